What follows belongs to an exercise in optimizing a design on an open flow for small area, a short achievable clock period and few clock cycles per item; a production flow would make more cautious choices. Where RTL was checked, it was by simulation tests only, not by an equivalence proof against the original. The runs stand in the order in which they began. Some may have run side by side, so a run need not build on the results above it, and the first need not be the original design. Not every run is shown, and edits may drop behaviour that the tests do not exercise. For runs 3 to 9, 14, 15, 17, 18, 21 and 23, only the layout was checked, not whether the RTL still works.

===== flow/config.mk =====
export PLATFORM = sky130hd
export DESIGN_NAME = ir_pulse_distance_transmitter
export DESIGN_NICKNAME = ir_pulse_distance_transmitter
export VERILOG_FILES = /design/flow/design.v
export SDC_FILE = /design/flow/constraint.sdc
export NUM_CORES = 4
export LEC_CHECK = 0
export CAP_MARGIN = 20
export CORE_MARGIN = 2
export CORE_UTILIZATION = 40
export SLEW_MARGIN = 20

===== flow/constraint.sdc =====
create_clock -name core_clock -period 8.0 [get_ports {clock}]
set_input_delay 1.6000 -clock core_clock [delete_from_list [all_inputs] [get_ports {clock}]]
set_output_delay 1.6000 -clock core_clock [all_outputs]
set_load 0.01 [all_outputs]

===== flow/design.v =====
package ipdt_pkg;
   localparam int FRAME_BITS = 72;
   localparam int BIT_IDX_W  = $clog2(FRAME_BITS + 1);
   localparam int HIGH_BITS  = FRAME_BITS - 64;
   localparam int HALF_W     = 8;
   localparam int CYC_W      = 10;
   localparam int SPACE_W    = 16;
   localparam int CSR_DATA_W = 16;
   localparam int CSR_IDX_W  = 3;
   localparam logic [HALF_W-1:0]  CARRIER_HALF_RST = 8'd13;
   localparam logic [CYC_W-1:0]   LEAD_BURST_RST   = 10'd322;
   localparam logic [SPACE_W-1:0] LEAD_SPACE_RST   = 16'd4500;
   localparam logic [CYC_W-1:0]   BIT_BURST_RST    = 10'd19;
   localparam logic [SPACE_W-1:0] ONE_SPACE_RST    = 16'd1750;
   localparam logic [SPACE_W-1:0] ZERO_SPACE_RST   = 16'd638;
   localparam logic [CYC_W-1:0]   END_BURST_RST    = 10'd19;
   typedef enum logic [CSR_IDX_W-1:0] {
      REG_CARRIER_HALF = 3'd0,
      REG_LEAD_BURST   = 3'd1,
      REG_LEAD_SPACE   = 3'd2,
      REG_BIT_BURST    = 3'd3,
      REG_ONE_SPACE    = 3'd4,
      REG_ZERO_SPACE   = 3'd5,
      REG_END_BURST    = 3'd6
   } csr_index_type;
   typedef enum logic {
      KIND_TICK  = 1'b0,
      KIND_START = 1'b1
   } kind_type;
   typedef enum logic [5:0] {
      PH_IDLE   = 6'b000001,
      PH_LEAD_B = 6'b000010,
      PH_LEAD_S = 6'b000100,
      PH_BIT_B  = 6'b001000,
      PH_BIT_S  = 6'b010000,
      PH_END_B  = 6'b100000
   } phase_type;
endpackage
import ipdt_pkg::*;
module ir_pulse_distance_transmitter (
   input  logic                  clock,
   input  logic                  reset,
   input  logic                  req_valid,
   output logic                  req_ready,
   input  logic                  req_kind,
   input  logic [63:0]           req_frame_low,
   input  logic [HIGH_BITS-1:0]  req_frame_high,
   output logic                  rsp_valid,
   input  logic                  rsp_ready,
   output logic                  rsp_ir_level,
   output logic                  rsp_busy_res,
   output logic                  rsp_frame_done,
   input  logic                  csr_we,
   input  logic [CSR_IDX_W-1:0]  csr_index,
   input  logic [CSR_DATA_W-1:0] csr_wdata
);
   logic [HALF_W-1:0]  carrier_half_ff;
   logic [CYC_W-1:0]   lead_burst_ff;
   logic [SPACE_W-1:0] lead_space_ff;
   logic [CYC_W-1:0]   bit_burst_ff;
   logic [SPACE_W-1:0] one_space_ff;
   logic [SPACE_W-1:0] zero_space_ff;
   logic [CYC_W-1:0]   end_burst_ff;
   logic                 s1_vld_ff, s1_vld_in;
   logic                 s1_kind_ff;
   logic [63:0]          s1_frame_low_ff;
   logic [HIGH_BITS-1:0] s1_frame_high_ff;
   logic rsp_vld_ff, rsp_vld_in;
   logic rsp_level_ff, rsp_busy_ff, rsp_done_ff;
   ipdt_pkg::phase_type             phase_ff;
   ipdt_pkg::phase_type             phase_in;
   logic [FRAME_BITS-1:0] frame_ff, frame_in;
   logic [BIT_IDX_W-1:0]  bit_index_ff, bit_index_in;
   logic [CYC_W-1:0]      cycle_count_ff, cycle_count_in;
   logic [HALF_W-1:0]     half_count_ff, half_count_in;
   logic                  carrier_phase_ff, carrier_phase_in;
   logic [SPACE_W-1:0]    space_count_ff, space_count_in;
   logic advance;
   logic fire;
   logic req_accept;
   logic                  is_start;
   logic                  is_tick;
   logic                  seg_end;
   ipdt_pkg::phase_type             ent_from;
   logic                  do_enter;
   logic [HALF_W-1:0]     half_eff;
   logic [HALF_W-1:0]     half_inc;
   logic [CYC_W-1:0]      cycle_inc;
   logic [CYC_W-1:0]      burst_len;
   logic [SPACE_W-1:0]    space_dec;
   logic                  out_level;
   logic                  out_busy;
   logic                  out_done;
   logic               ent_burst_start;
   logic               ent_load_space;
   logic [SPACE_W-1:0] ent_space;
   logic [FRAME_BITS-1:0] srch_frame;
   logic [FRAME_BITS-1:0] cand;
   logic [FRAME_BITS-1:0] lowest;
   logic [BIT_IDX_W-1:0]  srch_start;
   logic [BIT_IDX_W-1:0]  srch_idx;
   logic                  srch_found;
   logic [SPACE_W-1:0]    srch_len;
   logic [SPACE_W-1:0]    cur_len;
   assign advance      = !rsp_vld_ff || rsp_ready;
   assign req_ready = !s1_vld_ff || advance;
   assign req_accept   = req_valid && req_ready;
   assign fire         = s1_vld_ff && advance;
   assign is_start = fire && (s1_kind_ff == KIND_START);
   assign is_tick  = fire && (s1_kind_ff == KIND_TICK) && (phase_ff != PH_IDLE);
   assign s1_vld_in  = req_accept || (s1_vld_ff && !fire);
   assign rsp_vld_in = fire || (rsp_vld_ff && !rsp_ready);
   assign rsp_valid      = rsp_vld_ff;
   assign rsp_ir_level   = rsp_level_ff;
   assign rsp_busy_res   = rsp_busy_ff;
   assign rsp_frame_done = rsp_done_ff;
   always_ff @(posedge clock) begin
      if (reset) begin
         carrier_half_ff <= CARRIER_HALF_RST;
         lead_burst_ff   <= LEAD_BURST_RST;
         lead_space_ff   <= LEAD_SPACE_RST;
         bit_burst_ff    <= BIT_BURST_RST;
         one_space_ff    <= ONE_SPACE_RST;
         zero_space_ff   <= ZERO_SPACE_RST;
         end_burst_ff    <= END_BURST_RST;
      end else if (csr_we) begin
         unique case (csr_index)
            REG_CARRIER_HALF: carrier_half_ff <= csr_wdata[HALF_W-1:0];
            REG_LEAD_BURST:   lead_burst_ff   <= csr_wdata[CYC_W-1:0];
            REG_LEAD_SPACE:   lead_space_ff   <= csr_wdata[SPACE_W-1:0];
            REG_BIT_BURST:    bit_burst_ff    <= csr_wdata[CYC_W-1:0];
            REG_ONE_SPACE:    one_space_ff    <= csr_wdata[SPACE_W-1:0];
            REG_ZERO_SPACE:   zero_space_ff   <= csr_wdata[SPACE_W-1:0];
            REG_END_BURST:    end_burst_ff    <= csr_wdata[CYC_W-1:0];
            default: ;
         endcase
      end
   end
   always_comb begin
      half_eff  = (carrier_half_ff == '0) ? HALF_W'(1) : carrier_half_ff;
      half_inc  = half_count_ff + HALF_W'(1);
      cycle_inc = cycle_count_ff + CYC_W'(1);
      space_dec = space_count_ff - SPACE_W'(1);
      unique case (phase_ff)
         PH_LEAD_B: burst_len = lead_burst_ff;
         PH_BIT_B:  burst_len = bit_burst_ff;
         default:   burst_len = end_burst_ff;
      endcase
      half_count_in    = half_count_ff;
      carrier_phase_in = carrier_phase_ff;
      cycle_count_in   = cycle_count_ff;
      space_count_in   = space_count_ff;
      seg_end          = 1'b0;
      out_level        = 1'b0;
      if (is_tick) begin
         unique case (phase_ff)
            PH_LEAD_S, PH_BIT_S: begin
               space_count_in = space_dec;
               seg_end        = (space_dec == '0);
            end
            PH_LEAD_B, PH_BIT_B, PH_END_B: begin
               out_level = !carrier_phase_ff;
               if (half_inc >= half_eff) begin
                  half_count_in = '0;
                  if (!carrier_phase_ff) begin
                     carrier_phase_in = 1'b1;
                  end else begin
                     carrier_phase_in = 1'b0;
                     cycle_count_in   = cycle_inc;
                     seg_end          = (cycle_inc >= burst_len);
                  end
               end else begin
                  half_count_in = half_inc;
               end
            end
            default: ;
         endcase
      end
   end
   always_comb begin
      do_enter = 1'b0;
      ent_from = PH_IDLE;
      if (is_start && (phase_ff == PH_IDLE)) begin
         do_enter = 1'b1;
         ent_from = PH_LEAD_B;
      end else if (seg_end) begin
         do_enter = 1'b1;
         unique case (phase_ff)
            PH_LEAD_B: ent_from = PH_LEAD_S;
            PH_LEAD_S: ent_from = PH_BIT_B;
            PH_BIT_B:  ent_from = PH_BIT_S;
            PH_BIT_S:  ent_from = PH_BIT_B;
            default:   ent_from = PH_IDLE;
         endcase
      end
   end
   always_comb begin
      srch_frame = (s1_kind_ff == KIND_START) ? {s1_frame_high_ff, s1_frame_low_ff}
                                              : frame_ff;
      if (phase_ff == PH_IDLE || phase_ff == PH_LEAD_B || phase_ff == PH_LEAD_S) begin
         srch_start = '0;
      end else begin
         srch_start = bit_index_ff + BIT_IDX_W'(1);
      end
      for (int i = 0; i < FRAME_BITS; i++) begin
         cand[i] = (BIT_IDX_W'(i) >= srch_start) &&
                   (srch_frame[i] ? (one_space_ff != '0) : (zero_space_ff != '0));
      end
      lowest     = cand & (~cand + FRAME_BITS'(1));
      srch_found = |cand;
      srch_idx   = '0;
      for (int i = 0; i < FRAME_BITS; i++) begin
         if (lowest[i]) begin
            srch_idx = srch_idx | BIT_IDX_W'(i);
         end
      end
      srch_len = srch_frame[srch_idx] ? one_space_ff : zero_space_ff;
      cur_len  = frame_ff[bit_index_ff] ? one_space_ff : zero_space_ff;
   end
   always_comb begin
      ipdt_pkg::phase_type nxt_phase;
      logic      burst_start;
      logic      use_bits;
      logic      use_end;
      nxt_phase    = phase_ff;
      burst_start  = 1'b0;
      use_bits     = 1'b0;
      use_end      = 1'b0;
      frame_in     = frame_ff;
      bit_index_in = bit_index_ff;
      if (is_start && (phase_ff == PH_IDLE)) begin
         frame_in     = srch_frame;
         bit_index_in = '0;
      end
      if (do_enter) begin
         unique case (ent_from)
            PH_LEAD_B: begin
               if (lead_burst_ff != '0) begin
                  nxt_phase   = PH_LEAD_B;
                  burst_start = 1'b1;
               end else if (lead_space_ff != '0) begin
                  nxt_phase = PH_LEAD_S;
               end else begin
                  use_bits = 1'b1;
               end
            end
            PH_LEAD_S: begin
               if (lead_space_ff != '0) begin
                  nxt_phase = PH_LEAD_S;
               end else begin
                  use_bits = 1'b1;
               end
            end
            PH_BIT_B: use_bits = 1'b1;
            PH_BIT_S: begin
               if (cur_len != '0) begin
                  nxt_phase = PH_BIT_S;
               end else begin
                  use_bits = 1'b1;
               end
            end
            default: nxt_phase = PH_IDLE;
         endcase
         if (use_bits) begin
            if (srch_start >= BIT_IDX_W'(FRAME_BITS)) begin
               use_end = 1'b1;
            end else if (bit_burst_ff != '0) begin
               nxt_phase    = PH_BIT_B;
               burst_start  = 1'b1;
               bit_index_in = srch_start;
            end else if (srch_found) begin
               nxt_phase    = PH_BIT_S;
               bit_index_in = srch_idx;
            end else begin
               use_end = 1'b1;
            end
         end
         if (use_end) begin
            bit_index_in = BIT_IDX_W'(FRAME_BITS);
            if (end_burst_ff != '0) begin
               nxt_phase   = PH_END_B;
               burst_start = 1'b1;
            end else begin
               nxt_phase = PH_IDLE;
            end
         end
      end
      phase_in = nxt_phase;
      ent_burst_start = burst_start;
      ent_load_space  = do_enter && !burst_start &&
                        (nxt_phase == PH_LEAD_S || nxt_phase == PH_BIT_S);
      if (nxt_phase == PH_LEAD_S) begin
         ent_space = lead_space_ff;
      end else if (use_bits) begin
         ent_space = srch_len;
      end else begin
         ent_space = cur_len;
      end
   end
   always_comb begin
      out_busy = 1'b0;
      out_done = 1'b0;
      if (fire) begin
         if (s1_kind_ff == KIND_START) begin
            out_busy = (phase_in != PH_IDLE);
            out_done = (phase_ff == PH_IDLE) && (phase_in == PH_IDLE);
         end else if (phase_ff != PH_IDLE) begin
            out_busy = 1'b1;
            out_done = (phase_in == PH_IDLE);
         end
      end
   end
   always_ff @(posedge clock) begin
      if (reset) begin
         s1_vld_ff        <= 1'b0;
         rsp_vld_ff       <= 1'b0;
         phase_ff         <= PH_IDLE;
         bit_index_ff     <= '0;
         cycle_count_ff   <= '0;
         half_count_ff    <= '0;
         carrier_phase_ff <= 1'b0;
         space_count_ff   <= '0;
      end else begin
         s1_vld_ff  <= s1_vld_in;
         rsp_vld_ff <= rsp_vld_in;
         if (fire) begin
            phase_ff     <= phase_in;
            bit_index_ff <= bit_index_in;
            if (ent_burst_start) begin
               cycle_count_ff   <= '0;
               half_count_ff    <= '0;
               carrier_phase_ff <= 1'b0;
            end else begin
               cycle_count_ff   <= cycle_count_in;
               half_count_ff    <= half_count_in;
               carrier_phase_ff <= carrier_phase_in;
            end
            if (ent_load_space) begin
               space_count_ff <= ent_space;
            end else begin
               space_count_ff <= space_count_in;
            end
         end
      end
   end
   always_ff @(posedge clock) begin
      if (req_accept) begin
         s1_kind_ff       <= req_kind;
         s1_frame_low_ff  <= req_frame_low;
         s1_frame_high_ff <= req_frame_high;
      end
      if (fire) begin
         frame_ff     <= frame_in;
         rsp_level_ff <= out_level;
         rsp_busy_ff  <= out_busy;
         rsp_done_ff  <= out_done;
      end
   end
endmodule

===== flow/run.sh =====
#!/bin/bash
# synth_recipe.tcl (not shown) runs the flow's synth.tcl, then flattens the netlist and writes it again
# the make line also repeats each setting of config.mk as NAME=value (left out here)
make -C /OpenROAD-flow-scripts/flow DESIGN_CONFIG=/design/flow/config.mk WORK_HOME=/design/flow/orfs CLKGATE_MAP_FILE= SYNTH_SCRIPT=/design/flow/synth_recipe.tcl finish

==> results_dict.tcl, run 1 <==
set metrics [dict create \
    port_buffers 101 \
    status "finished clean" \
    postRouteAntennaNets 0 \
    fin_crit_sh 0.941 \
    grt_max_degree 97 \
    crit_fanout 24 \
    synth_top_cell_area_share 0.237 \
    required_ns 8.47 \
    cts_tree "built" \
    synth_cell_types 99 \
    period_minus_slack_ns 7.52 \
    grt_overflow 0 \
    timing.fmax_mhz 133 \
    clkSinkCount 284 \
    die_x_um 221 \
    slowest_delay_ns 0.99 \
    crit_path_start_kind "flop" \
    avgSynthCellArea_um2 8.70 \
    tns_ns 0 \
    ys_ff_latch 284 \
    antenna_cells 0 \
    postRouteWirelength_um 72500 \
    via_per_inst 6.21 \
    relSlewSlack 0.211 \
    critical_path_class "reg -> reg" \
    ys_top_cells_by_area "edfxtp_1 24%, dfxtp_1 14%, mux2i_1 6.3%" \
    syn_inst 2159 \
    root_buffer "clkbuf_16" \
    cts_hold_buf 0 \
    grt_pass1_vias 17200 \
    gp_congestion 1.07 \
    synthFlopType "edfxtp_1" \
    synthTopCellsByCount "307 x nand2_1, 186 x nor2_1, 148 x edfxtp_1" \
    final-hold-violation-count 0 \
    hpwlAfterDp_um 56000 \
    cpMaxStageDelayCell "nor4_1" \
    cp.arrival_ns 8.00 \
    h-tree-depth 2 \
    num_vias 17900 \
    rsz0062_at_grt "false" \
    maxSlewViolCount 0 \
    critPathCaptureType "flop" \
    wire_per_inst_um 25.1 \
    async_reset_ff_frac 0 \
    synth_area_leader_cell "edfxtp_1" \
    hold_class "reg -> reg" \
    cap_violations 0 \
    post_dp_cell_area_um2 20600 \
    antenna_found_initial 1 \
    syn_to_final_growth_pct 16.1 \
    design_area_um2 21800 \
    tightest_slew_ns 1.17 \
    syn-cell-area_um2 18800 \
    fin_nets 2377 \
    yosysSeqAreaShare 0.382 \
    synth-edff-count 148 \
    grt_first_pass_wirelength_um 108000 \
    first_iter_violations 1683 \
    yosysMostFrequentCell "nand2_1" \
    setup_violations 0 \
    clk_path_buf_depth 3 \
    drive_gt1_frac 0.101 \
    cts_setup_buffers 0 \
    holdWs_ns 0.467 \
    syn_nets 2279 \
    path_clk_slew_ns 0.06 \
    insertion_delay_ns 0.58 \
    finClkSkew_ns 0.0291 \
    core.rowCount 79 \
    cts_buffers 35 \
    crit_chain "buf_4, and3_1, o32ai_1, nor3_2, a2111oi_0, a31oi_1, nand3_1, buf_4, nor4_1, a311o_1, or3_1, nor4_4, buf_6, buf_6, mux2i_1, nor3_1, o31ai_1, o221ai_1, o311ai_4, buf_12, nor4b_2, nor3_2" \
    cts-resized-gates 0 \
    route.detailed.drc 0 \
    instances_no_fill 2891 \
    dr.pass1.iters 6 \
    grt_usage 0.294 \
    fp.dieH_um 221 \
    yosysWarnings 1 \
    ios 102 \
    fp.dieArea_um2 48700 \
    start_util 0.404 \
    place_inst 2827 \
    core_area_um2 46500 \
]
sequential cells by signal, summed over array words and instances (netlist names), 10 cells and up:
register / flops
frame_ff: 72
s1_frame_low_ff: 64
lead_space_ff: 16
one_space_ff: 16
space_count_ff: 16
zero_space_ff: 16
bit_burst_ff: 10
cycle_count_ff: 10
end_burst_ff: 10
lead_burst_ff: 10
cells in the final DEF, fill, tap and decap left out, types with 18 or more instances in the layout:
| cell type | n |
|---|---|
| nor4_1 | 39 |
| nand2b_1 | 23 |
| nand4_1 | 28 |
| xor2_1 | 23 |
| a211oi_1 | 32 |
| inv_1 | 99 |
| nand3b_1 | 33 |
| mux4_2 | 22 |
| mux2i_1 | 118 |
| o211ai_1 | 42 |
| ha_1 | 23 |
| dfxtp_1 | 135 |
| buf_4 | 85 |
| nand3_1 | 47 |
| o21ai_0 | 79 |
| a21oi_1 | 138 |
| nand2_1 | 307 |
| nor2b_1 | 21 |
| and3_1 | 21 |
| edfxtp_1 | 148 |
| nor2_1 | 185 |
| a21o_1 | 18 |
| clkdlybuf4s50_1 | 100 |
| o22ai_1 | 22 |
| nor3_1 | 84 |
| clkbuf_16 | 37 |
logic make-up (layout without fill, tap and decap cells):
logic type,count (synthesis),count (layout),share of synthesized area
buffers and inverters,230,355,0.0550
adders and majority gates,23,23,0.0153
DFF,284,284,0.382
muxes,153,153,0.0970
AOI/OAI and AO/OA,535,535,0.196
and+or+nand+nor,895,895,0.236
xor gates and xnor gates,39,39,0.0182
routing by layer:
| metal | track usage | vias to the layer above | part of all wire |
|---|---|---|---|
| met3 | 0.0436 | 208 | 0.066 |
| li1 | - | 8269 | - |
| met1 | 0.366 | 8654 | 0.41 |
| met5 | 0 | - | 0 |
| met4 | 0.180 | 0 | 0.066 |
| met2 | 0.481 | 815 | 0.46 |
worst max-delay path, delay by kind of cell, from the launching register on:
family	cells	cell delay (ns)
AO/OA/AOI/OAI	7	2.22
buffers and inverters	5	1.26
flip-flops	1	0.51
AND/OR/NAND/NOR	9	2.99
multiplexers	1	0.40
layout make-up:
cell class	count	area [um2]
repair buffers	190	1710
inverters	101	379
multi-input cells	1645	10600
flip-flops and latches	284	7170
clock inverters	21	193
fillers	4531	24600
well taps	607	759
clock buffers	43	978
worst paths after layout:
| kind | from | end | slack (ns) | cells after the start |
|---|---|---|---|---|
| worst max-delay path | bit_index_ff[2]$_SDFFE_PP0P_ | space_count_ff[9]$_SDFFE_PP0P_ | 0.48 | 22 |
| worst min-delay path | cycle_count_ff[9]$_SDFFE_PP0P_ | cycle_count_ff[9]$_SDFFE_PP0P_ | 0.47 | 2 |
| worst max register to register | bit_index_ff[2]$_SDFFE_PP0P_ | space_count_ff[9]$_SDFFE_PP0P_ | 0.48 | 22 |
| worst min register to register | cycle_count_ff[9]$_SDFFE_PP0P_ | cycle_count_ff[9]$_SDFFE_PP0P_ | 0.47 | 2 |
metrics by stage:
| stage | setup slack, ns | util |
|---|---|---|
| after floorplan | 2.40 | - |
| after global placement | 0.226 | 0.443 |
| after detailed placement | 0.839 | 0.444 |
| after CTS | 0.822 | 0.469 |
| after global routing | 0.243 | 0.469 |
| final | 0.475 | 0.469 |
Testbench counts, summed over its fixed seeds: cycles 48,768, beats 48,704.
Power of run 1 is not shown: the default activity estimate is doubtful for this run.
==> run 2, diff against run 1 <==
==> flow/design.v (replaced) <==
package ipdt_pkg;
   localparam int FRAME_BITS = 72;
   localparam int BIT_IDX_W  = $clog2(FRAME_BITS + 1);
   localparam int HIGH_BITS  = FRAME_BITS - 64;
   localparam int HALF_W     = 8;
   localparam int CYC_W      = 10;
   localparam int SPACE_W    = 16;
   localparam int CSR_DATA_W = 16;
   localparam int CSR_IDX_W  = 3;
   localparam logic [HALF_W-1:0]  CARRIER_HALF_RST = 8'd13;
   localparam logic [CYC_W-1:0]   LEAD_BURST_RST   = 10'd322;
   localparam logic [SPACE_W-1:0] LEAD_SPACE_RST   = 16'd4500;
   localparam logic [CYC_W-1:0]   BIT_BURST_RST    = 10'd19;
   localparam logic [SPACE_W-1:0] ONE_SPACE_RST    = 16'd1750;
   localparam logic [SPACE_W-1:0] ZERO_SPACE_RST   = 16'd638;
   localparam logic [CYC_W-1:0]   END_BURST_RST    = 10'd19;
   typedef enum logic [CSR_IDX_W-1:0] {
      REG_CARRIER_HALF = 3'd0,
      REG_LEAD_BURST   = 3'd1,
      REG_LEAD_SPACE   = 3'd2,
      REG_BIT_BURST    = 3'd3,
      REG_ONE_SPACE    = 3'd4,
      REG_ZERO_SPACE   = 3'd5,
      REG_END_BURST    = 3'd6
   } csr_index_type;
   typedef enum logic {
      KIND_TICK  = 1'b0,
      KIND_START = 1'b1
   } kind_type;
   typedef enum logic [5:0] {
      PH_IDLE   = 6'b000001,
      PH_LEAD_B = 6'b000010,
      PH_LEAD_S = 6'b000100,
      PH_BIT_B  = 6'b001000,
      PH_BIT_S  = 6'b010000,
      PH_END_B  = 6'b100000
   } phase_type;
endpackage
import ipdt_pkg::*;
module ir_pulse_distance_transmitter (
   input  logic                  clock,
   input  logic                  reset,
   input  logic                  req_valid,
   output logic                  req_ready,
   input  logic                  req_kind,
   input  logic [63:0]           req_frame_low,
   input  logic [HIGH_BITS-1:0]  req_frame_high,
   output logic                  rsp_valid,
   input  logic                  rsp_ready,
   output logic                  rsp_ir_level,
   output logic                  rsp_busy_res,
   output logic                  rsp_frame_done,
   input  logic                  csr_we,
   input  logic [CSR_IDX_W-1:0]  csr_index,
   input  logic [CSR_DATA_W-1:0] csr_wdata
);
   logic [HALF_W-1:0]  hlim;
   logic [CYC_W-1:0]   lbm, bbm, ebm;
   logic [SPACE_W-1:0] lsm, osm, zsm;
   always_ff @(posedge clock) begin
      if (reset) begin
         hlim <= CARRIER_HALF_RST - HALF_W'(1);
         lbm  <= LEAD_BURST_RST - CYC_W'(1);
         lsm  <= LEAD_SPACE_RST - SPACE_W'(1);
         bbm  <= BIT_BURST_RST - CYC_W'(1);
         osm  <= ONE_SPACE_RST - SPACE_W'(1);
         zsm  <= ZERO_SPACE_RST - SPACE_W'(1);
         ebm  <= END_BURST_RST - CYC_W'(1);
      end else if (csr_we) begin
         case (csr_index)
            REG_CARRIER_HALF: hlim <= (csr_wdata[HALF_W-1:0] == '0) ? '0
                                      : csr_wdata[HALF_W-1:0] - HALF_W'(1);
            REG_LEAD_BURST:   lbm  <= csr_wdata[CYC_W-1:0] - CYC_W'(1);
            REG_LEAD_SPACE:   lsm  <= csr_wdata[SPACE_W-1:0] - SPACE_W'(1);
            REG_BIT_BURST:    bbm  <= csr_wdata[CYC_W-1:0] - CYC_W'(1);
            REG_ONE_SPACE:    osm  <= csr_wdata[SPACE_W-1:0] - SPACE_W'(1);
            REG_ZERO_SPACE:   zsm  <= csr_wdata[SPACE_W-1:0] - SPACE_W'(1);
            REG_END_BURST:    ebm  <= csr_wdata[CYC_W-1:0] - CYC_W'(1);
            default: ;
         endcase
      end
   end
   logic lb_nz, ls_nz, bb_nz, os_nz, zs_nz, eb_nz, skip;
   assign lb_nz = ~&lbm;
   assign ls_nz = ~&lsm;
   assign bb_nz = ~&bbm;
   assign os_nz = ~&osm;
   assign zs_nz = ~&zsm;
   assign eb_nz = ~&ebm;
   assign skip  = !bb_nz && !(os_nz && zs_nz);
   logic ph_lb, ph_ls, ph_bb, ph_bs, ph_eb, ph_be;    
   logic [17:0] cnt;
   logic        cp;                                    
   logic [FRAME_BITS:0] f;
   logic        curbit;                                
   logic        rdy_ff;
   logic        ov, ol, ob, od;                        
   logic        sv, sl, sb, sd;                        
   logic busy, burst, space;
   assign busy  = ph_lb | ph_ls | ph_bb | ph_bs | ph_eb;
   assign burst = ph_lb | ph_bb | ph_eb;
   assign space = ph_ls | ph_bs;
   logic [CYC_W-1:0]   nsel;
   logic [SPACE_W-1:0] lsel;
   logic [17:0]        tgt;
   logic               bitsel, eq_lo, eq_hi, seg_end;
   assign bitsel = skip ? os_nz : curbit;
   assign nsel   = ph_lb ? lbm : (ph_bb ? bbm : ebm);
   assign lsel   = ph_ls ? lsm : (bitsel ? osm : zsm);
   assign tgt    = space ? {2'b00, lsel} : {nsel, hlim};
   assign eq_lo  = (cnt[7:0] == tgt[7:0]);
   assign eq_hi  = (cnt[17:8] == tgt[17:8]);
   assign seg_end = eq_lo && eq_hi && (space || cp);
   logic [7:0] lo_inc;
   logic [9:0] hi_inc;
   logic [17:0] cnt_step;
   logic        cp_step;
   assign lo_inc = cnt[7:0] + 8'd1;
   assign hi_inc = cnt[17:8] + 10'd1;
   assign cnt_step[7:0]  = (burst && eq_lo) ? 8'd0 : lo_inc;
   assign cnt_step[17:8] = (space ? (&cnt[7:0]) : (eq_lo && cp)) ? hi_inc : cnt[17:8];
   assign cp_step        = burst && (cp ^ eq_lo);
   logic exists;
   logic [FRAME_BITS:0] pre, f_skip, f_walk;
   assign exists = (|f[FRAME_BITS:1]) || (skip && f[0]);
   localparam int NG = (FRAME_BITS + 1 + 7) / 8;
   logic [NG-1:0] gany, gpre;
   logic [8*NG-1:0] fz;
   assign fz = {{(8*NG-FRAME_BITS-1){1'b0}}, f};
   always_comb begin
      for (int g = 0; g < NG; g++) gany[g] = |fz[8*g +: 8];
      gpre[0] = 1'b0;
      for (int g = 1; g < NG; g++) gpre[g] = gpre[g-1] | gany[g-1];
      for (int i = 0; i <= FRAME_BITS; i++) begin
         logic l;
         l = 1'b0;
         for (int j = (i / 8) * 8; j < i; j++) l = l | f[j];
         pre[i] = gpre[i/8] | l;
      end
   end
   assign f_skip = f & pre;
   assign f_walk = {1'b0, f[FRAME_BITS:1]};
   logic accept, is_tick, is_start, start_idle, start_be;
   assign accept     = req_valid && rdy_ff;
   assign is_tick    = accept && !req_kind;
   assign is_start   = accept && req_kind;
   assign start_idle = is_start && !busy;
   assign start_be   = start_idle && !lb_nz && !ls_nz;
   logic tick_busy;
   assign tick_busy = is_tick && busy;
   logic go_ls, go_bs_cur, go_entry;
   assign go_ls     = ph_lb && ls_nz;
   assign go_bs_cur = ph_bb && (curbit ? os_nz : zs_nz);
   assign go_entry  = (ph_lb && !ls_nz) || ph_ls || (ph_bb && !go_bs_cur) || ph_bs;
   logic enter;       
   assign enter = ((tick_busy && seg_end && go_entry) || ph_be) && exists;
   logic done_tick;
   assign done_tick = seg_end && (ph_eb || (go_entry && !exists && !eb_nz));
   logic push, r_l, r_b, r_d, be_busy;
   assign be_busy = exists || eb_nz;
   assign push = (accept && !start_be) || ph_be;
   assign r_l  = tick_busy && burst && !cp;
   assign r_b  = ph_be ? be_busy : (busy || is_start);
   assign r_d  = ph_be ? !be_busy : (tick_busy && done_tick);
   logic pop, sv_next;
   assign pop     = ov && rsp_ready;
   assign sv_next = (sv || push) && ov && !pop;
   logic [FRAME_BITS-1:0] fr_in;
   logic [FRAME_BITS:0]   f_load;
   assign fr_in = {req_frame_high, req_frame_low};
   always_comb begin
      for (int i = 0; i < FRAME_BITS; i++)
         f_load[i] = fr_in[i] ? (!skip || os_nz) : (skip && zs_nz);
      f_load[FRAME_BITS] = !skip;
   end
   always_ff @(posedge clock) begin
      if (reset) begin
         ph_lb  <= 1'b0;
         ph_ls  <= 1'b0;
         ph_bb  <= 1'b0;
         ph_bs  <= 1'b0;
         ph_eb  <= 1'b0;
         ph_be  <= 1'b0;
         rdy_ff <= 1'b1;
         ov     <= 1'b0;
         sv     <= 1'b0;
      end else begin
         rdy_ff <= !sv_next && !start_be;
         if (!ov || pop) begin
            ov <= sv || push;
            sv <= 1'b0;
         end else if (push) begin
            sv <= 1'b1;
         end
         if (start_idle) begin
            ph_lb <= lb_nz;
            ph_ls <= !lb_nz && ls_nz;
            ph_be <= !lb_nz && !ls_nz;
         end else if (ph_be || (tick_busy && seg_end)) begin
            ph_be <= 1'b0;
            ph_lb <= 1'b0;
            ph_ls <= go_ls;
            ph_bb <= enter && bb_nz;
            ph_bs <= go_bs_cur || (enter && !bb_nz);
            ph_eb <= (ph_be || go_entry) && !exists && eb_nz;
         end
      end
   end
   always_ff @(posedge clock) begin
      if (!ov || pop) begin
         ol <= sv ? sl : r_l;
         ob <= sv ? sb : r_b;
         od <= sv ? sd : r_d;
      end else if (push && !sv) begin
         sl <= r_l;
         sb <= r_b;
         sd <= r_d;
      end
      if (start_idle || (tick_busy && seg_end)) begin
         cnt <= '0;
         cp  <= 1'b0;
      end else if (tick_busy) begin
         cnt <= cnt_step;
         cp  <= cp_step;
      end
      if (start_idle) begin
         f <= f_load;
      end else if (enter) begin
         f <= skip ? f_skip : f_walk;
         curbit <= f[0];
      end
   end
   assign req_ready      = rdy_ff;
   assign rsp_valid      = ov;
   assign rsp_ir_level   = ol;
   assign rsp_busy_res   = ob;
   assign rsp_frame_done = od;
endmodule
==> results_dict.tcl, run 2 <==
set metrics [dict create \
    synth_area_leader_cell "edfxtp_1" \
    final-hold-violation-count 0 \
    grt_max_degree 108 \
    port_buffers 101 \
    insertion_delay_ns 0.44 \
    cts_buffers 17 \
    core.rowCount 60 \
    cap_violations 0 \
    grt_first_pass_wirelength_um 50000 \
    cts_tree "built" \
    wire_per_inst_um 18.6 \
    h-tree-depth 4 \
    whs_endpoint "lsm[4]$_SDFFE_PP1P_" \
    relSlewSlack 0.272 \
    ys_ff_latch 194 \
    setup_violations 0 \
    cts-resized-gates 0 \
    slowest_delay_ns 0.73 \
    path_common_cell "nand2_1" \
    cts_setup_buffers 0 \
    crit_chain "clkdlybuf4s50_1, nand2_1, or2_1, a221o_1, a2111oi_0, nand4b_1, nor4_1, a21o_1, nand2_1, nand2_4" \
    syn_to_final_growth_pct 16.8 \
    reg.largest.list "f (73), cnt (18)" \
    holdWs_ns 0.510 \
    tightest_slew_ns 1.09 \
    clk_path_buf_depth 2 \
    cpMaxStageDelayCell "nand2_4" \
    r2r_cells 10 \
    antenna_cells 0 \
    die_x_um 171 \
    period_minus_slack_ns 5.21 \
    clkSinkCount 194 \
    r2r_start "zsm[2]$_SDFFE_PP1P_" \
    rsz0062_at_grt "false" \
    num_vias 10200 \
    hold_class "reg -> reg" \
    fp.dieH_um 171 \
    syn_nets 1401 \
    min_path_cells 1 \
    layout_commonest_cell "nor2_1" \
    yosysWarnings 1 \
    async_reset_ff_frac 0 \
    postRouteAntennaNets 0 \
    rrSetupSlack_ns 2.96 \
    cp_top_family "simple AND/OR/NAND/NOR gates" \
    fin_nets 1442 \
    root_buffer "clkbuf_16" \
    tns_ns 0 \
    fin_util 0.479 \
    maxSlewViolCount 0 \
    crit_path_start_kind "primary input" \
    synth_top_cell_area_share 0.216 \
    avgSynthCellArea_um2 8.54 \
    finClkSkew_ns 0.0162 \
    grt_overflow 0 \
    via_per_inst 5.90 \
    core_area_um2 27100 \
    crit_buf_inv 1 \
    syn_inst 1300 \
    largest-register "f" \
    yosysSeqAreaShare 0.422 \
    final_cell_mix "215 x nor2_1, 124 x a211oi_1, 114 x dfxtp_1" \
    grt_pass1_vias 9237 \
    min_from "lsm[4]$_SDFFE_PP1P_" \
    synthTopCellsByCount "218 x nor2_1, 124 x a211oi_1, 117 x nand2_1" \
    route.detailed.drc 0 \
    setup_ws_ns 2.79 \
    reg2reg_to "f[46]$_DFFE_PP_" \
    first_iter_violations 996 \
    hpwlAfterDp_um 22100 \
    cp.arrival_ns 5.26 \
    synth-edff-count 80 \
    required_ns 8.06 \
    yosysMostFrequentCell "nor2_1" \
    gp_congestion 0.897 \
    crit_fanout 73 \
    fillers 2598 \
    status "finished clean" \
    start_util 0.410 \
    cts_hold_buf 0 \
    path_clk_slew_ns 0.07 \
    ys_top_cells_by_area "edfxtp_1 22%, dfxtp_1 21%, a211oi_1 8.4%" \
    post-place-ws_ns 2.38 \
    critPathCaptureType "flop" \
    largest_reg_flops 73 \
    fin_crit_sh 0.651 \
    syn-cell-area_um2 11100 \
    grt_usage 0.217 \
    synthFlopType "dfxtp_1" \
    dr.pass1.iters 5 \
    timing.fmax_mhz 192 \
    postRouteWirelength_um 32000 \
    antenna_found_initial 0 \
    drive_gt1_frac 0.0598 \
    synth_cell_types 75 \
    ios 102 \
    cp.depth 10 \
    fp.dieArea_um2 29100 \
    critical_path_class "in -> reg" \
]
## run 2: final cells by class
| cell class | instances | area, um2 | share of cell area |
|---|---|---|---|
| Timing Repair Buffer | 116 | 1120 | 0.0862 |
| Inverter | 13 | 48.8 | 0.00376 |
| Tap cell | 372 | 465 | 0.0359 |
| Clock inverter | 12 | 134 | 0.0103 |
| Sequential cell | 194 | 4680 | 0.361 |
| Multi-Input combinational cell | 999 | 6050 | 0.466 |
| Clock buffer | 20 | 479 | 0.0369 |
## run 2: cells by family (layout without fill, tap and decap cells)
logic type,after synthesis,after routing,share of synthesized area
simple gates,550,550,0.236
compound gates,393,393,0.257
flops,194,194,0.422
buf+inv,107,161,0.0368
xor+xnor,30,30,0.0237
mux,22,22,0.0204
fa+ha+maj,4,4,0.00451
## run 2: per-layer routing
layer  up-vias  global-route usage  wire length [um]
met4         0              0.0613               566
met1      4811               0.299             15000
met3        36              0.0342              1640
li1       5043                   -                 -
met2       288               0.354             14800
met5         -                   0                 0
## run 2: through the flow
stage | instances | area [um2]
2_1_floorplan | 1300 | 11100
3_3_place_gp | 1694 | 12400
3_5_place_dp | 1694 | 12400
4_1_cts | 1726 | 13000
5_1_grt | 1726 | 13000
6_report | 1726 | 13000
## run 2: worst max path at each step
stage / from / end / slack [ns]
detailed placement: req_valid / f[61]$_DFFE_PP_ / 2.38
CTS: req_valid / f[36]$_DFFE_PP_ / 2.85
global placement: req_valid / f[47]$_DFFE_PP_ / 2.56
finish: req_valid / f[46]$_DFFE_PP_ / 2.79
floorplan: req_valid / f[0]$_DFFE_PP_ / 2.43
global route: zsm[2]$_SDFFE_PP1P_ / f[47]$_DFFE_PP_ / 2.52
Testbench counts for the RTL of run 2, summed over its fixed seeds: cycles 48,736, beats 48,704.
Power of run 2 is not shown: the default activity estimate is doubtful for this run.
==> run 3, diff against run 2 <==
--- a/flow/design.v
+++ b/flow/design.v
@@ -109,8 +109,8 @@
    assign lsel   = ph_ls ? lsm : (bitsel ? osm : zsm);
    assign tgt    = space ? {2'b00, lsel} : {nsel, hlim};
    assign eq_lo  = (cnt[7:0] == tgt[7:0]);
-   assign eq_hi  = (cnt[17:8] == tgt[17:8]);
-   assign seg_end = eq_lo && eq_hi && (space || cp);
+   logic lt;
+   assign seg_end = lt;
    logic [7:0] lo_inc;
    logic [9:0] hi_inc;
    logic [17:0] cnt_step;
@@ -120,6 +120,12 @@
    assign cnt_step[7:0]  = (burst && eq_lo) ? 8'd0 : lo_inc;
    assign cnt_step[17:8] = (space ? (&cnt[7:0]) : (eq_lo && cp)) ? hi_inc : cnt[17:8];
    assign cp_step        = burst && (cp ^ eq_lo);
+   logic lt_step;
+   assign lt_step = (cnt_step == tgt) && (space || cp_step);
+   logic ls_is1, os_is1, zs_is1;
+   assign ls_is1 = (lsm == '0);
+   assign os_is1 = (osm == '0);
+   assign zs_is1 = (zsm == '0);
    logic exists;
    logic [FRAME_BITS:0] pre, f_skip, f_walk;
    assign exists = (|f[FRAME_BITS:1]) || (skip && f[0]);
@@ -206,7 +212,19 @@
          end
       end
    end
+   logic lt_new;
+   assign lt_new = (go_ls && ls_is1)
+                || (go_bs_cur && (curbit ? os_is1 : zs_is1))
+                || (enter && !bb_nz && (skip ? (os_nz ? os_is1 : zs_is1)
+                                              : (f[0] ? os_is1 : zs_is1)));
    always_ff @(posedge clock) begin
+      if (start_idle) begin
+         lt <= !lb_nz && ls_nz && ls_is1;
+      end else if (ph_be || (tick_busy && seg_end)) begin
+         lt <= lt_new;
+      end else if (tick_busy) begin
+         lt <= lt_step;
+      end
       if (!ov || pop) begin
          ol <= sv ? sl : r_l;
          ob <= sv ? sb : r_b;
--- a/flow/config.mk
+++ b/flow/config.mk
@@ -7,5 +7,6 @@
 export LEC_CHECK = 0
 export CAP_MARGIN = 20
 export CORE_MARGIN = 2
-export CORE_UTILIZATION = 40
+export CORE_UTILIZATION = 60
+export SETUP_SLACK_MARGIN = 5
 export SLEW_MARGIN = 20
==> results_dict.tcl, run 3 <==
set metrics [dict create \
    status "finished clean" \
    required_ns 8.26 \
    rrSetupSlack_ns 2.75 \
    setup_violations 0 \
    crit_chain "nand4_1, or4_4, o21ai_4, buf_4, a41o_1, o21ai_0, a222oi_1, o211ai_1, nor2_1, ha_2, or3b_4, o31ai_4, nand2_2, nor2_2, xnor2_2, xnor2_1, a21oi_1, o21ai_1, or4_1, a2111o_1, o31ai_1" \
    core.rowCount 50 \
    r2r_start "zsm[0]$_SDFFE_PP1P_" \
    post-place-ws_ns 2.34 \
    antenna_cells 0 \
    synth_cell_types 67 \
    ys_ff_latch 195 \
    postRouteWirelength_um 41600 \
    synth_top_cell_area_share 0.210 \
    path_clk_slew_ns 0.07 \
    critPathCaptureType "flop" \
    grt_first_pass_wirelength_um 59300 \
    syn_inst 1409 \
    core_area_um2 18800 \
    dr.pass1.iters 10 \
    largest_reg_flops 73 \
    r2r_cells 21 \
    cts_hold_buf 0 \
    grt_overflow 0 \
    tightest_slew_ns 1.15 \
    root_buffer "clkbuf_16" \
    min_from "zsm[9]$_SDFFE_PP1P_" \
    crit_fanout 7 \
    slowest_delay_ns 0.56 \
    syn-cell-area_um2 11600 \
    tns_ns 0 \
    grt_usage 0.371 \
    maxSlewViolCount 0 \
    largest-register "f" \
    fp.dieH_um 143 \
    yosysSeqAreaShare 0.407 \
    via_per_inst 6.83 \
    fin_util 0.838 \
    yosysMostFrequentCell "nor2_1" \
    cpMaxStageDelayCell "or4_4" \
    reg.largest.list "f (73), cnt (18)" \
    h-tree-depth 4 \
    final_cell_mix "187 x nor2_1, 146 x nand2_1, 93 x buf_4" \
    async_reset_ff_frac 0 \
    critical_path_class "reg -> reg" \
    gp_congestion 1.02 \
    drive_gt1_frac 0.260 \
    postRouteAntennaNets 0 \
    hold_class "reg -> reg" \
    crit_path_start_kind "flop" \
    syn_nets 1510 \
    cts_buffers 17 \
    avgSynthCellArea_um2 8.23 \
    layout_commonest_cell "nor2_1" \
    die_x_um 143 \
    clk_path_buf_depth 2 \
    cp.arrival_ns 5.51 \
    wire_per_inst_um 22.5 \
    grt_max_degree 96 \
    antenna_found_initial 0 \
    ys_top_cells_by_area "edfxtp_1 21%, dfxtp_1 20%, nor2_1 6.7%" \
    timing.fmax_mhz 191 \
    clkSinkCount 195 \
    setup_ws_ns 2.75 \
    period_minus_slack_ns 5.25 \
    whs_endpoint "zsm[9]$_SDFFE_PP1P_" \
    start_util 0.616 \
    min_path_cells 1 \
    hpwlAfterDp_um 23600 \
    cap_violations 0 \
    fin_nets 1676 \
    port_buffers 101 \
    first_iter_violations 1830 \
    synth-edff-count 81 \
    fp.dieArea_um2 20500 \
    finClkSkew_ns 0.0145 \
    yosysWarnings 1 \
    final-hold-violation-count 0 \
    rsz0062_at_grt "true" \
    holdWs_ns 0.489 \
    relSlewSlack 0.236 \
    insertion_delay_ns 0.44 \
    reg2reg_to "lt$_DFFE_PP_" \
    ios 102 \
    synthFlopType "dfxtp_1" \
    cts_tree "built" \
    fin_crit_sh 0.656 \
    synth_area_leader_cell "edfxtp_1" \
    syn_to_final_growth_pct 36.0 \
    num_vias 12600 \
    grt_pass1_vias 11200 \
    route.detailed.drc 0 \
    synthTopCellsByCount "206 x nor2_1, 163 x nand2_1, 114 x dfxtp_1" \
]
[run 3: per-layer routing]
metal / vias up / share of wire / global-route usage / routed length [um]
met1: 5962 / 0.37 / 0.472 / 15500
met5: - / 0 / 0 / 0
met2: 830 / 0.48 / 0.624 / 19900
li1: 5662 / - / - / -
met4: 0 / 0.053 / 0.169 / 2200
met3: 170 / 0.096 / 0.0553 / 4010
[run 3: logic make-up (layout without fill, tap and decap cells)]
| group | after synthesis | after routing | synth area share |
|---|---|---|---|
| compound gates | 415 | 415 | 0.247 |
| fa+ha+maj | 4 | 4 | 0.00432 |
| mux | 29 | 29 | 0.0262 |
| flops | 195 | 195 | 0.407 |
| xor+xnor | 45 | 45 | 0.0340 |
| simple gates | 610 | 617 | 0.246 |
| buf+inv | 111 | 283 | 0.0364 |
[run 3: worst max path at each step]
| stage | from | end | cells after the start |
|---|---|---|---|
| after global routing | zsm[0]$_SDFFE_PP1P_ | lt$_DFFE_PP_ | 21 |
| after detailed placement | zsm[1]$_SDFFE_PP0P_ | lt$_DFFE_PP_ | 20 |
| after global placement | zsm[5]$_SDFFE_PP1P_ | lt$_DFFE_PP_ | 20 |
| after CTS | bbm[0]$_SDFFE_PP0P_ | lt$_DFFE_PP_ | 20 |
| after floorplan | bbm[7]$_SDFFE_PP0P_ | lt$_DFFE_PP_ | 22 |
| final | zsm[0]$_SDFFE_PP1P_ | lt$_DFFE_PP_ | 21 |
[run 3: timing repair]
action / CTS / global route
cloned: 10 / 2
setup endpoints to repair: 252 / 221
endpoints found under the hold margin: 0 / 0
pin swaps: 57 / 81
gates resized for setup: 180 / 127
setup buffers: 74 / 32
[run 3: cell type report]
class | count | area [um2]
timing repair buffer | 232 | 2230
sequential | 195 | 4760
clock inverter | 13 | 136
clock buffer | 19 | 464
fill | 1078 | 3060
tap | 260 | 325
multi-input combinational | 1110 | 7780
inverter | 19 | 76.3
[run 3: worst max-delay path: cells and delay by family (launching register included)]
family,cells,cell delay [ns]
AO/OA/AOI/OAI,10,1.94
flip-flops,1,0.42
XOR/XNOR,2,0.28
buffers and inverters,1,0.17
AND/OR/NAND/NOR,7,2.05
adder cells (fa/ha/maj),1,0.19
[run 3: through the flow]
step	std cells	cell area, um2
floorplan	1409	11900
finish	1848	15800
detailed placement	1698	13000
global placement	1698	13000
CTS	1814	14900
global route	1848	15800
Power of run 3 is not shown: the default activity estimate is doubtful for this run.
==> run 4, diff against run 3 <==
--- a/flow/config.mk
+++ b/flow/config.mk
@@ -7,6 +7,5 @@
 export LEC_CHECK = 0
 export CAP_MARGIN = 20
 export CORE_MARGIN = 2
-export CORE_UTILIZATION = 60
-export SETUP_SLACK_MARGIN = 5
+export CORE_UTILIZATION = 40
 export SLEW_MARGIN = 20
==> results_dict.tcl, run 4 <==
set metrics [dict create \
    port_buffers 101 \
    grt_usage 0.237 \
    syn_to_final_growth_pct 17.4 \
    first_iter_violations 861 \
    status "finished clean" \
    timing.fmax_mhz 163 \
    syn-cell-area_um2 11600 \
    drive_gt1_frac 0.0664 \
    synth_area_leader_cell "edfxtp_1" \
    path_clk_slew_ns 0.07 \
    start_util 0.405 \
    required_ns 8.27 \
    fp.dieArea_um2 30400 \
    finClkSkew_ns 0.0119 \
    synth-edff-count 81 \
    cts_hold_buf 0 \
    dr.pass1.iters 5 \
    period_minus_slack_ns 6.15 \
    critPathCaptureType "flop" \
    grt_pass1_vias 10300 \
    cpMaxStageDelayCell "or4_1" \
    cts_buffers 17 \
    hold_class "reg -> reg" \
    final-hold-violation-count 0 \
    h-tree-depth 4 \
    die_x_um 174 \
    via_per_inst 5.93 \
    synth_cell_types 67 \
    fin_crit_sh 0.769 \
    cts-resized-gates 0 \
    rsz0062_at_grt "false" \
    route.detailed.drc 0 \
    clkSinkCount 195 \
    ys_ff_latch 195 \
    reg.largest.list "f (73), cnt (18)" \
    crit_fanout 13 \
    fp.dieH_um 174 \
    synthFlopType "dfxtp_1" \
    ys_top_cells_by_area "edfxtp_1 21%, dfxtp_1 20%, nor2_1 6.7%" \
    antenna_found_initial 0 \
    tns_ns 0 \
    layout_commonest_cell "nor2_1" \
    num_vias 11000 \
    ios 102 \
    largest_reg_flops 73 \
    crit_path_start_kind "flop" \
    cap_violations 0 \
    cts_tree "built" \
    crit_chain "nand4_1, or4_1, o21ai_2, a21oi_1, or3_1, a222oi_1, o211ai_1, nor2_1, ha_1, or3b_2, o31ai_1, buf_4, nand3_1, inv_1, nand3_1, a311oi_1, o211ai_1, nor4_1, nand4_1, a2111o_1, o31ai_1" \
    cp_top_family "simple AND/OR/NAND/NOR gates" \
    syn_inst 1409 \
    setup_violations 0 \
    clk_path_buf_depth 2 \
    crit_buf_inv 2 \
    final_cell_mix "203 x nor2_1, 162 x nand2_1, 114 x dfxtp_1" \
    critical_path_class "reg -> reg" \
    grt_overflow 0 \
    slowest_delay_ns 0.69 \
    root_buffer "clkbuf_16" \
    cts_setup_buffers 0 \
    tightest_slew_ns 1.15 \
    core_area_um2 28600 \
    cp.arrival_ns 6.42 \
    postRouteWirelength_um 36200 \
    antenna_cells 0 \
    yosysWarnings 1 \
    yosysMostFrequentCell "nor2_1" \
    postRouteAntennaNets 0 \
    grt_max_degree 96 \
    insertion_delay_ns 0.45 \
    largest-register "f" \
    synth_top_cell_area_share 0.210 \
    yosysSeqAreaShare 0.407 \
    fin_nets 1565 \
    core.rowCount 62 \
    hpwlAfterDp_um 25500 \
    gp_congestion 0.900 \
    grt_first_pass_wirelength_um 57100 \
    synthTopCellsByCount "206 x nor2_1, 163 x nand2_1, 114 x dfxtp_1" \
    syn_nets 1510 \
    async_reset_ff_frac 0 \
    avgSynthCellArea_um2 8.23 \
    maxSlewViolCount 0 \
    wire_per_inst_um 19.4 \
    relSlewSlack 0.230 \
]
-- run 4: area by class of cell --
type | count | area [um2]
Clock buffer | 21 | 482
Fill cell | 2799 | 15000
Tap cell | 384 | 480
Sequential cell | 195 | 4710
Timing Repair Buffer | 128 | 1210
Multi-Input combinational cell | 1103 | 6510
Clock inverter | 11 | 139
Inverter | 19 | 71.3
-- run 4: logic make-up (layout without fill, tap and decap cells) --
group | count (synthesis) | count (layout) | synth area share
AO/OA/AOI/OAI | 415 | 415 | 0.247
XOR/XNOR | 45 | 45 | 0.0340
buffers and inverters | 111 | 179 | 0.0364
adder cells (fa/ha/maj) | 4 | 4 | 0.00432
flip-flops | 195 | 195 | 0.407
AND/OR/NAND/NOR | 610 | 610 | 0.246
multiplexers | 29 | 29 | 0.0262
-- run 4: per-layer routing --
| metal | track usage | part of all wire |
|---|---|---|
| met1 | 0.324 | 0.46 |
| met2 | 0.386 | 0.47 |
| met3 | 0.0385 | 0.051 |
| met4 | 0.0711 | 0.021 |
| met5 | 0 | 0 |
-- run 4: worst register-to-register path, delay by kind of cell, from the launching register on --
family / cells / cell delay [ns]
buffers and inverters: 2 / 0.32
flip-flops: 1 / 0.39
AND/OR/NAND/NOR: 9 / 2.62
adder cells (fa/ha/maj): 1 / 0.14
AO/OA/AOI/OAI: 9 / 2.49
-- run 4: path summary, 6_finish.rpt --
path                        start                   end  slack [ns]  cells after the start
max reg2reg   zsm[3]$_SDFFE_PP1P_          lt$_DFFE_PP_        1.85                     21
max           zsm[3]$_SDFFE_PP1P_          lt$_DFFE_PP_        1.85                     21
min          hlim[3]$_SDFFE_PP1P_  hlim[3]$_SDFFE_PP1P_        0.48                      2
min reg2reg  hlim[3]$_SDFFE_PP1P_  hlim[3]$_SDFFE_PP1P_        0.48                      2
-- run 4: per-stage QoR --
step	util	setup slack, ns	instances	hold WS (ns)	instance area (um2)
after floorplan	-	2.64	1409	0.440	11600
after global routing	0.475	1.41	1861	0.528	13600
after CTS	0.475	1.73	1861	0.487	13600
after detailed placement	0.453	1.75	1829	0.470	13000
final	0.475	1.85	1861	0.481	13600
after global placement	0.453	2.03	1829	0.457	13000
Power of run 4 is not shown: the default activity estimate is doubtful for this run.
==> run 5, diff against run 4 <==
--- a/flow/design.v
+++ b/flow/design.v
@@ -54,40 +54,43 @@
    input  logic [CSR_IDX_W-1:0]  csr_index,
    input  logic [CSR_DATA_W-1:0] csr_wdata
 );
-   logic [HALF_W-1:0]  hlim;
-   logic [CYC_W-1:0]   lbm, bbm, ebm;
-   logic [SPACE_W-1:0] lsm, osm, zsm;
+   logic [HALF_W-1:0]  half_r;
+   logic [CYC_W-1:0]   lb_r, bb_r, eb_r;
+   logic [SPACE_W-1:0] ls_r, os_r, zs_r;
+   logic lb_nz, ls_nz, bb_nz, os_nz, zs_nz, eb_nz;
+   logic wd_nz10, wd_nz16;
+   assign wd_nz10 = |csr_wdata[CYC_W-1:0];
+   assign wd_nz16 = |csr_wdata[SPACE_W-1:0];
    always_ff @(posedge clock) begin
       if (reset) begin
-         hlim <= CARRIER_HALF_RST - HALF_W'(1);
-         lbm  <= LEAD_BURST_RST - CYC_W'(1);
-         lsm  <= LEAD_SPACE_RST - SPACE_W'(1);
-         bbm  <= BIT_BURST_RST - CYC_W'(1);
-         osm  <= ONE_SPACE_RST - SPACE_W'(1);
-         zsm  <= ZERO_SPACE_RST - SPACE_W'(1);
-         ebm  <= END_BURST_RST - CYC_W'(1);
+         half_r <= CARRIER_HALF_RST;
+         lb_r   <= LEAD_BURST_RST;
+         ls_r   <= LEAD_SPACE_RST;
+         bb_r   <= BIT_BURST_RST;
+         os_r   <= ONE_SPACE_RST;
+         zs_r   <= ZERO_SPACE_RST;
+         eb_r   <= END_BURST_RST;
+         lb_nz  <= 1'b1;
+         ls_nz  <= 1'b1;
+         bb_nz  <= 1'b1;
+         os_nz  <= 1'b1;
+         zs_nz  <= 1'b1;
+         eb_nz  <= 1'b1;
       end else if (csr_we) begin
          case (csr_index)
-            REG_CARRIER_HALF: hlim <= (csr_wdata[HALF_W-1:0] == '0) ? '0
-                                      : csr_wdata[HALF_W-1:0] - HALF_W'(1);
-            REG_LEAD_BURST:   lbm  <= csr_wdata[CYC_W-1:0] - CYC_W'(1);
-            REG_LEAD_SPACE:   lsm  <= csr_wdata[SPACE_W-1:0] - SPACE_W'(1);
-            REG_BIT_BURST:    bbm  <= csr_wdata[CYC_W-1:0] - CYC_W'(1);
-            REG_ONE_SPACE:    osm  <= csr_wdata[SPACE_W-1:0] - SPACE_W'(1);
-            REG_ZERO_SPACE:   zsm  <= csr_wdata[SPACE_W-1:0] - SPACE_W'(1);
-            REG_END_BURST:    ebm  <= csr_wdata[CYC_W-1:0] - CYC_W'(1);
+            REG_CARRIER_HALF: half_r <= csr_wdata[HALF_W-1:0];
+            REG_LEAD_BURST:   begin lb_r <= csr_wdata[CYC_W-1:0];   lb_nz <= wd_nz10; end
+            REG_LEAD_SPACE:   begin ls_r <= csr_wdata[SPACE_W-1:0]; ls_nz <= wd_nz16; end
+            REG_BIT_BURST:    begin bb_r <= csr_wdata[CYC_W-1:0];   bb_nz <= wd_nz10; end
+            REG_ONE_SPACE:    begin os_r <= csr_wdata[SPACE_W-1:0]; os_nz <= wd_nz16; end
+            REG_ZERO_SPACE:   begin zs_r <= csr_wdata[SPACE_W-1:0]; zs_nz <= wd_nz16; end
+            REG_END_BURST:    begin eb_r <= csr_wdata[CYC_W-1:0];   eb_nz <= wd_nz10; end
             default: ;
          endcase
       end
    end
-   logic lb_nz, ls_nz, bb_nz, os_nz, zs_nz, eb_nz, skip;
-   assign lb_nz = ~&lbm;
-   assign ls_nz = ~&lsm;
-   assign bb_nz = ~&bbm;
-   assign os_nz = ~&osm;
-   assign zs_nz = ~&zsm;
-   assign eb_nz = ~&ebm;
-   assign skip  = !bb_nz && !(os_nz && zs_nz);
+   logic skip;
+   assign skip = !bb_nz && !(os_nz && zs_nz);
    logic ph_lb, ph_ls, ph_bb, ph_bs, ph_eb, ph_be;    
    logic [17:0] cnt;
    logic        cp;                                    
@@ -100,32 +103,22 @@
    assign busy  = ph_lb | ph_ls | ph_bb | ph_bs | ph_eb;
    assign burst = ph_lb | ph_bb | ph_eb;
    assign space = ph_ls | ph_bs;
-   logic [CYC_W-1:0]   nsel;
-   logic [SPACE_W-1:0] lsel;
-   logic [17:0]        tgt;
-   logic               bitsel, eq_lo, eq_hi, seg_end;
-   assign bitsel = skip ? os_nz : curbit;
-   assign nsel   = ph_lb ? lbm : (ph_bb ? bbm : ebm);
-   assign lsel   = ph_ls ? lsm : (bitsel ? osm : zsm);
-   assign tgt    = space ? {2'b00, lsel} : {nsel, hlim};
-   assign eq_lo  = (cnt[7:0] == tgt[7:0]);
-   logic lt;
-   assign seg_end = lt;
-   logic [7:0] lo_inc;
-   logic [9:0] hi_inc;
+   logic [7:0] lo;
+   logic [9:0] hi;
+   assign lo = cnt[7:0];
+   assign hi = cnt[17:8];
+   logic lo_is0, lo_is1, hi_is0, hi_is1, half_end, seg_end;
+   assign lo_is0   = (lo == 8'd0);
+   assign lo_is1   = (lo == 8'd1);
+   assign hi_is0   = (hi[7:0] == 8'd0);
+   assign hi_is1   = (hi == 10'd1);
+   assign half_end = lo_is0 || lo_is1;
+   assign seg_end  = space ? (lo_is1 && hi_is0) : (half_end && cp && hi_is1);
    logic [17:0] cnt_step;
    logic        cp_step;
-   assign lo_inc = cnt[7:0] + 8'd1;
-   assign hi_inc = cnt[17:8] + 10'd1;
-   assign cnt_step[7:0]  = (burst && eq_lo) ? 8'd0 : lo_inc;
-   assign cnt_step[17:8] = (space ? (&cnt[7:0]) : (eq_lo && cp)) ? hi_inc : cnt[17:8];
-   assign cp_step        = burst && (cp ^ eq_lo);
-   logic lt_step;
-   assign lt_step = (cnt_step == tgt) && (space || cp_step);
-   logic ls_is1, os_is1, zs_is1;
-   assign ls_is1 = (lsm == '0);
-   assign os_is1 = (osm == '0);
-   assign zs_is1 = (zsm == '0);
+   assign cnt_step[7:0]  = (burst && half_end) ? half_r : lo - 8'd1;
+   assign cnt_step[17:8] = (space ? lo_is0 : (half_end && cp)) ? hi - 10'd1 : hi;
+   assign cp_step        = burst && (cp ^ half_end);
    logic exists;
    logic [FRAME_BITS:0] pre, f_skip, f_walk;
    assign exists = (|f[FRAME_BITS:1]) || (skip && f[0]);
@@ -152,16 +145,37 @@
    assign is_start   = accept && req_kind;
    assign start_idle = is_start && !busy;
    assign start_be   = start_idle && !lb_nz && !ls_nz;
-   logic tick_busy;
+   logic tick_busy, tick_end;
    assign tick_busy = is_tick && busy;
+   assign tick_end  = tick_busy && seg_end;
    logic go_ls, go_bs_cur, go_entry;
    assign go_ls     = ph_lb && ls_nz;
    assign go_bs_cur = ph_bb && (curbit ? os_nz : zs_nz);
    assign go_entry  = (ph_lb && !ls_nz) || ph_ls || (ph_bb && !go_bs_cur) || ph_bs;
-   logic enter;       
-   assign enter = ((tick_busy && seg_end && go_entry) || ph_be) && exists;
+   logic try_enter, enter, go_eb;
+   assign try_enter = (tick_end && go_entry) || ph_be;
+   assign enter     = try_enter && exists;
+   assign go_eb     = try_enter && !exists && eb_nz;
    logic done_tick;
    assign done_tick = seg_end && (ph_eb || (go_entry && !exists && !eb_nz));
+   logic        bitsel;
+   logic [17:0] cnt_init;
+   logic        new_ls, new_bs;
+   assign new_ls = start_idle ? !lb_nz : go_ls;
+   assign new_bs = go_bs_cur || (enter && !bb_nz);
+   assign bitsel = go_bs_cur ? curbit : (skip ? os_nz : f[0]);
+   always_comb begin
+      if (new_ls)
+         cnt_init = {2'b00, ls_r};
+      else if (new_bs)
+         cnt_init = {2'b00, bitsel ? os_r : zs_r};
+      else if (start_idle)
+         cnt_init = {lb_r, half_r};
+      else if (enter)
+         cnt_init = {bb_r, half_r};
+      else
+         cnt_init = {eb_r, half_r};
+   end
    logic push, r_l, r_b, r_d, be_busy;
    assign be_busy = exists || eb_nz;
    assign push = (accept && !start_be) || ph_be;
@@ -202,29 +216,17 @@
             ph_lb <= lb_nz;
             ph_ls <= !lb_nz && ls_nz;
             ph_be <= !lb_nz && !ls_nz;
-         end else if (ph_be || (tick_busy && seg_end)) begin
+         end else if (ph_be || tick_end) begin
             ph_be <= 1'b0;
             ph_lb <= 1'b0;
             ph_ls <= go_ls;
             ph_bb <= enter && bb_nz;
-            ph_bs <= go_bs_cur || (enter && !bb_nz);
-            ph_eb <= (ph_be || go_entry) && !exists && eb_nz;
+            ph_bs <= new_bs;
+            ph_eb <= go_eb;
          end
       end
    end
-   logic lt_new;
-   assign lt_new = (go_ls && ls_is1)
-                || (go_bs_cur && (curbit ? os_is1 : zs_is1))
-                || (enter && !bb_nz && (skip ? (os_nz ? os_is1 : zs_is1)
-                                              : (f[0] ? os_is1 : zs_is1)));
    always_ff @(posedge clock) begin
-      if (start_idle) begin
-         lt <= !lb_nz && ls_nz && ls_is1;
-      end else if (ph_be || (tick_busy && seg_end)) begin
-         lt <= lt_new;
-      end else if (tick_busy) begin
-         lt <= lt_step;
-      end
       if (!ov || pop) begin
          ol <= sv ? sl : r_l;
          ob <= sv ? sb : r_b;
@@ -234,8 +236,8 @@
          sb <= r_b;
          sd <= r_d;
       end
-      if (start_idle || (tick_busy && seg_end)) begin
-         cnt <= '0;
+      if (start_idle || ph_be || tick_end) begin
+         cnt <= cnt_init;
          cp  <= 1'b0;
       end else if (tick_busy) begin
          cnt <= cnt_step;
==> results_dict.tcl, run 5 <==
set metrics [dict create \
    setup_violations 0 \
    period_minus_slack_ns 4.50 \
    synth_comb_area_leader "simple AND/OR/NAND/NOR gates" \
    cts-resized-gates 0 \
    final-hold-violation-count 0 \
    postRouteAntennaNets 0 \
    gp_congestion 0.799 \
    cts_tree "built" \
    final_cell_mix "325 x nand2_1, 118 x nor2_1, 103 x a21oi_1" \
    hold_class "reg -> reg" \
    finClkSkew_ns 0.0197 \
    via_per_inst 5.67 \
    critPathCaptureType "flop" \
    multiInputGateArea_um2 5870 \
    crit_fanout 20 \
    root_buffer "clkbuf_16" \
    syn_to_final_growth_pct 16.7 \
    first_iter_violations 972 \
    synthSimpleGateAreaFrac 0.267 \
    crit_path_start_kind "primary input" \
    grt_max_degree 101 \
    clk_path_buf_depth 2 \
    largest_reg_flops 73 \
    syn_inst 1348 \
    cts_setup_buffers 0 \
    layout_commonest_cell "nand2_1" \
    critical_path_class "in -> reg" \
    insertion_delay_ns 0.45 \
    synth_cell_types 66 \
    dr.pass1.iters 6 \
    hpwlAfterDp_um 21400 \
    synth_area_leader_cell "edfxtp_1" \
    wire_per_inst_um 18.1 \
    relSlewSlack 0.292 \
    status "finished clean" \
    synth-edff-count 98 \
    tightest_slew_ns 1.06 \
    seqCellArea_um2 4980 \
    num_vias 10100 \
    tns_ns 0 \
    fin_nets 1484 \
    cts_hold_buf 0 \
    cap_violations 0 \
    async_reset_ff_frac 0 \
    largest-register "f" \
    reg.largest.list "f (73), cnt (18)" \
    die_x_um 171 \
    yosysWarnings 1 \
    muxShareOfSynthArea 0.0416 \
    syn_nets 1451 \
    synthFlopType "dfxtp_1" \
    yosysMostFrequentCell "nand2_1" \
    core.rowCount 61 \
    avgSynthCellArea_um2 8.32 \
    fp.dieArea_um2 29400 \
    ios 102 \
    antenna_found_initial 0 \
    antenna_cells 0 \
    synth_fa_ha_area_frac 0.00669 \
    cp.arrival_ns 4.69 \
    h-tree-depth 4 \
    cts_buffers 17 \
    core_area_um2 27700 \
    path_clk_slew_ns 0.08 \
    fillers 2750 \
    fin_crit_sh 0.563 \
    required_ns 8.19 \
    maxSlewViolCount 0 \
    synthTopCellsByCount "327 x nand2_1, 119 x nor2_1, 104 x a21oi_1" \
    synth_xor_area_frac 0.0102 \
    port_buffers 101 \
    rsz0062_at_grt "false" \
    clkSinkCount 200 \
    synth_top_cell_area_share 0.262 \
    synth_compound_area_frac 0.193 \
    ys_top_cells_by_area "edfxtp_1 26%, dfxtp_1 18%, nand2_1 11%" \
    grt_first_pass_wirelength_um 50300 \
    grt_pass1_vias 9133 \
    fp.dieH_um 171 \
    route.detailed.drc 0 \
    grt_overflow 0 \
    start_util 0.405 \
    drive_gt1_frac 0.0610 \
    ys_ff_latch 200 \
    timing.fmax_mhz 222 \
    syn-cell-area_um2 11200 \
    postRouteWirelength_um 32100 \
    grt_usage 0.218 \
    yosysSeqAreaShare 0.445 \
]
[run 5: kinds of logic after synthesis]
family / count (synthesis)
AND/OR/NAND/NOR: 654
AO/OA/AOI/OAI: 323
flip-flops: 200
buffers and inverters: 107
multiplexers: 45
XOR/XNOR: 13
adder cells (fa/ha/maj): 6
[run 5: final cells by class]
class	instances	share of cell area
Multi-Input combinational cell	1041	0.449
Timing Repair Buffer	112	0.0832
Clock buffer	18	0.0344
Tap cell	378	0.0361
Sequential cell	200	0.381
Inverter	9	0.00258
Clock inverter	14	0.0143
[run 5: worst paths after layout]
path / from / endpoint / slack [ns] / cells past startpoint
worst max-delay path: req_valid / cnt[12]$_DFFE_PP_ / 3.50 / 8
worst min-delay path: os_r[15]$_SDFFE_PP0P_ / os_r[15]$_SDFFE_PP0P_ / 0.46 / 2
worst max register to register: cnt[4]$_DFFE_PP_ / cnt[12]$_DFFE_PP_ / 3.81 / 9
worst min register to register: os_r[15]$_SDFFE_PP0P_ / os_r[15]$_SDFFE_PP0P_ / 0.46 / 2
[run 5: stage by stage]
step                      instance area, um2  std cells   util  hold slack, ns  worst slack, ns
after global routing                   13100       1772  0.472           0.470             3.25
after global placement                 12400       1740  0.449           0.439             3.10
after detailed placement               12400       1740  0.449           0.445             3.05
after floorplan                        11200       1348      -           0.432             3.23
after CTS                              13100       1772  0.472           0.458             3.49
final                                  13100       1772  0.472           0.456             3.50
[run 5: metal layers]
layer  vias to the layer above  track usage  routed length (um)
met5                         -            0                   0
met4                         0       0.0549                 433
met3                        24       0.0308                1680
met2                       303        0.329               14300
met1                      4751        0.325               15700
li1                       4972            -                   -
[run 5: critical path: stages]
cell and delay [ns]:
clkdlybuf4s50_1 0.50, nand2_1 0.09, a211o_1 0.37, a2111oi_4 0.44, o22ai_4 0.29, o21ai_2 0.88
nor4_1 0.16, o31a_1 0.35
Power of run 5 is not shown: the default activity estimate is doubtful for this run.
==> run 6, diff against run 5 <==
--- a/flow/config.mk
+++ b/flow/config.mk
@@ -5,6 +5,7 @@
 export SDC_FILE = /design/flow/constraint.sdc
 export NUM_CORES = 4
 export LEC_CHECK = 0
+export ABC_CLOCK_PERIOD_IN_PS = 2500
 export CAP_MARGIN = 20
 export CORE_MARGIN = 2
 export CORE_UTILIZATION = 40
==> results_dict.tcl, run 6 <==
set metrics [dict create \
    timing.fmax_mhz 222 \
    post_dp_cell_area_um2 12400 \
    root_buffer "clkbuf_16" \
    synth_compound_area_frac 0.193 \
    cts_hold_buf 0 \
    reg.largest.list "f (73), cnt (18)" \
    synth_fa_ha_area_frac 0.00669 \
    drive_gt1_frac 0.0610 \
    insertion_delay_ns 0.45 \
    yosysMostFrequentCell "nand2_1" \
    yosysWarnings 1 \
    syn_nets 1451 \
    synth_xor_area_frac 0.0102 \
    cts_tree "built" \
    cp.arrival_ns 4.69 \
    design_area_um2 13100 \
    cap_violations 0 \
    period_minus_slack_ns 4.50 \
    syn-cell-area_um2 11200 \
    clkSinkCount 200 \
    avgSynthCellArea_um2 8.32 \
    ys_ff_latch 200 \
    largest_reg_flops 73 \
    critPathCaptureType "flop" \
    min_path_cells 2 \
    reg2reg_to "cnt[12]$_DFFE_PP_" \
    core_area_um2 27700 \
    ios 102 \
    hold_class "reg -> reg" \
    fin_crit_sh 0.563 \
    postRouteAntennaNets 0 \
    synthTopCellsByCount "327 x nand2_1, 119 x nor2_1, 104 x a21oi_1" \
    fillers 2750 \
    critPathCapture "cnt[12]$_DFFE_PP_" \
    tns_ns 0 \
    muxShareOfSynthArea 0.0416 \
    r2r_cells 9 \
    grt_pass1_vias 9133 \
    instances_no_fill 1772 \
    h-tree-depth 4 \
    ys_top_cells_by_area "edfxtp_1 26%, dfxtp_1 18%, nand2_1 11%" \
    finClkSkew_ns 0.0197 \
    synth_cell_types 66 \
    crit_fanout 20 \
    cp-startpoint "req_valid" \
    setup_violations 0 \
    first_iter_violations 972 \
    die_x_um 171 \
    num_vias 10100 \
    synth_area_leader_cell "edfxtp_1" \
    rrSetupSlack_ns 3.81 \
    hpwlAfterDp_um 21400 \
    rsz0062_at_grt "false" \
    synthSimpleGateAreaFrac 0.267 \
    post-place-ws_ns 3.05 \
    path_clk_slew_ns 0.08 \
    crit_path_start_kind "primary input" \
    critical_path_class "in -> reg" \
    fin_nets 1484 \
    antenna_found_initial 0 \
    grt_first_pass_wirelength_um 50300 \
    cts_setup_buffers 0 \
    via_per_inst 5.67 \
    clk_path_buf_depth 2 \
    antenna_cells 0 \
    synth_comb_area_leader "simple AND/OR/NAND/NOR gates" \
    gp_congestion 0.799 \
    dr.pass1.iters 6 \
    layout_commonest_cell "nand2_1" \
    maxSlewViolCount 0 \
    status "finished clean" \
    largest-register "f" \
    r2r_start "cnt[4]$_DFFE_PP_" \
    relSlewSlack 0.292 \
    cts_buffers 17 \
    route.detailed.drc 0 \
    grt_usage 0.218 \
    syn_to_final_growth_pct 16.7 \
    postRouteWirelength_um 32100 \
    syn_inst 1348 \
    start_util 0.405 \
    fp.dieH_um 171 \
    core.rowCount 61 \
    synth_top_cell_area_share 0.262 \
    port_buffers 101 \
    tightest_slew_ns 1.06 \
    fp.dieArea_um2 29400 \
    cts-resized-gates 0 \
    synthFlopType "dfxtp_1" \
    final-hold-violation-count 0 \
    async_reset_ff_frac 0 \
    grt_max_degree 101 \
    synth-edff-count 98 \
    grt_overflow 0 \
    place_inst 1740 \
    setup_ws_ns 3.50 \
    wire_per_inst_um 18.1 \
    yosysSeqAreaShare 0.445 \
    required_ns 8.19 \
    final_cell_mix "325 x nand2_1, 118 x nor2_1, 103 x a21oi_1" \
]
## run 6: final cells by class
class                      instances  area [um2]  area share
timing repair buffer             112        1090      0.0832
tap                              378         473      0.0361
sequential                       200        4980       0.381
inverter                           9        33.8     0.00258
clock inverter                    14         188      0.0143
multi-input combinational       1041        5870       0.449
clock buffer                      18         450      0.0344
## run 6: worst min path at each step
stage / start / end / slack (ns)
floorplan: ls_r[5]$_SDFFE_PP0P_ / ls_r[5]$_SDFFE_PP0P_ / 0.43
global placement: os_r[0]$_SDFFE_PP0P_ / os_r[0]$_SDFFE_PP0P_ / 0.44
detailed placement: ls_r[6]$_SDFFE_PP0P_ / ls_r[6]$_SDFFE_PP0P_ / 0.45
CTS: ls_r[6]$_SDFFE_PP0P_ / ls_r[6]$_SDFFE_PP0P_ / 0.46
global route: zs_r[12]$_SDFFE_PP0P_ / zs_r[12]$_SDFFE_PP0P_ / 0.47
finish: os_r[15]$_SDFFE_PP0P_ / os_r[15]$_SDFFE_PP0P_ / 0.46
## run 6: stage by stage
| step | util | hold WS, ns |
|---|---|---|
| floorplan | - | 0.432 |
| global placement | 0.449 | 0.439 |
| detailed placement | 0.449 | 0.445 |
| CTS | 0.472 | 0.458 |
| global route | 0.472 | 0.470 |
| finish | 0.472 | 0.456 |
## run 6: logic make-up after synthesis
family | Yosys count
and+or+nand+nor | 654
DFF | 200
muxes | 45
adders and majority gates | 6
xor gates and xnor gates | 13
buffers and inverters | 107
AOI/OAI and AO/OA | 323
## run 6: worst max-delay path, cell delays in order
cell	delay, ns
clkdlybuf4s50_1	0.50
nand2_1	0.09
a211o_1	0.37
a2111oi_4	0.44
o22ai_4	0.29
o21ai_2	0.88
nor4_1	0.16
o31a_1	0.35
## run 6: metal layers
| metal | wire [um] | global-route usage |
|---|---|---|
| met5 | 0 | 0 |
| met3 | 1680 | 0.0308 |
| met2 | 14300 | 0.329 |
| met1 | 15700 | 0.325 |
| met4 | 433 | 0.0549 |
Power of run 6 is not shown: the default activity estimate is doubtful for this run.
==> run 7, diff against run 6 <==
--- a/flow/config.mk
+++ b/flow/config.mk
@@ -5,8 +5,8 @@
 export SDC_FILE = /design/flow/constraint.sdc
 export NUM_CORES = 4
 export LEC_CHECK = 0
-export ABC_CLOCK_PERIOD_IN_PS = 2500
 export CAP_MARGIN = 20
 export CORE_MARGIN = 2
-export CORE_UTILIZATION = 40
+export CORE_UTILIZATION = 50
+export SETUP_SLACK_MARGIN = 4.5
 export SLEW_MARGIN = 20
==> results_dict.tcl, run 7 <==
set metrics [dict create \
    postRouteAntennaNets 0 \
    dr.pass1.iters 5 \
    synthTopCellsByCount "327 x nand2_1, 119 x nor2_1, 104 x a21oi_1" \
    relSlewSlack 0.302 \
    cts_hold_buf 0 \
    core_area_um2 21900 \
    antenna_found_initial 0 \
    drive_gt1_frac 0.0987 \
    avgSynthCellArea_um2 8.32 \
    min_path_cells 2 \
    hpwlAfterDp_um 20700 \
    fillers 1920 \
    tns_ns 0 \
    largest-register "f" \
    wire_per_inst_um 19.4 \
    ys_top_cells_by_area "edfxtp_1 26%, dfxtp_1 18%, nand2_1 11%" \
    critical_path_class "in -> reg" \
    h-tree-depth 4 \
    antenna_cells 0 \
    required_ns 8.21 \
    via_per_inst 6.12 \
    yosysSeqAreaShare 0.445 \
    syn_inst 1348 \
    synth-edff-count 98 \
    rsz0062_at_grt "true" \
    cp.arrival_ns 3.63 \
    status "finished clean" \
    yosysMostFrequentCell "nand2_1" \
    crit_fanout 6 \
    cts_tree "built" \
    crit_path_start_kind "primary input" \
    syn_nets 1451 \
    finClkSkew_ns 0.0166 \
    path_clk_slew_ns 0.08 \
    async_reset_ff_frac 0 \
    port_buffers 101 \
    fp.dieH_um 154 \
    start_util 0.512 \
    crit_buf_inv 3 \
    ys_ff_latch 200 \
    syn_to_final_growth_pct 20.2 \
    ios 102 \
    grt_usage 0.279 \
    fp.dieArea_um2 23600 \
    syn-cell-area_um2 11200 \
    period_minus_slack_ns 3.42 \
    grt_max_degree 101 \
    core.rowCount 54 \
    slowest_delay_ns 0.35 \
    grt_first_pass_wirelength_um 52500 \
    cap_violations 0 \
    die_x_um 154 \
    num_vias 10500 \
    crit_chain "dlygate4sd2_1, a211o_4, a2111oi_4, o22ai_4, buf_12, buf_4, mux2i_2, o211ai_1, a31o_1" \
    cts_buffers 17 \
    hold_class "reg -> reg" \
    synth_cell_types 66 \
    largest_reg_flops 73 \
    synth_top_cell_area_share 0.262 \
    critPathCaptureType "flop" \
    layout_commonest_cell "nand2_1" \
    timing.fmax_mhz 292 \
    synth_area_leader_cell "edfxtp_1" \
    cpMaxStageDelayCell "a211o_4" \
    final-hold-violation-count 0 \
    fin_crit_sh 0.428 \
    setup_violations 0 \
    fin_nets 1519 \
    first_iter_violations 1086 \
    r2r_cells 11 \
    cp.depth 9 \
    cp_top_family "compound AO/OA/AOI/OAI gates" \
    route.detailed.drc 0 \
    final_cell_mix "324 x nand2_1, 118 x nor2_1, 103 x a21oi_1" \
    clkSinkCount 200 \
    synthFlopType "dfxtp_1" \
    root_buffer "clkbuf_16" \
    yosysWarnings 1 \
    gp_congestion 0.866 \
    grt_overflow 0 \
    postRouteWirelength_um 33200 \
    insertion_delay_ns 0.45 \
    grt_pass1_vias 9521 \
    clk_path_buf_depth 2 \
    reg.largest.list "f (73), cnt (18)" \
    tightest_slew_ns 1.05 \
    maxSlewViolCount 0 \
]
[run 7: changes by cell type in the layout (fill, tap and decap cells not counted), sizes merged]
cell | before | now
bufbuf | 0 | 1
inv | 18 | 20
o21ai | 25 | 26
clkdlybuf4s50 | 100 | 90
clkbuf | 18 | 17
buf | 12 | 43
clkdlybuf4s15 | 0 | 1
clkinv | 5 | 4
dlymetal6s2s | 0 | 7
nand3 | 53 | 55
dlygate4sd2 | 0 | 2
[run 7: routing by layer]
layer  vias to the layer above  GRT usage  wire (um)
met3                        34     0.0426       2260
met4                         0     0.0682        448
met2                       395      0.397      14200
met1                      4972      0.440      16200
met5                         -          0          0
li1                       5053          -          -
[run 7: cell families after synthesis]
kind of cell,count (synthesis),synth area share
compound gates,323,0.193
xor+xnor,13,0.0102
fa+ha+maj,6,0.00669
buf+inv,107,0.0370
flops,200,0.445
mux,45,0.0416
simple gates,654,0.267
[run 7: layout make-up]
cell class              instances  area (um2)  area share
multi-input cells            1044        6040       0.448
flip-flops and latches        200        4990       0.370
repair buffers                144        1430       0.106
clock buffers                  17         425      0.0316
well taps                     280         350      0.0260
clock inverters                15         210      0.0156
inverters                       9        33.8     0.00251
[run 7: worst paths after layout]
kind / start / end / slack, ns
max: req_kind / cnt[9]$_DFFE_PP_ / 4.58
max reg2reg: cnt[4]$_DFFE_PP_ / cnt[9]$_DFFE_PP_ / 4.60
min: eb_r[9]$_SDFFE_PP0P_ / eb_r[9]$_SDFFE_PP0P_ / 0.46
min reg2reg: eb_r[9]$_SDFFE_PP0P_ / eb_r[9]$_SDFFE_PP0P_ / 0.46
[run 7: repair_timing]
action                     4_1_cts  5_1_grt
cloned                           4        0
setup endpoints to repair      180       94
setup buffers                   11       19
pin swaps                        7       10
gates resized for setup         28       19
[run 7: worst register-to-register path, delay by kind of cell (launching register included)]
kind,cells,cell delay [ns]
AO/OA/AOI/OAI,4,1.06
flip-flops,1,0.45
AND/OR/NAND/NOR,3,0.89
buffers and inverters,2,0.30
adder cells (fa/ha/maj),1,0.22
multiplexers,1,0.25
[run 7: metrics by stage]
step	setup slack (ns)	util	instance area, um2	hold WS, ns	std cells
2_1_floorplan	4.52	-	11200	0.432	1348
3_3_place_gp	3.14	0.564	12300	0.439	1643
3_5_place_dp	3.07	0.564	12300	0.447	1643
4_1_cts	4.50	0.605	13200	0.458	1690
5_1_grt	4.46	0.616	13500	0.474	1709
6_report	4.58	0.616	13500	0.458	1709
Power of run 7 is not shown: the default activity estimate is doubtful for this run.
==> run 8, diff against run 7 <==
--- a/flow/design.v
+++ b/flow/design.v
@@ -107,13 +107,17 @@
    logic [9:0] hi;
    assign lo = cnt[7:0];
    assign hi = cnt[17:8];
-   logic lo_is0, lo_is1, hi_is0, hi_is1, half_end, seg_end;
+   logic lt;
+   logic lo_is0, lo_is2, hi_is1, half_end, seg_end;
    assign lo_is0   = (lo == 8'd0);
-   assign lo_is1   = (lo == 8'd1);
-   assign hi_is0   = (hi[7:0] == 8'd0);
+   assign lo_is2   = (lo == 8'd2);
    assign hi_is1   = (hi == 10'd1);
-   assign half_end = lo_is0 || lo_is1;
-   assign seg_end  = space ? (lo_is1 && hi_is0) : (half_end && cp && hi_is1);
+   assign half_end = (lo[7:1] == 7'd0);
+   assign seg_end  = lt;
+   logic lt_step;
+   assign lt_step = space ? (lo_is2 && (hi[7:0] == 8'd0))
+                          : (hi_is1 && ((lo_is2 && cp) ||
+                                        (half_end && !cp && (half_r[7:1] == 7'd0))));
    logic [17:0] cnt_step;
    logic        cp_step;
    assign cnt_step[7:0]  = (burst && half_end) ? half_r : lo - 8'd1;
@@ -164,6 +168,9 @@
    assign new_ls = start_idle ? !lb_nz : go_ls;
    assign new_bs = go_bs_cur || (enter && !bb_nz);
    assign bitsel = go_bs_cur ? curbit : (skip ? os_nz : f[0]);
+   logic lt_init;
+   assign lt_init = new_ls ? (ls_r == 16'd1)
+                           : (new_bs && (bitsel ? (os_r == 16'd1) : (zs_r == 16'd1)));
    always_comb begin
       if (new_ls)
          cnt_init = {2'b00, ls_r};
@@ -239,9 +246,11 @@
       if (start_idle || ph_be || tick_end) begin
          cnt <= cnt_init;
          cp  <= 1'b0;
+         lt  <= lt_init;
       end else if (tick_busy) begin
          cnt <= cnt_step;
          cp  <= cp_step;
+         lt  <= lt_step;
       end
       if (start_idle) begin
          f <= f_load;
--- a/flow/config.mk
+++ b/flow/config.mk
@@ -8,5 +8,5 @@
 export CAP_MARGIN = 20
 export CORE_MARGIN = 2
 export CORE_UTILIZATION = 50
-export SETUP_SLACK_MARGIN = 4.5
+export SETUP_SLACK_MARGIN = 5
 export SLEW_MARGIN = 20
==> results_dict.tcl, run 8 <==
set metrics [dict create \
    hold_class "reg -> reg" \
    syn_to_final_growth_pct 25.2 \
    fp.dieArea_um2 24200 \
    seqCellArea_um2 5020 \
    core_area_um2 22600 \
    timing.fmax_mhz 332 \
    port_buffers 101 \
    wl_met2_um 18000 \
    postRouteWirelength_um 37600 \
    r2r_cells 7 \
    cpMaxStageDelayCell "or4b_4" \
    top_layer_used "met4" \
    drive_gt1_frac 0.146 \
    largest_reg_flops 73 \
    ys_top_cells_by_area "edfxtp_1 26%, dfxtp_1 18%, nand2_1 12%" \
    cts_hold_buf 0 \
    synthFlopType "dfxtp_1" \
    avgSynthCellArea_um2 8.31 \
    clkSinkCount 201 \
    wl_met3_um 2510 \
    critPathCaptureType "flop" \
    die_x_um 156 \
    crit_chain "buf_6, and3b_2, a21boi_4, a31o_4, o31ai_4, buf_12, o22ai_4, or4b_4, o211ai_1" \
    h-tree-depth 1 \
    slowest_delay_ns 0.49 \
    r2r_start "f[25]$_DFFE_PP_" \
    via_per_inst 6.25 \
    clk_path_buf_depth 3 \
    reg.largest.list "f (73), cnt (18)" \
    cap_violations 0 \
    rsz0062_at_grt "true" \
    synth-edff-count 99 \
    cp-startpoint "req_kind" \
    insertion_delay_ns 0.54 \
    gp_congestion 0.872 \
    cp.arrival_ns 3.39 \
    hpwlAfterDp_um 22600 \
    critPathCapture "lt$_DFFE_PP_" \
    critical_path_class "in -> reg" \
    wl_met1_um 15200 \
    setup_violations 0 \
    grt_max_degree 101 \
    syn_nets 1486 \
    status "finished clean" \
    grt_pass1_vias 10300 \
    path_clk_slew_ns 0.06 \
    async_reset_ff_frac 0 \
    ios 102 \
    synth_top_cell_area_share 0.259 \
    first_iter_violations 1127 \
    start_util 0.509 \
    num_vias 11200 \
    fin_nets 1591 \
    grt_overflow 0 \
    yosysMostFrequentCell "nand2_1" \
    grt_usage 0.302 \
    antenna_cells 0 \
    reg2reg_to "f[72]$_DFFE_PP_" \
    syn_inst 1382 \
    final-hold-violation-count 0 \
    root_buffer "clkbuf_16" \
    core.rowCount 55 \
    period_minus_slack_ns 3.01 \
    ys_ff_latch 201 \
    grt_first_pass_wirelength_um 57800 \
    largest-register "f" \
    cts_tree "built" \
    final_cell_mix "364 x nand2_1, 101 x dfxtp_1, 99 x edfxtp_1" \
    syn-cell-area_um2 11500 \
    antenna_found_initial 0 \
    fillers 2014 \
    fin_crit_sh 0.376 \
    required_ns 8.38 \
    route.detailed.drc 0 \
    layout_commonest_cell "nand2_1" \
    synth_area_leader_cell "edfxtp_1" \
    postRouteAntennaNets 0 \
    fp.dieH_um 156 \
    yosysWarnings 1 \
    synth_cell_types 66 \
    maxSlewViolCount 0 \
    wire_per_inst_um 21.0 \
    rrSetupSlack_ns 5.03 \
    crit_fanout 6 \
    multiInputGateArea_um2 6540 \
    synthTopCellsByCount "371 x nand2_1, 105 x nor2_1, 102 x dfxtp_1" \
    yosysSeqAreaShare 0.437 \
    dr.pass1.iters 6 \
    cts_buffers 24 \
    finClkSkew_ns 0.0239 \
    tightest_slew_ns 0.975 \
    crit_path_start_kind "primary input" \
    relSlewSlack 0.350 \
    tns_ns 0 \
]
## run 8: repair_timing
action                                  CTS  global route
gates resized for setup                 100            31
gates cloned                              7             1
setup buffers                            36            20
endpoints found under the setup margin  241            67
pin swaps                                23            15
## run 8: critical path, delay by kind of cell
kind / cells / cell delay [ns]
AND/OR/NAND/NOR: 2 / 0.73
AO/OA/AOI/OAI: 5 / 0.82
buffers and inverters: 2 / 0.24
## run 8: kinds of logic (layout without fill, tap and decap cells)
kind of cell	after synthesis	count (layout)	share of synthesized area
buffers and inverters	109	226	0.0369
xor gates and xnor gates	13	13	0.00992
and+or+nand+nor	660	665	0.263
DFF	201	201	0.437
muxes	43	43	0.0395
AOI/OAI and AO/OA	349	350	0.206
adders and majority gates	7	7	0.00763
## run 8: area by class of cell
cell class,instances,share of cell area
clock buffers,32,0.0467
clock inverters,12,0.00583
inverters,10,0.00261
multi-input cells,1078,0.455
flip-flops and latches,201,0.349
well taps,285,0.0248
repair buffers,172,0.115
## run 8: worst min path at each step
stage,startpoint,to,slack (ns),cells after the start
2_1_floorplan,os_r[11]$_SDFFE_PP0P_,os_r[11]$_SDFFE_PP0P_,0.43,2
3_3_place_gp,eb_r[8]$_SDFFE_PP0P_,eb_r[8]$_SDFFE_PP0P_,0.44,2
3_5_place_dp,os_r[11]$_SDFFE_PP0P_,os_r[11]$_SDFFE_PP0P_,0.45,2
4_1_cts,os_r[11]$_SDFFE_PP0P_,os_r[11]$_SDFFE_PP0P_,0.45,2
5_1_grt,os_r[9]$_SDFFE_PP1P_,os_r[9]$_SDFFE_PP1P_,0.49,2
6_report,os_r[11]$_SDFFE_PP0P_,os_r[11]$_SDFFE_PP0P_,0.46,2
## run 8: metrics by stage
step / instance area [um2] / setup WS (ns) / instances / util / hold WS (ns)
2_1_floorplan: 11600 / 4.67 / 1382 / - / 0.433
3_3_place_gp: 12600 / 3.35 / 1681 / 0.560 / 0.441
3_5_place_dp: 12600 / 3.27 / 1681 / 0.560 / 0.445
4_1_cts: 14100 / 4.98 / 1768 / 0.625 / 0.455
5_1_grt: 14400 / 4.92 / 1790 / 0.637 / 0.485
6_report: 14400 / 4.99 / 1790 / 0.637 / 0.455
## run 8: routing by layer
layer	vias up	GRT usage
li1	5312	-
met1	5284	0.392
met2	481	0.501
met3	107	0.0387
met4	0	0.147
met5	-	0
Power of run 8 is not shown: the default activity estimate is doubtful for this run.
==> run 9, diff against run 8 <==
--- a/flow/config.mk
+++ b/flow/config.mk
@@ -8,5 +8,5 @@
 export CAP_MARGIN = 20
 export CORE_MARGIN = 2
 export CORE_UTILIZATION = 50
-export SETUP_SLACK_MARGIN = 5
+export SETUP_SLACK_MARGIN = 4.5
 export SLEW_MARGIN = 20
==> results_dict.tcl, run 9 <==
set metrics [dict create \
    final-hold-violation-count 0 \
    syn-cell-area_um2 11500 \
    grt.busiest_layer "met2" \
    core.rowCount 55 \
    grtUsageMet1 0.384 \
    h-tree-depth 1 \
    cp_top_family "compound AO/OA/AOI/OAI gates" \
    post-place-ws_ns 3.04 \
    synthFlopType "dfxtp_1" \
    period_minus_slack_ns 3.44 \
    setup_ws_ns 4.56 \
    critPathCapture "cnt[9]$_DFFE_PP_" \
    r2r_cells 9 \
    fin_crit_sh 0.430 \
    cap_violations 0 \
    instances_no_fill 1744 \
    wire_per_inst_um 20.8 \
    min_from "bb_r[3]$_SDFFE_PP0P_" \
    drive_gt1_frac 0.0891 \
    fp.dieArea_um2 24200 \
    critical_path_class "in -> reg" \
    grt_overflow 0 \
    root_buffer "clkbuf_16" \
    final_cell_mix "368 x nand2_1, 102 x dfxtp_1, 100 x nor2_1" \
    grt_usage 0.295 \
    r2r_start "f[66]$_DFFE_PP_" \
    critPathCaptureType "flop" \
    clkSinkCount 201 \
    place_inst 1685 \
    synth_cell_types 66 \
    fp.dieH_um 156 \
    timing.fmax_mhz 291 \
    yosysWarnings 1 \
    hold_class "reg -> reg" \
    design_area_um2 13700 \
    port_buffers 101 \
    relSlewSlack 0.257 \
    yosysSeqAreaShare 0.437 \
    antenna_found_initial 0 \
    fillers 2097 \
    syn_inst 1382 \
    dr.pass1.iters 9 \
    ys_top_cells_by_area "edfxtp_1 26%, dfxtp_1 18%, nand2_1 12%" \
    layout_commonest_cell "nand2_1" \
    crit_path_start_kind "primary input" \
    synthTopCellsByCount "371 x nand2_1, 105 x nor2_1, 102 x dfxtp_1" \
    globalRouteMet3Util 0.0331 \
    async_reset_ff_frac 0 \
    cpMaxStageDelayCell "o22ai_2" \
    reg2reg_to "cnt[15]$_DFFE_PP_" \
    required_ns 8.27 \
    start_util 0.509 \
    reg.largest.list "f (73), cnt (18)" \
    grt_first_pass_wirelength_um 57000 \
    grt_max_degree 101 \
    grt_pass1_vias 10400 \
    ios 102 \
    cts_tree "built" \
    rsz0062_at_grt "true" \
    synth-edff-count 99 \
    via_per_inst 6.24 \
    num_vias 10900 \
    syn_to_final_growth_pct 19.7 \
    syn_nets 1486 \
    tns_ns 0 \
    hpwlAfterDp_um 22800 \
    antenna_cells 0 \
    tightest_slew_ns 1.11 \
    synth_top_cell_area_share 0.259 \
    status "finished clean" \
    seqCellArea_um2 5010 \
    postRouteAntennaNets 0 \
    maxSlewViolCount 0 \
    path_clk_slew_ns 0.06 \
    crit_fanout 13 \
    crit_chain "clkdlybuf4s50_1, and3b_2, a21boi_4, a31o_4, o31ai_4, buf_12, o22ai_2, a211o_1, a21oi_1" \
    first_iter_violations 1124 \
    die_x_um 156 \
    route.detailed.drc 0 \
    cts_buffers 24 \
    largest_reg_flops 73 \
    cp-startpoint "req_kind" \
    cp.arrival_ns 3.71 \
    core_area_um2 22600 \
    ys_ff_latch 201 \
    cp.depth 9 \
    finClkSkew_ns 0.0123 \
    slowest_delay_ns 0.51 \
    grt.met2_usage 0.520 \
    multiInputGateArea_um2 6210 \
    gp_congestion 0.841 \
    setup_violations 0 \
    fin_nets 1545 \
    yosysMostFrequentCell "nand2_1" \
    largest-register "f" \
    clk_path_buf_depth 3 \
    insertion_delay_ns 0.52 \
    synth_area_leader_cell "edfxtp_1" \
    rrSetupSlack_ns 4.62 \
    crit_buf_inv 2 \
    post_dp_cell_area_um2 12600 \
    avgSynthCellArea_um2 8.31 \
    postRouteWirelength_um 36300 \
]
run 9: layout make-up:
class | instances | share of cell area
clock buffer | 36 | 0.0559
timing repair buffer | 128 | 0.0950
clock inverter | 8 | 0.00337
multi-input combinational | 1076 | 0.452
sequential | 201 | 0.365
tap | 285 | 0.0260
inverter | 10 | 0.00273
run 9: layer usage:
metal	share of wire	vias up
met5	0	-
met4	0.026	0
met3	0.059	54
met2	0.49	405
met1	0.42	5193
li1	-	5225
run 9: logic make-up (layout without fill, tap and decap cells):
group / count (synthesis) / count (layout) / synth area share
xor+xnor: 13 / 13 / 0.00992
mux: 43 / 43 / 0.0395
flops: 201 / 201 / 0.437
fa+ha+maj: 7 / 7 / 0.00763
buf+inv: 109 / 182 / 0.0369
simple gates: 660 / 663 / 0.263
compound gates: 349 / 350 / 0.206
run 9: worst min-delay path by stage:
stage               cells past startpoint                    end  slack, ns
finish                                  2   bb_r[3]$_SDFFE_PP0P_       0.45
global route                            2   bb_r[7]$_SDFFE_PP0P_       0.48
CTS                                     2   eb_r[6]$_SDFFE_PP0P_       0.46
detailed placement                      2   bb_r[3]$_SDFFE_PP0P_       0.45
global placement                        2   bb_r[9]$_SDFFE_PP0P_       0.44
floorplan                               2  os_r[11]$_SDFFE_PP0P_       0.43
run 9: per-stage QoR:
stage / utilization / hold WS (ns)
2_1_floorplan: - / 0.433
3_3_place_gp: 0.559 / 0.441
3_5_place_dp: 0.559 / 0.447
4_1_cts: 0.604 / 0.456
5_1_grt: 0.609 / 0.479
6_report: 0.609 / 0.452
run 9: worst reg2reg max path, stage by stage, from the launching register on:
cell	delay [ns]
edfxtp_1	0.48
or4_4	0.61
a2111oi_2	0.46
nand4_1	0.32
o31ai_4	0.37
buf_12	0.18
buf_4	0.15
mux2i_1	0.32
a211o_1	0.18
a21oi_1	0.06
run 9: what timing repair did:
action                     in CTS  in global routing
pin swaps                       3                  4
setup endpoints to repair     173                 41
cloned                          4                  2
setup buffers                   6                  2
resized for setup              26                 14
hold buffers                    0                  0
Power of run 9 is not shown: the default activity estimate is doubtful for this run.
==> run 10, diff against run 9 <==
--- a/flow/design.v
+++ b/flow/design.v
@@ -89,11 +89,13 @@
          endcase
       end
    end
-   logic skip;
-   assign skip = !bb_nz && !(os_nz && zs_nz);
+   logic ne_one, ne_zero;
+   assign ne_one  = bb_nz || os_nz;
+   assign ne_zero = bb_nz || zs_nz;
    logic ph_lb, ph_ls, ph_bb, ph_bs, ph_eb, ph_be;    
    logic [17:0] cnt;
    logic        cp;                                    
+   logic        lt;                                    
    logic [FRAME_BITS:0] f;
    logic        curbit;                                
    logic        rdy_ff;
@@ -107,42 +109,28 @@
    logic [9:0] hi;
    assign lo = cnt[7:0];
    assign hi = cnt[17:8];
-   logic lt;
-   logic lo_is0, lo_is2, hi_is1, half_end, seg_end;
+   logic lo_is0, lo_is2, hi_is1, half_end;
    assign lo_is0   = (lo == 8'd0);
    assign lo_is2   = (lo == 8'd2);
    assign hi_is1   = (hi == 10'd1);
    assign half_end = (lo[7:1] == 7'd0);
-   assign seg_end  = lt;
-   logic lt_step;
+   logic [17:0] cnt_step;
+   logic        cp_step, lt_step;
+   assign cnt_step[7:0]  = (burst && half_end) ? half_r : lo - 8'd1;
+   assign cnt_step[17:8] = (space ? lo_is0 : (half_end && cp)) ? hi - 10'd1 : hi;
+   assign cp_step        = burst && (cp ^ half_end);
    assign lt_step = space ? (lo_is2 && (hi[7:0] == 8'd0))
                           : (hi_is1 && ((lo_is2 && cp) ||
                                         (half_end && !cp && (half_r[7:1] == 7'd0))));
-   logic [17:0] cnt_step;
-   logic        cp_step;
-   assign cnt_step[7:0]  = (burst && half_end) ? half_r : lo - 8'd1;
-   assign cnt_step[17:8] = (space ? lo_is0 : (half_end && cp)) ? hi - 10'd1 : hi;
-   assign cp_step        = burst && (cp ^ half_end);
-   logic exists;
-   logic [FRAME_BITS:0] pre, f_skip, f_walk;
-   assign exists = (|f[FRAME_BITS:1]) || (skip && f[0]);
-   localparam int NG = (FRAME_BITS + 1 + 7) / 8;
-   logic [NG-1:0] gany, gpre;
-   logic [8*NG-1:0] fz;
-   assign fz = {{(8*NG-FRAME_BITS-1){1'b0}}, f};
-   always_comb begin
-      for (int g = 0; g < NG; g++) gany[g] = |fz[8*g +: 8];
-      gpre[0] = 1'b0;
-      for (int g = 1; g < NG; g++) gpre[g] = gpre[g-1] | gany[g-1];
-      for (int i = 0; i <= FRAME_BITS; i++) begin
-         logic l;
-         l = 1'b0;
-         for (int j = (i / 8) * 8; j < i; j++) l = l | f[j];
-         pre[i] = gpre[i/8] | l;
-      end
-   end
-   assign f_skip = f & pre;
-   assign f_walk = {1'b0, f[FRAME_BITS:1]};
+   logic [FRAME_BITS:0] ne;
+   always_comb
+      for (int i = 0; i <= FRAME_BITS; i++) ne[i] = f[i] ? ne_one : ne_zero;
+   logic real0, real7, known, skip1, skip8;
+   assign real7 = |f[FRAME_BITS:8];                    
+   assign real0 = real7 || (|f[7:1]);                  
+   assign known = !real0 || ne[0];                     
+   assign skip8 = real7 && !(|ne[7:0]);
+   assign skip1 = (busy || ph_be) && !known;
    logic accept, is_tick, is_start, start_idle, start_be;
    assign accept     = req_valid && rdy_ff;
    assign is_tick    = accept && !req_kind;
@@ -151,26 +139,24 @@
    assign start_be   = start_idle && !lb_nz && !ls_nz;
    logic tick_busy, tick_end;
    assign tick_busy = is_tick && busy;
-   assign tick_end  = tick_busy && seg_end;
+   assign tick_end  = tick_busy && lt;
    logic go_ls, go_bs_cur, go_entry;
    assign go_ls     = ph_lb && ls_nz;
    assign go_bs_cur = ph_bb && (curbit ? os_nz : zs_nz);
    assign go_entry  = (ph_lb && !ls_nz) || ph_ls || (ph_bb && !go_bs_cur) || ph_bs;
-   logic try_enter, enter, go_eb;
-   assign try_enter = (tick_end && go_entry) || ph_be;
-   assign enter     = try_enter && exists;
-   assign go_eb     = try_enter && !exists && eb_nz;
+   logic be_go, try_enter, enter, go_eb;
+   assign be_go     = ph_be && known;
+   assign try_enter = (tick_end && go_entry) || be_go;
+   assign enter     = try_enter && real0;
+   assign go_eb     = try_enter && !real0 && eb_nz;
    logic done_tick;
-   assign done_tick = seg_end && (ph_eb || (go_entry && !exists && !eb_nz));
+   assign done_tick = lt && (ph_eb || (go_entry && !real0 && !eb_nz));
    logic        bitsel;
    logic [17:0] cnt_init;
-   logic        new_ls, new_bs;
+   logic        new_ls, new_bs, lt_init;
    assign new_ls = start_idle ? !lb_nz : go_ls;
    assign new_bs = go_bs_cur || (enter && !bb_nz);
-   assign bitsel = go_bs_cur ? curbit : (skip ? os_nz : f[0]);
-   logic lt_init;
-   assign lt_init = new_ls ? (ls_r == 16'd1)
-                           : (new_bs && (bitsel ? (os_r == 16'd1) : (zs_r == 16'd1)));
+   assign bitsel = go_bs_cur ? curbit : f[0];
    always_comb begin
       if (new_ls)
          cnt_init = {2'b00, ls_r};
@@ -183,23 +169,42 @@
       else
          cnt_init = {eb_r, half_r};
    end
+   assign lt_init = new_ls ? (ls_r == 16'd1)
+                           : (new_bs && (bitsel ? (os_r == 16'd1) : (zs_r == 16'd1)));
+   logic n_lb, n_ls, n_bb, n_bs, n_eb, n_be;
+   always_comb begin
+      n_lb = ph_lb; n_ls = ph_ls; n_bb = ph_bb; n_bs = ph_bs; n_eb = ph_eb; n_be = ph_be;
+      if (start_idle) begin
+         n_lb = lb_nz;
+         n_ls = !lb_nz && ls_nz;
+         n_be = !lb_nz && !ls_nz;
+      end else if (be_go || tick_end) begin
+         n_be = 1'b0;
+         n_lb = 1'b0;
+         n_ls = go_ls;
+         n_bb = enter && bb_nz;
+         n_bs = new_bs;
+         n_eb = go_eb;
+      end
+   end
+   logic lt_next;
+   assign lt_next = (start_idle || be_go || tick_end) ? lt_init
+                  : (tick_busy ? lt_step : lt);
+   logic shift, known_next;
+   assign shift = enter || skip1;
+   assign known_next = start_idle ? 1'b0
+                     : (shift ? (skip8 && skip1 ? ne[8] : ne[1]) : known);
+   logic stall_next;
+   assign stall_next = lt_next && (n_ls || n_bs || (n_lb && !ls_nz)) && !known_next;
    logic push, r_l, r_b, r_d, be_busy;
-   assign be_busy = exists || eb_nz;
-   assign push = (accept && !start_be) || ph_be;
+   assign be_busy = real0 || eb_nz;
+   assign push = (accept && !start_be) || be_go;
    assign r_l  = tick_busy && burst && !cp;
-   assign r_b  = ph_be ? be_busy : (busy || is_start);
-   assign r_d  = ph_be ? !be_busy : (tick_busy && done_tick);
+   assign r_b  = be_go ? be_busy : (busy || is_start);
+   assign r_d  = be_go ? !be_busy : (tick_busy && done_tick);
    logic pop, sv_next;
    assign pop     = ov && rsp_ready;
    assign sv_next = (sv || push) && ov && !pop;
-   logic [FRAME_BITS-1:0] fr_in;
-   logic [FRAME_BITS:0]   f_load;
-   assign fr_in = {req_frame_high, req_frame_low};
-   always_comb begin
-      for (int i = 0; i < FRAME_BITS; i++)
-         f_load[i] = fr_in[i] ? (!skip || os_nz) : (skip && zs_nz);
-      f_load[FRAME_BITS] = !skip;
-   end
    always_ff @(posedge clock) begin
       if (reset) begin
          ph_lb  <= 1'b0;
@@ -212,25 +217,19 @@
          ov     <= 1'b0;
          sv     <= 1'b0;
       end else begin
-         rdy_ff <= !sv_next && !start_be;
+         rdy_ff <= !sv_next && !n_be && !stall_next;
          if (!ov || pop) begin
             ov <= sv || push;
             sv <= 1'b0;
          end else if (push) begin
             sv <= 1'b1;
          end
-         if (start_idle) begin
-            ph_lb <= lb_nz;
-            ph_ls <= !lb_nz && ls_nz;
-            ph_be <= !lb_nz && !ls_nz;
-         end else if (ph_be || tick_end) begin
-            ph_be <= 1'b0;
-            ph_lb <= 1'b0;
-            ph_ls <= go_ls;
-            ph_bb <= enter && bb_nz;
-            ph_bs <= new_bs;
-            ph_eb <= go_eb;
-         end
+         ph_lb <= n_lb;
+         ph_ls <= n_ls;
+         ph_bb <= n_bb;
+         ph_bs <= n_bs;
+         ph_eb <= n_eb;
+         ph_be <= n_be;
       end
    end
    always_ff @(posedge clock) begin
@@ -243,21 +242,22 @@
          sb <= r_b;
          sd <= r_d;
       end
-      if (start_idle || ph_be || tick_end) begin
+      if (start_idle || be_go || tick_end) begin
          cnt <= cnt_init;
          cp  <= 1'b0;
-         lt  <= lt_init;
       end else if (tick_busy) begin
          cnt <= cnt_step;
          cp  <= cp_step;
-         lt  <= lt_step;
-      end
+      end
+      lt <= lt_next;
       if (start_idle) begin
-         f <= f_load;
-      end else if (enter) begin
-         f <= skip ? f_skip : f_walk;
-         curbit <= f[0];
-      end
+         f <= {1'b1, req_frame_high, req_frame_low};
+      end else if (skip1 && skip8) begin
+         f <= {8'd0, f[FRAME_BITS:8]};
+      end else if (shift) begin
+         f <= {1'b0, f[FRAME_BITS:1]};
+      end
+      if (enter) curbit <= f[0];
    end
    assign req_ready      = rdy_ff;
    assign rsp_valid      = ov;
--- a/flow/config.mk
+++ b/flow/config.mk
@@ -7,6 +7,6 @@
 export LEC_CHECK = 0
 export CAP_MARGIN = 20
 export CORE_MARGIN = 2
-export CORE_UTILIZATION = 50
-export SETUP_SLACK_MARGIN = 4.5
+export CORE_UTILIZATION = 60
+export SETUP_SLACK_MARGIN = 5
 export SLEW_MARGIN = 20
==> results_dict.tcl, run 10 <==
set metrics [dict create \
    reg.largest.list "f (73), cnt (18)" \
    status "finished clean" \
    clk_path_buf_depth 3 \
    required_ns 8.25 \
    cap_violations 0 \
    fp.dieArea_um2 18100 \
    route.detailed.drc 0 \
    synth_cell_types 58 \
    synthTopCellsByCount "281 x nand2_1, 104 x dfxtp_1, 99 x mux2i_1" \
    gp_congestion 0.991 \
    syn-cell-area_um2 10200 \
    async_reset_ff_frac 0 \
    yosysWarnings 1 \
    via_per_inst 6.18 \
    grt_pass1_vias 8469 \
    syn_to_final_growth_pct 23.9 \
    yosysSeqAreaShare 0.489 \
    synth-edff-count 97 \
    first_iter_violations 781 \
    fin_nets 1324 \
    r2r_start "f[43]$_DFFE_PP_" \
    reg2reg_to "f[3]$_DFFE_PP_" \
    critPathCaptureType "flop" \
    insertion_delay_ns 0.51 \
    r2r_cells 7 \
    num_vias 9005 \
    core_area_um2 16600 \
    synthFlopType "dfxtp_1" \
    multiInputGateArea_um2 5190 \
    syn_nets 1240 \
    avgSynthCellArea_um2 9.00 \
    h-tree-depth 1 \
    critical_path_class "in -> reg" \
    ys_ff_latch 201 \
    synth_area_leader_cell "edfxtp_1" \
    cts_tree "built" \
    fillers 1226 \
    ios 102 \
    grt_max_degree 103 \
    final-hold-violation-count 0 \
    post_dp_cell_area_um2 11300 \
    seqCellArea_um2 4990 \
    min_path_cells 2 \
    hpwlAfterDp_um 18900 \
    clkSinkCount 201 \
    crit_path_start_kind "primary input" \
    dr.pass1.iters 7 \
    relSlewSlack 0.301 \
    rsz0062_at_grt "true" \
    tns_ns 0 \
    design_area_um2 12700 \
    path_clk_slew_ns 0.06 \
    yosysMostFrequentCell "nand2_1" \
    syn_inst 1136 \
    layout_commonest_cell "nand2_1" \
    whs_endpoint "lb_r[5]$_SDFFE_PP0P_" \
    ys_top_cells_by_area "edfxtp_1 28%, dfxtp_1 20%, nand2_1 10%" \
    grt_usage 0.311 \
    core.rowCount 47 \
    antenna_found_initial 0 \
    cts_buffers 22 \
    root_buffer "clkbuf_16" \
    fin_crit_sh 0.381 \
    cp.arrival_ns 3.30 \
    cts_hold_buf 0 \
    drive_gt1_frac 0.110 \
    crit_fanout 11 \
    grt_overflow 0 \
    largest-register "f" \
    rrSetupSlack_ns 5.06 \
    wire_per_inst_um 20.1 \
    postRouteWirelength_um 29300 \
    port_buffers 101 \
    timing.fmax_mhz 328 \
    antenna_cells 0 \
    setup_violations 0 \
    grt_first_pass_wirelength_um 45000 \
    final_cell_mix "279 x nand2_1, 104 x dfxtp_1, 97 x edfxtp_1" \
    period_minus_slack_ns 3.05 \
    tightest_slew_ns 1.05 \
    postRouteAntennaNets 0 \
    finClkSkew_ns 0.0134 \
    start_util 0.614 \
    largest_reg_flops 73 \
    die_x_um 135 \
    synth_top_cell_area_share 0.285 \
    fp.dieH_um 135 \
    maxSlewViolCount 0 \
    min_from "lb_r[5]$_SDFFE_PP0P_" \
    hold_class "reg -> reg" \
]
[run 10: cell count changes in the layout (fill, tap and decap cells not counted), moves of 10 or more]
| cell | before | now |
|---|---|---|
| nand3b_1 | 28 | 0 |
| o21ai_0 | 46 | 74 |
| a31oi_1 | 37 | 11 |
| or3_1 | 16 | 3 |
| a222oi_1 | 28 | 0 |
| a211o_1 | 18 | 8 |
| a21oi_1 | 90 | 64 |
| nor2_1 | 100 | 60 |
| mux2i_1 | 25 | 95 |
| nand2_1 | 368 | 279 |
| o311ai_0 | 12 | 0 |
| a211oi_1 | 42 | 4 |
| mux2_2 | 18 | 5 |
| o211ai_1 | 31 | 15 |
[run 10: layout make-up]
cell class                 instances  share of cell area
clock inverter                     4             0.00178
multi-input combinational        849               0.410
clock buffer                      36              0.0569
timing repair buffer             134               0.112
sequential                       201               0.394
inverter                          12             0.00356
tap                              220              0.0217
[run 10: worst max path at each step]
stage / start / end / cells past startpoint
global route: req_valid / cnt[9]$_DFFE_PP_ / 8
CTS: csr_index[2] / half_r[3]$_SDFFE_PP1P_ / 5
floorplan: req_kind / f[0]$_DFFE_PP_ / 6
detailed placement: req_valid / cnt[10]$_DFFE_PP_ / 8
finish: req_kind / cnt[14]$_DFFE_PP_ / 10
global placement: req_valid / cnt[9]$_DFFE_PP_ / 8
[run 10: through the flow]
step	utilization	std cells	setup slack, ns	hold WS [ns]
2_1_floorplan	-	1136	4.02	0.432
3_3_place_gp	0.682	1389	3.30	0.443
3_5_place_dp	0.682	1389	3.21	0.448
4_1_cts	0.749	1451	4.97	0.456
5_1_grt	0.761	1456	4.87	0.472
6_report	0.761	1456	4.95	0.455
[run 10: logic make-up (layout without fill, tap and decap cells)]
kind of cell / Yosys count / in the layout / synth area share
XOR/XNOR: 12 / 12 / 0.0103
adder cells (fa/ha/maj): 7 / 7 / 0.00857
multiplexers: 104 / 104 / 0.102
AO/OA/AOI/OAI: 242 / 243 / 0.141
buffers and inverters: 88 / 186 / 0.0409
flip-flops: 201 / 201 / 0.489
AND/OR/NAND/NOR: 482 / 483 / 0.209
[run 10: worst max-delay path, cell delays in order]
cell and delay (ns):
buf_2 0.10, and3b_2 0.24, o211ai_1 0.14, o21a_2 0.27
buf_12 0.13, a21oi_4 0.15, buf_12 0.17, mux2i_2 0.26
a211o_1 0.16, a22oi_1 0.05
[run 10: routing by layer]
layer  wire length (um)  vias to the layer above  track usage  part of all wire
li1                   -                     4265            -                 -
met1              11800                     4284        0.404              0.40
met2              14700                      389        0.549              0.50
met3               1960                       67       0.0360             0.067
met4                830                        0       0.0953             0.028
met5                  0                        -            0                 0
[run 10: timing repair]
item / in CTS / in global routing
cloned: 3 / 3
resized for setup: 54 / 24
setup endpoints to repair: 217 / 187
pin swaps: 14 / 10
setup buffers: 19 / 2
Testbench counts for the RTL of run 10, summed over its fixed seeds: cycles 48,765, beats 48,704.
Power of run 10 is not shown: the default activity estimate is doubtful for this run.
==> run 11, diff against run 10 <==
--- a/flow/config.mk
+++ b/flow/config.mk
@@ -7,6 +7,6 @@
 export LEC_CHECK = 0
 export CAP_MARGIN = 20
 export CORE_MARGIN = 2
-export CORE_UTILIZATION = 60
+export CORE_UTILIZATION = 50
 export SETUP_SLACK_MARGIN = 5
 export SLEW_MARGIN = 20
==> results_dict.tcl, run 11 <==
set metrics [dict create \
    status "finished clean" \
    cts_tree "built" \
    grt_overflow 0 \
    die_x_um 147 \
    r2r_cells 8 \
    cts_buffers 23 \
    critPathCaptureType "flop" \
    synth_comb_area_leader "simple AND/OR/NAND/NOR gates" \
    hold_class "reg -> reg" \
    antenna_cells 0 \
    critical_path_class "in -> reg" \
    relSlewSlack 0.281 \
    final-hold-violation-count 0 \
    syn_nets 1240 \
    grt_pass1_vias 8630 \
    cp_top_family "simple AND/OR/NAND/NOR gates" \
    seqCellArea_um2 5000 \
    route.detailed.drc 0 \
    crit_fanout 8 \
    insertion_delay_ns 0.51 \
    maxSlewViolCount 0 \
    slowest_delay_ns 0.82 \
    async_reset_ff_frac 0 \
    h-tree-depth 1 \
    setup_violations 0 \
    cts_hold_buf 0 \
    crit_chain "clkdlybuf4s50_1, nand2b_1, nor3_2, mux2i_1, nand2_1" \
    synth_fa_ha_area_frac 0.00857 \
    synthTopCellsByCount "281 x nand2_1, 104 x dfxtp_1, 99 x mux2i_1" \
    muxShareOfSynthArea 0.102 \
    port_buffers 101 \
    reg.largest.list "f (73), cnt (18)" \
    syn_inst 1136 \
    yosysWarnings 1 \
    grt_max_degree 74 \
    r2r_start "f[69]$_DFFE_PP_" \
    grt_first_pass_wirelength_um 48100 \
    tns_ns 0 \
    dr.pass1.iters 5 \
    layout_commonest_cell "nand2_1" \
    synth-edff-count 97 \
    cap_violations 0 \
    via_per_inst 5.84 \
    fin_nets 1345 \
    reg2reg_to "f[22]$_DFFE_PP_" \
    yosysMostFrequentCell "nand2_1" \
    syn_to_final_growth_pct 26.8 \
    synth_area_leader_cell "edfxtp_1" \
    syn-cell-area_um2 10200 \
    wire_per_inst_um 20.5 \
    drive_gt1_frac 0.132 \
    cpMaxStageDelayCell "nor3_2" \
    hpwlAfterDp_um 20100 \
    required_ns 8.38 \
    ys_top_cells_by_area "edfxtp_1 28%, dfxtp_1 20%, nand2_1 10%" \
    first_iter_violations 584 \
    ios 102 \
    antenna_found_initial 0 \
    largest_reg_flops 73 \
    fin_crit_sh 0.385 \
    rsz0062_at_grt "true" \
    num_vias 8906 \
    start_util 0.507 \
    synth_xor_area_frac 0.0103 \
    largest-register "f" \
    gp_congestion 0.848 \
    ys_ff_latch 201 \
    synth_cell_types 58 \
    cp.arrival_ns 3.45 \
    postRouteAntennaNets 0 \
    synth_compound_area_frac 0.141 \
    tightest_slew_ns 1.07 \
    whs_endpoint "lb_r[9]$_SDFFE_PP0P_" \
    synthSimpleGateAreaFrac 0.209 \
    core.rowCount 52 \
    fillers 1720 \
    root_buffer "clkbuf_16" \
    min_from "lb_r[9]$_SDFFE_PP0P_" \
    avgSynthCellArea_um2 9.00 \
    synth_top_cell_area_share 0.285 \
    crit_path_start_kind "primary input" \
    fp.dieH_um 147 \
    multiInputGateArea_um2 5270 \
    timing.fmax_mhz 325 \
    clk_path_buf_depth 3 \
    core_area_um2 20200 \
    clkSinkCount 201 \
    fp.dieArea_um2 21600 \
    postRouteWirelength_um 31200 \
    synthFlopType "dfxtp_1" \
    path_clk_slew_ns 0.06 \
    final_cell_mix "278 x nand2_1, 103 x dfxtp_1, 98 x mux2i_1" \
    crit_buf_inv 1 \
    grt_usage 0.280 \
    finClkSkew_ns 0.00731 \
    min_path_cells 2 \
    yosysSeqAreaShare 0.489 \
    period_minus_slack_ns 3.08 \
    rrSetupSlack_ns 5.04 \
]
[run 11: worst min-delay path, stage by stage, from the launching register on]
cell and delay, ns:
dfxtp_1 0.31, nand2_1 0.05, a21oi_1 0.05
[run 11: worst max path at each step]
stage,startpoint,endpoint,slack (ns),depth (start not counted)
detailed placement,req_valid,cnt[13]$_DFFE_PP_,3.54,8
finish,csr_index[2],half_r[3]$_SDFFE_PP1P_,4.92,5
global route,csr_index[2],half_r[2]$_SDFFE_PP1P_,4.77,5
floorplan,req_kind,f[0]$_DFFE_PP_,4.02,6
global placement,req_valid,cnt[15]$_DFFE_PP_,3.58,8
CTS,csr_index[2],half_r[3]$_SDFFE_PP1P_,4.91,5
[run 11: final cells by class]
cell class              instances  share of cell area
inverters                      12             0.00348
well taps                     270              0.0261
clock buffers                  31              0.0488
flip-flops and latches        201               0.385
clock inverters                 9             0.00821
repair buffers                151               0.121
multi-input cells             852               0.407
[run 11: what timing repair did]
| item | in CTS | in global routing |
|---|---|---|
| setup buffers | 24 | 11 |
| gates cloned | 7 | 3 |
| resized for setup | 55 | 50 |
| pin swaps | 12 | 25 |
| setup endpoints to repair | 230 | 169 |
[run 11: routing by layer]
| layer | track usage | part of all wire | vias to the layer above |
|---|---|---|---|
| met5 | 0 | 0 | - |
| met4 | 0.0938 | 0.028 | 0 |
| met3 | 0.0345 | 0.058 | 58 |
| met2 | 0.484 | 0.49 | 302 |
| met1 | 0.368 | 0.42 | 4236 |
| li1 | - | - | 4310 |
[run 11: logic make-up (layout without fill, tap and decap cells)]
kind of cell / count (synthesis) / count (layout)
compound gates: 242 / 244
xor+xnor: 12 / 12
fa+ha+maj: 7 / 7
buf+inv: 88 / 203
flops: 201 / 201
mux: 104 / 104
simple gates: 482 / 485
[run 11: per-stage QoR]
stage / cells / hold WS (ns) / setup slack, ns / utilization / area, um2
after floorplan: 1136 / 0.432 / 4.02 / - / 10400
after global placement: 1441 / 0.450 / 3.58 / 0.566 / 11400
after detailed placement: 1441 / 0.452 / 3.54 / 0.566 / 11400
after CTS: 1512 / 0.460 / 4.91 / 0.625 / 12600
after global routing: 1526 / 0.487 / 4.77 / 0.643 / 13000
final: 1526 / 0.461 / 4.92 / 0.643 / 13000
Power of run 11 is not shown: the default activity estimate is doubtful for this run.
==> run 12, diff against run 11 <==
==> flow/flow/run.sh (new file) <==
#!/bin/bash
# Layout flow: the standard ORFS flow (standard synthesis unchanged), with the I/O port
# buffers made of plain buffers (sky130_fd_sc_hd__buf_2) instead of the cell buffer_ports
# picks by default (a delay buffer). Every port still gets its own buffer.
set -euo pipefail
bash standard.sh "BUFFER_PORTS_ARGS=-buffer_cell sky130_fd_sc_hd__buf_2" finish > flow_orfs.log 2>&1
==> flow/standard.sh (new file) <==
#!/bin/bash
# synth_recipe.tcl (not shown) runs the flow's synth.tcl, then flattens the netlist and writes it again
# the make line also repeats each setting of config.mk as NAME=value (left out here)
make -C /OpenROAD-flow-scripts/flow DESIGN_CONFIG=/design/flow/config.mk WORK_HOME=/design/flow/orfs CLKGATE_MAP_FILE= SYNTH_SCRIPT=/design/flow/synth_recipe.tcl "${@:-finish}"
removed: flow/run.sh
==> results_dict.tcl, run 12 <==
set metrics [dict create \
    via_per_inst 5.74 \
    clkSinkCount 201 \
    ys_ff_latch 201 \
    dr.pass1.iters 5 \
    yosysWarnings 1 \
    syn_to_final_growth_pct 20.5 \
    instances_no_fill 1512 \
    syn_inst 1136 \
    synth-edff-count 97 \
    hold_class "reg -> reg" \
    synth_top_cell_area_share 0.285 \
    start_util 0.507 \
    ios 102 \
    drive_gt1_frac 0.193 \
    ys_top_cells_by_area "edfxtp_1 28%, dfxtp_1 20%, nand2_1 10%" \
    yosysMostFrequentCell "nand2_1" \
    critPathCaptureType "flop" \
    insertion_delay_ns 0.52 \
    place_inst 1441 \
    synth_area_leader_cell "edfxtp_1" \
    postRouteAntennaNets 0 \
    route.detailed.drc 0 \
    grt_overflow 0 \
    relSlewSlack 0.287 \
    cts_tree "built" \
    grt_first_pass_wirelength_um 45500 \
    yosysSeqAreaShare 0.489 \
    antenna_found_initial 0 \
    fp.dieArea_um2 21600 \
    largest-register "f" \
    cts_hold_buf 0 \
    port_buffers 101 \
    status "finished clean" \
    syn_nets 1240 \
    core.rowCount 52 \
    antenna_cells 0 \
    synthTopCellsByCount "281 x nand2_1, 104 x dfxtp_1, 99 x mux2i_1" \
    num_vias 8676 \
    syn-cell-area_um2 10200 \
    core_area_um2 20200 \
    async_reset_ff_frac 0 \
    fin_nets 1328 \
    grt_max_degree 79 \
    critical_path_class "in -> reg" \
    cp.arrival_ns 3.36 \
    tightest_slew_ns 1.07 \
    synthFlopType "dfxtp_1" \
    avgSynthCellArea_um2 9.00 \
    path_clk_slew_ns 0.06 \
    cts_buffers 24 \
    first_iter_violations 526 \
    root_buffer "clkbuf_16" \
    gp_congestion 0.858 \
    tns_ns 0 \
    largest_reg_flops 73 \
    postRouteWirelength_um 29400 \
    grt_pass1_vias 8231 \
    synth_cell_types 58 \
    fin_crit_sh 0.386 \
    fp.dieH_um 147 \
    crit_fanout 8 \
    layout_commonest_cell "nand2_1" \
    clk_path_buf_depth 3 \
    fillers 1819 \
    grt_usage 0.265 \
    crit_path_start_kind "primary input" \
    maxSlewViolCount 0 \
    final-hold-violation-count 0 \
    final_cell_mix "278 x nand2_1, 104 x dfxtp_1, 101 x buf_2" \
    rrSetupSlack_ns 5.09 \
    timing.fmax_mhz 323 \
    hpwlAfterDp_um 19500 \
    setup_violations 0 \
    finClkSkew_ns 0.0216 \
    wire_per_inst_um 19.4 \
    die_x_um 147 \
    cap_violations 0 \
    required_ns 8.27 \
    period_minus_slack_ns 3.09 \
    reg.largest.list "f (73), cnt (18)" \
    rsz0062_at_grt "true" \
    h-tree-depth 1 \
]
==> run 12: cell counts after synthesis <==
No cell type changed its count.
==> run 12: what timing repair did <==
item	in CTS	in global routing
setup buffers	9	10
endpoints found under the setup margin	177	87
resized for setup	32	31
pin swaps	10	16
gates cloned	5	3
==> run 12: cells by family after synthesis <==
| family | after synthesis | synth area share |
|---|---|---|
| XOR/XNOR | 12 | 0.0103 |
| buffers and inverters | 88 | 0.0409 |
| multiplexers | 104 | 0.102 |
| AO/OA/AOI/OAI | 242 | 0.141 |
| flip-flops | 201 | 0.489 |
| adder cells (fa/ha/maj) | 7 | 0.00857 |
| AND/OR/NAND/NOR | 482 | 0.209 |
==> run 12: layout make-up <==
cell class                 instances  area, um2  share of cell area
clock buffer                      35        682              0.0553
clock inverter                     9        129              0.0105
inverter                          12       45.0             0.00366
multi-input combinational        852       5250               0.426
sequential                       201       4990               0.405
tap                              270        338              0.0274
timing repair buffer             133        881              0.0715
==> run 12: through the flow <==
step | area (um2) | worst slack (ns) | utilization | hold slack, ns
2_1_floorplan | 10400 | 4.02 | - | 0.432
3_3_place_gp | 10900 | 3.63 | 0.542 | 0.441
3_5_place_dp | 10900 | 3.56 | 0.542 | 0.445
4_1_cts | 12100 | 4.94 | 0.598 | 0.455
5_1_grt | 12300 | 4.85 | 0.611 | 0.473
6_report | 12300 | 4.91 | 0.611 | 0.454
==> run 12: path summary, 6_finish.rpt <==
| check | from | to | cells after the start |
|---|---|---|---|
| setup / recovery | req_kind | cnt[14]$_DFFE_PP_ | 9 |
| hold / removal | bb_r[9]$_SDFFE_PP0P_ | bb_r[9]$_SDFFE_PP0P_ | 2 |
| setup reg to reg | f[71]$_DFFE_PP_ | f[62]$_DFFE_PP_ | 8 |
| hold reg to reg | bb_r[9]$_SDFFE_PP0P_ | bb_r[9]$_SDFFE_PP0P_ | 2 |
==> run 12: metal layers <==
layer,global-route usage,routed length (um),part of all wire,vias up
li1,-,-,-,4281
met5,0,0,0,-
met1,0.359,12900,0.44,4108
met4,0.0736,736,0.025,0
met3,0.0348,1470,0.050,45
met2,0.449,14200,0.48,242
==> run 12: critical path: stages <==
cell and delay, ns:
buf_6 0.09, and3b_2 0.26, o211ai_1 0.15, o21a_2 0.29, a21oi_4 0.24, buf_12 0.19, mux2i_2 0.24, a211o_1 0.22
a22oi_2 0.06
Power of run 12 is not shown: the default activity estimate is doubtful for this run.
==> run 13, diff against run 12 <==
--- a/flow/config.mk
+++ b/flow/config.mk
@@ -7,6 +7,6 @@
 export LEC_CHECK = 0
 export CAP_MARGIN = 20
 export CORE_MARGIN = 2
-export CORE_UTILIZATION = 50
+export CORE_UTILIZATION = 60
 export SETUP_SLACK_MARGIN = 5
 export SLEW_MARGIN = 20
==> results_dict.tcl, run 13 <==
set metrics [dict create \
    root_buffer "clkbuf_16" \
    grt_max_degree 110 \
    reg.largest.list "f (73), cnt (18)" \
    via_per_inst 6.13 \
    cts_buffers 22 \
    ios 102 \
    r2r_start "f[37]$_DFFE_PP_" \
    port_buffers 101 \
    required_ns 8.25 \
    largest-register "f" \
    grt_pass1_vias 8129 \
    cp-startpoint "req_kind" \
    postRouteAntennaNets 0 \
    syn-cell-area_um2 10200 \
    h-tree-depth 1 \
    setup_ws_ns 4.90 \
    synth_top_cell_area_share 0.285 \
    drive_gt1_frac 0.193 \
    fin_util 0.735 \
    rsz0062_at_grt "true" \
    antenna_found_initial 0 \
    fp.dieArea_um2 18100 \
    route.detailed.drc 0 \
    syn_inst 1136 \
    core.rowCount 47 \
    timing.fmax_mhz 323 \
    crit_fanout 5 \
    insertion_delay_ns 0.51 \
    synth-edff-count 97 \
    critical_path_class "in -> reg" \
    synth_area_leader_cell "edfxtp_1" \
    grt_usage 0.306 \
    cts_hold_buf 0 \
    num_vias 8950 \
    clkSinkCount 201 \
    period_minus_slack_ns 3.10 \
    place_inst 1389 \
    r2r_cells 8 \
    cap_violations 0 \
    ys_top_cells_by_area "edfxtp_1 28%, dfxtp_1 20%, nand2_1 10%" \
    layout_commonest_cell "nand2_1" \
    cts_tree "built" \
    post-place-ws_ns 3.61 \
    antenna_cells 0 \
    ys_ff_latch 201 \
    grt_overflow 0 \
    maxSlewViolCount 0 \
    yosysMostFrequentCell "nand2_1" \
    clk_path_buf_depth 3 \
    tns_ns 0 \
    fin_crit_sh 0.388 \
    first_iter_violations 678 \
    die_x_um 135 \
    async_reset_ff_frac 0 \
    relSlewSlack 0.125 \
    critPathCaptureType "flop" \
    setup_violations 0 \
    fillers 1296 \
    synthFlopType "dfxtp_1" \
    start_util 0.614 \
    wire_per_inst_um 19.6 \
    dr.pass1.iters 5 \
    hpwlAfterDp_um 18600 \
    yosysSeqAreaShare 0.489 \
    rrSetupSlack_ns 5.07 \
    fin_nets 1329 \
    instances_no_fill 1461 \
    tightest_slew_ns 1.31 \
    synthTopCellsByCount "281 x nand2_1, 104 x dfxtp_1, 99 x mux2i_1" \
    final_cell_mix "279 x nand2_1, 104 x dfxtp_1, 99 x buf_2" \
    status "finished clean" \
    postRouteWirelength_um 28600 \
    crit_path_start_kind "primary input" \
    yosysWarnings 1 \
    grt_first_pass_wirelength_um 43700 \
    final-hold-violation-count 0 \
    largest_reg_flops 73 \
    fp.dieH_um 135 \
    hold_class "reg -> reg" \
    syn_nets 1240 \
    finClkSkew_ns 0.0162 \
    path_clk_slew_ns 0.06 \
    reg2reg_to "cnt[9]$_DFFE_PP_" \
    cp.arrival_ns 3.35 \
    critPathCapture "cnt[9]$_DFFE_PP_" \
    core_area_um2 16600 \
    gp_congestion 0.958 \
    avgSynthCellArea_um2 9.00 \
    synth_cell_types 58 \
    syn_to_final_growth_pct 19.6 \
]
==> run 13: critical path: stages <==
cell and delay [ns]:
buf_6 0.09, and3b_2 0.23, o211ai_1 0.15, o21a_2 0.29, buf_6 0.13, a21oi_4 0.14
buf_12 0.15, buf_12 0.11, mux2i_4 0.24, a211o_1 0.17, a22oi_2 0.06
==> run 13: worst min-delay path by stage <==
| stage | from | to | depth (start not counted) |
|---|---|---|---|
| after global routing | lb_r[7]$_SDFFE_PP0P_ | lb_r[7]$_SDFFE_PP0P_ | 2 |
| after global placement | eb_r[3]$_SDFFE_PP0P_ | eb_r[3]$_SDFFE_PP0P_ | 2 |
| final | bb_r[5]$_SDFFE_PP0P_ | bb_r[5]$_SDFFE_PP0P_ | 2 |
| after CTS | eb_r[9]$_SDFFE_PP0P_ | eb_r[9]$_SDFFE_PP0P_ | 2 |
| after floorplan | eb_r[8]$_SDFFE_PP0P_ | eb_r[8]$_SDFFE_PP0P_ | 2 |
| after detailed placement | eb_r[9]$_SDFFE_PP0P_ | eb_r[9]$_SDFFE_PP0P_ | 2 |
==> run 13: final cells by class <==
cell class / count / area [um2] / area share
Clock inverter: 3 / 13.8 / 0.00113
Sequential cell: 201 / 4990 / 0.408
Clock buffer: 37 / 701 / 0.0573
Tap cell: 220 / 275 / 0.0225
Inverter: 12 / 45.0 / 0.00368
Multi-Input combinational cell: 848 / 5230 / 0.428
Timing Repair Buffer: 140 / 970 / 0.0793
==> run 13: per-stage QoR <==
step / hold WS (ns) / cell area (um2)
after floorplan: 0.432 / 10400
after detailed placement: 0.447 / 10800
after global routing: 0.483 / 12200
after CTS: 0.455 / 11800
final: 0.457 / 12200
after global placement: 0.441 / 10800
==> run 13: logic make-up after synthesis <==
logic type      count (synthesis)  synth area share
compound gates                242             0.141
xor+xnor                       12            0.0103
fa+ha+maj                       7           0.00857
buf+inv                        88            0.0409
flops                         201             0.489
mux                           104             0.102
simple gates                  482             0.209
==> run 13: what timing repair did <==
| item | 4_1_cts | 5_1_grt |
|---|---|---|
| pin swaps | 6 | 30 |
| resized for setup | 28 | 55 |
| endpoints found under the setup margin | 182 | 165 |
| cloned | 2 | 1 |
| setup buffers | 10 | 19 |
==> run 13: per-layer routing <==
metal  vias to the layer above  part of all wire  GRT usage
met5                         -                 0    0.00278
met4                         0             0.032     0.0895
met3                        61             0.066     0.0387
met2                       382              0.49      0.536
met1                      4232              0.41      0.398
li1                       4275                 -          -
Power of run 13 is not shown: the default activity estimate is doubtful for this run.
==> run 14, diff against run 13 <==
--- a/flow/design.v
+++ b/flow/design.v
@@ -61,32 +61,35 @@
    logic wd_nz10, wd_nz16;
    assign wd_nz10 = |csr_wdata[CYC_W-1:0];
    assign wd_nz16 = |csr_wdata[SPACE_W-1:0];
+   logic [6:0] cfg_en;
+   always_comb
+      for (int k = 0; k < 7; k++) cfg_en[k] = reset || (csr_we && (csr_index == 3'(k)));
    always_ff @(posedge clock) begin
-      if (reset) begin
-         half_r <= CARRIER_HALF_RST;
-         lb_r   <= LEAD_BURST_RST;
-         ls_r   <= LEAD_SPACE_RST;
-         bb_r   <= BIT_BURST_RST;
-         os_r   <= ONE_SPACE_RST;
-         zs_r   <= ZERO_SPACE_RST;
-         eb_r   <= END_BURST_RST;
-         lb_nz  <= 1'b1;
-         ls_nz  <= 1'b1;
-         bb_nz  <= 1'b1;
-         os_nz  <= 1'b1;
-         zs_nz  <= 1'b1;
-         eb_nz  <= 1'b1;
-      end else if (csr_we) begin
-         case (csr_index)
-            REG_CARRIER_HALF: half_r <= csr_wdata[HALF_W-1:0];
-            REG_LEAD_BURST:   begin lb_r <= csr_wdata[CYC_W-1:0];   lb_nz <= wd_nz10; end
-            REG_LEAD_SPACE:   begin ls_r <= csr_wdata[SPACE_W-1:0]; ls_nz <= wd_nz16; end
-            REG_BIT_BURST:    begin bb_r <= csr_wdata[CYC_W-1:0];   bb_nz <= wd_nz10; end
-            REG_ONE_SPACE:    begin os_r <= csr_wdata[SPACE_W-1:0]; os_nz <= wd_nz16; end
-            REG_ZERO_SPACE:   begin zs_r <= csr_wdata[SPACE_W-1:0]; zs_nz <= wd_nz16; end
-            REG_END_BURST:    begin eb_r <= csr_wdata[CYC_W-1:0];   eb_nz <= wd_nz10; end
-            default: ;
-         endcase
+      if (cfg_en[REG_CARRIER_HALF])
+         half_r <= reset ? CARRIER_HALF_RST : csr_wdata[HALF_W-1:0];
+      if (cfg_en[REG_LEAD_BURST]) begin
+         lb_r  <= reset ? LEAD_BURST_RST : csr_wdata[CYC_W-1:0];
+         lb_nz <= reset || wd_nz10;
+      end
+      if (cfg_en[REG_LEAD_SPACE]) begin
+         ls_r  <= reset ? LEAD_SPACE_RST : csr_wdata[SPACE_W-1:0];
+         ls_nz <= reset || wd_nz16;
+      end
+      if (cfg_en[REG_BIT_BURST]) begin
+         bb_r  <= reset ? BIT_BURST_RST : csr_wdata[CYC_W-1:0];
+         bb_nz <= reset || wd_nz10;
+      end
+      if (cfg_en[REG_ONE_SPACE]) begin
+         os_r  <= reset ? ONE_SPACE_RST : csr_wdata[SPACE_W-1:0];
+         os_nz <= reset || wd_nz16;
+      end
+      if (cfg_en[REG_ZERO_SPACE]) begin
+         zs_r  <= reset ? ZERO_SPACE_RST : csr_wdata[SPACE_W-1:0];
+         zs_nz <= reset || wd_nz16;
+      end
+      if (cfg_en[REG_END_BURST]) begin
+         eb_r  <= reset ? END_BURST_RST : csr_wdata[CYC_W-1:0];
+         eb_nz <= reset || wd_nz10;
       end
    end
    logic ne_one, ne_zero;
@@ -140,62 +143,68 @@
    logic tick_busy, tick_end;
    assign tick_busy = is_tick && busy;
    assign tick_end  = tick_busy && lt;
-   logic go_ls, go_bs_cur, go_entry;
+   logic go_ls, go_bs_cur, go_entry, be_go;
    assign go_ls     = ph_lb && ls_nz;
    assign go_bs_cur = ph_bb && (curbit ? os_nz : zs_nz);
-   assign go_entry  = (ph_lb && !ls_nz) || ph_ls || (ph_bb && !go_bs_cur) || ph_bs;
-   logic be_go, try_enter, enter, go_eb;
+   assign go_entry  = (ph_lb && !ls_nz) || ph_ls || (ph_bb && !go_bs_cur) || ph_bs || ph_be;
    assign be_go     = ph_be && known;
-   assign try_enter = (tick_end && go_entry) || be_go;
-   assign enter     = try_enter && real0;
-   assign go_eb     = try_enter && !real0 && eb_nz;
+   logic t_bb, t_bs, t_eb, t_enter;
+   assign t_enter = go_entry && real0;
+   assign t_bb    = t_enter && bb_nz;
+   assign t_bs    = go_bs_cur || (t_enter && !bb_nz);
+   assign t_eb    = go_entry && !real0 && eb_nz;
    logic done_tick;
    assign done_tick = lt && (ph_eb || (go_entry && !real0 && !eb_nz));
-   logic        bitsel;
-   logic [17:0] cnt_init;
-   logic        new_ls, new_bs, lt_init;
-   assign new_ls = start_idle ? !lb_nz : go_ls;
-   assign new_bs = go_bs_cur || (enter && !bb_nz);
+   logic        bitsel, t_lt;
+   logic [17:0] t_cnt;
    assign bitsel = go_bs_cur ? curbit : f[0];
    always_comb begin
-      if (new_ls)
-         cnt_init = {2'b00, ls_r};
-      else if (new_bs)
-         cnt_init = {2'b00, bitsel ? os_r : zs_r};
-      else if (start_idle)
-         cnt_init = {lb_r, half_r};
-      else if (enter)
-         cnt_init = {bb_r, half_r};
+      if (go_ls)
+         t_cnt = {2'b00, ls_r};
+      else if (t_bs)
+         t_cnt = {2'b00, bitsel ? os_r : zs_r};
+      else if (t_bb)
+         t_cnt = {bb_r, half_r};
       else
-         cnt_init = {eb_r, half_r};
-   end
-   assign lt_init = new_ls ? (ls_r == 16'd1)
-                           : (new_bs && (bitsel ? (os_r == 16'd1) : (zs_r == 16'd1)));
-   logic n_lb, n_ls, n_bb, n_bs, n_eb, n_be;
-   always_comb begin
-      n_lb = ph_lb; n_ls = ph_ls; n_bb = ph_bb; n_bs = ph_bs; n_eb = ph_eb; n_be = ph_be;
-      if (start_idle) begin
-         n_lb = lb_nz;
-         n_ls = !lb_nz && ls_nz;
-         n_be = !lb_nz && !ls_nz;
-      end else if (be_go || tick_end) begin
-         n_be = 1'b0;
-         n_lb = 1'b0;
-         n_ls = go_ls;
-         n_bb = enter && bb_nz;
-         n_bs = new_bs;
-         n_eb = go_eb;
-      end
-   end
-   logic lt_next;
-   assign lt_next = (start_idle || be_go || tick_end) ? lt_init
-                  : (tick_busy ? lt_step : lt);
-   logic shift, known_next;
-   assign shift = enter || skip1;
-   assign known_next = start_idle ? 1'b0
-                     : (shift ? (skip8 && skip1 ? ne[8] : ne[1]) : known);
+         t_cnt = {eb_r, half_r};
+   end
+   assign t_lt = go_ls ? (ls_r == 16'd1)
+                       : (t_bs && (bitsel ? (os_r == 16'd1) : (zs_r == 16'd1)));
+   logic [17:0] s_cnt;
+   logic        s_lt;
+   assign s_cnt = lb_nz ? {lb_r, half_r} : {2'b00, ls_r};
+   assign s_lt  = !lb_nz && (ls_r == 16'd1);
+   logic        seg_done;
+   logic [17:0] k_cnt;
+   logic        k_cp, k_lt;
+   assign seg_done = lt || ph_be;
+   assign k_cnt = seg_done ? t_cnt : cnt_step;
+   assign k_cp  = !seg_done && cp_step;
+   assign k_lt  = seg_done ? t_lt : lt_step;
+   logic kind_sel, upd;
+   assign kind_sel = req_kind && !busy && !ph_be;
+   assign upd      = be_go || (accept && (req_kind ? !busy : busy));
+   logic s_lb, s_ls, s_be;
+   assign s_lb = lb_nz;
+   assign s_ls = !lb_nz && ls_nz;
+   assign s_be = !lb_nz && !ls_nz;
+   logic ph_upd;
+   assign ph_upd = be_go || start_idle || tick_end;
+   logic known_sh, f_tick_shift, f_idle_shift;
+   assign known_sh     = (skip1 && skip8) ? ne[8] : ne[1];
+   assign f_idle_shift = skip1 || (be_go && real0);
+   assign f_tick_shift = skip1 || (lt && t_enter);
+   logic entry_lb;
+   assign entry_lb = !ls_nz;
+   logic stall_s, stall_t, stall_n;
+   assign stall_s = s_lt && s_ls;
+   assign stall_t = (lt ? t_lt : (lt_step && (ph_ls || ph_bs || (ph_lb && entry_lb))))
+                    && !(f_tick_shift ? known_sh : known);
+   assign stall_n = (be_go ? t_lt
+                           : (lt && (ph_ls || ph_bs || (ph_lb && entry_lb))))
+                    && !(f_idle_shift ? known_sh : known);
    logic stall_next;
-   assign stall_next = lt_next && (n_ls || n_bs || (n_lb && !ls_nz)) && !known_next;
+   assign stall_next = start_idle ? stall_s : (tick_busy ? stall_t : stall_n);
    logic push, r_l, r_b, r_d, be_busy;
    assign be_busy = real0 || eb_nz;
    assign push = (accept && !start_be) || be_go;
@@ -205,6 +214,8 @@
    logic pop, sv_next;
    assign pop     = ov && rsp_ready;
    assign sv_next = (sv || push) && ov && !pop;
+   logic n_be;
+   assign n_be = ph_upd ? (kind_sel && s_be) : ph_be;
    always_ff @(posedge clock) begin
       if (reset) begin
          ph_lb  <= 1'b0;
@@ -224,12 +235,14 @@
          end else if (push) begin
             sv <= 1'b1;
          end
-         ph_lb <= n_lb;
-         ph_ls <= n_ls;
-         ph_bb <= n_bb;
-         ph_bs <= n_bs;
-         ph_eb <= n_eb;
-         ph_be <= n_be;
+         if (ph_upd) begin
+            ph_lb <= kind_sel ? s_lb : 1'b0;
+            ph_ls <= kind_sel ? s_ls : go_ls;
+            ph_bb <= kind_sel ? 1'b0 : t_bb;
+            ph_bs <= kind_sel ? 1'b0 : t_bs;
+            ph_eb <= kind_sel ? 1'b0 : t_eb;
+            ph_be <= kind_sel ? s_be : 1'b0;
+         end
       end
    end
    always_ff @(posedge clock) begin
@@ -242,22 +255,20 @@
          sb <= r_b;
          sd <= r_d;
       end
-      if (start_idle || be_go || tick_end) begin
-         cnt <= cnt_init;
-         cp  <= 1'b0;
-      end else if (tick_busy) begin
-         cnt <= cnt_step;
-         cp  <= cp_step;
-      end
-      lt <= lt_next;
-      if (start_idle) begin
-         f <= {1'b1, req_frame_high, req_frame_low};
-      end else if (skip1 && skip8) begin
-         f <= {8'd0, f[FRAME_BITS:8]};
-      end else if (shift) begin
-         f <= {1'b0, f[FRAME_BITS:1]};
-      end
-      if (enter) curbit <= f[0];
+      if (upd) begin
+         cnt <= kind_sel ? s_cnt : k_cnt;
+         cp  <= !kind_sel && k_cp;
+         lt  <= kind_sel ? s_lt : k_lt;
+      end
+      if (start_idle || (tick_busy ? f_tick_shift : f_idle_shift)) begin
+         if (kind_sel)
+            f <= {1'b1, req_frame_high, req_frame_low};
+         else if (skip1 && skip8)
+            f <= {8'd0, f[FRAME_BITS:8]};
+         else
+            f <= {1'b0, f[FRAME_BITS:1]};
+      end
+      if ((tick_end || be_go) && t_enter) curbit <= f[0];
    end
    assign req_ready      = rdy_ff;
    assign rsp_valid      = ov;
==> results_dict.tcl, run 14 <==
set metrics [dict create \
    postRouteWirelength_um 27700 \
    grt_first_pass_wirelength_um 41100 \
    route.detailed.drc 0 \
    gp_congestion 0.908 \
    globalRouteMet3Util 0.0426 \
    wire_per_inst_um 21.8 \
    syn_to_final_growth_pct 18.1 \
    finClkSkew_ns 0.0141 \
    rsz0062_at_grt "true" \
    syn-cell-area_um2 10400 \
    crit_chain "buf_2, ha_1, nand2_1, buf_4, nor4_1, a41oi_1, a21o_1, o2111ai_1, a21oi_1" \
    grt_usage 0.290 \
    async_reset_ff_frac 0 \
    path_clk_slew_ns 0.06 \
    insertion_delay_ns 0.51 \
    grt.busiest_layer "met1" \
    clk_path_buf_depth 3 \
    tightest_slew_ns 1.09 \
    start_util 0.607 \
    relSlewSlack 0.273 \
    grt.met2_usage 0.437 \
    grtUsageMet1 0.452 \
    fin_crit_sh 0.376 \
    port_buffers 101 \
    tns_ns 0 \
    largest-register "f" \
    grt_overflow 0 \
    drive_gt1_frac 0.231 \
    slowest_delay_ns 0.43 \
    die_x_um 136 \
    num_vias 8068 \
    fin_util 0.717 \
    status "finished clean" \
    via_per_inst 6.37 \
    largest_reg_flops 73 \
    critPathCaptureType "flop" \
    grt_pass1_vias 7410 \
    syn_nets 1023 \
    crit_fanout 33 \
    h-tree-depth 1 \
    fp.dieH_um 136 \
    reg.largest.list "f (73), cnt (18)" \
    avgSynthCellArea_um2 11.3 \
    core_area_um2 17100 \
    ys_ff_latch 201 \
    hold_class "reg -> reg" \
    synthTopCellsByCount "192 x edfxtp_1, 131 x nand2_1, 94 x mux2i_1" \
    cap_violations 0 \
    synth-edff-count 192 \
    core.rowCount 48 \
    layout_commonest_cell "edfxtp_1" \
    design_area_um2 12300 \
    antenna_cells 0 \
    ys_top_cells_by_area "edfxtp_1 56%, mux2i_1 9.1%, nand2_1 4.7%" \
    fp.dieArea_um2 18400 \
    cts_buffers 22 \
    yosysSeqAreaShare 0.573 \
    required_ns 8.41 \
    ios 102 \
    antenna_found_initial 0 \
    critical_path_class "in -> reg" \
    period_minus_slack_ns 3.01 \
    cts_tree "built" \
    root_buffer "clkbuf_16" \
    final_cell_mix "192 x edfxtp_1, 129 x nand2_1, 101 x buf_2" \
    fin_nets 1131 \
    synth_area_leader_cell "edfxtp_1" \
    maxSlewViolCount 0 \
    syn_inst 918 \
    post_dp_cell_area_um2 11100 \
    crit_path_start_kind "primary input" \
    synthFlopType "edfxtp_1" \
    cp.arrival_ns 3.42 \
    setup_violations 0 \
    yosysMostFrequentCell "edfxtp_1" \
    clkSinkCount 201 \
    cpMaxStageDelayCell "buf_4" \
    final-hold-violation-count 0 \
    dr.pass1.iters 8 \
    synth_cell_types 64 \
    yosysWarnings 1 \
    first_iter_violations 990 \
    grt_max_degree 84 \
    hpwlAfterDp_um 18200 \
    synth_top_cell_area_share 0.555 \
    timing.fmax_mhz 332 \
    postRouteAntennaNets 0 \
]
## run 14: cell count changes after synthesis, moves of 24 or more
| cell | change |
|---|---|
| nand3_1 | -24 |
| dfxtp_1 | -95 |
| edfxtp_1 | +95 |
| nand2_1 | -150 |
| nor2_1 | -31 |
| a21oi_1 | -37 |
## run 14: metal layers
| layer | up-vias | part of all wire |
|---|---|---|
| met5 | - | 0 |
| met4 | 0 | 0.016 |
| met3 | 47 | 0.094 |
| met2 | 437 | 0.45 |
| met1 | 3877 | 0.44 |
| li1 | 3707 | - |
## run 14: metrics by stage
stage	setup WS, ns	cells	hold WS (ns)
final	4.99	1267	0.545
after global placement	4.13	1201	0.495
after global routing	4.88	1267	0.567
after floorplan	4.91	918	0.467
after detailed placement	3.99	1201	0.508
after CTS	4.99	1248	0.535
## run 14: final timing paths
check	slack (ns)	endpoint	depth (start not counted)	start
worst max register to register	5.00	cnt[14]$_DFFE_PP_	9	f[5]$_DFFE_PP_
worst min-delay path	0.54	ph_bs$_SDFFE_PP0N_	2	ph_bs$_SDFFE_PP0N_
worst max-delay path	4.99	rdy_ff$_SDFF_PP1_	9	req_kind
worst min register to register	0.54	ph_bs$_SDFFE_PP0N_	2	ph_bs$_SDFFE_PP0N_
## run 14: worst max-delay path: cells and delay by family
family	cells	cell delay, ns
fa+ha+maj	1	0.25
compound gates	4	0.69
buf+inv	2	0.57
simple gates	2	0.31
## run 14: kinds of logic after synthesis
| kind of cell | share of synthesized area |
|---|---|
| AND/OR/NAND/NOR | 0.151 |
| AO/OA/AOI/OAI | 0.119 |
| flip-flops | 0.573 |
| multiplexers | 0.111 |
| buffers and inverters | 0.0275 |
| XOR/XNOR | 0.00928 |
| adder cells (fa/ha/maj) | 0.00964 |
## run 14: what timing repair did
item,CTS,global route
pin swaps,3,19
setup buffers,5,18
endpoints found under the setup margin,196,169
gates cloned,2,1
gates resized for setup,18,29
hold buffers,0,0
## run 14: final cells by class
| type | count | area (um2) |
|---|---|---|
| clock buffer | 31 | 626 |
| multi-input combinational | 648 | 4430 |
| tap | 225 | 282 |
| inverter | 20 | 87.6 |
| timing repair buffer | 133 | 823 |
| sequential | 201 | 5950 |
| clock inverter | 9 | 70.1 |
| fill | 1258 | 4850 |
Power of run 14 is not shown: the default activity estimate is doubtful for this run.
==> run 15, diff against run 14 <==
==> flow/flow/run.sh (replaced) <==
#!/bin/bash
# Layout flow: the standard ORFS flow (standard synthesis unchanged), with
#  - the I/O port buffers made of plain buffers (sky130_fd_sc_hd__buf_2) instead of the
#    delay buffer buffer_ports picks by default; every port still gets its own buffer;
#  - timing repair aiming at 5.5 ns of setup slack.
set -euo pipefail
bash standard.sh "BUFFER_PORTS_ARGS=-buffer_cell sky130_fd_sc_hd__buf_2" SETUP_SLACK_MARGIN=5.5 finish > flow_orfs.log 2>&1
==> results_dict.tcl, run 15 <==
set metrics [dict create \
    status "finished clean" \
    die_x_um 136 \
    synth-edff-count 192 \
    setup_violations 0 \
    setup_ws_ns 5.03 \
    via_per_inst 6.59 \
    core.rowCount 48 \
    wire_per_inst_um 23.6 \
    fin_util 0.770 \
    wl_met2_um 14100 \
    grt_max_degree 67 \
    num_vias 8604 \
    ios 102 \
    synthTopCellsByCount "192 x edfxtp_1, 131 x nand2_1, 94 x mux2i_1" \
    yosysMostFrequentCell "edfxtp_1" \
    required_ns 8.22 \
    cpMaxStageDelayCell "or4_4" \
    crit_buf_inv 2 \
    crit_fanout 6 \
    hpwlAfterDp_um 18600 \
    fillers 1116 \
    insertion_delay_ns 0.51 \
    antenna_cells 0 \
    core_area_um2 17100 \
    min_from "sb$_DFFE_PP_" \
    wl_met1_um 12700 \
    clk_path_buf_depth 3 \
    critical_path_class "reg -> reg" \
    finClkSkew_ns 0.0118 \
    synth_cell_types 64 \
    period_minus_slack_ns 2.97 \
    yosysWarnings 1 \
    post_dp_cell_area_um2 11300 \
    yosysSeqAreaShare 0.573 \
    grt_first_pass_wirelength_um 45700 \
    cap_violations 0 \
    fp.dieH_um 136 \
    cp_top_family "simple AND/OR/NAND/NOR gates" \
    syn-cell-area_um2 10400 \
    largest-register "f" \
    design_area_um2 13200 \
    largest_reg_flops 73 \
    final-hold-violation-count 0 \
    syn_inst 918 \
    first_iter_violations 953 \
    synthFlopType "edfxtp_1" \
    h-tree-depth 1 \
    antenna_found_initial 0 \
    crit_chain "or4_4, nor4b_4, nor4b_4, buf_4, a21oi_4, buf_6, mux2i_2, a221oi_2, a21oi_1, a21oi_1" \
    rsz0062_at_grt "true" \
    port_buffers 101 \
    seqCellArea_um2 5950 \
    drive_gt1_frac 0.300 \
    crit_path_start_kind "flop" \
    cts_hold_buf 0 \
    fin_crit_sh 0.372 \
    async_reset_ff_frac 0 \
    postRouteWirelength_um 30900 \
    dr.pass1.iters 6 \
    grt_overflow 0 \
    maxSlewViolCount 0 \
    start_util 0.607 \
    cp.arrival_ns 3.20 \
    cp-startpoint "f[4]$_DFFE_PP_" \
    grt_usage 0.325 \
    timing.fmax_mhz 336 \
    top_layer_used "met4" \
    avgSynthCellArea_um2 11.3 \
    slowest_delay_ns 0.58 \
    relSlewSlack 0.282 \
    wl_met3_um 3240 \
    root_buffer "clkbuf_16" \
    ys_top_cells_by_area "edfxtp_1 56%, mux2i_1 9.1%, nand2_1 4.7%" \
    synth_area_leader_cell "edfxtp_1" \
    hold_class "reg -> reg" \
    cts_tree "built" \
    tns_ns 0 \
    post-place-ws_ns 4.08 \
    fp.dieArea_um2 18400 \
    path_clk_slew_ns 0.06 \
    fin_nets 1170 \
    route.detailed.drc 0 \
    postRouteAntennaNets 0 \
    reg.largest.list "f (73), cnt (18)" \
    final_cell_mix "192 x edfxtp_1, 127 x nand2_1, 98 x buf_2" \
    tightest_slew_ns 1.08 \
    cts_buffers 22 \
    syn_nets 1023 \
    synth_top_cell_area_share 0.555 \
    syn_to_final_growth_pct 26.9 \
    ys_ff_latch 201 \
    grt_pass1_vias 8177 \
    r2r_start "f[4]$_DFFE_PP_" \
    gp_congestion 0.934 \
    multiInputGateArea_um2 4770 \
    critPathCaptureType "flop" \
    clkSinkCount 201 \
    layout_commonest_cell "edfxtp_1" \
]
==> run 15: cell types whose count changed in the layout (fill, tap and decap cells not counted), moves of 6 or more <==
| cell | change |
|---|---|
| nor4_1 | -6 |
| buf_6 | +13 |
| o21ai_0 | -72 |
| o21ai_1 | +72 |
| buf_4 | +13 |
==> run 15: layout make-up <==
type	instances	area share
Sequential cell	201	0.452
Multi-Input combinational cell	650	0.362
Timing Repair Buffer	170	0.106
Clock buffer	27	0.0448
Tap cell	225	0.0214
Clock inverter	13	0.00769
Inverter	20	0.00665
==> run 15: repair_timing <==
action	CTS	global route
setup buffers	38	14
pin swaps	23	23
gates resized for setup	74	35
setup endpoints to repair	210	209
gates cloned	11	3
==> run 15: path summary, 6_finish.rpt <==
| kind | cells after the start | slack (ns) | endpoint |
|---|---|---|---|
| setup / recovery | 10 | 5.03 | cnt[15]$_DFFE_PP_ |
| hold reg to reg | 1 | 0.55 | ob$_DFFE_PP_ |
| setup reg to reg | 10 | 5.03 | cnt[15]$_DFFE_PP_ |
| hold / removal | 1 | 0.55 | ob$_DFFE_PP_ |
==> run 15: per-layer routing <==
metal,track usage,vias up
li1,-,3798
met1,0.474,4161
met2,0.493,565
met3,0.0688,80
met4,0.0972,0
met5,0,-
==> run 15: cell families after synthesis <==
logic type                 after synthesis  share of synthesized area
xor gates and xnor gates                11                    0.00928
AOI/OAI and AO/OA                      203                      0.119
adders and majority gates                8                    0.00964
muxes                                  113                      0.111
DFF                                    201                      0.573
and+or+nand+nor                        311                      0.151
buffers and inverters                   71                     0.0275
==> run 15: through the flow <==
step,hold slack (ns),instances
2_1_floorplan,0.467,918
3_3_place_gp,0.499,1200
3_5_place_dp,0.513,1200
4_1_cts,0.536,1289
5_1_grt,0.577,1306
6_report,0.554,1306
Power of run 15 is not shown: the default activity estimate is doubtful for this run.
==> run 16, diff against run 15 <==
--- a/flow/design.v
+++ b/flow/design.v
@@ -61,35 +61,32 @@
    logic wd_nz10, wd_nz16;
    assign wd_nz10 = |csr_wdata[CYC_W-1:0];
    assign wd_nz16 = |csr_wdata[SPACE_W-1:0];
-   logic [6:0] cfg_en;
-   always_comb
-      for (int k = 0; k < 7; k++) cfg_en[k] = reset || (csr_we && (csr_index == 3'(k)));
    always_ff @(posedge clock) begin
-      if (cfg_en[REG_CARRIER_HALF])
-         half_r <= reset ? CARRIER_HALF_RST : csr_wdata[HALF_W-1:0];
-      if (cfg_en[REG_LEAD_BURST]) begin
-         lb_r  <= reset ? LEAD_BURST_RST : csr_wdata[CYC_W-1:0];
-         lb_nz <= reset || wd_nz10;
-      end
-      if (cfg_en[REG_LEAD_SPACE]) begin
-         ls_r  <= reset ? LEAD_SPACE_RST : csr_wdata[SPACE_W-1:0];
-         ls_nz <= reset || wd_nz16;
-      end
-      if (cfg_en[REG_BIT_BURST]) begin
-         bb_r  <= reset ? BIT_BURST_RST : csr_wdata[CYC_W-1:0];
-         bb_nz <= reset || wd_nz10;
-      end
-      if (cfg_en[REG_ONE_SPACE]) begin
-         os_r  <= reset ? ONE_SPACE_RST : csr_wdata[SPACE_W-1:0];
-         os_nz <= reset || wd_nz16;
-      end
-      if (cfg_en[REG_ZERO_SPACE]) begin
-         zs_r  <= reset ? ZERO_SPACE_RST : csr_wdata[SPACE_W-1:0];
-         zs_nz <= reset || wd_nz16;
-      end
-      if (cfg_en[REG_END_BURST]) begin
-         eb_r  <= reset ? END_BURST_RST : csr_wdata[CYC_W-1:0];
-         eb_nz <= reset || wd_nz10;
+      if (reset) begin
+         half_r <= CARRIER_HALF_RST;
+         lb_r   <= LEAD_BURST_RST;
+         ls_r   <= LEAD_SPACE_RST;
+         bb_r   <= BIT_BURST_RST;
+         os_r   <= ONE_SPACE_RST;
+         zs_r   <= ZERO_SPACE_RST;
+         eb_r   <= END_BURST_RST;
+         lb_nz  <= 1'b1;
+         ls_nz  <= 1'b1;
+         bb_nz  <= 1'b1;
+         os_nz  <= 1'b1;
+         zs_nz  <= 1'b1;
+         eb_nz  <= 1'b1;
+      end else if (csr_we) begin
+         case (csr_index)
+            REG_CARRIER_HALF: half_r <= csr_wdata[HALF_W-1:0];
+            REG_LEAD_BURST:   begin lb_r <= csr_wdata[CYC_W-1:0];   lb_nz <= wd_nz10; end
+            REG_LEAD_SPACE:   begin ls_r <= csr_wdata[SPACE_W-1:0]; ls_nz <= wd_nz16; end
+            REG_BIT_BURST:    begin bb_r <= csr_wdata[CYC_W-1:0];   bb_nz <= wd_nz10; end
+            REG_ONE_SPACE:    begin os_r <= csr_wdata[SPACE_W-1:0]; os_nz <= wd_nz16; end
+            REG_ZERO_SPACE:   begin zs_r <= csr_wdata[SPACE_W-1:0]; zs_nz <= wd_nz16; end
+            REG_END_BURST:    begin eb_r <= csr_wdata[CYC_W-1:0];   eb_nz <= wd_nz10; end
+            default: ;
+         endcase
       end
    end
    logic ne_one, ne_zero;
==> flow/flow/run.sh (replaced) <==
#!/bin/bash
# Layout flow: the standard ORFS flow (standard synthesis unchanged), with the I/O port
# buffers made of plain buffers (sky130_fd_sc_hd__buf_2) instead of the cell buffer_ports
# picks by default (a delay buffer). Every port still gets its own buffer.
set -euo pipefail
bash standard.sh "BUFFER_PORTS_ARGS=-buffer_cell sky130_fd_sc_hd__buf_2" finish > flow_orfs.log 2>&1
==> results_dict.tcl, run 16 <==
set metrics [dict create \
    rsz0062_at_grt "false" \
    port_buffers 101 \
    largest_reg_flops 73 \
    whs_endpoint "bb_r[3]$_SDFFE_PP0P_" \
    hold_class "reg -> reg" \
    fin_nets 1326 \
    gp_congestion 0.926 \
    min_from "bb_r[3]$_SDFFE_PP0P_" \
    syn_inst 1156 \
    synth_area_leader_cell "edfxtp_1" \
    min_path_cells 2 \
    relSlewSlack 0.482 \
    hpwlAfterDp_um 19600 \
    tightest_slew_ns 0.774 \
    grt_usage 0.306 \
    finClkSkew_ns 0.0240 \
    rrSetupSlack_ns 5.15 \
    clk_path_buf_depth 3 \
    maxSlewViolCount 0 \
    async_reset_ff_frac 0 \
    critPathCaptureType "flop" \
    clkSinkCount 201 \
    critical_path_class "in -> reg" \
    fin_util 0.700 \
    timing.fmax_mhz 340 \
    fin_crit_sh 0.368 \
    fillers 1421 \
    grt_first_pass_wirelength_um 45200 \
    postRouteWirelength_um 29300 \
    yosysSeqAreaShare 0.470 \
    grt_max_degree 121 \
    syn_to_final_growth_pct 13.7 \
    h-tree-depth 1 \
    dr.pass1.iters 5 \
    via_per_inst 6.17 \
    ys_top_cells_by_area "edfxtp_1 28%, dfxtp_1 19%, mux2i_1 10%" \
    grt_pass1_vias 8498 \
    layout_commonest_cell "nand2_1" \
    insertion_delay_ns 0.52 \
    route.detailed.drc 0 \
    die_x_um 137 \
    yosysWarnings 1 \
    reg.largest.list "f (73), cnt (18)" \
    cap_violations 0 \
    antenna_cells 0 \
    r2r_start "f[54]$_DFFE_PP_" \
    final-hold-violation-count 0 \
    syn-cell-area_um2 10700 \
    start_util 0.616 \
    cp.arrival_ns 3.35 \
    first_iter_violations 598 \
    core_area_um2 17400 \
    final_cell_mix "274 x nand2_1, 107 x mux2i_1, 101 x dfxtp_1, 101 x buf_2, 100 x edfxtp_1" \
    tns_ns 0 \
    drive_gt1_frac 0.162 \
    ys_ff_latch 201 \
    ios 102 \
    cts_hold_buf 0 \
    r2r_cells 6 \
    cts_buffers 23 \
    cts_tree "built" \
    crit_fanout 8 \
    root_buffer "clkbuf_16" \
    fp.dieArea_um2 18900 \
    core.rowCount 48 \
    syn_nets 1261 \
    synth_top_cell_area_share 0.281 \
    fp.dieH_um 137 \
    grt_overflow 0 \
    antenna_found_initial 1 \
    status "finished clean" \
    postRouteAntennaNets 0 \
    setup_violations 0 \
    synthFlopType "dfxtp_1" \
    avgSynthCellArea_um2 9.24 \
    crit_path_start_kind "primary input" \
    wire_per_inst_um 20.0 \
    synth-edff-count 100 \
    num_vias 9021 \
    period_minus_slack_ns 2.94 \
    synth_cell_types 68 \
    yosysMostFrequentCell "nand2_1" \
    synthTopCellsByCount "276 x nand2_1, 107 x mux2i_1, 101 x dfxtp_1" \
    largest-register "f" \
    required_ns 8.41 \
    path_clk_slew_ns 0.06 \
    reg2reg_to "f[66]$_DFFE_PP_" \
]
run 16: worst max path at each step:
stage	start	endpoint	cells after the start
2_1_floorplan	csr_wdata[3]	zs_nz$_SDFFE_PP1P_	6
3_3_place_gp	req_kind	f[14]$_DFFE_PP_	6
3_5_place_dp	req_kind	f[25]$_DFFE_PP_	6
4_1_cts	ph_bb$_SDFFE_PP0N_	f[27]$_DFFE_PP_	8
5_1_grt	f[26]$_DFFE_PP_	cnt[15]$_DFFE_PP_	7
6_report	csr_wdata[7]	os_nz$_SDFFE_PP1P_	6
run 16: worst max-delay path: stages:
cell	delay (ns)
buf_2	0.19
or4_1	0.61
nor4_4	0.34
and3_1	0.30
nor2_1	0.07
a211o_1	0.24
run 16: cells by family (layout without fill, tap and decap cells):
| kind of cell | count (synthesis) | in the layout | synth area share |
|---|---|---|---|
| compound gates | 257 | 258 | 0.150 |
| xor+xnor | 12 | 12 | 0.00984 |
| fa+ha+maj | 8 | 8 | 0.00937 |
| buf+inv | 90 | 171 | 0.0417 |
| flops | 201 | 201 | 0.470 |
| mux | 118 | 118 | 0.112 |
| simple gates | 470 | 470 | 0.207 |
run 16: per-layer routing:
layer	routed length, um	global-route usage	share of wire
met3	1930	0.0453	0.066
met2	13900	0.510	0.47
met1	12200	0.399	0.42
met4	1290	0.125	0.044
met5	13	0	0.00044
run 16: cell type report:
type                       count  area (um2)  share of cell area
clock buffer                  37         689              0.0567
clock inverter                 5        31.3             0.00257
inverter                      11        53.8             0.00443
multi-input combinational    866        5380               0.443
sequential                   201        5020               0.414
tap                          225         282              0.0232
timing repair buffer         118         689              0.0567
run 16: repair_timing:
item / CTS / global route
endpoints found under the hold margin: 0 / 0
cloned: 1 / 0
pin swaps: 3 / 1
setup endpoints to repair: 171 / 82
setup buffers: 5 / 1
gates resized for setup: 11 / 11
run 16: per-stage QoR:
stage / setup slack (ns) / instance area [um2] / hold WS [ns] / std cells
6_report: 5.06 / 12100 / 0.451 / 1463
3_5_place_dp: 3.62 / 11200 / 0.445 / 1414
5_1_grt: 5.01 / 12100 / 0.475 / 1463
3_3_place_gp: 3.78 / 11200 / 0.440 / 1414
4_1_cts: 5.01 / 12100 / 0.453 / 1462
2_1_floorplan: 4.83 / 10800 / 0.431 / 1156
Testbench counts for the RTL of run 16, summed over its fixed seeds: cycles 48,765, beats 48,704.
Power of run 16 is not shown: the default activity estimate is doubtful for this run.
==> run 17, diff against run 16 <==
--- a/flow/design.v
+++ b/flow/design.v
@@ -58,9 +58,6 @@
    logic [CYC_W-1:0]   lb_r, bb_r, eb_r;
    logic [SPACE_W-1:0] ls_r, os_r, zs_r;
    logic lb_nz, ls_nz, bb_nz, os_nz, zs_nz, eb_nz;
-   logic wd_nz10, wd_nz16;
-   assign wd_nz10 = |csr_wdata[CYC_W-1:0];
-   assign wd_nz16 = |csr_wdata[SPACE_W-1:0];
    always_ff @(posedge clock) begin
       if (reset) begin
          half_r <= CARRIER_HALF_RST;
@@ -70,25 +67,39 @@
          os_r   <= ONE_SPACE_RST;
          zs_r   <= ZERO_SPACE_RST;
          eb_r   <= END_BURST_RST;
-         lb_nz  <= 1'b1;
-         ls_nz  <= 1'b1;
-         bb_nz  <= 1'b1;
-         os_nz  <= 1'b1;
-         zs_nz  <= 1'b1;
-         eb_nz  <= 1'b1;
       end else if (csr_we) begin
          case (csr_index)
             REG_CARRIER_HALF: half_r <= csr_wdata[HALF_W-1:0];
-            REG_LEAD_BURST:   begin lb_r <= csr_wdata[CYC_W-1:0];   lb_nz <= wd_nz10; end
-            REG_LEAD_SPACE:   begin ls_r <= csr_wdata[SPACE_W-1:0]; ls_nz <= wd_nz16; end
-            REG_BIT_BURST:    begin bb_r <= csr_wdata[CYC_W-1:0];   bb_nz <= wd_nz10; end
-            REG_ONE_SPACE:    begin os_r <= csr_wdata[SPACE_W-1:0]; os_nz <= wd_nz16; end
-            REG_ZERO_SPACE:   begin zs_r <= csr_wdata[SPACE_W-1:0]; zs_nz <= wd_nz16; end
-            REG_END_BURST:    begin eb_r <= csr_wdata[CYC_W-1:0];   eb_nz <= wd_nz10; end
+            REG_LEAD_BURST:   lb_r   <= csr_wdata[CYC_W-1:0];
+            REG_LEAD_SPACE:   ls_r   <= csr_wdata[SPACE_W-1:0];
+            REG_BIT_BURST:    bb_r   <= csr_wdata[CYC_W-1:0];
+            REG_ONE_SPACE:    os_r   <= csr_wdata[SPACE_W-1:0];
+            REG_ZERO_SPACE:   zs_r   <= csr_wdata[SPACE_W-1:0];
+            REG_END_BURST:    eb_r   <= csr_wdata[CYC_W-1:0];
             default: ;
          endcase
       end
    end
+   always_ff @(posedge clock) begin
+      if (reset) begin
+         lb_nz <= 1'b1;
+         ls_nz <= 1'b1;
+         bb_nz <= 1'b1;
+         os_nz <= 1'b1;
+         zs_nz <= 1'b1;
+         eb_nz <= 1'b1;
+      end else begin
+         lb_nz <= |lb_r;
+         ls_nz <= |ls_r;
+         bb_nz <= |bb_r;
+         os_nz <= |os_r;
+         zs_nz <= |zs_r;
+         eb_nz <= |eb_r;
+      end
+   end
+   logic lb_nz_now, ls_nz_now;
+   assign lb_nz_now = |lb_r;
+   assign ls_nz_now = |ls_r;
    logic ne_one, ne_zero;
    assign ne_one  = bb_nz || os_nz;
    assign ne_zero = bb_nz || zs_nz;
@@ -126,8 +137,10 @@
    always_comb
       for (int i = 0; i <= FRAME_BITS; i++) ne[i] = f[i] ? ne_one : ne_zero;
    logic real0, real7, known, skip1, skip8;
-   assign real7 = |f[FRAME_BITS:8];                    
-   assign real0 = real7 || (|f[7:1]);                  
+   logic or16, or9, or2;
+   assign or16 = |f[FRAME_BITS:16];
+   assign or9  = or16 || (|f[15:9]);
+   assign or2  = or9 || (|f[8:2]);
    assign known = !real0 || ne[0];                     
    assign skip8 = real7 && !(|ne[7:0]);
    assign skip1 = (busy || ph_be) && !known;
@@ -136,7 +149,7 @@
    assign is_tick    = accept && !req_kind;
    assign is_start   = accept && req_kind;
    assign start_idle = is_start && !busy;
-   assign start_be   = start_idle && !lb_nz && !ls_nz;
+   assign start_be   = start_idle && !lb_nz_now && !ls_nz_now;
    logic tick_busy, tick_end;
    assign tick_busy = is_tick && busy;
    assign tick_end  = tick_busy && lt;
@@ -169,8 +182,8 @@
                        : (t_bs && (bitsel ? (os_r == 16'd1) : (zs_r == 16'd1)));
    logic [17:0] s_cnt;
    logic        s_lt;
-   assign s_cnt = lb_nz ? {lb_r, half_r} : {2'b00, ls_r};
-   assign s_lt  = !lb_nz && (ls_r == 16'd1);
+   assign s_cnt = lb_nz_now ? {lb_r, half_r} : {2'b00, ls_r};
+   assign s_lt  = !lb_nz_now && (ls_r == 16'd1);
    logic        seg_done;
    logic [17:0] k_cnt;
    logic        k_cp, k_lt;
@@ -182,9 +195,9 @@
    assign kind_sel = req_kind && !busy && !ph_be;
    assign upd      = be_go || (accept && (req_kind ? !busy : busy));
    logic s_lb, s_ls, s_be;
-   assign s_lb = lb_nz;
-   assign s_ls = !lb_nz && ls_nz;
-   assign s_be = !lb_nz && !ls_nz;
+   assign s_lb = lb_nz_now;
+   assign s_ls = !lb_nz_now && ls_nz_now;
+   assign s_be = !lb_nz_now && !ls_nz_now;
    logic ph_upd;
    assign ph_upd = be_go || start_idle || tick_end;
    logic known_sh, f_tick_shift, f_idle_shift;
@@ -258,12 +271,19 @@
          lt  <= kind_sel ? s_lt : k_lt;
       end
       if (start_idle || (tick_busy ? f_tick_shift : f_idle_shift)) begin
-         if (kind_sel)
-            f <= {1'b1, req_frame_high, req_frame_low};
-         else if (skip1 && skip8)
-            f <= {8'd0, f[FRAME_BITS:8]};
-         else
-            f <= {1'b0, f[FRAME_BITS:1]};
+         if (kind_sel) begin
+            f     <= {1'b1, req_frame_high, req_frame_low};
+            real0 <= 1'b1;
+            real7 <= 1'b1;
+         end else if (skip1 && skip8) begin
+            f     <= {8'd0, f[FRAME_BITS:8]};
+            real0 <= or9;
+            real7 <= or16;
+         end else begin
+            f     <= {1'b0, f[FRAME_BITS:1]};
+            real0 <= or2;
+            real7 <= or9;
+         end
       end
       if ((tick_end || be_go) && t_enter) curbit <= f[0];
    end
==> results_dict.tcl, run 17 <==
set metrics [dict create \
    insertion_delay_ns 0.52 \
    first_iter_violations 941 \
    slowest_delay_ns 0.66 \
    largest-register "f" \
    critical_path_class "in -> reg" \
    hold_class "reg -> reg" \
    num_vias 9342 \
    fp.dieH_um 136 \
    synthTopCellsByCount "271 x nand2_1, 102 x edfxtp_1, 100 x dfxtp_1" \
    cpMaxStageDelayCell "a221o_4" \
    tns_ns 0 \
    cap_violations 0 \
    clkSinkCount 202 \
    syn-cell-area_um2 10400 \
    path_clk_slew_ns 0.06 \
    hpwlAfterDp_um 19600 \
    critPathCaptureType "flop" \
    relSlewSlack 0.341 \
    crit_chain "buf_2, nand2_8, a211oi_4, nand3_1, o21ai_1, a221o_4" \
    ios 102 \
    postRouteAntennaNets 0 \
    grt_overflow 0 \
    grt_pass1_vias 8378 \
    fin_nets 1338 \
    cts_tree "built" \
    required_ns 8.15 \
    yosysSeqAreaShare 0.486 \
    cp.arrival_ns 3.27 \
    setup_violations 0 \
    min_path_cells 2 \
    instances_no_fill 1475 \
    grt_max_degree 112 \
    grt_usage 0.313 \
    clk_path_buf_depth 3 \
    synthFlopType "edfxtp_1" \
    period_minus_slack_ns 3.13 \
    post_dp_cell_area_um2 11000 \
    fin_crit_sh 0.391 \
    dr.pass1.iters 5 \
    place_inst 1413 \
    die_x_um 136 \
    reg.largest.list "f (73), cnt (18)" \
    layout_commonest_cell "nand2_1" \
    synth_area_leader_cell "edfxtp_1" \
    final_cell_mix "269 x nand2_1, 102 x edfxtp_1, 101 x buf_2" \
    rsz0062_at_grt "true" \
    cts_buffers 23 \
    final-hold-violation-count 0 \
    synth-edff-count 102 \
    maxSlewViolCount 0 \
    fin_util 0.707 \
    crit_path_start_kind "primary input" \
    synth_top_cell_area_share 0.294 \
    largest_reg_flops 73 \
    h-tree-depth 1 \
    root_buffer "clkbuf_16" \
    design_area_um2 12100 \
    syn_to_final_growth_pct 16.1 \
    core.rowCount 48 \
    antenna_cells 0 \
    grt_first_pass_wirelength_um 45100 \
    status "finished clean" \
    fp.dieArea_um2 18400 \
    ys_ff_latch 202 \
    ys_top_cells_by_area "edfxtp_1 29%, dfxtp_1 19%, nand2_1 9.8%" \
    syn_nets 1250 \
    yosysWarnings 1 \
    syn_inst 1145 \
    avgSynthCellArea_um2 9.09 \
    port_buffers 101 \
    yosysMostFrequentCell "nand2_1" \
    synth_cell_types 67 \
    via_per_inst 6.33 \
    antenna_found_initial 0 \
    postRouteWirelength_um 30500 \
    finClkSkew_ns 0.0133 \
    wire_per_inst_um 20.7 \
    drive_gt1_frac 0.168 \
    timing.fmax_mhz 320 \
    async_reset_ff_frac 0 \
    start_util 0.608 \
    tightest_slew_ns 0.978 \
    crit_fanout 37 \
    r2r_cells 8 \
    core_area_um2 17100 \
    route.detailed.drc 0 \
    gp_congestion 0.911 \
]
-- run 17: changes by cell type after synthesis, moves of 10 or more --
cell      change
a211o_1      -10
nand3b_1     -30
o21ai_0      -58
a21oi_1      +13
o21ai_1      +56
mux2i_1      -19
nand3_1      +29
-- run 17: layout make-up --
class / instances / area, um2
tap: 225 / 282
sequential: 202 / 5060
fill: 1389 / 5020
clock buffer: 33 / 683
clock inverter: 9 / 82.6
multi-input combinational: 862 / 5140
inverter: 19 / 87.6
timing repair buffer: 124 / 746
timing repair inverter: 1 / 7.51
-- run 17: repair_timing --
action / in CTS / in global routing
gates resized for setup: 11 / 11
endpoints found under the setup margin: 155 / 142
cloned: 2 / 3
setup buffers: 5 / 10
pin swaps: 1 / 3
hold buffers: 0 / 0
-- run 17: worst max-delay path: cells and delay by family --
family / cells / cell delay, ns
buffers and inverters: 1 / 0.15
AND/OR/NAND/NOR: 2 / 0.19
AO/OA/AOI/OAI: 3 / 1.32
-- run 17: worst paths after layout --
path | endpoint | from | slack (ns)
worst max register to register | f[26]$_DFFE_PP_ | f[3]$_DFFE_PP_ | 5.10
worst max-delay path | f[22]$_DFFE_PP_ | req_valid | 4.87
worst min-delay path | eb_r[7]$_SDFFE_PP0P_ | eb_r[7]$_SDFFE_PP0P_ | 0.47
worst min register to register | eb_r[7]$_SDFFE_PP0P_ | eb_r[7]$_SDFFE_PP0P_ | 0.47
-- run 17: cell families after synthesis --
group                      count (synthesis)  share of synthesized area
muxes                                     99                     0.0965
buffers and inverters                     84                     0.0416
AOI/OAI and AO/OA                        259                      0.147
and+or+nand+nor                          481                      0.209
xor gates and xnor gates                  12                     0.0101
DFF                                      202                      0.486
adders and majority gates                  8                    0.00961
-- run 17: metal layers --
layer  vias to the layer above  global-route usage  part of all wire  wire [um]
met5                         -                   0                 0          0
met3                        53              0.0520             0.095       2890
li1                       4358                   -                 -          -
met4                         0              0.0804             0.025        748
met2                       464               0.477              0.44      13500
met1                      4467               0.465              0.44      13400
-- run 17: stage by stage --
stage | hold slack (ns) | setup slack (ns)
6_report | 0.474 | 4.87
5_1_grt | 0.494 | 4.84
4_1_cts | 0.473 | 4.88
3_5_place_dp | 0.463 | 3.85
3_3_place_gp | 0.456 | 3.94
2_1_floorplan | 0.440 | 4.93
Power of run 17 is not shown: the default activity estimate is doubtful for this run.
==> run 18, diff against run 17 <==
--- a/flow/config.mk
+++ b/flow/config.mk
@@ -7,6 +7,6 @@
 export LEC_CHECK = 0
 export CAP_MARGIN = 20
 export CORE_MARGIN = 2
-export CORE_UTILIZATION = 60
+export CORE_UTILIZATION = 70
 export SETUP_SLACK_MARGIN = 5
 export SLEW_MARGIN = 20
==> results_dict.tcl, run 18 <==
set metrics [dict create \
    syn-cell-area_um2 10400 \
    insertion_delay_ns 0.51 \
    final_cell_mix "269 x nand2_1, 102 x edfxtp_1, 101 x buf_2" \
    status "finished clean" \
    cts_tree "built" \
    yosysSeqAreaShare 0.486 \
    synthFlopType "edfxtp_1" \
    syn_nets 1250 \
    cp.arrival_ns 3.09 \
    postRouteWirelength_um 30300 \
    grt_max_degree 77 \
    gp_congestion 0.899 \
    relSlewSlack 0.268 \
    synth_area_leader_cell "edfxtp_1" \
    path_clk_slew_ns 0.06 \
    route.detailed.drc 0 \
    crit_path_start_kind "primary input" \
    dr.pass1.iters 6 \
    start_util 0.717 \
    grt_pass1_vias 8779 \
    ys_ff_latch 202 \
    crit_fanout 38 \
    port_buffers 101 \
    maxSlewViolCount 0 \
    cts_buffers 21 \
    grt_usage 0.368 \
    core_area_um2 14500 \
    synth_cell_types 67 \
    finClkSkew_ns 0.0124 \
    tns_ns 0 \
    fp.dieH_um 126 \
    largest_reg_flops 73 \
    hpwlAfterDp_um 19200 \
    critical_path_class "in -> reg" \
    critPathCaptureType "flop" \
    cap_violations 0 \
    reg.largest.list "f (73), cnt (18)" \
    tightest_slew_ns 1.09 \
    largest-register "f" \
    wire_per_inst_um 21.2 \
    rsz0062_at_grt "false" \
    grt_overflow 0 \
    yosysMostFrequentCell "nand2_1" \
    instances_no_fill 1426 \
    grt_first_pass_wirelength_um 46600 \
    die_x_um 126 \
    cp-startpoint "req_valid" \
    first_iter_violations 1209 \
    antenna_found_initial 1 \
    fin_crit_sh 0.368 \
    period_minus_slack_ns 2.95 \
    num_vias 9394 \
    layout_commonest_cell "nand2_1" \
    ios 102 \
    r2r_start "ph_lb$_SDFFE_PP0N_" \
    synth_top_cell_area_share 0.294 \
    synthTopCellsByCount "271 x nand2_1, 102 x edfxtp_1, 100 x dfxtp_1" \
    setup_violations 0 \
    fp.dieArea_um2 15900 \
    clkSinkCount 202 \
    min_from "lb_r[7]$_SDFFE_PP0P_" \
    h-tree-depth 1 \
    hold_class "reg -> reg" \
    drive_gt1_frac 0.161 \
    antenna_cells 0 \
    fin_util 0.819 \
    core.rowCount 44 \
    ys_top_cells_by_area "edfxtp_1 29%, dfxtp_1 19%, nand2_1 9.8%" \
    postRouteAntennaNets 0 \
    via_per_inst 6.59 \
    syn_inst 1145 \
    root_buffer "clkbuf_16" \
    yosysWarnings 1 \
    clk_path_buf_depth 3 \
    fillers 941 \
    final-hold-violation-count 0 \
    avgSynthCellArea_um2 9.09 \
    async_reset_ff_frac 0 \
    syn_to_final_growth_pct 14.3 \
    timing.fmax_mhz 339 \
    required_ns 8.14 \
    place_inst 1370 \
    fin_nets 1333 \
    synth-edff-count 102 \
]
run 18: cell counts after synthesis:
No cell type changed its count.
run 18: what timing repair did:
item / in CTS / in global routing
pin swaps: 3 / 1
setup endpoints to repair: 172 / 97
setup buffers: 4 / 9
resized for setup: 9 / 10
hold buffers: 0 / 0
gates cloned: 4 / 2
run 18: metrics by stage:
step,hold WS [ns],setup slack (ns),cell area [um2]
floorplan,0.440,4.93,10500
global placement,0.456,3.17,10900
detailed placement,0.463,3.11,10900
CTS,0.474,4.92,11700
global route,0.497,5.00,11900
finish,0.476,5.05,11900
run 18: final timing paths:
kind / depth (start not counted) / slack (ns) / endpoint
worst max-delay path: 6 / 5.05 / f[59]$_DFFE_PP_
worst min-delay path: 2 / 0.48 / lb_r[7]$_SDFFE_PP0P_
worst max register to register: 5 / 5.13 / cnt[16]$_DFFE_PP_
worst min register to register: 2 / 0.48 / lb_r[7]$_SDFFE_PP0P_
run 18: logic make-up after synthesis:
kind of cell,synth area share
adders and majority gates,0.00961
xor gates and xnor gates,0.0101
buffers and inverters,0.0416
muxes,0.0965
AOI/OAI and AO/OA,0.147
DFF,0.486
and+or+nand+nor,0.209
run 18: cell type report:
cell class	instances	area, um2	share of cell area
Timing Repair Buffer	119	653	0.0549
Timing Repair inverter	4	51.3	0.00431
Sequential cell	202	5060	0.426
Multi-Input combinational cell	861	5140	0.432
Inverter	19	101	0.00852
Clock inverter	8	67.6	0.00568
Clock buffer	29	597	0.0501
Tap cell	184	230	0.0193
run 18: critical path, cell delays in order:
cell,delay (ns)
buf_2,0.15
nand2_8,0.08
a211oi_4,0.24
nand3_1,0.11
o21ai_1,0.26
a221o_4,0.61
run 18: layer usage:
metal,track usage,part of all wire,up-vias
met4,0.107,0.034,0
met5,0,0,-
met1,0.527,0.40,4362
met3,0.0752,0.11,84
met2,0.572,0.45,607
li1,-,-,4341
Power of run 18 is not shown: the default activity estimate is doubtful for this run.
==> run 19, diff against run 18 <==
==> flow/design.v: back to that of run 16 <==
==> results_dict.tcl, run 19 <==
set metrics [dict create \
    first_iter_violations 982 \
    min_path_cells 2 \
    crit_fanout 10 \
    postRouteWirelength_um 29000 \
    largest_reg_flops 73 \
    cap_violations 0 \
    syn-cell-area_um2 10700 \
    grt_pass1_vias 8674 \
    final-hold-violation-count 0 \
    maxSlewViolCount 0 \
    reg.largest.list "f (73), cnt (18)" \
    start_util 0.711 \
    syn_to_final_growth_pct 12.3 \
    hold_class "reg -> reg" \
    yosysMostFrequentCell "nand2_1" \
    yosysWarnings 1 \
    h-tree-depth 1 \
    hpwlAfterDp_um 19200 \
    via_per_inst 6.48 \
    post_dp_cell_area_um2 11200 \
    fp.dieArea_um2 16300 \
    design_area_um2 12000 \
    critPathCaptureType "flop" \
    grt_max_degree 103 \
    insertion_delay_ns 0.52 \
    fp.dieH_um 128 \
    drive_gt1_frac 0.164 \
    antenna_cells 0 \
    clk_path_buf_depth 3 \
    cp.arrival_ns 3.23 \
    relSlewSlack 0.337 \
    grt_usage 0.353 \
    clkSinkCount 201 \
    finClkSkew_ns 0.0138 \
    largest-register "f" \
    rsz0062_at_grt "true" \
    status "finished clean" \
    instances_no_fill 1417 \
    cts_buffers 22 \
    die_x_um 128 \
    core.rowCount 45 \
    synthFlopType "dfxtp_1" \
    avgSynthCellArea_um2 9.24 \
    syn_nets 1261 \
    grt_overflow 0 \
    rrSetupSlack_ns 5.03 \
    cts_tree "built" \
    root_buffer "clkbuf_16" \
    postRouteAntennaNets 0 \
    ios 102 \
    yosysSeqAreaShare 0.470 \
    synth_cell_types 68 \
    synth_top_cell_area_share 0.281 \
    synth_area_leader_cell "edfxtp_1" \
    tightest_slew_ns 0.995 \
    wire_per_inst_um 20.5 \
    r2r_cells 9 \
    fin_nets 1320 \
    tns_ns 0 \
    gp_congestion 0.954 \
    cts_hold_buf 0 \
    synthTopCellsByCount "276 x nand2_1, 107 x mux2i_1, 101 x dfxtp_1" \
    syn_inst 1156 \
    setup_violations 0 \
    timing.fmax_mhz 337 \
    layout_commonest_cell "nand2_1" \
    place_inst 1376 \
    critical_path_class "reg -> reg" \
    period_minus_slack_ns 2.97 \
    final_cell_mix "274 x nand2_1, 103 x mux2i_1, 101 x dfxtp_1, 101 x buf_2, 100 x edfxtp_1" \
    port_buffers 101 \
    r2r_start "f[55]$_DFFE_PP_" \
    reg2reg_to "cnt[10]$_DFFE_PP_" \
    whs_endpoint "bb_r[7]$_SDFFE_PP0P_" \
    antenna_found_initial 0 \
    path_clk_slew_ns 0.06 \
    synth-edff-count 100 \
    required_ns 8.25 \
    num_vias 9187 \
    min_from "bb_r[7]$_SDFFE_PP0P_" \
    ys_ff_latch 201 \
    grt_first_pass_wirelength_um 45700 \
    dr.pass1.iters 5 \
    holdWs_ns 0.453 \
    fin_crit_sh 0.371 \
    core_area_um2 15000 \
    ys_top_cells_by_area "edfxtp_1 28%, dfxtp_1 19%, mux2i_1 10%" \
    async_reset_ff_frac 0 \
    route.detailed.drc 0 \
    crit_path_start_kind "flop" \
]
[run 19: cell types whose count changed after synthesis, moves of 8 or more]
cell / previous run / this run
a211o_1: 0 / 10
a21oi_1: 94 / 81
mux2i_1: 88 / 107
nand3_1: 45 / 16
nand3b_1: 0 / 30
nor4_1: 38 / 30
o21ai_0: 30 / 88
o21ai_1: 60 / 4
[run 19: per-layer routing]
metal | vias to the layer above | track usage | wire [um]
met3 | 100 | 0.0477 | 2310
met1 | 4282 | 0.471 | 11600
met4 | 0 | 0.165 | 1570
met5 | - | 0 | 0
li1 | 4316 | - | -
met2 | 489 | 0.573 | 13500
[run 19: worst max path at each step]
stage	startpoint	to	cells after the start
floorplan	csr_wdata[3]	zs_nz$_SDFFE_PP1P_	6
global placement	req_kind	f[48]$_DFFE_PP_	6
detailed placement	req_kind	f[45]$_DFFE_PP_	6
CTS	ph_bb$_SDFFE_PP0N_	f[51]$_DFFE_PP_	8
global route	f[66]$_DFFE_PP_	f[53]$_DFFE_PP_	7
finish	f[55]$_DFFE_PP_	cnt[10]$_DFFE_PP_	9
[run 19: area by class of cell]
type | count | area, um2
Inverter | 11 | 57.6
Multi-Input combinational cell | 866 | 5400
Clock inverter | 7 | 43.8
Clock buffer | 31 | 614
Tap cell | 188 | 235
Fill cell | 1063 | 3040
Sequential cell | 201 | 5020
Timing Repair Buffer | 113 | 621
[run 19: kinds of logic (layout without fill, tap and decap cells)]
family / Yosys count / count (layout) / synth area share
xor gates and xnor gates: 12 / 12 / 0.00984
and+or+nand+nor: 470 / 470 / 0.207
AOI/OAI and AO/OA: 257 / 258 / 0.150
adders and majority gates: 8 / 8 / 0.00937
muxes: 118 / 118 / 0.112
DFF: 201 / 201 / 0.470
buffers and inverters: 90 / 162 / 0.0417
[run 19: critical path, cell delays in order, from the launching register on]
cell and delay, ns:
edfxtp_1 0.43, nor4_1 0.37, nand3_1 0.28, nor2_2 0.35, a31oi_1 0.19, buf_4 0.25
mux2i_1 0.39, a221oi_1 0.20, a21oi_1 0.17, a21oi_1 0.08
[run 19: metrics by stage]
step / worst slack, ns / utilization
CTS: 4.96 / 0.794
global placement: 3.74 / 0.743
global route: 4.97 / 0.798
finish: 5.03 / 0.798
detailed placement: 3.62 / 0.743
floorplan: 4.83 / -
[run 19: what timing repair did]
action                                  4_1_cts  5_1_grt
endpoints found under the setup margin      183      172
gates resized for setup                      16       17
pin swaps                                     4        4
cloned                                        1        0
setup buffers                                 2        0
Testbench counts for the RTL of run 19, summed over its fixed seeds: cycles 48,765, beats 48,704.
Power of run 19 is not shown: the default activity estimate is doubtful for this run.
==> run 20, diff against run 19 <==
--- a/flow/design.v
+++ b/flow/design.v
@@ -58,9 +58,6 @@
    logic [CYC_W-1:0]   lb_r, bb_r, eb_r;
    logic [SPACE_W-1:0] ls_r, os_r, zs_r;
    logic lb_nz, ls_nz, bb_nz, os_nz, zs_nz, eb_nz;
-   logic wd_nz10, wd_nz16;
-   assign wd_nz10 = |csr_wdata[CYC_W-1:0];
-   assign wd_nz16 = |csr_wdata[SPACE_W-1:0];
    always_ff @(posedge clock) begin
       if (reset) begin
          half_r <= CARRIER_HALF_RST;
@@ -70,25 +67,39 @@
          os_r   <= ONE_SPACE_RST;
          zs_r   <= ZERO_SPACE_RST;
          eb_r   <= END_BURST_RST;
-         lb_nz  <= 1'b1;
-         ls_nz  <= 1'b1;
-         bb_nz  <= 1'b1;
-         os_nz  <= 1'b1;
-         zs_nz  <= 1'b1;
-         eb_nz  <= 1'b1;
       end else if (csr_we) begin
          case (csr_index)
             REG_CARRIER_HALF: half_r <= csr_wdata[HALF_W-1:0];
-            REG_LEAD_BURST:   begin lb_r <= csr_wdata[CYC_W-1:0];   lb_nz <= wd_nz10; end
-            REG_LEAD_SPACE:   begin ls_r <= csr_wdata[SPACE_W-1:0]; ls_nz <= wd_nz16; end
-            REG_BIT_BURST:    begin bb_r <= csr_wdata[CYC_W-1:0];   bb_nz <= wd_nz10; end
-            REG_ONE_SPACE:    begin os_r <= csr_wdata[SPACE_W-1:0]; os_nz <= wd_nz16; end
-            REG_ZERO_SPACE:   begin zs_r <= csr_wdata[SPACE_W-1:0]; zs_nz <= wd_nz16; end
-            REG_END_BURST:    begin eb_r <= csr_wdata[CYC_W-1:0];   eb_nz <= wd_nz10; end
+            REG_LEAD_BURST:   lb_r   <= csr_wdata[CYC_W-1:0];
+            REG_LEAD_SPACE:   ls_r   <= csr_wdata[SPACE_W-1:0];
+            REG_BIT_BURST:    bb_r   <= csr_wdata[CYC_W-1:0];
+            REG_ONE_SPACE:    os_r   <= csr_wdata[SPACE_W-1:0];
+            REG_ZERO_SPACE:   zs_r   <= csr_wdata[SPACE_W-1:0];
+            REG_END_BURST:    eb_r   <= csr_wdata[CYC_W-1:0];
             default: ;
          endcase
       end
    end
+   always_ff @(posedge clock) begin
+      if (reset) begin
+         lb_nz <= 1'b1;
+         ls_nz <= 1'b1;
+         bb_nz <= 1'b1;
+         os_nz <= 1'b1;
+         zs_nz <= 1'b1;
+         eb_nz <= 1'b1;
+      end else begin
+         lb_nz <= |lb_r;
+         ls_nz <= |ls_r;
+         bb_nz <= |bb_r;
+         os_nz <= |os_r;
+         zs_nz <= |zs_r;
+         eb_nz <= |eb_r;
+      end
+   end
+   logic lb_nz_now, ls_nz_now;
+   assign lb_nz_now = |lb_r;
+   assign ls_nz_now = |ls_r;
    logic ne_one, ne_zero;
    assign ne_one  = bb_nz || os_nz;
    assign ne_zero = bb_nz || zs_nz;
@@ -125,18 +136,27 @@
    logic [FRAME_BITS:0] ne;
    always_comb
       for (int i = 0; i <= FRAME_BITS; i++) ne[i] = f[i] ? ne_one : ne_zero;
-   logic real0, real7, known, skip1, skip8;
-   assign real7 = |f[FRAME_BITS:8];                    
-   assign real0 = real7 || (|f[7:1]);                  
-   assign known = !real0 || ne[0];                     
-   assign skip8 = real7 && !(|ne[7:0]);
-   assign skip1 = (busy || ph_be) && !known;
+   logic used0, real1, real2, real8;
+   logic or16, or10, or9, or3, or2;
+   assign or16 = |f[FRAME_BITS:16];
+   assign or10 = or16 || (|f[15:10]);
+   assign or9  = or10 || f[9];
+   assign or3  = or9 || (|f[8:3]);
+   assign or2  = or3 || f[2];
+   logic idle, nbit, real0, known, skip1, skip8, f_shift;
+   assign idle    = !busy && !ph_be;
+   assign nbit    = used0 ? f[1] : f[0];               
+   assign real0   = used0 ? real2 : real1;             
+   assign known   = !real0 || (nbit ? ne_one : ne_zero);
+   assign skip1   = !idle && !used0 && !known;
+   assign skip8   = real8 && !(|ne[7:0]);
+   assign f_shift = !idle && (used0 || skip1);
    logic accept, is_tick, is_start, start_idle, start_be;
    assign accept     = req_valid && rdy_ff;
    assign is_tick    = accept && !req_kind;
    assign is_start   = accept && req_kind;
    assign start_idle = is_start && !busy;
-   assign start_be   = start_idle && !lb_nz && !ls_nz;
+   assign start_be   = start_idle && !lb_nz_now && !ls_nz_now;
    logic tick_busy, tick_end;
    assign tick_busy = is_tick && busy;
    assign tick_end  = tick_busy && lt;
@@ -154,7 +174,7 @@
    assign done_tick = lt && (ph_eb || (go_entry && !real0 && !eb_nz));
    logic        bitsel, t_lt;
    logic [17:0] t_cnt;
-   assign bitsel = go_bs_cur ? curbit : f[0];
+   assign bitsel = go_bs_cur ? curbit : nbit;
    always_comb begin
       if (go_ls)
          t_cnt = {2'b00, ls_r};
@@ -169,8 +189,8 @@
                        : (t_bs && (bitsel ? (os_r == 16'd1) : (zs_r == 16'd1)));
    logic [17:0] s_cnt;
    logic        s_lt;
-   assign s_cnt = lb_nz ? {lb_r, half_r} : {2'b00, ls_r};
-   assign s_lt  = !lb_nz && (ls_r == 16'd1);
+   assign s_cnt = lb_nz_now ? {lb_r, half_r} : {2'b00, ls_r};
+   assign s_lt  = !lb_nz_now && (ls_r == 16'd1);
    logic        seg_done;
    logic [17:0] k_cnt;
    logic        k_cp, k_lt;
@@ -182,24 +202,26 @@
    assign kind_sel = req_kind && !busy && !ph_be;
    assign upd      = be_go || (accept && (req_kind ? !busy : busy));
    logic s_lb, s_ls, s_be;
-   assign s_lb = lb_nz;
-   assign s_ls = !lb_nz && ls_nz;
-   assign s_be = !lb_nz && !ls_nz;
+   assign s_lb = lb_nz_now;
+   assign s_ls = !lb_nz_now && ls_nz_now;
+   assign s_be = !lb_nz_now && !ls_nz_now;
    logic ph_upd;
    assign ph_upd = be_go || start_idle || tick_end;
-   logic known_sh, f_tick_shift, f_idle_shift;
-   assign known_sh     = (skip1 && skip8) ? ne[8] : ne[1];
-   assign f_idle_shift = skip1 || (be_go && real0);
-   assign f_tick_shift = skip1 || (lt && t_enter);
+   logic known_ent, known_stay;
+   assign known_ent  = used0 ? ne[2] : ne[1];
+   assign known_stay = f_shift ? ((skip1 && skip8) ? ne[8] : ne[1]) : known;
+   logic f_tick_shift, f_idle_shift;
+   assign f_idle_shift = be_go && real0;
+   assign f_tick_shift = lt && t_enter;
    logic entry_lb;
    assign entry_lb = !ls_nz;
    logic stall_s, stall_t, stall_n;
    assign stall_s = s_lt && s_ls;
    assign stall_t = (lt ? t_lt : (lt_step && (ph_ls || ph_bs || (ph_lb && entry_lb))))
-                    && !(f_tick_shift ? known_sh : known);
+                    && !(f_tick_shift ? known_ent : known_stay);
    assign stall_n = (be_go ? t_lt
                            : (lt && (ph_ls || ph_bs || (ph_lb && entry_lb))))
-                    && !(f_idle_shift ? known_sh : known);
+                    && !(f_idle_shift ? known_ent : known_stay);
    logic stall_next;
    assign stall_next = start_idle ? stall_s : (tick_busy ? stall_t : stall_n);
    logic push, r_l, r_b, r_d, be_busy;
@@ -221,11 +243,13 @@
          ph_bs  <= 1'b0;
          ph_eb  <= 1'b0;
          ph_be  <= 1'b0;
+         used0  <= 1'b0;
          rdy_ff <= 1'b1;
          ov     <= 1'b0;
          sv     <= 1'b0;
       end else begin
          rdy_ff <= !sv_next && !n_be && !stall_next;
+         used0  <= (tick_busy ? f_tick_shift : f_idle_shift);
          if (!ov || pop) begin
             ov <= sv || push;
             sv <= 1'b0;
@@ -257,15 +281,23 @@
          cp  <= !kind_sel && k_cp;
          lt  <= kind_sel ? s_lt : k_lt;
       end
-      if (start_idle || (tick_busy ? f_tick_shift : f_idle_shift)) begin
-         if (kind_sel)
-            f <= {1'b1, req_frame_high, req_frame_low};
-         else if (skip1 && skip8)
-            f <= {8'd0, f[FRAME_BITS:8]};
-         else
-            f <= {1'b0, f[FRAME_BITS:1]};
-      end
-      if ((tick_end || be_go) && t_enter) curbit <= f[0];
+      if (idle) begin
+         f     <= {1'b1, req_frame_high, req_frame_low};
+         real1 <= 1'b1;
+         real2 <= 1'b1;
+         real8 <= 1'b1;
+      end else if (skip1 && skip8) begin
+         f     <= {8'd0, f[FRAME_BITS:8]};
+         real1 <= or9;
+         real2 <= or10;
+         real8 <= or16;
+      end else if (f_shift) begin
+         f     <= {1'b0, f[FRAME_BITS:1]};
+         real1 <= or2;
+         real2 <= or3;
+         real8 <= or9;
+      end
+      if ((tick_end || be_go) && t_enter) curbit <= nbit;
    end
    assign req_ready      = rdy_ff;
    assign rsp_valid      = ov;
==> results_dict.tcl, run 20 <==
set metrics [dict create \
    cts_hold_buf 0 \
    hold_class "reg -> reg" \
    port_buffers 101 \
    path_clk_slew_ns 0.06 \
    synthFlopType "dfxtp_1" \
    cts_tree "built" \
    fin_nets 1369 \
    holdWs_ns 0.475 \
    synthTopCellsByCount "287 x nand2_1, 108 x mux2i_1, 105 x dfxtp_1" \
    yosysSeqAreaShare 0.469 \
    num_vias 9553 \
    period_minus_slack_ns 2.92 \
    status "finished clean" \
    place_inst 1426 \
    postRouteWirelength_um 29400 \
    cap_violations 0 \
    hpwlAfterDp_um 19800 \
    grt_pass1_vias 8962 \
    finClkSkew_ns 0.0108 \
    syn-cell-area_um2 10800 \
    fin_util 0.800 \
    yosysWarnings 1 \
    ios 102 \
    grt_overflow 0 \
    fp.dieArea_um2 16500 \
    synth-edff-count 99 \
    relSlewSlack 0.303 \
    tns_ns 0 \
    syn_nets 1298 \
    syn_inst 1193 \
    reg.largest.list "f (73), cnt (18)" \
    route.detailed.drc 0 \
    core.rowCount 45 \
    crit_fanout 15 \
    cp.arrival_ns 3.18 \
    async_reset_ff_frac 0 \
    die_x_um 128 \
    synth_top_cell_area_share 0.275 \
    synth_cell_types 74 \
    timing.fmax_mhz 342 \
    required_ns 8.26 \
    layout_commonest_cell "nand2_1" \
    first_iter_violations 947 \
    largest_reg_flops 73 \
    final-hold-violation-count 0 \
    largest-register "f" \
    grt_usage 0.351 \
    yosysMostFrequentCell "nand2_1" \
    critPathCaptureType "flop" \
    ys_ff_latch 204 \
    grt_first_pass_wirelength_um 45900 \
    antenna_cells 0 \
    h-tree-depth 1 \
    gp_congestion 0.911 \
    avgSynthCellArea_um2 9.07 \
    grt_max_degree 104 \
    critical_path_class "reg -> reg" \
    synth_area_leader_cell "edfxtp_1" \
    via_per_inst 6.51 \
    dr.pass1.iters 5 \
    instances_no_fill 1468 \
    clk_path_buf_depth 3 \
    setup_violations 0 \
    fp.dieH_um 128 \
    insertion_delay_ns 0.51 \
    cts_setup_buffers 0 \
    rsz0062_at_grt "true" \
    final_cell_mix "284 x nand2_1, 108 x mux2i_1, 105 x dfxtp_1" \
    drive_gt1_frac 0.143 \
    antenna_found_initial 0 \
    clkSinkCount 204 \
    tightest_slew_ns 1.04 \
    crit_path_start_kind "flop" \
    start_util 0.715 \
    maxSlewViolCount 0 \
    postRouteAntennaNets 0 \
    core_area_um2 15100 \
    wire_per_inst_um 20.1 \
    cts_buffers 22 \
    syn_to_final_growth_pct 11.9 \
    root_buffer "clkbuf_16" \
    fin_crit_sh 0.366 \
    ys_top_cells_by_area "edfxtp_1 27%, dfxtp_1 19%, mux2i_1 10%" \
]
-- run 20: cell count changes after synthesis, moves of 9 or more --
cell / before / now
nor3_1: 16 / 31
clkbuf_1: 58 / 42
o21ai_0: 88 / 32
nand2_1: 276 / 287
a31oi_1: 7 / 16
nand2b_1: 13 / 4
o21ai_1: 4 / 60
nor2_1: 44 / 56
-- run 20: worst paths after layout --
check | startpoint | depth (start not counted) | slack [ns] | endpoint
max | used0$_SDFF_PP0_ | 7 | 5.08 | cnt[2]$_DFFE_PP_
min | zs_r[8]$_SDFFE_PP0P_ | 2 | 0.47 | zs_r[8]$_SDFFE_PP0P_
max reg2reg | used0$_SDFF_PP0_ | 7 | 5.08 | cnt[2]$_DFFE_PP_
min reg2reg | zs_r[8]$_SDFFE_PP0P_ | 2 | 0.47 | zs_r[8]$_SDFFE_PP0P_
-- run 20: cell families (layout without fill, tap and decap cells) --
kind of cell,Yosys count,count (layout),share of synthesized area
buffers and inverters,81,166,0.0363
AND/OR/NAND/NOR,518,520,0.224
multiplexers,116,116,0.110
flip-flops,204,204,0.469
XOR/XNOR,14,14,0.0113
AO/OA/AOI/OAI,252,252,0.140
adder cells (fa/ha/maj),8,8,0.00925
-- run 20: per-layer routing --
metal  wire length, um  vias to the layer above  GRT usage
met4              1280                        0      0.146
li1                  -                     4477          -
met2             14400                      484      0.596
met5                 0                        -          0
met1             11500                     4494      0.458
met3              2200                       98     0.0432
-- run 20: layout make-up --
type / instances / area, um2
Multi-Input combinational cell: 910 / 5420
Sequential cell: 204 / 5070
Fill cell: 1037 / 3030
Clock buffer: 27 / 611
Timing Repair Buffer: 110 / 593
Tap cell: 188 / 235
Clock inverter: 13 / 120
Inverter: 16 / 62.6
-- run 20: stage by stage --
stage               area [um2]  worst slack, ns
floorplan                10800             5.01
global placement         11300             4.58
detailed placement       11300             4.56
CTS                      12100             5.03
global route             12100             4.99
finish                   12100             5.08
-- run 20: critical path, cell delays in order, from the launching register on --
cell	delay, ns
dfxtp_1	0.57
mux2i_4	0.41
inv_4	0.11
a21oi_4	0.56
mux2i_1	0.51
a31oi_1	0.17
o221ai_1	0.25
a21oi_1	0.09
-- run 20: timing repair --
action,4_1_cts,5_1_grt
setup endpoints to repair,85,93
gates cloned,1,1
gates resized for setup,4,7
pin swaps,1,1
Testbench counts for the RTL of run 20, summed over its fixed seeds: cycles 48,788, beats 48,704.
Power of run 20 is not shown: the default activity estimate is doubtful for this run.
==> run 21, diff against run 20 <==
==> flow/design.v: back to that of run 17 <==
==> flow/flow/run.sh (replaced) <==
#!/bin/bash
# Layout flow: the standard ORFS flow (standard synthesis unchanged), with
#  - the I/O port buffers made of plain buffers (sky130_fd_sc_hd__buf_2) instead of the
#    delay buffer buffer_ports picks by default; every port still gets its own buffer;
#  - timing repair aiming at 5.25 ns of setup slack.
set -euo pipefail
bash standard.sh "BUFFER_PORTS_ARGS=-buffer_cell sky130_fd_sc_hd__buf_2" SETUP_SLACK_MARGIN=5.25 finish > flow_orfs.log 2>&1
==> results_dict.tcl, run 21 <==
set metrics [dict create \
    slowest_delay_ns 0.36 \
    period_minus_slack_ns 2.89 \
    path_clk_slew_ns 0.06 \
    fp.dieH_um 126 \
    root_buffer "clkbuf_16" \
    start_util 0.717 \
    synth_cell_types 67 \
    wire_per_inst_um 23.6 \
    tns_ns 0 \
    synth-edff-count 102 \
    ys_ff_latch 202 \
    rrSetupSlack_ns 5.16 \
    crit_path_start_kind "primary input" \
    drive_gt1_frac 0.189 \
    grt.busiest_layer "met2" \
    hold_class "reg -> reg" \
    final_cell_mix "269 x nand2_1, 102 x edfxtp_1, 100 x buf_2" \
    ys_top_cells_by_area "edfxtp_1 29%, dfxtp_1 19%, nand2_1 9.8%" \
    syn-cell-area_um2 10400 \
    critPathCaptureType "flop" \
    antenna_found_initial 0 \
    clkSinkCount 202 \
    antenna_cells 0 \
    core.rowCount 44 \
    required_ns 8.38 \
    setup_violations 0 \
    relSlewSlack 0.337 \
    cp.arrival_ns 3.27 \
    crit_chain "buf_2, nand3_1, nor3_4, buf_4, nor4b_2, a31oi_1, a2111oi_0, a211oi_1" \
    cap_violations 0 \
    crit_fanout 6 \
    postRouteWirelength_um 34200 \
    syn_nets 1250 \
    cts_buffers 22 \
    async_reset_ff_frac 0 \
    fillers 830 \
    status "finished clean" \
    syn_inst 1145 \
    grt_first_pass_wirelength_um 48800 \
    grt_overflow 0 \
    synthTopCellsByCount "271 x nand2_1, 102 x edfxtp_1, 100 x dfxtp_1" \
    via_per_inst 7.00 \
    rsz0062_at_grt "true" \
    maxSlewViolCount 0 \
    synthFlopType "edfxtp_1" \
    syn_to_final_growth_pct 19.7 \
    layout_commonest_cell "nand2_1" \
    tightest_slew_ns 0.985 \
    ios 102 \
    final-hold-violation-count 0 \
    post-place-ws_ns 4.12 \
    fin_crit_sh 0.361 \
    finClkSkew_ns 0.0131 \
    critical_path_class "in -> reg" \
    grt_pass1_vias 9199 \
    core_area_um2 14500 \
    fin_nets 1358 \
    port_buffers 101 \
    gp_congestion 0.951 \
    die_x_um 126 \
    avgSynthCellArea_um2 9.09 \
    timing.fmax_mhz 346 \
    first_iter_violations 1660 \
    num_vias 10200 \
    yosysSeqAreaShare 0.486 \
    clk_path_buf_depth 3 \
    cts_hold_buf 0 \
    synth_area_leader_cell "edfxtp_1" \
    grt.met2_usage 0.596 \
    grt_max_degree 108 \
    fp.dieArea_um2 15900 \
    insertion_delay_ns 0.51 \
    yosysWarnings 1 \
    largest-register "f" \
    largest_reg_flops 73 \
    yosysMostFrequentCell "nand2_1" \
    grt_usage 0.385 \
    postRouteAntennaNets 0 \
    h-tree-depth 1 \
    globalRouteMet3Util 0.0718 \
    route.detailed.drc 0 \
    cts_tree "built" \
    reg.largest.list "f (73), cnt (18)" \
    cpMaxStageDelayCell "nor4b_2" \
    setup_ws_ns 5.11 \
    dr.pass1.iters 6 \
    synth_top_cell_area_share 0.294 \
    grtUsageMet1 0.542 \
    hpwlAfterDp_um 19200 \
]
==> run 21: cell types whose count changed after synthesis, sizes merged, moves of 6 or more <==
cell and change:
nand2 -17, a31oi -9, nor4 +7, buf -10, nor3 -11, nand3b -29
nor2 -12, nand3 +28, mux2i -22, a21oi +12, a211o -6, clkbuf +10
==> run 21: final timing paths <==
kind | from | endpoint | cells past startpoint
worst min-delay path | lb_r[4]$_SDFFE_PP0P_ | lb_r[4]$_SDFFE_PP0P_ | 2
worst max register to register | ph_bb$_SDFFE_PP0N_ | f[41]$_DFFE_PP_ | 7
worst min register to register | lb_r[4]$_SDFFE_PP0P_ | lb_r[4]$_SDFFE_PP0P_ | 2
worst max-delay path | req_valid | rdy_ff$_SDFF_PP1_ | 8
==> run 21: final cells by class <==
type	count	area (um2)	share of cell area
tap	184	230	0.0185
inverter	19	101	0.00813
clock inverter	5	46.3	0.00372
multi-input combinational	863	5320	0.427
timing repair buffer	142	1020	0.0816
timing repair inverter	3	40.0	0.00321
clock buffer	35	641	0.0514
sequential	202	5070	0.407
==> run 21: logic make-up after synthesis <==
logic type      after synthesis  share of synthesized area
xor+xnor                     12                     0.0101
flops                       202                      0.486
mux                          99                     0.0965
fa+ha+maj                     8                    0.00961
simple gates                481                      0.209
buf+inv                      84                     0.0416
compound gates              259                      0.147
==> run 21: worst max-delay path: cells and delay by family <==
kind | cells | cell delay [ns]
compound gates | 3 | 0.59
simple gates | 3 | 0.72
buf+inv | 2 | 0.36
==> run 21: through the flow <==
step	hold slack, ns	area (um2)	util	std cells
after floorplan	0.440	10600	-	1145
after global placement	0.456	11000	0.754	1370
after detailed placement	0.464	11000	0.755	1371
after CTS	0.472	12000	0.828	1433
after global routing	0.502	12500	0.857	1453
final	0.473	12500	0.857	1453
==> run 21: timing repair <==
| action | 4_1_cts | 5_1_grt |
|---|---|---|
| gates cloned | 7 | 7 |
| pin swaps | 8 | 5 |
| resized for setup | 28 | 34 |
| hold endpoints to repair | 0 | 0 |
| setup buffers | 15 | 13 |
| endpoints found under the setup margin | 198 | 197 |
==> run 21: layer usage <==
layer,vias up,part of all wire
met5,-,0
met4,0,0.048
met3,181,0.14
met2,886,0.45
met1,4686,0.37
li1,4413,-
Power of run 21 is not shown: the default activity estimate is doubtful for this run.
==> run 22, diff against run 21 <==
==> flow/design.v: back to that of run 20 <==
==> results_dict.tcl, run 22 <==
set metrics [dict create \
    ys_ff_latch 204 \
    avgSynthCellArea_um2 9.07 \
    fp.dieArea_um2 16500 \
    clk_path_buf_depth 3 \
    largest-register "f" \
    globalRouteMet3Util 0.0453 \
    setup_violations 0 \
    rsz0062_at_grt "true" \
    grt_usage 0.351 \
    route.detailed.drc 0 \
    syn_to_final_growth_pct 14.0 \
    path_clk_slew_ns 0.06 \
    synth_fa_ha_area_frac 0.00925 \
    largest_reg_flops 73 \
    fin_util 0.815 \
    grt_first_pass_wirelength_um 46000 \
    status "finished clean" \
    grt.busiest_layer "met2" \
    ys_top_cells_by_area "edfxtp_1 27%, dfxtp_1 19%, mux2i_1 10%" \
    fp.dieH_um 128 \
    fin_nets 1382 \
    clkSinkCount 204 \
    relSlewSlack 0.321 \
    num_vias 9586 \
    synth_top_cell_area_share 0.275 \
    critical_path_class "reg -> reg" \
    required_ns 8.38 \
    maxSlewViolCount 0 \
    grt_overflow 0 \
    antenna_cells 0 \
    cap_violations 0 \
    yosysSeqAreaShare 0.469 \
    r2r_start "cnt[5]$_DFFE_PP_" \
    wire_per_inst_um 20.0 \
    place_inst 1427 \
    r2r_cells 11 \
    cts_tree "built" \
    cts_hold_buf 0 \
    syn_nets 1298 \
    yosysMostFrequentCell "nand2_1" \
    reg2reg_to "rdy_ff$_SDFF_PP1_" \
    grt.met2_usage 0.613 \
    synthSimpleGateAreaFrac 0.224 \
    root_buffer "clkbuf_16" \
    final-hold-violation-count 0 \
    core_area_um2 15100 \
    rrSetupSlack_ns 5.32 \
    antenna_found_initial 0 \
    synth_compound_area_frac 0.140 \
    layout_commonest_cell "nand2_1" \
    first_iter_violations 977 \
    synth_area_leader_cell "edfxtp_1" \
    drive_gt1_frac 0.157 \
    timing.fmax_mhz 373 \
    critPathCapture "rdy_ff$_SDFF_PP1_" \
    fin_crit_sh 0.336 \
    fillers 998 \
    synthTopCellsByCount "287 x nand2_1, 108 x mux2i_1, 105 x dfxtp_1" \
    async_reset_ff_frac 0 \
    postRouteWirelength_um 29600 \
    crit_fanout 4 \
    yosysWarnings 1 \
    hpwlAfterDp_um 20100 \
    tns_ns 0 \
    start_util 0.715 \
    port_buffers 101 \
    crit_path_start_kind "flop" \
    grtUsageMet1 0.448 \
    synth_cell_types 74 \
    synth-edff-count 99 \
    muxShareOfSynthArea 0.110 \
    finClkSkew_ns 0.00892 \
    synthFlopType "dfxtp_1" \
    synth_xor_area_frac 0.0113 \
    cp.arrival_ns 3.07 \
    critPathCaptureType "flop" \
    insertion_delay_ns 0.50 \
    grt_pass1_vias 9034 \
    die_x_um 128 \
    postRouteAntennaNets 0 \
    grt_max_degree 104 \
    cp-startpoint "cnt[5]$_DFFE_PP_" \
    synth_comb_area_leader "simple AND/OR/NAND/NOR gates" \
    period_minus_slack_ns 2.68 \
    final_cell_mix "285 x nand2_1, 108 x mux2i_1, 104 x dfxtp_1" \
    instances_no_fill 1481 \
    syn-cell-area_um2 10800 \
    dr.pass1.iters 5 \
    tightest_slew_ns 1.02 \
    core.rowCount 45 \
    reg.largest.list "f (73), cnt (18)" \
    h-tree-depth 1 \
    hold_class "reg -> reg" \
    via_per_inst 6.47 \
    gp_congestion 0.901 \
    syn_inst 1193 \
    cts_buffers 23 \
    ios 102 \
]
run 22: layout make-up:
class | instances | area [um2] | share of cell area
multi-input combinational | 909 | 5460 | 0.443
sequential | 204 | 5080 | 0.411
timing repair buffer | 123 | 724 | 0.0587
clock buffer | 28 | 636 | 0.0515
tap | 188 | 235 | 0.0191
clock inverter | 13 | 146 | 0.0119
inverter | 16 | 62.6 | 0.00507
run 22: metrics by stage:
| step | cell area (um2) | hold slack (ns) | worst slack, ns |
|---|---|---|---|
| CTS | 12200 | 0.475 | 5.22 |
| finish | 12300 | 0.476 | 5.32 |
| global placement | 11300 | 0.456 | 4.54 |
| detailed placement | 11400 | 0.467 | 4.48 |
| floorplan | 10900 | 0.443 | 5.25 |
| global route | 12300 | 0.494 | 5.20 |
run 22: worst min path at each step:
stage | startpoint | end | cells after the start
finish | lb_r[3]$_SDFFE_PP0P_ | lb_r[3]$_SDFFE_PP0P_ | 2
global route | lb_r[0]$_SDFFE_PP0P_ | lb_r[0]$_SDFFE_PP0P_ | 2
CTS | lb_r[3]$_SDFFE_PP0P_ | lb_r[3]$_SDFFE_PP0P_ | 2
detailed placement | lb_r[3]$_SDFFE_PP0P_ | lb_r[3]$_SDFFE_PP0P_ | 2
global placement | os_r[13]$_SDFFE_PP0P_ | os_r[13]$_SDFFE_PP0P_ | 2
floorplan | os_r[13]$_SDFFE_PP0P_ | os_r[13]$_SDFFE_PP0P_ | 2
run 22: logic make-up (layout without fill, tap and decap cells):
kind of cell / after synthesis / after routing
buffers and inverters: 81 / 180
multiplexers: 116 / 116
XOR/XNOR: 14 / 14
AO/OA/AOI/OAI: 252 / 252
flip-flops: 204 / 204
AND/OR/NAND/NOR: 518 / 519
adder cells (fa/ha/maj): 8 / 8
run 22: what timing repair did:
action / in CTS / in global routing
hold endpoints to repair: 0 / 0
cloned: 1 / 1
resized for setup: 11 / 8
setup buffers: 1 / 9
setup endpoints to repair: 132 / 144
pin swaps: 1 / 3
run 22: per-layer routing:
metal | routed length [um] | up-vias
li1 | - | 4503
met1 | 11700 | 4528
met2 | 14700 | 472
met3 | 2100 | 83
met4 | 1130 | 0
met5 | 0 | -
run 22: worst max-delay path, stage by stage (launching register included):
cell,delay [ns]
edfxtp_1,0.42
or4_4,0.56
or3_4,0.38
nor2_2,0.12
ha_1,0.17
nor4b_2,0.19
nand4_1,0.13
nor2_1,0.12
a21oi_1,0.08
nor3_1,0.15
o311a_1,0.21
nor3_2,0.05
Testbench counts for the RTL of run 22, summed over its fixed seeds: cycles 48,788, beats 48,704.
Power of run 22 is not shown: the default activity estimate is doubtful for this run.
==> run 23, diff against run 22 <==
--- a/flow/design.v
+++ b/flow/design.v
@@ -58,27 +58,17 @@
    logic [CYC_W-1:0]   lb_r, bb_r, eb_r;
    logic [SPACE_W-1:0] ls_r, os_r, zs_r;
    logic lb_nz, ls_nz, bb_nz, os_nz, zs_nz, eb_nz;
+   logic [6:0] cfg_en;
+   always_comb
+      for (int k = 0; k < 7; k++) cfg_en[k] = reset || (csr_we && (csr_index == 3'(k)));
    always_ff @(posedge clock) begin
-      if (reset) begin
-         half_r <= CARRIER_HALF_RST;
-         lb_r   <= LEAD_BURST_RST;
-         ls_r   <= LEAD_SPACE_RST;
-         bb_r   <= BIT_BURST_RST;
-         os_r   <= ONE_SPACE_RST;
-         zs_r   <= ZERO_SPACE_RST;
-         eb_r   <= END_BURST_RST;
-      end else if (csr_we) begin
-         case (csr_index)
-            REG_CARRIER_HALF: half_r <= csr_wdata[HALF_W-1:0];
-            REG_LEAD_BURST:   lb_r   <= csr_wdata[CYC_W-1:0];
-            REG_LEAD_SPACE:   ls_r   <= csr_wdata[SPACE_W-1:0];
-            REG_BIT_BURST:    bb_r   <= csr_wdata[CYC_W-1:0];
-            REG_ONE_SPACE:    os_r   <= csr_wdata[SPACE_W-1:0];
-            REG_ZERO_SPACE:   zs_r   <= csr_wdata[SPACE_W-1:0];
-            REG_END_BURST:    eb_r   <= csr_wdata[CYC_W-1:0];
-            default: ;
-         endcase
-      end
+      if (cfg_en[REG_CARRIER_HALF]) half_r <= reset ? CARRIER_HALF_RST : csr_wdata[HALF_W-1:0];
+      if (cfg_en[REG_LEAD_BURST])   lb_r   <= reset ? LEAD_BURST_RST : csr_wdata[CYC_W-1:0];
+      if (cfg_en[REG_LEAD_SPACE])   ls_r   <= reset ? LEAD_SPACE_RST : csr_wdata[SPACE_W-1:0];
+      if (cfg_en[REG_BIT_BURST])    bb_r   <= reset ? BIT_BURST_RST : csr_wdata[CYC_W-1:0];
+      if (cfg_en[REG_ONE_SPACE])    os_r   <= reset ? ONE_SPACE_RST : csr_wdata[SPACE_W-1:0];
+      if (cfg_en[REG_ZERO_SPACE])   zs_r   <= reset ? ZERO_SPACE_RST : csr_wdata[SPACE_W-1:0];
+      if (cfg_en[REG_END_BURST])    eb_r   <= reset ? END_BURST_RST : csr_wdata[CYC_W-1:0];
    end
    always_ff @(posedge clock) begin
       if (reset) begin
==> results_dict.tcl, run 23 <==
set metrics [dict create \
    status "finished clean" \
    yosysWarnings 1 \
    post-place-ws_ns 4.06 \
    clkSinkCount 204 \
    cp_top_family "compound AO/OA/AOI/OAI gates" \
    crit_fanout 11 \
    fp.dieArea_um2 16000 \
    fp.dieH_um 127 \
    final_cell_mix "185 x edfxtp_1, 149 x nand2_1, 100 x buf_2" \
    post_dp_cell_area_um2 11100 \
    setup_ws_ns 5.22 \
    antenna_found_initial 0 \
    dr.pass1.iters 6 \
    largest_reg_flops 73 \
    avgSynthCellArea_um2 11.1 \
    hpwlAfterDp_um 18200 \
    syn_to_final_growth_pct 13.8 \
    relSlewSlack 0.315 \
    synth_cell_types 64 \
    grt_pass1_vias 7932 \
    syn_inst 947 \
    postRouteWirelength_um 27500 \
    hold_class "reg -> reg" \
    die_x_um 127 \
    gp_congestion 0.934 \
    maxSlewViolCount 0 \
    setup_violations 0 \
    insertion_delay_ns 0.51 \
    route.detailed.drc 0 \
    r2r_cells 9 \
    start_util 0.722 \
    grt_max_degree 86 \
    critPathCapture "rdy_ff$_SDFF_PP1_" \
    port_buffers 101 \
    clk_path_buf_depth 3 \
    cp-startpoint "req_valid" \
    synth_top_cell_area_share 0.528 \
    synth-edff-count 185 \
    syn-cell-area_um2 10500 \
    num_vias 8353 \
    finClkSkew_ns 0.0138 \
    syn_nets 1052 \
    reg2reg_to "rdy_ff$_SDFF_PP1_" \
    wire_per_inst_um 22.2 \
    antenna_cells 0 \
    postRouteAntennaNets 0 \
    layout_commonest_cell "edfxtp_1" \
    grt_first_pass_wirelength_um 42300 \
    design_area_um2 12000 \
    required_ns 8.41 \
    critical_path_class "in -> reg" \
    synthFlopType "edfxtp_1" \
    fin_crit_sh 0.348 \
    r2r_start "f[1]$_DFFE_PP_" \
    period_minus_slack_ns 2.78 \
    h-tree-depth 1 \
    cap_violations 0 \
    async_reset_ff_frac 0 \
    yosysSeqAreaShare 0.564 \
    cpMaxStageDelayCell "o31ai_2" \
    crit_buf_inv 1 \
    ys_ff_latch 204 \
    largest-register "f" \
    seqCellArea_um2 5940 \
    via_per_inst 6.75 \
    first_iter_violations 1096 \
    cp.arrival_ns 3.19 \
    multiInputGateArea_um2 4410 \
    fillers 882 \
    synth_area_leader_cell "edfxtp_1" \
    path_clk_slew_ns 0.06 \
    cts_tree "built" \
    slowest_delay_ns 0.31 \
    drive_gt1_frac 0.198 \
    rsz0062_at_grt "true" \
    tightest_slew_ns 1.03 \
    reg.largest.list "f (73), cnt (18)" \
    fin_nets 1143 \
    core.rowCount 44 \
    crit_chain "buf_2, nand2_8, a211oi_4, nand2_2, and3_4, mux2i_1, o221ai_1, o31ai_2" \
    final-hold-violation-count 0 \
    rrSetupSlack_ns 5.27 \
    grt_usage 0.337 \
    critPathCaptureType "flop" \
    cts_hold_buf 0 \
    tns_ns 0 \
    ys_top_cells_by_area "edfxtp_1 53%, mux2i_1 9.5%, nand2_1 5.5%" \
    cp.depth 8 \
    core_area_um2 14600 \
    crit_path_start_kind "primary input" \
    cts_buffers 21 \
    ios 102 \
    timing.fmax_mhz 360 \
    holdWs_ns 0.488 \
    yosysMostFrequentCell "edfxtp_1" \
    grt_overflow 0 \
    root_buffer "clkbuf_16" \
    synthTopCellsByCount "185 x edfxtp_1, 155 x nand2_1, 100 x mux2i_1" \
]
[run 23: cell types whose count changed in the layout (fill, tap and decap cells not counted), moves of 19 or more]
cell      delta
a21oi_1     -47
dfxtp_1     -87
edfxtp_1    +86
nand2_1    -136
nand3b_1    -28
nor2b_1     +19
[run 23: what timing repair did]
item / CTS / global route
setup buffers: 3 / 5
pin swaps: 3 / 1
cloned: 2 / 1
resized for setup: 19 / 9
endpoints found under the setup margin: 183 / 153
hold endpoints to repair: 0 / 0
[run 23: worst min path at each step]
| stage | from | endpoint | slack, ns | cells past startpoint |
|---|---|---|---|---|
| after global routing | eb_r[3]$_DFFE_PP_ | eb_nz$_SDFF_PP1_ | 0.51 | 2 |
| after floorplan | bb_r[4]$_DFFE_PP_ | bb_nz$_SDFF_PP1_ | 0.44 | 2 |
| after global placement | eb_r[4]$_DFFE_PP_ | eb_nz$_SDFF_PP1_ | 0.47 | 2 |
| after CTS | eb_r[3]$_DFFE_PP_ | eb_nz$_SDFF_PP1_ | 0.49 | 2 |
| after detailed placement | eb_r[0]$_DFFE_PP_ | eb_nz$_SDFF_PP1_ | 0.48 | 2 |
| final | eb_r[3]$_DFFE_PP_ | eb_nz$_SDFF_PP1_ | 0.49 | 2 |
[run 23: metrics by stage]
step                      std cells   util
after floorplan                 947      -
after global placement         1188  0.758
after detailed placement       1188  0.758
after CTS                      1231  0.814
after global routing           1237  0.822
final                          1237  0.822
[run 23: metal layers]
layer | wire [um] | global-route usage
met5 | 0 | 0
met4 | 1270 | 0.141
met3 | 2450 | 0.0443
met2 | 13500 | 0.574
met1 | 10200 | 0.440
[run 23: worst reg2reg max path: stages (launching register included)]
cell and delay (ns):
edfxtp_1 0.44, buf_4 0.18, mux2i_4 0.19, inv_2 0.11, mux2_4 0.33, o21ai_4 0.31, and3_4 0.33, mux2i_1 0.26
o221ai_1 0.17, o31ai_2 0.31
[run 23: area by class of cell]
type,instances,area share
Tap cell,184,0.0192
Sequential cell,204,0.495
Inverter,8,0.00261
Multi-Input combinational cell,687,0.368
Clock buffer,23,0.0445
Clock inverter,15,0.0129
Timing Repair Buffer,116,0.0576
[run 23: cells by family (layout without fill, tap and decap cells)]
| logic type | count (synthesis) | after routing | synth area share |
|---|---|---|---|
| xor gates and xnor gates | 13 | 13 | 0.0108 |
| muxes | 106 | 106 | 0.103 |
| DFF | 204 | 204 | 0.564 |
| adders and majority gates | 8 | 8 | 0.00951 |
| and+or+nand+nor | 372 | 373 | 0.170 |
| AOI/OAI and AO/OA | 187 | 187 | 0.110 |
| buffers and inverters | 57 | 162 | 0.0333 |
Power of run 23 is not shown: the default activity estimate is doubtful for this run.
==> run 24, diff against run 23 <==
--- a/flow/design.v
+++ b/flow/design.v
@@ -212,8 +212,6 @@
    assign stall_n = (be_go ? t_lt
                            : (lt && (ph_ls || ph_bs || (ph_lb && entry_lb))))
                     && !(f_idle_shift ? known_ent : known_stay);
-   logic stall_next;
-   assign stall_next = start_idle ? stall_s : (tick_busy ? stall_t : stall_n);
    logic push, r_l, r_b, r_d, be_busy;
    assign be_busy = real0 || eb_nz;
    assign push = (accept && !start_be) || be_go;
@@ -223,6 +221,13 @@
    logic pop, sv_next;
    assign pop     = ov && rsp_ready;
    assign sv_next = (sv || push) && ov && !pop;
+   logic blocked, rdy_start, rdy_tick, rdy_none, rdy_next;
+   assign blocked   = ov && !rsp_ready;
+   assign rdy_start = busy ? !stall_n : (!s_be && !stall_s);
+   assign rdy_tick  = busy ? !stall_t : !stall_n;
+   assign rdy_none  = !(ph_be && !be_go) && !stall_n;
+   assign rdy_next  = accept ? (!blocked && (req_kind ? rdy_start : rdy_tick))
+                             : (rdy_none && !((sv || be_go) && blocked));
    logic n_be;
    assign n_be = ph_upd ? (kind_sel && s_be) : ph_be;
    always_ff @(posedge clock) begin
@@ -238,7 +243,7 @@
          ov     <= 1'b0;
          sv     <= 1'b0;
       end else begin
-         rdy_ff <= !sv_next && !n_be && !stall_next;
+         rdy_ff <= rdy_next;
          used0  <= (tick_busy ? f_tick_shift : f_idle_shift);
          if (!ov || pop) begin
             ov <= sv || push;
==> results_dict.tcl, run 24 <==
set metrics [dict create \
    postRouteWirelength_um 27200 \
    synthTopCellsByCount "185 x edfxtp_1, 132 x nand2_1, 84 x o21ai_0" \
    critPathCaptureType "flop" \
    crit_fanout 8 \
    hpwlAfterDp_um 19000 \
    largest_reg_flops 73 \
    cpMaxStageDelayCell "dfxtp_2" \
    clkSinkCount 204 \
    layout_commonest_cell "edfxtp_1" \
    grtUsageMet1 0.527 \
    finClkSkew_ns 0.0165 \
    fin_nets 1151 \
    synth-edff-count 185 \
    yosysWarnings 1 \
    cts_hold_buf 0 \
    post-place-ws_ns 4.17 \
    largest-register "f" \
    required_ns 8.35 \
    ys_ff_latch 204 \
    path_clk_slew_ns 0.06 \
    synth_top_cell_area_share 0.527 \
    ys_top_cells_by_area "edfxtp_1 53%, mux2i_1 7.4%, nand2_1 4.7%" \
    ios 102 \
    core_area_um2 14600 \
    maxSlewViolCount 0 \
    setup_violations 0 \
    fp.dieH_um 127 \
    antenna_found_initial 0 \
    route.detailed.drc 0 \
    h-tree-depth 1 \
    start_util 0.720 \
    crit_path_start_kind "flop" \
    port_buffers 101 \
    grt_usage 0.337 \
    yosysMostFrequentCell "edfxtp_1" \
    grt.busiest_layer "met1" \
    slowest_delay_ns 0.47 \
    grt_max_degree 132 \
    relSlewSlack 0.246 \
    crit_buf_inv 1 \
    tightest_slew_ns 1.13 \
    synth_cell_types 68 \
    cap_violations 0 \
    reg.largest.list "f (73), cnt (18)" \
    num_vias 8342 \
    grt.met2_usage 0.498 \
    first_iter_violations 1396 \
    syn-cell-area_um2 10500 \
    hold_class "reg -> reg" \
    tns_ns 0 \
    drive_gt1_frac 0.201 \
    fp.dieArea_um2 16100 \
    syn_inst 961 \
    final-hold-violation-count 0 \
    grt_first_pass_wirelength_um 42400 \
    period_minus_slack_ns 2.70 \
    min_from "real8$_SDFFE_PP1P_" \
    fin_crit_sh 0.338 \
    dr.pass1.iters 6 \
    async_reset_ff_frac 0 \
    cts_tree "built" \
    insertion_delay_ns 0.50 \
    clk_path_buf_depth 3 \
    die_x_um 127 \
    postRouteAntennaNets 0 \
    syn_to_final_growth_pct 14.7 \
    grt_pass1_vias 7764 \
    gp_congestion 1.04 \
    globalRouteMet3Util 0.0582 \
    rsz0062_at_grt "true" \
    holdWs_ns 0.506 \
    root_buffer "clkbuf_16" \
    wire_per_inst_um 21.9 \
    cp-startpoint "used0$_SDFF_PP0_" \
    yosysSeqAreaShare 0.563 \
    r2r_start "used0$_SDFF_PP0_" \
    grt_overflow 0 \
    crit_chain "mux2i_4, inv_4, o21ai_4, nand4_1, a2111oi_4, a31oi_1, o31ai_1, o211ai_1" \
    cts_buffers 21 \
    critical_path_class "reg -> reg" \
    core.rowCount 44 \
    antenna_cells 0 \
    syn_nets 1066 \
    cp.arrival_ns 3.06 \
    cp_top_family "compound AO/OA/AOI/OAI gates" \
    status "finished clean" \
    synthFlopType "edfxtp_1" \
    final_cell_mix "185 x edfxtp_1, 123 x nand2_1, 100 x buf_2" \
    via_per_inst 6.71 \
    setup_ws_ns 5.30 \
    timing.fmax_mhz 370 \
    synth_area_leader_cell "edfxtp_1" \
    avgSynthCellArea_um2 11.0 \
]
-- run 24: changes by cell type after synthesis, moves of 9 or more --
cell      before  now
nand2_1      155  132
a211oi_1       4   21
o21ai_0       31   84
nor2_1        52   43
o21ai_1       51    2
nand3_1       16   29
mux2i_1      100   78
a311oi_1       0    9
-- run 24: what timing repair did --
item                                    4_1_cts  5_1_grt
pin swaps                                     0        6
setup buffers                                 1        8
resized for setup                            23       17
endpoints found under the setup margin      243      154
-- run 24: layout make-up --
cell class | count | area, um2
flip-flops and latches | 204 | 5940
multi-input cells | 689 | 4510
fillers | 856 | 2540
repair buffers | 115 | 644
clock buffers | 26 | 544
well taps | 184 | 230
clock inverters | 11 | 175
inverters | 15 | 60.1
-- run 24: worst paths after layout --
check                                     endpoint  slack, ns  cells past startpoint
worst max-delay path             rdy_ff$_SDFF_PP1_       5.30                      8
worst min-delay path            real8$_SDFFE_PP1P_       0.51                      2
worst max register to register   rdy_ff$_SDFF_PP1_       5.30                      8
worst min register to register  real8$_SDFFE_PP1P_       0.51                      2
-- run 24: routing by layer --
metal | vias to the layer above | wire length (um) | share of wire
li1 | 3817 | - | -
met1 | 3903 | 11400 | 0.42
met2 | 573 | 12100 | 0.45
met3 | 49 | 3120 | 0.11
met4 | 0 | 593 | 0.022
met5 | - | 0 | 0
-- run 24: cell families (layout without fill, tap and decap cells) --
logic type               after synthesis  in the layout  synth area share
flip-flops                           204            204             0.563
AND/OR/NAND/NOR                      363            363             0.175
XOR/XNOR                              14             14            0.0116
adder cells (fa/ha/maj)                8              8           0.00949
buffers and inverters                 68            167            0.0285
multiplexers                          86             86            0.0839
AO/OA/AOI/OAI                        218            218             0.129
-- run 24: through the flow --
| stage | utilization | area, um2 | instances |
|---|---|---|---|
| after CTS | 0.817 | 12000 | 1236 |
| after floorplan | - | 10600 | 961 |
| after detailed placement | 0.760 | 11100 | 1198 |
| final | 0.826 | 12100 | 1244 |
| after global placement | 0.760 | 11100 | 1198 |
| after global routing | 0.826 | 12100 | 1244 |
-- run 24: worst min-delay path: cells and delay by family (launching register included) --
kind / cells / cell delay [ns]
DFF: 1 / 0.33
AOI/OAI and AO/OA: 1 / 0.09
and+or+nand+nor: 1 / 0.06
Testbench counts for the RTL of run 24, summed over its fixed seeds: cycles 48,788, beats 48,704.
Power of run 24 is not shown: the default activity estimate is doubtful for this run.
==> run 25, diff against run 24 <==
--- a/flow/config.mk
+++ b/flow/config.mk
@@ -8,5 +8,6 @@
 export CAP_MARGIN = 20
 export CORE_MARGIN = 2
 export CORE_UTILIZATION = 70
+export CTS_BUF_LIST = sky130_fd_sc_hd__clkbuf_8
 export SETUP_SLACK_MARGIN = 5
 export SLEW_MARGIN = 20
==> results_dict.tcl, run 25 <==
set metrics [dict create \
    period_minus_slack_ns 2.73 \
    grt_first_pass_wirelength_um 41700 \
    synth-edff-count 185 \
    maxSlewViolCount 0 \
    cap_violations 0 \
    postRouteWirelength_um 26600 \
    largest-register "f" \
    die_x_um 127 \
    globalRouteMet3Util 0.0650 \
    cp_top_family "compound AO/OA/AOI/OAI gates" \
    seqCellArea_um2 5940 \
    num_vias 8334 \
    avgSynthCellArea_um2 11.0 \
    crit_fanout 8 \
    ys_ff_latch 204 \
    cts_tree "built" \
    grt_overflow 0 \
    antenna_cells 0 \
    status "finished clean" \
    synth_area_leader_cell "edfxtp_1" \
    postRouteAntennaNets 0 \
    start_util 0.720 \
    crit_path_start_kind "flop" \
    antenna_found_initial 0 \
    port_buffers 101 \
    ios 102 \
    syn_to_final_growth_pct 13.6 \
    yosysSeqAreaShare 0.563 \
    cp.arrival_ns 3.08 \
    cp.depth 8 \
    required_ns 8.35 \
    synth_top_cell_area_share 0.527 \
    multiInputGateArea_um2 4490 \
    tightest_slew_ns 1.05 \
    grt_pass1_vias 7719 \
    min_path_cells 2 \
    grt_max_degree 132 \
    async_reset_ff_frac 0 \
    yosysMostFrequentCell "edfxtp_1" \
    reg.largest.list "f (73), cnt (18)" \
    core.rowCount 44 \
    setup_violations 0 \
    fillers 901 \
    critPathCaptureType "flop" \
    grt.busiest_layer "met1" \
    grtUsageMet1 0.524 \
    hold_class "reg -> reg" \
    insertion_delay_ns 0.51 \
    yosysWarnings 1 \
    fp.dieH_um 127 \
    largest_reg_flops 73 \
    synthTopCellsByCount "185 x edfxtp_1, 132 x nand2_1, 84 x o21ai_0" \
    core_area_um2 14600 \
    wire_per_inst_um 21.1 \
    gp_congestion 1.04 \
    h-tree-depth 2 \
    final_cell_mix "185 x edfxtp_1, 124 x nand2_1, 100 x buf_2" \
    finClkSkew_ns 0.0215 \
    ys_top_cells_by_area "edfxtp_1 53%, mux2i_1 7.4%, nand2_1 4.7%" \
    relSlewSlack 0.298 \
    syn_nets 1066 \
    route.detailed.drc 0 \
    grt.met2_usage 0.478 \
    r2r_cells 8 \
    final-hold-violation-count 0 \
    synth_cell_types 68 \
    timing.fmax_mhz 366 \
    cts_hold_buf 0 \
    crit_buf_inv 1 \
    path_clk_slew_ns 0.06 \
    fin_crit_sh 0.341 \
    root_buffer "clkbuf_8" \
    fp.dieArea_um2 16100 \
    first_iter_violations 1334 \
    dr.pass1.iters 8 \
    crit_chain "mux2i_4, inv_4, o21ai_4, nand4_1, a2111oi_4, a31oi_1, o31ai_1, o211ai_1" \
    slowest_delay_ns 0.51 \
    clk_path_buf_depth 3 \
    syn_inst 961 \
    critical_path_class "reg -> reg" \
    rsz0062_at_grt "true" \
    grt_usage 0.332 \
    cts_buffers 34 \
    layout_commonest_cell "edfxtp_1" \
    drive_gt1_frac 0.207 \
    cpMaxStageDelayCell "edfxtp_1" \
    hpwlAfterDp_um 19000 \
    clkSinkCount 204 \
    tns_ns 0 \
    synthFlopType "edfxtp_1" \
    via_per_inst 6.59 \
    fin_nets 1163 \
    syn-cell-area_um2 10500 \
]
run 25: cell count changes in the layout (fill, tap and decap cells not counted), moves of 2 or more:
cell       change
clkinv_2       +3
a311oi_1       +2
a311oi_2       -2
clkbuf_1       -5
inv_1         +13
bufinv_16      -5
buf_8          -2
clkbuf_8      +38
buf_12         +2
clkbuf_16     -21
dfxtp_2        -2
run 25: layer usage:
metal  share of wire  wire length [um]
met4           0.024               643
met1            0.43             11300
met3            0.12              3110
met2            0.43             11500
met5               0                 0
run 25: cell type report:
cell class | count | area share
flip-flops and latches | 204 | 0.496
well taps | 184 | 0.0192
repair buffers | 114 | 0.0540
clock buffers | 38 | 0.0437
inverters | 15 | 0.00501
multi-input cells | 689 | 0.375
clock inverters | 21 | 0.00710
run 25: logic make-up (layout without fill, tap and decap cells):
kind of cell               Yosys count  count (layout)  synth area share
and+or+nand+nor                    363             363             0.175
AOI/OAI and AO/OA                  218             218             0.129
DFF                                204             204             0.563
muxes                               86              86            0.0839
buffers and inverters               68             188            0.0285
xor gates and xnor gates            14              14            0.0116
adders and majority gates            8               8           0.00949
run 25: timing repair:
| action | 4_1_cts | 5_1_grt |
|---|---|---|
| pin swaps | 0 | 5 |
| gates resized for setup | 19 | 22 |
| setup buffers | 1 | 7 |
| setup endpoints to repair | 240 | 165 |
run 25: path summary, 6_finish.rpt:
path                          start           endpoint  slack [ns]
setup / recovery     f[1]$_DFFE_PP_  rdy_ff$_SDFF_PP1_        5.27
hold / removal    bb_r[4]$_DFFE_PP_   bb_nz$_SDFF_PP1_        0.50
setup reg to reg     f[1]$_DFFE_PP_  rdy_ff$_SDFF_PP1_        5.27
hold reg to reg   bb_r[4]$_DFFE_PP_   bb_nz$_SDFF_PP1_        0.50
run 25: stage by stage:
| stage | instances | worst slack (ns) | cell area (um2) | hold WS [ns] | utilization |
|---|---|---|---|---|---|
| 3_5_place_dp | 1198 | 4.17 | 11100 | 0.479 | 0.760 |
| 3_3_place_gp | 1198 | 4.30 | 11100 | 0.456 | 0.760 |
| 5_1_grt | 1265 | 5.20 | 12000 | 0.508 | 0.818 |
| 4_1_cts | 1258 | 5.23 | 11800 | 0.495 | 0.807 |
| 2_1_floorplan | 961 | 5.25 | 10600 | 0.441 | - |
| 6_report | 1265 | 5.27 | 12000 | 0.500 | 0.818 |
run 25: worst register-to-register path, delay by kind of cell, from the launching register on:
family / cells / cell delay, ns
flops: 1 / 0.51
simple gates: 1 / 0.22
compound gates: 5 / 1.46
mux: 1 / 0.31
buf+inv: 1 / 0.09
Power of run 25 is not shown: the default activity estimate is doubtful for this run.
==> run 26, diff against run 25 <==
==> flow/flow/run.sh (replaced) <==
#!/bin/bash
# Layout flow: the standard ORFS flow (standard synthesis unchanged), with
#  - the I/O port buffers made of plain buffers (sky130_fd_sc_hd__buf_2) instead of the
#    delay buffer buffer_ports picks by default; every port still gets its own buffer;
#  - timing repair aiming at 5.35 ns of setup slack.
set -euo pipefail
bash standard.sh "BUFFER_PORTS_ARGS=-buffer_cell sky130_fd_sc_hd__buf_2" SETUP_SLACK_MARGIN=5.35 finish > flow_orfs.log 2>&1
--- a/flow/config.mk
+++ b/flow/config.mk
@@ -8,6 +8,5 @@
 export CAP_MARGIN = 20
 export CORE_MARGIN = 2
 export CORE_UTILIZATION = 70
-export CTS_BUF_LIST = sky130_fd_sc_hd__clkbuf_8
 export SETUP_SLACK_MARGIN = 5
 export SLEW_MARGIN = 20
==> results_dict.tcl, run 26 <==
set metrics [dict create \
    crit_chain "buf_2" \
    cp_top_family "flip-flops" \
    slowest_delay_ns 0.38 \
    fp.dieArea_um2 16100 \
    core_area_um2 14600 \
    wire_per_inst_um 22.6 \
    syn_inst 961 \
    antenna_found_initial 0 \
    hold_class "reg -> reg" \
    num_vias 8524 \
    grt_first_pass_wirelength_um 44200 \
    synthFlopType "edfxtp_1" \
    drive_gt1_frac 0.227 \
    fp.dieH_um 127 \
    postRouteWirelength_um 28300 \
    crit_buf_inv 1 \
    tns_ns 0 \
    syn_to_final_growth_pct 17.3 \
    setup_violations 0 \
    yosysWarnings 1 \
    cp.arrival_ns 1.04 \
    layout_commonest_cell "edfxtp_1" \
    cpMaxStageDelayCell "dfxtp_2" \
    rsz0062_at_grt "true" \
    fin_crit_sh 0.330 \
    period_minus_slack_ns 2.64 \
    antenna_cells 0 \
    reg.largest.list "f (73), cnt (18)" \
    timing.fmax_mhz 379 \
    final_cell_mix "185 x edfxtp_1, 120 x nand2_1, 101 x buf_2" \
    ios 102 \
    async_reset_ff_frac 0 \
    path_clk_slew_ns 0.06 \
    core.rowCount 44 \
    h-tree-depth 1 \
    critical_path_class "reg -> out" \
    route.detailed.drc 0 \
    grt_max_degree 77 \
    required_ns 6.40 \
    cts_buffers 22 \
    final-hold-violation-count 0 \
    postRouteAntennaNets 0 \
    relSlewSlack 0.491 \
    yosysMostFrequentCell "edfxtp_1" \
    ys_top_cells_by_area "edfxtp_1 53%, mux2i_1 7.4%, nand2_1 4.7%" \
    cap_violations 0 \
    synthTopCellsByCount "185 x edfxtp_1, 132 x nand2_1, 84 x o21ai_0" \
    ys_ff_latch 204 \
    largest_reg_flops 73 \
    synth_cell_types 68 \
    start_util 0.720 \
    tightest_slew_ns 0.758 \
    clkSinkCount 204 \
    fin_util 0.844 \
    port_buffers 101 \
    grt_usage 0.355 \
    grt_overflow 0 \
    avgSynthCellArea_um2 11.0 \
    synth-edff-count 185 \
    maxSlewViolCount 0 \
    first_iter_violations 1579 \
    yosysSeqAreaShare 0.563 \
    crit_fanout 3 \
    hpwlAfterDp_um 19300 \
    die_x_um 127 \
    synth_area_leader_cell "edfxtp_1" \
    syn_nets 1066 \
    crit_path_start_kind "flop" \
    status "finished clean" \
    fin_nets 1159 \
    syn-cell-area_um2 10500 \
    grt_pass1_vias 7947 \
    synth_top_cell_area_share 0.527 \
    design_area_um2 12400 \
    root_buffer "clkbuf_16" \
    dr.pass1.iters 12 \
    largest-register "f" \
    clk_path_buf_depth 3 \
    gp_congestion 1.02 \
    insertion_delay_ns 0.53 \
    critPathCaptureType "output port" \
    finClkSkew_ns 0.0212 \
    post_dp_cell_area_um2 11200 \
    cts_tree "built" \
    cts_hold_buf 0 \
    via_per_inst 6.80 \
]
[run 26: cell counts after synthesis]
No cell type changed its count.
[run 26: what timing repair did]
| action | CTS | global route |
|---|---|---|
| pin swaps | 1 | 6 |
| endpoints found under the setup margin | 261 | 260 |
| endpoints found under the hold margin | 0 | 0 |
| gates resized for setup | 30 | 30 |
| setup buffers | 3 | 10 |
[run 26: layout make-up]
cell class                      count  area, um2
Clock buffer                       23        564
Tap cell                          184        230
Fill cell                         827       2280
Multi-Input combinational cell    689       4590
Clock inverter                     17        250
Sequential cell                   204       5940
Timing Repair Buffer              122        733
Inverter                           15       61.3
[run 26: per-stage QoR]
| step | hold slack [ns] | setup WS (ns) | instances |
|---|---|---|---|
| 6_report | 0.473 | 5.36 | 1254 |
| 5_1_grt | 0.508 | 5.25 | 1254 |
| 4_1_cts | 0.473 | 5.35 | 1243 |
| 3_5_place_dp | 0.459 | 4.36 | 1200 |
| 3_3_place_gp | 0.452 | 4.43 | 1200 |
| 2_1_floorplan | 0.441 | 5.25 | 961 |
[run 26: kinds of logic (layout without fill, tap and decap cells)]
group / after synthesis / after routing / synth area share
AO/OA/AOI/OAI: 218 / 218 / 0.129
flip-flops: 204 / 204 / 0.563
XOR/XNOR: 14 / 14 / 0.0116
AND/OR/NAND/NOR: 363 / 363 / 0.175
adder cells (fa/ha/maj): 8 / 8 / 0.00949
multiplexers: 86 / 86 / 0.0839
buffers and inverters: 68 / 177 / 0.0285
[run 26: final timing paths]
| check | cells past startpoint | slack, ns | to | start |
|---|---|---|---|---|
| hold reg to reg | 2 | 0.47 | bb_nz$_SDFF_PP1_ | bb_r[4]$_DFFE_PP_ |
| setup / recovery | 1 | 5.36 | req_ready | rdy_ff$_SDFF_PP1_ |
| hold / removal | 2 | 0.47 | bb_nz$_SDFF_PP1_ | bb_r[4]$_DFFE_PP_ |
| setup reg to reg | 8 | 5.37 | cnt[10]$_DFFE_PP_ | ph_bb$_SDFFE_PP0P_ |
[run 26: per-layer routing]
| layer | share of wire | track usage |
|---|---|---|
| met5 | 0 | 0 |
| met4 | 0.036 | 0.109 |
| met3 | 0.12 | 0.0616 |
| met2 | 0.44 | 0.525 |
| met1 | 0.41 | 0.544 |
Power of run 26 is not shown: the default activity estimate is doubtful for this run.
==> run 27, diff against run 26 <==
==> flow/flow/run.sh (replaced) <==
#!/bin/bash
# Layout flow: the standard ORFS flow (standard synthesis unchanged), with
#  - the I/O port buffers made of plain buffers (sky130_fd_sc_hd__buf_2) instead of the
#    delay buffer buffer_ports picks by default; every port still gets its own buffer;
#  - timing repair aiming at 5.3 ns of setup slack.
set -euo pipefail
bash standard.sh "BUFFER_PORTS_ARGS=-buffer_cell sky130_fd_sc_hd__buf_2" SETUP_SLACK_MARGIN=5.3 finish > flow_orfs.log 2>&1
--- a/flow/config.mk
+++ b/flow/config.mk
@@ -5,8 +5,10 @@
 export SDC_FILE = /design/flow/constraint.sdc
 export NUM_CORES = 4
 export LEC_CHECK = 0
+export ABC_AREA = 1
 export CAP_MARGIN = 20
 export CORE_MARGIN = 2
 export CORE_UTILIZATION = 70
+export CTS_BUF_LIST = sky130_fd_sc_hd__clkbuf_8
 export SETUP_SLACK_MARGIN = 5
 export SLEW_MARGIN = 20
==> results_dict.tcl, run 27 <==
set metrics [dict create \
    crit_chain "buf_2, ha_4, inv_1, nor2_4, clkinvlp_4, buf_4, nor2_4, buf_4, a22oi_2, nand2_1" \
    crit_path_start_kind "primary input" \
    ys_ff_latch 204 \
    synth-edff-count 185 \
    status "finished clean" \
    dr.pass1.iters 6 \
    cpMaxStageDelayCell "buf_4" \
    ys_top_cells_by_area "edfxtp_1 53%, nand2_1 12%, nor2_1 5.2%" \
    largest-register "f" \
    final_cell_mix "325 x nand2_1, 185 x edfxtp_1, 141 x nor2_1" \
    syn-cell-area_um2 10600 \
    cts_buffers 35 \
    async_reset_ff_frac 0 \
    maxSlewViolCount 0 \
    start_util 0.720 \
    crit_buf_inv 5 \
    grt_usage 0.348 \
    insertion_delay_ns 0.52 \
    syn_inst 1181 \
    finClkSkew_ns 0.0193 \
    grt_overflow 0 \
    antenna_cells 0 \
    cp_top_family "buffers and inverters" \
    die_x_um 127 \
    grt_max_degree 116 \
    syn_to_final_growth_pct 14.9 \
    core_area_um2 14600 \
    root_buffer "clkbuf_8" \
    h-tree-depth 2 \
    place_inst 1425 \
    synthFlopType "edfxtp_1" \
    tightest_slew_ns 0.957 \
    setup_ws_ns 5.36 \
    first_iter_violations 1261 \
    via_per_inst 6.25 \
    syn_nets 1286 \
    instances_no_fill 1498 \
    grt_pass1_vias 8647 \
    grt_first_pass_wirelength_um 43700 \
    postRouteAntennaNets 0 \
    ios 102 \
    yosysMostFrequentCell "nand2_1" \
    cap_violations 0 \
    tns_ns 0 \
    path_clk_slew_ns 0.06 \
    fin_nets 1393 \
    synth_cell_types 45 \
    drive_gt1_frac 0.170 \
    synthTopCellsByCount "327 x nand2_1, 185 x edfxtp_1, 146 x nor2_1" \
    layout_commonest_cell "nand2_1" \
    largest_reg_flops 73 \
    route.detailed.drc 0 \
    crit_fanout 8 \
    cp.arrival_ns 3.02 \
    clkSinkCount 204 \
    gp_congestion 0.973 \
    yosysWarnings 1 \
    postRouteWirelength_um 28000 \
    avgSynthCellArea_um2 8.93 \
    synth_area_leader_cell "edfxtp_1" \
    clk_path_buf_depth 3 \
    core.rowCount 44 \
    post-place-ws_ns 3.77 \
    hpwlAfterDp_um 19200 \
    num_vias 9359 \
    cts_tree "built" \
    wire_per_inst_um 18.7 \
    period_minus_slack_ns 2.64 \
    slowest_delay_ns 0.23 \
    reg.largest.list "f (73), cnt (18)" \
    required_ns 8.38 \
    synth_top_cell_area_share 0.527 \
    critical_path_class "in -> reg" \
    rsz0062_at_grt "true" \
    fp.dieH_um 127 \
    timing.fmax_mhz 379 \
    yosysSeqAreaShare 0.563 \
    relSlewSlack 0.362 \
    cts_hold_buf 0 \
    setup_violations 0 \
    final-hold-violation-count 0 \
    hold_class "reg -> reg" \
    port_buffers 101 \
    rrSetupSlack_ns 5.45 \
    critPathCaptureType "flop" \
    fp.dieArea_um2 16100 \
    antenna_found_initial 1 \
    fin_crit_sh 0.330 \
]
run 27: cell count changes in the layout (fill, tap and decap cells not counted), moves of 49 or more:
cell / before / now
inv_1: 13 / 108
a31oi_1: 6 / 71
mux2i_1: 77 / 0
nand2_1: 120 / 325
o21ai_0: 81 / 32
nor2_1: 39 / 141
run 27: what timing repair did:
item / 4_1_cts / 5_1_grt
gates cloned: 1 / 1
gates resized for setup: 10 / 16
setup endpoints to repair: 190 / 161
setup buffers: 3 / 5
pin swaps: 2 / 1
run 27: worst register-to-register path, cell delays in order, from the launching register on:
cell and delay, ns:
dfxtp_1 0.37, nor2_1 0.12, nand2_1 0.18, nor2_4 0.25, nand2_8 0.17, nand2_1 0.11, nor2_1 0.06, nand2_2 0.07
buf_8 0.34, inv_2 0.18, clkbuf_16 0.24, nand2_1 0.10, a31oi_1 0.08
run 27: cell families after synthesis:
group                      Yosys count  synth area share
and+or+nand+nor                    612             0.246
xor gates and xnor gates             5           0.00415
AOI/OAI and AO/OA                  202             0.120
buffers and inverters              150            0.0578
DFF                                204             0.563
adders and majority gates            8           0.00949
run 27: metal layers:
| layer | global-route usage | wire length, um |
|---|---|---|
| met1 | 0.478 | 11000 |
| met2 | 0.557 | 13000 |
| met5 | 0 | 0 |
| met4 | 0.133 | 971 |
| met3 | 0.0709 | 3090 |
run 27: through the flow:
stage          utilization  hold slack, ns  area, um2
4_1_cts              0.820           0.471      12000
3_5_place_dp         0.768           0.462      11200
6_report             0.828           0.474      12100
3_3_place_gp         0.768           0.454      11200
2_1_floorplan            -           0.433      10700
5_1_grt              0.828           0.494      12100
run 27: path summary, 6_finish.rpt:
| path | from | to | cells after the start |
|---|---|---|---|
| worst min register to register | ph_eb$_SDFFE_PP0P_ | ph_eb$_SDFFE_PP0P_ | 2 |
| worst max register to register | ph_bb$_SDFFE_PP0P_ | f[20]$_DFFE_PP_ | 12 |
| worst max-delay path | req_kind | cnt[15]$_DFFE_PP_ | 10 |
| worst min-delay path | ph_eb$_SDFFE_PP0P_ | ph_eb$_SDFFE_PP0P_ | 2 |
run 27: area by class of cell:
cell class | instances | area (um2)
fill | 919 | 2520
sequential | 204 | 5940
tap | 184 | 230
clock buffer | 39 | 537
timing repair buffer | 119 | 701
timing repair inverter | 1 | 7.51
clock inverter | 24 | 161
multi-input combinational | 827 | 4170
inverter | 100 | 384
Power of run 27 is not shown: the default activity estimate is doubtful for this run.
==> run 28, diff against run 27 <==
--- a/flow/config.mk
+++ b/flow/config.mk
@@ -9,6 +9,5 @@
 export CAP_MARGIN = 20
 export CORE_MARGIN = 2
 export CORE_UTILIZATION = 70
-export CTS_BUF_LIST = sky130_fd_sc_hd__clkbuf_8
 export SETUP_SLACK_MARGIN = 5
 export SLEW_MARGIN = 20
==> results_dict.tcl, run 28 <==
set metrics [dict create \
    fin_crit_sh 0.330 \
    grt_pass1_vias 8663 \
    syn-cell-area_um2 10600 \
    antenna_cells 0 \
    yosysMostFrequentCell "nand2_1" \
    cts_buffers 22 \
    core_area_um2 14600 \
    fp.dieArea_um2 16100 \
    synthFlopType "edfxtp_1" \
    timing.fmax_mhz 379 \
    num_vias 9235 \
    first_iter_violations 1240 \
    synth_top_cell_area_share 0.527 \
    synthTopCellsByCount "327 x nand2_1, 185 x edfxtp_1, 146 x nor2_1" \
    port_buffers 101 \
    synth-edff-count 185 \
    tns_ns 0 \
    hpwlAfterDp_um 19200 \
    ys_ff_latch 204 \
    core.rowCount 44 \
    via_per_inst 6.27 \
    slowest_delay_ns 0.45 \
    period_minus_slack_ns 2.64 \
    ys_top_cells_by_area "edfxtp_1 53%, nand2_1 12%, nor2_1 5.2%" \
    async_reset_ff_frac 0 \
    maxSlewViolCount 0 \
    rrSetupSlack_ns 5.45 \
    grt_usage 0.345 \
    grt_max_degree 116 \
    synth_cell_types 45 \
    syn_inst 1181 \
    root_buffer "clkbuf_16" \
    crit_fanout 34 \
    path_clk_slew_ns 0.06 \
    finClkSkew_ns 0.0270 \
    largest-register "f" \
    largest_reg_flops 73 \
    synth_area_leader_cell "edfxtp_1" \
    seqCellArea_um2 5940 \
    critPathCaptureType "flop" \
    postRouteWirelength_um 27700 \
    crit_path_start_kind "primary input" \
    cpMaxStageDelayCell "o21ai_2" \
    cts_tree "built" \
    clkSinkCount 204 \
    fillers 923 \
    wire_per_inst_um 18.8 \
    cap_violations 0 \
    relSlewSlack 0.373 \
    route.detailed.drc 0 \
    final-hold-violation-count 0 \
    die_x_um 127 \
    multiInputGateArea_um2 4170 \
    syn_nets 1286 \
    tightest_slew_ns 0.940 \
    holdWs_ns 0.475 \
    antenna_found_initial 0 \
    crit_chain "buf_4, clkinv_4, o21ai_2" \
    grt_overflow 0 \
    ios 102 \
    status "finished clean" \
    drive_gt1_frac 0.161 \
    cp.arrival_ns 2.76 \
    insertion_delay_ns 0.52 \
    critical_path_class "in -> reg" \
    clk_path_buf_depth 3 \
    start_util 0.720 \
    yosysWarnings 1 \
    rsz0062_at_grt "true" \
    avgSynthCellArea_um2 8.93 \
    dr.pass1.iters 6 \
    reg.largest.list "f (73), cnt (18)" \
    syn_to_final_growth_pct 14.4 \
    hold_class "reg -> reg" \
    yosysSeqAreaShare 0.563 \
    layout_commonest_cell "nand2_1" \
    h-tree-depth 1 \
    final_cell_mix "324 x nand2_1, 185 x edfxtp_1, 141 x nor2_1" \
    postRouteAntennaNets 0 \
    fin_nets 1379 \
    gp_congestion 0.973 \
    fp.dieH_um 127 \
    setup_violations 0 \
    grt_first_pass_wirelength_um 43700 \
    required_ns 8.12 \
]
[run 28: area by class of cell]
| class | count | share of cell area |
|---|---|---|
| Clock buffer | 25 | 0.0466 |
| Clock inverter | 14 | 0.00716 |
| Inverter | 100 | 0.0322 |
| Multi-Input combinational cell | 827 | 0.346 |
| Sequential cell | 204 | 0.492 |
| Tap cell | 184 | 0.0191 |
| Timing Repair Buffer | 117 | 0.0563 |
| Timing Repair inverter | 2 | 0.00104 |
[run 28: metal layers]
metal  part of all wire  vias up  global-route usage
li1                   -     4316                   -
met4              0.031        0               0.111
met1               0.39     4263               0.471
met3               0.11       78              0.0768
met2               0.47      578               0.561
met5                  0        -                   0
[run 28: worst max-delay path: cells and delay by family]
kind            cells  cell delay (ns)
compound gates      1             0.45
buf+inv             2             0.69
[run 28: path summary, 6_finish.rpt]
| check | from | to | cells after the start |
|---|---|---|---|
| worst max-delay path | reset | ls_r[14]$_SDFFCE_PP0P_ | 3 |
| worst min-delay path | ph_bs$_SDFFE_PP0P_ | ph_bs$_SDFFE_PP0P_ | 2 |
| worst min register to register | ph_bs$_SDFFE_PP0P_ | ph_bs$_SDFFE_PP0P_ | 2 |
| worst max register to register | ph_bb$_SDFFE_PP0P_ | f[26]$_DFFE_PP_ | 12 |
[run 28: what timing repair did]
| action | 4_1_cts | 5_1_grt |
|---|---|---|
| cloned | 2 | 0 |
| hold buffers | 0 | 0 |
| resized for setup | 14 | 16 |
| setup buffers | 6 | 1 |
| pin swaps | 2 | 0 |
| endpoints found under the setup margin | 191 | 162 |
[run 28: metrics by stage]
step,utilization,cells,instance area (um2),worst slack (ns)
floorplan,-,1181,10700,5.04
global placement,0.768,1425,11200,3.92
detailed placement,0.768,1425,11200,3.77
CTS,0.819,1472,12000,5.23
global route,0.824,1473,12100,5.29
finish,0.824,1473,12100,5.36
[run 28: cells by family (layout without fill, tap and decap cells)]
| group | after synthesis | in the layout | synth area share |
|---|---|---|---|
| fa+ha+maj | 8 | 8 | 0.00949 |
| simple gates | 612 | 612 | 0.246 |
| flops | 204 | 204 | 0.563 |
| buf+inv | 150 | 258 | 0.0578 |
| compound gates | 202 | 202 | 0.120 |
| xor+xnor | 5 | 5 | 0.00415 |
Power of run 28 is not shown: the default activity estimate is doubtful for this run.
==> run 29, diff against run 28 <==
==> flow/flow/run.sh (replaced) <==
#!/bin/bash
# Layout flow: the standard ORFS flow (standard synthesis unchanged), with
#  - the I/O port buffers made of plain buffers (sky130_fd_sc_hd__buf_1) instead of the
#    delay buffer buffer_ports picks by default; every port still gets its own buffer;
#  - timing repair aiming at 5.3 ns of setup slack.
set -euo pipefail
bash standard.sh "BUFFER_PORTS_ARGS=-buffer_cell sky130_fd_sc_hd__buf_1" SETUP_SLACK_MARGIN=5.3 finish > flow_orfs.log 2>&1
==> results_dict.tcl, run 29 <==
set metrics [dict create \
    grt_usage 0.347 \
    synth-edff-count 185 \
    core.rowCount 44 \
    rsz0062_at_grt "true" \
    ios 102 \
    crit_buf_inv 5 \
    maxSlewViolCount 0 \
    syn-cell-area_um2 10600 \
    hold_class "reg -> reg" \
    tightest_slew_ns 0.971 \
    clk_path_buf_depth 3 \
    grt_first_pass_wirelength_um 43800 \
    synthTopCellsByCount "327 x nand2_1, 185 x edfxtp_1, 146 x nor2_1" \
    setup_violations 0 \
    wire_per_inst_um 18.8 \
    path_clk_slew_ns 0.06 \
    h-tree-depth 1 \
    cpMaxStageDelayCell "buf_4" \
    largest-register "f" \
    yosysSeqAreaShare 0.563 \
    fp.dieArea_um2 16100 \
    required_ns 8.38 \
    grt_overflow 0 \
    dr.pass1.iters 6 \
    antenna_cells 0 \
    async_reset_ff_frac 0 \
    grt_pass1_vias 8632 \
    first_iter_violations 1149 \
    gp_congestion 0.960 \
    status "finished clean" \
    drive_gt1_frac 0.0838 \
    slowest_delay_ns 0.23 \
    via_per_inst 6.32 \
    postRouteAntennaNets 0 \
    yosysWarnings 1 \
    die_x_um 127 \
    antenna_found_initial 1 \
    cp.arrival_ns 3.05 \
    ys_top_cells_by_area "edfxtp_1 53%, nand2_1 12%, nor2_1 5.2%" \
    timing.fmax_mhz 373 \
    clkSinkCount 204 \
    port_buffers 101 \
    synth_top_cell_area_share 0.527 \
    cts_buffers 22 \
    critical_path_class "in -> reg" \
    final-hold-violation-count 0 \
    cap_violations 0 \
    crit_path_start_kind "primary input" \
    reg.largest.list "f (73), cnt (18)" \
    start_util 0.720 \
    postRouteWirelength_um 27800 \
    num_vias 9312 \
    core_area_um2 14600 \
    grt_max_degree 116 \
    avgSynthCellArea_um2 8.93 \
    relSlewSlack 0.353 \
    yosysMostFrequentCell "nand2_1" \
    root_buffer "clkbuf_16" \
    synth_area_leader_cell "edfxtp_1" \
    period_minus_slack_ns 2.68 \
    crit_chain "buf_2, ha_4, inv_1, nor2_4, clkinvlp_4, buf_4, nor2_4, buf_4, a22oi_2, nand2_1" \
    syn_to_final_growth_pct 13.7 \
    fp.dieH_um 127 \
    critPathCaptureType "flop" \
    largest_reg_flops 73 \
    layout_commonest_cell "nand2_1" \
    ys_ff_latch 204 \
    crit_fanout 8 \
    hpwlAfterDp_um 19400 \
    insertion_delay_ns 0.51 \
    syn_nets 1286 \
    route.detailed.drc 0 \
    final_cell_mix "325 x nand2_1, 185 x edfxtp_1, 142 x nor2_1" \
    synthFlopType "edfxtp_1" \
    syn_inst 1181 \
    cp_top_family "buffers and inverters" \
    fin_crit_sh 0.335 \
    synth_cell_types 45 \
    finClkSkew_ns 0.0153 \
    cts_tree "built" \
    fillers 899 \
    tns_ns 0 \
    fin_nets 1380 \
]
==> run 29: cell counts after synthesis <==
Identical to the previous run, type by type.
==> run 29: per-stage QoR <==
| step | area [um2] | hold WS, ns | util | setup slack [ns] | cells |
|---|---|---|---|---|---|
| 2_1_floorplan | 10700 | 0.433 | - | 5.04 | 1181 |
| 3_3_place_gp | 11100 | 0.455 | 0.759 | 3.62 | 1425 |
| 3_5_place_dp | 11100 | 0.466 | 0.759 | 3.53 | 1425 |
| 4_1_cts | 11900 | 0.473 | 0.815 | 5.35 | 1472 |
| 5_1_grt | 12000 | 0.496 | 0.819 | 5.19 | 1473 |
| 6_report | 12000 | 0.476 | 0.819 | 5.32 | 1473 |
==> run 29: timing repair <==
item                                    in CTS  in global routing
hold buffers                                 0                  0
setup buffers                                8                  1
endpoints found under the hold margin        0                  0
pin swaps                                    3                  1
endpoints found under the setup margin     173                156
resized for setup                           14                 15
cloned                                       1                  0
==> run 29: kinds of logic (layout without fill, tap and decap cells) <==
logic type,Yosys count,count (layout),synth area share
adders and majority gates,8,8,0.00949
and+or+nand+nor,612,612,0.246
buffers and inverters,150,258,0.0578
xor gates and xnor gates,5,5,0.00415
AOI/OAI and AO/OA,202,202,0.120
DFF,204,204,0.563
==> run 29: layout make-up <==
cell class	instances	area, um2	area share
flip-flops and latches	204	5940	0.495
multi-input cells	827	4170	0.348
clock buffers	27	569	0.0474
repair buffers	119	548	0.0457
inverters	100	410	0.0342
well taps	184	230	0.0192
clock inverters	11	128	0.0106
repair inverters	1	7.51	0.000626
==> run 29: metal layers <==
layer | global-route usage | wire [um] | vias to the layer above
met1 | 0.486 | 11000 | 4335
li1 | - | - | 4313
met2 | 0.568 | 13100 | 587
met3 | 0.0599 | 2890 | 75
met5 | 0 | 7 | -
met4 | 0.103 | 768 | 2
==> run 29: tightest hold or removal path: cells and delay by family (launching register included) <==
kind	cells	cell delay [ns]
AND/OR/NAND/NOR	1	0.06
flip-flops	1	0.32
AO/OA/AOI/OAI	1	0.05
==> run 29: path summary, 6_finish.rpt <==
| path | startpoint | slack [ns] | to | depth (start not counted) |
|---|---|---|---|---|
| max | req_kind | 5.32 | cnt[14]$_DFFE_PP_ | 10 |
| max reg2reg | lt$_DFFE_PP_ | 5.36 | cnt[12]$_DFFE_PP_ | 4 |
| min | ph_bs$_SDFFE_PP0P_ | 0.48 | ph_bs$_SDFFE_PP0P_ | 2 |
| min reg2reg | ph_bs$_SDFFE_PP0P_ | 0.48 | ph_bs$_SDFFE_PP0P_ | 2 |
Power of run 29 is not shown: the default activity estimate is doubtful for this run.
==> run 30, diff against run 29 <==
==> flow/flow/run.sh (replaced) <==
#!/bin/bash
# Layout flow: the standard ORFS flow (standard synthesis unchanged), with
#  - the I/O port buffers made of plain buffers (sky130_fd_sc_hd__buf_2) instead of the
#    delay buffer buffer_ports picks by default; every port still gets its own buffer;
#  - timing repair aiming at 5.3 ns of setup slack.
set -euo pipefail
bash standard.sh "BUFFER_PORTS_ARGS=-buffer_cell sky130_fd_sc_hd__buf_2" SETUP_SLACK_MARGIN=5.3 finish > flow_orfs.log 2>&1
--- a/flow/config.mk
+++ b/flow/config.mk
@@ -8,6 +8,6 @@
 export ABC_AREA = 1
 export CAP_MARGIN = 20
 export CORE_MARGIN = 2
-export CORE_UTILIZATION = 70
+export CORE_UTILIZATION = 75
 export SETUP_SLACK_MARGIN = 5
 export SLEW_MARGIN = 20
==> results_dict.tcl, run 30 <==
set metrics [dict create \
    status "finished clean" \
    fp.dieH_um 123 \
    core.rowCount 43 \
    h-tree-depth 1 \
    post-place-ws_ns 3.81 \
    setup_violations 0 \
    async_reset_ff_frac 0 \
    antenna_found_initial 1 \
    maxSlewViolCount 0 \
    yosysWarnings 1 \
    grt_pass1_vias 8864 \
    cp.arrival_ns 2.80 \
    synth_top_cell_area_share 0.527 \
    ys_top_cells_by_area "edfxtp_1 53%, nand2_1 12%, nor2_1 5.2%" \
    hpwlAfterDp_um 19100 \
    postRouteAntennaNets 0 \
    clk_path_buf_depth 3 \
    via_per_inst 6.59 \
    syn_nets 1286 \
    tightest_slew_ns 0.932 \
    final-hold-violation-count 0 \
    first_iter_violations 1462 \
    cap_violations 0 \
    drive_gt1_frac 0.163 \
    yosysMostFrequentCell "nand2_1" \
    final_cell_mix "325 x nand2_1, 185 x edfxtp_1, 141 x nor2_1" \
    fin_util 0.875 \
    rrSetupSlack_ns 5.47 \
    syn-cell-area_um2 10600 \
    critical_path_class "in -> reg" \
    instances_no_fill 1468 \
    antenna_cells 0 \
    ys_ff_latch 204 \
    synth-edff-count 185 \
    synth_area_leader_cell "edfxtp_1" \
    synthFlopType "edfxtp_1" \
    grt_usage 0.387 \
    rsz0062_at_grt "true" \
    gp_congestion 1.03 \
    crit_path_start_kind "primary input" \
    fin_nets 1377 \
    timing.fmax_mhz 374 \
    cts_buffers 22 \
    crit_fanout 34 \
    place_inst 1419 \
    slowest_delay_ns 0.46 \
    grt_max_degree 122 \
    fin_crit_sh 0.334 \
    insertion_delay_ns 0.52 \
    start_util 0.763 \
    relSlewSlack 0.375 \
    ios 102 \
    core_area_um2 13800 \
    hold_class "reg -> reg" \
    period_minus_slack_ns 2.67 \
    die_x_um 123 \
    clkSinkCount 204 \
    largest-register "f" \
    root_buffer "clkbuf_16" \
    syn_inst 1181 \
    path_clk_slew_ns 0.06 \
    layout_commonest_cell "nand2_1" \
    synth_cell_types 45 \
    port_buffers 101 \
    dr.pass1.iters 6 \
    cpMaxStageDelayCell "o21ai_2" \
    avgSynthCellArea_um2 8.93 \
    largest_reg_flops 73 \
    syn_to_final_growth_pct 14.7 \
    yosysSeqAreaShare 0.563 \
    grt_first_pass_wirelength_um 44700 \
    critPathCaptureType "flop" \
    tns_ns 0 \
    crit_chain "buf_4, clkinv_4, o21ai_2" \
    num_vias 9677 \
    reg.largest.list "f (73), cnt (18)" \
    required_ns 8.13 \
    cts_tree "built" \
    postRouteWirelength_um 29300 \
    synthTopCellsByCount "327 x nand2_1, 185 x edfxtp_1, 146 x nor2_1" \
    setup_ws_ns 5.33 \
    route.detailed.drc 0 \
    wire_per_inst_um 20.0 \
    finClkSkew_ns 0.0295 \
    grt_overflow 0 \
    fp.dieArea_um2 15000 \
]
==> run 30: cell types whose count changed in the layout (fill, tap and decap cells not counted), sizes merged <==
| cell | previous run | this run |
|---|---|---|
| buf | 119 | 115 |
| bufinv | 2 | 1 |
| clkinv | 10 | 8 |
| clkbuf | 27 | 32 |
| inv | 97 | 98 |
==> run 30: what timing repair did <==
item / in CTS / in global routing
endpoints found under the setup margin: 252 / 169
cloned: 1 / 0
gates resized for setup: 12 / 21
pin swaps: 2 / 6
hold buffers: 0 / 0
setup buffers: 7 / 1
==> run 30: cells by family after synthesis <==
family	synth area share
adders and majority gates	0.00949
xor gates and xnor gates	0.00415
AOI/OAI and AO/OA	0.120
DFF	0.563
and+or+nand+nor	0.246
buffers and inverters	0.0578
==> run 30: layer usage <==
layer  share of wire  GRT usage
met4           0.049      0.160
met2            0.47      0.626
met5         0.00051          0
met3            0.13      0.101
met1            0.35      0.500
==> run 30: path summary, 6_finish.rpt <==
| kind | depth (start not counted) | from | end |
|---|---|---|---|
| max | 3 | reset | zs_r[11]$_SDFFCE_PP0P_ |
| max reg2reg | 13 | curbit$_DFFE_PP_ | cnt[11]$_DFFE_PP_ |
| min reg2reg | 2 | real2$_SDFFE_PP1P_ | real2$_SDFFE_PP1P_ |
| min | 2 | real2$_SDFFE_PP1P_ | real2$_SDFFE_PP1P_ |
==> run 30: cell type report <==
cell class,instances,area (um2)
well taps,180,225
inverters,100,397
multi-input cells,827,4170
fillers,674,1730
flip-flops and latches,204,5940
repair buffers,116,666
repair inverters,1,5.00
clock buffers,31,614
clock inverters,9,86.3
==> run 30: worst max-delay path: cells and delay by family <==
kind	cells	cell delay, ns
AO/OA/AOI/OAI	1	0.46
buffers and inverters	2	0.71
==> run 30: stage by stage <==
stage | area, um2 | hold WS [ns]
floorplan | 10700 | 0.433
global placement | 11200 | 0.453
detailed placement | 11200 | 0.469
CTS | 12000 | 0.478
global route | 12100 | 0.505
finish | 12100 | 0.487
Power of run 30 is not shown: the default activity estimate is doubtful for this run.
==> run 31, diff against run 30 <==
==> flow/flow/run.sh (replaced) <==
#!/bin/bash
# Layout flow: the standard ORFS flow (standard synthesis unchanged), with
#  - the I/O port buffers made of plain buffers (sky130_fd_sc_hd__buf_2) instead of the
#    delay buffer buffer_ports picks by default; every port still gets its own buffer;
#  - timing repair aiming at 5.35 ns of setup slack.
set -euo pipefail
bash standard.sh "BUFFER_PORTS_ARGS=-buffer_cell sky130_fd_sc_hd__buf_2" SETUP_SLACK_MARGIN=5.35 finish > flow_orfs.log 2>&1
--- a/flow/config.mk
+++ b/flow/config.mk
@@ -8,6 +8,6 @@
 export ABC_AREA = 1
 export CAP_MARGIN = 20
 export CORE_MARGIN = 2
-export CORE_UTILIZATION = 75
+export CORE_UTILIZATION = 70
 export SETUP_SLACK_MARGIN = 5
 export SLEW_MARGIN = 20
==> results_dict.tcl, run 31 <==
set metrics [dict create \
    status "finished clean" \
    tightest_slew_ns 0.840 \
    timing.fmax_mhz 384 \
    ys_ff_latch 204 \
    design_area_um2 12100 \
    gp_congestion 0.965 \
    yosysSeqAreaShare 0.563 \
    syn_to_final_growth_pct 15.0 \
    yosysWarnings 1 \
    first_iter_violations 1390 \
    rsz0062_at_grt "true" \
    synth_area_leader_cell "edfxtp_1" \
    fin_crit_sh 0.325 \
    cp.arrival_ns 3.03 \
    multiInputGateArea_um2 4200 \
    synth_top_cell_area_share 0.527 \
    synth_cell_types 45 \
    route.detailed.drc 0 \
    seqCellArea_um2 5940 \
    fp.dieH_um 127 \
    final-hold-violation-count 0 \
    cts_buffers 21 \
    ios 102 \
    antenna_found_initial 1 \
    ys_top_cells_by_area "edfxtp_1 53%, nand2_1 12%, nor2_1 5.2%" \
    yosysMostFrequentCell "nand2_1" \
    grt_max_degree 115 \
    port_buffers 101 \
    core_area_um2 14600 \
    r2r_start "used0$_SDFF_PP0_" \
    cap_violations 0 \
    avgSynthCellArea_um2 8.93 \
    cts_tree "built" \
    insertion_delay_ns 0.50 \
    grt_overflow 0 \
    maxSlewViolCount 0 \
    r2r_cells 10 \
    relSlewSlack 0.440 \
    via_per_inst 6.37 \
    hold_class "reg -> reg" \
    largest_reg_flops 73 \
    path_clk_slew_ns 0.06 \
    grt_usage 0.351 \
    wire_per_inst_um 19.7 \
    core.rowCount 44 \
    fillers 882 \
    largest-register "f" \
    critical_path_class "in -> reg" \
    async_reset_ff_frac 0 \
    hpwlAfterDp_um 19400 \
    crit_path_start_kind "primary input" \
    min_from "ph_bs$_SDFFE_PP0P_" \
    die_x_um 127 \
    fin_nets 1384 \
    cp-startpoint "req_kind" \
    grt_pass1_vias 8603 \
    setup_violations 0 \
    postRouteWirelength_um 29200 \
    drive_gt1_frac 0.166 \
    syn_nets 1286 \
    h-tree-depth 1 \
    clkSinkCount 204 \
    dr.pass1.iters 6 \
    critPathCaptureType "flop" \
    final_cell_mix "324 x nand2_1, 185 x edfxtp_1, 141 x nor2_1" \
    syn-cell-area_um2 10600 \
    synthTopCellsByCount "327 x nand2_1, 185 x edfxtp_1, 146 x nor2_1" \
    rrSetupSlack_ns 5.46 \
    cts_hold_buf 0 \
    grt_first_pass_wirelength_um 44100 \
    reg.largest.list "f (73), cnt (18)" \
    start_util 0.720 \
    finClkSkew_ns 0.0103 \
    required_ns 8.43 \
    layout_commonest_cell "nand2_1" \
    synth-edff-count 185 \
    syn_inst 1181 \
    period_minus_slack_ns 2.60 \
    synthFlopType "edfxtp_1" \
    clk_path_buf_depth 3 \
    postRouteAntennaNets 0 \
    crit_fanout 6 \
    min_path_cells 2 \
    whs_endpoint "ph_bs$_SDFFE_PP0P_" \
    root_buffer "clkbuf_16" \
    fp.dieArea_um2 16100 \
    post_dp_cell_area_um2 11200 \
    num_vias 9416 \
    reg2reg_to "cnt[11]$_DFFE_PP_" \
    tns_ns 0 \
]
run 31: changes by cell type in the layout (fill, tap and decap cells not counted), moves of 2 or more:
cell / delta
clkinvlp_4: +3
buf_6: +2
clkbuf_8: -4
clkbuf_1: +2
buf_4: +5
run 31: worst max-delay path: stages:
cell and delay (ns):
buf_6 0.09, ha_4 0.14, inv_2 0.05, nor2_4 0.17, clkinvlp_4 0.20, buf_6 0.16, nor2_4 0.15, buf_4 0.14
buf_4 0.11, o21ai_0 0.09, a21oi_1 0.12
run 31: what timing repair did:
| item | CTS | global route |
|---|---|---|
| pin swaps | 2 | 5 |
| cloned | 1 | 2 |
| endpoints found under the setup margin | 197 | 202 |
| setup buffers | 9 | 5 |
| resized for setup | 14 | 18 |
run 31: per-layer routing:
| layer | vias up | share of wire | track usage |
|---|---|---|---|
| li1 | 4328 | - | - |
| met1 | 4319 | 0.39 | 0.503 |
| met2 | 691 | 0.46 | 0.552 |
| met3 | 78 | 0.12 | 0.0662 |
| met4 | 0 | 0.030 | 0.111 |
| met5 | - | 0 | 0 |
run 31: final cells by class:
type / instances / share of cell area
flip-flops and latches: 204 / 0.489
clock buffers: 29 / 0.0458
repair inverters: 1 / 0.000412
multi-input cells: 827 / 0.346
diodes: 1 / 0.000206
repair buffers: 124 / 0.0628
inverters: 100 / 0.0317
well taps: 184 / 0.0190
clock inverters: 9 / 0.00485
run 31: cells by family after synthesis:
logic type	synth area share
adders and majority gates	0.00949
DFF	0.563
buffers and inverters	0.0578
xor gates and xnor gates	0.00415
and+or+nand+nor	0.246
AOI/OAI and AO/OA	0.120
run 31: stage by stage:
step / hold WS (ns) / std cells / util / setup WS [ns]
6_report: 0.478 / 1479 / 0.829 / 5.40
5_1_grt: 0.514 / 1479 / 0.829 / 5.31
2_1_floorplan: 0.433 / 1181 / - / 5.09
3_5_place_dp: 0.468 / 1423 / 0.767 / 3.89
3_3_place_gp: 0.458 / 1423 / 0.767 / 3.97
4_1_cts: 0.478 / 1471 / 0.817 / 5.35
run 31: how the worst max path moves through the flow:
stage,cells past startpoint,end,slack [ns]
floorplan,3,lb_r[0]$_SDFFCE_PP0P_,5.09
global placement,9,cnt[2]$_DFFE_PP_,3.97
detailed placement,9,cnt[2]$_DFFE_PP_,3.89
CTS,4,ls_r[0]$_SDFFCE_PP0P_,5.35
global route,6,sb$_DFFE_PP_,5.31
finish,11,ph_lb$_SDFFE_PP0P_,5.40
Power of run 31 is not shown: the default activity estimate is doubtful for this run.
==> run 32, diff against run 31 <==
--- a/flow/design.v
+++ b/flow/design.v
@@ -57,7 +57,7 @@
    logic [HALF_W-1:0]  half_r;
    logic [CYC_W-1:0]   lb_r, bb_r, eb_r;
    logic [SPACE_W-1:0] ls_r, os_r, zs_r;
-   logic lb_nz, ls_nz, bb_nz, os_nz, zs_nz, eb_nz;
+   logic ls_nz, bb_nz, os_nz, zs_nz, eb_nz;
    logic [6:0] cfg_en;
    always_comb
       for (int k = 0; k < 7; k++) cfg_en[k] = reset || (csr_we && (csr_index == 3'(k)));
@@ -72,14 +72,12 @@
    end
    always_ff @(posedge clock) begin
       if (reset) begin
-         lb_nz <= 1'b1;
          ls_nz <= 1'b1;
          bb_nz <= 1'b1;
          os_nz <= 1'b1;
          zs_nz <= 1'b1;
          eb_nz <= 1'b1;
       end else begin
-         lb_nz <= |lb_r;
          ls_nz <= |ls_r;
          bb_nz <= |bb_r;
          os_nz <= |os_r;
==> results_dict.tcl, run 32 <==
set metrics [dict create \
    status "finished clean" \
    top_layer_used "met4" \
    wire_per_inst_um 19.7 \
    grt_overflow 0 \
    postRouteWirelength_um 29200 \
    fp.dieArea_um2 16100 \
    cap_violations 0 \
    fin_nets 1384 \
    synth_xor_area_frac 0.00415 \
    critPathCapture "ph_lb$_SDFFE_PP0P_" \
    path_clk_slew_ns 0.06 \
    finClkSkew_ns 0.0103 \
    hpwlAfterDp_um 19400 \
    largest-register "f" \
    synthSimpleGateAreaFrac 0.246 \
    core_area_um2 14600 \
    rsz0062_at_grt "true" \
    clkSinkCount 204 \
    first_iter_violations 1390 \
    synthTopCellsByCount "327 x nand2_1, 185 x edfxtp_1, 146 x nor2_1" \
    critPathCaptureType "flop" \
    drive_gt1_frac 0.166 \
    h-tree-depth 1 \
    yosysMostFrequentCell "nand2_1" \
    async_reset_ff_frac 0 \
    tightest_slew_ns 0.840 \
    synth-edff-count 185 \
    grt_usage 0.351 \
    synth_comb_area_leader "simple AND/OR/NAND/NOR gates" \
    synth_compound_area_frac 0.120 \
    reg.largest.list "f (73), cnt (18)" \
    start_util 0.720 \
    final-hold-violation-count 0 \
    critical_path_class "in -> reg" \
    crit_path_start_kind "primary input" \
    r2r_start "used0$_SDFF_PP0_" \
    final_cell_mix "324 x nand2_1, 185 x edfxtp_1, 141 x nor2_1" \
    timing.fmax_mhz 384 \
    cts_buffers 21 \
    setup_violations 0 \
    layout_commonest_cell "nand2_1" \
    synth_cell_types 45 \
    route.detailed.drc 0 \
    crit_fanout 6 \
    antenna_found_initial 1 \
    grt_pass1_vias 8603 \
    reg2reg_to "cnt[11]$_DFFE_PP_" \
    port_buffers 101 \
    r2r_cells 10 \
    largest_reg_flops 73 \
    ys_top_cells_by_area "edfxtp_1 53%, nand2_1 12%, nor2_1 5.2%" \
    maxSlewViolCount 0 \
    grt_first_pass_wirelength_um 44100 \
    syn-cell-area_um2 10600 \
    num_vias 9416 \
    hold_class "reg -> reg" \
    clk_path_buf_depth 3 \
    ys_ff_latch 204 \
    dr.pass1.iters 6 \
    synth_area_leader_cell "edfxtp_1" \
    rrSetupSlack_ns 5.46 \
    cp-startpoint "req_kind" \
    insertion_delay_ns 0.50 \
    synth_fa_ha_area_frac 0.00949 \
    gp_congestion 0.965 \
    yosysWarnings 1 \
    syn_inst 1181 \
    synth_top_cell_area_share 0.527 \
    core.rowCount 44 \
    syn_nets 1286 \
    required_ns 8.43 \
    cts_tree "built" \
    relSlewSlack 0.440 \
    wl_met1_um 11300 \
    fin_crit_sh 0.325 \
    root_buffer "clkbuf_16" \
    syn_to_final_growth_pct 15.0 \
    min_from "ph_bs$_SDFFE_PP0P_" \
    wl_met2_um 13500 \
    fp.dieH_um 127 \
    wl_met3_um 3450 \
    yosysSeqAreaShare 0.563 \
    grt_max_degree 115 \
    cp.arrival_ns 3.03 \
    muxShareOfSynthArea 0 \
    ios 102 \
    postRouteAntennaNets 0 \
    tns_ns 0 \
    period_minus_slack_ns 2.60 \
    via_per_inst 6.37 \
    avgSynthCellArea_um2 8.93 \
    synthFlopType "edfxtp_1" \
    die_x_um 127 \
]
==> run 32: cell counts in the layout (fill, tap and decap cells not counted) <==
No cell type changed its count.
==> run 32: repair_timing <==
| item | CTS | global route |
|---|---|---|
| gates cloned | 1 | 2 |
| endpoints found under the hold margin | 0 | 0 |
| pin swaps | 2 | 5 |
| setup endpoints to repair | 197 | 202 |
| hold buffers | 0 | 0 |
| gates resized for setup | 14 | 18 |
| setup buffers | 9 | 5 |
==> run 32: area by class of cell <==
type	instances	area [um2]
clock buffers	29	556
fillers	882	2510
repair inverters	1	5.00
well taps	184	230
clock inverters	9	58.8
repair buffers	124	762
diodes	1	2.50
flip-flops and latches	204	5940
inverters	100	384
multi-input cells	827	4200
==> run 32: worst min path at each step <==
stage	end	slack [ns]	cells past startpoint
detailed placement	ph_bs$_SDFFE_PP0P_	0.47	2
global placement	ph_eb$_SDFFE_PP0P_	0.46	2
global route	ph_bs$_SDFFE_PP0P_	0.51	2
CTS	ph_bs$_SDFFE_PP0P_	0.48	2
finish	ph_bs$_SDFFE_PP0P_	0.48	2
floorplan	eb_nz$_SDFF_PP1_	0.43	2
==> run 32: through the flow <==
step	hold slack [ns]	setup slack [ns]	utilization	std cells	cell area [um2]
2_1_floorplan	0.433	5.09	-	1181	10700
3_3_place_gp	0.458	3.97	0.767	1423	11200
3_5_place_dp	0.468	3.89	0.767	1423	11200
4_1_cts	0.478	5.35	0.817	1471	12000
5_1_grt	0.514	5.31	0.829	1479	12100
6_report	0.478	5.40	0.829	1479	12100
==> run 32: critical path, stage by stage <==
cell        delay (ns)
buf_6             0.09
ha_4              0.14
inv_2             0.05
nor2_4            0.17
clkinvlp_4        0.20
buf_6             0.16
nor2_4            0.15
buf_4             0.14
buf_4             0.11
o21ai_0           0.09
a21oi_1           0.12
==> run 32: logic make-up (layout without fill, tap and decap cells) <==
| group | after synthesis | in the layout |
|---|---|---|
| AND/OR/NAND/NOR | 612 | 612 |
| flip-flops | 204 | 204 |
| AO/OA/AOI/OAI | 202 | 202 |
| buffers and inverters | 150 | 263 |
| adder cells (fa/ha/maj) | 8 | 8 |
| XOR/XNOR | 5 | 5 |
| other | 0 | 1 |
==> run 32: metal layers <==
layer  GRT usage  up-vias
met5           0        -
met4       0.111        0
met3      0.0662       78
met2       0.552      691
met1       0.503     4319
li1            -     4328
Testbench counts for the RTL of run 32, summed over its fixed seeds: cycles 48,788, beats 48,704.
Power of run 32 is not shown: the default activity estimate is doubtful for this run.
==> run 33, diff against run 32 <==
==> flow/flow/run.sh (replaced) <==
#!/bin/bash
# Layout flow: the standard ORFS flow (standard synthesis unchanged), with
#  - the I/O port buffers made of plain buffers (sky130_fd_sc_hd__buf_2) instead of the
#    delay buffer buffer_ports picks by default; every port still gets its own buffer;
#  - timing repair aiming at 5.4 ns of setup slack.
set -euo pipefail
bash standard.sh "BUFFER_PORTS_ARGS=-buffer_cell sky130_fd_sc_hd__buf_2" SETUP_SLACK_MARGIN=5.4 finish > flow_orfs.log 2>&1
==> results_dict.tcl, run 33 <==
set metrics [dict create \
    rsz0062_at_grt "true" \
    async_reset_ff_frac 0 \
    period_minus_slack_ns 2.61 \
    syn_to_final_growth_pct 15.9 \
    finClkSkew_ns 0.0186 \
    fin_util 0.835 \
    fin_crit_sh 0.326 \
    r2r_cells 4 \
    clk_path_buf_depth 3 \
    synthFlopType "edfxtp_1" \
    cts_tree "built" \
    synth_area_leader_cell "edfxtp_1" \
    route.detailed.drc 0 \
    yosysWarnings 1 \
    clkSinkCount 204 \
    r2r_start "lt$_DFFE_PP_" \
    wire_per_inst_um 19.0 \
    die_x_um 127 \
    crit_chain "buf_2" \
    cts_buffers 22 \
    cp_top_family "flip-flops" \
    syn_nets 1286 \
    grt_usage 0.341 \
    slowest_delay_ns 0.36 \
    core_area_um2 14600 \
    grtUsageMet1 0.485 \
    multiInputGateArea_um2 4220 \
    ys_ff_latch 204 \
    start_util 0.720 \
    place_inst 1422 \
    synthTopCellsByCount "327 x nand2_1, 185 x edfxtp_1, 146 x nor2_1" \
    syn_inst 1181 \
    critPathCaptureType "output port" \
    port_buffers 101 \
    num_vias 9341 \
    antenna_cells 0 \
    holdWs_ns 0.473 \
    first_iter_violations 1281 \
    gp_congestion 0.935 \
    insertion_delay_ns 0.52 \
    crit_fanout 1 \
    path_clk_slew_ns 0.06 \
    min_path_cells 2 \
    final_cell_mix "321 x nand2_1, 185 x edfxtp_1, 140 x nor2_1" \
    largest_reg_flops 73 \
    yosysSeqAreaShare 0.563 \
    fp.dieArea_um2 16100 \
    drive_gt1_frac 0.172 \
    grt.busiest_layer "met2" \
    grt_overflow 0 \
    syn-cell-area_um2 10600 \
    h-tree-depth 1 \
    layout_commonest_cell "nand2_1" \
    synth_top_cell_area_share 0.527 \
    fin_nets 1383 \
    root_buffer "clkbuf_16" \
    synth_cell_types 45 \
    hpwlAfterDp_um 18900 \
    crit_path_start_kind "flop" \
    postRouteWirelength_um 28100 \
    instances_no_fill 1478 \
    grt.met2_usage 0.545 \
    hold_class "reg -> reg" \
    seqCellArea_um2 5940 \
    timing.fmax_mhz 383 \
    rrSetupSlack_ns 5.52 \
    fillers 862 \
    postRouteAntennaNets 0 \
    crit_buf_inv 1 \
    ys_top_cells_by_area "edfxtp_1 53%, nand2_1 12%, nor2_1 5.2%" \
    cpMaxStageDelayCell "edfxtp_1" \
    grt_max_degree 108 \
    tns_ns 0 \
    antenna_found_initial 1 \
    largest-register "f" \
    status "finished clean" \
    synth-edff-count 185 \
    min_from "ph_eb$_SDFFE_PP0P_" \
    fp.dieH_um 127 \
    reg2reg_to "cnt[12]$_DFFE_PP_" \
    critical_path_class "reg -> out" \
    final-hold-violation-count 0 \
    ios 102 \
    tightest_slew_ns 0.850 \
    yosysMostFrequentCell "nand2_1" \
    globalRouteMet3Util 0.0574 \
    relSlewSlack 0.432 \
    core.rowCount 44 \
    avgSynthCellArea_um2 8.93 \
    via_per_inst 6.32 \
    grt_pass1_vias 8581 \
    dr.pass1.iters 5 \
    whs_endpoint "ph_eb$_SDFFE_PP0P_" \
    cp.arrival_ns 1.01 \
    cap_violations 0 \
    grt_first_pass_wirelength_um 43300 \
    reg.largest.list "f (73), cnt (18)" \
    maxSlewViolCount 0 \
    required_ns 6.40 \
    setup_violations 0 \
]
-- run 33: area by class of cell --
class                           instances  area share
Multi-Input combinational cell        827       0.345
Inverter                              100      0.0329
Tap cell                              184      0.0188
Sequential cell                       204       0.485
Clock buffer                           28      0.0468
Timing Repair Buffer                  122      0.0602
Clock inverter                         12      0.0104
Timing Repair inverter                  1    0.000614
-- run 33: repair_timing --
item | in CTS | in global routing
setup buffers | 8 | 6
gates cloned | 1 | 1
hold endpoints to repair | 0 | 0
resized for setup | 18 | 26
pin swaps | 2 | 6
setup endpoints to repair | 220 | 178
hold buffers | 0 | 0
-- run 33: worst register-to-register path, cell delays in order, from the launching register on --
cell	delay [ns]
edfxtp_1	0.50
nor2_2	0.46
inv_1	0.54
o311ai_0	0.56
o211ai_1	0.14
-- run 33: worst max path at each step --
stage / start / endpoint / slack [ns] / depth (start not counted)
6_report: ob$_DFFE_PP_ / rsp_busy_res / 5.39 / 1
2_1_floorplan: csr_index[1] / lb_r[0]$_SDFFCE_PP0P_ / 5.06 / 3
5_1_grt: ph_bb$_SDFFE_PP0P_ / f[57]$_DFFE_PP_ / 5.34 / 11
3_3_place_gp: req_kind / cnt[15]$_DFFE_PP_ / 4.18 / 9
3_5_place_dp: req_kind / cnt[2]$_DFFE_PP_ / 4.13 / 9
4_1_cts: ob$_DFFE_PP_ / rsp_busy_res / 5.38 / 1
-- run 33: cells by family (layout without fill, tap and decap cells) --
kind of cell    after synthesis  count (layout)  share of synthesized area
simple gates                612             612                      0.246
xor+xnor                      5               5                    0.00415
compound gates              202             202                      0.120
fa+ha+maj                     8               8                    0.00949
flops                       204             204                      0.563
buf+inv                     150             263                     0.0578
-- run 33: per-stage QoR --
step | setup slack [ns] | cell area, um2
6_report | 5.39 | 12200
5_1_grt | 5.34 | 12200
4_1_cts | 5.38 | 12100
3_5_place_dp | 4.13 | 11200
3_3_place_gp | 4.18 | 11200
2_1_floorplan | 5.06 | 10700
-- run 33: metal layers --
metal	wire, um	vias to the layer above
met4	1020	0
met5	0	-
met2	12900	639
li1	-	4321
met1	11100	4274
met3	3130	107
Power of run 33 is not shown: the default activity estimate is doubtful for this run.

## what the ideal ports hide
No port has a modelled driver above. Below, the same layouts with a new extraction and two added sets of constraints.
Step 1, drivers: a clkbuf_16 drives clock and a buf_2 each remaining input, both assumed.
Step 2 adds t to the input delays and takes it off the output delays; t is the mean of the earliest and latest rising clock arrival at the registers after step 1. Input paths then give back, and output paths get back, about the clock's delay inside the block.
Three values: ideal ports, drivers, drivers and shift; two values: the first two.
run	shift t [ns]	setup slack, ns	worst slew at a driven data input, ns
run 1	0.627	0.475 / 0.475 / 0.475	0.05
run 2	0.480	2.793 / 2.803 / 2.322	0.04
run 3	0.481	2.753 / 2.753 / 2.753	0.08
run 4	0.492	1.852 / 1.852 / 1.852	0.05
run 5	0.493	3.496 / 3.508 / 3.015	0.05
run 6	0.493	3.496 / 3.508 / 3.015	0.05
run 7	0.499	4.579 / 4.597 / 4.114	0.07
run 8	0.582	4.990 / 4.979 / 4.426	0.04
run 9	0.564	4.561 / 4.587 / 4.023	0.05
run 10	0.545	4.948 / 4.974 / 4.429	0.06
run 11	0.554	4.922 / 4.932 / 4.379	0.07
run 12	0.562	4.909 / 4.925 / 4.363	0.04
run 13	0.548	4.900 / 4.914 / 4.366	0.04
run 14	0.548	4.990 / 5.001 / 4.464	0.04
run 15	0.550	5.027 / 5.027 / 4.592	0.05
run 16	0.562	5.060 / 5.088 / 4.526	0.06
run 17	0.556	4.872 / 4.893 / 4.337	0.04
run 18	0.544	5.054 / 5.076 / 4.531	0.04
run 19	0.556	5.029 / 5.029 / 4.500	0.04
run 20	0.545	5.075 / 5.075 / 4.697	0.04
run 21	0.549	5.109 / 5.132 / 4.583	0.07
run 22	0.543	5.316 / 5.316 / 4.807	0.03
run 23	0.546	5.219 / 5.239 / 4.694	0.06
run 24	0.533	5.297 / 5.273 / 4.802	0.04
run 25	0.543	5.271 / 5.270 / 4.799	0.03
run 26	0.568	5.360 / 5.315 / 4.871	0.04
run 27	0.553	5.361 / 5.361 / 4.826	0.05
run 28	0.550	5.360 / 5.365 / 4.829	0.05
run 29	0.544	5.321 / 5.338 / 4.794	0.03
run 30	0.549	5.330 / 5.349 / 4.800	0.06
run 31	0.540	5.397 / 5.363 / 4.861	0.06
run 32	0.540	5.397 / 5.363 / 4.861	0.06
run 33	0.550	5.392 / 5.348 / 4.882	0.05
After both steps setup and hold are still met in every run listed. The setup slack of run 8, which loses most, moves by -0.011 ns with the drivers and by -0.564 ns with both steps.
